From an optimization exercise on the open Yosys and OpenROAD flow, aimed at small area, a short achievable clock period and few clock cycles; shortcuts taken in it are not production practice. At most, simulation tests tie the RTL to the original design; equivalence was not proved. The runs stand in the order in which they began. Some may have run side by side, so a run need not build on the results above it, and the first need not be the original design. Not every run is shown, and edits may drop behaviour that the tests do not exercise. No functional check of the RTL was part of runs 3 to 5, 7 and 8. Power figures rest on the tool's default switching activity, not on a simulated workload.

**design/flow/run.sh**
```bash
#!/bin/bash
# synth_recipe.tcl (not shown) runs the flow's synth.tcl, then flattens the netlist and writes it again
# the make line also repeats each setting of config.mk as NAME=value (left out here)
make -C /OpenROAD-flow-scripts/flow DESIGN_CONFIG=/design/flow/config.mk WORK_HOME=/design/flow/orfs CLKGATE_MAP_FILE= SYNTH_SCRIPT=/design/flow/synth_recipe.tcl finish
```
**design/flow/config.mk**
```make
export PLATFORM = sky130hd
export DESIGN_NAME = frame_rate_pacer
export DESIGN_NICKNAME = frame_rate_pacer
export VERILOG_FILES = /design/flow/design.v
export SDC_FILE = /design/flow/constraint.sdc
export NUM_CORES = 4
export LEC_CHECK = 0
export CAP_MARGIN = 20
export CORE_MARGIN = 2
export CORE_UTILIZATION = 40
export SLEW_MARGIN = 20
```
**design/flow/constraint.sdc**
```tcl
create_clock -name core_clock -period 6.5 [get_ports {clock}]
set_input_delay 1.3000 -clock core_clock [delete_from_list [all_inputs] [get_ports {clock}]]
set_output_delay 1.3000 -clock core_clock [all_outputs]
set_load 0.01 [all_outputs]
```
**design/flow/design.v**
```verilog
`timescale 1ns / 1ps
package frp_pkg;
   localparam int TS_W              = 32;
   localparam int SLEEP_W           = 10;
   localparam int FPS_W             = 19;
   localparam int LIMIT_W           = 16;
   localparam int CSR_DATA_W        = 16;
   localparam int CSR_INDEX_W       = 2;
   localparam int BASE_W            = 10;
   localparam int BASE_NUM          = 1000;
   localparam int FPS_SCALE         = 16000;
   localparam int DEF_WINDOW_FRAMES = 32;
   localparam logic [FPS_W-1:0]   IDLE_FPS_X16 = FPS_W'(15984);
   localparam logic [FPS_W-1:0]   FPS_X16_MAX  = FPS_W'(524287);
   localparam logic [LIMIT_W-1:0] FG_RESET     = LIMIT_W'(60);
   localparam logic [LIMIT_W-1:0] BG_RESET     = LIMIT_W'(30);
   localparam logic [LIMIT_W-1:0] LOOK_RESET   = LIMIT_W'(0);
   typedef enum logic [CSR_INDEX_W-1:0] {
      CSR_FG_MAX_FPS,
      CSR_BG_MAX_FPS,
      CSR_LOOK_MAX_FPS,
      CSR_COMPENSATE_MODE
   } csr_index_type;
   typedef struct packed {
      logic start;
      logic short_div;
   } frp_div_ctl_type;
endpackage
`timescale 1ns / 1ps
module frp_div #(
   parameter int NUM_W = 22
) (
   input  logic                      clock,
   input  logic                      reset,
   input  frp_pkg::frp_div_ctl_type  ctl,
   input  logic [NUM_W-1:0]          numer,
   input  logic [frp_pkg::TS_W-1:0]  denom,
   output logic                      busy,
   output logic [NUM_W-1:0]          quot
);
   localparam int CNT_W       = $clog2(NUM_W + 1);
   localparam int SHORT_SHIFT = NUM_W - frp_pkg::BASE_W;
   logic [NUM_W-1:0] num_ff;
   logic [frp_pkg::TS_W-1:0]  rem_ff;
   logic [frp_pkg::TS_W-1:0]  den_ff;
   logic [CNT_W-1:0] cnt_ff;
   logic [frp_pkg::TS_W:0]    trial;
   logic             fits;
   assign trial = {rem_ff, num_ff[NUM_W-1]} - {1'b0, den_ff};
   assign fits  = ~trial[frp_pkg::TS_W];
   assign busy  = (cnt_ff != '0);
   assign quot  = num_ff;
   always_ff @(posedge clock) begin
      if (reset) begin
         cnt_ff <= '0;
      end else if (ctl.start) begin
         num_ff <= ctl.short_div ? (numer << SHORT_SHIFT) : numer;
         rem_ff <= '0;
         den_ff <= denom;
         cnt_ff <= ctl.short_div ? CNT_W'(frp_pkg::BASE_W) : CNT_W'(NUM_W);
      end else if (busy) begin
         rem_ff <= fits ? trial[frp_pkg::TS_W-1:0] : {rem_ff[frp_pkg::TS_W-2:0], num_ff[NUM_W-1]};
         num_ff <= {num_ff[NUM_W-2:0], fits};
         cnt_ff <= cnt_ff - 1'b1;
      end
   end
endmodule
`timescale 1ns / 1ps
module frame_rate_pacer #(
   parameter int WINDOW_FRAMES = frp_pkg::DEF_WINDOW_FRAMES
) (
   input  logic                            clock,
   input  logic                            reset,
   input  logic                            req_valid,
   output logic                            req_ready,
   input  logic [frp_pkg::TS_W-1:0]        req_timestamp_ms,
   input  logic                            req_in_foreground,
   input  logic                            req_mouse_look,
   output logic                            rsp_valid,
   input  logic                            rsp_ready,
   output logic [frp_pkg::SLEEP_W-1:0]     rsp_sleep_ms,
   output logic [frp_pkg::TS_W-1:0]        rsp_frame_time_ms,
   output logic [frp_pkg::FPS_W-1:0]       rsp_fps_x16,
   input  logic                            csr_we,
   input  logic [frp_pkg::CSR_INDEX_W-1:0] csr_index,
   input  logic [frp_pkg::CSR_DATA_W-1:0]  csr_wdata
);
   localparam int DEPTH = WINDOW_FRAMES + 1;
   localparam int IDX_W = $clog2(DEPTH);
   localparam int NUM_W = $clog2(WINDOW_FRAMES * frp_pkg::FPS_SCALE + 1);
   localparam int QX_W  = (NUM_W > frp_pkg::FPS_W) ? NUM_W : frp_pkg::FPS_W;
   localparam logic [IDX_W-1:0] LAST_IDX = IDX_W'(WINDOW_FRAMES);
   typedef enum logic [2:0] {
      S_IDLE, S_RD_PREV, S_RD_FIRST, S_START, S_DIV_FPS, S_DIV_BASE, S_OUT
   } state_type;
   state_type          state_ff;
   logic [frp_pkg::LIMIT_W-1:0] fg_max_ff, bg_max_ff, look_max_ff;
   logic               comp_ff;
   logic [IDX_W-1:0]   idx_ff;
   logic               full_ff;
   logic [frp_pkg::SLEEP_W-1:0] prior_ff;
   logic [frp_pkg::TS_W-1:0]    now_ff;
   logic [frp_pkg::LIMIT_W-1:0] limit_ff;
   logic               ezero_ff;
   logic [frp_pkg::TS_W-1:0]    ft_ff;
   logic [frp_pkg::FPS_W-1:0]   fps_ff;
   logic [frp_pkg::SLEEP_W-1:0] sleep_ff;
   logic               rsp_valid_ff;
   logic [frp_pkg::SLEEP_W-1:0] rsp_sleep_ff;
   logic [frp_pkg::TS_W-1:0]    rsp_ft_ff;
   logic [frp_pkg::FPS_W-1:0]   rsp_fps_ff;
   logic [frp_pkg::TS_W-1:0]    ring [DEPTH];
   logic [frp_pkg::TS_W-1:0]    mem_q_ff;
   logic [IDX_W-1:0]   mem_ra, mem_wa;
   logic               mem_we;
   logic [IDX_W-1:0]   prev_idx, first_idx, idx_in;
   logic [frp_pkg::TS_W-1:0]    diff;
   logic [NUM_W-1:0]   fps_numer;
   logic [frp_pkg::LIMIT_W-1:0] limit_in;
   logic               block_off, req_take, rsp_free;
   frp_pkg::frp_div_ctl_type    div_ctl;
   logic [NUM_W-1:0]   div_numer;
   logic [frp_pkg::TS_W-1:0]    div_denom;
   logic               div_busy;
   logic [NUM_W-1:0]   div_quot;
   logic [QX_W-1:0]    q_ext;
   logic [frp_pkg::FPS_W-1:0]   fps_in;
   logic [frp_pkg::BASE_W-1:0]  base;
   logic [frp_pkg::BASE_W:0]    budget, slack;
   logic               overrun, reseed;
   logic [frp_pkg::SLEEP_W-1:0] sleep_in;
   assign req_ready = (state_ff == S_IDLE);
   assign req_take     = req_valid & req_ready;
   assign rsp_free     = ~rsp_valid_ff | rsp_ready;
   assign rsp_valid         = rsp_valid_ff;
   assign rsp_sleep_ms      = rsp_sleep_ff;
   assign rsp_frame_time_ms = rsp_ft_ff;
   assign rsp_fps_x16       = rsp_fps_ff;
   assign block_off = (fg_max_ff == '0) & (bg_max_ff == '0) & (look_max_ff == '0);
   assign limit_in  = req_in_foreground ?
                      (req_mouse_look ? look_max_ff : fg_max_ff) : bg_max_ff;
   assign prev_idx  = (idx_ff == '0) ? LAST_IDX : idx_ff - 1'b1;
   assign first_idx = ~full_ff ? '0 : ((idx_ff == LAST_IDX) ? '0 : idx_ff + 1'b1);
   assign idx_in    = (idx_ff == LAST_IDX) ? '0 : idx_ff + 1'b1;
   assign mem_ra    = (state_ff == S_RD_PREV) ? prev_idx : first_idx;
   assign diff = (idx_ff == '0 && !full_ff) ? '0 : now_ff - mem_q_ff;
   assign fps_numer = (full_ff ? NUM_W'(WINDOW_FRAMES) : NUM_W'(idx_ff)) * NUM_W'(frp_pkg::FPS_SCALE);
   assign q_ext  = QX_W'(div_quot);
   assign fps_in = ezero_ff ? frp_pkg::IDLE_FPS_X16 :
                   (q_ext > QX_W'(frp_pkg::FPS_X16_MAX)) ? frp_pkg::FPS_X16_MAX : q_ext[frp_pkg::FPS_W-1:0];
   assign base    = div_quot[frp_pkg::BASE_W-1:0];
   assign budget  = {1'b0, base} + {1'b0, prior_ff};
   assign overrun = (ft_ff >= frp_pkg::TS_W'(budget));
   assign slack   = budget - ft_ff[frp_pkg::BASE_W:0];
   assign reseed  = comp_ff & (overrun | (base == '0));
   always_comb begin
      if (!comp_ff) begin
         sleep_in = base;
      end else if (overrun) begin
         sleep_in = '0;
      end else if (slack > {1'b0, base}) begin
         sleep_in = base;
      end else begin
         sleep_in = slack[frp_pkg::SLEEP_W-1:0];
      end
   end
   always_comb begin
      div_ctl   = '0;
      div_numer = fps_numer;
      div_denom = diff;
      if (state_ff == S_START) begin
         div_ctl.start = 1'b1;
      end else if (state_ff == S_DIV_FPS && !div_busy && limit_ff != '0) begin
         div_ctl.start     = 1'b1;
         div_ctl.short_div = 1'b1;
         div_numer         = NUM_W'(frp_pkg::BASE_NUM);
         div_denom         = frp_pkg::TS_W'(limit_ff);
      end
   end
   assign mem_we = (state_ff == S_START) | (state_ff == S_DIV_BASE && !div_busy && reseed);
   assign mem_wa = (state_ff == S_START) ? idx_ff : '0;
   always_ff @(posedge clock) begin
      if (mem_we) begin
         ring[mem_wa] <= now_ff;
      end
      mem_q_ff <= ring[mem_ra];
   end
   frp_div #(.NUM_W(NUM_W)) u_div (
      .clock (clock),
      .reset (reset),
      .ctl   (div_ctl),
      .numer (div_numer),
      .denom (div_denom),
      .busy  (div_busy),
      .quot  (div_quot)
   );
   always_ff @(posedge clock) begin
      if (reset) begin
         fg_max_ff   <= frp_pkg::FG_RESET;
         bg_max_ff   <= frp_pkg::BG_RESET;
         look_max_ff <= frp_pkg::LOOK_RESET;
         comp_ff     <= 1'b1;
      end else if (csr_we) begin
         case (csr_index)
            frp_pkg::CSR_FG_MAX_FPS:      fg_max_ff   <= csr_wdata[frp_pkg::LIMIT_W-1:0];
            frp_pkg::CSR_BG_MAX_FPS:      bg_max_ff   <= csr_wdata[frp_pkg::LIMIT_W-1:0];
            frp_pkg::CSR_LOOK_MAX_FPS:    look_max_ff <= csr_wdata[frp_pkg::LIMIT_W-1:0];
            frp_pkg::CSR_COMPENSATE_MODE: comp_ff     <= csr_wdata[0];
            default: ;
         endcase
      end
   end
   always_ff @(posedge clock) begin
      if (reset) begin
         state_ff     <= S_IDLE;
         idx_ff       <= '0;
         full_ff      <= 1'b0;
         prior_ff     <= '0;
         rsp_valid_ff <= 1'b0;
      end else begin
         if (rsp_valid_ff && rsp_ready && state_ff != S_OUT) begin
            rsp_valid_ff <= 1'b0;
         end
         unique case (state_ff)
            S_IDLE: begin
               if (req_take) begin
                  now_ff   <= req_timestamp_ms;
                  limit_ff <= limit_in;
                  if (block_off) begin
                     ft_ff    <= '0;
                     fps_ff   <= '0;
                     sleep_ff <= '0;
                     state_ff <= S_OUT;
                  end else begin
                     state_ff <= S_RD_PREV;
                  end
               end
            end
            S_RD_PREV: begin
               state_ff <= S_RD_FIRST;
            end
            S_RD_FIRST: begin
               ft_ff    <= diff;
               state_ff <= S_START;
            end
            S_START: begin
               ezero_ff <= (diff == '0);
               idx_ff   <= idx_in;
               if (idx_ff == LAST_IDX) begin
                  full_ff <= 1'b1;
               end
               state_ff <= S_DIV_FPS;
            end
            S_DIV_FPS: begin
               if (!div_busy) begin
                  fps_ff <= fps_in;
                  if (limit_ff == '0) begin
                     sleep_ff <= '0;
                     state_ff <= S_OUT;
                  end else begin
                     state_ff <= S_DIV_BASE;
                  end
               end
            end
            S_DIV_BASE: begin
               if (!div_busy) begin
                  sleep_ff <= sleep_in;
                  prior_ff <= sleep_in;
                  if (reseed) begin
                     idx_ff  <= IDX_W'(1);
                     full_ff <= 1'b0;
                  end
                  state_ff <= S_OUT;
               end
            end
            S_OUT: begin
               if (rsp_free) begin
                  rsp_valid_ff <= 1'b1;
                  rsp_sleep_ff <= sleep_ff;
                  rsp_ft_ff    <= ft_ff;
                  rsp_fps_ff   <= fps_ff;
                  state_ff     <= S_IDLE;
               end
            end
            default: state_ff <= S_IDLE;
         endcase
      end
   end
endmodule
```
==> results of run 1 <==
path summary, 6_finish.rpt:
| path | startpoint | end | depth (start not counted) |
|---|---|---|---|
| setup / recovery | u_div.num_ff[1]$_SDFFCE_PN0P_ | prior_ff[2]$_SDFFE_PP0P_ | 24 |
| hold / removal | fps_ff[15]$_SDFFCE_PP0P_ | rsp_fps_ff[15]$_DFFE_PP_ | 0 |
| setup reg to reg | u_div.num_ff[1]$_SDFFCE_PN0P_ | prior_ff[2]$_SDFFE_PP0P_ | 24 |
| hold reg to reg | fps_ff[15]$_SDFFCE_PP0P_ | rsp_fps_ff[15]$_DFFE_PP_ | 0 |
cell families after synthesis:
family | Yosys count
xor+xnor | 82
flops | 1417
mux | 48
buf+inv | 453
compound gates | 1180
fa+ha+maj | 144
simple gates | 1438
area by class of cell:
type / count / area, sq um / share of cell area, %
antenna: 1 / 2.50 / 0.00357
clock buffer: 193 / 3990 / 5.68
clock inverter: 71 / 693 / 0.988
inverter: 162 / 608 / 0.867
tap: 2030 / 2540 / 3.62
multi-input combinational: 2892 / 18100 / 25.8
sequential: 1417 / 41500 / 59.2
timing repair buffer: 269 / 2740 / 3.91
cell usage in the layout, fill, tap and decap left out, types with 34 or more instances in the layout:
cell type | Yosys | final
edfxtp_1 | 1310 | 1310
nand2_1 | 719 | 719
a211oi_1 | 371 | 371
a21oi_1 | 326 | 325
and2_1 | 273 | 273
nor2_1 | 247 | 212
inv_1 | 162 | 162
clkbuf_16 | 0 | 150
a31oi_1 | 139 | 139
a311oi_1 | 130 | 130
ha_1 | 127 | 127
clkdlybuf4s50_1 | 0 | 117
buf_4 | 5 | 115
dfxtp_1 | 107 | 107
o21ai_0 | 71 | 69
xnor2_1 | 54 | 54
mux2i_1 | 47 | 47
clkbuf_1 | 209 | 36
nor2_4 | 0 | 34
state kept, by name, summed over array words and instances (netlist names), 6 cells and up:
register	cells
rsp_fps_ff	19
fps_ff	19
limit_ff	16
prior_ff	10
u_div.rem_ff	32
ring	1056
mem_q_ff	32
u_div.num_ff	19
bg_max_ff	16
rsp_ft_ff	32
look_max_ff	16
u_div.den_ff	32
idx_ff	6
now_ff	32
rsp_sleep_ff	10
fg_max_ff	16
sleep_ff	10
ft_ff	32
report_power, final:
part	internal [mW]	switching (mW)
registers	10.4	0.231
logic	1.43	2.30
clock network	4.63	3.54
total	16.4	6.07
metal layers:
metal | global-route usage, % | share of wire (%) | vias up
li1 | - | - | 18100
met1 | 28.4 | 44 | 19400
met2 | 32.3 | 47 | 1284
met3 | 2.83 | 6.2 | 243
met4 | 6.42 | 2.8 | 2
met5 | 0 | 0.0088 | -
worst register-to-register path: stages (launching register included):
cell,delay [ps]
edfxtp_1,460
ha_1,310
a21o_1,170
a21oi_1,220
o21bai_1,100
a21oi_1,230
o21bai_1,100
a21oi_1,230
o21bai_1,90
a21oi_1,170
xnor2_1,210
ha_1,340
inv_1,140
a211oi_1,70
a221o_1,270
a211o_1,330
ha_1,310
nand3_1,100
nand2b_1,160
a21oi_1,280
nand2b_1,150
a2bb2oi_1,180
buf_4,230
a22oi_1,140
a211oi_1,290
==> key figures, run 1 <==
Clock tree
  – Total CTS buffers: 148
  – Post-CTS Repair Setup Buffers: 0
  – Longest Clk Path Bufs: 3
  – H-Tree Depth: 4
  – Hold-fix buffers at CTS: 0
  – Clock Latency Late Sink: 800 ps
  – CTS Root Cell: clkbuf_16
  – CTS tree: done
  – Post-cts sizing count: 0
  – Reg clk slew, reported paths: 60 ps
  – Sink Count: 1417

Synthesis
  – Count leader, synth: edfxtp_1
  – Yosys warns: 2
  – Simple-gate share of the synthesized area: between 10 and 15%
  – Syn Inst Count: 4762
  – Yosys top cell area share: 64.5%
  – Number of enable flip-flop cells after synthesis: between 1000 and 1500
  – Cell variety after synth: between 70 and 80
  – Syn avg cell area: approximately 13 sq um
  – XOR/XNOR Fraction of Synth Area: 1.19%
  – Synth async-reset ratio: 0%
  – Mux cell area share after synthesis: 0.790%
  – Largest family of logic cells by synthesized area: compound AO/OA/AOI/OAI gates
  – Ys flop type: edfxtp_1
  – Sequential fraction of the synthesis area: between 60% and 70%
  – Post-synthesis compound-gate area fraction: approximately 13%
  – Synth Cell Area: just over 0.06 sq mm
  – Adder-Cell Fraction of Synth Area: 3.16%
  – Seq cells post-synth: 1417
  – Synth Net Count: ~5000
  – Top post-synthesis cells by area: edfxtp_1, a211oi_1, nand2_1, dfxtp_1, and2_1
  – Synth area leader: edfxtp_1
  – Synth top cells by count: edfxtp_1, nand2_1, a211oi_1, a21oi_1, and2_1

STA
  – Hold Fails Final Rpt: 0
  – Worst-case clock skew: ~32 ps
  – Worst-Margin Slew: about 1100 ps
  – Final setup violation count: 0
  – Final Worst Setup Slack: ~1100 ps
  – Final min period: about 5400 ps
  – Final period utilization: 82.6%
  – Fmax: about 190 MHz
  – Slew margin rel.: 25.8%
  – Setup TNS: 0 ps
  – WHS: 417 ps
  – RSZ-0062 raised after global routing: false
  – Slew Limit Fails: 0

Global route
  – Global-route total usage across every layer: between 20% and 30%
  – Global-route wire length before repair: about 240000 um
  – Number of global-route vias before repair: between 30000 and 40000
  – GRT overflow: 0
  – Largest net degree at the start of global routing: 114
  – Initial antenna violation count: 2

Route
  – Final ANT Viol Nets: 0
  – Iteration count of the initial detailed-routing pass: 7
  – Via-to-Cell Ratio: 5.54
  – Drt initial violations: 3610
  – Post-Route WL: 160000 um
  – Total vias in the final route: 39000
  – # DRC: 0
  – Drt wl/cell: between 20 and 25 um

Worst setup path
  – CP dominant cell by count: a21oi_1
  – Slowest-stage cell, CP: edfxtp_1
  – Crit end category: flip-flop
  – Crit path cell chain: ha_1 > a21o_1 > a21oi_1 > o21bai_1 > a21oi_1 > o21bai_1 > a21oi_1 > o21bai_1 > a21oi_1 > xnor2_1 > ha_1 > inv_1 > a211oi_1 > a221o_1 > a211o_1 > ha_1 > nand3_1 > nand2b_1 > a21oi_1 > nand2b_1 > a2bb2oi_1 > buf_4 > a22oi_1 > a211oi_1
  – Worst Path Required: 7170 ps
  – WS Path Type: flip-flop to flip-flop
  – FF-to-FF setup slack: 1130 ps
  – CP max stage delay: 460 ps
  – Critical path arrival: slightly above 6000 ps
  – CP top delay family: compound AO/OA/AOI/OAI gates
  – Top fanout value on the critical path: 10
  – Bufs and invs on worst path: 2
  – CP startpoint kind: flip-flop

Floorplan
  – Num rows: around 140
  – Die Wd: between 300 and 400 um
  – Io pins: 120
  – Die H: 394 um
  – Die area: 0.156 sq mm
  – Core Box Area: 0.152 sq mm
  – Initial core utilization: 40.2%

Placement
  – Gpl congestion: 0.848
  – Post-placement setup slack: between 1000 and 1500 ps
  – I/O Buffers: 119
  – Post-DP Area: 0.0653 sq mm
  – DP Cell Count: 6764
  – HPWL Detailed: ~98000 um

Run status
  – Status: complete, no violations

Final layout
  – Fin nets: 5091
  – Area Overhead vs Synth: 15.0%
  – Fill cells: 13600
  – Post-Layout Cell Count: between 7000 and 8000
  – Share of post-route cells with drive strength above 1: around 8.6%
  – Final instance area: approximately 0.07 sq mm
  – Final core utilization: 46.2%

Flow run
  – MaxCap Viol Count: 0

Pwr
  – Leak Pwr: roughly 24 nW
  – Final total power: approximately 23 mW
  – Max VDD drop: 0.000266 V
  – PD cells: between 300 and 400 mW/mm^2

Hold path
  – Hold Path Class: flip-flop to flip-flop
Testbench counts, summed over its fixed seeds: cycles 493,436.
==> run 2: changes to the inputs <==
==> design/flow/design.v (replaced) <==
`timescale 1ns / 1ps
package frp_pkg;
   localparam int TS_W              = 32;
   localparam int SLEEP_W           = 10;
   localparam int FPS_W             = 19;
   localparam int LIMIT_W           = 16;
   localparam int CSR_DATA_W        = 16;
   localparam int CSR_INDEX_W       = 2;
   localparam int BASE_W            = 10;
   localparam int BASE_NUM          = 1000;
   localparam int FPS_SCALE         = 16000;
   localparam int DEF_WINDOW_FRAMES = 32;
   localparam logic [FPS_W-1:0]   IDLE_FPS_X16 = FPS_W'(15984);
   localparam logic [FPS_W-1:0]   FPS_X16_MAX  = FPS_W'(524287);
   localparam logic [LIMIT_W-1:0] FG_RESET     = LIMIT_W'(60);
   localparam logic [LIMIT_W-1:0] BG_RESET     = LIMIT_W'(30);
   localparam logic [LIMIT_W-1:0] LOOK_RESET   = LIMIT_W'(0);
   typedef enum logic [CSR_INDEX_W-1:0] {
      CSR_FG_MAX_FPS,
      CSR_BG_MAX_FPS,
      CSR_LOOK_MAX_FPS,
      CSR_COMPENSATE_MODE
   } csr_index_type;
   typedef struct packed {
      logic start;
      logic short_div;
   } frp_div_ctl_type;
endpackage
`timescale 1ns / 1ps
module frp_div (
   input  logic        clock,
   input  logic        reset,
   input  logic        we,
   input  logic [1:0]  idx,
   input  logic [15:0] wdata,
   output logic        busy,
   output logic        res_v,
   output logic [1:0]  res_idx,
   output logic [9:0]  res_base,
   output logic        res_nz
);
   logic        w1_v;
   logic [1:0]  w1_idx;
   logic [15:0] w1_x;
   always_ff @(posedge clock) begin
      if (reset) w1_v <= 1'b0;
      else       w1_v <= we & (idx != 2'd3);
      w1_idx <= idx;
      w1_x   <= wdata;
   end
   assign busy = w1_v;
   logic [9:0]  x;
   logic        x_small, x_over;
   logic [9:0]  lut;
   logic [31:1] t;         
   logic [4:0]  enc;
   assign x     = w1_x[9:0];
   assign x_over  = (w1_x[15:10] != '0);
   assign x_small = (x[9:5] == '0);
   always_comb begin
      case (x[4:0])
         5'd0: lut = 10'd0;
         5'd1: lut = 10'd1000;
         5'd2: lut = 10'd500;
         5'd3: lut = 10'd333;
         5'd4: lut = 10'd250;
         5'd5: lut = 10'd200;
         5'd6: lut = 10'd166;
         5'd7: lut = 10'd142;
         5'd8: lut = 10'd125;
         5'd9: lut = 10'd111;
         5'd10: lut = 10'd100;
         5'd11: lut = 10'd90;
         5'd12: lut = 10'd83;
         5'd13: lut = 10'd76;
         5'd14: lut = 10'd71;
         5'd15: lut = 10'd66;
         5'd16: lut = 10'd62;
         5'd17: lut = 10'd58;
         5'd18: lut = 10'd55;
         5'd19: lut = 10'd52;
         5'd20: lut = 10'd50;
         5'd21: lut = 10'd47;
         5'd22: lut = 10'd45;
         5'd23: lut = 10'd43;
         5'd24: lut = 10'd41;
         5'd25: lut = 10'd40;
         5'd26: lut = 10'd38;
         5'd27: lut = 10'd37;
         5'd28: lut = 10'd35;
         5'd29: lut = 10'd34;
         5'd30: lut = 10'd33;
         5'd31: lut = 10'd32;
         default: lut = 10'd0;
      endcase
   end
   assign t[1] = (x <= 10'd1000);
   assign t[2] = (x <= 10'd500);
   assign t[3] = (x <= 10'd333);
   assign t[4] = (x <= 10'd250);
   assign t[5] = (x <= 10'd200);
   assign t[6] = (x <= 10'd166);
   assign t[7] = (x <= 10'd142);
   assign t[8] = (x <= 10'd125);
   assign t[9] = (x <= 10'd111);
   assign t[10] = (x <= 10'd100);
   assign t[11] = (x <= 10'd90);
   assign t[12] = (x <= 10'd83);
   assign t[13] = (x <= 10'd76);
   assign t[14] = (x <= 10'd71);
   assign t[15] = (x <= 10'd66);
   assign t[16] = (x <= 10'd62);
   assign t[17] = (x <= 10'd58);
   assign t[18] = (x <= 10'd55);
   assign t[19] = (x <= 10'd52);
   assign t[20] = (x <= 10'd50);
   assign t[21] = (x <= 10'd47);
   assign t[22] = (x <= 10'd45);
   assign t[23] = (x <= 10'd43);
   assign t[24] = (x <= 10'd41);
   assign t[25] = (x <= 10'd40);
   assign t[26] = (x <= 10'd38);
   assign t[27] = (x <= 10'd37);
   assign t[28] = (x <= 10'd35);
   assign t[29] = (x <= 10'd34);
   assign t[30] = (x <= 10'd33);
   assign t[31] = (x <= 10'd32);
   assign enc[4] = t[16];
   assign enc[3] = enc[4] ? t[24] : t[8];
   assign enc[2] = t[{enc[4:3], 3'b100}];
   assign enc[1] = t[{enc[4:2], 2'b10}];
   assign enc[0] = t[{enc[4:1], 1'b1}];
   assign res_v    = w1_v;
   assign res_idx  = w1_idx;
   assign res_nz   = (w1_x != '0);
   assign res_base = x_over ? 10'd0 : (x_small ? lut : {5'd0, enc});
endmodule
`timescale 1ns / 1ps
module frame_rate_pacer (
   input  logic                            clock,
   input  logic                            reset,
   input  logic                            req_valid,
   output logic                            req_ready,
   input  logic [frp_pkg::TS_W-1:0]        req_timestamp_ms,
   input  logic                            req_in_foreground,
   input  logic                            req_mouse_look,
   output logic                            rsp_valid,
   input  logic                            rsp_ready,
   output logic [frp_pkg::SLEEP_W-1:0]     rsp_sleep_ms,
   output logic [frp_pkg::TS_W-1:0]        rsp_frame_time_ms,
   output logic [frp_pkg::FPS_W-1:0]       rsp_fps_x16,
   input  logic                            csr_we,
   input  logic [frp_pkg::CSR_INDEX_W-1:0] csr_index,
   input  logic [frp_pkg::CSR_DATA_W-1:0]  csr_wdata
);
   logic [9:0]  base_fg, base_bg, base_lk;
   logic        nz_fg, nz_bg, nz_lk, comp_ff;
   logic        csr_busy, res_v, res_nz;
   logic [1:0]  res_idx;
   logic [9:0]  res_base;
   logic [9:0]  base_fg_n, base_bg_n, base_lk_n;
   logic        nz_fg_n, nz_bg_n, nz_lk_n;
   frp_div u_recip (
      .clock    (clock),
      .reset    (reset),
      .we       (csr_we),
      .idx      (csr_index),
      .wdata    (csr_wdata),
      .busy     (csr_busy),
      .res_v    (res_v),
      .res_idx  (res_idx),
      .res_base (res_base),
      .res_nz   (res_nz)
   );
   assign base_fg_n = (res_v && res_idx == 2'd0) ? res_base : base_fg;
   assign base_bg_n = (res_v && res_idx == 2'd1) ? res_base : base_bg;
   assign base_lk_n = (res_v && res_idx == 2'd2) ? res_base : base_lk;
   assign nz_fg_n   = (res_v && res_idx == 2'd0) ? res_nz : nz_fg;
   assign nz_bg_n   = (res_v && res_idx == 2'd1) ? res_nz : nz_bg;
   assign nz_lk_n   = (res_v && res_idx == 2'd2) ? res_nz : nz_lk;
   always_ff @(posedge clock) begin
      if (reset) begin
         base_fg <= 10'd16;
         base_bg <= 10'd33;
         base_lk <= 10'd0;
         nz_fg   <= 1'b1;
         nz_bg   <= 1'b1;
         nz_lk   <= 1'b0;
         comp_ff <= 1'b1;
      end else begin
         base_fg <= base_fg_n;
         base_bg <= base_bg_n;
         base_lk <= base_lk_n;
         nz_fg   <= nz_fg_n;
         nz_bg   <= nz_bg_n;
         nz_lk   <= nz_lk_n;
         if (csr_we && csr_index == 2'd3) comp_ff <= csr_wdata[0];
      end
   end
   logic rsp_valid_ff, stall, acc;
   assign stall     = rsp_valid_ff & ~rsp_ready;
   assign req_ready = ~stall & ~csr_busy;
   assign acc       = req_valid & req_ready;
   logic        b_v, b_nz;
   logic [31:0] b_t;
   logic [9:0]  b_base;
   always_ff @(posedge clock) begin
      if (reset) b_v <= 1'b0;
      else if (!stall) b_v <= acc;
      if (!stall) begin
         b_t    <= req_timestamp_ms;
         b_base <= req_in_foreground ? (req_mouse_look ? base_lk_n : base_fg_n) : base_bg_n;
         b_nz   <= req_in_foreground ? (req_mouse_look ? nz_lk_n : nz_fg_n) : nz_bg_n;
      end
   end
   logic [1023:0] hist;         
   logic [5:0]    cnt;          
   logic [9:0]    prior;
   logic          block_off, c0, full, act, big, ovr, gt, reseed;
   logic [31:0]   ftw, el;
   logic [10:0]   ftl, budget, sl;
   logic [9:0]    sleep_b;
   logic [11:0]   nfr;
   assign block_off = ~(nz_fg | nz_bg | nz_lk);
   assign c0     = (cnt == 6'd0);
   assign full   = cnt[5];
   assign act    = b_v & ~stall & ~block_off;
   assign ftw    = b_t - hist[31:0];
   assign ftl    = c0 ? 11'd0 : ftw[10:0];
   assign big    = ~c0 & (ftw[31:11] != '0);
   assign budget = {1'b0, b_base} + {1'b0, prior};
   assign ovr    = big | (ftl >= budget) | (b_base == 10'd0);
   assign gt     = ~big & ({1'b0, prior} > ftl);
   assign sl     = budget - ftl;
   assign reseed = b_nz & comp_ff & ovr;
   always_comb begin
      if (!b_nz)         sleep_b = 10'd0;
      else if (!comp_ff) sleep_b = b_base;
      else if (ovr)      sleep_b = 10'd0;
      else if (gt)       sleep_b = b_base;
      else               sleep_b = sl[9:0];
   end
   assign el  = b_t - hist[1023:992];
   assign nfr = 12'(cnt) * 12'd125;      
   always_ff @(posedge clock) begin
      if (reset) begin
         cnt   <= 6'd0;
         prior <= 10'd0;
      end else if (act) begin
         cnt <= reseed ? 6'd1 : (full ? cnt : cnt + 6'd1);
         if (b_nz) prior <= sleep_b;
      end
      if (act) begin
         hist[991:0] <= {hist[959:0], b_t};
      end
      if (act && (full || c0 || reseed)) begin
         hist[1023:992] <= (c0 || reseed) ? b_t : hist[991:960];
      end
   end
   logic        d1_v;
   logic [31:0] d1_ft;
   logic [9:0]  d1_sl;
   logic [18:0] d1_d;
   logic        d1_c0, d1_fz, d1_dbig;
   logic [11:0] d1_n;
   logic        d2_v;
   logic [31:0] d2_ft;
   logic [9:0]  d2_sl;
   logic [18:0] d2_d;
   logic        d2_E, d2_Z;
   logic [20:0] d2_d3;
   logic [3:0] d2_r, d2_q;
   logic [7:0] d2_n;
   logic        d3_v;
   logic [31:0] d3_ft;
   logic [9:0]  d3_sl;
   logic [18:0] d3_d;
   logic        d3_E, d3_Z;
   logic [20:0] d3_d3;
   logic [7:0] d3_r, d3_q;
   logic [3:0] d3_n;
   logic        d4_v;
   logic [31:0] d4_ft;
   logic [9:0]  d4_sl;
   logic [18:0] d4_d;
   logic        d4_E, d4_Z;
   logic [20:0] d4_d3;
   logic [11:0] d4_r, d4_q;
   logic        d5_v;
   logic [31:0] d5_ft;
   logic [9:0]  d5_sl;
   logic [18:0] d5_d;
   logic        d5_E, d5_Z;
   logic [20:0] d5_d3;
   logic [15:0] d5_r, d5_q;
   always_ff @(posedge clock) begin
      if (reset) d1_v <= 1'b0;
      else if (!stall) d1_v <= b_v;
      if (!stall) begin
         d1_ft   <= (c0 | block_off) ? 32'd0 : ftw;
         d1_sl   <= sleep_b;
         d1_d    <= el[18:0];
         d1_dbig <= (el[31:19] != '0);
         d1_c0   <= c0;
         d1_fz   <= block_off;
         d1_n    <= nfr;
      end
   end
   logic d1_E, d1_Z;
   logic [20:0] d1_d3;
   assign d1_E = ~d1_fz & (d1_c0 | (~d1_dbig & (d1_d == '0)));
   assign d1_Z = d1_fz | d1_dbig;
   assign d1_d3 = {2'b0, d1_d} + {1'b0, d1_d, 1'b0};
   logic [1:0] d1_x17, d1_r17;
   logic [2:0] d1_a17, d1_b17, d1_c17;
   logic d1_g17, d1_h17, d1_k17;
   assign d1_x17 = {d1_n[11], d1_n[10]};
   assign d1_a17 = {1'b0, d1_x17} - {1'b0, d1_d[1:0]};
   assign d1_g17 = ~d1_a17[2] & (d1_d[18:2] == '0);
   assign d1_b17 = {1'b0, d1_x17} - {1'b0, {d1_d[0:0], 1'b0}};
   assign d1_h17 = ~d1_b17[2] & (d1_d[18:1] == '0);
   logic [3:0] d1_t17;
   assign d1_t17 = {2'b0, d1_d[1:0]} + {1'b0, d1_d[1:0], 1'b0};
   assign d1_c17 = {1'b0, d1_x17} - {1'b0, d1_t17[1:0]};
   assign d1_k17 = ~d1_c17[2] & (d1_d[18:2] == '0) & (d1_t17[3:2] == 2'b0);
   assign d1_r17 = d1_k17 ? d1_c17[1:0] : d1_h17 ? d1_b17[1:0] : d1_g17 ? d1_a17[1:0] : d1_x17;
   logic d1_q17l;
   assign d1_q17l = d1_k17 | (d1_g17 & ~d1_h17);
   logic [3:0] d1_x15, d1_r15;
   logic [4:0] d1_a15, d1_b15, d1_c15;
   logic d1_g15, d1_h15, d1_k15;
   assign d1_x15 = {d1_r17, d1_n[9], d1_n[8]};
   logic [3:0] d1_a15_kp, d1_a15_kg;
   assign d1_a15_kp = d1_x15 ^ ~(d1_d[3:0]);
   assign d1_a15_kg = d1_x15 & ~(d1_d[3:0]);
   logic [3:0] d1_a15_kG0, d1_a15_kP0;
   assign d1_a15_kG0 = {d1_a15_kg[3:1], d1_a15_kg[0] | d1_a15_kp[0]};
   assign d1_a15_kP0 = d1_a15_kp;
   logic [3:0] d1_a15_kG1, d1_a15_kP1;
   assign d1_a15_kG1 = d1_a15_kG0 | (d1_a15_kP0 & {d1_a15_kG0[2:0], 1'b0});
   assign d1_a15_kP1 = d1_a15_kP0 & {d1_a15_kP0[2:0], 1'b0};
   logic [3:0] d1_a15_kG2, d1_a15_kP2;
   assign d1_a15_kG2 = d1_a15_kG1 | (d1_a15_kP1 & {d1_a15_kG1[1:0], 2'b0});
   assign d1_a15_kP2 = d1_a15_kP1 & {d1_a15_kP1[1:0], 2'b0};
   assign d1_a15 = {~d1_a15_kG2[3], d1_a15_kp ^ {d1_a15_kG2[2:0], 1'b1}};
   assign d1_g15 = ~d1_a15[4] & (d1_d[18:4] == '0);
   logic [3:0] d1_b15_kp, d1_b15_kg;
   assign d1_b15_kp = d1_x15 ^ ~({d1_d[2:0], 1'b0});
   assign d1_b15_kg = d1_x15 & ~({d1_d[2:0], 1'b0});
   logic [3:0] d1_b15_kG0, d1_b15_kP0;
   assign d1_b15_kG0 = {d1_b15_kg[3:1], d1_b15_kg[0] | d1_b15_kp[0]};
   assign d1_b15_kP0 = d1_b15_kp;
   logic [3:0] d1_b15_kG1, d1_b15_kP1;
   assign d1_b15_kG1 = d1_b15_kG0 | (d1_b15_kP0 & {d1_b15_kG0[2:0], 1'b0});
   assign d1_b15_kP1 = d1_b15_kP0 & {d1_b15_kP0[2:0], 1'b0};
   logic [3:0] d1_b15_kG2, d1_b15_kP2;
   assign d1_b15_kG2 = d1_b15_kG1 | (d1_b15_kP1 & {d1_b15_kG1[1:0], 2'b0});
   assign d1_b15_kP2 = d1_b15_kP1 & {d1_b15_kP1[1:0], 2'b0};
   assign d1_b15 = {~d1_b15_kG2[3], d1_b15_kp ^ {d1_b15_kG2[2:0], 1'b1}};
   assign d1_h15 = ~d1_b15[4] & (d1_d[18:3] == '0);
   logic [5:0] d1_t15;
   assign d1_t15 = {2'b0, d1_d[3:0]} + {1'b0, d1_d[3:0], 1'b0};
   logic [3:0] d1_c15_kp, d1_c15_kg;
   assign d1_c15_kp = d1_x15 ^ ~(d1_t15[3:0]);
   assign d1_c15_kg = d1_x15 & ~(d1_t15[3:0]);
   logic [3:0] d1_c15_kG0, d1_c15_kP0;
   assign d1_c15_kG0 = {d1_c15_kg[3:1], d1_c15_kg[0] | d1_c15_kp[0]};
   assign d1_c15_kP0 = d1_c15_kp;
   logic [3:0] d1_c15_kG1, d1_c15_kP1;
   assign d1_c15_kG1 = d1_c15_kG0 | (d1_c15_kP0 & {d1_c15_kG0[2:0], 1'b0});
   assign d1_c15_kP1 = d1_c15_kP0 & {d1_c15_kP0[2:0], 1'b0};
   logic [3:0] d1_c15_kG2, d1_c15_kP2;
   assign d1_c15_kG2 = d1_c15_kG1 | (d1_c15_kP1 & {d1_c15_kG1[1:0], 2'b0});
   assign d1_c15_kP2 = d1_c15_kP1 & {d1_c15_kP1[1:0], 2'b0};
   assign d1_c15 = {~d1_c15_kG2[3], d1_c15_kp ^ {d1_c15_kG2[2:0], 1'b1}};
   assign d1_k15 = ~d1_c15[4] & (d1_d[18:4] == '0) & (d1_t15[5:4] == 2'b0);
   assign d1_r15 = d1_k15 ? d1_c15[3:0] : d1_h15 ? d1_b15[3:0] : d1_g15 ? d1_a15[3:0] : d1_x15;
   logic d1_q15l;
   assign d1_q15l = d1_k15 | (d1_g15 & ~d1_h15);
   always_ff @(posedge clock) begin
      if (reset) d2_v <= 1'b0;
      else if (!stall) d2_v <= d1_v;
      if (!stall) begin
         d2_ft <= d1_ft;
         d2_sl <= d1_sl;
         d2_d  <= d1_d;
         d2_d3 <= d1_d3;
         d2_E  <= d1_E;
         d2_Z  <= d1_Z;
         d2_r  <= d1_r15;
         d2_q  <= {d1_h17, d1_q17l, d1_h15, d1_q15l};
         d2_n  <= d1_n[7:0];
      end
   end
   logic [5:0] d2_x13, d2_r13;
   logic [6:0] d2_a13, d2_b13, d2_c13;
   logic d2_g13, d2_h13, d2_k13;
   assign d2_x13 = {d2_r, d2_n[7], d2_n[6]};
   logic [5:0] d2_a13_kp, d2_a13_kg;
   assign d2_a13_kp = d2_x13 ^ ~(d2_d[5:0]);
   assign d2_a13_kg = d2_x13 & ~(d2_d[5:0]);
   logic [5:0] d2_a13_kG0, d2_a13_kP0;
   assign d2_a13_kG0 = {d2_a13_kg[5:1], d2_a13_kg[0] | d2_a13_kp[0]};
   assign d2_a13_kP0 = d2_a13_kp;
   logic [5:0] d2_a13_kG1, d2_a13_kP1;
   assign d2_a13_kG1 = d2_a13_kG0 | (d2_a13_kP0 & {d2_a13_kG0[4:0], 1'b0});
   assign d2_a13_kP1 = d2_a13_kP0 & {d2_a13_kP0[4:0], 1'b0};
   logic [5:0] d2_a13_kG2, d2_a13_kP2;
   assign d2_a13_kG2 = d2_a13_kG1 | (d2_a13_kP1 & {d2_a13_kG1[3:0], 2'b0});
   assign d2_a13_kP2 = d2_a13_kP1 & {d2_a13_kP1[3:0], 2'b0};
   logic [5:0] d2_a13_kG3, d2_a13_kP3;
   assign d2_a13_kG3 = d2_a13_kG2 | (d2_a13_kP2 & {d2_a13_kG2[1:0], 4'b0});
   assign d2_a13_kP3 = d2_a13_kP2 & {d2_a13_kP2[1:0], 4'b0};
   assign d2_a13 = {~d2_a13_kG3[5], d2_a13_kp ^ {d2_a13_kG3[4:0], 1'b1}};
   assign d2_g13 = ~d2_a13[6] & (d2_d[18:6] == '0);
   logic [5:0] d2_b13_kp, d2_b13_kg;
   assign d2_b13_kp = d2_x13 ^ ~({d2_d[4:0], 1'b0});
   assign d2_b13_kg = d2_x13 & ~({d2_d[4:0], 1'b0});
   logic [5:0] d2_b13_kG0, d2_b13_kP0;
   assign d2_b13_kG0 = {d2_b13_kg[5:1], d2_b13_kg[0] | d2_b13_kp[0]};
   assign d2_b13_kP0 = d2_b13_kp;
   logic [5:0] d2_b13_kG1, d2_b13_kP1;
   assign d2_b13_kG1 = d2_b13_kG0 | (d2_b13_kP0 & {d2_b13_kG0[4:0], 1'b0});
   assign d2_b13_kP1 = d2_b13_kP0 & {d2_b13_kP0[4:0], 1'b0};
   logic [5:0] d2_b13_kG2, d2_b13_kP2;
   assign d2_b13_kG2 = d2_b13_kG1 | (d2_b13_kP1 & {d2_b13_kG1[3:0], 2'b0});
   assign d2_b13_kP2 = d2_b13_kP1 & {d2_b13_kP1[3:0], 2'b0};
   logic [5:0] d2_b13_kG3, d2_b13_kP3;
   assign d2_b13_kG3 = d2_b13_kG2 | (d2_b13_kP2 & {d2_b13_kG2[1:0], 4'b0});
   assign d2_b13_kP3 = d2_b13_kP2 & {d2_b13_kP2[1:0], 4'b0};
   assign d2_b13 = {~d2_b13_kG3[5], d2_b13_kp ^ {d2_b13_kG3[4:0], 1'b1}};
   assign d2_h13 = ~d2_b13[6] & (d2_d[18:5] == '0);
   logic [5:0] d2_c13_kp, d2_c13_kg;
   assign d2_c13_kp = d2_x13 ^ ~(d2_d3[5:0]);
   assign d2_c13_kg = d2_x13 & ~(d2_d3[5:0]);
   logic [5:0] d2_c13_kG0, d2_c13_kP0;
   assign d2_c13_kG0 = {d2_c13_kg[5:1], d2_c13_kg[0] | d2_c13_kp[0]};
   assign d2_c13_kP0 = d2_c13_kp;
   logic [5:0] d2_c13_kG1, d2_c13_kP1;
   assign d2_c13_kG1 = d2_c13_kG0 | (d2_c13_kP0 & {d2_c13_kG0[4:0], 1'b0});
   assign d2_c13_kP1 = d2_c13_kP0 & {d2_c13_kP0[4:0], 1'b0};
   logic [5:0] d2_c13_kG2, d2_c13_kP2;
   assign d2_c13_kG2 = d2_c13_kG1 | (d2_c13_kP1 & {d2_c13_kG1[3:0], 2'b0});
   assign d2_c13_kP2 = d2_c13_kP1 & {d2_c13_kP1[3:0], 2'b0};
   logic [5:0] d2_c13_kG3, d2_c13_kP3;
   assign d2_c13_kG3 = d2_c13_kG2 | (d2_c13_kP2 & {d2_c13_kG2[1:0], 4'b0});
   assign d2_c13_kP3 = d2_c13_kP2 & {d2_c13_kP2[1:0], 4'b0};
   assign d2_c13 = {~d2_c13_kG3[5], d2_c13_kp ^ {d2_c13_kG3[4:0], 1'b1}};
   assign d2_k13 = ~d2_c13[6] & (d2_d3[20:6] == '0);
   assign d2_r13 = d2_k13 ? d2_c13[5:0] : d2_h13 ? d2_b13[5:0] : d2_g13 ? d2_a13[5:0] : d2_x13;
   logic d2_q13l;
   assign d2_q13l = d2_k13 | (d2_g13 & ~d2_h13);
   logic [7:0] d2_x11, d2_r11;
   logic [8:0] d2_a11, d2_b11, d2_c11;
   logic d2_g11, d2_h11, d2_k11;
   assign d2_x11 = {d2_r13, d2_n[5], d2_n[4]};
   logic [7:0] d2_a11_kp, d2_a11_kg;
   assign d2_a11_kp = d2_x11 ^ ~(d2_d[7:0]);
   assign d2_a11_kg = d2_x11 & ~(d2_d[7:0]);
   logic [7:0] d2_a11_kG0, d2_a11_kP0;
   assign d2_a11_kG0 = {d2_a11_kg[7:1], d2_a11_kg[0] | d2_a11_kp[0]};
   assign d2_a11_kP0 = d2_a11_kp;
   logic [7:0] d2_a11_kG1, d2_a11_kP1;
   assign d2_a11_kG1 = d2_a11_kG0 | (d2_a11_kP0 & {d2_a11_kG0[6:0], 1'b0});
   assign d2_a11_kP1 = d2_a11_kP0 & {d2_a11_kP0[6:0], 1'b0};
   logic [7:0] d2_a11_kG2, d2_a11_kP2;
   assign d2_a11_kG2 = d2_a11_kG1 | (d2_a11_kP1 & {d2_a11_kG1[5:0], 2'b0});
   assign d2_a11_kP2 = d2_a11_kP1 & {d2_a11_kP1[5:0], 2'b0};
   logic [7:0] d2_a11_kG3, d2_a11_kP3;
   assign d2_a11_kG3 = d2_a11_kG2 | (d2_a11_kP2 & {d2_a11_kG2[3:0], 4'b0});
   assign d2_a11_kP3 = d2_a11_kP2 & {d2_a11_kP2[3:0], 4'b0};
   assign d2_a11 = {~d2_a11_kG3[7], d2_a11_kp ^ {d2_a11_kG3[6:0], 1'b1}};
   assign d2_g11 = ~d2_a11[8] & (d2_d[18:8] == '0);
   logic [7:0] d2_b11_kp, d2_b11_kg;
   assign d2_b11_kp = d2_x11 ^ ~({d2_d[6:0], 1'b0});
   assign d2_b11_kg = d2_x11 & ~({d2_d[6:0], 1'b0});
   logic [7:0] d2_b11_kG0, d2_b11_kP0;
   assign d2_b11_kG0 = {d2_b11_kg[7:1], d2_b11_kg[0] | d2_b11_kp[0]};
   assign d2_b11_kP0 = d2_b11_kp;
   logic [7:0] d2_b11_kG1, d2_b11_kP1;
   assign d2_b11_kG1 = d2_b11_kG0 | (d2_b11_kP0 & {d2_b11_kG0[6:0], 1'b0});
   assign d2_b11_kP1 = d2_b11_kP0 & {d2_b11_kP0[6:0], 1'b0};
   logic [7:0] d2_b11_kG2, d2_b11_kP2;
   assign d2_b11_kG2 = d2_b11_kG1 | (d2_b11_kP1 & {d2_b11_kG1[5:0], 2'b0});
   assign d2_b11_kP2 = d2_b11_kP1 & {d2_b11_kP1[5:0], 2'b0};
   logic [7:0] d2_b11_kG3, d2_b11_kP3;
   assign d2_b11_kG3 = d2_b11_kG2 | (d2_b11_kP2 & {d2_b11_kG2[3:0], 4'b0});
   assign d2_b11_kP3 = d2_b11_kP2 & {d2_b11_kP2[3:0], 4'b0};
   assign d2_b11 = {~d2_b11_kG3[7], d2_b11_kp ^ {d2_b11_kG3[6:0], 1'b1}};
   assign d2_h11 = ~d2_b11[8] & (d2_d[18:7] == '0);
   logic [7:0] d2_c11_kp, d2_c11_kg;
   assign d2_c11_kp = d2_x11 ^ ~(d2_d3[7:0]);
   assign d2_c11_kg = d2_x11 & ~(d2_d3[7:0]);
   logic [7:0] d2_c11_kG0, d2_c11_kP0;
   assign d2_c11_kG0 = {d2_c11_kg[7:1], d2_c11_kg[0] | d2_c11_kp[0]};
   assign d2_c11_kP0 = d2_c11_kp;
   logic [7:0] d2_c11_kG1, d2_c11_kP1;
   assign d2_c11_kG1 = d2_c11_kG0 | (d2_c11_kP0 & {d2_c11_kG0[6:0], 1'b0});
   assign d2_c11_kP1 = d2_c11_kP0 & {d2_c11_kP0[6:0], 1'b0};
   logic [7:0] d2_c11_kG2, d2_c11_kP2;
   assign d2_c11_kG2 = d2_c11_kG1 | (d2_c11_kP1 & {d2_c11_kG1[5:0], 2'b0});
   assign d2_c11_kP2 = d2_c11_kP1 & {d2_c11_kP1[5:0], 2'b0};
   logic [7:0] d2_c11_kG3, d2_c11_kP3;
   assign d2_c11_kG3 = d2_c11_kG2 | (d2_c11_kP2 & {d2_c11_kG2[3:0], 4'b0});
   assign d2_c11_kP3 = d2_c11_kP2 & {d2_c11_kP2[3:0], 4'b0};
   assign d2_c11 = {~d2_c11_kG3[7], d2_c11_kp ^ {d2_c11_kG3[6:0], 1'b1}};
   assign d2_k11 = ~d2_c11[8] & (d2_d3[20:8] == '0);
   assign d2_r11 = d2_k11 ? d2_c11[7:0] : d2_h11 ? d2_b11[7:0] : d2_g11 ? d2_a11[7:0] : d2_x11;
   logic d2_q11l;
   assign d2_q11l = d2_k11 | (d2_g11 & ~d2_h11);
   always_ff @(posedge clock) begin
      if (reset) d3_v <= 1'b0;
      else if (!stall) d3_v <= d2_v;
      if (!stall) begin
         d3_ft <= d2_ft;
         d3_sl <= d2_sl;
         d3_d  <= d2_d;
         d3_d3 <= d2_d3;
         d3_E  <= d2_E;
         d3_Z  <= d2_Z;
         d3_r  <= d2_r11;
         d3_q  <= {d2_q, d2_h13, d2_q13l, d2_h11, d2_q11l};
         d3_n  <= d2_n[3:0];
      end
   end
   logic [9:0] d3_x9, d3_r9;
   logic [10:0] d3_a9, d3_b9, d3_c9;
   logic d3_g9, d3_h9, d3_k9;
   assign d3_x9 = {d3_r, d3_n[3], d3_n[2]};
   logic [9:0] d3_a9_kp, d3_a9_kg;
   assign d3_a9_kp = d3_x9 ^ ~(d3_d[9:0]);
   assign d3_a9_kg = d3_x9 & ~(d3_d[9:0]);
   logic [9:0] d3_a9_kG0, d3_a9_kP0;
   assign d3_a9_kG0 = {d3_a9_kg[9:1], d3_a9_kg[0] | d3_a9_kp[0]};
   assign d3_a9_kP0 = d3_a9_kp;
   logic [9:0] d3_a9_kG1, d3_a9_kP1;
   assign d3_a9_kG1 = d3_a9_kG0 | (d3_a9_kP0 & {d3_a9_kG0[8:0], 1'b0});
   assign d3_a9_kP1 = d3_a9_kP0 & {d3_a9_kP0[8:0], 1'b0};
   logic [9:0] d3_a9_kG2, d3_a9_kP2;
   assign d3_a9_kG2 = d3_a9_kG1 | (d3_a9_kP1 & {d3_a9_kG1[7:0], 2'b0});
   assign d3_a9_kP2 = d3_a9_kP1 & {d3_a9_kP1[7:0], 2'b0};
   logic [9:0] d3_a9_kG3, d3_a9_kP3;
   assign d3_a9_kG3 = d3_a9_kG2 | (d3_a9_kP2 & {d3_a9_kG2[5:0], 4'b0});
   assign d3_a9_kP3 = d3_a9_kP2 & {d3_a9_kP2[5:0], 4'b0};
   logic [9:0] d3_a9_kG4, d3_a9_kP4;
   assign d3_a9_kG4 = d3_a9_kG3 | (d3_a9_kP3 & {d3_a9_kG3[1:0], 8'b0});
   assign d3_a9_kP4 = d3_a9_kP3 & {d3_a9_kP3[1:0], 8'b0};
   assign d3_a9 = {~d3_a9_kG4[9], d3_a9_kp ^ {d3_a9_kG4[8:0], 1'b1}};
   assign d3_g9 = ~d3_a9[10] & (d3_d[18:10] == '0);
   logic [9:0] d3_b9_kp, d3_b9_kg;
   assign d3_b9_kp = d3_x9 ^ ~({d3_d[8:0], 1'b0});
   assign d3_b9_kg = d3_x9 & ~({d3_d[8:0], 1'b0});
   logic [9:0] d3_b9_kG0, d3_b9_kP0;
   assign d3_b9_kG0 = {d3_b9_kg[9:1], d3_b9_kg[0] | d3_b9_kp[0]};
   assign d3_b9_kP0 = d3_b9_kp;
   logic [9:0] d3_b9_kG1, d3_b9_kP1;
   assign d3_b9_kG1 = d3_b9_kG0 | (d3_b9_kP0 & {d3_b9_kG0[8:0], 1'b0});
   assign d3_b9_kP1 = d3_b9_kP0 & {d3_b9_kP0[8:0], 1'b0};
   logic [9:0] d3_b9_kG2, d3_b9_kP2;
   assign d3_b9_kG2 = d3_b9_kG1 | (d3_b9_kP1 & {d3_b9_kG1[7:0], 2'b0});
   assign d3_b9_kP2 = d3_b9_kP1 & {d3_b9_kP1[7:0], 2'b0};
   logic [9:0] d3_b9_kG3, d3_b9_kP3;
   assign d3_b9_kG3 = d3_b9_kG2 | (d3_b9_kP2 & {d3_b9_kG2[5:0], 4'b0});
   assign d3_b9_kP3 = d3_b9_kP2 & {d3_b9_kP2[5:0], 4'b0};
   logic [9:0] d3_b9_kG4, d3_b9_kP4;
   assign d3_b9_kG4 = d3_b9_kG3 | (d3_b9_kP3 & {d3_b9_kG3[1:0], 8'b0});
   assign d3_b9_kP4 = d3_b9_kP3 & {d3_b9_kP3[1:0], 8'b0};
   assign d3_b9 = {~d3_b9_kG4[9], d3_b9_kp ^ {d3_b9_kG4[8:0], 1'b1}};
   assign d3_h9 = ~d3_b9[10] & (d3_d[18:9] == '0);
   logic [9:0] d3_c9_kp, d3_c9_kg;
   assign d3_c9_kp = d3_x9 ^ ~(d3_d3[9:0]);
   assign d3_c9_kg = d3_x9 & ~(d3_d3[9:0]);
   logic [9:0] d3_c9_kG0, d3_c9_kP0;
   assign d3_c9_kG0 = {d3_c9_kg[9:1], d3_c9_kg[0] | d3_c9_kp[0]};
   assign d3_c9_kP0 = d3_c9_kp;
   logic [9:0] d3_c9_kG1, d3_c9_kP1;
   assign d3_c9_kG1 = d3_c9_kG0 | (d3_c9_kP0 & {d3_c9_kG0[8:0], 1'b0});
   assign d3_c9_kP1 = d3_c9_kP0 & {d3_c9_kP0[8:0], 1'b0};
   logic [9:0] d3_c9_kG2, d3_c9_kP2;
   assign d3_c9_kG2 = d3_c9_kG1 | (d3_c9_kP1 & {d3_c9_kG1[7:0], 2'b0});
   assign d3_c9_kP2 = d3_c9_kP1 & {d3_c9_kP1[7:0], 2'b0};
   logic [9:0] d3_c9_kG3, d3_c9_kP3;
   assign d3_c9_kG3 = d3_c9_kG2 | (d3_c9_kP2 & {d3_c9_kG2[5:0], 4'b0});
   assign d3_c9_kP3 = d3_c9_kP2 & {d3_c9_kP2[5:0], 4'b0};
   logic [9:0] d3_c9_kG4, d3_c9_kP4;
   assign d3_c9_kG4 = d3_c9_kG3 | (d3_c9_kP3 & {d3_c9_kG3[1:0], 8'b0});
   assign d3_c9_kP4 = d3_c9_kP3 & {d3_c9_kP3[1:0], 8'b0};
   assign d3_c9 = {~d3_c9_kG4[9], d3_c9_kp ^ {d3_c9_kG4[8:0], 1'b1}};
   assign d3_k9 = ~d3_c9[10] & (d3_d3[20:10] == '0);
   assign d3_r9 = d3_k9 ? d3_c9[9:0] : d3_h9 ? d3_b9[9:0] : d3_g9 ? d3_a9[9:0] : d3_x9;
   logic d3_q9l;
   assign d3_q9l = d3_k9 | (d3_g9 & ~d3_h9);
   logic [11:0] d3_x7, d3_r7;
   logic [12:0] d3_a7, d3_b7, d3_c7;
   logic d3_g7, d3_h7, d3_k7;
   assign d3_x7 = {d3_r9, d3_n[1], d3_n[0]};
   logic [11:0] d3_a7_kp, d3_a7_kg;
   assign d3_a7_kp = d3_x7 ^ ~(d3_d[11:0]);
   assign d3_a7_kg = d3_x7 & ~(d3_d[11:0]);
   logic [11:0] d3_a7_kG0, d3_a7_kP0;
   assign d3_a7_kG0 = {d3_a7_kg[11:1], d3_a7_kg[0] | d3_a7_kp[0]};
   assign d3_a7_kP0 = d3_a7_kp;
   logic [11:0] d3_a7_kG1, d3_a7_kP1;
   assign d3_a7_kG1 = d3_a7_kG0 | (d3_a7_kP0 & {d3_a7_kG0[10:0], 1'b0});
   assign d3_a7_kP1 = d3_a7_kP0 & {d3_a7_kP0[10:0], 1'b0};
   logic [11:0] d3_a7_kG2, d3_a7_kP2;
   assign d3_a7_kG2 = d3_a7_kG1 | (d3_a7_kP1 & {d3_a7_kG1[9:0], 2'b0});
   assign d3_a7_kP2 = d3_a7_kP1 & {d3_a7_kP1[9:0], 2'b0};
   logic [11:0] d3_a7_kG3, d3_a7_kP3;
   assign d3_a7_kG3 = d3_a7_kG2 | (d3_a7_kP2 & {d3_a7_kG2[7:0], 4'b0});
   assign d3_a7_kP3 = d3_a7_kP2 & {d3_a7_kP2[7:0], 4'b0};
   logic [11:0] d3_a7_kG4, d3_a7_kP4;
   assign d3_a7_kG4 = d3_a7_kG3 | (d3_a7_kP3 & {d3_a7_kG3[3:0], 8'b0});
   assign d3_a7_kP4 = d3_a7_kP3 & {d3_a7_kP3[3:0], 8'b0};
   assign d3_a7 = {~d3_a7_kG4[11], d3_a7_kp ^ {d3_a7_kG4[10:0], 1'b1}};
   assign d3_g7 = ~d3_a7[12] & (d3_d[18:12] == '0);
   logic [11:0] d3_b7_kp, d3_b7_kg;
   assign d3_b7_kp = d3_x7 ^ ~({d3_d[10:0], 1'b0});
   assign d3_b7_kg = d3_x7 & ~({d3_d[10:0], 1'b0});
   logic [11:0] d3_b7_kG0, d3_b7_kP0;
   assign d3_b7_kG0 = {d3_b7_kg[11:1], d3_b7_kg[0] | d3_b7_kp[0]};
   assign d3_b7_kP0 = d3_b7_kp;
   logic [11:0] d3_b7_kG1, d3_b7_kP1;
   assign d3_b7_kG1 = d3_b7_kG0 | (d3_b7_kP0 & {d3_b7_kG0[10:0], 1'b0});
   assign d3_b7_kP1 = d3_b7_kP0 & {d3_b7_kP0[10:0], 1'b0};
   logic [11:0] d3_b7_kG2, d3_b7_kP2;
   assign d3_b7_kG2 = d3_b7_kG1 | (d3_b7_kP1 & {d3_b7_kG1[9:0], 2'b0});
   assign d3_b7_kP2 = d3_b7_kP1 & {d3_b7_kP1[9:0], 2'b0};
   logic [11:0] d3_b7_kG3, d3_b7_kP3;
   assign d3_b7_kG3 = d3_b7_kG2 | (d3_b7_kP2 & {d3_b7_kG2[7:0], 4'b0});
   assign d3_b7_kP3 = d3_b7_kP2 & {d3_b7_kP2[7:0], 4'b0};
   logic [11:0] d3_b7_kG4, d3_b7_kP4;
   assign d3_b7_kG4 = d3_b7_kG3 | (d3_b7_kP3 & {d3_b7_kG3[3:0], 8'b0});
   assign d3_b7_kP4 = d3_b7_kP3 & {d3_b7_kP3[3:0], 8'b0};
   assign d3_b7 = {~d3_b7_kG4[11], d3_b7_kp ^ {d3_b7_kG4[10:0], 1'b1}};
   assign d3_h7 = ~d3_b7[12] & (d3_d[18:11] == '0);
   logic [11:0] d3_c7_kp, d3_c7_kg;
   assign d3_c7_kp = d3_x7 ^ ~(d3_d3[11:0]);
   assign d3_c7_kg = d3_x7 & ~(d3_d3[11:0]);
   logic [11:0] d3_c7_kG0, d3_c7_kP0;
   assign d3_c7_kG0 = {d3_c7_kg[11:1], d3_c7_kg[0] | d3_c7_kp[0]};
   assign d3_c7_kP0 = d3_c7_kp;
   logic [11:0] d3_c7_kG1, d3_c7_kP1;
   assign d3_c7_kG1 = d3_c7_kG0 | (d3_c7_kP0 & {d3_c7_kG0[10:0], 1'b0});
   assign d3_c7_kP1 = d3_c7_kP0 & {d3_c7_kP0[10:0], 1'b0};
   logic [11:0] d3_c7_kG2, d3_c7_kP2;
   assign d3_c7_kG2 = d3_c7_kG1 | (d3_c7_kP1 & {d3_c7_kG1[9:0], 2'b0});
   assign d3_c7_kP2 = d3_c7_kP1 & {d3_c7_kP1[9:0], 2'b0};
   logic [11:0] d3_c7_kG3, d3_c7_kP3;
   assign d3_c7_kG3 = d3_c7_kG2 | (d3_c7_kP2 & {d3_c7_kG2[7:0], 4'b0});
   assign d3_c7_kP3 = d3_c7_kP2 & {d3_c7_kP2[7:0], 4'b0};
   logic [11:0] d3_c7_kG4, d3_c7_kP4;
   assign d3_c7_kG4 = d3_c7_kG3 | (d3_c7_kP3 & {d3_c7_kG3[3:0], 8'b0});
   assign d3_c7_kP4 = d3_c7_kP3 & {d3_c7_kP3[3:0], 8'b0};
   assign d3_c7 = {~d3_c7_kG4[11], d3_c7_kp ^ {d3_c7_kG4[10:0], 1'b1}};
   assign d3_k7 = ~d3_c7[12] & (d3_d3[20:12] == '0);
   assign d3_r7 = d3_k7 ? d3_c7[11:0] : d3_h7 ? d3_b7[11:0] : d3_g7 ? d3_a7[11:0] : d3_x7;
   logic d3_q7l;
   assign d3_q7l = d3_k7 | (d3_g7 & ~d3_h7);
   always_ff @(posedge clock) begin
      if (reset) d4_v <= 1'b0;
      else if (!stall) d4_v <= d3_v;
      if (!stall) begin
         d4_ft <= d3_ft;
         d4_sl <= d3_sl;
         d4_d  <= d3_d;
         d4_d3 <= d3_d3;
         d4_E  <= d3_E;
         d4_Z  <= d3_Z;
         d4_r  <= d3_r7;
         d4_q  <= {d3_q, d3_h9, d3_q9l, d3_h7, d3_q7l};
      end
   end
   logic [13:0] d4_x5, d4_r5;
   logic [14:0] d4_a5, d4_b5, d4_c5;
   logic d4_g5, d4_h5, d4_k5;
   assign d4_x5 = {d4_r, 1'b0, 1'b0};
   logic [13:0] d4_a5_kp, d4_a5_kg;
   assign d4_a5_kp = d4_x5 ^ ~(d4_d[13:0]);
   assign d4_a5_kg = d4_x5 & ~(d4_d[13:0]);
   logic [13:0] d4_a5_kG0, d4_a5_kP0;
   assign d4_a5_kG0 = {d4_a5_kg[13:1], d4_a5_kg[0] | d4_a5_kp[0]};
   assign d4_a5_kP0 = d4_a5_kp;
   logic [13:0] d4_a5_kG1, d4_a5_kP1;
   assign d4_a5_kG1 = d4_a5_kG0 | (d4_a5_kP0 & {d4_a5_kG0[12:0], 1'b0});
   assign d4_a5_kP1 = d4_a5_kP0 & {d4_a5_kP0[12:0], 1'b0};
   logic [13:0] d4_a5_kG2, d4_a5_kP2;
   assign d4_a5_kG2 = d4_a5_kG1 | (d4_a5_kP1 & {d4_a5_kG1[11:0], 2'b0});
   assign d4_a5_kP2 = d4_a5_kP1 & {d4_a5_kP1[11:0], 2'b0};
   logic [13:0] d4_a5_kG3, d4_a5_kP3;
   assign d4_a5_kG3 = d4_a5_kG2 | (d4_a5_kP2 & {d4_a5_kG2[9:0], 4'b0});
   assign d4_a5_kP3 = d4_a5_kP2 & {d4_a5_kP2[9:0], 4'b0};
   logic [13:0] d4_a5_kG4, d4_a5_kP4;
   assign d4_a5_kG4 = d4_a5_kG3 | (d4_a5_kP3 & {d4_a5_kG3[5:0], 8'b0});
   assign d4_a5_kP4 = d4_a5_kP3 & {d4_a5_kP3[5:0], 8'b0};
   assign d4_a5 = {~d4_a5_kG4[13], d4_a5_kp ^ {d4_a5_kG4[12:0], 1'b1}};
   assign d4_g5 = ~d4_a5[14] & (d4_d[18:14] == '0);
   logic [13:0] d4_b5_kp, d4_b5_kg;
   assign d4_b5_kp = d4_x5 ^ ~({d4_d[12:0], 1'b0});
   assign d4_b5_kg = d4_x5 & ~({d4_d[12:0], 1'b0});
   logic [13:0] d4_b5_kG0, d4_b5_kP0;
   assign d4_b5_kG0 = {d4_b5_kg[13:1], d4_b5_kg[0] | d4_b5_kp[0]};
   assign d4_b5_kP0 = d4_b5_kp;
   logic [13:0] d4_b5_kG1, d4_b5_kP1;
   assign d4_b5_kG1 = d4_b5_kG0 | (d4_b5_kP0 & {d4_b5_kG0[12:0], 1'b0});
   assign d4_b5_kP1 = d4_b5_kP0 & {d4_b5_kP0[12:0], 1'b0};
   logic [13:0] d4_b5_kG2, d4_b5_kP2;
   assign d4_b5_kG2 = d4_b5_kG1 | (d4_b5_kP1 & {d4_b5_kG1[11:0], 2'b0});
   assign d4_b5_kP2 = d4_b5_kP1 & {d4_b5_kP1[11:0], 2'b0};
   logic [13:0] d4_b5_kG3, d4_b5_kP3;
   assign d4_b5_kG3 = d4_b5_kG2 | (d4_b5_kP2 & {d4_b5_kG2[9:0], 4'b0});
   assign d4_b5_kP3 = d4_b5_kP2 & {d4_b5_kP2[9:0], 4'b0};
   logic [13:0] d4_b5_kG4, d4_b5_kP4;
   assign d4_b5_kG4 = d4_b5_kG3 | (d4_b5_kP3 & {d4_b5_kG3[5:0], 8'b0});
   assign d4_b5_kP4 = d4_b5_kP3 & {d4_b5_kP3[5:0], 8'b0};
   assign d4_b5 = {~d4_b5_kG4[13], d4_b5_kp ^ {d4_b5_kG4[12:0], 1'b1}};
   assign d4_h5 = ~d4_b5[14] & (d4_d[18:13] == '0);
   logic [13:0] d4_c5_kp, d4_c5_kg;
   assign d4_c5_kp = d4_x5 ^ ~(d4_d3[13:0]);
   assign d4_c5_kg = d4_x5 & ~(d4_d3[13:0]);
   logic [13:0] d4_c5_kG0, d4_c5_kP0;
   assign d4_c5_kG0 = {d4_c5_kg[13:1], d4_c5_kg[0] | d4_c5_kp[0]};
   assign d4_c5_kP0 = d4_c5_kp;
   logic [13:0] d4_c5_kG1, d4_c5_kP1;
   assign d4_c5_kG1 = d4_c5_kG0 | (d4_c5_kP0 & {d4_c5_kG0[12:0], 1'b0});
   assign d4_c5_kP1 = d4_c5_kP0 & {d4_c5_kP0[12:0], 1'b0};
   logic [13:0] d4_c5_kG2, d4_c5_kP2;
   assign d4_c5_kG2 = d4_c5_kG1 | (d4_c5_kP1 & {d4_c5_kG1[11:0], 2'b0});
   assign d4_c5_kP2 = d4_c5_kP1 & {d4_c5_kP1[11:0], 2'b0};
   logic [13:0] d4_c5_kG3, d4_c5_kP3;
   assign d4_c5_kG3 = d4_c5_kG2 | (d4_c5_kP2 & {d4_c5_kG2[9:0], 4'b0});
   assign d4_c5_kP3 = d4_c5_kP2 & {d4_c5_kP2[9:0], 4'b0};
   logic [13:0] d4_c5_kG4, d4_c5_kP4;
   assign d4_c5_kG4 = d4_c5_kG3 | (d4_c5_kP3 & {d4_c5_kG3[5:0], 8'b0});
   assign d4_c5_kP4 = d4_c5_kP3 & {d4_c5_kP3[5:0], 8'b0};
   assign d4_c5 = {~d4_c5_kG4[13], d4_c5_kp ^ {d4_c5_kG4[12:0], 1'b1}};
   assign d4_k5 = ~d4_c5[14] & (d4_d3[20:14] == '0);
   assign d4_r5 = d4_k5 ? d4_c5[13:0] : d4_h5 ? d4_b5[13:0] : d4_g5 ? d4_a5[13:0] : d4_x5;
   logic d4_q5l;
   assign d4_q5l = d4_k5 | (d4_g5 & ~d4_h5);
   logic [15:0] d4_x3, d4_r3;
   logic [16:0] d4_a3, d4_b3, d4_c3;
   logic d4_g3, d4_h3, d4_k3;
   assign d4_x3 = {d4_r5, 1'b0, 1'b0};
   logic [15:0] d4_a3_kp, d4_a3_kg;
   assign d4_a3_kp = d4_x3 ^ ~(d4_d[15:0]);
   assign d4_a3_kg = d4_x3 & ~(d4_d[15:0]);
   logic [15:0] d4_a3_kG0, d4_a3_kP0;
   assign d4_a3_kG0 = {d4_a3_kg[15:1], d4_a3_kg[0] | d4_a3_kp[0]};
   assign d4_a3_kP0 = d4_a3_kp;
   logic [15:0] d4_a3_kG1, d4_a3_kP1;
   assign d4_a3_kG1 = d4_a3_kG0 | (d4_a3_kP0 & {d4_a3_kG0[14:0], 1'b0});
   assign d4_a3_kP1 = d4_a3_kP0 & {d4_a3_kP0[14:0], 1'b0};
   logic [15:0] d4_a3_kG2, d4_a3_kP2;
   assign d4_a3_kG2 = d4_a3_kG1 | (d4_a3_kP1 & {d4_a3_kG1[13:0], 2'b0});
   assign d4_a3_kP2 = d4_a3_kP1 & {d4_a3_kP1[13:0], 2'b0};
   logic [15:0] d4_a3_kG3, d4_a3_kP3;
   assign d4_a3_kG3 = d4_a3_kG2 | (d4_a3_kP2 & {d4_a3_kG2[11:0], 4'b0});
   assign d4_a3_kP3 = d4_a3_kP2 & {d4_a3_kP2[11:0], 4'b0};
   logic [15:0] d4_a3_kG4, d4_a3_kP4;
   assign d4_a3_kG4 = d4_a3_kG3 | (d4_a3_kP3 & {d4_a3_kG3[7:0], 8'b0});
   assign d4_a3_kP4 = d4_a3_kP3 & {d4_a3_kP3[7:0], 8'b0};
   assign d4_a3 = {~d4_a3_kG4[15], d4_a3_kp ^ {d4_a3_kG4[14:0], 1'b1}};
   assign d4_g3 = ~d4_a3[16] & (d4_d[18:16] == '0);
   logic [15:0] d4_b3_kp, d4_b3_kg;
   assign d4_b3_kp = d4_x3 ^ ~({d4_d[14:0], 1'b0});
   assign d4_b3_kg = d4_x3 & ~({d4_d[14:0], 1'b0});
   logic [15:0] d4_b3_kG0, d4_b3_kP0;
   assign d4_b3_kG0 = {d4_b3_kg[15:1], d4_b3_kg[0] | d4_b3_kp[0]};
   assign d4_b3_kP0 = d4_b3_kp;
   logic [15:0] d4_b3_kG1, d4_b3_kP1;
   assign d4_b3_kG1 = d4_b3_kG0 | (d4_b3_kP0 & {d4_b3_kG0[14:0], 1'b0});
   assign d4_b3_kP1 = d4_b3_kP0 & {d4_b3_kP0[14:0], 1'b0};
   logic [15:0] d4_b3_kG2, d4_b3_kP2;
   assign d4_b3_kG2 = d4_b3_kG1 | (d4_b3_kP1 & {d4_b3_kG1[13:0], 2'b0});
   assign d4_b3_kP2 = d4_b3_kP1 & {d4_b3_kP1[13:0], 2'b0};
   logic [15:0] d4_b3_kG3, d4_b3_kP3;
   assign d4_b3_kG3 = d4_b3_kG2 | (d4_b3_kP2 & {d4_b3_kG2[11:0], 4'b0});
   assign d4_b3_kP3 = d4_b3_kP2 & {d4_b3_kP2[11:0], 4'b0};
   logic [15:0] d4_b3_kG4, d4_b3_kP4;
   assign d4_b3_kG4 = d4_b3_kG3 | (d4_b3_kP3 & {d4_b3_kG3[7:0], 8'b0});
   assign d4_b3_kP4 = d4_b3_kP3 & {d4_b3_kP3[7:0], 8'b0};
   assign d4_b3 = {~d4_b3_kG4[15], d4_b3_kp ^ {d4_b3_kG4[14:0], 1'b1}};
   assign d4_h3 = ~d4_b3[16] & (d4_d[18:15] == '0);
   logic [15:0] d4_c3_kp, d4_c3_kg;
   assign d4_c3_kp = d4_x3 ^ ~(d4_d3[15:0]);
   assign d4_c3_kg = d4_x3 & ~(d4_d3[15:0]);
   logic [15:0] d4_c3_kG0, d4_c3_kP0;
   assign d4_c3_kG0 = {d4_c3_kg[15:1], d4_c3_kg[0] | d4_c3_kp[0]};
   assign d4_c3_kP0 = d4_c3_kp;
   logic [15:0] d4_c3_kG1, d4_c3_kP1;
   assign d4_c3_kG1 = d4_c3_kG0 | (d4_c3_kP0 & {d4_c3_kG0[14:0], 1'b0});
   assign d4_c3_kP1 = d4_c3_kP0 & {d4_c3_kP0[14:0], 1'b0};
   logic [15:0] d4_c3_kG2, d4_c3_kP2;
   assign d4_c3_kG2 = d4_c3_kG1 | (d4_c3_kP1 & {d4_c3_kG1[13:0], 2'b0});
   assign d4_c3_kP2 = d4_c3_kP1 & {d4_c3_kP1[13:0], 2'b0};
   logic [15:0] d4_c3_kG3, d4_c3_kP3;
   assign d4_c3_kG3 = d4_c3_kG2 | (d4_c3_kP2 & {d4_c3_kG2[11:0], 4'b0});
   assign d4_c3_kP3 = d4_c3_kP2 & {d4_c3_kP2[11:0], 4'b0};
   logic [15:0] d4_c3_kG4, d4_c3_kP4;
   assign d4_c3_kG4 = d4_c3_kG3 | (d4_c3_kP3 & {d4_c3_kG3[7:0], 8'b0});
   assign d4_c3_kP4 = d4_c3_kP3 & {d4_c3_kP3[7:0], 8'b0};
   assign d4_c3 = {~d4_c3_kG4[15], d4_c3_kp ^ {d4_c3_kG4[14:0], 1'b1}};
   assign d4_k3 = ~d4_c3[16] & (d4_d3[20:16] == '0);
   assign d4_r3 = d4_k3 ? d4_c3[15:0] : d4_h3 ? d4_b3[15:0] : d4_g3 ? d4_a3[15:0] : d4_x3;
   logic d4_q3l;
   assign d4_q3l = d4_k3 | (d4_g3 & ~d4_h3);
   always_ff @(posedge clock) begin
      if (reset) d5_v <= 1'b0;
      else if (!stall) d5_v <= d4_v;
      if (!stall) begin
         d5_ft <= d4_ft;
         d5_sl <= d4_sl;
         d5_d  <= d4_d;
         d5_d3 <= d4_d3;
         d5_E  <= d4_E;
         d5_Z  <= d4_Z;
         d5_r  <= d4_r3;
         d5_q  <= {d4_q, d4_h5, d4_q5l, d4_h3, d4_q3l};
      end
   end
   logic [17:0] d5_x1, d5_r1;
   logic [18:0] d5_a1, d5_b1, d5_c1;
   logic d5_g1, d5_h1, d5_k1;
   assign d5_x1 = {d5_r, 1'b0, 1'b0};
   logic [17:0] d5_a1_kp, d5_a1_kg;
   assign d5_a1_kp = d5_x1 ^ ~(d5_d[17:0]);
   assign d5_a1_kg = d5_x1 & ~(d5_d[17:0]);
   logic [17:0] d5_a1_kG0, d5_a1_kP0;
   assign d5_a1_kG0 = {d5_a1_kg[17:1], d5_a1_kg[0] | d5_a1_kp[0]};
   assign d5_a1_kP0 = d5_a1_kp;
   logic [17:0] d5_a1_kG1, d5_a1_kP1;
   assign d5_a1_kG1 = d5_a1_kG0 | (d5_a1_kP0 & {d5_a1_kG0[16:0], 1'b0});
   assign d5_a1_kP1 = d5_a1_kP0 & {d5_a1_kP0[16:0], 1'b0};
   logic [17:0] d5_a1_kG2, d5_a1_kP2;
   assign d5_a1_kG2 = d5_a1_kG1 | (d5_a1_kP1 & {d5_a1_kG1[15:0], 2'b0});
   assign d5_a1_kP2 = d5_a1_kP1 & {d5_a1_kP1[15:0], 2'b0};
   logic [17:0] d5_a1_kG3, d5_a1_kP3;
   assign d5_a1_kG3 = d5_a1_kG2 | (d5_a1_kP2 & {d5_a1_kG2[13:0], 4'b0});
   assign d5_a1_kP3 = d5_a1_kP2 & {d5_a1_kP2[13:0], 4'b0};
   logic [17:0] d5_a1_kG4, d5_a1_kP4;
   assign d5_a1_kG4 = d5_a1_kG3 | (d5_a1_kP3 & {d5_a1_kG3[9:0], 8'b0});
   assign d5_a1_kP4 = d5_a1_kP3 & {d5_a1_kP3[9:0], 8'b0};
   logic [17:0] d5_a1_kG5, d5_a1_kP5;
   assign d5_a1_kG5 = d5_a1_kG4 | (d5_a1_kP4 & {d5_a1_kG4[1:0], 16'b0});
   assign d5_a1_kP5 = d5_a1_kP4 & {d5_a1_kP4[1:0], 16'b0};
   assign d5_a1 = {~d5_a1_kG5[17], d5_a1_kp ^ {d5_a1_kG5[16:0], 1'b1}};
   assign d5_g1 = ~d5_a1[18] & (d5_d[18:18] == '0);
   logic [17:0] d5_b1_kp, d5_b1_kg;
   assign d5_b1_kp = d5_x1 ^ ~({d5_d[16:0], 1'b0});
   assign d5_b1_kg = d5_x1 & ~({d5_d[16:0], 1'b0});
   logic [17:0] d5_b1_kG0, d5_b1_kP0;
   assign d5_b1_kG0 = {d5_b1_kg[17:1], d5_b1_kg[0] | d5_b1_kp[0]};
   assign d5_b1_kP0 = d5_b1_kp;
   logic [17:0] d5_b1_kG1, d5_b1_kP1;
   assign d5_b1_kG1 = d5_b1_kG0 | (d5_b1_kP0 & {d5_b1_kG0[16:0], 1'b0});
   assign d5_b1_kP1 = d5_b1_kP0 & {d5_b1_kP0[16:0], 1'b0};
   logic [17:0] d5_b1_kG2, d5_b1_kP2;
   assign d5_b1_kG2 = d5_b1_kG1 | (d5_b1_kP1 & {d5_b1_kG1[15:0], 2'b0});
   assign d5_b1_kP2 = d5_b1_kP1 & {d5_b1_kP1[15:0], 2'b0};
   logic [17:0] d5_b1_kG3, d5_b1_kP3;
   assign d5_b1_kG3 = d5_b1_kG2 | (d5_b1_kP2 & {d5_b1_kG2[13:0], 4'b0});
   assign d5_b1_kP3 = d5_b1_kP2 & {d5_b1_kP2[13:0], 4'b0};
   logic [17:0] d5_b1_kG4, d5_b1_kP4;
   assign d5_b1_kG4 = d5_b1_kG3 | (d5_b1_kP3 & {d5_b1_kG3[9:0], 8'b0});
   assign d5_b1_kP4 = d5_b1_kP3 & {d5_b1_kP3[9:0], 8'b0};
   logic [17:0] d5_b1_kG5, d5_b1_kP5;
   assign d5_b1_kG5 = d5_b1_kG4 | (d5_b1_kP4 & {d5_b1_kG4[1:0], 16'b0});
   assign d5_b1_kP5 = d5_b1_kP4 & {d5_b1_kP4[1:0], 16'b0};
   assign d5_b1 = {~d5_b1_kG5[17], d5_b1_kp ^ {d5_b1_kG5[16:0], 1'b1}};
   assign d5_h1 = ~d5_b1[18] & (d5_d[18:17] == '0);
   logic [17:0] d5_c1_kp, d5_c1_kg;
   assign d5_c1_kp = d5_x1 ^ ~(d5_d3[17:0]);
   assign d5_c1_kg = d5_x1 & ~(d5_d3[17:0]);
   logic [17:0] d5_c1_kG0, d5_c1_kP0;
   assign d5_c1_kG0 = {d5_c1_kg[17:1], d5_c1_kg[0] | d5_c1_kp[0]};
   assign d5_c1_kP0 = d5_c1_kp;
   logic [17:0] d5_c1_kG1, d5_c1_kP1;
   assign d5_c1_kG1 = d5_c1_kG0 | (d5_c1_kP0 & {d5_c1_kG0[16:0], 1'b0});
   assign d5_c1_kP1 = d5_c1_kP0 & {d5_c1_kP0[16:0], 1'b0};
   logic [17:0] d5_c1_kG2, d5_c1_kP2;
   assign d5_c1_kG2 = d5_c1_kG1 | (d5_c1_kP1 & {d5_c1_kG1[15:0], 2'b0});
   assign d5_c1_kP2 = d5_c1_kP1 & {d5_c1_kP1[15:0], 2'b0};
   logic [17:0] d5_c1_kG3, d5_c1_kP3;
   assign d5_c1_kG3 = d5_c1_kG2 | (d5_c1_kP2 & {d5_c1_kG2[13:0], 4'b0});
   assign d5_c1_kP3 = d5_c1_kP2 & {d5_c1_kP2[13:0], 4'b0};
   logic [17:0] d5_c1_kG4, d5_c1_kP4;
   assign d5_c1_kG4 = d5_c1_kG3 | (d5_c1_kP3 & {d5_c1_kG3[9:0], 8'b0});
   assign d5_c1_kP4 = d5_c1_kP3 & {d5_c1_kP3[9:0], 8'b0};
   logic [17:0] d5_c1_kG5, d5_c1_kP5;
   assign d5_c1_kG5 = d5_c1_kG4 | (d5_c1_kP4 & {d5_c1_kG4[1:0], 16'b0});
   assign d5_c1_kP5 = d5_c1_kP4 & {d5_c1_kP4[1:0], 16'b0};
   assign d5_c1 = {~d5_c1_kG5[17], d5_c1_kp ^ {d5_c1_kG5[16:0], 1'b1}};
   assign d5_k1 = ~d5_c1[18] & (d5_d3[20:18] == '0);
   assign d5_r1 = d5_k1 ? d5_c1[17:0] : d5_h1 ? d5_b1[17:0] : d5_g1 ? d5_a1[17:0] : d5_x1;
   logic d5_q1l;
   assign d5_q1l = d5_k1 | (d5_g1 & ~d5_h1);
   logic [18:0] d5_x0, d5_r0;
   logic [19:0] d5_a0;
   logic d5_g0;
   assign d5_x0 = {d5_r1, 1'b0};
   logic [18:0] d5_a0_kp, d5_a0_kg;
   assign d5_a0_kp = d5_x0 ^ ~(d5_d[18:0]);
   assign d5_a0_kg = d5_x0 & ~(d5_d[18:0]);
   logic [18:0] d5_a0_kG0, d5_a0_kP0;
   assign d5_a0_kG0 = {d5_a0_kg[18:1], d5_a0_kg[0] | d5_a0_kp[0]};
   assign d5_a0_kP0 = d5_a0_kp;
   logic [18:0] d5_a0_kG1, d5_a0_kP1;
   assign d5_a0_kG1 = d5_a0_kG0 | (d5_a0_kP0 & {d5_a0_kG0[17:0], 1'b0});
   assign d5_a0_kP1 = d5_a0_kP0 & {d5_a0_kP0[17:0], 1'b0};
   logic [18:0] d5_a0_kG2, d5_a0_kP2;
   assign d5_a0_kG2 = d5_a0_kG1 | (d5_a0_kP1 & {d5_a0_kG1[16:0], 2'b0});
   assign d5_a0_kP2 = d5_a0_kP1 & {d5_a0_kP1[16:0], 2'b0};
   logic [18:0] d5_a0_kG3, d5_a0_kP3;
   assign d5_a0_kG3 = d5_a0_kG2 | (d5_a0_kP2 & {d5_a0_kG2[14:0], 4'b0});
   assign d5_a0_kP3 = d5_a0_kP2 & {d5_a0_kP2[14:0], 4'b0};
   logic [18:0] d5_a0_kG4, d5_a0_kP4;
   assign d5_a0_kG4 = d5_a0_kG3 | (d5_a0_kP3 & {d5_a0_kG3[10:0], 8'b0});
   assign d5_a0_kP4 = d5_a0_kP3 & {d5_a0_kP3[10:0], 8'b0};
   logic [18:0] d5_a0_kG5, d5_a0_kP5;
   assign d5_a0_kG5 = d5_a0_kG4 | (d5_a0_kP4 & {d5_a0_kG4[2:0], 16'b0});
   assign d5_a0_kP5 = d5_a0_kP4 & {d5_a0_kP4[2:0], 16'b0};
   assign d5_a0 = {~d5_a0_kG5[18], d5_a0_kp ^ {d5_a0_kG5[17:0], 1'b1}};
   assign d5_g0 = ~d5_a0[19];
   assign d5_r0 = d5_g0 ? d5_a0[18:0] : d5_x0;
   logic [18:0] q_fin;
   assign q_fin = {d5_q, d5_h1, d5_q1l, d5_g0};
   logic [9:0]  rsp_sl;
   logic [31:0] rsp_ft;
   logic [18:0] rsp_fps;
   always_ff @(posedge clock) begin
      if (reset) rsp_valid_ff <= 1'b0;
      else if (!stall) rsp_valid_ff <= d5_v;
      if (!stall) begin
         rsp_sl  <= d5_sl;
         rsp_ft  <= d5_ft;
         rsp_fps <= d5_E ? frp_pkg::IDLE_FPS_X16 : (d5_Z ? 19'd0 : q_fin);
      end
   end
   assign rsp_valid         = rsp_valid_ff;
   assign rsp_sleep_ms      = rsp_sl;
   assign rsp_frame_time_ms = rsp_ft;
   assign rsp_fps_x16       = rsp_fps;
endmodule
==> run 2 against run 1 <==
Wire length fell by 7.0%. Clock-buffer cell count is 11 higher. Setup slack lost 800 ps. Largest power group unchanged.
==> key figures, run 2 <==
Floorplan
  – Num rows: 158 (was 143)
  – Initial core utilization: 40.1% (was 40.2%)
  – Die area: 0.189 sq mm (was 0.156 sq mm)
  – Die H: 435 um (was 394 um)
  – Die Wd: 435 um (was 394 um)
  – Io pins: 120 (unchanged)
  – Core Box Area: 0.185 sq mm (was 0.152 sq mm)

Synthesis
  – Seq cells post-synth: 1714 (was 1417)
  – Syn Inst Count: 5198 (was 4762)
  – Number of enable flip-flop cells after synthesis: 1628 (was 1310)
  – Synth Net Count: 5726 (was 4963)
  – Cell variety after synth: 86 (was 77)
  – Top post-synthesis cells by area: edfxtp_1, ha_1, dfxtp_1, inv_1, a21oi_1 (was edfxtp_1, a211oi_1, nand2_1, dfxtp_1, and2_1)
  – Syn avg cell area: 14.3 sq um (was 12.8 sq um)
  – Synth area leader: edfxtp_1 (unchanged)
  – Ys flop type: edfxtp_1 (unchanged)
  – Synth async-reset ratio: 0% (unchanged)
  – Count leader, synth: edfxtp_1 (unchanged)
  – Synth Cell Area: 0.0742 sq mm (was 0.0610 sq mm)
  – Synth top cells by count: edfxtp_1, ha_1, inv_1, nand2_1, nor2_1 (was edfxtp_1, nand2_1, a211oi_1, a21oi_1, and2_1)
  – Sequential fraction of the synthesis area: 68.2% (was 68.0%)
  – Yosys top cell area share: 65.9% (was 64.5%)
  – Yosys warns: 2 (unchanged)

Pwr
  – Int Pwr: 21.0 mW (was 16.4 mW)
  – Sequential Power Share: 48.4% (was 47.1%)
  – Fraction of power consumed by combinational cells: 17.4% (was 16.6%)
  – Psw: 7.71 mW (was 6.07 mW)
  – Clock network power share: 34.2% (was 36.3%)
  – Sw Ratio: 26.9% (was 27.0%)
  – Leak Pwr: 33.0 nW (was 23.8 nW)
  – Max VDD drop: 0.000261 V (was 0.000266 V)
  – PD cells: 337 mW/mm^2 (was 321 mW/mm^2)

Clock tree
  – Total CTS buffers: 174 (was 148)
  – Sink Count: 1714 (was 1417)
  – Longest Clk Path Bufs: 3 (unchanged)
  – CTS Root Cell: clkbuf_16 (unchanged)
  – CTS tree: done (unchanged)
  – H-Tree Depth: 4 (unchanged)
  – Reg clk slew, reported paths: 60 ps (about the same)
  – Clock Latency Late Sink: 820 ps (was 800 ps)

Global route
  – GRT overflow: 0 (unchanged)
  – Global-route wire length before repair: 229000 um (was 239000 um)
  – Largest net degree at the start of global routing: 182 (was 114)
  – GR Util met2: 24.9% (was 32.3%)
  – Initial antenna violation count: 3 (was 2)
  – Global-route total usage across every layer: 15.4% (was 20.2%)
  – Busiest grt layer: met2 (unchanged)
  – Number of global-route vias before repair: 40200 (was 37400)
  – Met3 usage: 2.37% (was 2.83%)
  – GR Util met1: 21.1% (was 28.4%)

Route
  – Post-Route WL: 149000 um (was 160000 um)
  – Drt initial violations: 3250 (was 3610)
  – Total vias in the final route: 41200 (was 39000)
  – Final ANT Viol Nets: 0 (unchanged)
  – Via-to-Cell Ratio: 5.05 (was 5.54)
  – Drt wl/cell: 18.2 um (was 22.7 um)
  – # DRC: 0 (unchanged)
  – Iteration count of the initial detailed-routing pass: 5 (was 7)

Placement
  – Post-placement setup slack: -33.0 ps (was 1180 ps)
  – HPWL Detailed: 105000 um (was 98300 um)
  – I/O Buffers: 119 (unchanged)
  – DP Cell Count: 7845 (was 6764)
  – Gpl congestion: 0.869 (was 0.848)

Final layout
  – Commonest non-fill, non-tap cell in the layout: edfxtp_1 (unchanged)
  – Commonest cells after routing, fill and taps aside: edfxtp_1, ha_1, inv_1, nand2_1, nor2_1 (was edfxtp_1, nand2_1, a211oi_1, a21oi_1, and2_1)
  – Most flop-heavy register: hist (was ring)
  – Share of post-route cells with drive strength above 1: 9.23% (was 8.59%)
  – Max reg flops: 1024 (was 1056)
  – Final core utilization: 46.0% (was 46.2%)
  – Area Overhead vs Synth: 14.6% (was 15.0%)
  – Number of diodes: 0 (was 1)
  – Post-Layout Cell Count: 8166 (was 7035)
  – Fin nets: 6070 (was 5091)

Hold path
  – Hold EP: hist[991]$_DFFE_PP_ (was rsp_fps_ff[15]$_DFFE_PP_)
  – Hold Path Class: flip-flop to flip-flop (unchanged)
  – Hold depth: 0 (unchanged)
  – Hold Startpoint: hist[959]$_DFFE_PP_ (was fps_ff[15]$_SDFFCE_PP0P_)

Worst setup path
  – Critical path arrival: 6700 ps (was 6040 ps)
  – Worst r2r dst: hist[1019]$_DFFE_PP_ (was prior_ff[2]$_SDFFE_PP0P_)
  – Top fanout value on the critical path: 31 (was 10)
  – Worst Path Required: 7030 ps (was 7170 ps)
  – Worst r2r src: b_t[0]$_DFFE_PN_ (was u_div.num_ff[1]$_SDFFCE_PN0P_)
  – FF-to-FF setup slack: 330 ps (was 1130 ps)
  – Crit end category: flip-flop (unchanged)
  – CP startpoint kind: flip-flop (unchanged)
  – Worst r2r path cells: 20 (was 24)
  – WS Path Type: flip-flop to flip-flop (unchanged)

STA
  – Hold Fails Final Rpt: 0 (unchanged)
  – Worst-case clock skew: 41.9 ps (was 31.9 ps)
  – Final Worst Setup Slack: 328 ps (was 1130 ps)
  – Worst-Margin Slew: 1080 ps (was 1110 ps)
  – Slew margin rel.: 28.1% (was 25.8%)
  – WHS: 391 ps (was 417 ps)
  – RSZ-0062 raised after global routing: false (unchanged)
  – Fmax: 162 MHz (was 186 MHz)
  – Final period utilization: 94.9% (was 82.6%)
  – Final min period: 6170 ps (was 5370 ps)
  – Slew Limit Fails: 0 (unchanged)
  – Final setup violation count: 0 (unchanged)

Run status
  – Status: complete, no violations (unchanged)

Flow run
  – MaxCap Viol Count: 0 (unchanged)
[run 2: cell families (layout without fill, tap and decap cells)]
| kind of cell | Yosys count | count (layout) | synth area share, % |
|---|---|---|---|
| mux | 115 | 115 | 1.81 |
| fa+ha+maj | 471 | 471 | 8.28 |
| flops | 1714 | 1714 | 68.2 |
| compound gates | 1063 | 1063 | 9.26 |
| xor+xnor | 234 | 234 | 2.76 |
| buf+inv | 470 | 958 | 2.43 |
| simple gates | 1131 | 1131 | 7.26 |
[run 2: layout make-up]
type | count | area, sq um
fillers | 16200 | 99800
repair buffers | 259 | 2350
well taps | 2480 | 3100
flip-flops and latches | 1714 | 50600
clock inverters | 116 | 1140
clock buffers | 204 | 4510
multi-input cells | 3014 | 21900
inverters | 379 | 1450
[run 2: worst max path at each step]
stage                                  endpoint  cells past startpoint          startpoint  slack (ps)
after floorplan           prior[2]$_SDFFE_PP0P_                     11           rsp_ready       -6510
after global placement     hist[1021]$_DFFE_PP_                     20    b_t[0]$_DFFE_PN_        -260
after detailed placement      d5_r[9]$_DFFE_PN_                     24   d4_d[2]$_DFFE_PN_         -30
after CTS                     d4_r[5]$_DFFE_PN_                     26  d3_d3[0]$_DFFE_PN_          20
after global routing          d4_r[5]$_DFFE_PN_                     26  d3_d3[0]$_DFFE_PN_          10
final                      hist[1019]$_DFFE_PP_                     20    b_t[0]$_DFFE_PN_         330
[run 2: metrics by stage]
step           setup TNS (ps)  instance area (sq um)  total power [mW]
2_1_floorplan        -8979080                  74200              17.4
3_3_place_gp           -14240                  79300              19.0
3_5_place_dp            -40.1                  79300              19.1
4_1_cts                     0                  85000              29.0
5_1_grt                     0                  85100              30.1
6_report                    0                  85100              28.7
[run 2: critical path, cell delays in order, from the launching register on]
cell	delay, ps
edfxtp_1	420
inv_1	130
ha_1	190
inv_1	50
fa_1	420
a21oi_1	220
o22ai_1	180
o41ai_1	330
buf_4	210
nand2b_1	100
xnor2_1	480
nor2_1	210
ha_1	370
a21oi_1	150
o41ai_1	120
a41oi_2	550
o2111ai_1	640
o211ai_4	410
o21ai_4	100
buf_12	220
mux2_4	320
[run 2: routing by layer]
metal  vias up  part of all wire, %
met5         -               0.0087
met4         2                  3.4
met3       251                  3.9
met2       827                   47
met1     20000                   46
li1      20100                    -
[run 2: timing repair]
item | 4_1_cts | 5_1_grt
setup endpoints to repair | 4 | 29
pin swaps | 0 | 1
resized for setup | 1 | 26
hold buffers | 0 | 0
setup buffers | 0 | 1
gates cloned | 0 | 0
[run 2: power by group through the flow]
stage	registers, mW	logic [mW]	clock network, mW
after floorplan	13.8	3.56	0
after global placement	14.1	4.91	0
after detailed placement	14.1	4.93	0
after CTS	13.9	4.98	10.1
after global routing	14.0	5.54	10.5
final	13.9	4.99	9.79
Testbench counts for the RTL of run 2, summed over its fixed seeds: cycles 14,888.
==> run 3: changes to the inputs <==
==> design/flow/design.v (replaced) <==
`timescale 1ns / 1ps
package frp_pkg;
   localparam int TS_W              = 32;
   localparam int SLEEP_W           = 10;
   localparam int FPS_W             = 19;
   localparam int LIMIT_W           = 16;
   localparam int CSR_DATA_W        = 16;
   localparam int CSR_INDEX_W       = 2;
   localparam int BASE_W            = 10;
   localparam int BASE_NUM          = 1000;
   localparam int FPS_SCALE         = 16000;
   localparam int DEF_WINDOW_FRAMES = 32;
   localparam logic [FPS_W-1:0]   IDLE_FPS_X16 = FPS_W'(15984);
   localparam logic [FPS_W-1:0]   FPS_X16_MAX  = FPS_W'(524287);
   localparam logic [LIMIT_W-1:0] FG_RESET     = LIMIT_W'(60);
   localparam logic [LIMIT_W-1:0] BG_RESET     = LIMIT_W'(30);
   localparam logic [LIMIT_W-1:0] LOOK_RESET   = LIMIT_W'(0);
   typedef enum logic [CSR_INDEX_W-1:0] {
      CSR_FG_MAX_FPS,
      CSR_BG_MAX_FPS,
      CSR_LOOK_MAX_FPS,
      CSR_COMPENSATE_MODE
   } csr_index_type;
   typedef struct packed {
      logic start;
      logic short_div;
   } frp_div_ctl_type;
endpackage
`timescale 1ns / 1ps
module frp_div (
   input  logic        clock,
   input  logic        reset,
   input  logic        we,
   input  logic [1:0]  idx,
   input  logic [15:0] wdata,
   output logic        busy,
   output logic        res_v,
   output logic [1:0]  res_idx,
   output logic [9:0]  res_base,
   output logic        res_nz
);
   logic        w1_v;
   logic [1:0]  w1_idx;
   logic [15:0] w1_x;
   always_ff @(posedge clock) begin
      if (reset) w1_v <= 1'b0;
      else       w1_v <= we & (idx != 2'd3);
      w1_idx <= idx;
      w1_x   <= wdata;
   end
   assign busy = w1_v;
   logic [9:0]  x;
   logic        x_small, x_over;
   logic [9:0]  lut;
   logic [31:1] t;         
   logic [4:0]  enc;
   assign x     = w1_x[9:0];
   assign x_over  = (w1_x[15:10] != '0);
   assign x_small = (x[9:5] == '0);
   always_comb begin
      case (x[4:0])
         5'd0: lut = 10'd0;
         5'd1: lut = 10'd1000;
         5'd2: lut = 10'd500;
         5'd3: lut = 10'd333;
         5'd4: lut = 10'd250;
         5'd5: lut = 10'd200;
         5'd6: lut = 10'd166;
         5'd7: lut = 10'd142;
         5'd8: lut = 10'd125;
         5'd9: lut = 10'd111;
         5'd10: lut = 10'd100;
         5'd11: lut = 10'd90;
         5'd12: lut = 10'd83;
         5'd13: lut = 10'd76;
         5'd14: lut = 10'd71;
         5'd15: lut = 10'd66;
         5'd16: lut = 10'd62;
         5'd17: lut = 10'd58;
         5'd18: lut = 10'd55;
         5'd19: lut = 10'd52;
         5'd20: lut = 10'd50;
         5'd21: lut = 10'd47;
         5'd22: lut = 10'd45;
         5'd23: lut = 10'd43;
         5'd24: lut = 10'd41;
         5'd25: lut = 10'd40;
         5'd26: lut = 10'd38;
         5'd27: lut = 10'd37;
         5'd28: lut = 10'd35;
         5'd29: lut = 10'd34;
         5'd30: lut = 10'd33;
         5'd31: lut = 10'd32;
         default: lut = 10'd0;
      endcase
   end
   assign t[1] = (x <= 10'd1000);
   assign t[2] = (x <= 10'd500);
   assign t[3] = (x <= 10'd333);
   assign t[4] = (x <= 10'd250);
   assign t[5] = (x <= 10'd200);
   assign t[6] = (x <= 10'd166);
   assign t[7] = (x <= 10'd142);
   assign t[8] = (x <= 10'd125);
   assign t[9] = (x <= 10'd111);
   assign t[10] = (x <= 10'd100);
   assign t[11] = (x <= 10'd90);
   assign t[12] = (x <= 10'd83);
   assign t[13] = (x <= 10'd76);
   assign t[14] = (x <= 10'd71);
   assign t[15] = (x <= 10'd66);
   assign t[16] = (x <= 10'd62);
   assign t[17] = (x <= 10'd58);
   assign t[18] = (x <= 10'd55);
   assign t[19] = (x <= 10'd52);
   assign t[20] = (x <= 10'd50);
   assign t[21] = (x <= 10'd47);
   assign t[22] = (x <= 10'd45);
   assign t[23] = (x <= 10'd43);
   assign t[24] = (x <= 10'd41);
   assign t[25] = (x <= 10'd40);
   assign t[26] = (x <= 10'd38);
   assign t[27] = (x <= 10'd37);
   assign t[28] = (x <= 10'd35);
   assign t[29] = (x <= 10'd34);
   assign t[30] = (x <= 10'd33);
   assign t[31] = (x <= 10'd32);
   assign enc[4] = t[16];
   assign enc[3] = enc[4] ? t[24] : t[8];
   assign enc[2] = t[{enc[4:3], 3'b100}];
   assign enc[1] = t[{enc[4:2], 2'b10}];
   assign enc[0] = t[{enc[4:1], 1'b1}];
   assign res_v    = w1_v;
   assign res_idx  = w1_idx;
   assign res_nz   = (w1_x != '0);
   assign res_base = x_over ? 10'd0 : (x_small ? lut : {5'd0, enc});
endmodule
`timescale 1ns / 1ps
module frame_rate_pacer (
   input  logic                            clock,
   input  logic                            reset,
   input  logic                            req_valid,
   output logic                            req_ready,
   input  logic [frp_pkg::TS_W-1:0]        req_timestamp_ms,
   input  logic                            req_in_foreground,
   input  logic                            req_mouse_look,
   output logic                            rsp_valid,
   input  logic                            rsp_ready,
   output logic [frp_pkg::SLEEP_W-1:0]     rsp_sleep_ms,
   output logic [frp_pkg::TS_W-1:0]        rsp_frame_time_ms,
   output logic [frp_pkg::FPS_W-1:0]       rsp_fps_x16,
   input  logic                            csr_we,
   input  logic [frp_pkg::CSR_INDEX_W-1:0] csr_index,
   input  logic [frp_pkg::CSR_DATA_W-1:0]  csr_wdata
);
   logic [9:0]  base_fg, base_bg, base_lk;
   logic        nz_fg, nz_bg, nz_lk, comp_ff;
   logic        csr_busy, res_v, res_nz;
   logic [1:0]  res_idx;
   logic [9:0]  res_base;
   logic [9:0]  base_fg_n, base_bg_n, base_lk_n;
   logic        nz_fg_n, nz_bg_n, nz_lk_n;
   frp_div u_recip (
      .clock    (clock),
      .reset    (reset),
      .we       (csr_we),
      .idx      (csr_index),
      .wdata    (csr_wdata),
      .busy     (csr_busy),
      .res_v    (res_v),
      .res_idx  (res_idx),
      .res_base (res_base),
      .res_nz   (res_nz)
   );
   assign base_fg_n = (res_v && res_idx == 2'd0) ? res_base : base_fg;
   assign base_bg_n = (res_v && res_idx == 2'd1) ? res_base : base_bg;
   assign base_lk_n = (res_v && res_idx == 2'd2) ? res_base : base_lk;
   assign nz_fg_n   = (res_v && res_idx == 2'd0) ? res_nz : nz_fg;
   assign nz_bg_n   = (res_v && res_idx == 2'd1) ? res_nz : nz_bg;
   assign nz_lk_n   = (res_v && res_idx == 2'd2) ? res_nz : nz_lk;
   always_ff @(posedge clock) begin
      if (reset) begin
         base_fg <= 10'd16;
         base_bg <= 10'd33;
         base_lk <= 10'd0;
         nz_fg   <= 1'b1;
         nz_bg   <= 1'b1;
         nz_lk   <= 1'b0;
         comp_ff <= 1'b1;
      end else begin
         base_fg <= base_fg_n;
         base_bg <= base_bg_n;
         base_lk <= base_lk_n;
         nz_fg   <= nz_fg_n;
         nz_bg   <= nz_bg_n;
         nz_lk   <= nz_lk_n;
         if (csr_we && csr_index == 2'd3) comp_ff <= csr_wdata[0];
      end
   end
   logic rsp_valid_ff, stall, acc;
   assign stall     = rsp_valid_ff & ~rsp_ready;
   assign req_ready = ~stall & ~csr_busy;
   assign acc       = req_valid & req_ready;
   logic        b_v, b_nz;
   logic [31:0] b_t;
   logic [9:0]  b_base;
   always_ff @(posedge clock) begin
      if (reset) b_v <= 1'b0;
      else if (!stall) b_v <= acc;
      if (!stall) begin
         b_t    <= req_timestamp_ms;
         b_base <= req_in_foreground ? (req_mouse_look ? base_lk_n : base_fg_n) : base_bg_n;
         b_nz   <= req_in_foreground ? (req_mouse_look ? nz_lk_n : nz_fg_n) : nz_bg_n;
      end
   end
   logic [1023:0] hist;         
   logic [5:0]    cnt;          
   logic [9:0]    prior;
   logic          block_off, c0, full, act, big, ovr, gt, reseed;
   logic [31:0]   ftw, el;
   logic [10:0]   ftl, budget, sl;
   logic [9:0]    sleep_b;
   logic [11:0]   nfr;
   assign block_off = ~(nz_fg | nz_bg | nz_lk);
   assign c0     = (cnt == 6'd0);
   assign full   = cnt[5];
   assign act    = b_v & ~stall & ~block_off;
   logic [32:0]   ftw_x, el_x;
   logic [31:0] ftw_x_kp, ftw_x_kg;
   assign ftw_x_kp = b_t ^ ~(hist[31:0]);
   assign ftw_x_kg = b_t & ~(hist[31:0]);
   logic [31:0] ftw_x_kG0, ftw_x_kP0;
   assign ftw_x_kG0 = {ftw_x_kg[31:1], ftw_x_kg[0] | ftw_x_kp[0]};
   assign ftw_x_kP0 = ftw_x_kp;
   logic [31:0] ftw_x_kG1, ftw_x_kP1;
   assign ftw_x_kG1 = ftw_x_kG0 | (ftw_x_kP0 & {ftw_x_kG0[30:0], 1'b0});
   assign ftw_x_kP1 = ftw_x_kP0 & {ftw_x_kP0[30:0], 1'b0};
   logic [31:0] ftw_x_kG2, ftw_x_kP2;
   assign ftw_x_kG2 = ftw_x_kG1 | (ftw_x_kP1 & {ftw_x_kG1[29:0], 2'b0});
   assign ftw_x_kP2 = ftw_x_kP1 & {ftw_x_kP1[29:0], 2'b0};
   logic [31:0] ftw_x_kG3, ftw_x_kP3;
   assign ftw_x_kG3 = ftw_x_kG2 | (ftw_x_kP2 & {ftw_x_kG2[27:0], 4'b0});
   assign ftw_x_kP3 = ftw_x_kP2 & {ftw_x_kP2[27:0], 4'b0};
   logic [31:0] ftw_x_kG4, ftw_x_kP4;
   assign ftw_x_kG4 = ftw_x_kG3 | (ftw_x_kP3 & {ftw_x_kG3[23:0], 8'b0});
   assign ftw_x_kP4 = ftw_x_kP3 & {ftw_x_kP3[23:0], 8'b0};
   logic [31:0] ftw_x_kG5, ftw_x_kP5;
   assign ftw_x_kG5 = ftw_x_kG4 | (ftw_x_kP4 & {ftw_x_kG4[15:0], 16'b0});
   assign ftw_x_kP5 = ftw_x_kP4 & {ftw_x_kP4[15:0], 16'b0};
   assign ftw_x = {~ftw_x_kG5[31], ftw_x_kp ^ {ftw_x_kG5[30:0], 1'b1}};
   assign ftw    = ftw_x[31:0];
   assign ftl    = c0 ? 11'd0 : ftw[10:0];
   assign big    = ~c0 & (ftw[31:11] != '0);
   assign budget = {1'b0, b_base} + {1'b0, prior};
   assign ovr    = big | (ftl >= budget) | (b_base == 10'd0);
   assign gt     = ~big & ({1'b0, prior} > ftl);
   assign sl     = budget - ftl;
   assign reseed = b_nz & comp_ff & ovr;
   always_comb begin
      if (!b_nz)         sleep_b = 10'd0;
      else if (!comp_ff) sleep_b = b_base;
      else if (ovr)      sleep_b = 10'd0;
      else if (gt)       sleep_b = b_base;
      else               sleep_b = sl[9:0];
   end
   logic [31:0] el_x_kp, el_x_kg;
   assign el_x_kp = b_t ^ ~(hist[1023:992]);
   assign el_x_kg = b_t & ~(hist[1023:992]);
   logic [31:0] el_x_kG0, el_x_kP0;
   assign el_x_kG0 = {el_x_kg[31:1], el_x_kg[0] | el_x_kp[0]};
   assign el_x_kP0 = el_x_kp;
   logic [31:0] el_x_kG1, el_x_kP1;
   assign el_x_kG1 = el_x_kG0 | (el_x_kP0 & {el_x_kG0[30:0], 1'b0});
   assign el_x_kP1 = el_x_kP0 & {el_x_kP0[30:0], 1'b0};
   logic [31:0] el_x_kG2, el_x_kP2;
   assign el_x_kG2 = el_x_kG1 | (el_x_kP1 & {el_x_kG1[29:0], 2'b0});
   assign el_x_kP2 = el_x_kP1 & {el_x_kP1[29:0], 2'b0};
   logic [31:0] el_x_kG3, el_x_kP3;
   assign el_x_kG3 = el_x_kG2 | (el_x_kP2 & {el_x_kG2[27:0], 4'b0});
   assign el_x_kP3 = el_x_kP2 & {el_x_kP2[27:0], 4'b0};
   logic [31:0] el_x_kG4, el_x_kP4;
   assign el_x_kG4 = el_x_kG3 | (el_x_kP3 & {el_x_kG3[23:0], 8'b0});
   assign el_x_kP4 = el_x_kP3 & {el_x_kP3[23:0], 8'b0};
   logic [31:0] el_x_kG5, el_x_kP5;
   assign el_x_kG5 = el_x_kG4 | (el_x_kP4 & {el_x_kG4[15:0], 16'b0});
   assign el_x_kP5 = el_x_kP4 & {el_x_kP4[15:0], 16'b0};
   assign el_x = {~el_x_kG5[31], el_x_kp ^ {el_x_kG5[30:0], 1'b1}};
   assign el  = el_x[31:0];
   assign nfr = 12'(cnt) * 12'd125;      
   always_ff @(posedge clock) begin
      if (reset) begin
         cnt   <= 6'd0;
         prior <= 10'd0;
      end else if (act) begin
         cnt <= reseed ? 6'd1 : (full ? cnt : cnt + 6'd1);
         if (b_nz) prior <= sleep_b;
      end
      if (act) begin
         hist[991:0] <= {hist[959:0], b_t};
      end
      if (act && (full || c0 || reseed)) begin
         hist[1023:992] <= (c0 || reseed) ? b_t : hist[991:960];
      end
   end
   logic        d1_v;
   logic [31:0] d1_ft;
   logic [9:0]  d1_sl;
   logic [18:0] d1_d;
   logic        d1_c0, d1_fz, d1_dbig;
   logic [11:0] d1_n;
   logic        d2_v;
   logic [31:0] d2_ft;
   logic [9:0]  d2_sl;
   logic [18:0] d2_d;
   logic        d2_E, d2_Z;
   logic [20:0] d2_d3;
   logic [3:0] d2_r, d2_q;
   logic [7:0] d2_n;
   logic        d3_v;
   logic [31:0] d3_ft;
   logic [9:0]  d3_sl;
   logic [18:0] d3_d;
   logic        d3_E, d3_Z;
   logic [20:0] d3_d3;
   logic [5:0] d3_r, d3_q;
   logic [5:0] d3_n;
   logic        d4_v;
   logic [31:0] d4_ft;
   logic [9:0]  d4_sl;
   logic [18:0] d4_d;
   logic        d4_E, d4_Z;
   logic [20:0] d4_d3;
   logic [7:0] d4_r, d4_q;
   logic [3:0] d4_n;
   logic        d5_v;
   logic [31:0] d5_ft;
   logic [9:0]  d5_sl;
   logic [18:0] d5_d;
   logic        d5_E, d5_Z;
   logic [20:0] d5_d3;
   logic [9:0] d5_r, d5_q;
   logic [1:0] d5_n;
   logic        d6_v;
   logic [31:0] d6_ft;
   logic [9:0]  d6_sl;
   logic [18:0] d6_d;
   logic        d6_E, d6_Z;
   logic [20:0] d6_d3;
   logic [11:0] d6_r, d6_q;
   logic        d7_v;
   logic [31:0] d7_ft;
   logic [9:0]  d7_sl;
   logic [18:0] d7_d;
   logic        d7_E, d7_Z;
   logic [20:0] d7_d3;
   logic [13:0] d7_r, d7_q;
   logic        d8_v;
   logic [31:0] d8_ft;
   logic [9:0]  d8_sl;
   logic [18:0] d8_d;
   logic        d8_E, d8_Z;
   logic [20:0] d8_d3;
   logic [15:0] d8_r, d8_q;
   logic        d9_v;
   logic [31:0] d9_ft;
   logic [9:0]  d9_sl;
   logic [18:0] d9_d;
   logic        d9_E, d9_Z;
   logic [20:0] d9_d3;
   logic [17:0] d9_r, d9_q;
   always_ff @(posedge clock) begin
      if (reset) d1_v <= 1'b0;
      else if (!stall) d1_v <= b_v;
      if (!stall) begin
         d1_ft   <= (c0 | block_off) ? 32'd0 : ftw;
         d1_sl   <= sleep_b;
         d1_d    <= el[18:0];
         d1_dbig <= (el[31:19] != '0);
         d1_c0   <= c0;
         d1_fz   <= block_off;
         d1_n    <= nfr;
      end
   end
   logic d1_E, d1_Z;
   logic [20:0] d1_d3;
   assign d1_E = ~d1_fz & (d1_c0 | (~d1_dbig & (d1_d == '0)));
   assign d1_Z = d1_fz | d1_dbig;
   assign d1_d3 = {2'b0, d1_d} + {1'b0, d1_d, 1'b0};
   logic [1:0] d1_x17, d1_r17;
   logic [2:0] d1_a17, d1_b17, d1_c17;
   logic d1_g17, d1_h17, d1_k17;
   assign d1_x17 = {d1_n[11], d1_n[10]};
   assign d1_a17 = {1'b0, d1_x17} - {1'b0, d1_d[1:0]};
   assign d1_g17 = ~d1_a17[2] & (d1_d[18:2] == '0);
   assign d1_b17 = {1'b0, d1_x17} - {1'b0, {d1_d[0:0], 1'b0}};
   assign d1_h17 = ~d1_b17[2] & (d1_d[18:1] == '0);
   logic [3:0] d1_t17;
   assign d1_t17 = {2'b0, d1_d[1:0]} + {1'b0, d1_d[1:0], 1'b0};
   assign d1_c17 = {1'b0, d1_x17} - {1'b0, d1_t17[1:0]};
   assign d1_k17 = ~d1_c17[2] & (d1_d[18:2] == '0) & (d1_t17[3:2] == 2'b0);
   assign d1_r17 = d1_k17 ? d1_c17[1:0] : d1_h17 ? d1_b17[1:0] : d1_g17 ? d1_a17[1:0] : d1_x17;
   logic d1_q17l;
   assign d1_q17l = d1_k17 | (d1_g17 & ~d1_h17);
   logic [3:0] d1_x15, d1_r15;
   logic [4:0] d1_a15, d1_b15, d1_c15;
   logic d1_g15, d1_h15, d1_k15;
   assign d1_x15 = {d1_r17, d1_n[9], d1_n[8]};
   logic [3:0] d1_a15_kp, d1_a15_kg;
   assign d1_a15_kp = d1_x15 ^ ~(d1_d[3:0]);
   assign d1_a15_kg = d1_x15 & ~(d1_d[3:0]);
   logic [3:0] d1_a15_kG0, d1_a15_kP0;
   assign d1_a15_kG0 = {d1_a15_kg[3:1], d1_a15_kg[0] | d1_a15_kp[0]};
   assign d1_a15_kP0 = d1_a15_kp;
   logic [3:0] d1_a15_kG1, d1_a15_kP1;
   assign d1_a15_kG1 = d1_a15_kG0 | (d1_a15_kP0 & {d1_a15_kG0[2:0], 1'b0});
   assign d1_a15_kP1 = d1_a15_kP0 & {d1_a15_kP0[2:0], 1'b0};
   logic [3:0] d1_a15_kG2, d1_a15_kP2;
   assign d1_a15_kG2 = d1_a15_kG1 | (d1_a15_kP1 & {d1_a15_kG1[1:0], 2'b0});
   assign d1_a15_kP2 = d1_a15_kP1 & {d1_a15_kP1[1:0], 2'b0};
   assign d1_a15 = {~d1_a15_kG2[3], d1_a15_kp ^ {d1_a15_kG2[2:0], 1'b1}};
   assign d1_g15 = ~d1_a15[4] & (d1_d[18:4] == '0);
   logic [3:0] d1_b15_kp, d1_b15_kg;
   assign d1_b15_kp = d1_x15 ^ ~({d1_d[2:0], 1'b0});
   assign d1_b15_kg = d1_x15 & ~({d1_d[2:0], 1'b0});
   logic [3:0] d1_b15_kG0, d1_b15_kP0;
   assign d1_b15_kG0 = {d1_b15_kg[3:1], d1_b15_kg[0] | d1_b15_kp[0]};
   assign d1_b15_kP0 = d1_b15_kp;
   logic [3:0] d1_b15_kG1, d1_b15_kP1;
   assign d1_b15_kG1 = d1_b15_kG0 | (d1_b15_kP0 & {d1_b15_kG0[2:0], 1'b0});
   assign d1_b15_kP1 = d1_b15_kP0 & {d1_b15_kP0[2:0], 1'b0};
   logic [3:0] d1_b15_kG2, d1_b15_kP2;
   assign d1_b15_kG2 = d1_b15_kG1 | (d1_b15_kP1 & {d1_b15_kG1[1:0], 2'b0});
   assign d1_b15_kP2 = d1_b15_kP1 & {d1_b15_kP1[1:0], 2'b0};
   assign d1_b15 = {~d1_b15_kG2[3], d1_b15_kp ^ {d1_b15_kG2[2:0], 1'b1}};
   assign d1_h15 = ~d1_b15[4] & (d1_d[18:3] == '0);
   logic [5:0] d1_t15;
   assign d1_t15 = {2'b0, d1_d[3:0]} + {1'b0, d1_d[3:0], 1'b0};
   logic [3:0] d1_c15_kp, d1_c15_kg;
   assign d1_c15_kp = d1_x15 ^ ~(d1_t15[3:0]);
   assign d1_c15_kg = d1_x15 & ~(d1_t15[3:0]);
   logic [3:0] d1_c15_kG0, d1_c15_kP0;
   assign d1_c15_kG0 = {d1_c15_kg[3:1], d1_c15_kg[0] | d1_c15_kp[0]};
   assign d1_c15_kP0 = d1_c15_kp;
   logic [3:0] d1_c15_kG1, d1_c15_kP1;
   assign d1_c15_kG1 = d1_c15_kG0 | (d1_c15_kP0 & {d1_c15_kG0[2:0], 1'b0});
   assign d1_c15_kP1 = d1_c15_kP0 & {d1_c15_kP0[2:0], 1'b0};
   logic [3:0] d1_c15_kG2, d1_c15_kP2;
   assign d1_c15_kG2 = d1_c15_kG1 | (d1_c15_kP1 & {d1_c15_kG1[1:0], 2'b0});
   assign d1_c15_kP2 = d1_c15_kP1 & {d1_c15_kP1[1:0], 2'b0};
   assign d1_c15 = {~d1_c15_kG2[3], d1_c15_kp ^ {d1_c15_kG2[2:0], 1'b1}};
   assign d1_k15 = ~d1_c15[4] & (d1_d[18:4] == '0) & (d1_t15[5:4] == 2'b0);
   assign d1_r15 = d1_k15 ? d1_c15[3:0] : d1_h15 ? d1_b15[3:0] : d1_g15 ? d1_a15[3:0] : d1_x15;
   logic d1_q15l;
   assign d1_q15l = d1_k15 | (d1_g15 & ~d1_h15);
   always_ff @(posedge clock) begin
      if (reset) d2_v <= 1'b0;
      else if (!stall) d2_v <= d1_v;
      if (!stall) begin
         d2_ft <= d1_ft;
         d2_sl <= d1_sl;
         d2_d  <= d1_d;
         d2_d3 <= d1_d3;
         d2_E  <= d1_E;
         d2_Z  <= d1_Z;
         d2_r  <= d1_r15;
         d2_q  <= {d1_h17, d1_q17l, d1_h15, d1_q15l};
         d2_n  <= d1_n[7:0];
      end
   end
   logic [5:0] d2_x13, d2_r13;
   logic [6:0] d2_a13, d2_b13, d2_c13;
   logic d2_g13, d2_h13, d2_k13;
   assign d2_x13 = {d2_r, d2_n[7], d2_n[6]};
   logic [5:0] d2_a13_kp, d2_a13_kg;
   assign d2_a13_kp = d2_x13 ^ ~(d2_d[5:0]);
   assign d2_a13_kg = d2_x13 & ~(d2_d[5:0]);
   logic [5:0] d2_a13_kG0, d2_a13_kP0;
   assign d2_a13_kG0 = {d2_a13_kg[5:1], d2_a13_kg[0] | d2_a13_kp[0]};
   assign d2_a13_kP0 = d2_a13_kp;
   logic [5:0] d2_a13_kG1, d2_a13_kP1;
   assign d2_a13_kG1 = d2_a13_kG0 | (d2_a13_kP0 & {d2_a13_kG0[4:0], 1'b0});
   assign d2_a13_kP1 = d2_a13_kP0 & {d2_a13_kP0[4:0], 1'b0};
   logic [5:0] d2_a13_kG2, d2_a13_kP2;
   assign d2_a13_kG2 = d2_a13_kG1 | (d2_a13_kP1 & {d2_a13_kG1[3:0], 2'b0});
   assign d2_a13_kP2 = d2_a13_kP1 & {d2_a13_kP1[3:0], 2'b0};
   logic [5:0] d2_a13_kG3, d2_a13_kP3;
   assign d2_a13_kG3 = d2_a13_kG2 | (d2_a13_kP2 & {d2_a13_kG2[1:0], 4'b0});
   assign d2_a13_kP3 = d2_a13_kP2 & {d2_a13_kP2[1:0], 4'b0};
   assign d2_a13 = {~d2_a13_kG3[5], d2_a13_kp ^ {d2_a13_kG3[4:0], 1'b1}};
   assign d2_g13 = ~d2_a13[6] & (d2_d[18:6] == '0);
   logic [5:0] d2_b13_kp, d2_b13_kg;
   assign d2_b13_kp = d2_x13 ^ ~({d2_d[4:0], 1'b0});
   assign d2_b13_kg = d2_x13 & ~({d2_d[4:0], 1'b0});
   logic [5:0] d2_b13_kG0, d2_b13_kP0;
   assign d2_b13_kG0 = {d2_b13_kg[5:1], d2_b13_kg[0] | d2_b13_kp[0]};
   assign d2_b13_kP0 = d2_b13_kp;
   logic [5:0] d2_b13_kG1, d2_b13_kP1;
   assign d2_b13_kG1 = d2_b13_kG0 | (d2_b13_kP0 & {d2_b13_kG0[4:0], 1'b0});
   assign d2_b13_kP1 = d2_b13_kP0 & {d2_b13_kP0[4:0], 1'b0};
   logic [5:0] d2_b13_kG2, d2_b13_kP2;
   assign d2_b13_kG2 = d2_b13_kG1 | (d2_b13_kP1 & {d2_b13_kG1[3:0], 2'b0});
   assign d2_b13_kP2 = d2_b13_kP1 & {d2_b13_kP1[3:0], 2'b0};
   logic [5:0] d2_b13_kG3, d2_b13_kP3;
   assign d2_b13_kG3 = d2_b13_kG2 | (d2_b13_kP2 & {d2_b13_kG2[1:0], 4'b0});
   assign d2_b13_kP3 = d2_b13_kP2 & {d2_b13_kP2[1:0], 4'b0};
   assign d2_b13 = {~d2_b13_kG3[5], d2_b13_kp ^ {d2_b13_kG3[4:0], 1'b1}};
   assign d2_h13 = ~d2_b13[6] & (d2_d[18:5] == '0);
   logic [5:0] d2_c13_kp, d2_c13_kg;
   assign d2_c13_kp = d2_x13 ^ ~(d2_d3[5:0]);
   assign d2_c13_kg = d2_x13 & ~(d2_d3[5:0]);
   logic [5:0] d2_c13_kG0, d2_c13_kP0;
   assign d2_c13_kG0 = {d2_c13_kg[5:1], d2_c13_kg[0] | d2_c13_kp[0]};
   assign d2_c13_kP0 = d2_c13_kp;
   logic [5:0] d2_c13_kG1, d2_c13_kP1;
   assign d2_c13_kG1 = d2_c13_kG0 | (d2_c13_kP0 & {d2_c13_kG0[4:0], 1'b0});
   assign d2_c13_kP1 = d2_c13_kP0 & {d2_c13_kP0[4:0], 1'b0};
   logic [5:0] d2_c13_kG2, d2_c13_kP2;
   assign d2_c13_kG2 = d2_c13_kG1 | (d2_c13_kP1 & {d2_c13_kG1[3:0], 2'b0});
   assign d2_c13_kP2 = d2_c13_kP1 & {d2_c13_kP1[3:0], 2'b0};
   logic [5:0] d2_c13_kG3, d2_c13_kP3;
   assign d2_c13_kG3 = d2_c13_kG2 | (d2_c13_kP2 & {d2_c13_kG2[1:0], 4'b0});
   assign d2_c13_kP3 = d2_c13_kP2 & {d2_c13_kP2[1:0], 4'b0};
   assign d2_c13 = {~d2_c13_kG3[5], d2_c13_kp ^ {d2_c13_kG3[4:0], 1'b1}};
   assign d2_k13 = ~d2_c13[6] & (d2_d3[20:6] == '0);
   assign d2_r13 = d2_k13 ? d2_c13[5:0] : d2_h13 ? d2_b13[5:0] : d2_g13 ? d2_a13[5:0] : d2_x13;
   logic d2_q13l;
   assign d2_q13l = d2_k13 | (d2_g13 & ~d2_h13);
   always_ff @(posedge clock) begin
      if (reset) d3_v <= 1'b0;
      else if (!stall) d3_v <= d2_v;
      if (!stall) begin
         d3_ft <= d2_ft;
         d3_sl <= d2_sl;
         d3_d  <= d2_d;
         d3_d3 <= d2_d3;
         d3_E  <= d2_E;
         d3_Z  <= d2_Z;
         d3_r  <= d2_r13;
         d3_q  <= {d2_q, d2_h13, d2_q13l};
         d3_n  <= d2_n[5:0];
      end
   end
   logic [7:0] d3_x11, d3_r11;
   logic [8:0] d3_a11, d3_b11, d3_c11;
   logic d3_g11, d3_h11, d3_k11;
   assign d3_x11 = {d3_r, d3_n[5], d3_n[4]};
   logic [7:0] d3_a11_kp, d3_a11_kg;
   assign d3_a11_kp = d3_x11 ^ ~(d3_d[7:0]);
   assign d3_a11_kg = d3_x11 & ~(d3_d[7:0]);
   logic [7:0] d3_a11_kG0, d3_a11_kP0;
   assign d3_a11_kG0 = {d3_a11_kg[7:1], d3_a11_kg[0] | d3_a11_kp[0]};
   assign d3_a11_kP0 = d3_a11_kp;
   logic [7:0] d3_a11_kG1, d3_a11_kP1;
   assign d3_a11_kG1 = d3_a11_kG0 | (d3_a11_kP0 & {d3_a11_kG0[6:0], 1'b0});
   assign d3_a11_kP1 = d3_a11_kP0 & {d3_a11_kP0[6:0], 1'b0};
   logic [7:0] d3_a11_kG2, d3_a11_kP2;
   assign d3_a11_kG2 = d3_a11_kG1 | (d3_a11_kP1 & {d3_a11_kG1[5:0], 2'b0});
   assign d3_a11_kP2 = d3_a11_kP1 & {d3_a11_kP1[5:0], 2'b0};
   logic [7:0] d3_a11_kG3, d3_a11_kP3;
   assign d3_a11_kG3 = d3_a11_kG2 | (d3_a11_kP2 & {d3_a11_kG2[3:0], 4'b0});
   assign d3_a11_kP3 = d3_a11_kP2 & {d3_a11_kP2[3:0], 4'b0};
   assign d3_a11 = {~d3_a11_kG3[7], d3_a11_kp ^ {d3_a11_kG3[6:0], 1'b1}};
   assign d3_g11 = ~d3_a11[8] & (d3_d[18:8] == '0);
   logic [7:0] d3_b11_kp, d3_b11_kg;
   assign d3_b11_kp = d3_x11 ^ ~({d3_d[6:0], 1'b0});
   assign d3_b11_kg = d3_x11 & ~({d3_d[6:0], 1'b0});
   logic [7:0] d3_b11_kG0, d3_b11_kP0;
   assign d3_b11_kG0 = {d3_b11_kg[7:1], d3_b11_kg[0] | d3_b11_kp[0]};
   assign d3_b11_kP0 = d3_b11_kp;
   logic [7:0] d3_b11_kG1, d3_b11_kP1;
   assign d3_b11_kG1 = d3_b11_kG0 | (d3_b11_kP0 & {d3_b11_kG0[6:0], 1'b0});
   assign d3_b11_kP1 = d3_b11_kP0 & {d3_b11_kP0[6:0], 1'b0};
   logic [7:0] d3_b11_kG2, d3_b11_kP2;
   assign d3_b11_kG2 = d3_b11_kG1 | (d3_b11_kP1 & {d3_b11_kG1[5:0], 2'b0});
   assign d3_b11_kP2 = d3_b11_kP1 & {d3_b11_kP1[5:0], 2'b0};
   logic [7:0] d3_b11_kG3, d3_b11_kP3;
   assign d3_b11_kG3 = d3_b11_kG2 | (d3_b11_kP2 & {d3_b11_kG2[3:0], 4'b0});
   assign d3_b11_kP3 = d3_b11_kP2 & {d3_b11_kP2[3:0], 4'b0};
   assign d3_b11 = {~d3_b11_kG3[7], d3_b11_kp ^ {d3_b11_kG3[6:0], 1'b1}};
   assign d3_h11 = ~d3_b11[8] & (d3_d[18:7] == '0);
   logic [7:0] d3_c11_kp, d3_c11_kg;
   assign d3_c11_kp = d3_x11 ^ ~(d3_d3[7:0]);
   assign d3_c11_kg = d3_x11 & ~(d3_d3[7:0]);
   logic [7:0] d3_c11_kG0, d3_c11_kP0;
   assign d3_c11_kG0 = {d3_c11_kg[7:1], d3_c11_kg[0] | d3_c11_kp[0]};
   assign d3_c11_kP0 = d3_c11_kp;
   logic [7:0] d3_c11_kG1, d3_c11_kP1;
   assign d3_c11_kG1 = d3_c11_kG0 | (d3_c11_kP0 & {d3_c11_kG0[6:0], 1'b0});
   assign d3_c11_kP1 = d3_c11_kP0 & {d3_c11_kP0[6:0], 1'b0};
   logic [7:0] d3_c11_kG2, d3_c11_kP2;
   assign d3_c11_kG2 = d3_c11_kG1 | (d3_c11_kP1 & {d3_c11_kG1[5:0], 2'b0});
   assign d3_c11_kP2 = d3_c11_kP1 & {d3_c11_kP1[5:0], 2'b0};
   logic [7:0] d3_c11_kG3, d3_c11_kP3;
   assign d3_c11_kG3 = d3_c11_kG2 | (d3_c11_kP2 & {d3_c11_kG2[3:0], 4'b0});
   assign d3_c11_kP3 = d3_c11_kP2 & {d3_c11_kP2[3:0], 4'b0};
   assign d3_c11 = {~d3_c11_kG3[7], d3_c11_kp ^ {d3_c11_kG3[6:0], 1'b1}};
   assign d3_k11 = ~d3_c11[8] & (d3_d3[20:8] == '0);
   assign d3_r11 = d3_k11 ? d3_c11[7:0] : d3_h11 ? d3_b11[7:0] : d3_g11 ? d3_a11[7:0] : d3_x11;
   logic d3_q11l;
   assign d3_q11l = d3_k11 | (d3_g11 & ~d3_h11);
   always_ff @(posedge clock) begin
      if (reset) d4_v <= 1'b0;
      else if (!stall) d4_v <= d3_v;
      if (!stall) begin
         d4_ft <= d3_ft;
         d4_sl <= d3_sl;
         d4_d  <= d3_d;
         d4_d3 <= d3_d3;
         d4_E  <= d3_E;
         d4_Z  <= d3_Z;
         d4_r  <= d3_r11;
         d4_q  <= {d3_q, d3_h11, d3_q11l};
         d4_n  <= d3_n[3:0];
      end
   end
   logic [9:0] d4_x9, d4_r9;
   logic [10:0] d4_a9, d4_b9, d4_c9;
   logic d4_g9, d4_h9, d4_k9;
   assign d4_x9 = {d4_r, d4_n[3], d4_n[2]};
   logic [9:0] d4_a9_kp, d4_a9_kg;
   assign d4_a9_kp = d4_x9 ^ ~(d4_d[9:0]);
   assign d4_a9_kg = d4_x9 & ~(d4_d[9:0]);
   logic [9:0] d4_a9_kG0, d4_a9_kP0;
   assign d4_a9_kG0 = {d4_a9_kg[9:1], d4_a9_kg[0] | d4_a9_kp[0]};
   assign d4_a9_kP0 = d4_a9_kp;
   logic [9:0] d4_a9_kG1, d4_a9_kP1;
   assign d4_a9_kG1 = d4_a9_kG0 | (d4_a9_kP0 & {d4_a9_kG0[8:0], 1'b0});
   assign d4_a9_kP1 = d4_a9_kP0 & {d4_a9_kP0[8:0], 1'b0};
   logic [9:0] d4_a9_kG2, d4_a9_kP2;
   assign d4_a9_kG2 = d4_a9_kG1 | (d4_a9_kP1 & {d4_a9_kG1[7:0], 2'b0});
   assign d4_a9_kP2 = d4_a9_kP1 & {d4_a9_kP1[7:0], 2'b0};
   logic [9:0] d4_a9_kG3, d4_a9_kP3;
   assign d4_a9_kG3 = d4_a9_kG2 | (d4_a9_kP2 & {d4_a9_kG2[5:0], 4'b0});
   assign d4_a9_kP3 = d4_a9_kP2 & {d4_a9_kP2[5:0], 4'b0};
   logic [9:0] d4_a9_kG4, d4_a9_kP4;
   assign d4_a9_kG4 = d4_a9_kG3 | (d4_a9_kP3 & {d4_a9_kG3[1:0], 8'b0});
   assign d4_a9_kP4 = d4_a9_kP3 & {d4_a9_kP3[1:0], 8'b0};
   assign d4_a9 = {~d4_a9_kG4[9], d4_a9_kp ^ {d4_a9_kG4[8:0], 1'b1}};
   assign d4_g9 = ~d4_a9[10] & (d4_d[18:10] == '0);
   logic [9:0] d4_b9_kp, d4_b9_kg;
   assign d4_b9_kp = d4_x9 ^ ~({d4_d[8:0], 1'b0});
   assign d4_b9_kg = d4_x9 & ~({d4_d[8:0], 1'b0});
   logic [9:0] d4_b9_kG0, d4_b9_kP0;
   assign d4_b9_kG0 = {d4_b9_kg[9:1], d4_b9_kg[0] | d4_b9_kp[0]};
   assign d4_b9_kP0 = d4_b9_kp;
   logic [9:0] d4_b9_kG1, d4_b9_kP1;
   assign d4_b9_kG1 = d4_b9_kG0 | (d4_b9_kP0 & {d4_b9_kG0[8:0], 1'b0});
   assign d4_b9_kP1 = d4_b9_kP0 & {d4_b9_kP0[8:0], 1'b0};
   logic [9:0] d4_b9_kG2, d4_b9_kP2;
   assign d4_b9_kG2 = d4_b9_kG1 | (d4_b9_kP1 & {d4_b9_kG1[7:0], 2'b0});
   assign d4_b9_kP2 = d4_b9_kP1 & {d4_b9_kP1[7:0], 2'b0};
   logic [9:0] d4_b9_kG3, d4_b9_kP3;
   assign d4_b9_kG3 = d4_b9_kG2 | (d4_b9_kP2 & {d4_b9_kG2[5:0], 4'b0});
   assign d4_b9_kP3 = d4_b9_kP2 & {d4_b9_kP2[5:0], 4'b0};
   logic [9:0] d4_b9_kG4, d4_b9_kP4;
   assign d4_b9_kG4 = d4_b9_kG3 | (d4_b9_kP3 & {d4_b9_kG3[1:0], 8'b0});
   assign d4_b9_kP4 = d4_b9_kP3 & {d4_b9_kP3[1:0], 8'b0};
   assign d4_b9 = {~d4_b9_kG4[9], d4_b9_kp ^ {d4_b9_kG4[8:0], 1'b1}};
   assign d4_h9 = ~d4_b9[10] & (d4_d[18:9] == '0);
   logic [9:0] d4_c9_kp, d4_c9_kg;
   assign d4_c9_kp = d4_x9 ^ ~(d4_d3[9:0]);
   assign d4_c9_kg = d4_x9 & ~(d4_d3[9:0]);
   logic [9:0] d4_c9_kG0, d4_c9_kP0;
   assign d4_c9_kG0 = {d4_c9_kg[9:1], d4_c9_kg[0] | d4_c9_kp[0]};
   assign d4_c9_kP0 = d4_c9_kp;
   logic [9:0] d4_c9_kG1, d4_c9_kP1;
   assign d4_c9_kG1 = d4_c9_kG0 | (d4_c9_kP0 & {d4_c9_kG0[8:0], 1'b0});
   assign d4_c9_kP1 = d4_c9_kP0 & {d4_c9_kP0[8:0], 1'b0};
   logic [9:0] d4_c9_kG2, d4_c9_kP2;
   assign d4_c9_kG2 = d4_c9_kG1 | (d4_c9_kP1 & {d4_c9_kG1[7:0], 2'b0});
   assign d4_c9_kP2 = d4_c9_kP1 & {d4_c9_kP1[7:0], 2'b0};
   logic [9:0] d4_c9_kG3, d4_c9_kP3;
   assign d4_c9_kG3 = d4_c9_kG2 | (d4_c9_kP2 & {d4_c9_kG2[5:0], 4'b0});
   assign d4_c9_kP3 = d4_c9_kP2 & {d4_c9_kP2[5:0], 4'b0};
   logic [9:0] d4_c9_kG4, d4_c9_kP4;
   assign d4_c9_kG4 = d4_c9_kG3 | (d4_c9_kP3 & {d4_c9_kG3[1:0], 8'b0});
   assign d4_c9_kP4 = d4_c9_kP3 & {d4_c9_kP3[1:0], 8'b0};
   assign d4_c9 = {~d4_c9_kG4[9], d4_c9_kp ^ {d4_c9_kG4[8:0], 1'b1}};
   assign d4_k9 = ~d4_c9[10] & (d4_d3[20:10] == '0);
   assign d4_r9 = d4_k9 ? d4_c9[9:0] : d4_h9 ? d4_b9[9:0] : d4_g9 ? d4_a9[9:0] : d4_x9;
   logic d4_q9l;
   assign d4_q9l = d4_k9 | (d4_g9 & ~d4_h9);
   always_ff @(posedge clock) begin
      if (reset) d5_v <= 1'b0;
      else if (!stall) d5_v <= d4_v;
      if (!stall) begin
         d5_ft <= d4_ft;
         d5_sl <= d4_sl;
         d5_d  <= d4_d;
         d5_d3 <= d4_d3;
         d5_E  <= d4_E;
         d5_Z  <= d4_Z;
         d5_r  <= d4_r9;
         d5_q  <= {d4_q, d4_h9, d4_q9l};
         d5_n  <= d4_n[1:0];
      end
   end
   logic [11:0] d5_x7, d5_r7;
   logic [12:0] d5_a7, d5_b7, d5_c7;
   logic d5_g7, d5_h7, d5_k7;
   assign d5_x7 = {d5_r, d5_n[1], d5_n[0]};
   logic [11:0] d5_a7_kp, d5_a7_kg;
   assign d5_a7_kp = d5_x7 ^ ~(d5_d[11:0]);
   assign d5_a7_kg = d5_x7 & ~(d5_d[11:0]);
   logic [11:0] d5_a7_kG0, d5_a7_kP0;
   assign d5_a7_kG0 = {d5_a7_kg[11:1], d5_a7_kg[0] | d5_a7_kp[0]};
   assign d5_a7_kP0 = d5_a7_kp;
   logic [11:0] d5_a7_kG1, d5_a7_kP1;
   assign d5_a7_kG1 = d5_a7_kG0 | (d5_a7_kP0 & {d5_a7_kG0[10:0], 1'b0});
   assign d5_a7_kP1 = d5_a7_kP0 & {d5_a7_kP0[10:0], 1'b0};
   logic [11:0] d5_a7_kG2, d5_a7_kP2;
   assign d5_a7_kG2 = d5_a7_kG1 | (d5_a7_kP1 & {d5_a7_kG1[9:0], 2'b0});
   assign d5_a7_kP2 = d5_a7_kP1 & {d5_a7_kP1[9:0], 2'b0};
   logic [11:0] d5_a7_kG3, d5_a7_kP3;
   assign d5_a7_kG3 = d5_a7_kG2 | (d5_a7_kP2 & {d5_a7_kG2[7:0], 4'b0});
   assign d5_a7_kP3 = d5_a7_kP2 & {d5_a7_kP2[7:0], 4'b0};
   logic [11:0] d5_a7_kG4, d5_a7_kP4;
   assign d5_a7_kG4 = d5_a7_kG3 | (d5_a7_kP3 & {d5_a7_kG3[3:0], 8'b0});
   assign d5_a7_kP4 = d5_a7_kP3 & {d5_a7_kP3[3:0], 8'b0};
   assign d5_a7 = {~d5_a7_kG4[11], d5_a7_kp ^ {d5_a7_kG4[10:0], 1'b1}};
   assign d5_g7 = ~d5_a7[12] & (d5_d[18:12] == '0);
   logic [11:0] d5_b7_kp, d5_b7_kg;
   assign d5_b7_kp = d5_x7 ^ ~({d5_d[10:0], 1'b0});
   assign d5_b7_kg = d5_x7 & ~({d5_d[10:0], 1'b0});
   logic [11:0] d5_b7_kG0, d5_b7_kP0;
   assign d5_b7_kG0 = {d5_b7_kg[11:1], d5_b7_kg[0] | d5_b7_kp[0]};
   assign d5_b7_kP0 = d5_b7_kp;
   logic [11:0] d5_b7_kG1, d5_b7_kP1;
   assign d5_b7_kG1 = d5_b7_kG0 | (d5_b7_kP0 & {d5_b7_kG0[10:0], 1'b0});
   assign d5_b7_kP1 = d5_b7_kP0 & {d5_b7_kP0[10:0], 1'b0};
   logic [11:0] d5_b7_kG2, d5_b7_kP2;
   assign d5_b7_kG2 = d5_b7_kG1 | (d5_b7_kP1 & {d5_b7_kG1[9:0], 2'b0});
   assign d5_b7_kP2 = d5_b7_kP1 & {d5_b7_kP1[9:0], 2'b0};
   logic [11:0] d5_b7_kG3, d5_b7_kP3;
   assign d5_b7_kG3 = d5_b7_kG2 | (d5_b7_kP2 & {d5_b7_kG2[7:0], 4'b0});
   assign d5_b7_kP3 = d5_b7_kP2 & {d5_b7_kP2[7:0], 4'b0};
   logic [11:0] d5_b7_kG4, d5_b7_kP4;
   assign d5_b7_kG4 = d5_b7_kG3 | (d5_b7_kP3 & {d5_b7_kG3[3:0], 8'b0});
   assign d5_b7_kP4 = d5_b7_kP3 & {d5_b7_kP3[3:0], 8'b0};
   assign d5_b7 = {~d5_b7_kG4[11], d5_b7_kp ^ {d5_b7_kG4[10:0], 1'b1}};
   assign d5_h7 = ~d5_b7[12] & (d5_d[18:11] == '0);
   logic [11:0] d5_c7_kp, d5_c7_kg;
   assign d5_c7_kp = d5_x7 ^ ~(d5_d3[11:0]);
   assign d5_c7_kg = d5_x7 & ~(d5_d3[11:0]);
   logic [11:0] d5_c7_kG0, d5_c7_kP0;
   assign d5_c7_kG0 = {d5_c7_kg[11:1], d5_c7_kg[0] | d5_c7_kp[0]};
   assign d5_c7_kP0 = d5_c7_kp;
   logic [11:0] d5_c7_kG1, d5_c7_kP1;
   assign d5_c7_kG1 = d5_c7_kG0 | (d5_c7_kP0 & {d5_c7_kG0[10:0], 1'b0});
   assign d5_c7_kP1 = d5_c7_kP0 & {d5_c7_kP0[10:0], 1'b0};
   logic [11:0] d5_c7_kG2, d5_c7_kP2;
   assign d5_c7_kG2 = d5_c7_kG1 | (d5_c7_kP1 & {d5_c7_kG1[9:0], 2'b0});
   assign d5_c7_kP2 = d5_c7_kP1 & {d5_c7_kP1[9:0], 2'b0};
   logic [11:0] d5_c7_kG3, d5_c7_kP3;
   assign d5_c7_kG3 = d5_c7_kG2 | (d5_c7_kP2 & {d5_c7_kG2[7:0], 4'b0});
   assign d5_c7_kP3 = d5_c7_kP2 & {d5_c7_kP2[7:0], 4'b0};
   logic [11:0] d5_c7_kG4, d5_c7_kP4;
   assign d5_c7_kG4 = d5_c7_kG3 | (d5_c7_kP3 & {d5_c7_kG3[3:0], 8'b0});
   assign d5_c7_kP4 = d5_c7_kP3 & {d5_c7_kP3[3:0], 8'b0};
   assign d5_c7 = {~d5_c7_kG4[11], d5_c7_kp ^ {d5_c7_kG4[10:0], 1'b1}};
   assign d5_k7 = ~d5_c7[12] & (d5_d3[20:12] == '0);
   assign d5_r7 = d5_k7 ? d5_c7[11:0] : d5_h7 ? d5_b7[11:0] : d5_g7 ? d5_a7[11:0] : d5_x7;
   logic d5_q7l;
   assign d5_q7l = d5_k7 | (d5_g7 & ~d5_h7);
   always_ff @(posedge clock) begin
      if (reset) d6_v <= 1'b0;
      else if (!stall) d6_v <= d5_v;
      if (!stall) begin
         d6_ft <= d5_ft;
         d6_sl <= d5_sl;
         d6_d  <= d5_d;
         d6_d3 <= d5_d3;
         d6_E  <= d5_E;
         d6_Z  <= d5_Z;
         d6_r  <= d5_r7;
         d6_q  <= {d5_q, d5_h7, d5_q7l};
      end
   end
   logic [13:0] d6_x5, d6_r5;
   logic [14:0] d6_a5, d6_b5, d6_c5;
   logic d6_g5, d6_h5, d6_k5;
   assign d6_x5 = {d6_r, 1'b0, 1'b0};
   logic [13:0] d6_a5_kp, d6_a5_kg;
   assign d6_a5_kp = d6_x5 ^ ~(d6_d[13:0]);
   assign d6_a5_kg = d6_x5 & ~(d6_d[13:0]);
   logic [13:0] d6_a5_kG0, d6_a5_kP0;
   assign d6_a5_kG0 = {d6_a5_kg[13:1], d6_a5_kg[0] | d6_a5_kp[0]};
   assign d6_a5_kP0 = d6_a5_kp;
   logic [13:0] d6_a5_kG1, d6_a5_kP1;
   assign d6_a5_kG1 = d6_a5_kG0 | (d6_a5_kP0 & {d6_a5_kG0[12:0], 1'b0});
   assign d6_a5_kP1 = d6_a5_kP0 & {d6_a5_kP0[12:0], 1'b0};
   logic [13:0] d6_a5_kG2, d6_a5_kP2;
   assign d6_a5_kG2 = d6_a5_kG1 | (d6_a5_kP1 & {d6_a5_kG1[11:0], 2'b0});
   assign d6_a5_kP2 = d6_a5_kP1 & {d6_a5_kP1[11:0], 2'b0};
   logic [13:0] d6_a5_kG3, d6_a5_kP3;
   assign d6_a5_kG3 = d6_a5_kG2 | (d6_a5_kP2 & {d6_a5_kG2[9:0], 4'b0});
   assign d6_a5_kP3 = d6_a5_kP2 & {d6_a5_kP2[9:0], 4'b0};
   logic [13:0] d6_a5_kG4, d6_a5_kP4;
   assign d6_a5_kG4 = d6_a5_kG3 | (d6_a5_kP3 & {d6_a5_kG3[5:0], 8'b0});
   assign d6_a5_kP4 = d6_a5_kP3 & {d6_a5_kP3[5:0], 8'b0};
   assign d6_a5 = {~d6_a5_kG4[13], d6_a5_kp ^ {d6_a5_kG4[12:0], 1'b1}};
   assign d6_g5 = ~d6_a5[14] & (d6_d[18:14] == '0);
   logic [13:0] d6_b5_kp, d6_b5_kg;
   assign d6_b5_kp = d6_x5 ^ ~({d6_d[12:0], 1'b0});
   assign d6_b5_kg = d6_x5 & ~({d6_d[12:0], 1'b0});
   logic [13:0] d6_b5_kG0, d6_b5_kP0;
   assign d6_b5_kG0 = {d6_b5_kg[13:1], d6_b5_kg[0] | d6_b5_kp[0]};
   assign d6_b5_kP0 = d6_b5_kp;
   logic [13:0] d6_b5_kG1, d6_b5_kP1;
   assign d6_b5_kG1 = d6_b5_kG0 | (d6_b5_kP0 & {d6_b5_kG0[12:0], 1'b0});
   assign d6_b5_kP1 = d6_b5_kP0 & {d6_b5_kP0[12:0], 1'b0};
   logic [13:0] d6_b5_kG2, d6_b5_kP2;
   assign d6_b5_kG2 = d6_b5_kG1 | (d6_b5_kP1 & {d6_b5_kG1[11:0], 2'b0});
   assign d6_b5_kP2 = d6_b5_kP1 & {d6_b5_kP1[11:0], 2'b0};
   logic [13:0] d6_b5_kG3, d6_b5_kP3;
   assign d6_b5_kG3 = d6_b5_kG2 | (d6_b5_kP2 & {d6_b5_kG2[9:0], 4'b0});
   assign d6_b5_kP3 = d6_b5_kP2 & {d6_b5_kP2[9:0], 4'b0};
   logic [13:0] d6_b5_kG4, d6_b5_kP4;
   assign d6_b5_kG4 = d6_b5_kG3 | (d6_b5_kP3 & {d6_b5_kG3[5:0], 8'b0});
   assign d6_b5_kP4 = d6_b5_kP3 & {d6_b5_kP3[5:0], 8'b0};
   assign d6_b5 = {~d6_b5_kG4[13], d6_b5_kp ^ {d6_b5_kG4[12:0], 1'b1}};
   assign d6_h5 = ~d6_b5[14] & (d6_d[18:13] == '0);
   logic [13:0] d6_c5_kp, d6_c5_kg;
   assign d6_c5_kp = d6_x5 ^ ~(d6_d3[13:0]);
   assign d6_c5_kg = d6_x5 & ~(d6_d3[13:0]);
   logic [13:0] d6_c5_kG0, d6_c5_kP0;
   assign d6_c5_kG0 = {d6_c5_kg[13:1], d6_c5_kg[0] | d6_c5_kp[0]};
   assign d6_c5_kP0 = d6_c5_kp;
   logic [13:0] d6_c5_kG1, d6_c5_kP1;
   assign d6_c5_kG1 = d6_c5_kG0 | (d6_c5_kP0 & {d6_c5_kG0[12:0], 1'b0});
   assign d6_c5_kP1 = d6_c5_kP0 & {d6_c5_kP0[12:0], 1'b0};
   logic [13:0] d6_c5_kG2, d6_c5_kP2;
   assign d6_c5_kG2 = d6_c5_kG1 | (d6_c5_kP1 & {d6_c5_kG1[11:0], 2'b0});
   assign d6_c5_kP2 = d6_c5_kP1 & {d6_c5_kP1[11:0], 2'b0};
   logic [13:0] d6_c5_kG3, d6_c5_kP3;
   assign d6_c5_kG3 = d6_c5_kG2 | (d6_c5_kP2 & {d6_c5_kG2[9:0], 4'b0});
   assign d6_c5_kP3 = d6_c5_kP2 & {d6_c5_kP2[9:0], 4'b0};
   logic [13:0] d6_c5_kG4, d6_c5_kP4;
   assign d6_c5_kG4 = d6_c5_kG3 | (d6_c5_kP3 & {d6_c5_kG3[5:0], 8'b0});
   assign d6_c5_kP4 = d6_c5_kP3 & {d6_c5_kP3[5:0], 8'b0};
   assign d6_c5 = {~d6_c5_kG4[13], d6_c5_kp ^ {d6_c5_kG4[12:0], 1'b1}};
   assign d6_k5 = ~d6_c5[14] & (d6_d3[20:14] == '0);
   assign d6_r5 = d6_k5 ? d6_c5[13:0] : d6_h5 ? d6_b5[13:0] : d6_g5 ? d6_a5[13:0] : d6_x5;
   logic d6_q5l;
   assign d6_q5l = d6_k5 | (d6_g5 & ~d6_h5);
   always_ff @(posedge clock) begin
      if (reset) d7_v <= 1'b0;
      else if (!stall) d7_v <= d6_v;
      if (!stall) begin
         d7_ft <= d6_ft;
         d7_sl <= d6_sl;
         d7_d  <= d6_d;
         d7_d3 <= d6_d3;
         d7_E  <= d6_E;
         d7_Z  <= d6_Z;
         d7_r  <= d6_r5;
         d7_q  <= {d6_q, d6_h5, d6_q5l};
      end
   end
   logic [15:0] d7_x3, d7_r3;
   logic [16:0] d7_a3, d7_b3, d7_c3;
   logic d7_g3, d7_h3, d7_k3;
   assign d7_x3 = {d7_r, 1'b0, 1'b0};
   logic [15:0] d7_a3_kp, d7_a3_kg;
   assign d7_a3_kp = d7_x3 ^ ~(d7_d[15:0]);
   assign d7_a3_kg = d7_x3 & ~(d7_d[15:0]);
   logic [15:0] d7_a3_kG0, d7_a3_kP0;
   assign d7_a3_kG0 = {d7_a3_kg[15:1], d7_a3_kg[0] | d7_a3_kp[0]};
   assign d7_a3_kP0 = d7_a3_kp;
   logic [15:0] d7_a3_kG1, d7_a3_kP1;
   assign d7_a3_kG1 = d7_a3_kG0 | (d7_a3_kP0 & {d7_a3_kG0[14:0], 1'b0});
   assign d7_a3_kP1 = d7_a3_kP0 & {d7_a3_kP0[14:0], 1'b0};
   logic [15:0] d7_a3_kG2, d7_a3_kP2;
   assign d7_a3_kG2 = d7_a3_kG1 | (d7_a3_kP1 & {d7_a3_kG1[13:0], 2'b0});
   assign d7_a3_kP2 = d7_a3_kP1 & {d7_a3_kP1[13:0], 2'b0};
   logic [15:0] d7_a3_kG3, d7_a3_kP3;
   assign d7_a3_kG3 = d7_a3_kG2 | (d7_a3_kP2 & {d7_a3_kG2[11:0], 4'b0});
   assign d7_a3_kP3 = d7_a3_kP2 & {d7_a3_kP2[11:0], 4'b0};
   logic [15:0] d7_a3_kG4, d7_a3_kP4;
   assign d7_a3_kG4 = d7_a3_kG3 | (d7_a3_kP3 & {d7_a3_kG3[7:0], 8'b0});
   assign d7_a3_kP4 = d7_a3_kP3 & {d7_a3_kP3[7:0], 8'b0};
   assign d7_a3 = {~d7_a3_kG4[15], d7_a3_kp ^ {d7_a3_kG4[14:0], 1'b1}};
   assign d7_g3 = ~d7_a3[16] & (d7_d[18:16] == '0);
   logic [15:0] d7_b3_kp, d7_b3_kg;
   assign d7_b3_kp = d7_x3 ^ ~({d7_d[14:0], 1'b0});
   assign d7_b3_kg = d7_x3 & ~({d7_d[14:0], 1'b0});
   logic [15:0] d7_b3_kG0, d7_b3_kP0;
   assign d7_b3_kG0 = {d7_b3_kg[15:1], d7_b3_kg[0] | d7_b3_kp[0]};
   assign d7_b3_kP0 = d7_b3_kp;
   logic [15:0] d7_b3_kG1, d7_b3_kP1;
   assign d7_b3_kG1 = d7_b3_kG0 | (d7_b3_kP0 & {d7_b3_kG0[14:0], 1'b0});
   assign d7_b3_kP1 = d7_b3_kP0 & {d7_b3_kP0[14:0], 1'b0};
   logic [15:0] d7_b3_kG2, d7_b3_kP2;
   assign d7_b3_kG2 = d7_b3_kG1 | (d7_b3_kP1 & {d7_b3_kG1[13:0], 2'b0});
   assign d7_b3_kP2 = d7_b3_kP1 & {d7_b3_kP1[13:0], 2'b0};
   logic [15:0] d7_b3_kG3, d7_b3_kP3;
   assign d7_b3_kG3 = d7_b3_kG2 | (d7_b3_kP2 & {d7_b3_kG2[11:0], 4'b0});
   assign d7_b3_kP3 = d7_b3_kP2 & {d7_b3_kP2[11:0], 4'b0};
   logic [15:0] d7_b3_kG4, d7_b3_kP4;
   assign d7_b3_kG4 = d7_b3_kG3 | (d7_b3_kP3 & {d7_b3_kG3[7:0], 8'b0});
   assign d7_b3_kP4 = d7_b3_kP3 & {d7_b3_kP3[7:0], 8'b0};
   assign d7_b3 = {~d7_b3_kG4[15], d7_b3_kp ^ {d7_b3_kG4[14:0], 1'b1}};
   assign d7_h3 = ~d7_b3[16] & (d7_d[18:15] == '0);
   logic [15:0] d7_c3_kp, d7_c3_kg;
   assign d7_c3_kp = d7_x3 ^ ~(d7_d3[15:0]);
   assign d7_c3_kg = d7_x3 & ~(d7_d3[15:0]);
   logic [15:0] d7_c3_kG0, d7_c3_kP0;
   assign d7_c3_kG0 = {d7_c3_kg[15:1], d7_c3_kg[0] | d7_c3_kp[0]};
   assign d7_c3_kP0 = d7_c3_kp;
   logic [15:0] d7_c3_kG1, d7_c3_kP1;
   assign d7_c3_kG1 = d7_c3_kG0 | (d7_c3_kP0 & {d7_c3_kG0[14:0], 1'b0});
   assign d7_c3_kP1 = d7_c3_kP0 & {d7_c3_kP0[14:0], 1'b0};
   logic [15:0] d7_c3_kG2, d7_c3_kP2;
   assign d7_c3_kG2 = d7_c3_kG1 | (d7_c3_kP1 & {d7_c3_kG1[13:0], 2'b0});
   assign d7_c3_kP2 = d7_c3_kP1 & {d7_c3_kP1[13:0], 2'b0};
   logic [15:0] d7_c3_kG3, d7_c3_kP3;
   assign d7_c3_kG3 = d7_c3_kG2 | (d7_c3_kP2 & {d7_c3_kG2[11:0], 4'b0});
   assign d7_c3_kP3 = d7_c3_kP2 & {d7_c3_kP2[11:0], 4'b0};
   logic [15:0] d7_c3_kG4, d7_c3_kP4;
   assign d7_c3_kG4 = d7_c3_kG3 | (d7_c3_kP3 & {d7_c3_kG3[7:0], 8'b0});
   assign d7_c3_kP4 = d7_c3_kP3 & {d7_c3_kP3[7:0], 8'b0};
   assign d7_c3 = {~d7_c3_kG4[15], d7_c3_kp ^ {d7_c3_kG4[14:0], 1'b1}};
   assign d7_k3 = ~d7_c3[16] & (d7_d3[20:16] == '0);
   assign d7_r3 = d7_k3 ? d7_c3[15:0] : d7_h3 ? d7_b3[15:0] : d7_g3 ? d7_a3[15:0] : d7_x3;
   logic d7_q3l;
   assign d7_q3l = d7_k3 | (d7_g3 & ~d7_h3);
   always_ff @(posedge clock) begin
      if (reset) d8_v <= 1'b0;
      else if (!stall) d8_v <= d7_v;
      if (!stall) begin
         d8_ft <= d7_ft;
         d8_sl <= d7_sl;
         d8_d  <= d7_d;
         d8_d3 <= d7_d3;
         d8_E  <= d7_E;
         d8_Z  <= d7_Z;
         d8_r  <= d7_r3;
         d8_q  <= {d7_q, d7_h3, d7_q3l};
      end
   end
   logic [17:0] d8_x1, d8_r1;
   logic [18:0] d8_a1, d8_b1, d8_c1;
   logic d8_g1, d8_h1, d8_k1;
   assign d8_x1 = {d8_r, 1'b0, 1'b0};
   logic [17:0] d8_a1_kp, d8_a1_kg;
   assign d8_a1_kp = d8_x1 ^ ~(d8_d[17:0]);
   assign d8_a1_kg = d8_x1 & ~(d8_d[17:0]);
   logic [17:0] d8_a1_kG0, d8_a1_kP0;
   assign d8_a1_kG0 = {d8_a1_kg[17:1], d8_a1_kg[0] | d8_a1_kp[0]};
   assign d8_a1_kP0 = d8_a1_kp;
   logic [17:0] d8_a1_kG1, d8_a1_kP1;
   assign d8_a1_kG1 = d8_a1_kG0 | (d8_a1_kP0 & {d8_a1_kG0[16:0], 1'b0});
   assign d8_a1_kP1 = d8_a1_kP0 & {d8_a1_kP0[16:0], 1'b0};
   logic [17:0] d8_a1_kG2, d8_a1_kP2;
   assign d8_a1_kG2 = d8_a1_kG1 | (d8_a1_kP1 & {d8_a1_kG1[15:0], 2'b0});
   assign d8_a1_kP2 = d8_a1_kP1 & {d8_a1_kP1[15:0], 2'b0};
   logic [17:0] d8_a1_kG3, d8_a1_kP3;
   assign d8_a1_kG3 = d8_a1_kG2 | (d8_a1_kP2 & {d8_a1_kG2[13:0], 4'b0});
   assign d8_a1_kP3 = d8_a1_kP2 & {d8_a1_kP2[13:0], 4'b0};
   logic [17:0] d8_a1_kG4, d8_a1_kP4;
   assign d8_a1_kG4 = d8_a1_kG3 | (d8_a1_kP3 & {d8_a1_kG3[9:0], 8'b0});
   assign d8_a1_kP4 = d8_a1_kP3 & {d8_a1_kP3[9:0], 8'b0};
   logic [17:0] d8_a1_kG5, d8_a1_kP5;
   assign d8_a1_kG5 = d8_a1_kG4 | (d8_a1_kP4 & {d8_a1_kG4[1:0], 16'b0});
   assign d8_a1_kP5 = d8_a1_kP4 & {d8_a1_kP4[1:0], 16'b0};
   assign d8_a1 = {~d8_a1_kG5[17], d8_a1_kp ^ {d8_a1_kG5[16:0], 1'b1}};
   assign d8_g1 = ~d8_a1[18] & (d8_d[18:18] == '0);
   logic [17:0] d8_b1_kp, d8_b1_kg;
   assign d8_b1_kp = d8_x1 ^ ~({d8_d[16:0], 1'b0});
   assign d8_b1_kg = d8_x1 & ~({d8_d[16:0], 1'b0});
   logic [17:0] d8_b1_kG0, d8_b1_kP0;
   assign d8_b1_kG0 = {d8_b1_kg[17:1], d8_b1_kg[0] | d8_b1_kp[0]};
   assign d8_b1_kP0 = d8_b1_kp;
   logic [17:0] d8_b1_kG1, d8_b1_kP1;
   assign d8_b1_kG1 = d8_b1_kG0 | (d8_b1_kP0 & {d8_b1_kG0[16:0], 1'b0});
   assign d8_b1_kP1 = d8_b1_kP0 & {d8_b1_kP0[16:0], 1'b0};
   logic [17:0] d8_b1_kG2, d8_b1_kP2;
   assign d8_b1_kG2 = d8_b1_kG1 | (d8_b1_kP1 & {d8_b1_kG1[15:0], 2'b0});
   assign d8_b1_kP2 = d8_b1_kP1 & {d8_b1_kP1[15:0], 2'b0};
   logic [17:0] d8_b1_kG3, d8_b1_kP3;
   assign d8_b1_kG3 = d8_b1_kG2 | (d8_b1_kP2 & {d8_b1_kG2[13:0], 4'b0});
   assign d8_b1_kP3 = d8_b1_kP2 & {d8_b1_kP2[13:0], 4'b0};
   logic [17:0] d8_b1_kG4, d8_b1_kP4;
   assign d8_b1_kG4 = d8_b1_kG3 | (d8_b1_kP3 & {d8_b1_kG3[9:0], 8'b0});
   assign d8_b1_kP4 = d8_b1_kP3 & {d8_b1_kP3[9:0], 8'b0};
   logic [17:0] d8_b1_kG5, d8_b1_kP5;
   assign d8_b1_kG5 = d8_b1_kG4 | (d8_b1_kP4 & {d8_b1_kG4[1:0], 16'b0});
   assign d8_b1_kP5 = d8_b1_kP4 & {d8_b1_kP4[1:0], 16'b0};
   assign d8_b1 = {~d8_b1_kG5[17], d8_b1_kp ^ {d8_b1_kG5[16:0], 1'b1}};
   assign d8_h1 = ~d8_b1[18] & (d8_d[18:17] == '0);
   logic [17:0] d8_c1_kp, d8_c1_kg;
   assign d8_c1_kp = d8_x1 ^ ~(d8_d3[17:0]);
   assign d8_c1_kg = d8_x1 & ~(d8_d3[17:0]);
   logic [17:0] d8_c1_kG0, d8_c1_kP0;
   assign d8_c1_kG0 = {d8_c1_kg[17:1], d8_c1_kg[0] | d8_c1_kp[0]};
   assign d8_c1_kP0 = d8_c1_kp;
   logic [17:0] d8_c1_kG1, d8_c1_kP1;
   assign d8_c1_kG1 = d8_c1_kG0 | (d8_c1_kP0 & {d8_c1_kG0[16:0], 1'b0});
   assign d8_c1_kP1 = d8_c1_kP0 & {d8_c1_kP0[16:0], 1'b0};
   logic [17:0] d8_c1_kG2, d8_c1_kP2;
   assign d8_c1_kG2 = d8_c1_kG1 | (d8_c1_kP1 & {d8_c1_kG1[15:0], 2'b0});
   assign d8_c1_kP2 = d8_c1_kP1 & {d8_c1_kP1[15:0], 2'b0};
   logic [17:0] d8_c1_kG3, d8_c1_kP3;
   assign d8_c1_kG3 = d8_c1_kG2 | (d8_c1_kP2 & {d8_c1_kG2[13:0], 4'b0});
   assign d8_c1_kP3 = d8_c1_kP2 & {d8_c1_kP2[13:0], 4'b0};
   logic [17:0] d8_c1_kG4, d8_c1_kP4;
   assign d8_c1_kG4 = d8_c1_kG3 | (d8_c1_kP3 & {d8_c1_kG3[9:0], 8'b0});
   assign d8_c1_kP4 = d8_c1_kP3 & {d8_c1_kP3[9:0], 8'b0};
   logic [17:0] d8_c1_kG5, d8_c1_kP5;
   assign d8_c1_kG5 = d8_c1_kG4 | (d8_c1_kP4 & {d8_c1_kG4[1:0], 16'b0});
   assign d8_c1_kP5 = d8_c1_kP4 & {d8_c1_kP4[1:0], 16'b0};
   assign d8_c1 = {~d8_c1_kG5[17], d8_c1_kp ^ {d8_c1_kG5[16:0], 1'b1}};
   assign d8_k1 = ~d8_c1[18] & (d8_d3[20:18] == '0);
   assign d8_r1 = d8_k1 ? d8_c1[17:0] : d8_h1 ? d8_b1[17:0] : d8_g1 ? d8_a1[17:0] : d8_x1;
   logic d8_q1l;
   assign d8_q1l = d8_k1 | (d8_g1 & ~d8_h1);
   always_ff @(posedge clock) begin
      if (reset) d9_v <= 1'b0;
      else if (!stall) d9_v <= d8_v;
      if (!stall) begin
         d9_ft <= d8_ft;
         d9_sl <= d8_sl;
         d9_d  <= d8_d;
         d9_d3 <= d8_d3;
         d9_E  <= d8_E;
         d9_Z  <= d8_Z;
         d9_r  <= d8_r1;
         d9_q  <= {d8_q, d8_h1, d8_q1l};
      end
   end
   logic [18:0] d9_x0, d9_r0;
   logic [19:0] d9_a0;
   logic d9_g0;
   assign d9_x0 = {d9_r, 1'b0};
   logic [18:0] d9_a0_kp, d9_a0_kg;
   assign d9_a0_kp = d9_x0 ^ ~(d9_d[18:0]);
   assign d9_a0_kg = d9_x0 & ~(d9_d[18:0]);
   logic [18:0] d9_a0_kG0, d9_a0_kP0;
   assign d9_a0_kG0 = {d9_a0_kg[18:1], d9_a0_kg[0] | d9_a0_kp[0]};
   assign d9_a0_kP0 = d9_a0_kp;
   logic [18:0] d9_a0_kG1, d9_a0_kP1;
   assign d9_a0_kG1 = d9_a0_kG0 | (d9_a0_kP0 & {d9_a0_kG0[17:0], 1'b0});
   assign d9_a0_kP1 = d9_a0_kP0 & {d9_a0_kP0[17:0], 1'b0};
   logic [18:0] d9_a0_kG2, d9_a0_kP2;
   assign d9_a0_kG2 = d9_a0_kG1 | (d9_a0_kP1 & {d9_a0_kG1[16:0], 2'b0});
   assign d9_a0_kP2 = d9_a0_kP1 & {d9_a0_kP1[16:0], 2'b0};
   logic [18:0] d9_a0_kG3, d9_a0_kP3;
   assign d9_a0_kG3 = d9_a0_kG2 | (d9_a0_kP2 & {d9_a0_kG2[14:0], 4'b0});
   assign d9_a0_kP3 = d9_a0_kP2 & {d9_a0_kP2[14:0], 4'b0};
   logic [18:0] d9_a0_kG4, d9_a0_kP4;
   assign d9_a0_kG4 = d9_a0_kG3 | (d9_a0_kP3 & {d9_a0_kG3[10:0], 8'b0});
   assign d9_a0_kP4 = d9_a0_kP3 & {d9_a0_kP3[10:0], 8'b0};
   logic [18:0] d9_a0_kG5, d9_a0_kP5;
   assign d9_a0_kG5 = d9_a0_kG4 | (d9_a0_kP4 & {d9_a0_kG4[2:0], 16'b0});
   assign d9_a0_kP5 = d9_a0_kP4 & {d9_a0_kP4[2:0], 16'b0};
   assign d9_a0 = {~d9_a0_kG5[18], d9_a0_kp ^ {d9_a0_kG5[17:0], 1'b1}};
   assign d9_g0 = ~d9_a0[19];
   assign d9_r0 = d9_g0 ? d9_a0[18:0] : d9_x0;
   logic [18:0] q_fin;
   assign q_fin = {d9_q, d9_g0};
   logic [9:0]  rsp_sl;
   logic [31:0] rsp_ft;
   logic [18:0] rsp_fps;
   always_ff @(posedge clock) begin
      if (reset) rsp_valid_ff <= 1'b0;
      else if (!stall) rsp_valid_ff <= d9_v;
      if (!stall) begin
         rsp_sl  <= d9_sl;
         rsp_ft  <= d9_ft;
         rsp_fps <= d9_E ? frp_pkg::IDLE_FPS_X16 : (d9_Z ? 19'd0 : q_fin);
      end
   end
   assign rsp_valid         = rsp_valid_ff;
   assign rsp_sleep_ms      = rsp_sl;
   assign rsp_frame_time_ms = rsp_ft;
   assign rsp_fps_x16       = rsp_fps;
endmodule
--- a/design/flow/config.mk
+++ b/design/flow/config.mk
@@ -9,3 +9,5 @@
 export CORE_MARGIN = 2
-export CORE_UTILIZATION = 40
+export CORE_UTILIZATION = 55
+export SETUP_SLACK_MARGIN = 3.0
 export SLEW_MARGIN = 20
+export TNS_END_PERCENT = 100
==> run 3 against run 2 <==
Clock skew is 14 ps higher. Cell count is 4.2% higher. Sequential power is 28% higher. Utilization is 18 points higher. Total power is 23% higher. Still clean.
==> key figures, run 3 <==
STA
  – Fmax: 215 MHz (was 162 MHz)
  – Worst-case clock skew: 56.4 ps (was 41.9 ps)
  – Worst-Margin Slew: 1000 ps (was 1080 ps)
  – Final period utilization: 71.6% (was 94.9%)
  – Slew margin rel.: 32.7% (was 28.1%)
  – RSZ-0062 raised after global routing: true (was false)
  – Setup TNS: 0 ps (unchanged)
  – Hold Fails Final Rpt: 0 (unchanged)
  – Slew Limit Fails: 0 (unchanged)
  – Final min period: 4650 ps (was 6170 ps)
  – Final setup violation count: 0 (unchanged)

Synthesis
  – Count leader, synth: edfxtp_1 (unchanged)
  – Ys flop type: edfxtp_1 (unchanged)
  – Synth Net Count: 6309 (was 5726)
  – Syn avg cell area: 15.2 sq um (was 14.3 sq um)
  – Synth area leader: edfxtp_1 (unchanged)
  – Syn Inst Count: 5784 (was 5198)
  – Top post-synthesis cells by area: edfxtp_1, ha_1, dfxtp_1, inv_1, xnor2_1 (was edfxtp_1, ha_1, dfxtp_1, inv_1, a21oi_1)
  – Seq cells post-synth: 2134 (was 1714)
  – Synth top cells by count: edfxtp_1, inv_1, ha_1, nor2_1, nand2_1 (was edfxtp_1, ha_1, inv_1, nand2_1, nor2_1)
  – Yosys warns: 2 (unchanged)
  – Number of enable flip-flop cells after synthesis: 2044 (was 1628)
  – Sequential fraction of the synthesis area: 71.8% (was 68.2%)
  – Yosys top cell area share: 69.7% (was 65.9%)
  – Synth async-reset ratio: 0% (unchanged)
  – Cell variety after synth: 101 (was 86)
  – Synth Cell Area: 0.0880 sq mm (was 0.0742 sq mm)

Route
  – Via-to-Cell Ratio: 5.56 (was 5.05)
  – Total vias in the final route: 47300 (was 41200)
  – Final ANT Viol Nets: 0 (unchanged)
  – Post-Route WL: 171000 um (was 149000 um)
  – Iteration count of the initial detailed-routing pass: 5 (unchanged)
  – Drt wl/cell: 20.1 um (was 18.2 um)
  – # DRC: 0 (unchanged)
  – Drt initial violations: 4127 (was 3250)

Floorplan
  – Die area: 0.163 sq mm (was 0.189 sq mm)
  – Die Wd: 404 um (was 435 um)
  – Die H: 404 um (was 435 um)
  – Initial core utilization: 55.5% (was 40.1%)
  – Core Box Area: 0.159 sq mm (was 0.185 sq mm)
  – Num rows: 146 (was 158)
  – Io pins: 120 (unchanged)

Pwr
  – Final total power: 35.2 mW (was 28.7 mW)
  – Leak Pwr: 39.8 nW (was 33.0 nW)
  – PD cells: 344 mW/mm^2 (was 337 mW/mm^2)
  – Max VDD drop: 0.000300 V (was 0.000261 V)

Clock tree
  – Longest Clk Path Bufs: 3 (unchanged)
  – H-Tree Depth: 4 (unchanged)
  – CTS Root Cell: clkbuf_16 (unchanged)
  – Sink Count: 2134 (was 1714)
  – CTS tree: done (unchanged)
  – Clock Latency Late Sink: 850 ps (was 820 ps)
  – Reg clk slew, reported paths: 70 ps (was 60 ps)
  – Total CTS buffers: 206 (was 174)
  – Hold-fix buffers at CTS: 0 (unchanged)

Global route
  – Largest net degree at the start of global routing: 183 (was 182)
  – Initial antenna violation count: 13 (was 3)
  – Number of global-route vias before repair: 45700 (was 40200)
  – Global-route total usage across every layer: 20.7% (was 15.4%)
  – Global-route wire length before repair: 260000 um (was 229000 um)
  – GRT overflow: 0 (unchanged)

Worst setup path
  – Slowest-stage cell, CP: edfxtp_1 (was o2111ai_1)
  – Worst r2r path cells: 24 (was 20)
  – Critical path arrival: 5340 ps (was 6700 ps)
  – Worst Path Required: 7180 ps (was 7030 ps)
  – Crit path cell chain: inv_2 > ha_4 > buf_4 > nor2b_4 > o2111a_2 > o31a_1 > o21a_1 > nor2_2 > xnor2_1 > nand2_2 > ha_4 > and4_1 > nand4_1 > buf_4 > a41oi_1 > o221ai_1 > o2111ai_1 > o211ai_1 > buf_4 > a211oi_2 > buf_4 > a32o_2 > nand3_1 > o21ai_1 (was inv_1 > ha_1 > inv_1 > fa_1 > a21oi_1 > o22ai_1 > o41ai_1 > buf_4 > nand2b_1 > xnor2_1 > nor2_1 > ha_1 > a21oi_1 > o41ai_1 > a41oi_2 > o2111ai_1 > o211ai_4 > o21ai_4 > buf_12 > mux2_4)
  – CP dominant cell by count: buf_4
  – CP top delay family: compound AO/OA/AOI/OAI gates (unchanged)
  – Bufs and invs on worst path: 5 (was 4)
  – Worst r2r dst: d1_sl[9]$_DFFE_PN_ (was hist[1019]$_DFFE_PP_)
  – Top fanout value on the critical path: 5 (was 31)
  – Worst r2r src: b_t[0]$_DFFE_PN_ (unchanged)
  – CP startpoint kind: flip-flop (unchanged)
  – Crit end category: flip-flop (unchanged)
  – CP max stage delay: 420 ps (was 640 ps)
  – CP Depth: 24 (was 20)
  – WS Path Type: flip-flop to flip-flop (unchanged)
  – FF-to-FF setup slack: 1850 ps (was 330 ps)

Hold path
  – Hold Startpoint: hist[628]$_DFFE_PP_ (was hist[959]$_DFFE_PP_)
  – Hold EP: hist[660]$_DFFE_PP_ (was hist[991]$_DFFE_PP_)
  – Hold Path Class: flip-flop to flip-flop (unchanged)
  – Hold depth: 0 (unchanged)

Flow run
  – MaxCap Viol Count: 0 (unchanged)

Placement
  – I/O Buffers: 119 (unchanged)
  – Gpl congestion: 0.900 (was 0.869)
  – HPWL Detailed: 113000 um (was 105000 um)

Run status
  – Status: complete, no violations (unchanged)

Final layout
  – Area Overhead vs Synth: 16.2% (was 14.6%)
  – Commonest non-fill, non-tap cell in the layout: edfxtp_1 (unchanged)
  – Max reg flops: 1024 (unchanged)
  – Commonest cells after routing, fill and taps aside: edfxtp_1, inv_1, ha_1, nor2_1, nand2_1 (was edfxtp_1, ha_1, inv_1, nand2_1, nor2_1)
  – Most flop-heavy register: hist (unchanged)
  – Fin nets: 6793 (was 6070)
  – Share of post-route cells with drive strength above 1: 14.3% (was 9.23%)
==> run 3: cells by family (layout without fill, tap and decap cells) <==
family | after synthesis | count (layout) | synth area share [%]
multiplexers | 129 | 129 | 1.52
other | 0 | 1 | 0
AND/OR/NAND/NOR | 1155 | 1157 | 6.49
XOR/XNOR | 237 | 237 | 2.36
flip-flops | 2134 | 2134 | 71.8
AO/OA/AOI/OAI | 1113 | 1117 | 8.55
adder cells (fa/ha/maj) | 468 | 468 | 6.93
buffers and inverters | 548 | 1197 | 2.40
==> run 3: per-layer routing <==
metal	global-route usage, %	vias up	wire length, um
li1	-	22800	-
met1	29.6	23100	77500
met2	32.1	1063	79700
met3	3.56	326	8110
met4	7.95	6	6160
met5	0	-	29
==> run 3: through the flow <==
| step | setup slack, ps | util (%) | cell area (sq um) | std cells | hold slack [ps] |
|---|---|---|---|---|---|
| floorplan | -12210 | - | 88100 | 5784 | 400 |
| global placement | 1310 | 58.0 | 92000 | 7925 | 400 |
| detailed placement | 1180 | 58.0 | 92000 | 7925 | 405 |
| CTS | 1990 | 63.4 | 101000 | 8408 | 361 |
| global route | 1710 | 64.5 | 102000 | 8511 | 379 |
| finish | 1850 | 64.5 | 102000 | 8512 | 369 |
==> run 3: how the worst max path moves through the flow <==
stage	slack (ps)	end	startpoint
floorplan	-12210	prior[0]$_SDFFE_PP0P_	rsp_ready
global placement	1310	hist[1016]$_DFFE_PP_	b_t[1]$_DFFE_PN_
detailed placement	1180	hist[1016]$_DFFE_PP_	b_t[4]$_DFFE_PN_
CTS	1990	prior[0]$_SDFFE_PP0P_	b_t[1]$_DFFE_PN_
global route	1710	d1_sl[9]$_DFFE_PN_	b_t[0]$_DFFE_PN_
finish	1850	d1_sl[9]$_DFFE_PN_	b_t[0]$_DFFE_PN_
==> run 3: area by class of cell <==
| class | count | area [sq um] |
|---|---|---|
| Antenna cell | 1 | 2.50 |
| Tap cell | 2072 | 2590 |
| Multi-Input combinational cell | 3108 | 24400 |
| Sequential cell | 2134 | 63200 |
| Clock inverter | 137 | 1490 |
| Timing Repair inverter | 2 | 15.0 |
| Inverter | 443 | 1700 |
| Clock buffer | 242 | 5310 |
| Fill cell | 11400 | 56400 |
| Timing Repair Buffer | 373 | 3610 |
==> run 3: power by group <==
group	total, mW	internal (mW)	leakage, nW	switching (mW)
Combinational	5.59	2.46	14.5	3.13
Sequential	17.8	17.0	22.0	0.827
Clock	11.8	6.70	3.30	5.10
Total	35.2	26.2	39.8	9.06
==> run 3: what timing repair did <==
action / 4_1_cts / 5_1_grt
pin swaps: 97 / 111
resized for setup: 235 / 224
setup endpoints to repair: 811 / 1214
gates cloned: 10 / 10
setup buffers: 94 / 93
hold endpoints to repair: 0 / 0
==> run 4: changes to the inputs <==
--- a/design/flow/design.v
+++ b/design/flow/design.v
@@ -201,4 +201,5 @@
    assign stall     = rsp_valid_ff & ~rsp_ready;
-   assign req_ready = ~stall & ~csr_busy;
+   assign req_ready = ~stall;      
    assign acc       = req_valid & req_ready;
+   logic [1023:0] hist;         
    logic        b_v, b_nz;
@@ -206,12 +207,53 @@
    logic [9:0]  b_base;
+   logic        r0_v, r0_fg, r0_lk;
+   logic [31:0] r0_t, b_ft;
+   logic [12:0] b_u, u_n;
+   logic [9:0]  base_r0;
+   logic [32:0] fta_x;
+   always_ff @(posedge clock) begin
+      if (reset) r0_v <= 1'b0;
+      else if (!stall) r0_v <= acc;
+      if (!stall) begin
+         r0_t  <= req_timestamp_ms;
+         r0_fg <= req_in_foreground;
+         r0_lk <= req_mouse_look;
+      end
+   end
+   logic [31:0] fta_x_kp, fta_x_kg;
+   assign fta_x_kp = r0_t ^ ~((b_v ? b_t : hist[31:0]));
+   assign fta_x_kg = r0_t & ~((b_v ? b_t : hist[31:0]));
+   logic [31:0] fta_x_kG0, fta_x_kP0;
+   assign fta_x_kG0 = {fta_x_kg[31:1], fta_x_kg[0] | fta_x_kp[0]};
+   assign fta_x_kP0 = fta_x_kp;
+   logic [31:0] fta_x_kG1, fta_x_kP1;
+   assign fta_x_kG1 = fta_x_kG0 | (fta_x_kP0 & {fta_x_kG0[30:0], 1'b0});
+   assign fta_x_kP1 = fta_x_kP0 & {fta_x_kP0[30:0], 1'b0};
+   logic [31:0] fta_x_kG2, fta_x_kP2;
+   assign fta_x_kG2 = fta_x_kG1 | (fta_x_kP1 & {fta_x_kG1[29:0], 2'b0});
+   assign fta_x_kP2 = fta_x_kP1 & {fta_x_kP1[29:0], 2'b0};
+   logic [31:0] fta_x_kG3, fta_x_kP3;
+   assign fta_x_kG3 = fta_x_kG2 | (fta_x_kP2 & {fta_x_kG2[27:0], 4'b0});
+   assign fta_x_kP3 = fta_x_kP2 & {fta_x_kP2[27:0], 4'b0};
+   logic [31:0] fta_x_kG4, fta_x_kP4;
+   assign fta_x_kG4 = fta_x_kG3 | (fta_x_kP3 & {fta_x_kG3[23:0], 8'b0});
+   assign fta_x_kP4 = fta_x_kP3 & {fta_x_kP3[23:0], 8'b0};
+   logic [31:0] fta_x_kG5, fta_x_kP5;
+   assign fta_x_kG5 = fta_x_kG4 | (fta_x_kP4 & {fta_x_kG4[15:0], 16'b0});
+   assign fta_x_kP5 = fta_x_kP4 & {fta_x_kP4[15:0], 16'b0};
+   assign fta_x = {~fta_x_kG5[31], fta_x_kp ^ {fta_x_kG5[30:0], 1'b1}};
+   assign base_r0 = r0_fg ? (r0_lk ? base_lk : base_fg) : base_bg;
+   logic [10:0] ftl_n;
+   assign ftl_n = r0_t[10:0] - (b_v ? b_t[10:0] : hist[10:0]);
+   assign u_n   = {2'b0, ftl_n} - {3'b0, base_r0};
    always_ff @(posedge clock) begin
       if (reset) b_v <= 1'b0;
-      else if (!stall) b_v <= acc;
+      else if (!stall) b_v <= r0_v;
       if (!stall) begin
-         b_t    <= req_timestamp_ms;
-         b_base <= req_in_foreground ? (req_mouse_look ? base_lk_n : base_fg_n) : base_bg_n;
-         b_nz   <= req_in_foreground ? (req_mouse_look ? nz_lk_n : nz_fg_n) : nz_bg_n;
+         b_t    <= r0_t;
+         b_ft   <= fta_x[31:0];
+         b_base <= base_r0;
+         b_u    <= u_n;
+         b_nz   <= r0_fg ? (r0_lk ? nz_lk : nz_fg) : nz_bg;
       end
    end
-   logic [1023:0] hist;         
    logic [5:0]    cnt;          
@@ -227,32 +269,12 @@
    assign act    = b_v & ~stall & ~block_off;
-   logic [32:0]   ftw_x, el_x;
-   logic [31:0] ftw_x_kp, ftw_x_kg;
-   assign ftw_x_kp = b_t ^ ~(hist[31:0]);
-   assign ftw_x_kg = b_t & ~(hist[31:0]);
-   logic [31:0] ftw_x_kG0, ftw_x_kP0;
-   assign ftw_x_kG0 = {ftw_x_kg[31:1], ftw_x_kg[0] | ftw_x_kp[0]};
-   assign ftw_x_kP0 = ftw_x_kp;
-   logic [31:0] ftw_x_kG1, ftw_x_kP1;
-   assign ftw_x_kG1 = ftw_x_kG0 | (ftw_x_kP0 & {ftw_x_kG0[30:0], 1'b0});
-   assign ftw_x_kP1 = ftw_x_kP0 & {ftw_x_kP0[30:0], 1'b0};
-   logic [31:0] ftw_x_kG2, ftw_x_kP2;
-   assign ftw_x_kG2 = ftw_x_kG1 | (ftw_x_kP1 & {ftw_x_kG1[29:0], 2'b0});
-   assign ftw_x_kP2 = ftw_x_kP1 & {ftw_x_kP1[29:0], 2'b0};
-   logic [31:0] ftw_x_kG3, ftw_x_kP3;
-   assign ftw_x_kG3 = ftw_x_kG2 | (ftw_x_kP2 & {ftw_x_kG2[27:0], 4'b0});
-   assign ftw_x_kP3 = ftw_x_kP2 & {ftw_x_kP2[27:0], 4'b0};
-   logic [31:0] ftw_x_kG4, ftw_x_kP4;
-   assign ftw_x_kG4 = ftw_x_kG3 | (ftw_x_kP3 & {ftw_x_kG3[23:0], 8'b0});
-   assign ftw_x_kP4 = ftw_x_kP3 & {ftw_x_kP3[23:0], 8'b0};
-   logic [31:0] ftw_x_kG5, ftw_x_kP5;
-   assign ftw_x_kG5 = ftw_x_kG4 | (ftw_x_kP4 & {ftw_x_kG4[15:0], 16'b0});
-   assign ftw_x_kP5 = ftw_x_kP4 & {ftw_x_kP4[15:0], 16'b0};
-   assign ftw_x = {~ftw_x_kG5[31], ftw_x_kp ^ {ftw_x_kG5[30:0], 1'b1}};
-   assign ftw    = ftw_x[31:0];
-   assign ftl    = c0 ? 11'd0 : ftw[10:0];
-   assign big    = ~c0 & (ftw[31:11] != '0);
-   assign budget = {1'b0, b_base} + {1'b0, prior};
-   assign ovr    = big | (ftl >= budget) | (b_base == 10'd0);
-   assign gt     = ~big & ({1'b0, prior} > ftl);
-   assign sl     = budget - ftl;
+   logic [32:0]   el_x;
+   assign ftw    = b_ft;
+   logic          bz, ovr_c;
+   logic [12:0]   s13;
+   assign bz     = (b_base == 10'd0);
+   assign big    = (ftw[31:11] != '0);
+   assign s13    = {3'b0, prior} - b_u;
+   assign ovr_c  = ($signed(b_u) >= $signed({3'b0, prior}));
+   assign ovr    = c0 ? bz : (big | bz | ovr_c);
+   assign gt     = ~c0 & ~big & ({1'b0, prior} > ftw[10:0]);
    assign reseed = b_nz & comp_ff & ovr;
@@ -262,4 +284,4 @@
       else if (ovr)      sleep_b = 10'd0;
-      else if (gt)       sleep_b = b_base;
-      else               sleep_b = sl[9:0];
+      else if (gt | c0)  sleep_b = b_base;
+      else               sleep_b = s13[9:0];
    end
--- a/design/flow/config.mk
+++ b/design/flow/config.mk
@@ -9,4 +9,6 @@
 export CORE_MARGIN = 2
-export CORE_UTILIZATION = 55
-export SETUP_SLACK_MARGIN = 3.0
+export CORE_UTILIZATION = 60
+export CTS_BUF_LIST = sky130_fd_sc_hd__clkbuf_8
+export CTS_CLUSTER_SIZE = 30
+export SETUP_SLACK_MARGIN = 2.8
 export SLEW_MARGIN = 20
==> run 4 against run 3 <==
Still clean on timing, DRC and antenna. Clock power decreased by 8%. Wire length decreased by 6.8%. Clock-buffer cell count increased by 122. Total power decreased by 8.7%. Sequential power about the same. Combinational power decreased by 34%. Register-to-register slack improved by 1000 ps. Via count decreased by 3.0%. Worst hold slack improved by 5.6 ps. Synthesized cell count decreased by 2.0%. Cell count decreased by 1.8%. Largest power group unchanged.
==> key figures, run 4 <==
Worst setup path
  – Critical path arrival: 2380 ps (was 5340 ps)
  – WS Path Type: input pin to output pin (was flip-flop to flip-flop)
  – CP startpoint kind: input pin (was flip-flop)
  – Worst Path Required: 5200 ps (was 7180 ps)
  – Crit end category: output pin (was flip-flop)
  – Top fanout value on the critical path: 23 (was 5)

Pwr
  – PD cells: 320 mW/mm^2 (was 344 mW/mm^2)
  – Final total power: 32.2 mW (was 35.2 mW)
  – Leak Pwr: 39.7 nW (was 39.8 nW)
  – Max VDD drop: 0.000222 V (was 0.000300 V)

Final layout
  – Commonest non-fill, non-tap cell in the layout: edfxtp_1 (unchanged)
  – Area Overhead vs Synth: 12.5% (was 16.2%)
  – Most flop-heavy register: hist (unchanged)
  – Fin nets: 6692 (was 6793)
  – Final core utilization: 68.0% (was 64.5%)
  – Fill cells: 10100 (was 11400)
  – Commonest cells after routing, fill and taps aside: edfxtp_1, inv_1, ha_1, clkbuf_8, nor2_1 (was edfxtp_1, inv_1, ha_1, nor2_1, nand2_1)
  – Max reg flops: 1024 (unchanged)
  – Share of post-route cells with drive strength above 1: 10.5% (was 14.3%)

STA
  – Fmax: 272 MHz (was 215 MHz)
  – Slew margin rel.: 33.7% (was 32.7%)
  – Hold Fails Final Rpt: 0 (unchanged)
  – Setup TNS: 0 ps (unchanged)
  – RSZ-0062 raised after global routing: true (unchanged)
  – Worst-case clock skew: 94.8 ps (was 56.4 ps)
  – Final min period: 3680 ps (was 4650 ps)
  – WHS: 374 ps (was 369 ps)
  – Final setup violation count: 0 (unchanged)
  – Slew Limit Fails: 0 (unchanged)
  – Final period utilization: 56.6% (was 71.6%)
  – Worst-Margin Slew: 995 ps (was 1000 ps)

Synthesis
  – Ys flop type: edfxtp_1 (unchanged)
  – Cell variety after synth: 97 (was 101)
  – Synth Cell Area: 0.0893 sq mm (was 0.0880 sq mm)
  – Synth async-reset ratio: 0% (unchanged)
  – Syn avg cell area: 15.8 sq um (was 15.2 sq um)
  – Sequential fraction of the synthesis area: 73.4% (was 71.8%)
  – Synth area leader: edfxtp_1 (unchanged)
  – Yosys top cell area share: 71.3% (was 69.7%)
  – Seq cells post-synth: 2213 (was 2134)
  – Count leader, synth: edfxtp_1 (unchanged)
  – Number of enable flip-flop cells after synthesis: 2122 (was 2044)
  – Yosys warns: 2 (unchanged)
  – Synth Net Count: 6200 (was 6309)
  – Syn Inst Count: 5671 (was 5784)
  – Synth top cells by count: edfxtp_1, ha_1, inv_1, nor2_1, a21oi_1 (was edfxtp_1, inv_1, ha_1, nor2_1, nand2_1)
  – Top post-synthesis cells by area: edfxtp_1, ha_1, dfxtp_1, xnor2_1, inv_1 (was edfxtp_1, ha_1, dfxtp_1, inv_1, xnor2_1)

Clock tree
  – Reg clk slew, reported paths: 70 ps (about the same)
  – Longest Clk Path Bufs: 4 (was 3)
  – H-Tree Depth: 5 (was 4)
  – CTS tree: done (unchanged)
  – Clock Latency Late Sink: 1040 ps (was 850 ps)
  – CTS Root Cell: clkbuf_8 (was clkbuf_16)
  – Total CTS buffers: 355 (was 206)
  – Hold-fix buffers at CTS: 0 (unchanged)
  – Sink Count: 2213 (was 2134)

Route
  – Drt initial violations: 2969 (was 4127)
  – Via-to-Cell Ratio: 5.49 (was 5.56)
  – Drt wl/cell: 19.1 um (was 20.1 um)
  – Total vias in the final route: 45900 (was 47300)
  – # DRC: 0 (unchanged)
  – Post-Route WL: 160000 um (was 171000 um)
  – Final ANT Viol Nets: 0 (unchanged)
  – Iteration count of the initial detailed-routing pass: 6 (was 5)

Run status
  – Status: complete, no violations (unchanged)

Hold path
  – Hold Path Class: flip-flop to flip-flop (unchanged)

Floorplan
  – Num rows: 141 (was 146)
  – Core Box Area: 0.148 sq mm (was 0.159 sq mm)
  – Die Wd: 390 um (was 404 um)
  – Die H: 390 um (was 404 um)
  – Die area: 0.152 sq mm (was 0.163 sq mm)
  – Initial core utilization: 60.4% (was 55.5%)
  – Io pins: 120 (unchanged)

Placement
  – Gpl congestion: 0.865 (was 0.900)
  – HPWL Detailed: 105000 um (was 113000 um)
  – I/O Buffers: 119 (unchanged)

Global route
  – Number of global-route vias before repair: 45300 (was 45700)
  – Initial antenna violation count: 11 (was 13)
  – Largest net degree at the start of global routing: 207 (was 183)
  – Global-route wire length before repair: 247000 um (was 260000 um)
  – Global-route total usage across every layer: 21.0% (was 20.7%)
  – GRT overflow: 0 (unchanged)

Flow run
  – MaxCap Viol Count: 0 (unchanged)
-- run 4: worst max-delay path, stage by stage --
cell and delay [ps]:
clkdlybuf4s50_1 520, nor2b_4 60, buf_12 150, inv_16 140, clkbuf_2 170
-- run 4: logic make-up after synthesis --
logic type	share of synthesized area [%]
AO/OA/AOI/OAI	7.68
multiplexers	1.76
buffers and inverters	2.17
AND/OR/NAND/NOR	5.59
flip-flops	73.4
adder cells (fa/ha/maj)	6.89
XOR/XNOR	2.54
-- run 4: metal layers --
metal / routed length [um] / GRT usage [%] / vias up
li1: - / - / 22400
met1: 74700 / 30.5 / 22200
met2: 72400 / 31.6 / 1035
met3: 8540 / 4.81 / 259
met4: 4110 / 7.10 / 4
met5: 21 / 0 / -
-- run 4: through the flow --
stage,setup WS (ps),cell area [sq um],std cells
5_1_grt,2760,101000,8354
6_report,2820,101000,8355
2_1_floorplan,1130,89400,5671
3_5_place_dp,1740,93100,7671
3_3_place_gp,1820,93100,7670
4_1_cts,2730,99900,8303
-- run 4: what timing repair did --
| item | in CTS | in global routing |
|---|---|---|
| hold endpoints to repair | 0 | 0 |
| pin swaps | 3 | 36 |
| setup buffers | 16 | 43 |
| gates cloned | 3 | 2 |
| gates resized for setup | 46 | 76 |
| setup endpoints to repair | 64 | 79 |
-- run 4: cell type report --
type,count,area (sq um),share of cell area (%)
flip-flops and latches,2213,65600,65.2
multi-input cells,2950,22300,22.2
clock buffers,364,5010,4.98
well taps,1930,2410,2.40
repair buffers,221,2160,2.15
inverters,420,1620,1.62
clock inverters,249,1430,1.42
repair inverters,2,17.5,0.0174
diodes,6,15.0,0.0149
-- run 4: power by group --
part	total, mW	switching (mW)	leakage, nW	internal [mW]
logic	3.68	2.07	13.3	1.60
clock network	10.8	5.08	3.70	5.77
registers	17.6	0.661	22.7	17.0
-- run 4: path summary, 6_finish.rpt --
check / start / endpoint / slack (ps) / cells past startpoint
min: hist[48]$_DFFE_PP_ / hist[80]$_DFFE_PP_ / 370 / 0
max reg2reg: b_v$_SDFFE_PP0N_ / b_ft[28]$_DFFE_PN_ / 2870 / 15
min reg2reg: hist[48]$_DFFE_PP_ / hist[80]$_DFFE_PP_ / 370 / 0
max: rsp_ready / req_ready / 2820 / 5
==> run 5: changes to the inputs <==
--- a/design/flow/config.mk
+++ b/design/flow/config.mk
@@ -12,4 +12,2 @@
 export CTS_CLUSTER_SIZE = 30
-export SETUP_SLACK_MARGIN = 2.8
 export SLEW_MARGIN = 20
-export TNS_END_PERCENT = 100
==> run 5 against run 4 <==
Sequential share of layout area up 0.49 points. Sequential power about the same. Via count shrank 1.0%.
==> key figures, run 5 <==
Route
  – Via-to-Cell Ratio: 5.47 (was 5.49)
  – # DRC: 0 (unchanged)
  – Total vias in the final route: 45400 (was 45900)
  – Post-Route WL: 153000 um (was 160000 um)
  – Iteration count of the initial detailed-routing pass: 5 (was 6)
  – Final ANT Viol Nets: 0 (unchanged)
  – Drt initial violations: 3187 (was 2969)
  – Drt wl/cell: 18.5 um (was 19.1 um)

STA
  – Worst-Margin Slew: 1080 ps (was 995 ps)
  – Fmax: 207 MHz (was 272 MHz)
  – Slew margin rel.: 28.3% (was 33.7%)
  – Hold Fails Final Rpt: 0 (unchanged)
  – Final period utilization: 74.2% (was 56.6%)
  – RSZ-0062 raised after global routing: false (was true)
  – Worst-case clock skew: 103 ps (was 94.8 ps)
  – Slew Limit Fails: 0 (unchanged)
  – Setup TNS: 0 ps (unchanged)
  – Final min period: 4820 ps (was 3680 ps)
  – Final setup violation count: 0 (unchanged)

Pwr
  – Final total power: 32.2 mW (about the same)
  – Leak Pwr: 39.3 nW (was 39.7 nW)
  – Max VDD drop: 0.000256 V (was 0.000222 V)
  – PD cells: 323 mW/mm^2 (was 320 mW/mm^2)

Synthesis
  – Synth Net Count: 6200 (unchanged)
  – Largest family of logic cells by synthesized area: compound AO/OA/AOI/OAI gates (unchanged)
  – Simple-gate share of the synthesized area: 5.59% (unchanged)
  – Syn avg cell area: 15.8 sq um (unchanged)
  – Sequential fraction of the synthesis area: 73.4% (unchanged)
  – Synth top cells by count: edfxtp_1, ha_1, inv_1, nor2_1, a21oi_1 (unchanged)
  – Synth Cell Area: 0.0893 sq mm (unchanged)
  – Yosys top cell area share: 71.3% (unchanged)
  – Mux cell area share after synthesis: 1.76% (unchanged)
  – Adder-Cell Fraction of Synth Area: 6.89% (unchanged)
  – Number of enable flip-flop cells after synthesis: 2122 (unchanged)
  – Syn Inst Count: 5671 (unchanged)
  – Cell variety after synth: 97 (unchanged)
  – Synth async-reset ratio: 0% (unchanged)
  – XOR/XNOR Fraction of Synth Area: 2.54% (unchanged)
  – Seq cells post-synth: 2213 (unchanged)
  – Ys flop type: edfxtp_1 (unchanged)
  – Post-synthesis compound-gate area fraction: 7.68% (unchanged)
  – Yosys warns: 2 (unchanged)
  – Count leader, synth: edfxtp_1 (unchanged)
  – Synth area leader: edfxtp_1 (unchanged)
  – Top post-synthesis cells by area: edfxtp_1, ha_1, dfxtp_1, xnor2_1, inv_1 (unchanged)

Clock tree
  – CTS tree: done (unchanged)
  – Post-cts sizing count: 0 (was 46)
  – Total CTS buffers: 356 (was 355)
  – Hold-fix buffers at CTS: 0 (unchanged)
  – Reg clk slew, reported paths: 60 ps (was 70 ps)
  – Post-CTS Repair Setup Buffers: 0 (was 16)
  – H-Tree Depth: 5 (unchanged)
  – CTS Root Cell: clkbuf_8 (unchanged)
  – Sink Count: 2213 (unchanged)
  – Clock Latency Late Sink: 1010 ps (was 1040 ps)
  – Longest Clk Path Bufs: 4 (unchanged)

Global route
  – GRT overflow: 0 (unchanged)
  – Largest net degree at the start of global routing: 204 (was 207)
  – Global-route wire length before repair: 241000 um (was 247000 um)
  – Initial antenna violation count: 9 (was 11)
  – Number of global-route vias before repair: 44700 (was 45300)
  – Global-route total usage across every layer: 20.3% (was 21.0%)

Worst setup path
  – CP dominant cell by count: clkdlybuf4s50_1
  – Top fanout value on the critical path: 68 (was 23)
  – CP startpoint kind: input pin (unchanged)
  – FF-to-FF setup slack: 2180 ps (was 2870 ps)
  – Slowest-stage cell, CP: nor2b_1 (was clkdlybuf4s50_1)
  – CP top delay family: buffers and inverters (unchanged)
  – Bufs and invs on worst path: 3 (was 4)
  – CP max stage delay: 750 ps (was 520 ps)
  – Worst Path Required: 5200 ps (about the same)
  – Crit end category: output pin (unchanged)
  – Critical path arrival: 3520 ps (was 2380 ps)
  – Crit path cell chain: clkdlybuf4s50_1 > nor2b_1 > inv_8 > clkdlybuf4s50_1 (was clkdlybuf4s50_1 > nor2b_4 > buf_12 > inv_16 > clkbuf_2)
  – WS Path Type: input pin to output pin (unchanged)

Floorplan
  – Die Wd: 390 um (unchanged)
  – Die H: 390 um (unchanged)
  – Core Box Area: 0.148 sq mm (unchanged)
  – Initial core utilization: 60.4% (unchanged)
  – Die area: 0.152 sq mm (unchanged)
  – Io pins: 120 (unchanged)
  – Num rows: 141 (unchanged)

Run status
  – Status: complete, no violations (unchanged)

Placement
  – Gpl congestion: 0.884 (was 0.865)
  – HPWL Detailed: 103000 um (was 105000 um)
  – I/O Buffers: 119 (unchanged)
  – DP Cell Count: 7671 (unchanged)

Final layout
  – Final core utilization: 67.5% (was 68.0%)
  – Share of post-route cells with drive strength above 1: 8.71% (was 10.5%)
  – Fin nets: 6628 (was 6692)
  – Commonest non-fill, non-tap cell in the layout: edfxtp_1 (unchanged)
  – Commonest cells after routing, fill and taps aside: edfxtp_1, inv_1, ha_1, clkbuf_8, nor2_1 (unchanged)
  – Max reg flops: 1024 (unchanged)
  – Area Overhead vs Synth: 11.6% (was 12.5%)
  – Post-Layout Cell Count: 8294 (was 8355)
  – Most flop-heavy register: hist (unchanged)

Hold path
  – Hold Path Class: flip-flop to flip-flop (unchanged)

Flow run
  – MaxCap Viol Count: 0 (unchanged)
-- run 5: changes by cell type in the layout (fill, tap and decap cells not counted), moves of 5 or more --
cell,previous run,this run
a21oi_1,265,278
buf_4,83,29
o21ai_0,189,200
inv_1,528,517
clkbuf_8,365,379
o21ai_2,7,1
a21oi_2,14,2
o21ai_1,48,43
dfxtp_1,83,90
-- run 5: cell families (layout without fill, tap and decap cells) --
logic type,after synthesis,count (layout)
xor gates and xnor gates,259,259
buffers and inverters,508,1196
adders and majority gates,472,472
and+or+nand+nor,1014,1014
AOI/OAI and AO/OA,1055,1055
muxes,150,150
other,0,5
DFF,2213,2213
-- run 5: metal layers --
metal / vias to the layer above / global-route usage (%) / share of wire [%]
met2: 1031 / 29.8 / 44
met5: - / 0 / 0.016
li1: 22300 / - / -
met1: 21700 / 30.4 / 48
met4: 4 / 8.35 / 3.3
met3: 336 / 3.56 / 4.5
-- run 5: where the power goes --
| part | total (mW) | internal (mW) | switching, mW |
|---|---|---|---|
| Sequential | 17.6 | 17.0 | 0.660 |
| Combinational | 3.53 | 1.55 | 1.99 |
| Clock | 11.1 | 6.03 | 5.04 |
-- run 5: worst paths after layout --
path | from | to | cells past startpoint
max | rsp_ready | req_ready | 4
min | hist[390]$_DFFE_PP_ | hist[422]$_DFFE_PP_ | 0
max reg2reg | d1_d[17]$_DFFE_PN_ | d2_r[0]$_DFFE_PN_ | 15
min reg2reg | hist[390]$_DFFE_PP_ | hist[422]$_DFFE_PP_ | 0
-- run 5: per-stage QoR --
step                      setup slack (ps)  area [sq um]  hold WS [ps]
after floorplan                        178         89400           400
after global placement                1420         93100           401
after detailed placement              1390         93100           405
after CTS                             1730         99700           355
after global routing                  1670         99700           362
final                                 1680         99700           367
-- run 5: cell type report --
| class | instances | area [sq um] |
|---|---|---|
| diodes | 5 | 12.5 |
| multi-input cells | 2950 | 21900 |
| inverters | 420 | 1610 |
| clock inverters | 239 | 1430 |
| clock buffers | 379 | 5220 |
| repair buffers | 158 | 1600 |
| fillers | 10200 | 48100 |
| flip-flops and latches | 2213 | 65500 |
| well taps | 1930 | 2410 |
-- run 5: worst register-to-register path, cell delays in order, from the launching register on --
cell and delay, ps:
edfxtp_1 470, inv_1 150, ha_1 160, nand4_1 240, nor4b_1 640, nor2b_1 100
a21oi_1 130, nor2b_1 80, mux2i_1 360, ha_1 210, nor2b_1 160, o21ai_0 90
a211oi_1 730, o21ai_0 340, nor2_1 150, a21oi_1 50
==> run 6: changes to the inputs <==
--- a/design/flow/design.v
+++ b/design/flow/design.v
@@ -276,3 +276,3 @@
    assign s13    = {3'b0, prior} - b_u;
-   assign ovr_c  = ($signed(b_u) >= $signed({3'b0, prior}));
+   assign ovr_c  = ~b_u[12] & (b_u[11:0] >= {2'b0, prior});
    assign ovr    = c0 ? bz : (big | bz | ovr_c);
--- a/design/flow/config.mk
+++ b/design/flow/config.mk
@@ -10,4 +10,4 @@
 export CORE_UTILIZATION = 60
-export CTS_BUF_LIST = sky130_fd_sc_hd__clkbuf_8
-export CTS_CLUSTER_SIZE = 30
+export SETUP_SLACK_MARGIN = 3.0
 export SLEW_MARGIN = 20
+export TNS_END_PERCENT = 100
==> run 6 against run 5 <==
Sequential power barely moved. Via count grew 1.2%. Critical endpoint is now b_ft[31]$_DFFE_PN_. Utilization is 2.3 points higher. Still clean on timing, DRC and antenna. Highest routed layer unchanged. Synthesized area is 0.15% lower. Combinational power up 4%.
==> key figures, run 6 <==
Run status
  – Status: complete, no violations (unchanged)

STA
  – Hold Fails Final Rpt: 0 (unchanged)
  – Slew Limit Fails: 0 (unchanged)
  – Final setup violation count: 0 (unchanged)
  – RSZ-0062 raised after global routing: true (was false)
  – Worst-Margin Slew: 1370 ps (was 1080 ps)
  – Final period utilization: 56.7% (was 74.2%)
  – Slew margin rel.: 7.86% (was 28.3%)
  – Setup TNS: 0 ps (unchanged)
  – WHS: 372 ps (was 367 ps)
  – Worst-case clock skew: 67.0 ps (was 103 ps)
  – Final min period: 3680 ps (was 4820 ps)
  – Fmax: 271 MHz (was 207 MHz)

Final layout
  – Most flop-heavy register: hist (unchanged)
  – Final instance area: 0.103 sq mm (was 0.0997 sq mm)
  – Commonest cells after routing, fill and taps aside: edfxtp_1, ha_1, inv_1, nor2_1, a21oi_1 (was edfxtp_1, inv_1, ha_1, clkbuf_8, nor2_1)
  – Share of post-route cells with drive strength above 1: 13.2% (was 8.71%)
  – Fin nets: 6671 (was 6628)
  – Commonest non-fill, non-tap cell in the layout: edfxtp_1 (unchanged)
  – Max reg flops: 1024 (unchanged)
  – Area Overhead vs Synth: 15.5% (was 11.6%)

Synthesis
  – Ys flop type: edfxtp_1 (unchanged)
  – Yosys top cell area share: 71.4% (was 71.3%)
  – Count leader, synth: edfxtp_1 (unchanged)
  – Synth Net Count: 6204 (was 6200)
  – Cell variety after synth: 93 (was 97)
  – Yosys warns: 2 (unchanged)
  – Synth Cell Area: 0.0892 sq mm (was 0.0893 sq mm)
  – Synth area leader: edfxtp_1 (unchanged)
  – Number of enable flip-flop cells after synthesis: 2122 (unchanged)
  – Sequential fraction of the synthesis area: 73.5% (was 73.4%)
  – Synth top cells by count: edfxtp_1, ha_1, inv_1, nor2_1, a21oi_1 (unchanged)
  – Top post-synthesis cells by area: edfxtp_1, ha_1, dfxtp_1, inv_1, a21oi_1 (was edfxtp_1, ha_1, dfxtp_1, xnor2_1, inv_1)
  – Seq cells post-synth: 2213 (unchanged)
  – Syn Inst Count: 5675 (was 5671)
  – Synth async-reset ratio: 0% (unchanged)
  – Syn avg cell area: 15.7 sq um (was 15.8 sq um)

Global route
  – Global-route total usage across every layer: 20.4% (was 20.3%)
  – Initial antenna violation count: 8 (was 9)
  – Largest net degree at the start of global routing: 168 (was 204)
  – Global-route wire length before repair: 242000 um (was 241000 um)
  – GRT overflow: 0 (unchanged)
  – Number of global-route vias before repair: 44100 (was 44700)

Worst setup path
  – CP max stage delay: 510 ps (was 750 ps)
  – Crit end category: flip-flop (was output pin)
  – WS Path Type: flip-flop to flip-flop (was input pin to output pin)
  – CP dominant cell by count: o21ai_4 (was clkdlybuf4s50_1)
  – CP startpoint kind: flip-flop (was input pin)
  – Crit path cell chain: mux2i_2 > ha_1 > nor2b_4 > o31a_1 > o41ai_4 > and3_4 > and4b_2 > o21ai_4 > o21ai_4 > o31ai_4 > o21ai_1 > a21oi_2 > xnor2_1 (was clkdlybuf4s50_1 > nor2b_1 > inv_8 > clkdlybuf4s50_1)
  – Critical path arrival: 4240 ps (was 3520 ps)
  – Bufs and invs on worst path: 0 (was 3)
  – Worst r2r path cells: 13 (was 15)
  – Slowest-stage cell, CP: edfxtp_1 (was nor2b_1)
  – Worst Path Required: 7060 ps (was 5200 ps)
  – Top fanout value on the critical path: 5 (was 68)
  – CP Depth: 13 (was 4)
  – CP top delay family: compound AO/OA/AOI/OAI gates (was buffers and inverters)

Clock tree
  – Hold-fix buffers at CTS: 0 (unchanged)
  – CTS Root Cell: clkbuf_16 (was clkbuf_8)
  – Longest Clk Path Bufs: 3 (was 4)
  – CTS tree: done (unchanged)
  – Reg clk slew, reported paths: 60 ps (about the same)
  – Total CTS buffers: 211 (was 356)
  – Clock Latency Late Sink: 830 ps (was 1010 ps)
  – Sink Count: 2213 (unchanged)
  – H-Tree Depth: 4 (was 5)

Route
  – Via-to-Cell Ratio: 5.57 (was 5.47)
  – Iteration count of the initial detailed-routing pass: 5 (unchanged)
  – Post-Route WL: 157000 um (was 153000 um)
  – Drt wl/cell: 19.1 um (was 18.5 um)
  – Final ANT Viol Nets: 0 (unchanged)
  – Total vias in the final route: 46000 (was 45400)
  – # DRC: 0 (unchanged)
  – Drt initial violations: 3223 (was 3187)

Pwr
  – Max VDD drop: 0.000488 V (was 0.000256 V)
  – Int Pwr: 26.1 mW (was 24.6 mW)
  – Fraction of power consumed by combinational cells: 10.8% (was 11.0%)
  – Sequential Power Share: 52.5% (was 54.7%)
  – Final total power: 34.1 mW (was 32.2 mW)
  – Leak Pwr: 40.0 nW (was 39.3 nW)
  – Sw Ratio: 23.5% (was 23.9%)
  – Clock network power share: 36.7% (was 34.3%)
  – Psw: 8.00 mW (was 7.69 mW)
  – PD cells: 331 mW/mm^2 (was 323 mW/mm^2)

Placement
  – Post-DP Area: 0.0931 sq mm (about the same)
  – I/O Buffers: 119 (unchanged)
  – Gpl congestion: 0.872 (was 0.884)
  – HPWL Detailed: 101000 um (was 103000 um)

Floorplan
  – Core Box Area: 0.148 sq mm (about the same)
  – Num rows: 141 (unchanged)
  – Io pins: 120 (unchanged)
  – Die Wd: 390 um (about the same)
  – Initial core utilization: 60.4% (about the same)
  – Die area: 0.152 sq mm (about the same)
  – Die H: 390 um (about the same)

Hold path
  – Hold depth: 0 (unchanged)
  – Hold Path Class: flip-flop to flip-flop (unchanged)

Flow run
  – MaxCap Viol Count: 0 (unchanged)
-- run 6: layout make-up --
| type | instances | area (sq um) |
|---|---|---|
| Timing Repair inverter | 3 | 26.3 |
| Inverter | 434 | 1660 |
| Clock buffer | 244 | 5450 |
| Multi-Input combinational cell | 2947 | 23000 |
| Sequential cell | 2213 | 65600 |
| Tap cell | 1930 | 2410 |
| Timing Repair Buffer | 332 | 3070 |
| Antenna cell | 2 | 5.00 |
| Fill cell | 9702 | 44600 |
| Clock inverter | 145 | 1830 |
-- run 6: repair_timing --
action,4_1_cts,5_1_grt
setup endpoints to repair,1122,177
setup buffers,70,84
pin swaps,52,89
hold endpoints to repair,0,0
resized for setup,141,184
gates cloned,5,8
-- run 6: worst paths after layout --
check	start	to	slack (ps)
worst max register to register	b_t[1]$_DFFE_PN_	b_ft[31]$_DFFE_PN_	2820
worst min-delay path	d5_ft[16]$_DFFE_PN_	d6_ft[16]$_DFFE_PN_	370
worst min register to register	d5_ft[16]$_DFFE_PN_	d6_ft[16]$_DFFE_PN_	370
worst max-delay path	b_t[1]$_DFFE_PN_	b_ft[31]$_DFFE_PN_	2820
-- run 6: cells by family (layout without fill, tap and decap cells) --
family	Yosys count	after routing	share of synthesized area (%)
muxes	159	159	1.85
buffers and inverters	518	1158	2.20
xor gates and xnor gates	248	248	2.43
AOI/OAI and AO/OA	1046	1049	7.59
DFF	2213	2213	73.5
and+or+nand+nor	1019	1019	5.55
other	0	2	0
adders and majority gates	472	472	6.90
-- run 6: metrics by stage --
step                      instances  utilization [%]  setup slack, ps
after global placement         7692             63.0             1940
after floorplan                5675                -           -10910
after detailed placement       7692             63.0             1860
final                          8250             69.8             2820
after CTS                      8156             68.8             2900
after global routing           8248             69.8             2730
-- run 6: power by group through the flow --
stage	logic (mW)	registers, mW	clock network, mW
6_report	3.68	17.9	12.5
2_1_floorplan	2.59	17.9	0
5_1_grt	4.12	18.0	13.4
3_3_place_gp	3.25	18.2	0
4_1_cts	3.49	17.9	12.9
3_5_place_dp	3.31	18.2	0
-- run 6: routing by layer --
metal	share of wire [%]	up-vias	track usage, %
met5	0.0083	-	0
met4	2.4	2	6.07
met3	3.9	249	3.22
met2	48	858	32.8
met1	46	22500	29.0
li1	-	22300	-
Testbench counts for the RTL of run 6, summed over its fixed seeds: cycles 15,088.
==> run 7: changes to the inputs <==
--- a/design/flow/design.v
+++ b/design/flow/design.v
@@ -252,3 +252,3 @@
          b_t    <= r0_t;
-         b_ft   <= fta_x[31:0];
+         b_ft   <= {(fta_x[31:11] != '0), 20'd0, fta_x[10:0]};    
          b_base <= base_r0;
@@ -327,3 +327,4 @@
    logic        d1_v;
-   logic [31:0] d1_ft;
+   logic [3:0]  d1_j;        
+   logic        d1_f0;       
    logic [9:0]  d1_sl;
@@ -333,3 +334,4 @@
    logic        d2_v;
-   logic [31:0] d2_ft;
+   logic [3:0]  d2_j;        
+   logic        d2_f0;       
    logic [9:0]  d2_sl;
@@ -341,3 +343,4 @@
    logic        d3_v;
-   logic [31:0] d3_ft;
+   logic [3:0]  d3_j;        
+   logic        d3_f0;       
    logic [9:0]  d3_sl;
@@ -349,3 +352,4 @@
    logic        d4_v;
-   logic [31:0] d4_ft;
+   logic [3:0]  d4_j;        
+   logic        d4_f0;       
    logic [9:0]  d4_sl;
@@ -357,3 +361,4 @@
    logic        d5_v;
-   logic [31:0] d5_ft;
+   logic [3:0]  d5_j;        
+   logic        d5_f0;       
    logic [9:0]  d5_sl;
@@ -365,3 +370,4 @@
    logic        d6_v;
-   logic [31:0] d6_ft;
+   logic [3:0]  d6_j;        
+   logic        d6_f0;       
    logic [9:0]  d6_sl;
@@ -372,3 +378,4 @@
    logic        d7_v;
-   logic [31:0] d7_ft;
+   logic [3:0]  d7_j;        
+   logic        d7_f0;       
    logic [9:0]  d7_sl;
@@ -379,3 +386,4 @@
    logic        d8_v;
-   logic [31:0] d8_ft;
+   logic [3:0]  d8_j;        
+   logic        d8_f0;       
    logic [9:0]  d8_sl;
@@ -386,3 +394,4 @@
    logic        d9_v;
-   logic [31:0] d9_ft;
+   logic [8:0]  d9_j;        
+   logic        d9_f0;       
    logic [9:0]  d9_sl;
@@ -396,3 +405,4 @@
       if (!stall) begin
-         d1_ft   <= (c0 | block_off) ? 32'd0 : ftw;
+         d1_j    <= 4'd0;
+         d1_f0   <= c0 | block_off;
          d1_sl   <= sleep_b;
@@ -480,3 +490,4 @@
       if (!stall) begin
-         d2_ft <= d1_ft;
+         d2_j  <= d1_j + {3'd0, act};
+         d2_f0 <= d1_f0;
          d2_sl <= d1_sl;
@@ -553,3 +564,4 @@
       if (!stall) begin
-         d3_ft <= d2_ft;
+         d3_j  <= d2_j + {3'd0, act};
+         d3_f0 <= d2_f0;
          d3_sl <= d2_sl;
@@ -626,3 +638,4 @@
       if (!stall) begin
-         d4_ft <= d3_ft;
+         d4_j  <= d3_j + {3'd0, act};
+         d4_f0 <= d3_f0;
          d4_sl <= d3_sl;
@@ -708,3 +721,4 @@
       if (!stall) begin
-         d5_ft <= d4_ft;
+         d5_j  <= d4_j + {3'd0, act};
+         d5_f0 <= d4_f0;
          d5_sl <= d4_sl;
@@ -790,3 +804,4 @@
       if (!stall) begin
-         d6_ft <= d5_ft;
+         d6_j  <= d5_j + {3'd0, act};
+         d6_f0 <= d5_f0;
          d6_sl <= d5_sl;
@@ -871,3 +886,4 @@
       if (!stall) begin
-         d7_ft <= d6_ft;
+         d7_j  <= d6_j + {3'd0, act};
+         d7_f0 <= d6_f0;
          d7_sl <= d6_sl;
@@ -952,3 +968,4 @@
       if (!stall) begin
-         d8_ft <= d7_ft;
+         d8_j  <= d7_j + {3'd0, act};
+         d8_f0 <= d7_f0;
          d8_sl <= d7_sl;
@@ -1042,3 +1059,4 @@
       if (!stall) begin
-         d9_ft <= d8_ft;
+         d9_j  <= 9'(1) << (d8_j + {3'd0, act});
+         d9_f0 <= d8_f0;
          d9_sl <= d8_sl;
@@ -1082,2 +1100,48 @@
    assign q_fin = {d9_q, d9_g0};
+   logic [31:0] hj0, hj1;
+   logic [32:0] ftj_x;
+   always_comb begin
+      hj0 = 32'd0;
+      hj1 = 32'd0;
+      hj0 = hj0 | (hist[31:0] & {32{d9_j[0]}});
+      hj1 = hj1 | (hist[63:32] & {32{d9_j[0]}});
+      hj0 = hj0 | (hist[63:32] & {32{d9_j[1]}});
+      hj1 = hj1 | (hist[95:64] & {32{d9_j[1]}});
+      hj0 = hj0 | (hist[95:64] & {32{d9_j[2]}});
+      hj1 = hj1 | (hist[127:96] & {32{d9_j[2]}});
+      hj0 = hj0 | (hist[127:96] & {32{d9_j[3]}});
+      hj1 = hj1 | (hist[159:128] & {32{d9_j[3]}});
+      hj0 = hj0 | (hist[159:128] & {32{d9_j[4]}});
+      hj1 = hj1 | (hist[191:160] & {32{d9_j[4]}});
+      hj0 = hj0 | (hist[191:160] & {32{d9_j[5]}});
+      hj1 = hj1 | (hist[223:192] & {32{d9_j[5]}});
+      hj0 = hj0 | (hist[223:192] & {32{d9_j[6]}});
+      hj1 = hj1 | (hist[255:224] & {32{d9_j[6]}});
+      hj0 = hj0 | (hist[255:224] & {32{d9_j[7]}});
+      hj1 = hj1 | (hist[287:256] & {32{d9_j[7]}});
+      hj0 = hj0 | (hist[287:256] & {32{d9_j[8]}});
+      hj1 = hj1 | (hist[319:288] & {32{d9_j[8]}});
+   end
+   logic [31:0] ftj_x_kp, ftj_x_kg;
+   assign ftj_x_kp = hj0 ^ ~(hj1);
+   assign ftj_x_kg = hj0 & ~(hj1);
+   logic [31:0] ftj_x_kG0, ftj_x_kP0;
+   assign ftj_x_kG0 = {ftj_x_kg[31:1], ftj_x_kg[0] | ftj_x_kp[0]};
+   assign ftj_x_kP0 = ftj_x_kp;
+   logic [31:0] ftj_x_kG1, ftj_x_kP1;
+   assign ftj_x_kG1 = ftj_x_kG0 | (ftj_x_kP0 & {ftj_x_kG0[30:0], 1'b0});
+   assign ftj_x_kP1 = ftj_x_kP0 & {ftj_x_kP0[30:0], 1'b0};
+   logic [31:0] ftj_x_kG2, ftj_x_kP2;
+   assign ftj_x_kG2 = ftj_x_kG1 | (ftj_x_kP1 & {ftj_x_kG1[29:0], 2'b0});
+   assign ftj_x_kP2 = ftj_x_kP1 & {ftj_x_kP1[29:0], 2'b0};
+   logic [31:0] ftj_x_kG3, ftj_x_kP3;
+   assign ftj_x_kG3 = ftj_x_kG2 | (ftj_x_kP2 & {ftj_x_kG2[27:0], 4'b0});
+   assign ftj_x_kP3 = ftj_x_kP2 & {ftj_x_kP2[27:0], 4'b0};
+   logic [31:0] ftj_x_kG4, ftj_x_kP4;
+   assign ftj_x_kG4 = ftj_x_kG3 | (ftj_x_kP3 & {ftj_x_kG3[23:0], 8'b0});
+   assign ftj_x_kP4 = ftj_x_kP3 & {ftj_x_kP3[23:0], 8'b0};
+   logic [31:0] ftj_x_kG5, ftj_x_kP5;
+   assign ftj_x_kG5 = ftj_x_kG4 | (ftj_x_kP4 & {ftj_x_kG4[15:0], 16'b0});
+   assign ftj_x_kP5 = ftj_x_kP4 & {ftj_x_kP4[15:0], 16'b0};
+   assign ftj_x = {~ftj_x_kG5[31], ftj_x_kp ^ {ftj_x_kG5[30:0], 1'b1}};
    logic [9:0]  rsp_sl;
@@ -1090,3 +1154,3 @@
          rsp_sl  <= d9_sl;
-         rsp_ft  <= d9_ft;
+         rsp_ft  <= d9_f0 ? 32'd0 : ftj_x[31:0];
          rsp_fps <= d9_E ? frp_pkg::IDLE_FPS_X16 : (d9_Z ? 19'd0 : q_fin);
==> run 7 against run 6 <==
Global-route usage increased by 3.7 points. Clock skew down 23 ps. Total power shrank 2.3%. Sequential power shrank 11%. Sequential share of layout area down 6.0 points. Worst hold slack gained 30 ps. Non-clock buffer count grew 85. Critical path depth rose by 5. Cell count increased by 3.7%. Largest power group unchanged. Still clean on timing, DRC and antenna. Wire length grew 14%. Combinational power is 71% higher.
==> key figures, run 7 <==
Route
  – # DRC: 0 (unchanged)
  – Total vias in the final route: 50700 (was 46000)
  – Iteration count of the initial detailed-routing pass: 8 (was 5)
  – Drt wl/cell: 21.0 um (was 19.1 um)
  – Drt initial violations: 4744 (was 3223)
  – Final ANT Viol Nets: 0 (unchanged)
  – Via-to-Cell Ratio: 5.93 (was 5.57)
  – Post-Route WL: 180000 um (was 157000 um)

Final layout
  – Area Overhead vs Synth: 16.4% (was 15.5%)
  – Commonest cells after routing, fill and taps aside: edfxtp_1, ha_1, inv_1, nor2_1, a21oi_1 (unchanged)
  – Final instance area: 0.0997 sq mm (was 0.103 sq mm)
  – Max reg flops: 1024 (unchanged)
  – Number of diodes: 0 (was 2)
  – Fin nets: 7072 (was 6671)
  – Share of post-route cells with drive strength above 1: 14.2% (was 13.2%)
  – Commonest non-fill, non-tap cell in the layout: edfxtp_1 (unchanged)
  – Most flop-heavy register: hist (unchanged)
  – Final core utilization: 70.4% (was 69.8%)

STA
  – Fmax: 242 MHz (was 271 MHz)
  – Worst-Margin Slew: 1060 ps (was 1370 ps)
  – Hold Fails Final Rpt: 0 (unchanged)
  – Slew margin rel.: 29.2% (was 7.86%)
  – Final setup violation count: 0 (unchanged)
  – Slew Limit Fails: 0 (unchanged)
  – Final period utilization: 63.7% (was 56.7%)
  – Final min period: 4140 ps (was 3680 ps)
  – Worst-case clock skew: 44.4 ps (was 67.0 ps)
  – Setup TNS: 0 ps (unchanged)
  – RSZ-0062 raised after global routing: true (unchanged)

Worst setup path
  – Crit end category: flip-flop (unchanged)
  – Worst Path Required: 7070 ps (was 7060 ps)
  – Worst r2r src: d9_j[8]$_SDFFCE_PN0N_ (was b_t[1]$_DFFE_PN_)
  – WS Path Type: flip-flop to flip-flop (unchanged)
  – CP Launch Point: d9_j[8]$_SDFFCE_PN0N_ (was b_t[1]$_DFFE_PN_)
  – Worst r2r path cells: 18 (was 13)
  – FF-to-FF setup slack: 2360 ps (was 2820 ps)
  – Critical path arrival: 4700 ps (was 4240 ps)
  – Top fanout value on the critical path: 5 (unchanged)
  – CP endpoint: rsp_ft[30]$_SDFFCE_PP0N_ (was b_ft[31]$_DFFE_PN_)
  – Worst r2r dst: rsp_ft[30]$_SDFFCE_PP0N_ (was b_ft[31]$_DFFE_PN_)
  – CP startpoint kind: flip-flop (unchanged)

Synthesis
  – Synth top cells by count: edfxtp_1, ha_1, inv_1, nor2_1, a21oi_1 (unchanged)
  – Synth area leader: edfxtp_1 (unchanged)
  – Yosys top cell area share: 65.0% (was 71.4%)
  – Seq cells post-synth: 1945 (was 2213)
  – Synth async-reset ratio: 0% (unchanged)
  – Number of enable flip-flop cells after synthesis: 1854 (was 2122)
  – Top post-synthesis cells by area: edfxtp_1, ha_1, dfxtp_1, inv_1, a21oi_1 (unchanged)
  – Ys flop type: edfxtp_1 (unchanged)
  – Synth Net Count: 6599 (was 6204)
  – Synth Cell Area: 0.0857 sq mm (was 0.0892 sq mm)
  – Syn avg cell area: 14.2 sq um (was 15.7 sq um)
  – Syn Inst Count: 6026 (was 5675)
  – Cell variety after synth: 89 (was 93)
  – Sequential fraction of the synthesis area: 67.1% (was 73.5%)
  – Count leader, synth: edfxtp_1 (unchanged)
  – Yosys warns: 2 (unchanged)

Pwr
  – Final total power: 33.3 mW (was 34.1 mW)
  – Leak Pwr: 38.8 nW (was 40.0 nW)
  – Max VDD drop: 0.000289 V (was 0.000488 V)
  – PD cells: 334 mW/mm^2 (was 331 mW/mm^2)

Global route
  – Global-route total usage across every layer: 24.1% (was 20.4%)
  – Largest net degree at the start of global routing: 175 (was 168)
  – Number of global-route vias before repair: 48300 (was 44100)
  – Initial antenna violation count: 1 (was 8)
  – GRT overflow: 0 (unchanged)
  – Global-route wire length before repair: 274000 um (was 242000 um)

Clock tree
  – Sink Count: 1945 (was 2213)
  – Hold-fix buffers at CTS: 0 (unchanged)
  – CTS Root Cell: clkbuf_16 (unchanged)
  – Clock Latency Late Sink: 810 ps (was 830 ps)
  – H-Tree Depth: 4 (unchanged)
  – Reg clk slew, reported paths: 60 ps (about the same)
  – Longest Clk Path Bufs: 3 (unchanged)
  – CTS tree: done (unchanged)
  – Total CTS buffers: 193 (was 211)

Floorplan
  – Die H: 382 um (was 390 um)
  – Die area: 0.146 sq mm (was 0.152 sq mm)
  – Initial core utilization: 60.5% (was 60.4%)
  – Io pins: 120 (unchanged)
  – Die Wd: 382 um (was 390 um)
  – Num rows: 138 (was 141)
  – Core Box Area: 0.142 sq mm (was 0.148 sq mm)

Hold path
  – Hold Path Class: flip-flop to flip-flop (unchanged)
  – Hold depth: 0 (unchanged)

Run status
  – Status: complete, no violations (unchanged)

Placement
  – HPWL Detailed: 115000 um (was 101000 um)
  – Gpl congestion: 0.880 (was 0.872)
  – I/O Buffers: 119 (unchanged)
  – Post-DP Area: 0.0893 sq mm (was 0.0931 sq mm)

Flow run
  – MaxCap Viol Count: 0 (unchanged)
## run 7: cell types whose count changed in the layout (fill, tap and decap cells not counted), sizes merged, moves of 18 or more
cell and change:
a21o +40, a22oi +95, buf +79, xor2 +21, ha +43, a222oi +63
a221oi +61, o21ai +18, and2 -28, a22o +40, edfxtp -268, nand3 +75
nor2 +34, nand2 +32
## run 7: routing by layer
layer / vias to the layer above / routed length, um / GRT usage [%] / share of wire [%]
met4: 0 / 6080 / 8.28 / 3.4
met3: 336 / 9680 / 3.34 / 5.4
met1: 24900 / 78600 / 34.2 / 44
met2: 1541 / 85200 / 38.6 / 47
li1: 24000 / - / - / -
met5: - / 0 / 0 / 0
## run 7: worst min path at each step
stage	end	start	slack [ps]
final	hist[552]$_DFFE_PP_	hist[520]$_DFFE_PP_	400
after global routing	d2_sl[8]$_DFFE_PN_	d1_sl[8]$_DFFE_PN_	410
after CTS	d7_sl[1]$_DFFE_PN_	d6_sl[1]$_DFFE_PN_	390
after detailed placement	d3_q[5]$_DFFE_PN_	d2_q[3]$_DFFE_PN_	400
after global placement	hist[531]$_DFFE_PP_	hist[499]$_DFFE_PP_	400
after floorplan	d2_f0$_DFFE_PN_	d1_f0$_DFFE_PN_	400
## run 7: through the flow
step                setup WS (ps)  instances  hold slack [ps]
detailed placement           1760       7945              405
floorplan                    1030       6026              400
global placement             1810       7945              400
finish                       2360       8552              402
global route                 2230       8552              407
CTS                          2490       8463              393
## run 7: kinds of logic (layout without fill, tap and decap cells)
family / Yosys count / count (layout) / synth area share, %
fa+ha+maj: 516 / 516 / 7.83
mux: 166 / 166 / 2.02
flops: 1945 / 1945 / 67.1
simple gates: 1143 / 1145 / 6.40
compound gates: 1398 / 1401 / 11.3
xor+xnor: 280 / 280 / 2.86
buf+inv: 578 / 1209 / 2.55
## run 7: final cells by class
type	count	area, sq um
Clock buffer	228	5000
Clock inverter	130	1430
Multi-Input combinational cell	3508	27700
Timing Repair Buffer	417	4060
Sequential cell	1945	57500
Timing Repair inverter	3	23.8
Fill cell	9524	42000
Inverter	431	1670
Tap cell	1890	2360
## run 7: repair_timing
item / CTS / global route
resized for setup: 263 / 183
endpoints found under the hold margin: 0 / 0
endpoints found under the setup margin: 936 / 161
setup buffers: 145 / 83
pin swaps: 128 / 113
gates cloned: 15 / 6
## run 7: power by group
group | switching (mW) | total (mW) | internal [mW] | leakage [nW]
Combinational | 3.40 | 6.29 | 2.90 | 16.3
Sequential | 0.780 | 15.9 | 15.1 | 19.4
Clock | 4.71 | 11.1 | 6.43 | 3.13
## run 7: critical path, stage by stage (launching register included)
cell and delay, ps:
edfxtp_1 480, buf_6 170, a222oi_1 260, nand3_1 150, a221oi_2 200, ha_2 230
inv_2 40, fa_2 340, a21o_1 200, a21oi_2 160, nand2b_4 160, a21oi_4 70
a41oi_2 190, nor2_4 70, a211o_1 330, a221o_1 330, a21oi_2 180, o21ai_1 80
mux2_2 270
==> run 8: changes to the inputs <==
--- a/design/flow/design.v
+++ b/design/flow/design.v
@@ -310,3 +310,40 @@
    assign el  = el_x[31:0];
-   assign nfr = 12'(cnt) * 12'd125;      
+   always_comb begin
+      case (cnt)
+         6'd0: nfr = 12'd0;
+         6'd1: nfr = 12'd125;
+         6'd2: nfr = 12'd250;
+         6'd3: nfr = 12'd375;
+         6'd4: nfr = 12'd500;
+         6'd5: nfr = 12'd625;
+         6'd6: nfr = 12'd750;
+         6'd7: nfr = 12'd875;
+         6'd8: nfr = 12'd1000;
+         6'd9: nfr = 12'd1125;
+         6'd10: nfr = 12'd1250;
+         6'd11: nfr = 12'd1375;
+         6'd12: nfr = 12'd1500;
+         6'd13: nfr = 12'd1625;
+         6'd14: nfr = 12'd1750;
+         6'd15: nfr = 12'd1875;
+         6'd16: nfr = 12'd2000;
+         6'd17: nfr = 12'd2125;
+         6'd18: nfr = 12'd2250;
+         6'd19: nfr = 12'd2375;
+         6'd20: nfr = 12'd2500;
+         6'd21: nfr = 12'd2625;
+         6'd22: nfr = 12'd2750;
+         6'd23: nfr = 12'd2875;
+         6'd24: nfr = 12'd3000;
+         6'd25: nfr = 12'd3125;
+         6'd26: nfr = 12'd3250;
+         6'd27: nfr = 12'd3375;
+         6'd28: nfr = 12'd3500;
+         6'd29: nfr = 12'd3625;
+         6'd30: nfr = 12'd3750;
+         6'd31: nfr = 12'd3875;
+         6'd32: nfr = 12'd4000;
+         default: nfr = 12'd0;
+      endcase
+   end
    always_ff @(posedge clock) begin
@@ -386,3 +423,3 @@
    logic        d8_v;
-   logic [3:0]  d8_j;        
+   logic [7:0]  d8_j;        
    logic        d8_f0;       
@@ -394,4 +431,4 @@
    logic        d9_v;
-   logic [8:0]  d9_j;        
-   logic        d9_f0;       
+   logic [15:0] d9_ftl, d9_fth;    
+   logic        d9_ftb, d9_f0;     
    logic [9:0]  d9_sl;
@@ -416,5 +453,5 @@
    logic d1_E, d1_Z;
-   logic [20:0] d1_d3;
    assign d1_E = ~d1_fz & (d1_c0 | (~d1_dbig & (d1_d == '0)));
    assign d1_Z = d1_fz | d1_dbig;
+   logic [20:0] d1_d3;
    assign d1_d3 = {2'b0, d1_d} + {1'b0, d1_d, 1'b0};
@@ -432,5 +469,5 @@
    assign d1_k17 = ~d1_c17[2] & (d1_d[18:2] == '0) & (d1_t17[3:2] == 2'b0);
-   assign d1_r17 = d1_k17 ? d1_c17[1:0] : d1_h17 ? d1_b17[1:0] : d1_g17 ? d1_a17[1:0] : d1_x17;
    logic d1_q17l;
    assign d1_q17l = d1_k17 | (d1_g17 & ~d1_h17);
+   assign d1_r17 = d1_k17 ? d1_c17[1:0] : d1_h17 ? d1_b17[1:0] : d1_g17 ? d1_a17[1:0] : d1_x17;
    logic [3:0] d1_x15, d1_r15;
@@ -483,5 +520,5 @@
    assign d1_k15 = ~d1_c15[4] & (d1_d[18:4] == '0) & (d1_t15[5:4] == 2'b0);
-   assign d1_r15 = d1_k15 ? d1_c15[3:0] : d1_h15 ? d1_b15[3:0] : d1_g15 ? d1_a15[3:0] : d1_x15;
    logic d1_q15l;
    assign d1_q15l = d1_k15 | (d1_g15 & ~d1_h15);
+   assign d1_r15 = d1_k15 ? d1_c15[3:0] : d1_h15 ? d1_b15[3:0] : d1_g15 ? d1_a15[3:0] : d1_x15;
    always_ff @(posedge clock) begin
@@ -557,5 +594,5 @@
    assign d2_k13 = ~d2_c13[6] & (d2_d3[20:6] == '0);
-   assign d2_r13 = d2_k13 ? d2_c13[5:0] : d2_h13 ? d2_b13[5:0] : d2_g13 ? d2_a13[5:0] : d2_x13;
    logic d2_q13l;
    assign d2_q13l = d2_k13 | (d2_g13 & ~d2_h13);
+   assign d2_r13 = d2_k13 ? d2_c13[5:0] : d2_h13 ? d2_b13[5:0] : d2_g13 ? d2_a13[5:0] : d2_x13;
    always_ff @(posedge clock) begin
@@ -631,5 +668,5 @@
    assign d3_k11 = ~d3_c11[8] & (d3_d3[20:8] == '0);
-   assign d3_r11 = d3_k11 ? d3_c11[7:0] : d3_h11 ? d3_b11[7:0] : d3_g11 ? d3_a11[7:0] : d3_x11;
    logic d3_q11l;
    assign d3_q11l = d3_k11 | (d3_g11 & ~d3_h11);
+   assign d3_r11 = d3_k11 ? d3_c11[7:0] : d3_h11 ? d3_b11[7:0] : d3_g11 ? d3_a11[7:0] : d3_x11;
    always_ff @(posedge clock) begin
@@ -714,5 +751,5 @@
    assign d4_k9 = ~d4_c9[10] & (d4_d3[20:10] == '0);
-   assign d4_r9 = d4_k9 ? d4_c9[9:0] : d4_h9 ? d4_b9[9:0] : d4_g9 ? d4_a9[9:0] : d4_x9;
    logic d4_q9l;
    assign d4_q9l = d4_k9 | (d4_g9 & ~d4_h9);
+   assign d4_r9 = d4_k9 ? d4_c9[9:0] : d4_h9 ? d4_b9[9:0] : d4_g9 ? d4_a9[9:0] : d4_x9;
    always_ff @(posedge clock) begin
@@ -797,5 +834,5 @@
    assign d5_k7 = ~d5_c7[12] & (d5_d3[20:12] == '0);
-   assign d5_r7 = d5_k7 ? d5_c7[11:0] : d5_h7 ? d5_b7[11:0] : d5_g7 ? d5_a7[11:0] : d5_x7;
    logic d5_q7l;
    assign d5_q7l = d5_k7 | (d5_g7 & ~d5_h7);
+   assign d5_r7 = d5_k7 ? d5_c7[11:0] : d5_h7 ? d5_b7[11:0] : d5_g7 ? d5_a7[11:0] : d5_x7;
    always_ff @(posedge clock) begin
@@ -879,5 +916,5 @@
    assign d6_k5 = ~d6_c5[14] & (d6_d3[20:14] == '0);
-   assign d6_r5 = d6_k5 ? d6_c5[13:0] : d6_h5 ? d6_b5[13:0] : d6_g5 ? d6_a5[13:0] : d6_x5;
    logic d6_q5l;
    assign d6_q5l = d6_k5 | (d6_g5 & ~d6_h5);
+   assign d6_r5 = d6_k5 ? d6_c5[13:0] : d6_h5 ? d6_b5[13:0] : d6_g5 ? d6_a5[13:0] : d6_x5;
    always_ff @(posedge clock) begin
@@ -961,5 +998,5 @@
    assign d7_k3 = ~d7_c3[16] & (d7_d3[20:16] == '0);
-   assign d7_r3 = d7_k3 ? d7_c3[15:0] : d7_h3 ? d7_b3[15:0] : d7_g3 ? d7_a3[15:0] : d7_x3;
    logic d7_q3l;
    assign d7_q3l = d7_k3 | (d7_g3 & ~d7_h3);
+   assign d7_r3 = d7_k3 ? d7_c3[15:0] : d7_h3 ? d7_b3[15:0] : d7_g3 ? d7_a3[15:0] : d7_x3;
    always_ff @(posedge clock) begin
@@ -968,3 +1005,3 @@
       if (!stall) begin
-         d8_j  <= d7_j + {3'd0, act};
+         d8_j  <= 8'(1) << (d7_j + {3'd0, act});
          d8_f0 <= d7_f0;
@@ -1052,5 +1089,65 @@
    assign d8_k1 = ~d8_c1[18] & (d8_d3[20:18] == '0);
-   assign d8_r1 = d8_k1 ? d8_c1[17:0] : d8_h1 ? d8_b1[17:0] : d8_g1 ? d8_a1[17:0] : d8_x1;
    logic d8_q1l;
    assign d8_q1l = d8_k1 | (d8_g1 & ~d8_h1);
+   assign d8_r1 = d8_k1 ? d8_c1[17:0] : d8_h1 ? d8_b1[17:0] : d8_g1 ? d8_a1[17:0] : d8_x1;
+   logic [31:0] hj0, hj1;
+   logic [16:0] ftj_l, ftj_h;
+   always_comb begin
+      hj0 = 32'd0;
+      hj1 = 32'd0;
+      hj0 = hj0 | (hist[31:0] & {32{d8_j[0]}});
+      hj1 = hj1 | (hist[63:32] & {32{d8_j[0]}});
+      hj0 = hj0 | (hist[63:32] & {32{d8_j[1]}});
+      hj1 = hj1 | (hist[95:64] & {32{d8_j[1]}});
+      hj0 = hj0 | (hist[95:64] & {32{d8_j[2]}});
+      hj1 = hj1 | (hist[127:96] & {32{d8_j[2]}});
+      hj0 = hj0 | (hist[127:96] & {32{d8_j[3]}});
+      hj1 = hj1 | (hist[159:128] & {32{d8_j[3]}});
+      hj0 = hj0 | (hist[159:128] & {32{d8_j[4]}});
+      hj1 = hj1 | (hist[191:160] & {32{d8_j[4]}});
+      hj0 = hj0 | (hist[191:160] & {32{d8_j[5]}});
+      hj1 = hj1 | (hist[223:192] & {32{d8_j[5]}});
+      hj0 = hj0 | (hist[223:192] & {32{d8_j[6]}});
+      hj1 = hj1 | (hist[255:224] & {32{d8_j[6]}});
+      hj0 = hj0 | (hist[255:224] & {32{d8_j[7]}});
+      hj1 = hj1 | (hist[287:256] & {32{d8_j[7]}});
+   end
+   logic [15:0] ftj_l_kp, ftj_l_kg;
+   assign ftj_l_kp = hj0[15:0] ^ ~(hj1[15:0]);
+   assign ftj_l_kg = hj0[15:0] & ~(hj1[15:0]);
+   logic [15:0] ftj_l_kG0, ftj_l_kP0;
+   assign ftj_l_kG0 = {ftj_l_kg[15:1], ftj_l_kg[0] | ftj_l_kp[0]};
+   assign ftj_l_kP0 = ftj_l_kp;
+   logic [15:0] ftj_l_kG1, ftj_l_kP1;
+   assign ftj_l_kG1 = ftj_l_kG0 | (ftj_l_kP0 & {ftj_l_kG0[14:0], 1'b0});
+   assign ftj_l_kP1 = ftj_l_kP0 & {ftj_l_kP0[14:0], 1'b0};
+   logic [15:0] ftj_l_kG2, ftj_l_kP2;
+   assign ftj_l_kG2 = ftj_l_kG1 | (ftj_l_kP1 & {ftj_l_kG1[13:0], 2'b0});
+   assign ftj_l_kP2 = ftj_l_kP1 & {ftj_l_kP1[13:0], 2'b0};
+   logic [15:0] ftj_l_kG3, ftj_l_kP3;
+   assign ftj_l_kG3 = ftj_l_kG2 | (ftj_l_kP2 & {ftj_l_kG2[11:0], 4'b0});
+   assign ftj_l_kP3 = ftj_l_kP2 & {ftj_l_kP2[11:0], 4'b0};
+   logic [15:0] ftj_l_kG4, ftj_l_kP4;
+   assign ftj_l_kG4 = ftj_l_kG3 | (ftj_l_kP3 & {ftj_l_kG3[7:0], 8'b0});
+   assign ftj_l_kP4 = ftj_l_kP3 & {ftj_l_kP3[7:0], 8'b0};
+   assign ftj_l = {~ftj_l_kG4[15], ftj_l_kp ^ {ftj_l_kG4[14:0], 1'b1}};
+   logic [15:0] ftj_h_kp, ftj_h_kg;
+   assign ftj_h_kp = hj0[31:16] ^ ~(hj1[31:16]);
+   assign ftj_h_kg = hj0[31:16] & ~(hj1[31:16]);
+   logic [15:0] ftj_h_kG0, ftj_h_kP0;
+   assign ftj_h_kG0 = {ftj_h_kg[15:1], ftj_h_kg[0] | ftj_h_kp[0]};
+   assign ftj_h_kP0 = ftj_h_kp;
+   logic [15:0] ftj_h_kG1, ftj_h_kP1;
+   assign ftj_h_kG1 = ftj_h_kG0 | (ftj_h_kP0 & {ftj_h_kG0[14:0], 1'b0});
+   assign ftj_h_kP1 = ftj_h_kP0 & {ftj_h_kP0[14:0], 1'b0};
+   logic [15:0] ftj_h_kG2, ftj_h_kP2;
+   assign ftj_h_kG2 = ftj_h_kG1 | (ftj_h_kP1 & {ftj_h_kG1[13:0], 2'b0});
+   assign ftj_h_kP2 = ftj_h_kP1 & {ftj_h_kP1[13:0], 2'b0};
+   logic [15:0] ftj_h_kG3, ftj_h_kP3;
+   assign ftj_h_kG3 = ftj_h_kG2 | (ftj_h_kP2 & {ftj_h_kG2[11:0], 4'b0});
+   assign ftj_h_kP3 = ftj_h_kP2 & {ftj_h_kP2[11:0], 4'b0};
+   logic [15:0] ftj_h_kG4, ftj_h_kP4;
+   assign ftj_h_kG4 = ftj_h_kG3 | (ftj_h_kP3 & {ftj_h_kG3[7:0], 8'b0});
+   assign ftj_h_kP4 = ftj_h_kP3 & {ftj_h_kP3[7:0], 8'b0};
+   assign ftj_h = {~ftj_h_kG4[15], ftj_h_kp ^ {ftj_h_kG4[14:0], 1'b1}};
    always_ff @(posedge clock) begin
@@ -1059,4 +1156,6 @@
       if (!stall) begin
-         d9_j  <= 9'(1) << (d8_j + {3'd0, act});
-         d9_f0 <= d8_f0;
+         d9_ftl <= ftj_l[15:0];
+         d9_ftb <= ftj_l[16];
+         d9_fth <= ftj_h[15:0];
+         d9_f0  <= d8_f0;
          d9_sl <= d8_sl;
@@ -1100,48 +1199,2 @@
    assign q_fin = {d9_q, d9_g0};
-   logic [31:0] hj0, hj1;
-   logic [32:0] ftj_x;
-   always_comb begin
-      hj0 = 32'd0;
-      hj1 = 32'd0;
-      hj0 = hj0 | (hist[31:0] & {32{d9_j[0]}});
-      hj1 = hj1 | (hist[63:32] & {32{d9_j[0]}});
-      hj0 = hj0 | (hist[63:32] & {32{d9_j[1]}});
-      hj1 = hj1 | (hist[95:64] & {32{d9_j[1]}});
-      hj0 = hj0 | (hist[95:64] & {32{d9_j[2]}});
-      hj1 = hj1 | (hist[127:96] & {32{d9_j[2]}});
-      hj0 = hj0 | (hist[127:96] & {32{d9_j[3]}});
-      hj1 = hj1 | (hist[159:128] & {32{d9_j[3]}});
-      hj0 = hj0 | (hist[159:128] & {32{d9_j[4]}});
-      hj1 = hj1 | (hist[191:160] & {32{d9_j[4]}});
-      hj0 = hj0 | (hist[191:160] & {32{d9_j[5]}});
-      hj1 = hj1 | (hist[223:192] & {32{d9_j[5]}});
-      hj0 = hj0 | (hist[223:192] & {32{d9_j[6]}});
-      hj1 = hj1 | (hist[255:224] & {32{d9_j[6]}});
-      hj0 = hj0 | (hist[255:224] & {32{d9_j[7]}});
-      hj1 = hj1 | (hist[287:256] & {32{d9_j[7]}});
-      hj0 = hj0 | (hist[287:256] & {32{d9_j[8]}});
-      hj1 = hj1 | (hist[319:288] & {32{d9_j[8]}});
-   end
-   logic [31:0] ftj_x_kp, ftj_x_kg;
-   assign ftj_x_kp = hj0 ^ ~(hj1);
-   assign ftj_x_kg = hj0 & ~(hj1);
-   logic [31:0] ftj_x_kG0, ftj_x_kP0;
-   assign ftj_x_kG0 = {ftj_x_kg[31:1], ftj_x_kg[0] | ftj_x_kp[0]};
-   assign ftj_x_kP0 = ftj_x_kp;
-   logic [31:0] ftj_x_kG1, ftj_x_kP1;
-   assign ftj_x_kG1 = ftj_x_kG0 | (ftj_x_kP0 & {ftj_x_kG0[30:0], 1'b0});
-   assign ftj_x_kP1 = ftj_x_kP0 & {ftj_x_kP0[30:0], 1'b0};
-   logic [31:0] ftj_x_kG2, ftj_x_kP2;
-   assign ftj_x_kG2 = ftj_x_kG1 | (ftj_x_kP1 & {ftj_x_kG1[29:0], 2'b0});
-   assign ftj_x_kP2 = ftj_x_kP1 & {ftj_x_kP1[29:0], 2'b0};
-   logic [31:0] ftj_x_kG3, ftj_x_kP3;
-   assign ftj_x_kG3 = ftj_x_kG2 | (ftj_x_kP2 & {ftj_x_kG2[27:0], 4'b0});
-   assign ftj_x_kP3 = ftj_x_kP2 & {ftj_x_kP2[27:0], 4'b0};
-   logic [31:0] ftj_x_kG4, ftj_x_kP4;
-   assign ftj_x_kG4 = ftj_x_kG3 | (ftj_x_kP3 & {ftj_x_kG3[23:0], 8'b0});
-   assign ftj_x_kP4 = ftj_x_kP3 & {ftj_x_kP3[23:0], 8'b0};
-   logic [31:0] ftj_x_kG5, ftj_x_kP5;
-   assign ftj_x_kG5 = ftj_x_kG4 | (ftj_x_kP4 & {ftj_x_kG4[15:0], 16'b0});
-   assign ftj_x_kP5 = ftj_x_kP4 & {ftj_x_kP4[15:0], 16'b0};
-   assign ftj_x = {~ftj_x_kG5[31], ftj_x_kp ^ {ftj_x_kG5[30:0], 1'b1}};
    logic [9:0]  rsp_sl;
@@ -1154,3 +1207,3 @@
          rsp_sl  <= d9_sl;
-         rsp_ft  <= d9_f0 ? 32'd0 : ftj_x[31:0];
+         rsp_ft  <= d9_f0 ? 32'd0 : {d9_fth - {15'd0, d9_ftb}, d9_ftl};
          rsp_fps <= d9_E ? frp_pkg::IDLE_FPS_X16 : (d9_Z ? 19'd0 : q_fin);
--- a/design/flow/config.mk
+++ b/design/flow/config.mk
@@ -10,2 +10,4 @@
 export CORE_UTILIZATION = 60
+export CTS_CLUSTER_DIAMETER = 80
+export CTS_CLUSTER_SIZE = 28
 export SETUP_SLACK_MARGIN = 3.0
==> run 8 against run 7 <==
Utilization shrank 2.2 points. Setup slack gained 250 ps. Clock skew down 10 ps. Clock-buffer cell count shrank 127. First-iteration DRC count down 4.6%. Clock power fell by 37%. Critical endpoint is now b_ft[31]$_DFFE_PN_. Largest power group unchanged. Cell count fell by 1.1%. Synthesized area increased by 0.49%. Worst hold slack improved by 10 ps. Via count shrank 0.92%.
==> key figures, run 8 <==
Synthesis
  – Synth top cells by count: edfxtp_1, ha_1, inv_1, nor2_1, a21oi_1 (unchanged)
  – Post-synthesis compound-gate area fraction: 10.5% (was 11.3%)
  – Syn Inst Count: 6079 (was 6026)
  – Mux cell area share after synthesis: 1.96% (was 2.02%)
  – Seq cells post-synth: 1973 (was 1945)
  – Yosys warns: 2 (unchanged)
  – Synth Cell Area: 0.0861 sq mm (was 0.0857 sq mm)
  – Number of enable flip-flop cells after synthesis: 1882 (was 1854)
  – Synth area leader: edfxtp_1 (unchanged)
  – Synth async-reset ratio: 0% (unchanged)
  – Cell variety after synth: 94 (was 89)
  – Syn avg cell area: 14.2 sq um (about the same)
  – Adder-Cell Fraction of Synth Area: 7.28% (was 7.83%)
  – Top post-synthesis cells by area: edfxtp_1, ha_1, a22oi_1, dfxtp_1, inv_1 (was edfxtp_1, ha_1, dfxtp_1, inv_1, a21oi_1)
  – Synth Net Count: 6624 (was 6599)
  – Simple-gate share of the synthesized area: 7.07% (was 6.40%)
  – Ys flop type: edfxtp_1 (unchanged)
  – Largest family of logic cells by synthesized area: compound AO/OA/AOI/OAI gates (unchanged)
  – Sequential fraction of the synthesis area: 67.7% (was 67.1%)
  – XOR/XNOR Fraction of Synth Area: 2.80% (was 2.86%)
  – Count leader, synth: edfxtp_1 (unchanged)
  – Yosys top cell area share: 65.6% (was 65.0%)

Clock tree
  – Sink Count: 1973 (was 1945)
  – Total CTS buffers: 95 (was 193)
  – CTS tree: done (unchanged)
  – CTS Root Cell: clkbuf_16 (unchanged)
  – H-Tree Depth: 3 (was 4)
  – Clock Latency Late Sink: 750 ps (was 810 ps)
  – Reg clk slew, reported paths: 100 ps (was 60 ps)
  – Longest Clk Path Bufs: 3 (unchanged)

STA
  – Fmax: 257 MHz (was 242 MHz)
  – Slew Limit Fails: 0 (unchanged)
  – RSZ-0062 raised after global routing: true (unchanged)
  – Worst-Margin Slew: 986 ps (was 1060 ps)
  – Final setup violation count: 0 (unchanged)
  – Setup TNS: 0 ps (unchanged)
  – Final period utilization: 59.9% (was 63.7%)
  – Final min period: 3890 ps (was 4140 ps)
  – WHS: 412 ps (was 402 ps)
  – Slew margin rel.: 34.3% (was 29.2%)
  – Hold Fails Final Rpt: 0 (unchanged)
  – Worst-case clock skew: 34.1 ps (was 44.4 ps)

Final layout
  – Commonest non-fill, non-tap cell in the layout: edfxtp_1 (unchanged)
  – Fin nets: 7040 (was 7072)
  – Max reg flops: 1024 (unchanged)
  – Area Overhead vs Synth: 13.2% (was 16.4%)
  – Final core utilization: 68.1% (was 70.4%)
  – Fill cells: 9901 (was 9524)
  – Storage element area: 0.0583 sq mm (was 0.0575 sq mm)
  – Most flop-heavy register: hist (unchanged)
  – Post-Layout Cell Count: 8455 (was 8552)
  – Commonest cells after routing, fill and taps aside: edfxtp_1, ha_1, inv_1, nor2_1, nand2_1 (was edfxtp_1, ha_1, inv_1, nor2_1, a21oi_1)
  – Final instance area: 0.0975 sq mm (was 0.0997 sq mm)
  – Share of post-route cells with drive strength above 1: 13.2% (was 14.2%)
  – Area taken by multi-input logic gates: 0.0274 sq mm (was 0.0277 sq mm)

Placement
  – DP Cell Count: 8009 (was 7945)
  – Gpl congestion: 0.934 (was 0.880)
  – Post-DP Area: 0.0898 sq mm (was 0.0893 sq mm)
  – I/O Buffers: 119 (unchanged)
  – HPWL Detailed: 124000 um (was 115000 um)

Global route
  – Largest net degree at the start of global routing: 184 (was 175)
  – Number of global-route vias before repair: 47300 (was 48300)
  – Global-route total usage across every layer: 25.0% (was 24.1%)
  – GRT overflow: 0 (unchanged)
  – Global-route wire length before repair: 281000 um (was 274000 um)
  – Initial antenna violation count: 1 (unchanged)

Pwr
  – Int Pwr: 21.3 mW (was 24.4 mW)
  – Clock network power share: 23.7% (was 33.4%)
  – Leak Pwr: 36.9 nW (was 38.8 nW)
  – Sw Ratio: 27.9% (was 26.7%)
  – Sequential Power Share: 55.3% (was 47.7%)
  – PD cells: 303 mW/mm^2 (was 334 mW/mm^2)
  – Psw: 8.25 mW (was 8.88 mW)
  – Max VDD drop: 0.000332 V (was 0.000289 V)
  – Fraction of power consumed by combinational cells: 21.0% (was 18.9%)

Worst setup path
  – CP startpoint kind: flip-flop (unchanged)
  – Slowest-stage cell, CP: dfxtp_4 (was edfxtp_1)
  – Top fanout value on the critical path: 8 (was 5)
  – Critical path arrival: 4400 ps (was 4700 ps)
  – Bufs and invs on worst path: 1 (was 2)
  – Worst Path Required: 7010 ps (was 7070 ps)
  – WS Path Type: flip-flop to flip-flop (unchanged)
  – CP Launch Point: b_v$_SDFFE_PP0N_ (was d9_j[8]$_SDFFCE_PN0N_)
  – CP top delay family: compound AO/OA/AOI/OAI gates (unchanged)
  – CP max stage delay: 460 ps (was 480 ps)
  – Crit end category: flip-flop (unchanged)
  – Worst r2r src: b_v$_SDFFE_PP0N_ (was d9_j[8]$_SDFFCE_PN0N_)
  – CP dominant cell by count: nor4b_2 (was a21oi_2)
  – Crit path cell chain: buf_16 > mux2i_1 > ha_1 > o211ai_1 > a21oi_4 > o311ai_4 > a21oi_2 > xor2_2 > a2111oi_4 > o2111ai_2 > nor4b_2 > nor4b_2 > nand4_1 > a2111o_1 (was buf_6 > a222oi_1 > nand3_1 > a221oi_2 > ha_2 > inv_2 > fa_2 > a21o_1 > a21oi_2 > nand2b_4 > a21oi_4 > a41oi_2 > nor2_4 > a211o_1 > a221o_1 > a21oi_2 > o21ai_1 > mux2_2)

Route
  – Drt initial violations: 4527 (was 4744)
  – Via-to-Cell Ratio: 5.94 (was 5.93)
  – # DRC: 0 (unchanged)
  – Iteration count of the initial detailed-routing pass: 6 (was 8)
  – Post-Route WL: 188000 um (was 180000 um)
  – Total vias in the final route: 50200 (was 50700)
  – Drt wl/cell: 22.2 um (was 21.0 um)
  – Final ANT Viol Nets: 0 (unchanged)

Floorplan
  – Initial core utilization: 60.2% (was 60.5%)
  – Die Wd: 383 um (was 382 um)
  – Die area: 0.147 sq mm (was 0.146 sq mm)
  – Num rows: 139 (was 138)
  – Die H: 383 um (was 382 um)
  – Io pins: 120 (unchanged)
  – Core Box Area: 0.143 sq mm (was 0.142 sq mm)

Flow run
  – MaxCap Viol Count: 0 (unchanged)

Hold path
  – Hold Startpoint: hist[888]$_DFFE_PP_ (was hist[520]$_DFFE_PP_)
  – Hold Path Class: flip-flop to flip-flop (unchanged)

Run status
  – Status: complete, no violations (unchanged)
## run 8: cell count changes in the layout (fill, tap and decap cells not counted), sizes merged, moves of 28 or more
| cell | before | now |
|---|---|---|
| a221oi | 70 | 13 |
| a222oi | 64 | 1 |
| a22o | 44 | 4 |
| a22oi | 103 | 262 |
| and4 | 3 | 36 |
| buf | 289 | 342 |
| clkbuf | 231 | 104 |
| clkinv | 91 | 24 |
| edfxtp | 1854 | 1882 |
| inv | 442 | 470 |
| nand3 | 131 | 77 |
| nand4 | 22 | 52 |
## run 8: kinds of logic after synthesis
kind of cell / count (synthesis)
buffers and inverters: 595
AO/OA/AOI/OAI: 1364
multiplexers: 162
AND/OR/NAND/NOR: 1222
adder cells (fa/ha/maj): 488
flip-flops: 1973
XOR/XNOR: 275
## run 8: final timing paths
path / end / slack, ps / depth (start not counted)
setup / recovery: b_ft[31]$_DFFE_PN_ / 2610 / 14
hold / removal: hist[920]$_DFFE_PP_ / 410 / 0
setup reg to reg: b_ft[31]$_DFFE_PN_ / 2610 / 14
hold reg to reg: hist[920]$_DFFE_PP_ / 410 / 0
## run 8: metrics by stage
stage | setup WS, ps | power (mW)
global placement | 1890 | 21.5
floorplan | 1140 | 19.9
global route | 2450 | 30.9
CTS | 2700 | 29.2
finish | 2610 | 29.6
detailed placement | 1730 | 21.6
## run 8: final cells by class
class / count / area share [%]
sequential: 1973 / 59.8
antenna: 2 / 0.00513
multi-input combinational: 3512 / 28.1
timing repair buffer: 465 / 4.65
clock buffer: 101 / 2.48
tap: 1903 / 2.44
inverter: 445 / 1.76
clock inverter: 51 / 0.679
timing repair inverter: 3 / 0.0295
## run 8: repair_timing
item,in CTS,in global routing
pin swaps,114,132
endpoints found under the setup margin,1224,169
gates cloned,10,9
hold buffers,0,0
setup buffers,161,112
resized for setup,228,246
## run 8: per-layer routing
layer / global-route usage [%] / up-vias / wire length (um)
met5: 0 / - / 8
li1: - / 23800 / -
met2: 41.0 / 1355 / 90300
met1: 35.6 / 24800 / 82500
met3: 2.63 / 238 / 9260
met4: 7.36 / 2 / 5890
## run 8: power groups by stage
stage / Combinational (mW) / Clock (mW) / Sequential (mW)
floorplan: 3.73 / 0 / 16.2
global placement: 4.79 / 0 / 16.7
detailed placement: 4.86 / 0 / 16.7
CTS: 5.60 / 7.24 / 16.4
global route: 6.80 / 7.63 / 16.5
finish: 6.21 / 7.02 / 16.4
==> run 9: changes to the inputs <==
--- a/design/flow/design.v
+++ b/design/flow/design.v
@@ -376,3 +376,2 @@
    logic        d2_E, d2_Z;
-   logic [20:0] d2_d3;
    logic [3:0] d2_r, d2_q;
@@ -455,4 +454,2 @@
    assign d1_Z = d1_fz | d1_dbig;
-   logic [20:0] d1_d3;
-   assign d1_d3 = {2'b0, d1_d} + {1'b0, d1_d, 1'b0};
    logic [1:0] d1_x17, d1_r17;
@@ -471,3 +468,10 @@
    assign d1_q17l = d1_k17 | (d1_g17 & ~d1_h17);
-   assign d1_r17 = d1_k17 ? d1_c17[1:0] : d1_h17 ? d1_b17[1:0] : d1_g17 ? d1_a17[1:0] : d1_x17;
+   always_comb begin
+      case ({d1_h17, d1_q17l})
+         2'b11:   d1_r17 = d1_c17[1:0];
+         2'b10:   d1_r17 = d1_b17[1:0];
+         2'b01:   d1_r17 = d1_a17[1:0];
+         default: d1_r17 = d1_x17;
+      endcase
+   end
    logic [3:0] d1_x15, d1_r15;
@@ -522,3 +526,10 @@
    assign d1_q15l = d1_k15 | (d1_g15 & ~d1_h15);
-   assign d1_r15 = d1_k15 ? d1_c15[3:0] : d1_h15 ? d1_b15[3:0] : d1_g15 ? d1_a15[3:0] : d1_x15;
+   always_comb begin
+      case ({d1_h15, d1_q15l})
+         2'b11:   d1_r15 = d1_c15[3:0];
+         2'b10:   d1_r15 = d1_b15[3:0];
+         2'b01:   d1_r15 = d1_a15[3:0];
+         default: d1_r15 = d1_x15;
+      endcase
+   end
    always_ff @(posedge clock) begin
@@ -531,3 +542,2 @@
          d2_d  <= d1_d;
-         d2_d3 <= d1_d3;
          d2_E  <= d1_E;
@@ -539,2 +549,4 @@
    end
+   logic [20:0] d2_d3;
+   assign d2_d3 = {2'b0, d2_d} + {1'b0, d2_d, 1'b0};
    logic [5:0] d2_x13, d2_r13;
@@ -577,5 +589,7 @@
    assign d2_h13 = ~d2_b13[6] & (d2_d[18:5] == '0);
+   logic [7:0] d2_t13;
+   assign d2_t13 = {2'b0, d2_d[5:0]} + {1'b0, d2_d[5:0], 1'b0};
    logic [5:0] d2_c13_kp, d2_c13_kg;
-   assign d2_c13_kp = d2_x13 ^ ~(d2_d3[5:0]);
-   assign d2_c13_kg = d2_x13 & ~(d2_d3[5:0]);
+   assign d2_c13_kp = d2_x13 ^ ~(d2_t13[5:0]);
+   assign d2_c13_kg = d2_x13 & ~(d2_t13[5:0]);
    logic [5:0] d2_c13_kG0, d2_c13_kP0;
@@ -593,6 +607,13 @@
    assign d2_c13 = {~d2_c13_kG3[5], d2_c13_kp ^ {d2_c13_kG3[4:0], 1'b1}};
-   assign d2_k13 = ~d2_c13[6] & (d2_d3[20:6] == '0);
+   assign d2_k13 = ~d2_c13[6] & (d2_d[18:6] == '0) & (d2_t13[7:6] == 2'b0);
    logic d2_q13l;
    assign d2_q13l = d2_k13 | (d2_g13 & ~d2_h13);
-   assign d2_r13 = d2_k13 ? d2_c13[5:0] : d2_h13 ? d2_b13[5:0] : d2_g13 ? d2_a13[5:0] : d2_x13;
+   always_comb begin
+      case ({d2_h13, d2_q13l})
+         2'b11:   d2_r13 = d2_c13[5:0];
+         2'b10:   d2_r13 = d2_b13[5:0];
+         2'b01:   d2_r13 = d2_a13[5:0];
+         default: d2_r13 = d2_x13;
+      endcase
+   end
    always_ff @(posedge clock) begin
@@ -670,3 +691,10 @@
    assign d3_q11l = d3_k11 | (d3_g11 & ~d3_h11);
-   assign d3_r11 = d3_k11 ? d3_c11[7:0] : d3_h11 ? d3_b11[7:0] : d3_g11 ? d3_a11[7:0] : d3_x11;
+   always_comb begin
+      case ({d3_h11, d3_q11l})
+         2'b11:   d3_r11 = d3_c11[7:0];
+         2'b10:   d3_r11 = d3_b11[7:0];
+         2'b01:   d3_r11 = d3_a11[7:0];
+         default: d3_r11 = d3_x11;
+      endcase
+   end
    always_ff @(posedge clock) begin
@@ -753,3 +781,10 @@
    assign d4_q9l = d4_k9 | (d4_g9 & ~d4_h9);
-   assign d4_r9 = d4_k9 ? d4_c9[9:0] : d4_h9 ? d4_b9[9:0] : d4_g9 ? d4_a9[9:0] : d4_x9;
+   always_comb begin
+      case ({d4_h9, d4_q9l})
+         2'b11:   d4_r9 = d4_c9[9:0];
+         2'b10:   d4_r9 = d4_b9[9:0];
+         2'b01:   d4_r9 = d4_a9[9:0];
+         default: d4_r9 = d4_x9;
+      endcase
+   end
    always_ff @(posedge clock) begin
@@ -836,3 +871,10 @@
    assign d5_q7l = d5_k7 | (d5_g7 & ~d5_h7);
-   assign d5_r7 = d5_k7 ? d5_c7[11:0] : d5_h7 ? d5_b7[11:0] : d5_g7 ? d5_a7[11:0] : d5_x7;
+   always_comb begin
+      case ({d5_h7, d5_q7l})
+         2'b11:   d5_r7 = d5_c7[11:0];
+         2'b10:   d5_r7 = d5_b7[11:0];
+         2'b01:   d5_r7 = d5_a7[11:0];
+         default: d5_r7 = d5_x7;
+      endcase
+   end
    always_ff @(posedge clock) begin
@@ -918,3 +960,10 @@
    assign d6_q5l = d6_k5 | (d6_g5 & ~d6_h5);
-   assign d6_r5 = d6_k5 ? d6_c5[13:0] : d6_h5 ? d6_b5[13:0] : d6_g5 ? d6_a5[13:0] : d6_x5;
+   always_comb begin
+      case ({d6_h5, d6_q5l})
+         2'b11:   d6_r5 = d6_c5[13:0];
+         2'b10:   d6_r5 = d6_b5[13:0];
+         2'b01:   d6_r5 = d6_a5[13:0];
+         default: d6_r5 = d6_x5;
+      endcase
+   end
    always_ff @(posedge clock) begin
@@ -1000,3 +1049,10 @@
    assign d7_q3l = d7_k3 | (d7_g3 & ~d7_h3);
-   assign d7_r3 = d7_k3 ? d7_c3[15:0] : d7_h3 ? d7_b3[15:0] : d7_g3 ? d7_a3[15:0] : d7_x3;
+   always_comb begin
+      case ({d7_h3, d7_q3l})
+         2'b11:   d7_r3 = d7_c3[15:0];
+         2'b10:   d7_r3 = d7_b3[15:0];
+         2'b01:   d7_r3 = d7_a3[15:0];
+         default: d7_r3 = d7_x3;
+      endcase
+   end
    always_ff @(posedge clock) begin
@@ -1091,3 +1147,10 @@
    assign d8_q1l = d8_k1 | (d8_g1 & ~d8_h1);
-   assign d8_r1 = d8_k1 ? d8_c1[17:0] : d8_h1 ? d8_b1[17:0] : d8_g1 ? d8_a1[17:0] : d8_x1;
+   always_comb begin
+      case ({d8_h1, d8_q1l})
+         2'b11:   d8_r1 = d8_c1[17:0];
+         2'b10:   d8_r1 = d8_b1[17:0];
+         2'b01:   d8_r1 = d8_a1[17:0];
+         default: d8_r1 = d8_x1;
+      endcase
+   end
    logic [31:0] hj0, hj1;
==> run 9 against run 8 <==
Cell count is 0.72% lower. Clock-buffer cell count up 16. Synthesized cell count up 0.13%. Cell area fell by 0.93%. Sequential share of layout area shrank 0.066 points. Sequential cell count is 20 lower. Register-to-register slack improved by 340 ps. Total power shrank 1.5%. Wire length is 5.0% lower. Synthesized area decreased by 0.25%. Largest cell class unchanged. Largest power group unchanged.
==> key figures, run 9 <==
Final layout
  – Most flop-heavy register: hist (unchanged)
  – Share of post-route cells with drive strength above 1: 12.0% (was 13.2%)
  – Commonest cells after routing, fill and taps aside: edfxtp_1, ha_1, inv_1, nor2_1, a21oi_1 (was edfxtp_1, ha_1, inv_1, nor2_1, nand2_1)
  – Fin nets: 6983 (was 7040)
  – Max reg flops: 1024 (unchanged)
  – Fill cells: 9868 (was 9901)
  – Commonest non-fill, non-tap cell in the layout: edfxtp_1 (unchanged)
  – Final core utilization: 68.2% (was 68.1%)
  – Area Overhead vs Synth: 12.5% (was 13.2%)

Global route
  – Initial antenna violation count: 1 (unchanged)
  – Global-route wire length before repair: 272000 um (was 281000 um)
  – Largest net degree at the start of global routing: 194 (was 184)
  – Number of global-route vias before repair: 47800 (was 47300)
  – Global-route total usage across every layer: 23.8% (was 25.0%)
  – GRT overflow: 0 (unchanged)

Route
  – # DRC: 0 (unchanged)
  – Post-Route WL: 179000 um (was 188000 um)
  – Total vias in the final route: 49700 (was 50200)
  – Via-to-Cell Ratio: 5.92 (was 5.94)
  – Final ANT Viol Nets: 0 (unchanged)
  – Drt wl/cell: 21.3 um (was 22.2 um)
  – Drt initial violations: 4000 (was 4527)
  – Iteration count of the initial detailed-routing pass: 6 (unchanged)

STA
  – Final min period: 3550 ps (was 3890 ps)
  – Worst-case clock skew: 30.8 ps (was 34.1 ps)
  – Hold Fails Final Rpt: 0 (unchanged)
  – Final setup violation count: 0 (unchanged)
  – WHS: 414 ps (was 412 ps)
  – Final period utilization: 54.7% (was 59.9%)
  – RSZ-0062 raised after global routing: true (unchanged)
  – Setup TNS: 0 ps (unchanged)
  – Fmax: 281 MHz (was 257 MHz)
  – Slew Limit Fails: 0 (unchanged)
  – Worst-Margin Slew: 1130 ps (was 986 ps)
  – Slew margin rel.: 24.7% (was 34.3%)
  – Final Worst Setup Slack: 2950 ps (was 2610 ps)

Synthesis
  – Synth Cell Area: 0.0859 sq mm (was 0.0861 sq mm)
  – Synth top cells by count: edfxtp_1, ha_1, inv_1, nor2_1, a21oi_1 (unchanged)
  – Cell variety after synth: 96 (was 94)
  – Synth async-reset ratio: 0% (unchanged)
  – Yosys warns: 2 (unchanged)
  – Sequential fraction of the synthesis area: 67.2% (was 67.7%)
  – Synth Net Count: 6636 (was 6624)
  – Seq cells post-synth: 1953 (was 1973)
  – Number of enable flip-flop cells after synthesis: 1862 (was 1882)
  – Ys flop type: edfxtp_1 (unchanged)
  – Count leader, synth: edfxtp_1 (unchanged)
  – Syn avg cell area: 14.1 sq um (was 14.2 sq um)
  – Yosys top cell area share: 65.1% (was 65.6%)
  – Top post-synthesis cells by area: edfxtp_1, ha_1, a22oi_1, dfxtp_1, mux2i_1 (was edfxtp_1, ha_1, a22oi_1, dfxtp_1, inv_1)
  – Syn Inst Count: 6087 (was 6079)
  – Synth area leader: edfxtp_1 (unchanged)

Pwr
  – Max VDD drop: 0.000241 V (was 0.000332 V)
  – Sw Ratio: 27.7% (was 27.9%)
  – Int Pwr: 21.1 mW (was 21.3 mW)
  – Psw: 8.08 mW (was 8.25 mW)
  – Sequential Power Share: 55.1% (was 55.3%)
  – PD cells: 302 mW/mm^2 (was 303 mW/mm^2)
  – Clock network power share: 24.9% (was 23.7%)
  – Fraction of power consumed by combinational cells: 20.0% (was 21.0%)
  – Leak Pwr: 36.7 nW (was 36.9 nW)

Worst setup path
  – Worst Path Required: 6960 ps (was 7010 ps)
  – Critical path arrival: 4020 ps (was 4400 ps)
  – Crit end category: flip-flop (unchanged)
  – WS Path Type: flip-flop to flip-flop (unchanged)
  – CP startpoint kind: flip-flop (unchanged)
  – Top fanout value on the critical path: 7 (was 8)
  – FF-to-FF setup slack: 2950 ps (was 2610 ps)

Floorplan
  – Die Wd: 382 um (was 383 um)
  – Die area: 0.146 sq mm (was 0.147 sq mm)
  – Core Box Area: 0.142 sq mm (was 0.143 sq mm)
  – Die H: 382 um (was 383 um)
  – Io pins: 120 (unchanged)
  – Initial core utilization: 60.6% (was 60.2%)
  – Num rows: 138 (was 139)

Placement
  – I/O Buffers: 119 (unchanged)
  – Gpl congestion: 0.868 (was 0.934)
  – HPWL Detailed: 115000 um (was 124000 um)
  – Post-placement setup slack: 1560 ps (was 1730 ps)

Clock tree
  – Sink Count: 1953 (was 1973)
  – Longest Clk Path Bufs: 3 (unchanged)
  – Hold-fix buffers at CTS: 0 (unchanged)
  – Total CTS buffers: 97 (was 95)
  – Reg clk slew, reported paths: 100 ps (about the same)
  – CTS Root Cell: clkbuf_16 (unchanged)
  – CTS tree: done (unchanged)
  – Clock Latency Late Sink: 750 ps (about the same)
  – H-Tree Depth: 3 (unchanged)

Hold path
  – Hold Path Class: flip-flop to flip-flop (unchanged)

Flow run
  – MaxCap Viol Count: 0 (unchanged)

Run status
  – Status: complete, no violations (unchanged)
-- run 9: cell type report --
class	count	area, sq um	area share (%)
Sequential cell	1953	57700	59.8
Clock inverter	51	754	0.781
Multi-Input combinational cell	3560	27600	28.6
Tap cell	1890	2360	2.45
Antenna cell	1	2.50	0.00259
Clock buffer	117	2550	2.64
Inverter	433	1670	1.73
Timing Repair inverter	2	17.5	0.0181
Timing Repair Buffer	387	3920	4.06
-- run 9: power by group through the flow --
stage,combinational [mW],sequential (mW),clock [mW]
after floorplan,3.75,15.9,0
after global placement,4.81,16.4,0
after detailed placement,4.89,16.4,0
after CTS,5.37,16.1,7.50
after global routing,6.42,16.2,7.88
final,5.82,16.1,7.27
-- run 9: final timing paths --
check,endpoint,depth (start not counted),startpoint
min reg2reg,hist[815]$_DFFE_PP_,0,hist[783]$_DFFE_PP_
max reg2reg,b_ft[31]$_DFFE_PN_,14,b_v$_SDFFE_PP0N_
min,hist[815]$_DFFE_PP_,0,hist[783]$_DFFE_PP_
max,b_ft[31]$_DFFE_PN_,14,b_v$_SDFFE_PP0N_
-- run 9: worst max-delay path, stage by stage (launching register included) --
cell and delay, ps:
dfxtp_4 450, buf_6 130, mux2i_4 230, ha_1 250
nor2b_1 150, o2111a_2 290, o32a_1 390, a21oi_4 220
buf_6 120, xor2_1 130, nand4_1 120, nor4_2 340
nand4_1 160, nor3_2 150, o2111ai_2 140
-- run 9: routing by layer --
layer / GRT usage [%] / share of wire [%]
met1: 33.3 / 44
met2: 39.7 / 48
met3: 2.50 / 4.5
met4: 7.17 / 3.2
met5: 0 / 0.0073
-- run 9: kinds of logic (layout without fill, tap and decap cells) --
kind of cell | Yosys count | count (layout) | share of synthesized area (%)
and+or+nand+nor | 1250 | 1250 | 7.14
muxes | 215 | 215 | 2.56
other | 0 | 1 | 0
adders and majority gates | 492 | 492 | 7.37
xor gates and xnor gates | 264 | 264 | 2.69
DFF | 1953 | 1953 | 67.2
AOI/OAI and AO/OA | 1330 | 1339 | 10.4
buffers and inverters | 583 | 990 | 2.60
-- run 9: what timing repair did --
action	in CTS	in global routing
setup endpoints to repair	299	149
setup buffers	125	84
gates resized for setup	221	216
pin swaps	81	129
gates cloned	16	9
-- run 9: metrics by stage --
step,instances,area (sq um),power [mW]
finish,8394,96600,29.1
floorplan,6087,86000,19.7
global placement,7990,89400,21.2
global route,8393,96600,30.5
CTS,8299,94900,28.9
detailed placement,7990,89400,21.3
Testbench counts for the RTL of run 9, summed over its fixed seeds: cycles 15,088.
==> run 10: changes to the inputs <==
--- a/design/flow/config.mk
+++ b/design/flow/config.mk
@@ -9,6 +9,6 @@
 export CORE_MARGIN = 2
-export CORE_UTILIZATION = 60
+export CORE_UTILIZATION = 70
 export CTS_CLUSTER_DIAMETER = 80
 export CTS_CLUSTER_SIZE = 28
-export SETUP_SLACK_MARGIN = 3.0
+export SETUP_SLACK_MARGIN = 3.2
 export SLEW_MARGIN = 20
==> run 10 against run 9 <==
Die area shrank 14%. Still clean on timing, DRC and antenna. Clock skew shrank 1.1 ps. Largest power group unchanged. Critical path type unchanged. Sequential share of layout area shrank 0.72 points. Register-to-register slack lost 310 ps.
==> key figures, run 10 <==
Run status
  – Status: complete, no violations (unchanged)

Global route
  – Global-route wire length before repair: 282000 um (was 272000 um)
  – Number of global-route vias before repair: 50300 (was 47800)
  – Global-route total usage across every layer: 28.9% (was 23.8%)
  – Initial antenna violation count: 2 (was 1)
  – Largest net degree at the start of global routing: 219 (was 194)
  – GRT overflow: 0 (unchanged)

Synthesis
  – Cell variety after synth: 96 (unchanged)
  – Sequential fraction of the synthesis area: 67.2% (unchanged)
  – Yosys top cell area share: 65.1% (unchanged)
  – Synth Net Count: 6636 (unchanged)
  – Syn Inst Count: 6087 (unchanged)
  – Mux cell area share after synthesis: 2.56% (unchanged)
  – Number of enable flip-flop cells after synthesis: 1862 (unchanged)
  – Ys flop type: edfxtp_1 (unchanged)
  – Yosys warns: 2 (unchanged)
  – Largest family of logic cells by synthesized area: compound AO/OA/AOI/OAI gates (unchanged)
  – Synth async-reset ratio: 0% (unchanged)
  – Simple-gate share of the synthesized area: 7.14% (unchanged)
  – Post-synthesis compound-gate area fraction: 10.4% (unchanged)
  – Synth top cells by count: edfxtp_1, ha_1, inv_1, nor2_1, a21oi_1 (unchanged)
  – Syn avg cell area: 14.1 sq um (unchanged)
  – XOR/XNOR Fraction of Synth Area: 2.69% (unchanged)
  – Top post-synthesis cells by area: edfxtp_1, ha_1, a22oi_1, dfxtp_1, mux2i_1 (unchanged)
  – Synth area leader: edfxtp_1 (unchanged)
  – Count leader, synth: edfxtp_1 (unchanged)
  – Seq cells post-synth: 1953 (unchanged)
  – Adder-Cell Fraction of Synth Area: 7.37% (unchanged)
  – Synth Cell Area: 0.0859 sq mm (unchanged)

Pwr
  – PD cells: 297 mW/mm^2 (was 302 mW/mm^2)
  – Leak Pwr: 37.3 nW (was 36.7 nW)
  – Psw: 8.21 mW (was 8.08 mW)
  – Clock network power share: 22.6% (was 24.9%)
  – Max VDD drop: 0.000258 V (was 0.000241 V)
  – Sw Ratio: 28.3% (was 27.7%)
  – Int Pwr: 20.8 mW (was 21.1 mW)
  – Fraction of power consumed by combinational cells: 22.0% (was 20.0%)
  – Sequential Power Share: 55.4% (was 55.1%)

Clock tree
  – Sink Count: 1953 (unchanged)
  – Reg clk slew, reported paths: 100 ps (about the same)
  – Clock Latency Late Sink: 710 ps (was 750 ps)
  – Total CTS buffers: 89 (was 97)
  – Longest Clk Path Bufs: 3 (unchanged)
  – CTS tree: done (unchanged)
  – Hold-fix buffers at CTS: 0 (unchanged)
  – CTS Root Cell: clkbuf_16 (unchanged)
  – H-Tree Depth: 3 (unchanged)

Placement
  – DP Cell Count: 7733 (was 7990)
  – Post-DP Area: 0.0891 sq mm (was 0.0894 sq mm)
  – HPWL Detailed: 117000 um (was 115000 um)
  – Gpl congestion: 0.884 (was 0.868)
  – I/O Buffers: 119 (unchanged)

Route
  – Drt wl/cell: 23.1 um (was 21.3 um)
  – Via-to-Cell Ratio: 6.35 (was 5.92)
  – Total vias in the final route: 52400 (was 49700)
  – Iteration count of the initial detailed-routing pass: 6 (unchanged)
  – # DRC: 0 (unchanged)
  – Final ANT Viol Nets: 0 (unchanged)
  – Post-Route WL: 191000 um (was 179000 um)
  – Drt initial violations: 6421 (was 4000)

Final layout
  – Fin nets: 7122 (was 6983)
  – Most flop-heavy register: hist (unchanged)
  – Number of diodes: 0 (was 1)
  – Max reg flops: 1024 (unchanged)
  – Area Overhead vs Synth: 13.8% (was 12.5%)
  – Commonest cells after routing, fill and taps aside: edfxtp_1, inv_1, ha_1, nor2_1, buf_4 (was edfxtp_1, ha_1, inv_1, nor2_1, a21oi_1)
  – Fill cells: 6531 (was 9868)
  – Post-Layout Cell Count: 8246 (was 8394)
  – Share of post-route cells with drive strength above 1: 15.4% (was 12.0%)
  – Commonest non-fill, non-tap cell in the layout: edfxtp_1 (unchanged)
  – Final instance area: 0.0978 sq mm (was 0.0966 sq mm)

Floorplan
  – Die H: 354 um (was 382 um)
  – Core Box Area: 0.122 sq mm (was 0.142 sq mm)
  – Num rows: 128 (was 138)
  – Initial core utilization: 70.6% (was 60.6%)
  – Io pins: 120 (unchanged)
  – Die Wd: 354 um (was 382 um)
  – Die area: 0.126 sq mm (was 0.146 sq mm)

Worst setup path
  – FF-to-FF setup slack: 2640 ps (was 2950 ps)
  – Crit path cell chain: buf_6 > mux2_4 > ha_4 > inv_4 > fa_2 > fa_2 > a21o_1 > a21oi_2 > o21ai_2 > a21oi_2 > nand2b_4 > a21boi_2 > o21ai_1 > nand2b_1 > a21oi_2 > xor2_1 (was buf_6 > mux2i_4 > ha_1 > nor2b_1 > o2111a_2 > o32a_1 > a21oi_4 > buf_6 > xor2_1 > nand4_1 > nor4_2 > nand4_1 > nor3_2 > o2111ai_2)
  – Worst Path Required: 7030 ps (was 6960 ps)
  – WS Path Type: flip-flop to flip-flop (unchanged)
  – Slowest-stage cell, CP: fa_2 (was dfxtp_4)
  – Critical path arrival: 4390 ps (was 4020 ps)
  – CP max stage delay: 470 ps (was 450 ps)
  – Top fanout value on the critical path: 6 (was 7)
  – Crit end category: flip-flop (unchanged)
  – CP dominant cell by count: a21oi_2
  – CP startpoint kind: flip-flop (unchanged)

STA
  – Hold Fails Final Rpt: 0 (unchanged)
  – Setup TNS: 0 ps (unchanged)
  – Final period utilization: 59.4% (was 54.7%)
  – Final min period: 3860 ps (was 3550 ps)
  – WHS: 408 ps (was 414 ps)
  – Slew Limit Fails: 0 (unchanged)
  – Worst-case clock skew: 29.8 ps (was 30.8 ps)
  – Final setup violation count: 0 (unchanged)
  – RSZ-0062 raised after global routing: true (unchanged)
  – Fmax: 259 MHz (was 281 MHz)
  – Slew margin rel.: 30.9% (was 24.7%)
  – Worst-Margin Slew: 1040 ps (was 1130 ps)

Flow run
  – MaxCap Viol Count: 0 (unchanged)

Hold path
  – Hold Path Class: flip-flop to flip-flop (unchanged)
[run 10: cell counts after synthesis]
No cell type changed its count.
[run 10: per-stage QoR]
step | total power, mW | util [%] | setup slack, ps
final | 29.1 | 80.4 | 2640
after global placement | 21.0 | 73.2 | 1910
after floorplan | 19.7 | - | 1680
after CTS | 28.3 | 78.3 | 2960
after global routing | 30.2 | 80.4 | 2530
after detailed placement | 21.3 | 73.2 | 1690
[run 10: final cells by class]
cell class                      count  area, sq um  area share, %
Tap cell                         1625         2030           2.08
Inverter                          433         1690           1.72
Sequential cell                  1953        57700           59.0
Multi-Input combinational cell   3560        28400           29.0
Clock buffer                      104         2330           2.38
Timing Repair Buffer              532         5140           5.26
Timing Repair inverter              4         40.0         0.0409
Clock inverter                     35          448          0.458
[run 10: power by group through the flow]
| stage | Combinational (mW) | Clock [mW] | Sequential (mW) |
|---|---|---|---|
| 6_report | 6.39 | 6.58 | 16.1 |
| 2_1_floorplan | 3.75 | 0 | 15.9 |
| 3_3_place_gp | 4.69 | 0 | 16.3 |
| 3_5_place_dp | 4.85 | 0 | 16.4 |
| 5_1_grt | 6.92 | 7.07 | 16.2 |
| 4_1_cts | 5.54 | 6.70 | 16.1 |
[run 10: path summary, 6_finish.rpt]
kind                             from                  end  cells after the start
hold reg to reg   hist[880]$_DFFE_PP_  hist[912]$_DFFE_PP_                      0
setup / recovery     b_v$_SDFFE_PP0N_    b_u[10]$_DFFE_PN_                     16
setup reg to reg     b_v$_SDFFE_PP0N_    b_u[10]$_DFFE_PN_                     16
hold / removal    hist[880]$_DFFE_PP_  hist[912]$_DFFE_PP_                      0
[run 10: cell families after synthesis]
kind of cell,after synthesis
AOI/OAI and AO/OA,1330
and+or+nand+nor,1250
xor gates and xnor gates,264
buffers and inverters,583
adders and majority gates,492
DFF,1953
muxes,215
[run 10: per-layer routing]
| metal | vias up | global-route usage, % | share of wire, % |
|---|---|---|---|
| met5 | - | 0 | 0.0068 |
| li1 | 24000 | - | - |
| met4 | 2 | 12.6 | 4.8 |
| met1 | 25500 | 38.8 | 39 |
| met3 | 570 | 3.60 | 6.9 |
| met2 | 2367 | 48.1 | 49 |
[run 10: worst max-delay path: cells and delay by family, from the launching register on]
kind / cells / cell delay [ps]
fa+ha+maj: 3 / 1100
flops: 1 / 460
xor+xnor: 1 / 240
simple gates: 2 / 270
compound gates: 7 / 1090
mux: 1 / 320
buf+inv: 2 / 170
[run 10: what timing repair did]
action                      CTS  global route
resized for setup           362           287
setup buffers               213           132
pin swaps                   166           193
setup endpoints to repair  1460           199
gates cloned                 21             7
==> run 11: changes to the inputs <==
--- a/design/flow/config.mk
+++ b/design/flow/config.mk
@@ -9,6 +9,7 @@
 export CORE_MARGIN = 2
-export CORE_UTILIZATION = 70
+export CORE_UTILIZATION = 60
 export CTS_CLUSTER_DIAMETER = 80
 export CTS_CLUSTER_SIZE = 28
-export SETUP_SLACK_MARGIN = 3.2
+export PLACE_DENSITY = 0.75
+export SETUP_SLACK_MARGIN = 3.0
 export SLEW_MARGIN = 20
==> run 11 against run 10 <==
Still clean. Total power fell by 1.3%. Synthesized area did not move. Sequential power barely moved. Clock skew increased by 37 ps. Critical endpoint is now b_ft[31]$_DFFE_PN_. Highest routed layer is now met4.
==> key figures, run 11 <==
Final layout
  – Final core utilization: 67.9% (was 80.4%)
  – Commonest cells after routing, fill and taps aside: edfxtp_1, ha_1, inv_1, nor2_1, a21oi_1 (was edfxtp_1, inv_1, ha_1, nor2_1, buf_4)
  – Share of post-route cells with drive strength above 1: 11.6% (was 15.4%)
  – Number of diodes: 0 (unchanged)
  – Fin nets: 6976 (was 7122)
  – Most flop-heavy register: hist (unchanged)
  – Commonest non-fill, non-tap cell in the layout: edfxtp_1 (unchanged)
  – Max reg flops: 1024 (unchanged)
  – Final instance area: 0.0962 sq mm (was 0.0978 sq mm)
  – Area Overhead vs Synth: 12.0% (was 13.8%)
  – Post-Layout Cell Count: 8376 (was 8246)

Floorplan
  – Die H: 382 um (was 354 um)
  – Initial core utilization: 60.6% (was 70.6%)
  – Num rows: 138 (was 128)
  – Die Wd: 382 um (was 354 um)
  – Core Box Area: 0.142 sq mm (was 0.122 sq mm)
  – Io pins: 120 (unchanged)
  – Die area: 0.146 sq mm (was 0.126 sq mm)

STA
  – Setup TNS: 0 ps (unchanged)
  – Slew Limit Fails: 0 (unchanged)
  – Fmax: 270 MHz (was 259 MHz)
  – Slew margin rel.: 23.8% (was 30.9%)
  – RSZ-0062 raised after global routing: true (unchanged)
  – Hold Fails Final Rpt: 0 (unchanged)
  – WHS: 406 ps (was 408 ps)
  – Final Worst Setup Slack: 2790 ps (was 2640 ps)
  – Final min period: 3710 ps (was 3860 ps)
  – Worst-Margin Slew: 1140 ps (was 1040 ps)
  – Final period utilization: 57.0% (was 59.4%)
  – Final setup violation count: 0 (unchanged)
  – Worst-case clock skew: 66.8 ps (was 29.8 ps)

Global route
  – Largest net degree at the start of global routing: 199 (was 219)
  – Global-route wire length before repair: 267000 um (was 282000 um)
  – Number of global-route vias before repair: 48700 (was 50300)
  – GRT overflow: 0 (unchanged)
  – Global-route total usage across every layer: 23.1% (was 28.9%)
  – Initial antenna violation count: 2 (unchanged)

Synthesis
  – Seq cells post-synth: 1953 (unchanged)
  – Cell variety after synth: 96 (unchanged)
  – Sequential fraction of the synthesis area: 67.2% (unchanged)
  – Synth area leader: edfxtp_1 (unchanged)
  – Ys flop type: edfxtp_1 (unchanged)
  – Syn Inst Count: 6087 (unchanged)
  – Count leader, synth: edfxtp_1 (unchanged)
  – Yosys top cell area share: 65.1% (unchanged)
  – Yosys warns: 2 (unchanged)
  – Syn avg cell area: 14.1 sq um (unchanged)
  – Synth Cell Area: 0.0859 sq mm (unchanged)
  – Synth top cells by count: edfxtp_1, ha_1, inv_1, nor2_1, a21oi_1 (unchanged)
  – Synth async-reset ratio: 0% (unchanged)
  – Top post-synthesis cells by area: edfxtp_1, ha_1, a22oi_1, dfxtp_1, mux2i_1 (unchanged)
  – Number of enable flip-flop cells after synthesis: 1862 (unchanged)
  – Synth Net Count: 6636 (unchanged)

Worst setup path
  – Crit end category: flip-flop (unchanged)
  – Critical path arrival: 4170 ps (was 4390 ps)
  – CP max stage delay: 480 ps (was 470 ps)
  – Slowest-stage cell, CP: dfxtp_4 (was fa_2)
  – Top fanout value on the critical path: 7 (was 6)
  – WS Path Type: flip-flop to flip-flop (unchanged)
  – Crit path cell chain: buf_6 > mux2i_4 > ha_4 > nor2b_4 > o2111a_1 > o32a_1 > a21oi_4 > o211ai_1 > a221o_1 > a2bb2oi_2 > nand4_1 > nor3_2 > o2111ai_1 (was buf_6 > mux2_4 > ha_4 > inv_4 > fa_2 > fa_2 > a21o_1 > a21oi_2 > o21ai_2 > a21oi_2 > nand2b_4 > a21boi_2 > o21ai_1 > nand2b_1 > a21oi_2 > xor2_1)
  – Worst Path Required: 6970 ps (was 7030 ps)
  – CP startpoint kind: flip-flop (unchanged)

Placement
  – Post-DP Area: 0.0894 sq mm (was 0.0891 sq mm)
  – Gpl congestion: 0.884 (about the same)
  – HPWL Detailed: 112000 um (was 117000 um)
  – Post-placement setup slack: 1800 ps (was 1690 ps)
  – DP Cell Count: 7995 (was 7733)
  – I/O Buffers: 119 (unchanged)

Pwr
  – Sw Ratio: 27.6% (was 28.3%)
  – Final total power: 28.7 mW (was 29.1 mW)
  – Clock network power share: 24.1% (was 22.6%)
  – Max VDD drop: 0.000265 V (was 0.000258 V)
  – Psw: 7.90 mW (was 8.21 mW)
  – PD cells: 298 mW/mm^2 (was 297 mW/mm^2)
  – Leak Pwr: 36.5 nW (was 37.3 nW)
  – Fraction of power consumed by combinational cells: 20.0% (was 22.0%)
  – Sequential Power Share: 55.9% (was 55.4%)
  – Int Pwr: 20.8 mW (about the same)

Clock tree
  – Longest Clk Path Bufs: 3 (unchanged)
  – CTS Root Cell: clkbuf_16 (unchanged)
  – Clock Latency Late Sink: 770 ps (was 710 ps)
  – CTS tree: done (unchanged)
  – Reg clk slew, reported paths: 100 ps (about the same)
  – H-Tree Depth: 3 (unchanged)
  – Sink Count: 1953 (unchanged)
  – Total CTS buffers: 95 (was 89)

Route
  – # DRC: 0 (unchanged)
  – Iteration count of the initial detailed-routing pass: 8 (was 6)
  – Total vias in the final route: 50200 (was 52400)
  – Drt wl/cell: 20.8 um (was 23.1 um)
  – Final ANT Viol Nets: 0 (unchanged)
  – Via-to-Cell Ratio: 5.99 (was 6.35)
  – Drt initial violations: 4713 (was 6421)
  – Post-Route WL: 174000 um (was 191000 um)

Flow run
  – MaxCap Viol Count: 0 (unchanged)

Hold path
  – Hold Path Class: flip-flop to flip-flop (unchanged)

Run status
  – Status: complete, no violations (unchanged)
## run 11: cell types whose count changed in the layout (fill, tap and decap cells not counted), moves of 10 or more
cell and change:
nor2_2 -10, buf_6 -13, nor2_1 +12, a21oi_1 +14, a21oi_2 -14, o21ai_2 -16
o21ai_0 +14, ha_4 -19, buf_4 -124, mux2i_1 +11, ha_1 +19
## run 11: routing by layer
metal / routed length (um) / up-vias / GRT usage [%]
li1: - / 23700 / -
met3: 8780 / 342 / 2.72
met5: 0 / - / 0
met4: 6470 / 0 / 8.03
met2: 84100 / 1619 / 38.2
met1: 74700 / 24600 / 32.0
## run 11: cell type report
cell class / instances / area (sq um)
Fill cell: 9608 / 45500
Tap cell: 1890 / 2360
Timing Repair inverter: 3 / 28.8
Timing Repair Buffer: 385 / 3880
Clock buffer: 113 / 2490
Multi-Input combinational cell: 3556 / 27500
Clock inverter: 43 / 543
Inverter: 433 / 1670
Sequential cell: 1953 / 57700
## run 11: path summary, 6_finish.rpt
path,from,end,slack [ps],depth (start not counted)
max,b_v$_SDFFE_PP0N_,b_ft[31]$_DFFE_PN_,2790,13
min,hist[846]$_DFFE_PP_,hist[878]$_DFFE_PP_,410,0
max reg2reg,b_v$_SDFFE_PP0N_,b_ft[31]$_DFFE_PN_,2790,13
min reg2reg,hist[846]$_DFFE_PP_,hist[878]$_DFFE_PP_,410,0
## run 11: timing repair
action | CTS | global route
endpoints found under the setup margin | 501 | 147
gates resized for setup | 247 | 201
pin swaps | 100 | 127
gates cloned | 14 | 6
hold buffers | 0 | 0
setup buffers | 127 | 78
## run 11: cells by family (layout without fill, tap and decap cells)
kind of cell             count (synthesis)  in the layout  share of synthesized area, %
AO/OA/AOI/OAI                         1330           1334                          10.4
XOR/XNOR                               264            264                          2.69
adder cells (fa/ha/maj)                492            492                          7.37
buffers and inverters                  583            977                          2.60
flip-flops                            1953           1953                          67.2
multiplexers                           215            215                          2.56
AND/OR/NAND/NOR                       1250           1251                          7.14
## run 11: critical path: cells and delay by family, from the launching register on
| kind | cells | cell delay (ps) |
|---|---|---|
| flops | 1 | 480 |
| simple gates | 3 | 440 |
| mux | 1 | 270 |
| fa+ha+maj | 1 | 230 |
| buf+inv | 1 | 140 |
| compound gates | 7 | 1820 |
## run 11: power by group through the flow
stage	clock network [mW]	registers, mW	logic, mW
6_report	6.91	16.0	5.75
5_1_grt	7.50	16.2	6.29
3_5_place_dp	0	16.3	4.84
2_1_floorplan	0	15.9	3.75
3_3_place_gp	0	16.3	4.69
4_1_cts	7.09	16.0	5.30
==> run 12: changes to the inputs <==
--- a/design/flow/config.mk
+++ b/design/flow/config.mk
@@ -12,4 +12,3 @@
 export CTS_CLUSTER_SIZE = 28
-export PLACE_DENSITY = 0.75
-export SETUP_SLACK_MARGIN = 3.0
+export SETUP_SLACK_MARGIN = 3.1
 export SLEW_MARGIN = 20
==> run 12 against run 11 <==
Sequential power about the same. Utilization rose by 0.89 points. Cell count rose by 0.68%. Wire length is 4.0% higher. Total power rose by 2.6%. Critical path type unchanged. Largest cell class unchanged. Largest power group unchanged. Highest routed layer is now met5.
==> key figures, run 12 <==
Pwr
  – Sw Ratio: 27.9% (was 27.6%)
  – Max VDD drop: 0.000255 V (was 0.000265 V)
  – Sequential Power Share: 54.5% (was 55.9%)
  – Int Pwr: 21.2 mW (was 20.8 mW)
  – Psw: 8.20 mW (was 7.90 mW)
  – PD cells: 302 mW/mm^2 (was 298 mW/mm^2)
  – Leak Pwr: 37.0 nW (was 36.5 nW)
  – Fraction of power consumed by combinational cells: 20.8% (was 20.0%)
  – Clock network power share: 24.7% (was 24.1%)

Synthesis
  – Top post-synthesis cells by area: edfxtp_1, ha_1, a22oi_1, dfxtp_1, mux2i_1 (unchanged)
  – Synth top cells by count: edfxtp_1, ha_1, inv_1, nor2_1, a21oi_1 (unchanged)
  – Synth Cell Area: 0.0859 sq mm (unchanged)
  – Number of enable flip-flop cells after synthesis: 1862 (unchanged)
  – Seq cells post-synth: 1953 (unchanged)
  – Syn avg cell area: 14.1 sq um (unchanged)
  – Yosys warns: 2 (unchanged)
  – Sequential fraction of the synthesis area: 67.2% (unchanged)
  – Synth async-reset ratio: 0% (unchanged)
  – Yosys top cell area share: 65.1% (unchanged)
  – Count leader, synth: edfxtp_1 (unchanged)
  – Syn Inst Count: 6087 (unchanged)
  – Ys flop type: edfxtp_1 (unchanged)
  – Synth area leader: edfxtp_1 (unchanged)
  – Cell variety after synth: 96 (unchanged)
  – Synth Net Count: 6636 (unchanged)

STA
  – Slew margin rel.: 16.2% (was 23.8%)
  – Fmax: 276 MHz (was 270 MHz)
  – RSZ-0062 raised after global routing: true (unchanged)
  – Worst-Margin Slew: 1250 ps (was 1140 ps)
  – Setup TNS: 0 ps (unchanged)
  – Final setup violation count: 0 (unchanged)
  – Worst-case clock skew: 32.8 ps (was 66.8 ps)
  – Slew Limit Fails: 0 (unchanged)
  – Final period utilization: 55.7% (was 57.0%)
  – Final min period: 3620 ps (was 3710 ps)
  – Hold Fails Final Rpt: 0 (unchanged)

Final layout
  – Final core utilization: 68.8% (was 67.9%)
  – Fin nets: 7022 (was 6976)
  – Share of post-route cells with drive strength above 1: 13.4% (was 11.6%)
  – Commonest non-fill, non-tap cell in the layout: edfxtp_1 (unchanged)
  – Max reg flops: 1024 (unchanged)
  – Area Overhead vs Synth: 13.5% (was 12.0%)
  – Commonest cells after routing, fill and taps aside: edfxtp_1, inv_1, ha_1, nor2_1, a21oi_1 (was edfxtp_1, ha_1, inv_1, nor2_1, a21oi_1)
  – Most flop-heavy register: hist (unchanged)

Worst setup path
  – Crit path cell chain: buf_6 > mux2_4 > ha_4 > inv_2 > fa_2 > buf_6 > fa_2 > a21o_1 > a21oi_2 > o21ai_2 > a21oi_2 > nand2b_4 > a21boi_4 > o21ai_2 > nand2b_1 > a21oi_2 > xor2_1 (was buf_6 > mux2i_4 > ha_4 > nor2b_4 > o2111a_1 > o32a_1 > a21oi_4 > o211ai_1 > a221o_1 > a2bb2oi_2 > nand4_1 > nor3_2 > o2111ai_1)
  – CP max stage delay: 470 ps (was 480 ps)
  – Worst Path Required: 7000 ps (was 6970 ps)
  – Crit end category: flip-flop (unchanged)
  – CP startpoint kind: flip-flop (unchanged)
  – CP top delay family: adder cells (was compound AO/OA/AOI/OAI gates)
  – Slowest-stage cell, CP: fa_2 (was dfxtp_4)
  – Worst r2r path cells: 17 (was 13)
  – WS Path Type: flip-flop to flip-flop (unchanged)
  – CP dominant cell by count: a21oi_2
  – Bufs and invs on worst path: 3 (was 1)
  – Critical path arrival: 4120 ps (was 4170 ps)
  – Top fanout value on the critical path: 7 (unchanged)
  – CP Depth: 17 (was 13)

Route
  – Top Layer Used: met5 (was met4)
  – DRT met1 WL: 79200 um (was 74700 um)
  – Drt initial violations: 4072 (was 4713)
  – Via-to-Cell Ratio: 5.94 (was 5.99)
  – Final ANT Viol Nets: 0 (unchanged)
  – Total vias in the final route: 50100 (was 50200)
  – Post-Route WL: 181000 um (was 174000 um)
  – Iteration count of the initial detailed-routing pass: 6 (was 8)
  – # DRC: 0 (unchanged)
  – Met2 wire len: 87200 um (was 84100 um)
  – Met3 WL: 8090 um (was 8780 um)
  – Drt wl/cell: 21.5 um (was 20.8 um)

Clock tree
  – Reg clk slew, reported paths: 100 ps (about the same)
  – H-Tree Depth: 3 (unchanged)
  – Clock Latency Late Sink: 750 ps (was 770 ps)
  – CTS tree: done (unchanged)
  – CTS Root Cell: clkbuf_16 (unchanged)
  – Sink Count: 1953 (unchanged)
  – Longest Clk Path Bufs: 3 (unchanged)
  – Total CTS buffers: 97 (was 95)

Floorplan
  – Num rows: 138 (unchanged)
  – Die H: 382 um (unchanged)
  – Die Wd: 382 um (unchanged)
  – Die area: 0.146 sq mm (unchanged)
  – Io pins: 120 (unchanged)
  – Core Box Area: 0.142 sq mm (unchanged)
  – Initial core utilization: 60.6% (unchanged)

Global route
  – Global-route wire length before repair: 274000 um (was 267000 um)
  – Largest net degree at the start of global routing: 194 (was 199)
  – GRT overflow: 0 (unchanged)
  – Number of global-route vias before repair: 48000 (was 48700)
  – Global-route total usage across every layer: 24.0% (was 23.1%)
  – Initial antenna violation count: 1 (was 2)

Hold path
  – Hold depth: 0 (unchanged)
  – Hold Path Class: flip-flop to flip-flop (unchanged)

Placement
  – I/O Buffers: 119 (unchanged)
  – Gpl congestion: 0.868 (was 0.884)
  – HPWL Detailed: 115000 um (was 112000 um)

Flow run
  – MaxCap Viol Count: 0 (unchanged)

Run status
  – Status: complete, no violations (unchanged)
## run 12: path summary, 6_finish.rpt
path	startpoint	end	slack, ps
worst max-delay path	b_v$_SDFFE_PP0N_	b_u[10]$_DFFE_PN_	2880
worst min-delay path	hist[783]$_DFFE_PP_	hist[815]$_DFFE_PP_	410
worst max register to register	b_v$_SDFFE_PP0N_	b_u[10]$_DFFE_PN_	2880
worst min register to register	hist[783]$_DFFE_PP_	hist[815]$_DFFE_PP_	410
## run 12: cells by family after synthesis
logic type	after synthesis	synth area share (%)
AOI/OAI and AO/OA	1330	10.4
adders and majority gates	492	7.37
and+or+nand+nor	1250	7.14
xor gates and xnor gates	264	2.69
buffers and inverters	583	2.60
muxes	215	2.56
DFF	1953	67.2
## run 12: per-stage QoR
| step | instance area, sq um | hold WS [ps] | setup slack [ps] | power [mW] | std cells |
|---|---|---|---|---|---|
| 2_1_floorplan | 86000 | 400 | 1680 | 19.7 | 6087 |
| 3_3_place_gp | 89400 | 400 | 1660 | 21.2 | 7990 |
| 3_5_place_dp | 89400 | 405 | 1560 | 21.3 | 7990 |
| 4_1_cts | 95200 | 411 | 2850 | 29.0 | 8325 |
| 5_1_grt | 97500 | 421 | 2790 | 30.8 | 8432 |
| 6_report | 97500 | 411 | 2880 | 29.4 | 8433 |
## run 12: repair_timing
item | CTS | global route
resized for setup | 261 | 274
setup endpoints to repair | 1039 | 153
pin swaps | 99 | 166
setup buffers | 148 | 97
hold buffers | 0 | 0
cloned | 19 | 9
## run 12: layout make-up
type,instances,area [sq um]
Antenna cell,1,2.50
Timing Repair Buffer,425,4360
Clock inverter,51,754
Timing Repair inverter,3,28.8
Inverter,433,1670
Fill cell,9745,44300
Clock buffer,117,2550
Tap cell,1890,2360
Multi-Input combinational cell,3560,28000
Sequential cell,1953,57700
## run 12: power by group through the flow
stage | Combinational (mW) | Sequential (mW) | Clock, mW
floorplan | 3.75 | 15.9 | 0
global placement | 4.81 | 16.4 | 0
detailed placement | 4.89 | 16.4 | 0
CTS | 5.43 | 16.1 | 7.50
global route | 6.71 | 16.2 | 7.88
finish | 6.11 | 16.1 | 7.27
## run 12: per-layer routing
layer / global-route usage (%) / vias up
li1: - / 23800
met1: 33.6 / 24600
met2: 39.9 / 1405
met3: 2.56 / 305
met4: 7.47 / 2
met5: 0 / -
==> run 13: changes to the inputs <==
--- a/design/flow/config.mk
+++ b/design/flow/config.mk
@@ -12,3 +12,3 @@
 export CTS_CLUSTER_SIZE = 28
-export SETUP_SLACK_MARGIN = 3.1
+export SETUP_SLACK_MARGIN = 2.9
 export SLEW_MARGIN = 20
==> run 13 against run 12 <==
Synthesized area did not move. Critical path depth down 4. Cell count decreased by 1.2%.
==> key figures, run 13 <==
Worst setup path
  – Crit path cell chain: buf_6 > mux2i_2 > ha_1 > a2111o_1 > o32a_1 > a21oi_4 > buf_6 > xor2_1 > nand4_1 > nor4_2 > nand4_1 > nor3_2 > o2111ai_2 (was buf_6 > mux2_4 > ha_4 > inv_2 > fa_2 > buf_6 > fa_2 > a21o_1 > a21oi_2 > o21ai_2 > a21oi_2 > nand2b_4 > a21boi_4 > o21ai_2 > nand2b_1 > a21oi_2 > xor2_1)
  – Top fanout value on the critical path: 8 (was 7)
  – Slowest-stage cell, CP: dfxtp_4 (was fa_2)
  – Worst r2r dst: b_ft[31]$_DFFE_PN_ (was b_u[10]$_DFFE_PN_)
  – CP max stage delay: 460 ps (was 470 ps)
  – Worst r2r src: b_v$_SDFFE_PP0N_ (unchanged)
  – WS Path Type: flip-flop to flip-flop (unchanged)
  – FF-to-FF setup slack: 2920 ps (was 2880 ps)
  – CP startpoint kind: flip-flop (unchanged)
  – Worst Path Required: 6960 ps (was 7000 ps)
  – Crit end category: flip-flop (unchanged)
  – Critical path arrival: 4040 ps (was 4120 ps)
  – Worst r2r path cells: 13 (was 17)

STA
  – Worst-Margin Slew: 1160 ps (was 1250 ps)
  – RSZ-0062 raised after global routing: true (unchanged)
  – Final min period: 3580 ps (was 3620 ps)
  – Slew margin rel.: 22.6% (was 16.2%)
  – Final period utilization: 55.0% (was 55.7%)
  – Setup TNS: 0 ps (unchanged)
  – Hold Fails Final Rpt: 0 (unchanged)
  – Final setup violation count: 0 (unchanged)
  – Worst-case clock skew: 31.7 ps (was 32.8 ps)
  – Slew Limit Fails: 0 (unchanged)
  – Final Worst Setup Slack: 2920 ps (was 2880 ps)
  – WHS: 412 ps (was 411 ps)
  – Fmax: 280 MHz (was 276 MHz)

Clock tree
  – Sink Count: 1953 (unchanged)
  – H-Tree Depth: 3 (unchanged)
  – Longest Clk Path Bufs: 3 (unchanged)
  – Hold-fix buffers at CTS: 0 (unchanged)
  – Clock Latency Late Sink: 750 ps (about the same)
  – CTS Root Cell: clkbuf_16 (unchanged)
  – CTS tree: done (unchanged)
  – Reg clk slew, reported paths: 100 ps (about the same)
  – Total CTS buffers: 97 (unchanged)

Placement
  – DP Cell Count: 7990 (unchanged)
  – HPWL Detailed: 115000 um (unchanged)
  – I/O Buffers: 119 (unchanged)
  – Post-DP Area: 0.0894 sq mm (unchanged)
  – Post-placement setup slack: 1560 ps (unchanged)
  – Gpl congestion: 0.868 (unchanged)

Pwr
  – Clock network power share: 25.2% (was 24.7%)
  – Psw: 7.93 mW (was 8.20 mW)
  – Max VDD drop: 0.000237 V (was 0.000255 V)
  – Fraction of power consumed by combinational cells: 18.9% (was 20.8%)
  – Sw Ratio: 27.6% (was 27.9%)
  – Leak Pwr: 36.2 nW (was 37.0 nW)
  – PD cells: 302 mW/mm^2 (about the same)
  – Sequential Power Share: 55.9% (was 54.5%)
  – Int Pwr: 20.8 mW (was 21.2 mW)
  – Final total power: 28.7 mW (was 29.4 mW)

Route
  – Total vias in the final route: 49400 (was 50100)
  – Post-Route WL: 176000 um (was 181000 um)
  – Drt wl/cell: 21.2 um (was 21.5 um)
  – # DRC: 0 (unchanged)
  – Final ANT Viol Nets: 0 (unchanged)
  – Iteration count of the initial detailed-routing pass: 7 (was 6)
  – Drt initial violations: 4040 (was 4072)
  – Via-to-Cell Ratio: 5.93 (was 5.94)

Synthesis
  – Largest family of logic cells by synthesized area: compound AO/OA/AOI/OAI gates (unchanged)
  – XOR/XNOR Fraction of Synth Area: 2.69% (unchanged)
  – Synth area leader: edfxtp_1 (unchanged)
  – Yosys warns: 2 (unchanged)
  – Synth top cells by count: edfxtp_1, ha_1, inv_1, nor2_1, a21oi_1 (unchanged)
  – Number of enable flip-flop cells after synthesis: 1862 (unchanged)
  – Adder-Cell Fraction of Synth Area: 7.37% (unchanged)
  – Synth async-reset ratio: 0% (unchanged)
  – Synth Net Count: 6636 (unchanged)
  – Post-synthesis compound-gate area fraction: 10.4% (unchanged)
  – Ys flop type: edfxtp_1 (unchanged)
  – Sequential fraction of the synthesis area: 67.2% (unchanged)
  – Simple-gate share of the synthesized area: 7.14% (unchanged)
  – Syn avg cell area: 14.1 sq um (unchanged)
  – Seq cells post-synth: 1953 (unchanged)
  – Yosys top cell area share: 65.1% (unchanged)
  – Mux cell area share after synthesis: 2.56% (unchanged)
  – Synth Cell Area: 0.0859 sq mm (unchanged)
  – Syn Inst Count: 6087 (unchanged)
  – Count leader, synth: edfxtp_1 (unchanged)
  – Top post-synthesis cells by area: edfxtp_1, ha_1, a22oi_1, dfxtp_1, mux2i_1 (unchanged)
  – Cell variety after synth: 96 (unchanged)

Global route
  – Global-route wire length before repair: 268000 um (was 274000 um)
  – Largest net degree at the start of global routing: 194 (unchanged)
  – Number of global-route vias before repair: 47400 (was 48000)
  – Global-route total usage across every layer: 23.4% (was 24.0%)
  – GRT overflow: 0 (unchanged)
  – Initial antenna violation count: 2 (was 1)

Floorplan
  – Io pins: 120 (unchanged)
  – Die H: 382 um (unchanged)
  – Initial core utilization: 60.6% (unchanged)
  – Die area: 0.146 sq mm (unchanged)
  – Num rows: 138 (unchanged)
  – Core Box Area: 0.142 sq mm (unchanged)
  – Die Wd: 382 um (unchanged)

Final layout
  – Max reg flops: 1024 (unchanged)
  – Commonest cells after routing, fill and taps aside: edfxtp_1, ha_1, inv_1, nor2_1, a21oi_1 (was edfxtp_1, inv_1, ha_1, nor2_1, a21oi_1)
  – Most flop-heavy register: hist (unchanged)
  – Share of post-route cells with drive strength above 1: 9.83% (was 13.4%)
  – Area Overhead vs Synth: 10.9% (was 13.5%)
  – Post-Layout Cell Count: 8332 (was 8433)
  – Final core utilization: 67.2% (was 68.8%)
  – Fin nets: 6921 (was 7022)
  – Commonest non-fill, non-tap cell in the layout: edfxtp_1 (unchanged)
  – Final instance area: 0.0953 sq mm (was 0.0975 sq mm)

Hold path
  – Hold depth: 0 (unchanged)
  – Hold Path Class: flip-flop to flip-flop (unchanged)
  – Hold Startpoint: hist[583]$_DFFE_PP_ (was hist[783]$_DFFE_PP_)
  – Hold EP: hist[615]$_DFFE_PP_ (was hist[815]$_DFFE_PP_)

Flow run
  – MaxCap Viol Count: 0 (unchanged)

Run status
  – Status: complete, no violations (unchanged)
==> run 13: cell counts after synthesis <==
No cell type changed its count.
==> run 13: worst max-delay path: cells and delay by family (launching register included) <==
family | cells | cell delay, ps
flip-flops | 1 | 460
buffers and inverters | 2 | 240
AND/OR/NAND/NOR | 4 | 780
AO/OA/AOI/OAI | 4 | 1200
adder cells (fa/ha/maj) | 1 | 280
multiplexers | 1 | 200
XOR/XNOR | 1 | 130
==> run 13: worst max path at each step <==
stage	start	endpoint	slack, ps	depth (start not counted)
6_report	b_v$_SDFFE_PP0N_	b_ft[31]$_DFFE_PN_	2920	13
3_5_place_dp	rsp_ready	d8_j[4]$_SDFFCE_PP0N_	1560	12
3_3_place_gp	rsp_ready	d8_j[4]$_SDFFCE_PP0N_	1660	12
4_1_cts	d8_d3[2]$_DFFE_PN_	d9_r[10]$_DFFE_PN_	2830	14
5_1_grt	b_v$_SDFFE_PP0N_	b_ft[31]$_DFFE_PN_	2790	13
2_1_floorplan	rsp_ready	req_ready	1680	3
==> run 13: metal layers <==
metal | part of all wire (%) | GRT usage, % | vias to the layer above
met1 | 44 | 33.1 | 24200
met2 | 48 | 39.1 | 1300
met4 | 3.0 | 6.45 | 0
met3 | 4.3 | 2.34 | 251
li1 | - | - | 23600
met5 | 0 | 0 | -
==> run 13: area by class of cell <==
class	instances	area, sq um
timing repair buffer	325	3200
timing repair inverter	3	28.8
fill	10000	46400
sequential	1953	57700
multi-input combinational	3559	27000
tap	1890	2360
antenna	1	2.50
inverter	433	1670
clock buffer	117	2550
clock inverter	51	754
==> run 13: timing repair <==
| item | 4_1_cts | 5_1_grt |
|---|---|---|
| gates cloned | 10 | 10 |
| setup buffers | 80 | 72 |
| endpoints found under the setup margin | 155 | 137 |
| gates resized for setup | 165 | 139 |
| pin swaps | 47 | 78 |
==> run 13: cells by family after synthesis <==
group / after synthesis
adders and majority gates: 492
xor gates and xnor gates: 264
DFF: 1953
and+or+nand+nor: 1250
buffers and inverters: 583
muxes: 215
AOI/OAI and AO/OA: 1330
==> run 13: power groups by stage <==
stage / Combinational, mW / Sequential (mW) / Clock [mW]
floorplan: 3.75 / 15.9 / 0
global placement: 4.81 / 16.4 / 0
detailed placement: 4.89 / 16.4 / 0
CTS: 5.20 / 16.1 / 7.50
global route: 6.03 / 16.2 / 7.88
finish: 5.43 / 16.1 / 7.25

[re-timing with driven ports]
How much do the figures lean on ideal ports? The routed layouts below were timed once more, with nothing changed but the port constraints.
Step 1, drivers: a clkbuf_16 drives clock and a buf_2 each remaining input, both assumed.
Step 2 moves the port delays by t, midway between the first and last clock arrival at a register: inputs arrive t later, outputs are due t later. That takes back most of the time a late clock gives input paths.
a / b / c = no drivers / after step 1 / after step 2; a / b = the first two.
run | t (ns) | setup WS [ns] | worst setup path after step 2 | slew at the worst register clock pin (ns)
run 1 | 0.855 | 1.129 / 1.129 / 1.129 | register to register | 0.06 / 0.06
run 2 | 0.870 | 0.328 / 0.328 / 0.328 | register to register | 0.07 / 0.07
run 3 | 0.903 | 1.845 / 1.845 / 1.845 | register to register | 0.07 / 0.07
run 4 | 1.066 | 2.821 / 2.754 / 2.108 | input to register | 0.07 / 0.07
run 5 | 1.038 | 1.680 / 1.658 / 1.368 | input to register | 0.07 / 0.07
run 6 | 0.882 | 2.817 / 2.817 / 2.528 | input to register | 0.07 / 0.07
run 7 | 0.869 | 2.361 / 2.361 / 2.361 | register to register | 0.07 / 0.07
run 8 | 0.818 | 2.609 / 2.609 / 2.453 | input to register | 0.11 / 0.11
run 9 | 0.818 | 2.945 / 2.945 / 2.301 | input to register | 0.11 / 0.11
run 10 | 0.778 | 2.640 / 2.640 / 2.616 | input to register | 0.11 / 0.11
run 11 | 0.817 | 2.793 / 2.793 / 2.489 | input to register | 0.11 / 0.11
run 12 | 0.820 | 2.881 / 2.881 / 2.430 | input to register | 0.12 / 0.12
run 13 | 0.814 | 2.923 / 2.898 / 2.207 | input to register | 0.11 / 0.11
After both steps setup and hold are still met in every run listed. For run 13, which loses most, drivers alone change the setup slack by -0.025 ns; drivers and shift together by -0.716 ns.
